Background: an optimization exercise with open tools, aiming at small area and a short achievable clock period. Do not read the settings as production practice.
At most, simulation tests tie the RTL to the original design; equivalence was not proved.
Order is by start time. A run may have started before the one above it ended, and the first run may already hold edits.
The series may have gaps, and a smaller design here may also do less where the tests do not look.
For runs 1, 2, 4 to 7, 11 to 14, 19 to 22 and 24, only the layout was checked, not whether the RTL still works.
No activity file was given, so power comes from the tool's default toggle rates.

==> design/flow/design.v <==
`default_nettype none
package lj_pkg;
	localparam int CELL_ID_WIDTH  = 2;             
	localparam int CELL_POS_WIDTH = 6;             
	localparam int MAG_WIDTH      = 6;             
	localparam int ACC_WIDTH   = 32;               
	localparam int COUNT_WIDTH = 8;                
	localparam int CMAG_WIDTH  = 14;
	localparam int PROD_WIDTH  = CMAG_WIDTH + MAG_WIDTH;    
	localparam int FORCE_SHIFT = 6;
endpackage
`default_nettype wire
`timescale 1ns/1ns
`default_nettype none
import lj_pkg::*;
module pair_decode (
	input  logic [lj_pkg::CELL_ID_WIDTH-1:0]   hc,
	input  logic [lj_pkg::CELL_ID_WIDTH-1:0]   nc,
	input  logic [lj_pkg::CELL_POS_WIDTH-1:0]  hp,
	input  logic [lj_pkg::CELL_POS_WIDTH-1:0]  np,
	output logic                               ok,
	output logic                               neg,
	output logic [lj_pkg::MAG_WIDTH-1:0]       mag
);
	logic       up;                                
	logic       dn;                                
	logic [6:0] dp;                                
	logic       dp_neg;
	logic       dp_pos;
	always_comb begin
		up = 1'b0;
		dn = 1'b0;
		case ({hc, nc})
			4'b00_01, 4'b01_10, 4'b10_00: up = 1'b1;
			4'b00_10, 4'b01_00, 4'b10_01: dn = 1'b1;
			default: ;
		endcase
	end
	assign dp     = {1'b0, np} - {1'b0, hp};
	assign dp_neg = dp[6];
	assign dp_pos = ~dp[6] & (dp[5:0] != 6'd0);
	assign neg    = dn | (~up & dp_neg);
	assign ok     = up ? dp_neg : (dn ? dp_pos : 1'b1);
	assign mag    = neg ? (hp - np) : dp[5:0];
endmodule
`default_nettype wire
`timescale 1ns/1ns
`default_nettype none
import lj_pkg::*;
module force_execute (
	input  logic [7:0]                         tab,      
	output logic                               csign,
	output logic [lj_pkg::CMAG_WIDTH-1:0]      cmag
);
	logic [4:0]          bin;
	logic signed [15:0]  coef;
	logic signed [15:0]  coef_neg;
	assign bin = tab[4:0];
	always_comb begin
		case (tab[7:5])
			3'd0:    coef = 16'sd16000 - 16'sd255 * $signed({11'd0, bin});
			3'd1:    coef = 16'sd8000  - 16'sd200 * $signed({11'd0, bin});
			3'd2:    coef = 16'sd1800  - 16'sd60  * $signed({11'd0, bin});
			3'd3:    coef = -16'sd60   - 16'sd8   * $signed({11'd0, bin});
			3'd4:    coef = -16'sd310  - 16'sd3   * $signed({11'd0, bin});
			3'd5:    coef = -16'sd400  - 16'sd1   * $signed({11'd0, bin});
			3'd6:    coef = -16'sd300  - 16'sd2   * $signed({11'd0, bin});
			default: coef = -16'sd200  - 16'sd4   * $signed({11'd0, bin});
		endcase
	end
	assign csign = coef[15];
	assign coef_neg = -coef;
	assign cmag  = csign ? coef_neg[CMAG_WIDTH-1:0] : coef[CMAG_WIDTH-1:0];
endmodule
`default_nettype wire
`timescale 1ns/1ns
`default_nettype none
import lj_pkg::*;
module force_accumulate (
	input  logic                                clk,
	input  logic                                clr,
	input  logic                                en,
	input  logic                                s,
	input  logic                                lz,       
	input  logic [lj_pkg::PROD_WIDTH-7:0]       qh,       
	output logic [lj_pkg::ACC_WIDTH-1:0]        acc
);
	logic                         s_en;
	logic [ACC_WIDTH-1:0]         term;
	logic [ACC_WIDTH-1:0]         base;
	assign s_en = en & s;
	assign term = {{(ACC_WIDTH-PROD_WIDTH+6){s_en}}, (en ? qh : '0) ^ {(PROD_WIDTH-6){s_en}}};
	assign base = clr ? '0 : acc;
	always_ff @(posedge clk) begin
		acc <= base + term + {{(ACC_WIDTH-1){1'b0}}, s_en & lz};
	end
endmodule
`default_nettype wire
`timescale 1ns/1ns
`default_nettype none
import lj_pkg::*;
module lj_stage #(
	parameter int W   = 1,
	parameter bit ON  = 1'b1,
	parameter bit RST = 1'b0
) (
	input  logic          clk,
	input  logic          rst_n,
	input  logic [W-1:0]  d,
	output logic [W-1:0]  q
);
	generate
		if (!ON) begin : g_wire
			assign q = d;
		end else if (RST) begin : g_rst
			always_ff @(posedge clk or negedge rst_n) begin
				if (!rst_n) q <= '0;
				else        q <= d;
			end
		end else begin : g_reg
			always_ff @(posedge clk) q <= d;
		end
	endgenerate
endmodule
module lj_pair_top #(
	parameter bit B1 = 1'b1,                       
	parameter bit B2 = 1'b1,                       
	parameter bit B3 = 1'b1                        
) (
	input  logic                                   clk,
	input  logic                                   rst_n,
	input  logic                                   pair_valid,
	input  logic                                   pair_last,
	input  logic [3*lj_pkg::CELL_ID_WIDTH-1:0]     home_cell,
	input  logic [3*lj_pkg::CELL_ID_WIDTH-1:0]     nbr_cell,
	input  logic [3*lj_pkg::CELL_POS_WIDTH-1:0]    home_pos,
	input  logic [3*lj_pkg::CELL_POS_WIDTH-1:0]    nbr_pos,
	output logic                                   force_valid,
	output logic signed [lj_pkg::ACC_WIDTH-1:0]    force_x,
	output logic signed [lj_pkg::ACC_WIDTH-1:0]    force_y,
	output logic signed [lj_pkg::ACC_WIDTH-1:0]    force_z,
	output logic [lj_pkg::COUNT_WIDTH-1:0]         pair_count
);
	localparam int MW = MAG_WIDTH;
	localparam int CW = CMAG_WIDTH;
	localparam int QW = PROD_WIDTH - FORCE_SHIFT;
	logic [2:0]        ok0;
	logic [2:0]        neg0;
	logic [3*MW-1:0]   mag0;
	genvar a;
	generate
		for (a = 0; a < 3; a++) begin : g_axis
			pair_decode dec_i (
				.hc(home_cell[a*CELL_ID_WIDTH +: CELL_ID_WIDTH]),
				.nc(nbr_cell[a*CELL_ID_WIDTH +: CELL_ID_WIDTH]),
				.hp(home_pos[a*CELL_POS_WIDTH +: CELL_POS_WIDTH]),
				.np(nbr_pos[a*CELL_POS_WIDTH +: CELL_POS_WIDTH]),
				.ok(ok0[a]), .neg(neg0[a]), .mag(mag0[a*MW +: MW])
			);
		end
	endgenerate
	logic              v1, last1;
	logic [2:0]        neg1;
	logic [3*MW-1:0]   mag1;
	lj_stage #(.W(2), .RST(1'b1)) p1c (.clk(clk), .rst_n(rst_n),
		.d({pair_valid & (&ok0), pair_valid & pair_last}), .q({v1, last1}));
	lj_stage #(.W(3+3*MW)) p1d (.clk(clk), .rst_n(rst_n),
		.d({neg0, mag0}), .q({neg1, mag1}));
	logic [13:0]       r2;
	logic              en1;
	assign r2  = mag1[0 +: MW] * mag1[0 +: MW]
	           + mag1[MW +: MW] * mag1[MW +: MW]
	           + mag1[2*MW +: MW] * mag1[2*MW +: MW];
	assign en1 = v1 & (r2[13:12] == 2'b00) & (r2[11:4] != 8'd0);
	logic              en2, last2;
	logic [7:0]        tab2;
	logic [2:0]        neg2;
	logic [3*MW-1:0]   mag2;
	lj_stage #(.W(2), .ON(B1), .RST(1'b1)) p2c (.clk(clk), .rst_n(rst_n),
		.d({en1, last1}), .q({en2, last2}));
	lj_stage #(.W(8+3+3*MW), .ON(B1)) p2d (.clk(clk), .rst_n(rst_n),
		.d({r2[11:4], neg1, mag1}), .q({tab2, neg2, mag2}));
	logic              csign;
	logic [CW-1:0]     cmag;
	force_execute coef_i (.tab(tab2), .csign(csign), .cmag(cmag));
	logic              en3, last3;
	logic [2:0]        s3;
	logic [CW-1:0]     cmag3;
	logic [3*MW-1:0]   mag3;
	lj_stage #(.W(2), .ON(B2), .RST(1'b1)) p3c (.clk(clk), .rst_n(rst_n),
		.d({en2, last2}), .q({en3, last3}));
	lj_stage #(.W(3+CW+3*MW), .ON(B2)) p3d (.clk(clk), .rst_n(rst_n),
		.d({neg2 ^ {3{csign}}, cmag, mag2}), .q({s3, cmag3, mag3}));
	logic [3*QW-1:0]   qh3;
	logic [2:0]        lz3;
	generate
		for (a = 0; a < 3; a++) begin : g_mul
			logic [PROD_WIDTH-1:0] q;
			assign q = cmag3 * mag3[a*MW +: MW];
			assign qh3[a*QW +: QW] = q[PROD_WIDTH-1:FORCE_SHIFT];
			assign lz3[a]          = (q[FORCE_SHIFT-1:0] == '0);
		end
	endgenerate
	logic              en4, last4;
	logic [2:0]        s4;
	logic [2:0]        lz4;
	logic [3*QW-1:0]   qh4;
	lj_stage #(.W(2), .ON(B3), .RST(1'b1)) p4c (.clk(clk), .rst_n(rst_n),
		.d({en3, last3}), .q({en4, last4}));
	lj_stage #(.W(6+3*QW), .ON(B3)) p4d (.clk(clk), .rst_n(rst_n),
		.d({s3, lz3, qh3}), .q({s4, lz4, qh4}));
	logic              clr;
	always_ff @(posedge clk or negedge rst_n) begin
		if (!rst_n) begin
			force_valid <= 1'b0;
			clr         <= 1'b1;
		end else begin
			force_valid <= last4;
			clr         <= last4;
		end
	end
	force_accumulate acc_x (.clk(clk), .clr(clr), .en(en4), .s(s4[2]), .lz(lz4[2]),
		.qh(qh4[2*QW +: QW]), .acc(force_x));
	force_accumulate acc_y (.clk(clk), .clr(clr), .en(en4), .s(s4[1]), .lz(lz4[1]),
		.qh(qh4[QW +: QW]), .acc(force_y));
	force_accumulate acc_z (.clk(clk), .clr(clr), .en(en4), .s(s4[0]), .lz(lz4[0]),
		.qh(qh4[0 +: QW]), .acc(force_z));
	always_ff @(posedge clk) begin
		pair_count <= (clr ? '0 : pair_count) + {{(COUNT_WIDTH-1){1'b0}}, en4};
	end
endmodule
`default_nettype wire
==> design/flow/run.sh <==
#!/bin/bash
# synth_recipe.tcl (not shown) runs the flow's synth.tcl, then flattens the netlist and writes it again
# the make line also repeats each setting of config.mk as NAME=value (left out here)
make -C /OpenROAD-flow-scripts/flow DESIGN_CONFIG=/design/flow/config.mk WORK_HOME=/design/flow/orfs CLKGATE_MAP_FILE= SYNTH_SCRIPT=/design/flow/synth_recipe.tcl finish
==> design/flow/config.mk <==
export PLATFORM = sky130hd
export DESIGN_NAME = lj_pair_top
export DESIGN_NICKNAME = lj_pair_top
export VERILOG_FILES = /design/flow/design.v
export SDC_FILE = /design/flow/constraint.sdc
export NUM_CORES = 4
export LEC_CHECK = 0
export CAP_MARGIN = 20
export CORE_MARGIN = 2
export CORE_UTILIZATION = 40
export SLEW_MARGIN = 20
==> design/flow/constraint.sdc <==
create_clock -name core_clock -period 9.5 [get_ports {clk}]
set_input_delay 1.9000 -clock core_clock [delete_from_list [all_inputs] [get_ports {clk}]]
set_output_delay 1.9000 -clock core_clock [all_outputs]
set_load 0.01 [all_outputs]
==> results of run 1 <==
-- worst max-delay path: cells and delay by family, from the launching register on --
family                     cells  cell delay [ns]
and+or+nand+nor                3             0.71
AOI/OAI and AO/OA              3             0.71
buffers and inverters          4             0.23
adders and majority gates      7             3.39
DFF                            1             0.48
xor gates and xnor gates       1             0.12
-- registers in the layout, indices dropped and copies added (netlist names) --
| register | flops |
|---|---|
| acc_z.acc | 32 |
| p1d.q | 21 |
| p3c.q | 2 |
| clr | 1 |
| p4d.q | 48 |
| force_valid | 1 |
| p3d.q | 35 |
| p1c.q | 2 |
| pair_count | 8 |
| p2c.q | 2 |
| acc_x.acc | 32 |
| p2d.q | 29 |
| p4c.q | 2 |
| acc_y.acc | 32 |
-- metrics by stage --
stage               hold WS [ns]  util, %  instance area [µm²]
finish                     0.325     46.0                29100
global route               0.331     46.0                29100
floorplan                  0.310        -                25700
detailed placement         0.312     44.3                28100
global placement           0.313     44.3                28100
CTS                        0.326     46.0                29100
-- final cells by class --
type / count / area (µm²)
multi-input combinational: 2265 / 19000
inverter: 357 / 1340
tap: 846 / 1060
timing repair buffer: 166 / 1640
sequential: 247 / 5000
clock inverter: 19 / 244
fill: 6133 / 34200
clock buffer: 37 / 838
-- logic make-up (layout without fill, tap and decap cells) --
group	after synthesis	count (layout)
compound gates	514	514
xor+xnor	269	269
fa+ha+maj	535	535
buf+inv	445	579
flops	247	247
mux	14	14
simple gates	933	933
-- layer usage --
metal / GRT usage, % / vias to the layer above / share of wire, %
li1: - / 9989 / -
met5: 0 / - / 0
met2: 32.3 / 338 / 49
met3: 1.61 / 65 / 3.4
met4: 4.30 / 0 / 1.9
met1: 23.6 / 9889 / 46
-- synthesized netlist by cell type (35+ instances only) --
| cell type | n | share of area, % |
|---|---|---|
| inv_1 | 355 | 5.2 |
| nand2_1 | 326 | 4.8 |
| ha_1 | 294 | 14 |
| fa_1 | 238 | 19 |
| dfxtp_1 | 237 | 18 |
| xnor2_1 | 168 | 5.7 |
| a21oi_1 | 146 | 2.8 |
| and2_1 | 145 | 3.5 |
| nor2b_1 | 128 | 3.1 |
| nor2_1 | 105 | 1.5 |
| xor2_1 | 101 | 3.4 |
| o21ai_0 | 91 | 1.8 |
| clkbuf_1 | 81 | 1.2 |
| nand3_1 | 53 | 1.0 |
| a21o_1 | 50 | 1.5 |
| nor3_1 | 46 | 0.90 |
| nand2b_1 | 35 | 0.85 |
-- final timing paths --
check	start	to	slack, ns	cells after the start
worst max-delay path	p1d.q[0]$_DFF_P_	p2c.q[1]$_DFF_PN0_	3.75	18
worst min-delay path	p1d.q[18]$_DFF_P_	p2d.q[18]$_DFF_P_	0.33	0
worst max register to register	p1d.q[0]$_DFF_P_	p2c.q[1]$_DFF_PN0_	3.75	18
worst min register to register	p1d.q[18]$_DFF_P_	p2d.q[18]$_DFF_P_	0.33	0
max in group asynchronous	rst_n	p3c.q[1]$_DFF_PN0_	7.40	1
min in group asynchronous	rst_n	force_valid$_DFF_PN0_	1.70	1
==> summary.md, run 1 <==
| Metric | Value |
|---|---|
| Post-route ant nets | `0` |
| Final Hold Fails | `0` |
| Yosys cell types | `82` |
| H-tree depth | `1` |
| Register area share after synthesis | `19.5%` |
| FMAX | `around 170 MHz` |
| Clock skew | `about 0.023 ns` |
| Worst setup margin | `between 3 and 4 ns` |
| Pin count of the biggest net entering global routing | `63` |
| Clk Latency, worst-skew pair | `just under 0.6 ns` |
| Placer Congestion | `0.874` |
| Commonest non-fill, non-tap cell in the layout | `inv_1` |
| DRT Pass-1 Iters | `5` |
| Crit-path slowest cell | `fa_1` |
| Number of max-cap violations | `0` |
| DR iter-0 viols | `1036` |
| Largest family of logic cells by synthesized area | `adder cells` |
| Measured slew at the worst slew-check pin | `approximately 0.98 ns` |
| TritonCTS buffer count | `30` |
| Final layout net count | `~3700` |
| Core Rows | `about 90` |
| Non-filler instance count after layout | `slightly below 4000` |
| Period Utilization, post-route | `between 60% and 70%` |
| Post-DR wirelength/cell | `~15 µm` |
| Hold_buf cts | `0` |
| CP most frequent cell | `fa_1` |
| Req. time, crit path | `approximately 10 ns` |
| Post-synth EDFFs | `0` |
| Finish-stage setup viols | `0` |
| Commonest non-fill, non-tap cells in the layout | `inv_1, nand2_1, ha_1` |
| Post-synthesis compound-gate area fraction | `a little over an eighth` |
| First-pass GRT wire length | `101000 µm` |
| Critical Path End Type | `register` |
| Vias in the first global route | `21000` |
| Total I/O pin count | `approximately 160` |
| Post-synth top flop | `dfxtp_1` |
| IO buf count | `approximately 160` |
| DP Wirelength | `~48000 µm` |
| Synth Instances | `~3000` |
| Relative slew slack | `a little over a third` |
| Total die area | `around 66000 µm²` |
| Antenna Cells | `0` |
| Layout area overhead | `13.4%` |
| Multiplexer area fraction after synthesis | `less than 1%` |
| GRT overflow | `0` |
| Hold Crit Class | `register to register` |
| Adder-cell share of the synthesized area | `33.0%` |
| Simple-Gate Fraction of Synth Area | `18.3%` |
| Synth Register Bits | `247` |
| CTS clock-pin slew for the worst setup and hold paths | `around 0.060 ns` |
| Detailed-route via count | `around 20000` |
| CTS tree | `built` |
| Ys async rst share | `4.05%` |
| Pre-CTS WS | `between 3 and 4 ns` |
| Gr usage total | `18.1%` |
| Core box area | `63300 µm²` |
| XOR/XNOR share of the synthesized area | `9.17%` |
| Worst-path maximum fanout | `9` |
| Avg Inst Size Synth | `between 8 and 9 µm²` |
| Die width | `~260 µm` |
| Synthesized area | `approximately 26000 µm²` |
| Max clock buf depth | `3` |
| Placed insts | `slightly below 4000` |
| Worst EP arrival | `6.21 ns` |
| Final WL | `approximately 60000 µm` |
| Residual DRC count | `0` |
| Syn nets | `approximately 3500` |
| Slew Limit Fails | `0` |
| Fin crit period | `between 5 and 6 ns` |
| CP Launch Type | `register` |
| Post_cts resized | `0` |
| Initial antenna violation count | `0` |
| Max incr delay on CP | `approximately 0.60 ns` |
| Crit-path cells | `nand2_1, fa_1, inv_1, fa_1, inv_1, fa_1, inv_1, fa_1, fa_1, fa_1, ha_1, inv_1, o21bai_1, a21oi_1, xnor2_1, or4_1, o41ai_1, nor2_1` |
| Yosys warns | `10` |
| Initial Utilization | `40.6%` |
| RSZ-0062 raised after global routing | `no` |
| Share of cells above drive strength 1 | `under 10%` |
| Root Buffer | `clkbuf_16` |
| Post-route setup TNS | `0 ns` |
| TritonCTS Sinks | `247` |
| Post-CTS Setup Inserts | `0` |
| Type of the worst setup path | `register to register` |
| Die height | `257 µm` |
| Outcome | `no timing/DRC/antenna violations` |
| DR vias/cell | `about 5` |
Power of run 1 is left out: the tool's default activity adds up to more than one toggle a clock period on the data nets, which glitch-free logic cannot reach.
==> inputs of run 2 (changes only) <==
==> design/flow/design.v (replaced) <==
`default_nettype none
package lj_pkg;
	localparam int CELL_ID_WIDTH  = 2;             
	localparam int CELL_POS_WIDTH = 6;             
	localparam int MAG_WIDTH      = 6;             
	localparam int ACC_WIDTH   = 32;               
	localparam int COUNT_WIDTH = 8;                
	localparam int CMAG_WIDTH  = 14;
	localparam int PROD_WIDTH  = CMAG_WIDTH + MAG_WIDTH;    
	localparam int FORCE_SHIFT = 6;
	localparam int QH_WIDTH    = PROD_WIDTH - FORCE_SHIFT;
endpackage
`default_nettype wire
`timescale 1ns/1ns
`default_nettype none
import lj_pkg::*;
module pair_decode (
	input  logic [lj_pkg::CELL_ID_WIDTH-1:0]   hc,
	input  logic [lj_pkg::CELL_ID_WIDTH-1:0]   nc,
	input  logic [lj_pkg::CELL_POS_WIDTH-1:0]  hp,
	input  logic [lj_pkg::CELL_POS_WIDTH-1:0]  np,
	output logic                               ok,
	output logic                               neg,
	output logic [lj_pkg::MAG_WIDTH-1:0]       mag
);
	logic       up;                                
	logic       dn;                                
	logic [6:0] dp;                                
	logic       dp_neg;
	logic       dp_pos;
	always_comb begin
		up = 1'b0;
		dn = 1'b0;
		case ({hc, nc})
			4'b00_01, 4'b01_10, 4'b10_00: up = 1'b1;
			4'b00_10, 4'b01_00, 4'b10_01: dn = 1'b1;
			default: ;
		endcase
	end
	assign dp     = {1'b0, np} - {1'b0, hp};
	assign dp_neg = dp[6];
	assign dp_pos = ~dp[6] & (dp[5:0] != 6'd0);
	assign neg    = dn | (~up & dp_neg);
	assign ok     = up ? dp_neg : (dn ? dp_pos : 1'b1);
	assign mag    = neg ? (hp - np) : dp[5:0];
endmodule
module lj_sumsq (
	input  logic [5:0]  a,
	input  logic [5:0]  b,
	input  logic [5:0]  c,
	output logic [13:0] r2
);
	logic t1;
	logic t2;
	logic t3;
	logic t4;
	logic t5;
	logic t6;
	logic t7;
	logic t8;
	logic t9;
	logic t10;
	logic t11;
	logic t12;
	logic t13;
	logic t14;
	logic t15;
	logic t16;
	logic t17;
	logic t18;
	logic t19;
	logic t20;
	logic t21;
	logic t22;
	logic t23;
	logic t24;
	logic t25;
	logic t26;
	logic t27;
	logic t28;
	logic t29;
	logic t30;
	logic t31;
	logic t32;
	logic t33;
	logic t34;
	logic t35;
	logic t36;
	logic t37;
	logic t38;
	logic t39;
	logic t40;
	logic t41;
	logic t42;
	logic t43;
	logic t44;
	logic t45;
	logic t46;
	logic t47;
	logic t48;
	logic t49;
	logic t50;
	logic t51;
	logic t52;
	logic t53;
	logic t54;
	logic t55;
	logic t56;
	logic t57;
	logic t58;
	logic t59;
	logic t60;
	logic t61;
	logic t62;
	logic t63;
	logic t64;
	logic t65;
	logic t66;
	logic t67;
	logic t68;
	logic t69;
	logic t70;
	logic t71;
	logic t72;
	logic t73;
	logic t74;
	logic t75;
	logic t76;
	logic t77;
	logic t78;
	logic t79;
	logic t80;
	logic t81;
	logic t82;
	logic t83;
	logic t84;
	logic t85;
	logic t86;
	logic t87;
	logic t88;
	logic t89;
	logic t90;
	logic t91;
	logic t92;
	logic t93;
	logic t94;
	logic t95;
	logic t96;
	logic t97;
	logic t98;
	logic t99;
	logic t100;
	logic t101;
	logic t102;
	logic t103;
	logic t104;
	logic t105;
	logic t106;
	logic t107;
	logic t108;
	logic t109;
	logic t110;
	logic t111;
	logic t112;
	logic t113;
	logic t114;
	logic t115;
	logic t116;
	logic t117;
	logic t118;
	logic t119;
	logic t120;
	logic t121;
	logic t122;
	logic t123;
	logic t124;
	logic t125;
	logic t126;
	logic t127;
	logic t128;
	logic t129;
	logic t130;
	logic t131;
	logic t132;
	logic t133;
	logic t134;
	logic t135;
	logic t136;
	logic t137;
	assign t1 = a[0] & a[1];
	assign t2 = a[0] & a[2];
	assign t3 = a[0] & a[3];
	assign t4 = a[0] & a[4];
	assign t5 = a[0] & a[5];
	assign t6 = a[1] & a[2];
	assign t7 = a[1] & a[3];
	assign t8 = a[1] & a[4];
	assign t9 = a[1] & a[5];
	assign t10 = a[2] & a[3];
	assign t11 = a[2] & a[4];
	assign t12 = a[2] & a[5];
	assign t13 = a[3] & a[4];
	assign t14 = a[3] & a[5];
	assign t15 = a[4] & a[5];
	assign t16 = b[0] & b[1];
	assign t17 = b[0] & b[2];
	assign t18 = b[0] & b[3];
	assign t19 = b[0] & b[4];
	assign t20 = b[0] & b[5];
	assign t21 = b[1] & b[2];
	assign t22 = b[1] & b[3];
	assign t23 = b[1] & b[4];
	assign t24 = b[1] & b[5];
	assign t25 = b[2] & b[3];
	assign t26 = b[2] & b[4];
	assign t27 = b[2] & b[5];
	assign t28 = b[3] & b[4];
	assign t29 = b[3] & b[5];
	assign t30 = b[4] & b[5];
	assign t31 = c[0] & c[1];
	assign t32 = c[0] & c[2];
	assign t33 = c[0] & c[3];
	assign t34 = c[0] & c[4];
	assign t35 = c[0] & c[5];
	assign t36 = c[1] & c[2];
	assign t37 = c[1] & c[3];
	assign t38 = c[1] & c[4];
	assign t39 = c[1] & c[5];
	assign t40 = c[2] & c[3];
	assign t41 = c[2] & c[4];
	assign t42 = c[2] & c[5];
	assign t43 = c[3] & c[4];
	assign t44 = c[3] & c[5];
	assign t45 = c[4] & c[5];
	assign t46 = t5 ^ t8 ^ t10;
	assign t47 = (t5 & t8) | (t5 & t10) | (t8 & t10);
	assign t48 = a[3] ^ t20;
	assign t49 = a[3] & t20;
	assign t50 = t3 ^ t6 ^ a[2];
	assign t51 = (t3 & t6) | (t3 & a[2]) | (t6 & a[2]);
	assign t52 = t18 ^ t21;
	assign t53 = t18 & t21;
	assign t54 = t4 ^ t7 ^ t19;
	assign t55 = (t4 & t7) | (t4 & t19) | (t7 & t19);
	assign t56 = t46 ^ t48 ^ t23;
	assign t57 = (t46 & t48) | (t46 & t23) | (t48 & t23);
	assign t58 = t25 ^ b[3] ^ t35;
	assign t59 = (t25 & b[3]) | (t25 & t35) | (b[3] & t35);
	assign t60 = t47 ^ t49 ^ t9;
	assign t61 = (t47 & t49) | (t47 & t9) | (t49 & t9);
	assign t62 = t11 ^ t24 ^ t26;
	assign t63 = (t11 & t24) | (t11 & t26) | (t24 & t26);
	assign t64 = t12 ^ t13 ^ a[4];
	assign t65 = (t12 & t13) | (t12 & a[4]) | (t13 & a[4]);
	assign t66 = t27 ^ t28 ^ b[4];
	assign t67 = (t27 & t28) | (t27 & b[4]) | (t28 & b[4]);
	assign t68 = t42 ^ t43;
	assign t69 = t42 & t43;
	assign t70 = t1 ^ a[1] ^ t16;
	assign t71 = (t1 & a[1]) | (t1 & t16) | (a[1] & t16);
	assign t72 = t50 ^ t52 ^ b[2];
	assign t73 = (t50 & t52) | (t50 & b[2]) | (t52 & b[2]);
	assign t74 = t51 ^ t53 ^ t54;
	assign t75 = (t51 & t53) | (t51 & t54) | (t53 & t54);
	assign t76 = t22 ^ t34;
	assign t77 = t22 & t34;
	assign t78 = t55 ^ t56 ^ t58;
	assign t79 = (t55 & t56) | (t55 & t58) | (t56 & t58);
	assign t80 = t38 ^ t40 ^ c[3];
	assign t81 = (t38 & t40) | (t38 & c[3]) | (t40 & c[3]);
	assign t82 = t57 ^ t59 ^ t60;
	assign t83 = (t57 & t59) | (t57 & t60) | (t59 & t60);
	assign t84 = t62 ^ t39 ^ t41;
	assign t85 = (t62 & t39) | (t62 & t41) | (t39 & t41);
	assign t86 = t61 ^ t63 ^ t64;
	assign t87 = (t61 & t63) | (t61 & t64) | (t63 & t64);
	assign t88 = t66 ^ t68 ^ c[4];
	assign t89 = (t66 & t68) | (t66 & c[4]) | (t68 & c[4]);
	assign t90 = t65 ^ t67 ^ t69;
	assign t91 = (t65 & t67) | (t65 & t69) | (t67 & t69);
	assign t92 = t14 ^ t29 ^ t44;
	assign t93 = (t14 & t29) | (t14 & t44) | (t29 & t44);
	assign t94 = t15 ^ a[5] ^ t30;
	assign t95 = (t15 & a[5]) | (t15 & t30) | (a[5] & t30);
	assign t96 = b[5] ^ t45 ^ c[5];
	assign t97 = (b[5] & t45) | (b[5] & c[5]) | (t45 & c[5]);
	assign t98 = t70 ^ b[1];
	assign t99 = t70 & b[1];
	assign t100 = t71 ^ t2 ^ t17;
	assign t101 = (t71 & t2) | (t71 & t17) | (t2 & t17);
	assign t102 = t72 ^ t33 ^ t36;
	assign t103 = (t72 & t33) | (t72 & t36) | (t33 & t36);
	assign t104 = t73 ^ t74 ^ t76;
	assign t105 = (t73 & t74) | (t73 & t76) | (t74 & t76);
	assign t106 = t75 ^ t77 ^ t78;
	assign t107 = (t75 & t77) | (t75 & t78) | (t77 & t78);
	assign t108 = t79 ^ t81 ^ t82;
	assign t109 = (t79 & t81) | (t79 & t82) | (t81 & t82);
	assign t110 = t83 ^ t85 ^ t86;
	assign t111 = (t83 & t85) | (t83 & t86) | (t85 & t86);
	assign t112 = t87 ^ t89 ^ t90;
	assign t113 = (t87 & t89) | (t87 & t90) | (t89 & t90);
	assign t114 = t91 ^ t93 ^ t94;
	assign t115 = (t91 & t93) | (t91 & t94) | (t93 & t94);
	assign t116 = a[0] ^ b[0];
	assign t117 = a[0] & b[0];
	assign t118 = t98 ^ t31;
	assign t119 = t98 & t31;
	assign t120 = t99 ^ t100 ^ t32;
	assign t121 = (t99 & t100) | (t99 & t32) | (t100 & t32);
	assign t122 = t101 ^ t102 ^ c[2];
	assign t123 = (t101 & t102) | (t101 & c[2]) | (t102 & c[2]);
	assign t124 = t103 ^ t104 ^ t37;
	assign t125 = (t103 & t104) | (t103 & t37) | (t104 & t37);
	assign t126 = t105 ^ t106 ^ t80;
	assign t127 = (t105 & t106) | (t105 & t80) | (t106 & t80);
	assign t128 = t107 ^ t108 ^ t84;
	assign t129 = (t107 & t108) | (t107 & t84) | (t108 & t84);
	assign t130 = t109 ^ t110 ^ t88;
	assign t131 = (t109 & t110) | (t109 & t88) | (t110 & t88);
	assign t132 = t111 ^ t112 ^ t92;
	assign t133 = (t111 & t112) | (t111 & t92) | (t112 & t92);
	assign t134 = t113 ^ t114 ^ t96;
	assign t135 = (t113 & t114) | (t113 & t96) | (t114 & t96);
	assign t136 = t115 ^ t95 ^ t97;
	assign t137 = (t115 & t95) | (t115 & t97) | (t95 & t97);
	assign r2 = {1'b0, t137, t135, t133, t131, t129, t127, t125, t123, t121, t119, t118, t117, t116}
	          + {1'b0, 1'b0, t136, t134, t132, t130, t128, t126, t124, t122, t120, c[1], 1'b0, c[0]};
endmodule
`default_nettype wire
`timescale 1ns/1ns
`default_nettype none
import lj_pkg::*;
module force_execute (
	input  logic                               en,
	input  logic [7:0]                         tab,      
	output logic                               csign,
	output logic [lj_pkg::CMAG_WIDTH-1:0]      cmag
);
	logic                         t_sign;
	logic [lj_pkg::CMAG_WIDTH-1:0] t_mag;
	always_comb begin
		case (tab)
			8'd0: begin t_sign = 1'b0; t_mag = 14'd16000; end   
			8'd1: begin t_sign = 1'b0; t_mag = 14'd15745; end   
			8'd2: begin t_sign = 1'b0; t_mag = 14'd15490; end   
			8'd3: begin t_sign = 1'b0; t_mag = 14'd15235; end   
			8'd4: begin t_sign = 1'b0; t_mag = 14'd14980; end   
			8'd5: begin t_sign = 1'b0; t_mag = 14'd14725; end   
			8'd6: begin t_sign = 1'b0; t_mag = 14'd14470; end   
			8'd7: begin t_sign = 1'b0; t_mag = 14'd14215; end   
			8'd8: begin t_sign = 1'b0; t_mag = 14'd13960; end   
			8'd9: begin t_sign = 1'b0; t_mag = 14'd13705; end   
			8'd10: begin t_sign = 1'b0; t_mag = 14'd13450; end   
			8'd11: begin t_sign = 1'b0; t_mag = 14'd13195; end   
			8'd12: begin t_sign = 1'b0; t_mag = 14'd12940; end   
			8'd13: begin t_sign = 1'b0; t_mag = 14'd12685; end   
			8'd14: begin t_sign = 1'b0; t_mag = 14'd12430; end   
			8'd15: begin t_sign = 1'b0; t_mag = 14'd12175; end   
			8'd16: begin t_sign = 1'b0; t_mag = 14'd11920; end   
			8'd17: begin t_sign = 1'b0; t_mag = 14'd11665; end   
			8'd18: begin t_sign = 1'b0; t_mag = 14'd11410; end   
			8'd19: begin t_sign = 1'b0; t_mag = 14'd11155; end   
			8'd20: begin t_sign = 1'b0; t_mag = 14'd10900; end   
			8'd21: begin t_sign = 1'b0; t_mag = 14'd10645; end   
			8'd22: begin t_sign = 1'b0; t_mag = 14'd10390; end   
			8'd23: begin t_sign = 1'b0; t_mag = 14'd10135; end   
			8'd24: begin t_sign = 1'b0; t_mag = 14'd9880; end   
			8'd25: begin t_sign = 1'b0; t_mag = 14'd9625; end   
			8'd26: begin t_sign = 1'b0; t_mag = 14'd9370; end   
			8'd27: begin t_sign = 1'b0; t_mag = 14'd9115; end   
			8'd28: begin t_sign = 1'b0; t_mag = 14'd8860; end   
			8'd29: begin t_sign = 1'b0; t_mag = 14'd8605; end   
			8'd30: begin t_sign = 1'b0; t_mag = 14'd8350; end   
			8'd31: begin t_sign = 1'b0; t_mag = 14'd8095; end   
			8'd32: begin t_sign = 1'b0; t_mag = 14'd8000; end   
			8'd33: begin t_sign = 1'b0; t_mag = 14'd7800; end   
			8'd34: begin t_sign = 1'b0; t_mag = 14'd7600; end   
			8'd35: begin t_sign = 1'b0; t_mag = 14'd7400; end   
			8'd36: begin t_sign = 1'b0; t_mag = 14'd7200; end   
			8'd37: begin t_sign = 1'b0; t_mag = 14'd7000; end   
			8'd38: begin t_sign = 1'b0; t_mag = 14'd6800; end   
			8'd39: begin t_sign = 1'b0; t_mag = 14'd6600; end   
			8'd40: begin t_sign = 1'b0; t_mag = 14'd6400; end   
			8'd41: begin t_sign = 1'b0; t_mag = 14'd6200; end   
			8'd42: begin t_sign = 1'b0; t_mag = 14'd6000; end   
			8'd43: begin t_sign = 1'b0; t_mag = 14'd5800; end   
			8'd44: begin t_sign = 1'b0; t_mag = 14'd5600; end   
			8'd45: begin t_sign = 1'b0; t_mag = 14'd5400; end   
			8'd46: begin t_sign = 1'b0; t_mag = 14'd5200; end   
			8'd47: begin t_sign = 1'b0; t_mag = 14'd5000; end   
			8'd48: begin t_sign = 1'b0; t_mag = 14'd4800; end   
			8'd49: begin t_sign = 1'b0; t_mag = 14'd4600; end   
			8'd50: begin t_sign = 1'b0; t_mag = 14'd4400; end   
			8'd51: begin t_sign = 1'b0; t_mag = 14'd4200; end   
			8'd52: begin t_sign = 1'b0; t_mag = 14'd4000; end   
			8'd53: begin t_sign = 1'b0; t_mag = 14'd3800; end   
			8'd54: begin t_sign = 1'b0; t_mag = 14'd3600; end   
			8'd55: begin t_sign = 1'b0; t_mag = 14'd3400; end   
			8'd56: begin t_sign = 1'b0; t_mag = 14'd3200; end   
			8'd57: begin t_sign = 1'b0; t_mag = 14'd3000; end   
			8'd58: begin t_sign = 1'b0; t_mag = 14'd2800; end   
			8'd59: begin t_sign = 1'b0; t_mag = 14'd2600; end   
			8'd60: begin t_sign = 1'b0; t_mag = 14'd2400; end   
			8'd61: begin t_sign = 1'b0; t_mag = 14'd2200; end   
			8'd62: begin t_sign = 1'b0; t_mag = 14'd2000; end   
			8'd63: begin t_sign = 1'b0; t_mag = 14'd1800; end   
			8'd64: begin t_sign = 1'b0; t_mag = 14'd1800; end   
			8'd65: begin t_sign = 1'b0; t_mag = 14'd1740; end   
			8'd66: begin t_sign = 1'b0; t_mag = 14'd1680; end   
			8'd67: begin t_sign = 1'b0; t_mag = 14'd1620; end   
			8'd68: begin t_sign = 1'b0; t_mag = 14'd1560; end   
			8'd69: begin t_sign = 1'b0; t_mag = 14'd1500; end   
			8'd70: begin t_sign = 1'b0; t_mag = 14'd1440; end   
			8'd71: begin t_sign = 1'b0; t_mag = 14'd1380; end   
			8'd72: begin t_sign = 1'b0; t_mag = 14'd1320; end   
			8'd73: begin t_sign = 1'b0; t_mag = 14'd1260; end   
			8'd74: begin t_sign = 1'b0; t_mag = 14'd1200; end   
			8'd75: begin t_sign = 1'b0; t_mag = 14'd1140; end   
			8'd76: begin t_sign = 1'b0; t_mag = 14'd1080; end   
			8'd77: begin t_sign = 1'b0; t_mag = 14'd1020; end   
			8'd78: begin t_sign = 1'b0; t_mag = 14'd960; end   
			8'd79: begin t_sign = 1'b0; t_mag = 14'd900; end   
			8'd80: begin t_sign = 1'b0; t_mag = 14'd840; end   
			8'd81: begin t_sign = 1'b0; t_mag = 14'd780; end   
			8'd82: begin t_sign = 1'b0; t_mag = 14'd720; end   
			8'd83: begin t_sign = 1'b0; t_mag = 14'd660; end   
			8'd84: begin t_sign = 1'b0; t_mag = 14'd600; end   
			8'd85: begin t_sign = 1'b0; t_mag = 14'd540; end   
			8'd86: begin t_sign = 1'b0; t_mag = 14'd480; end   
			8'd87: begin t_sign = 1'b0; t_mag = 14'd420; end   
			8'd88: begin t_sign = 1'b0; t_mag = 14'd360; end   
			8'd89: begin t_sign = 1'b0; t_mag = 14'd300; end   
			8'd90: begin t_sign = 1'b0; t_mag = 14'd240; end   
			8'd91: begin t_sign = 1'b0; t_mag = 14'd180; end   
			8'd92: begin t_sign = 1'b0; t_mag = 14'd120; end   
			8'd93: begin t_sign = 1'b0; t_mag = 14'd60; end   
			8'd94: begin t_sign = 1'b0; t_mag = 14'd0; end   
			8'd95: begin t_sign = 1'b1; t_mag = 14'd60; end   
			8'd96: begin t_sign = 1'b1; t_mag = 14'd60; end   
			8'd97: begin t_sign = 1'b1; t_mag = 14'd68; end   
			8'd98: begin t_sign = 1'b1; t_mag = 14'd76; end   
			8'd99: begin t_sign = 1'b1; t_mag = 14'd84; end   
			8'd100: begin t_sign = 1'b1; t_mag = 14'd92; end   
			8'd101: begin t_sign = 1'b1; t_mag = 14'd100; end   
			8'd102: begin t_sign = 1'b1; t_mag = 14'd108; end   
			8'd103: begin t_sign = 1'b1; t_mag = 14'd116; end   
			8'd104: begin t_sign = 1'b1; t_mag = 14'd124; end   
			8'd105: begin t_sign = 1'b1; t_mag = 14'd132; end   
			8'd106: begin t_sign = 1'b1; t_mag = 14'd140; end   
			8'd107: begin t_sign = 1'b1; t_mag = 14'd148; end   
			8'd108: begin t_sign = 1'b1; t_mag = 14'd156; end   
			8'd109: begin t_sign = 1'b1; t_mag = 14'd164; end   
			8'd110: begin t_sign = 1'b1; t_mag = 14'd172; end   
			8'd111: begin t_sign = 1'b1; t_mag = 14'd180; end   
			8'd112: begin t_sign = 1'b1; t_mag = 14'd188; end   
			8'd113: begin t_sign = 1'b1; t_mag = 14'd196; end   
			8'd114: begin t_sign = 1'b1; t_mag = 14'd204; end   
			8'd115: begin t_sign = 1'b1; t_mag = 14'd212; end   
			8'd116: begin t_sign = 1'b1; t_mag = 14'd220; end   
			8'd117: begin t_sign = 1'b1; t_mag = 14'd228; end   
			8'd118: begin t_sign = 1'b1; t_mag = 14'd236; end   
			8'd119: begin t_sign = 1'b1; t_mag = 14'd244; end   
			8'd120: begin t_sign = 1'b1; t_mag = 14'd252; end   
			8'd121: begin t_sign = 1'b1; t_mag = 14'd260; end   
			8'd122: begin t_sign = 1'b1; t_mag = 14'd268; end   
			8'd123: begin t_sign = 1'b1; t_mag = 14'd276; end   
			8'd124: begin t_sign = 1'b1; t_mag = 14'd284; end   
			8'd125: begin t_sign = 1'b1; t_mag = 14'd292; end   
			8'd126: begin t_sign = 1'b1; t_mag = 14'd300; end   
			8'd127: begin t_sign = 1'b1; t_mag = 14'd308; end   
			8'd128: begin t_sign = 1'b1; t_mag = 14'd310; end   
			8'd129: begin t_sign = 1'b1; t_mag = 14'd313; end   
			8'd130: begin t_sign = 1'b1; t_mag = 14'd316; end   
			8'd131: begin t_sign = 1'b1; t_mag = 14'd319; end   
			8'd132: begin t_sign = 1'b1; t_mag = 14'd322; end   
			8'd133: begin t_sign = 1'b1; t_mag = 14'd325; end   
			8'd134: begin t_sign = 1'b1; t_mag = 14'd328; end   
			8'd135: begin t_sign = 1'b1; t_mag = 14'd331; end   
			8'd136: begin t_sign = 1'b1; t_mag = 14'd334; end   
			8'd137: begin t_sign = 1'b1; t_mag = 14'd337; end   
			8'd138: begin t_sign = 1'b1; t_mag = 14'd340; end   
			8'd139: begin t_sign = 1'b1; t_mag = 14'd343; end   
			8'd140: begin t_sign = 1'b1; t_mag = 14'd346; end   
			8'd141: begin t_sign = 1'b1; t_mag = 14'd349; end   
			8'd142: begin t_sign = 1'b1; t_mag = 14'd352; end   
			8'd143: begin t_sign = 1'b1; t_mag = 14'd355; end   
			8'd144: begin t_sign = 1'b1; t_mag = 14'd358; end   
			8'd145: begin t_sign = 1'b1; t_mag = 14'd361; end   
			8'd146: begin t_sign = 1'b1; t_mag = 14'd364; end   
			8'd147: begin t_sign = 1'b1; t_mag = 14'd367; end   
			8'd148: begin t_sign = 1'b1; t_mag = 14'd370; end   
			8'd149: begin t_sign = 1'b1; t_mag = 14'd373; end   
			8'd150: begin t_sign = 1'b1; t_mag = 14'd376; end   
			8'd151: begin t_sign = 1'b1; t_mag = 14'd379; end   
			8'd152: begin t_sign = 1'b1; t_mag = 14'd382; end   
			8'd153: begin t_sign = 1'b1; t_mag = 14'd385; end   
			8'd154: begin t_sign = 1'b1; t_mag = 14'd388; end   
			8'd155: begin t_sign = 1'b1; t_mag = 14'd391; end   
			8'd156: begin t_sign = 1'b1; t_mag = 14'd394; end   
			8'd157: begin t_sign = 1'b1; t_mag = 14'd397; end   
			8'd158: begin t_sign = 1'b1; t_mag = 14'd400; end   
			8'd159: begin t_sign = 1'b1; t_mag = 14'd403; end   
			8'd160: begin t_sign = 1'b1; t_mag = 14'd400; end   
			8'd161: begin t_sign = 1'b1; t_mag = 14'd401; end   
			8'd162: begin t_sign = 1'b1; t_mag = 14'd402; end   
			8'd163: begin t_sign = 1'b1; t_mag = 14'd403; end   
			8'd164: begin t_sign = 1'b1; t_mag = 14'd404; end   
			8'd165: begin t_sign = 1'b1; t_mag = 14'd405; end   
			8'd166: begin t_sign = 1'b1; t_mag = 14'd406; end   
			8'd167: begin t_sign = 1'b1; t_mag = 14'd407; end   
			8'd168: begin t_sign = 1'b1; t_mag = 14'd408; end   
			8'd169: begin t_sign = 1'b1; t_mag = 14'd409; end   
			8'd170: begin t_sign = 1'b1; t_mag = 14'd410; end   
			8'd171: begin t_sign = 1'b1; t_mag = 14'd411; end   
			8'd172: begin t_sign = 1'b1; t_mag = 14'd412; end   
			8'd173: begin t_sign = 1'b1; t_mag = 14'd413; end   
			8'd174: begin t_sign = 1'b1; t_mag = 14'd414; end   
			8'd175: begin t_sign = 1'b1; t_mag = 14'd415; end   
			8'd176: begin t_sign = 1'b1; t_mag = 14'd416; end   
			8'd177: begin t_sign = 1'b1; t_mag = 14'd417; end   
			8'd178: begin t_sign = 1'b1; t_mag = 14'd418; end   
			8'd179: begin t_sign = 1'b1; t_mag = 14'd419; end   
			8'd180: begin t_sign = 1'b1; t_mag = 14'd420; end   
			8'd181: begin t_sign = 1'b1; t_mag = 14'd421; end   
			8'd182: begin t_sign = 1'b1; t_mag = 14'd422; end   
			8'd183: begin t_sign = 1'b1; t_mag = 14'd423; end   
			8'd184: begin t_sign = 1'b1; t_mag = 14'd424; end   
			8'd185: begin t_sign = 1'b1; t_mag = 14'd425; end   
			8'd186: begin t_sign = 1'b1; t_mag = 14'd426; end   
			8'd187: begin t_sign = 1'b1; t_mag = 14'd427; end   
			8'd188: begin t_sign = 1'b1; t_mag = 14'd428; end   
			8'd189: begin t_sign = 1'b1; t_mag = 14'd429; end   
			8'd190: begin t_sign = 1'b1; t_mag = 14'd430; end   
			8'd191: begin t_sign = 1'b1; t_mag = 14'd431; end   
			8'd192: begin t_sign = 1'b1; t_mag = 14'd300; end   
			8'd193: begin t_sign = 1'b1; t_mag = 14'd302; end   
			8'd194: begin t_sign = 1'b1; t_mag = 14'd304; end   
			8'd195: begin t_sign = 1'b1; t_mag = 14'd306; end   
			8'd196: begin t_sign = 1'b1; t_mag = 14'd308; end   
			8'd197: begin t_sign = 1'b1; t_mag = 14'd310; end   
			8'd198: begin t_sign = 1'b1; t_mag = 14'd312; end   
			8'd199: begin t_sign = 1'b1; t_mag = 14'd314; end   
			8'd200: begin t_sign = 1'b1; t_mag = 14'd316; end   
			8'd201: begin t_sign = 1'b1; t_mag = 14'd318; end   
			8'd202: begin t_sign = 1'b1; t_mag = 14'd320; end   
			8'd203: begin t_sign = 1'b1; t_mag = 14'd322; end   
			8'd204: begin t_sign = 1'b1; t_mag = 14'd324; end   
			8'd205: begin t_sign = 1'b1; t_mag = 14'd326; end   
			8'd206: begin t_sign = 1'b1; t_mag = 14'd328; end   
			8'd207: begin t_sign = 1'b1; t_mag = 14'd330; end   
			8'd208: begin t_sign = 1'b1; t_mag = 14'd332; end   
			8'd209: begin t_sign = 1'b1; t_mag = 14'd334; end   
			8'd210: begin t_sign = 1'b1; t_mag = 14'd336; end   
			8'd211: begin t_sign = 1'b1; t_mag = 14'd338; end   
			8'd212: begin t_sign = 1'b1; t_mag = 14'd340; end   
			8'd213: begin t_sign = 1'b1; t_mag = 14'd342; end   
			8'd214: begin t_sign = 1'b1; t_mag = 14'd344; end   
			8'd215: begin t_sign = 1'b1; t_mag = 14'd346; end   
			8'd216: begin t_sign = 1'b1; t_mag = 14'd348; end   
			8'd217: begin t_sign = 1'b1; t_mag = 14'd350; end   
			8'd218: begin t_sign = 1'b1; t_mag = 14'd352; end   
			8'd219: begin t_sign = 1'b1; t_mag = 14'd354; end   
			8'd220: begin t_sign = 1'b1; t_mag = 14'd356; end   
			8'd221: begin t_sign = 1'b1; t_mag = 14'd358; end   
			8'd222: begin t_sign = 1'b1; t_mag = 14'd360; end   
			8'd223: begin t_sign = 1'b1; t_mag = 14'd362; end   
			8'd224: begin t_sign = 1'b1; t_mag = 14'd200; end   
			8'd225: begin t_sign = 1'b1; t_mag = 14'd204; end   
			8'd226: begin t_sign = 1'b1; t_mag = 14'd208; end   
			8'd227: begin t_sign = 1'b1; t_mag = 14'd212; end   
			8'd228: begin t_sign = 1'b1; t_mag = 14'd216; end   
			8'd229: begin t_sign = 1'b1; t_mag = 14'd220; end   
			8'd230: begin t_sign = 1'b1; t_mag = 14'd224; end   
			8'd231: begin t_sign = 1'b1; t_mag = 14'd228; end   
			8'd232: begin t_sign = 1'b1; t_mag = 14'd232; end   
			8'd233: begin t_sign = 1'b1; t_mag = 14'd236; end   
			8'd234: begin t_sign = 1'b1; t_mag = 14'd240; end   
			8'd235: begin t_sign = 1'b1; t_mag = 14'd244; end   
			8'd236: begin t_sign = 1'b1; t_mag = 14'd248; end   
			8'd237: begin t_sign = 1'b1; t_mag = 14'd252; end   
			8'd238: begin t_sign = 1'b1; t_mag = 14'd256; end   
			8'd239: begin t_sign = 1'b1; t_mag = 14'd260; end   
			8'd240: begin t_sign = 1'b1; t_mag = 14'd264; end   
			8'd241: begin t_sign = 1'b1; t_mag = 14'd268; end   
			8'd242: begin t_sign = 1'b1; t_mag = 14'd272; end   
			8'd243: begin t_sign = 1'b1; t_mag = 14'd276; end   
			8'd244: begin t_sign = 1'b1; t_mag = 14'd280; end   
			8'd245: begin t_sign = 1'b1; t_mag = 14'd284; end   
			8'd246: begin t_sign = 1'b1; t_mag = 14'd288; end   
			8'd247: begin t_sign = 1'b1; t_mag = 14'd292; end   
			8'd248: begin t_sign = 1'b1; t_mag = 14'd296; end   
			8'd249: begin t_sign = 1'b1; t_mag = 14'd300; end   
			8'd250: begin t_sign = 1'b1; t_mag = 14'd304; end   
			8'd251: begin t_sign = 1'b1; t_mag = 14'd308; end   
			8'd252: begin t_sign = 1'b1; t_mag = 14'd312; end   
			8'd253: begin t_sign = 1'b1; t_mag = 14'd316; end   
			8'd254: begin t_sign = 1'b1; t_mag = 14'd320; end   
			8'd255: begin t_sign = 1'b1; t_mag = 14'd324; end   
			default: begin t_sign = 1'b0; t_mag = 14'd0; end
		endcase
	end
	assign csign = t_sign;
	assign cmag  = en ? t_mag : '0;
endmodule
module lj_mul (
	input  logic [13:0] c,
	input  logic [5:0]  m,
	output logic [19:0] q
);
	logic t1;
	logic t2;
	logic t3;
	logic t4;
	logic t5;
	logic t6;
	logic t7;
	logic t8;
	logic t9;
	logic t10;
	logic t11;
	logic t12;
	logic t13;
	logic t14;
	logic t15;
	logic t16;
	logic t17;
	logic t18;
	logic t19;
	logic t20;
	logic t21;
	logic t22;
	logic t23;
	logic t24;
	logic t25;
	logic t26;
	logic t27;
	logic t28;
	logic t29;
	logic t30;
	logic t31;
	logic t32;
	logic t33;
	logic t34;
	logic t35;
	logic t36;
	logic t37;
	logic t38;
	logic t39;
	logic t40;
	logic t41;
	logic t42;
	logic t43;
	logic t44;
	logic t45;
	logic t46;
	logic t47;
	logic t48;
	logic t49;
	logic t50;
	logic t51;
	logic t52;
	logic t53;
	logic t54;
	logic t55;
	logic t56;
	logic t57;
	logic t58;
	logic t59;
	logic t60;
	logic t61;
	logic t62;
	logic t63;
	logic t64;
	logic t65;
	logic t66;
	logic t67;
	logic t68;
	logic t69;
	logic t70;
	logic t71;
	logic t72;
	logic t73;
	logic t74;
	logic t75;
	logic t76;
	logic t77;
	logic t78;
	logic t79;
	logic t80;
	logic t81;
	logic t82;
	logic t83;
	logic t84;
	logic t85;
	logic t86;
	logic t87;
	logic t88;
	logic t89;
	logic t90;
	logic t91;
	logic t92;
	logic t93;
	logic t94;
	logic t95;
	logic t96;
	logic t97;
	logic t98;
	logic t99;
	logic t100;
	logic t101;
	logic t102;
	logic t103;
	logic t104;
	logic t105;
	logic t106;
	logic t107;
	logic t108;
	logic t109;
	logic t110;
	logic t111;
	logic t112;
	logic t113;
	logic t114;
	logic t115;
	logic t116;
	logic t117;
	logic t118;
	logic t119;
	logic t120;
	logic t121;
	logic t122;
	logic t123;
	logic t124;
	logic t125;
	logic t126;
	logic t127;
	logic t128;
	logic t129;
	logic t130;
	logic t131;
	logic t132;
	logic t133;
	logic t134;
	logic t135;
	logic t136;
	logic t137;
	logic t138;
	logic t139;
	logic t140;
	logic t141;
	logic t142;
	logic t143;
	logic t144;
	logic t145;
	logic t146;
	logic t147;
	logic t148;
	logic t149;
	logic t150;
	logic t151;
	logic t152;
	logic t153;
	logic t154;
	logic t155;
	logic t156;
	logic t157;
	logic t158;
	logic t159;
	logic t160;
	logic t161;
	logic t162;
	logic t163;
	logic t164;
	logic t165;
	logic t166;
	logic t167;
	logic t168;
	logic t169;
	logic t170;
	logic t171;
	logic t172;
	logic t173;
	logic t174;
	logic t175;
	logic t176;
	logic t177;
	logic t178;
	logic t179;
	logic t180;
	logic t181;
	logic t182;
	logic t183;
	logic t184;
	logic t185;
	logic t186;
	logic t187;
	logic t188;
	assign t1 = c[0] & m[0];
	assign t2 = c[0] & m[1];
	assign t3 = c[0] & m[2];
	assign t4 = c[0] & m[3];
	assign t5 = c[0] & m[4];
	assign t6 = c[0] & m[5];
	assign t7 = c[1] & m[0];
	assign t8 = c[1] & m[1];
	assign t9 = c[1] & m[2];
	assign t10 = c[1] & m[3];
	assign t11 = c[1] & m[4];
	assign t12 = c[1] & m[5];
	assign t13 = c[2] & m[0];
	assign t14 = c[2] & m[1];
	assign t15 = c[2] & m[2];
	assign t16 = c[2] & m[3];
	assign t17 = c[2] & m[4];
	assign t18 = c[2] & m[5];
	assign t19 = c[3] & m[0];
	assign t20 = c[3] & m[1];
	assign t21 = c[3] & m[2];
	assign t22 = c[3] & m[3];
	assign t23 = c[3] & m[4];
	assign t24 = c[3] & m[5];
	assign t25 = c[4] & m[0];
	assign t26 = c[4] & m[1];
	assign t27 = c[4] & m[2];
	assign t28 = c[4] & m[3];
	assign t29 = c[4] & m[4];
	assign t30 = c[4] & m[5];
	assign t31 = c[5] & m[0];
	assign t32 = c[5] & m[1];
	assign t33 = c[5] & m[2];
	assign t34 = c[5] & m[3];
	assign t35 = c[5] & m[4];
	assign t36 = c[5] & m[5];
	assign t37 = c[6] & m[0];
	assign t38 = c[6] & m[1];
	assign t39 = c[6] & m[2];
	assign t40 = c[6] & m[3];
	assign t41 = c[6] & m[4];
	assign t42 = c[6] & m[5];
	assign t43 = c[7] & m[0];
	assign t44 = c[7] & m[1];
	assign t45 = c[7] & m[2];
	assign t46 = c[7] & m[3];
	assign t47 = c[7] & m[4];
	assign t48 = c[7] & m[5];
	assign t49 = c[8] & m[0];
	assign t50 = c[8] & m[1];
	assign t51 = c[8] & m[2];
	assign t52 = c[8] & m[3];
	assign t53 = c[8] & m[4];
	assign t54 = c[8] & m[5];
	assign t55 = c[9] & m[0];
	assign t56 = c[9] & m[1];
	assign t57 = c[9] & m[2];
	assign t58 = c[9] & m[3];
	assign t59 = c[9] & m[4];
	assign t60 = c[9] & m[5];
	assign t61 = c[10] & m[0];
	assign t62 = c[10] & m[1];
	assign t63 = c[10] & m[2];
	assign t64 = c[10] & m[3];
	assign t65 = c[10] & m[4];
	assign t66 = c[10] & m[5];
	assign t67 = c[11] & m[0];
	assign t68 = c[11] & m[1];
	assign t69 = c[11] & m[2];
	assign t70 = c[11] & m[3];
	assign t71 = c[11] & m[4];
	assign t72 = c[11] & m[5];
	assign t73 = c[12] & m[0];
	assign t74 = c[12] & m[1];
	assign t75 = c[12] & m[2];
	assign t76 = c[12] & m[3];
	assign t77 = c[12] & m[4];
	assign t78 = c[12] & m[5];
	assign t79 = c[13] & m[0];
	assign t80 = c[13] & m[1];
	assign t81 = c[13] & m[2];
	assign t82 = c[13] & m[3];
	assign t83 = c[13] & m[4];
	assign t84 = c[13] & m[5];
	assign t85 = t5 ^ t10;
	assign t86 = t5 & t10;
	assign t87 = t6 ^ t11 ^ t16;
	assign t88 = (t6 & t11) | (t6 & t16) | (t11 & t16);
	assign t89 = t21 ^ t26;
	assign t90 = t21 & t26;
	assign t91 = t12 ^ t17 ^ t22;
	assign t92 = (t12 & t17) | (t12 & t22) | (t17 & t22);
	assign t93 = t27 ^ t32 ^ t37;
	assign t94 = (t27 & t32) | (t27 & t37) | (t32 & t37);
	assign t95 = t18 ^ t23 ^ t28;
	assign t96 = (t18 & t23) | (t18 & t28) | (t23 & t28);
	assign t97 = t33 ^ t38 ^ t43;
	assign t98 = (t33 & t38) | (t33 & t43) | (t38 & t43);
	assign t99 = t24 ^ t29 ^ t34;
	assign t100 = (t24 & t29) | (t24 & t34) | (t29 & t34);
	assign t101 = t39 ^ t44 ^ t49;
	assign t102 = (t39 & t44) | (t39 & t49) | (t44 & t49);
	assign t103 = t30 ^ t35 ^ t40;
	assign t104 = (t30 & t35) | (t30 & t40) | (t35 & t40);
	assign t105 = t45 ^ t50 ^ t55;
	assign t106 = (t45 & t50) | (t45 & t55) | (t50 & t55);
	assign t107 = t36 ^ t41 ^ t46;
	assign t108 = (t36 & t41) | (t36 & t46) | (t41 & t46);
	assign t109 = t51 ^ t56 ^ t61;
	assign t110 = (t51 & t56) | (t51 & t61) | (t56 & t61);
	assign t111 = t42 ^ t47 ^ t52;
	assign t112 = (t42 & t47) | (t42 & t52) | (t47 & t52);
	assign t113 = t57 ^ t62 ^ t67;
	assign t114 = (t57 & t62) | (t57 & t67) | (t62 & t67);
	assign t115 = t48 ^ t53 ^ t58;
	assign t116 = (t48 & t53) | (t48 & t58) | (t53 & t58);
	assign t117 = t63 ^ t68 ^ t73;
	assign t118 = (t63 & t68) | (t63 & t73) | (t68 & t73);
	assign t119 = t54 ^ t59 ^ t64;
	assign t120 = (t54 & t59) | (t54 & t64) | (t59 & t64);
	assign t121 = t69 ^ t74 ^ t79;
	assign t122 = (t69 & t74) | (t69 & t79) | (t74 & t79);
	assign t123 = t60 ^ t65 ^ t70;
	assign t124 = (t60 & t65) | (t60 & t70) | (t65 & t70);
	assign t125 = t75 ^ t80;
	assign t126 = t75 & t80;
	assign t127 = t66 ^ t71 ^ t76;
	assign t128 = (t66 & t71) | (t66 & t76) | (t71 & t76);
	assign t129 = t4 ^ t9;
	assign t130 = t4 & t9;
	assign t131 = t85 ^ t15 ^ t20;
	assign t132 = (t85 & t15) | (t85 & t20) | (t15 & t20);
	assign t133 = t86 ^ t87 ^ t89;
	assign t134 = (t86 & t87) | (t86 & t89) | (t87 & t89);
	assign t135 = t88 ^ t90 ^ t91;
	assign t136 = (t88 & t90) | (t88 & t91) | (t90 & t91);
	assign t137 = t92 ^ t94 ^ t95;
	assign t138 = (t92 & t94) | (t92 & t95) | (t94 & t95);
	assign t139 = t96 ^ t98 ^ t99;
	assign t140 = (t96 & t98) | (t96 & t99) | (t98 & t99);
	assign t141 = t100 ^ t102 ^ t103;
	assign t142 = (t100 & t102) | (t100 & t103) | (t102 & t103);
	assign t143 = t104 ^ t106 ^ t107;
	assign t144 = (t104 & t106) | (t104 & t107) | (t106 & t107);
	assign t145 = t108 ^ t110 ^ t111;
	assign t146 = (t108 & t110) | (t108 & t111) | (t110 & t111);
	assign t147 = t112 ^ t114 ^ t115;
	assign t148 = (t112 & t114) | (t112 & t115) | (t114 & t115);
	assign t149 = t116 ^ t118 ^ t119;
	assign t150 = (t116 & t118) | (t116 & t119) | (t118 & t119);
	assign t151 = t120 ^ t122 ^ t123;
	assign t152 = (t120 & t122) | (t120 & t123) | (t122 & t123);
	assign t153 = t124 ^ t126 ^ t127;
	assign t154 = (t124 & t126) | (t124 & t127) | (t126 & t127);
	assign t155 = t128 ^ t72 ^ t77;
	assign t156 = (t128 & t72) | (t128 & t77) | (t72 & t77);
	assign t157 = t3 ^ t8;
	assign t158 = t3 & t8;
	assign t159 = t129 ^ t14 ^ t19;
	assign t160 = (t129 & t14) | (t129 & t19) | (t14 & t19);
	assign t161 = t130 ^ t131 ^ t25;
	assign t162 = (t130 & t131) | (t130 & t25) | (t131 & t25);
	assign t163 = t132 ^ t133 ^ t31;
	assign t164 = (t132 & t133) | (t132 & t31) | (t133 & t31);
	assign t165 = t134 ^ t135 ^ t93;
	assign t166 = (t134 & t135) | (t134 & t93) | (t135 & t93);
	assign t167 = t136 ^ t137 ^ t97;
	assign t168 = (t136 & t137) | (t136 & t97) | (t137 & t97);
	assign t169 = t138 ^ t139 ^ t101;
	assign t170 = (t138 & t139) | (t138 & t101) | (t139 & t101);
	assign t171 = t140 ^ t141 ^ t105;
	assign t172 = (t140 & t141) | (t140 & t105) | (t141 & t105);
	assign t173 = t142 ^ t143 ^ t109;
	assign t174 = (t142 & t143) | (t142 & t109) | (t143 & t109);
	assign t175 = t144 ^ t145 ^ t113;
	assign t176 = (t144 & t145) | (t144 & t113) | (t145 & t113);
	assign t177 = t146 ^ t147 ^ t117;
	assign t178 = (t146 & t147) | (t146 & t117) | (t147 & t117);
	assign t179 = t148 ^ t149 ^ t121;
	assign t180 = (t148 & t149) | (t148 & t121) | (t149 & t121);
	assign t181 = t150 ^ t151 ^ t125;
	assign t182 = (t150 & t151) | (t150 & t125) | (t151 & t125);
	assign t183 = t152 ^ t153 ^ t81;
	assign t184 = (t152 & t153) | (t152 & t81) | (t153 & t81);
	assign t185 = t154 ^ t155 ^ t82;
	assign t186 = (t154 & t155) | (t154 & t82) | (t155 & t82);
	assign t187 = t156 ^ t78 ^ t83;
	assign t188 = (t156 & t78) | (t156 & t83) | (t78 & t83);
	assign q = {1'b0, t188, t186, t184, t182, t180, t178, t176, t174, t172, t170, t168, t166, t164, t162, t160, t158, t157, t2, t1}
	         + {1'b0, t84, t187, t185, t183, t181, t179, t177, t175, t173, t171, t169, t167, t165, t163, t161, t159, t13, t7, 1'b0};
endmodule
`default_nettype wire
`timescale 1ns/1ns
`default_nettype none
import lj_pkg::*;
module force_accumulate (
	input  logic                                clk,
	input  logic                                clr,
	input  logic                                s,
	input  logic                                lz,       
	input  logic [lj_pkg::QH_WIDTH-1:0]         qh,       
	output logic [lj_pkg::ACC_WIDTH-1:0]        acc
);
	logic [ACC_WIDTH-1:0]         term;
	logic [ACC_WIDTH-1:0]         base;
	assign term = {{(ACC_WIDTH-QH_WIDTH){s}}, qh ^ {QH_WIDTH{s}}};
	assign base = clr ? '0 : acc;
	always_ff @(posedge clk) begin
		acc <= base + term + {{(ACC_WIDTH-1){1'b0}}, s & lz};
	end
endmodule
`default_nettype wire
`timescale 1ns/1ns
`default_nettype none
import lj_pkg::*;
module lj_pair_top (
	input  logic                                   clk,
	input  logic                                   rst_n,
	input  logic                                   pair_valid,
	input  logic                                   pair_last,
	input  logic [3*lj_pkg::CELL_ID_WIDTH-1:0]     home_cell,
	input  logic [3*lj_pkg::CELL_ID_WIDTH-1:0]     nbr_cell,
	input  logic [3*lj_pkg::CELL_POS_WIDTH-1:0]    home_pos,
	input  logic [3*lj_pkg::CELL_POS_WIDTH-1:0]    nbr_pos,
	output logic                                   force_valid,
	output logic signed [lj_pkg::ACC_WIDTH-1:0]    force_x,
	output logic signed [lj_pkg::ACC_WIDTH-1:0]    force_y,
	output logic signed [lj_pkg::ACC_WIDTH-1:0]    force_z,
	output logic [lj_pkg::COUNT_WIDTH-1:0]         pair_count
);
	localparam int MW = MAG_WIDTH;
	localparam int CW = CMAG_WIDTH;
	localparam int QW = QH_WIDTH;
	logic [2:0]        ok0;
	logic [2:0]        neg0;
	logic [3*MW-1:0]   mag0;
	genvar a;
	generate
		for (a = 0; a < 3; a++) begin : g_axis
			pair_decode dec_i (
				.hc(home_cell[a*CELL_ID_WIDTH +: CELL_ID_WIDTH]),
				.nc(nbr_cell[a*CELL_ID_WIDTH +: CELL_ID_WIDTH]),
				.hp(home_pos[a*CELL_POS_WIDTH +: CELL_POS_WIDTH]),
				.np(nbr_pos[a*CELL_POS_WIDTH +: CELL_POS_WIDTH]),
				.ok(ok0[a]), .neg(neg0[a]), .mag(mag0[a*MW +: MW])
			);
		end
	endgenerate
	logic              v1, last1;
	logic [2:0]        neg1;
	logic [3*MW-1:0]   mag1;
	always_ff @(posedge clk or negedge rst_n) begin
		if (!rst_n) begin
			v1    <= 1'b0;
			last1 <= 1'b0;
		end else begin
			v1    <= pair_valid & (&ok0);
			last1 <= pair_valid & pair_last;
		end
	end
	always_ff @(posedge clk) begin
		neg1 <= neg0;
		mag1 <= mag0;
	end
	logic [13:0]       r2;
	logic              en1;
	lj_sumsq sumsq_i (.a(mag1[0 +: MW]), .b(mag1[MW +: MW]), .c(mag1[2*MW +: MW]), .r2(r2));
	assign en1 = v1 & (r2[13:12] == 2'b00) & (r2[11:4] != 8'd0);    
	logic              en2, last2;
	logic [7:0]        tab2;
	logic [2:0]        neg2;
	logic [3*MW-1:0]   mag2;
	always_ff @(posedge clk or negedge rst_n) begin
		if (!rst_n) begin
			en2   <= 1'b0;
			last2 <= 1'b0;
		end else begin
			en2   <= en1;
			last2 <= last1;
		end
	end
	always_ff @(posedge clk) begin
		tab2 <= r2[11:4];
		neg2 <= neg1;
		mag2 <= mag1;
	end
	logic              csign;
	logic [CW-1:0]     cmag;
	force_execute coef_i (.en(en2), .tab(tab2), .csign(csign), .cmag(cmag));
	logic              en3, last3;
	logic [2:0]        s3;
	logic [CW-1:0]     cmag3;
	logic [3*MW-1:0]   mag3;
	always_ff @(posedge clk or negedge rst_n) begin
		if (!rst_n) begin
			en3   <= 1'b0;
			last3 <= 1'b0;
		end else begin
			en3   <= en2;
			last3 <= last2;
		end
	end
	always_ff @(posedge clk) begin
		s3    <= neg2 ^ {3{csign}};
		cmag3 <= cmag;
		mag3  <= mag2;
	end
	logic [3*QW-1:0]   qh3;
	logic [2:0]        lz3;
	generate
		for (a = 0; a < 3; a++) begin : g_mul
			logic [PROD_WIDTH-1:0] q;
			lj_mul mul_i (.c(cmag3), .m(mag3[a*MW +: MW]), .q(q));
			assign qh3[a*QW +: QW] = q[PROD_WIDTH-1:FORCE_SHIFT];
			assign lz3[a]          = (q[FORCE_SHIFT-1:0] == '0);
		end
	endgenerate
	logic              en4, last4;
	logic [2:0]        s4;
	logic [2:0]        lz4;
	logic [3*QW-1:0]   qh4;
	always_ff @(posedge clk or negedge rst_n) begin
		if (!rst_n) begin
			en4   <= 1'b0;
			last4 <= 1'b0;
		end else begin
			en4   <= en3;
			last4 <= last3;
		end
	end
	always_ff @(posedge clk) begin
		s4  <= s3;
		lz4 <= lz3;
		qh4 <= qh3;
	end
	logic              clr;
	always_ff @(posedge clk or negedge rst_n) begin
		if (!rst_n) begin
			force_valid <= 1'b0;
			clr         <= 1'b1;
		end else begin
			force_valid <= last4;
			clr         <= last4 | (clr & ~en4);
		end
	end
	force_accumulate acc_x (.clk(clk), .clr(clr), .s(s4[2]), .lz(lz4[2]),
		.qh(qh4[2*QW +: QW]), .acc(force_x));
	force_accumulate acc_y (.clk(clk), .clr(clr), .s(s4[1]), .lz(lz4[1]),
		.qh(qh4[QW +: QW]), .acc(force_y));
	force_accumulate acc_z (.clk(clk), .clr(clr), .s(s4[0]), .lz(lz4[0]),
		.qh(qh4[0 +: QW]), .acc(force_z));
	always_ff @(posedge clk) begin
		pair_count <= (clr ? '0 : pair_count) + {{(COUNT_WIDTH-1){1'b0}}, en4};
	end
endmodule
`default_nettype wire
==> run 2 against run 1 <==
Net effect: largest cell class unchanged; fmax down 9.4%; sequential share of layout area up 1.9 points; clock skew up 0.0043 ns.
==> summary.md, run 2 <==
| Metric | Value |
|---|---|
| Outcome | `no timing/DRC/antenna violations` |
| Fin crit period | `between 6 and 7 ns` |
| Clk Latency, worst-skew pair | `between 0.5 and 0.6 ns` |
| Final WL | `~55000 µm` |
| TritonCTS buffer count | `34` |
| Crit-path cells | `and2_1, ha_1, xnor2_1, fa_1, inv_1, fa_1, fa_1, ha_1, o21a_1, o22ai_1, xnor2_1, clkinv_1, ha_1, ha_1, nor2_2, a31oi_1, or3_1, o2111ai_1, o21ai_0` |
| Placer Congestion | `0.848` |
| CTS clock-pin slew for the worst setup and hold paths | `around 0.070 ns` |
| Pin count of the biggest net entering global routing | `45` |
| Gr usage total | `18.4%` |
| Yosys cell types | `approximately 90` |
| Detailed-route via count | `roughly 19000` |
| Core box area | `between 50000 and 60000 µm²` |
| Yosys warns | `4` |
| Synth Register Bits | `~250` |
| DR vias/cell | `~5.1` |
| Worst EP arrival | `6.78 ns` |
| Initial antenna violation count | `0` |
| Syn nets | `between 3000 and 4000` |
| Total I/O pin count | `roughly 160` |
| Commonest non-fill, non-tap cells in the layout | `inv_1, dfxtp_1, ha_1` |
| Vias in the first global route | `about 19000` |
| Post-DR wirelength/cell | `approximately 15 µm` |
| Clock skew | `roughly 0.028 ns` |
| Req. time, crit path | `between 9 and 10 ns` |
| Core Rows | `88` |
| Antenna Cells | `0` |
| DRT Pass-1 Iters | `5` |
| FMAX | `between 150 and 200 MHz` |
| GRT overflow | `0` |
| Relative slew slack | `between 30% and 40%` |
| Most frequent cell after synthesis | `inv_1` |
| Max incr delay on CP | `0.68 ns` |
| Die height | `246 µm` |
| Max clock buf depth | `3` |
| Post-synth EDFFs | `0` |
| Period Utilization, post-route | `66.8%` |
| Crit-path slowest cell | `xnor2_1` |
| Synth area leaders | `dfxtp_1, fa_1, ha_1, and2_1, inv_1` |
| Measured slew at the worst slew-check pin | `between 0.9 and 1 ns` |
| First-pass GRT wire length | `approximately 93000 µm` |
| Post-route ant nets | `0` |
| Hold Crit Class | `register to register` |
| CP most frequent cell | `ha_1` |
| Post-synth top flop | `dfxtp_1` |
| Final Hold Fails | `0` |
| Total die area | `around 60000 µm²` |
| Final layout net count | `about 3300` |
| TritonCTS Sinks | `between 200 and 300` |
| Root Buffer | `clkbuf_16` |
| Avg Inst Size Synth | `just under 9 µm²` |
| Synthesized area | `about 23000 µm²` |
| Leading area contributor after synthesis | `dfxtp_1` |
| Type of the worst setup path | `register to register` |
| Critical Path End Type | `register` |
| Share of cells above drive strength 1 | `under 10%` |
| Ys async rst share | `under 10%` |
| Layout area overhead | `14.9%` |
| CTS tree | `built` |
| Register area share after synthesis | `21.9%` |
| Post-route setup TNS | `0 ns` |
| Hold_buf cts | `0` |
| IO buf count | `approximately 160` |
| Max reg flops | `42` |
| Initial Utilization | `between 40% and 50%` |
| Commonest non-fill, non-tap cell in the layout | `inv_1` |
| RSZ-0062 raised after global routing | `no` |
| Synth cell count leaders | `inv_1, dfxtp_1, ha_1` |
| DR iter-0 viols | `approximately 730` |
| DP Wirelength | `about 42000 µm` |
| Layout fillers | `between 5000 and 6000` |
| Largest Register | `qh4` |
| Final Util | `about 47%` |
| H-tree depth | `2` |
| CP Launch Type | `register` |
| Synth Instances | `2691` |
| Slew Limit Fails | `0` |
| Post-CTS Setup Inserts | `0` |
| Residual DRC count | `0` |
| Yosys top cell area share | `between 20% and 30%` |
| Number of max-cap violations | `0` |
| Finish-stage setup viols | `0` |
| Die width | `246 µm` |
| Worst-path maximum fanout | `12` |
| Post_cts resized | `0` |
-- run 2: stage by stage --
step / setup WS, ns / hold slack [ns] / cells / area [µm²]
2_1_floorplan: 3.88 / 0.310 / 2691 / 23400
5_1_grt: 2.82 / 0.330 / 3608 / 26900
4_1_cts: 3.20 / 0.325 / 3608 / 26900
6_report: 3.15 / 0.325 / 3608 / 26900
3_3_place_gp: 3.32 / 0.310 / 3548 / 25700
3_5_place_dp: 3.21 / 0.313 / 3548 / 25800
-- run 2: path summary, 6_finish.rpt --
kind	startpoint	slack [ns]	cells after the start	endpoint
min in group asynchronous	rst_n	1.78	1	last1$_DFF_PN0_
worst max register to register	mag1[3]$_DFF_P_	3.15	19	coef_i.t_mag[5]$_DFF_P_
worst max-delay path	mag1[3]$_DFF_P_	3.15	19	coef_i.t_mag[5]$_DFF_P_
max in group asynchronous	rst_n	7.25	1	en4$_DFF_PN0_
worst min-delay path	mag2[15]$_DFF_P_	0.32	0	mag3[15]$_DFF_P_
worst min register to register	mag2[15]$_DFF_P_	0.32	0	mag3[15]$_DFF_P_
-- run 2: worst max-delay path, delay by kind of cell (launching register included) --
kind | cells | cell delay, ns
flip-flops | 1 | 0.46
adder cells (fa/ha/maj) | 7 | 2.78
AND/OR/NAND/NOR | 3 | 0.76
buffers and inverters | 2 | 0.67
AO/OA/AOI/OAI | 5 | 0.71
XOR/XNOR | 2 | 0.84
-- run 2: final cells by class --
cell class	instances	area [µm²]	share of cell area (%)
clock buffers	44	981	3.65
repair buffers	170	1670	6.19
well taps	765	957	3.56
inverters	323	1210	4.51
flip-flops and latches	254	5140	19.1
multi-input cells	2036	16800	62.3
clock inverters	16	178	0.660
-- run 2: cell families (layout without fill, tap and decap cells) --
family | count (synthesis) | count (layout) | synth area share, %
buf+inv | 401 | 553 | 6.51
fa+ha+maj | 418 | 418 | 28.3
flops | 254 | 254 | 21.9
compound gates | 512 | 512 | 14.7
simple gates | 860 | 860 | 19.3
xor+xnor | 226 | 226 | 8.45
mux | 20 | 20 | 0.860
-- run 2: routing by layer --
layer  vias up  global-route usage (%)  part of all wire (%)
li1       9171                       -                     -
met1      8963                    24.1                    47
met2       325                    32.3                    48
met3        59                    2.36                   3.5
met4         0                    4.22                   1.7
met5         -                       0                     0
Power of run 2 is left out for the same reason.
==> inputs of run 3 (changes only) <==
--- a/design/flow/design.v
+++ b/design/flow/design.v
@@ -42,13 +42,14 @@
 	assign dp_pos = ~dp[6] & (dp[5:0] != 6'd0);
 	assign neg    = dn | (~up & dp_neg);
 	assign ok     = up ? dp_neg : (dn ? dp_pos : 1'b1);
-	assign mag    = neg ? (hp - np) : dp[5:0];
+	assign mag    = (dp[5:0] ^ {6{neg}}) + {5'd0, neg};
 endmodule
 module lj_sumsq (
 	input  logic [5:0]  a,
 	input  logic [5:0]  b,
 	input  logic [5:0]  c,
-	output logic [13:0] r2
+	output logic [13:0] ra,      
+	output logic [13:0] rb
 );
 	logic t1;
 	logic t2;
@@ -324,8 +325,8 @@
 	assign t135 = (t113 & t114) | (t113 & t96) | (t114 & t96);
 	assign t136 = t115 ^ t95 ^ t97;
 	assign t137 = (t115 & t95) | (t115 & t97) | (t95 & t97);
-	assign r2 = {1'b0, t137, t135, t133, t131, t129, t127, t125, t123, t121, t119, t118, t117, t116}
-	          + {1'b0, 1'b0, t136, t134, t132, t130, t128, t126, t124, t122, t120, c[1], 1'b0, c[0]};
+	assign ra = {1'b0, t137, t135, t133, t131, t129, t127, t125, t123, t121, t119, t118, t117, t116};
+	assign rb = {1'b0, 1'b0, t136, t134, t132, t130, t128, t126, t124, t122, t120, c[1], 1'b0, c[0]};
 endmodule
 `default_nettype wire
 `timescale 1ns/1ns
@@ -601,7 +602,7 @@
 		endcase
 	end
 	assign csign = t_sign;
-	assign cmag  = en ? t_mag : '0;
+	assign cmag  = t_mag & {CMAG_WIDTH{en}};
 endmodule
 module lj_mul (
 	input  logic [13:0] c,
@@ -999,12 +1000,32 @@
 	input  logic [lj_pkg::QH_WIDTH-1:0]         qh,       
 	output logic [lj_pkg::ACC_WIDTH-1:0]        acc
 );
-	logic [ACC_WIDTH-1:0]         term;
+	localparam int HW = ACC_WIDTH - QH_WIDTH;        
 	logic [ACC_WIDTH-1:0]         base;
-	assign term = {{(ACC_WIDTH-QH_WIDTH){s}}, qh ^ {QH_WIDTH{s}}};
+	logic [QH_WIDTH+1:0]          lo;              
+	logic                         c;
+	logic                         inc;
+	logic                         dec;
+	logic [HW-1:0]                hi;
+	logic [HW:0]                  all1;            
+	logic [HW:0]                  all0;            
 	assign base = clr ? '0 : acc;
+	assign lo   = {1'b0, base[QH_WIDTH-1:0], 1'b1} + {1'b0, qh ^ {QH_WIDTH{s}}, s & lz};
+	assign c    = lo[QH_WIDTH+1];
+	assign inc  = c & ~s;
+	assign dec  = s & ~c;
+	assign hi   = base[ACC_WIDTH-1:QH_WIDTH];
+	assign all1[0] = 1'b1;
+	assign all0[0] = 1'b1;
+	genvar i;
+	generate
+		for (i = 0; i < HW; i++) begin : g_hi
+			assign all1[i+1] = all1[i] & hi[i];
+			assign all0[i+1] = all0[i] & ~hi[i];
+		end
+	endgenerate
 	always_ff @(posedge clk) begin
-		acc <= base + term + {{(ACC_WIDTH-1){1'b0}}, s & lz};
+		acc <= {hi ^ (({HW{inc}} & all1[HW-1:0]) | ({HW{dec}} & all0[HW-1:0])), lo[QH_WIDTH:1]};
 	end
 endmodule
 `default_nettype wire
@@ -1060,31 +1081,38 @@
 		neg1 <= neg0;
 		mag1 <= mag0;
 	end
-	logic [13:0]       r2;
-	logic              en1;
-	lj_sumsq sumsq_i (.a(mag1[0 +: MW]), .b(mag1[MW +: MW]), .c(mag1[2*MW +: MW]), .r2(r2));
-	assign en1 = v1 & (r2[13:12] == 2'b00) & (r2[11:4] != 8'd0);    
-	logic              en2, last2;
-	logic [7:0]        tab2;
+	logic [13:0]       ra1, rb1;                   
+	logic              big1;                       
+	lj_sumsq sumsq_i (.a(mag1[0 +: MW]), .b(mag1[MW +: MW]), .c(mag1[2*MW +: MW]),
+		.ra(ra1), .rb(rb1));
+	assign big1 = (mag1[5:2] != 4'd0) | (mag1[MW+5:MW+2] != 4'd0) | (mag1[2*MW+5:2*MW+2] != 4'd0);
+	logic              v2, last2, big2;
+	logic [13:0]       ra2, rb2;
 	logic [2:0]        neg2;
 	logic [3*MW-1:0]   mag2;
 	always_ff @(posedge clk or negedge rst_n) begin
 		if (!rst_n) begin
-			en2   <= 1'b0;
+			v2    <= 1'b0;
 			last2 <= 1'b0;
 		end else begin
-			en2   <= en1;
+			v2    <= v1;
 			last2 <= last1;
 		end
 	end
 	always_ff @(posedge clk) begin
-		tab2 <= r2[11:4];
+		big2 <= big1;
+		ra2  <= ra1;
+		rb2  <= rb1;
 		neg2 <= neg1;
 		mag2 <= mag1;
 	end
+	logic [13:0]       r2;
+	logic              en2;
 	logic              csign;
 	logic [CW-1:0]     cmag;
-	force_execute coef_i (.en(en2), .tab(tab2), .csign(csign), .cmag(cmag));
+	assign r2  = ra2 + rb2;
+	assign en2 = v2 & (r2[13:12] == 2'b00) & (big2 | r2[4]);
+	force_execute coef_i (.en(en2), .tab(r2[11:4]), .csign(csign), .cmag(cmag));
 	logic              en3, last3;
 	logic [2:0]        s3;
 	logic [CW-1:0]     cmag3;
==> run 3 against run 2 <==
Net effect: non-clock buffer count fell by 4; first-iteration DRC count rose by 13%; via count barely moved; global-route usage fell by 0.26 points; fmax rose by 15%; synthesized area fell by 2.5%; cell count fell by 2.7%; flip-flop and latch count rose by 8; utilization fell by 0.10 points.
==> summary.md, run 3 <==
| Metric | Value |
|---|---|
| Outcome | `no timing/DRC/antenna violations` |
| Yosys warns | `4` |
| H-tree depth | `2` |
| Synth cell count leaders | `inv_1, and2_1, dfxtp_1` |
| Hold Crit Class | `register to register` |
| Synth area leaders | `dfxtp_1, fa_1, ha_1, and2_1, inv_1` |
| Crit-path cells | `xor2_1, ha_1, a31o_2, a21oi_1, nor2b_1, o31ai_1, a211oi_1, a41o_1, o41ai_2, o21a_1, ha_1, o211ai_1, or2_2, nor2_1, o21ai_1, or3_1, o2111ai_1, o211ai_1` |
| Share of cells above drive strength 1 | `4.58%` |
| Crit-path slowest cell | `dfxtp_1` |
| Ys async rst share | `approximately 3.8%` |
| DRT Pass-1 Iters | `5` |
| First-pass GRT wire length | `~91000 µm` |
| Most frequent cell after synthesis | `inv_1` |
| Crit path buffers/inverters | `0` |
| Critical Path End Type | `register` |
| DR iter-0 viols | `827` |
| CTS clock-pin slew for the worst setup and hold paths | `~0.070 ns` |
| Avg Inst Size Synth | `roughly 8.7 µm²` |
| Post-route setup TNS | `0 ns` |
| Post-synth EDFFs | `0` |
| Leading area contributor after synthesis | `dfxtp_1` |
| Largest Register | `qh4` |
| Yosys cell types | `between 90 and 100` |
| Max reg flops | `42` |
| Type of the worst setup path | `register to register` |
| Gr usage total | `between 10% and 20%` |
| Post-synth top flop | `dfxtp_1` |
| Slew Limit Fails | `0` |
| CTS tree | `built` |
| TritonCTS Sinks | `262` |
| Total die area | `59000 µm²` |
| CP top delay family | `compound AO/OA/AOI/OAI gates` |
| Syn nets | `3041` |
| Core Rows | `87` |
| Max incr delay on CP | `roughly 0.87 ns` |
| FMAX | `181 MHz` |
| Detailed-route via count | `approximately 19000` |
| Relative slew slack | `between 20% and 30%` |
| Total I/O pin count | `about 160` |
| Final layout net count | `approximately 3100` |
| Clock skew | `~0.018 ns` |
| Synth Instances | `~2600` |
| Post_cts resized | `0` |
| Die width | `243 µm` |
| Fin crit period | `about 5.5 ns` |
| RSZ-0062 raised after global routing | `no` |
| DP Wirelength | `around 41000 µm` |
| Period Utilization, post-route | `58.1%` |
| Reg2Reg Launch Point | `s4[1]$_DFF_P_` |
| Die height | `between 200 and 250 µm` |
| Measured slew at the worst slew-check pin | `~1.1 ns` |
| Max clock buf depth | `3` |
| Worst-path maximum fanout | `18` |
| Number of max-cap violations | `0` |
| Hold_buf cts | `0` |
| Post-DR wirelength/cell | `15.2 µm` |
| DR vias/cell | `5.27` |
| Post-route ant nets | `0` |
| GRT overflow | `0` |
| Initial antenna violation count | `1` |
| Placer Congestion | `~0.82` |
| Clk Latency, worst-skew pair | `~0.54 ns` |
| Vias in the first global route | `roughly 18000` |
| Final Hold Fails | `0` |
| Antenna Cells | `0` |
| Yosys top cell area share | `22.1%` |
| Initial Utilization | `around 41%` |
| Commonest non-fill, non-tap cell in the layout | `inv_1` |
| Worst EP arrival | `between 5 and 6 ns` |
| Residual DRC count | `0` |
| TritonCTS buffer count | `34` |
| Layout area overhead | `14.6%` |
| Root Buffer | `clkbuf_16` |
| Synth Register Bits | `roughly 260` |
| Hold_sp | `mag2[8]$_DFF_P_` |
| Post-CTS Setup Inserts | `0` |
| Synthesized area | `~23000 µm²` |
| Core box area | `around 56000 µm²` |
| IO buf count | `approximately 160` |
| Crit. Startpoint | `s4[1]$_DFF_P_` |
| Pin count of the biggest net entering global routing | `between 80 and 90` |
| Req. time, crit path | `9.90 ns` |
| Final WL | `about 53000 µm` |
| Register area share after synthesis | `23.2%` |
| Commonest non-fill, non-tap cells in the layout | `inv_1, and2_1, dfxtp_1` |
| Finish-stage setup viols | `0` |
| CP Launch Type | `register` |
[run 3: cell count changes after synthesis, sizes merged, moves of 21 or more]
| cell | delta |
|---|---|
| nand2 | -43 |
| inv | -45 |
| and2 | +36 |
| nor2b | -51 |
| a21o | -31 |
| nor3 | +48 |
| xnor2 | -27 |
| buf | +21 |
| ha | -54 |
[run 3: logic make-up after synthesis]
kind of cell	count (synthesis)	share of synthesized area [%]
buf+inv	386	6.56
simple gates	897	21.3
compound gates	518	15.1
flops	262	23.2
xor+xnor	191	7.36
mux	25	1.13
fa+ha+maj	355	25.4
[run 3: area by class of cell]
type	count	area, µm²
Clock buffer	45	993
Clock inverter	16	211
Fill cell	5464	30200
Inverter	278	1040
Multi-Input combinational cell	1986	16100
Sequential cell	262	5300
Tap cell	756	946
Timing Repair Buffer	166	1640
[run 3: worst paths after layout]
check / to / slack [ns] / cells after the start
max in group asynchronous: v1$_DFF_PN0_ / 7.28 / 1
worst min register to register: mag3[8]$_DFF_P_ / 0.31 / 0
worst max-delay path: acc_y.acc[31]$_DFF_P_ / 3.99 / 18
worst min-delay path: mag3[8]$_DFF_P_ / 0.31 / 0
worst max register to register: acc_y.acc[31]$_DFF_P_ / 3.99 / 18
min in group asynchronous: last2$_DFF_PN0_ / 1.78 / 1
[run 3: through the flow]
| stage | cell area, µm² | setup slack [ns] | cells | utilization [%] | hold WS (ns) |
|---|---|---|---|---|---|
| floorplan | 22800 | 4.01 | 2634 | - | 0.310 |
| global placement | 25000 | 4.03 | 3448 | 44.3 | 0.310 |
| detailed placement | 25000 | 3.97 | 3448 | 44.3 | 0.312 |
| CTS | 26200 | 3.95 | 3509 | 46.4 | 0.312 |
| global route | 26200 | 3.41 | 3509 | 46.4 | 0.315 |
| finish | 26200 | 3.99 | 3509 | 46.4 | 0.310 |
[run 3: routing by layer]
metal,up-vias,track usage (%),routed length (µm)
met4,2,5.00,1270
met2,460,31.4,25500
met5,-,0,13
met3,80,2.84,2500
li1,9087,-,-
met1,8880,23.6,24100
[run 3: worst reg2reg max path, stage by stage, from the launching register on]
cell	delay [ns]
dfxtp_1	0.87
xor2_1	0.31
ha_1	0.28
a31o_2	0.24
a21oi_1	0.24
nor2b_1	0.09
o31ai_1	0.32
a211oi_1	0.17
a41o_1	0.30
o41ai_2	0.35
o21a_1	0.20
ha_1	0.27
o211ai_1	0.27
or2_2	0.39
nor2_1	0.25
o21ai_1	0.23
or3_1	0.37
o2111ai_1	0.11
o211ai_1	0.12
Power of run 3 is not shown: the default activity estimate is doubtful for this run.
==> inputs of run 4 (changes only) <==
--- a/design/flow/design.v
+++ b/design/flow/design.v
@@ -42,7 +42,7 @@
 	assign dp_pos = ~dp[6] & (dp[5:0] != 6'd0);
 	assign neg    = dn | (~up & dp_neg);
 	assign ok     = up ? dp_neg : (dn ? dp_pos : 1'b1);
-	assign mag    = (dp[5:0] ^ {6{neg}}) + {5'd0, neg};
+	assign mag    = neg ? (hp - np) : dp[5:0];
 endmodule
 module lj_sumsq (
 	input  logic [5:0]  a,
@@ -996,8 +996,8 @@
 	input  logic                                clk,
 	input  logic                                clr,
 	input  logic                                s,
-	input  logic                                lz,       
-	input  logic [lj_pkg::QH_WIDTH-1:0]         qh,       
+	input  logic                                cin,      
+	input  logic [lj_pkg::QH_WIDTH-1:0]         x,        
 	output logic [lj_pkg::ACC_WIDTH-1:0]        acc
 );
 	localparam int HW = ACC_WIDTH - QH_WIDTH;        
@@ -1010,7 +1010,7 @@
 	logic [HW:0]                  all1;            
 	logic [HW:0]                  all0;            
 	assign base = clr ? '0 : acc;
-	assign lo   = {1'b0, base[QH_WIDTH-1:0], 1'b1} + {1'b0, qh ^ {QH_WIDTH{s}}, s & lz};
+	assign lo   = {1'b0, base[QH_WIDTH-1:0], 1'b1} + {1'b0, x, cin};
 	assign c    = lo[QH_WIDTH+1];
 	assign inc  = c & ~s;
 	assign dec  = s & ~c;
@@ -1131,20 +1131,20 @@
 		cmag3 <= cmag;
 		mag3  <= mag2;
 	end
-	logic [3*QW-1:0]   qh3;
-	logic [2:0]        lz3;
+	logic [3*QW-1:0]   x3;
+	logic [2:0]        cin3;
 	generate
 		for (a = 0; a < 3; a++) begin : g_mul
 			logic [PROD_WIDTH-1:0] q;
 			lj_mul mul_i (.c(cmag3), .m(mag3[a*MW +: MW]), .q(q));
-			assign qh3[a*QW +: QW] = q[PROD_WIDTH-1:FORCE_SHIFT];
-			assign lz3[a]          = (q[FORCE_SHIFT-1:0] == '0);
+			assign x3[a*QW +: QW] = q[PROD_WIDTH-1:FORCE_SHIFT] ^ {QW{s3[a]}};
+			assign cin3[a]        = s3[a] & (q[FORCE_SHIFT-1:0] == '0);
 		end
 	endgenerate
 	logic              en4, last4;
 	logic [2:0]        s4;
-	logic [2:0]        lz4;
-	logic [3*QW-1:0]   qh4;
+	logic [2:0]        cin4;
+	logic [3*QW-1:0]   x4;
 	always_ff @(posedge clk or negedge rst_n) begin
 		if (!rst_n) begin
 			en4   <= 1'b0;
@@ -1155,28 +1155,34 @@
 		end
 	end
 	always_ff @(posedge clk) begin
-		s4  <= s3;
-		lz4 <= lz3;
-		qh4 <= qh3;
+		s4   <= s3;
+		cin4 <= cin3;
+		x4   <= x3;
 	end
-	logic              clr;
+	logic              clr_x, clr_y, clr_z, clr_n;    
 	always_ff @(posedge clk or negedge rst_n) begin
 		if (!rst_n) begin
 			force_valid <= 1'b0;
-			clr         <= 1'b1;
+			clr_x       <= 1'b1;
+			clr_y       <= 1'b1;
+			clr_z       <= 1'b1;
+			clr_n       <= 1'b1;
 		end else begin
 			force_valid <= last4;
-			clr         <= last4 | (clr & ~en4);
+			clr_x       <= last4 | (clr_x & ~en4);
+			clr_y       <= last4 | (clr_y & ~en4);
+			clr_z       <= last4 | (clr_z & ~en4);
+			clr_n       <= last4 | (clr_n & ~en4);
 		end
 	end
-	force_accumulate acc_x (.clk(clk), .clr(clr), .s(s4[2]), .lz(lz4[2]),
-		.qh(qh4[2*QW +: QW]), .acc(force_x));
-	force_accumulate acc_y (.clk(clk), .clr(clr), .s(s4[1]), .lz(lz4[1]),
-		.qh(qh4[QW +: QW]), .acc(force_y));
-	force_accumulate acc_z (.clk(clk), .clr(clr), .s(s4[0]), .lz(lz4[0]),
-		.qh(qh4[0 +: QW]), .acc(force_z));
+	force_accumulate acc_x (.clk(clk), .clr(clr_x), .s(s4[2]), .cin(cin4[2]),
+		.x(x4[2*QW +: QW]), .acc(force_x));
+	force_accumulate acc_y (.clk(clk), .clr(clr_y), .s(s4[1]), .cin(cin4[1]),
+		.x(x4[QW +: QW]), .acc(force_y));
+	force_accumulate acc_z (.clk(clk), .clr(clr_z), .s(s4[0]), .cin(cin4[0]),
+		.x(x4[0 +: QW]), .acc(force_z));
 	always_ff @(posedge clk) begin
-		pair_count <= (clr ? '0 : pair_count) + {{(COUNT_WIDTH-1){1'b0}}, en4};
+		pair_count <= (clr_n ? '0 : pair_count) + {{(COUNT_WIDTH-1){1'b0}}, en4};
 	end
 endmodule
 `default_nettype wire
--- a/design/flow/config.mk
+++ b/design/flow/config.mk
@@ -8,4 +8,5 @@
 export CAP_MARGIN = 20
 export CORE_MARGIN = 2
 export CORE_UTILIZATION = 40
+export SETUP_SLACK_MARGIN = 5
 export SLEW_MARGIN = 20
==> run 4 against run 3 <==
Net effect: routed wire length up 3.4%; synthesized cell count rose by 3.5%; fmax grew 27%; highest routed layer is now met4; synthesized area increased by 3.2%; critical path depth decreased by 6.
==> summary.md, run 4 <==
| Metric | Value |
|---|---|
| Commonest non-fill, non-tap cell in the layout | `inv_1` |
| TritonCTS Sinks | `around 270` |
| Yosys warns | `4` |
| RR Endpoint | `acc_x.acc[31]$_DFF_P_` |
| Req. time, crit path | `between 10 and 15 ns` |
| WHS Path Cells | `0` |
| Synthesized area | `between 20000 and 25000 µm²` |
| Core box area | `~58000 µm²` |
| Commonest non-fill, non-tap cells in the layout | `inv_1, and2_1, dfxtp_1` |
| Max clock buf depth | `3` |
| Post-DR wirelength/cell | `15.2 µm` |
| CTS clock-pin slew for the worst setup and hold paths | `about 0.05 ns` |
| Largest Register | `x4` |
| CTS tree | `built` |
| Initial Utilization | `40.6%` |
| Yosys top cell area share | `between 20% and 30%` |
| Critical Path End Type | `register` |
| Synth Instances | `around 2700` |
| Avg Inst Size Synth | `a little under 9 µm²` |
| Worst EP arrival | `~4.9 ns` |
| Root Buffer | `clkbuf_16` |
| Register area share after synthesis | `a little under a quarter` |
| Die width | `~250 µm` |
| IO buf count | `between 150 and 200` |
| Post-synth top flop | `dfxtp_1` |
| Slew Limit Fails | `0` |
| Most frequent cell after synthesis | `inv_1` |
| Synth Register Bits | `265` |
| Post-synth EDFFs | `0` |
| Final layout net count | `3277` |
| Leading area contributor after synthesis | `dfxtp_1` |
| Synth cell count leaders | `inv_1, and2_1, dfxtp_1` |
| Residual DRC count | `0` |
| Endpoint of the worst hold path | `mag3[15]$_DFF_P_` |
| Outcome | `no timing/DRC/antenna violations` |
| Layout area overhead | `16.4%` |
| Clk Latency, worst-skew pair | `around 0.6 ns` |
| Number of max-cap violations | `0` |
| FMAX | `approximately 230 MHz` |
| Vias in the first global route | `~19000` |
| Reg2reg path depth | `20` |
| Share of cells above drive strength 1 | `approximately 8%` |
| Initial antenna violation count | `1` |
| Reg-to-reg slack, setup | `between 5 and 6 ns` |
| Synth area leaders | `dfxtp_1, fa_1, ha_1, and2_1, inv_1` |
| Final Hold Fails | `0` |
| Total die area | `~60000 µm²` |
| Die height | `247 µm` |
| GRT overflow | `0` |
| Hold_sp | `mag2[15]$_DFF_P_` |
| DRT Pass-1 Iters | `5` |
| First-pass GRT wire length | `a little over 90000 µm` |
| Ys async rst share | `4.91%` |
| Pin count of the biggest net entering global routing | `31` |
| Worst-path maximum fanout | `6` |
| Reg2Reg Launch Point | `clr_x$_DFF_PN1_` |
| Period Utilization, post-route | `a little under half` |
| Hold Crit Class | `register to register` |
| Antenna Cells | `0` |
| H-tree depth | `1` |
| CP Launch Type | `input pin` |
| Total I/O pin count | `between 150 and 200` |
| Hold_buf cts | `0` |
| Measured slew at the worst slew-check pin | `~1.1 ns` |
| Post-route ant nets | `0` |
| Core Rows | `between 80 and 90` |
| DR iter-0 viols | `approximately 940` |
| Max reg flops | `42` |
| DP Wirelength | `41100 µm` |
| Finish-stage setup viols | `0` |
| Final WL | `roughly 55000 µm` |
| Fin crit period | `~4.3 ns` |
| Gr usage total | `18.2%` |
| Placer Congestion | `around 0.87` |
| Post-route setup TNS | `0 ns` |
| Syn nets | `about 3200` |
| RSZ-0062 raised after global routing | `yes` |
| DR vias/cell | `5.26` |
| Clock skew | `around 0.016 ns` |
| Yosys cell types | `90` |
| Relative slew slack | `about 29%` |
| Type of the worst setup path | `input pin to register` |
| Detailed-route via count | `19200` |
| TritonCTS buffer count | `31` |
-- run 4: changes by cell type in the layout (fill, tap and decap cells not counted), sizes merged, moves of 20 or more --
cell | previous run | this run
buf | 10 | 40
o21ai | 100 | 120
a21oi | 141 | 121
inv | 280 | 323
nand2b | 22 | 60
xor2 | 93 | 68
a221oi | 2 | 29
-- run 4: cell families (layout without fill, tap and decap cells) --
logic type	after synthesis	after routing	synth area share, %
compound gates	527	527	15.1
mux	22	22	0.982
fa+ha+maj	375	375	25.7
simple gates	938	938	22.0
xor+xnor	175	175	6.50
flops	265	265	22.8
buf+inv	424	574	6.91
-- run 4: how the worst max path moves through the flow --
stage                      start                     to  slack (ns)
2_1_floorplan    clr_z$_DFF_PN1_  acc_z.acc[31]$_DFF_P_        4.97
3_3_place_gp     clr_z$_DFF_PN1_  acc_z.acc[31]$_DFF_P_        4.44
3_5_place_dp     clr_z$_DFF_PN1_  acc_z.acc[31]$_DFF_P_        4.26
4_1_cts          clr_z$_DFF_PN1_  acc_z.acc[31]$_DFF_P_        4.95
5_1_grt        cmag3[11]$_DFF_P_         x4[27]$_DFF_P_        4.90
6_report             nbr_pos[12]       mag1[13]$_DFF_P_        5.16
-- run 4: critical path, cell delays in order --
cell	delay, ns
clkdlybuf4s50_1	0.48
inv_1	0.04
ha_1	0.20
fa_1	0.39
nand2b_1	0.20
a21bo_2	0.23
a21boi_0	0.18
o21a_1	0.23
nor2_1	0.13
maj3_1	0.43
a21oi_2	0.23
mux2i_1	0.21
-- run 4: area by class of cell --
class | instances | area, µm²
sequential | 265 | 5430
timing repair buffer | 199 | 1990
inverter | 319 | 1200
tap | 765 | 957
multi-input combinational | 2037 | 16800
clock buffer | 39 | 856
fill | 5507 | 30600
clock inverter | 17 | 190
-- run 4: stage by stage --
| stage | cells | hold WS, ns | utilization (%) | setup slack (ns) | cell area (µm²) |
|---|---|---|---|---|---|
| 6_report | 3641 | 0.323 | 47.3 | 5.16 | 27400 |
| 5_1_grt | 3641 | 0.327 | 47.3 | 4.90 | 27400 |
| 4_1_cts | 3627 | 0.324 | 46.8 | 4.95 | 27100 |
| 3_5_place_dp | 3554 | 0.312 | 44.5 | 4.26 | 25800 |
| 3_3_place_gp | 3554 | 0.311 | 44.5 | 4.44 | 25800 |
| 2_1_floorplan | 2726 | 0.310 | - | 4.97 | 23600 |
-- run 4: timing repair --
item,4_1_cts,5_1_grt
pin swaps,9,15
setup endpoints to repair,31,28
cloned,3,0
gates resized for setup,33,45
setup buffers,14,14
-- run 4: metal layers --
layer	global-route usage, %	up-vias	part of all wire [%]
met4	3.90	0	1.4
met3	2.08	57	4.5
met5	0	-	0
li1	-	9451	-
met2	31.4	413	48
met1	24.3	9230	46
Power of run 4 is not shown: the default activity estimate is doubtful for this run.
==> inputs of run 5 (changes only) <==
--- a/design/flow/config.mk
+++ b/design/flow/config.mk
@@ -7,6 +7,6 @@
 export LEC_CHECK = 0
 export CAP_MARGIN = 20
 export CORE_MARGIN = 2
-export CORE_UTILIZATION = 40
+export CORE_UTILIZATION = 60
 export SETUP_SLACK_MARGIN = 5
 export SLEW_MARGIN = 20
==> run 5 against run 4 <==
Net effect: critical path type is now register to register; via count increased by 0.67%; worst setup slack improved by 0.0087 ns; synthesized cell count did not move; still clean; fmax is 0.20% higher; clock skew up 0.012 ns; non-clock buffer count shrank 15; worst hold slack lost 0.012 ns; routed wire length fell by 3.2%; utilization up 22 points; clock-buffer cell count is 5 higher; design area decreased by 1.9%; register-to-register slack lost 0.07 ns.
==> summary.md, run 5 <==
| Metric | Value |
|---|---|
| Outcome | `no timing/DRC/antenna violations` |
| Max clock buf depth | `3` |
| FMAX | `about 230 MHz` |
| Synth cell count leaders | `inv_1, and2_1, dfxtp_1` |
| Placer Congestion | `around 0.88` |
| Register area share after synthesis | `between 20% and 30%` |
| Detailed-route via count | `between 15000 and 20000` |
| Reg-to-reg slack, setup | `between 5 and 6 ns` |
| Final WL | `roughly 53000 µm` |
| Layout fillers | `approximately 3100` |
| Die height | `202 µm` |
| Worst-path maximum fanout | `14` |
| Commonest non-fill, non-tap cell in the layout | `inv_1` |
| Residual DRC count | `0` |
| Yosys warns | `4` |
| Worst EP arrival | `~4.8 ns` |
| Final Hold Fails | `0` |
| CTS tree | `built` |
| TritonCTS buffer count | `31` |
| Synth Register Bits | `between 200 and 300` |
| Post-route setup TNS | `0 ns` |
| Total I/O pin count | `157` |
| GRT overflow | `0` |
| Hold_buf cts | `0` |
| DRT Pass-1 Iters | `6` |
| Max incr delay on CP | `roughly 0.57 ns` |
| Measured slew at the worst slew-check pin | `~1.1 ns` |
| Max reg flops | `42` |
| Share of cells above drive strength 1 | `7.13%` |
| Vias in the first global route | `~19000` |
| Critical Path End Type | `register` |
| DR vias/cell | `around 5.7` |
| Type of the worst setup path | `register to register` |
| Core box area | `about 39000 µm²` |
| Ys async rst share | `slightly below 5%` |
| Gr usage total | `a little over a quarter` |
| Leading area contributor after synthesis | `dfxtp_1` |
| Yosys top cell area share | `between 20% and 30%` |
| Pin count of the biggest net entering global routing | `46` |
| Total die area | `just over 40000 µm²` |
| Crit-path cells | `buf_12, nand2b_1, inv_1, ha_1, a21o_1, a21o_1, a21oi_2, o21ai_1, a41oi_2, a21oi_2, a31o_2, a31o_2, ha_4, nand3_4, nor4_4, nand2_2, nor3_4, and3_4, nand3_1, or4b_1, o211ai_1` |
| Core Rows | `72` |
| Final layout net count | `3262` |
| Yosys cell types | `90` |
| Post-DR wirelength/cell | `roughly 16 µm` |
| Post-synth EDFFs | `0` |
| Period Utilization, post-route | `a little under half` |
| Largest Register | `x4` |
| H-tree depth | `1` |
| Initial Utilization | `roughly 61%` |
| Hold Crit Class | `register to register` |
| Clk Latency, worst-skew pair | `0.58 ns` |
| DP Wirelength | `about 40000 µm` |
| First-pass GRT wire length | `90200 µm` |
| RSZ-0062 raised after global routing | `yes` |
| Syn nets | `between 3000 and 4000` |
| DR iter-0 viols | `between 900 and 1000` |
| Relative slew slack | `between 20% and 30%` |
| Root Buffer | `clkbuf_16` |
| Req. time, crit path | `10.00 ns` |
| Avg Inst Size Synth | `between 8 and 9 µm²` |
| Post-synth top flop | `dfxtp_1` |
| IO buf count | `~160` |
| Initial antenna violation count | `0` |
| Synth area leaders | `dfxtp_1, fa_1, ha_1, and2_1, inv_1` |
| Die width | `between 200 and 250 µm` |
| TritonCTS Sinks | `about 270` |
| Crit-path slowest cell | `dfstp_2` |
| Commonest non-fill, non-tap cells in the layout | `inv_1, and2_1, dfxtp_1` |
| Most frequent cell after synthesis | `inv_1` |
| Finish-stage setup viols | `0` |
| Clock skew | `about 0.028 ns` |
| Synth Instances | `~2700` |
| Fin crit period | `4.34 ns` |
| Number of max-cap violations | `0` |
| Synthesized area | `~24000 µm²` |
| Slew Limit Fails | `0` |
| Post-route ant nets | `0` |
| CP Launch Type | `register` |
| Layout area overhead | `14.2%` |
| CTS clock-pin slew for the worst setup and hold paths | `approximately 0.06 ns` |
[run 5: cell type report]
class,count,area [µm²],share of cell area (%)
Antenna cell,1,2.50,0.00930
Sequential cell,265,5420,20.1
Clock buffer,44,886,3.29
Tap cell,518,648,2.41
Inverter,319,1200,4.45
Clock inverter,14,173,0.642
Multi-Input combinational cell,2037,16700,62.2
Timing Repair Buffer,184,1840,6.84
[run 5: final timing paths]
check / startpoint / depth (start not counted) / to
max: clr_z$_DFF_PN1_ / 21 / acc_z.acc[31]$_DFF_P_
min: mag2[11]$_DFF_P_ / 0 / mag3[11]$_DFF_P_
max reg2reg: clr_z$_DFF_PN1_ / 21 / acc_z.acc[31]$_DFF_P_
min reg2reg: mag2[11]$_DFF_P_ / 0 / mag3[11]$_DFF_P_
max in group asynchronous: rst_n / 1 / last4$_DFF_PN0_
min in group asynchronous: rst_n / 1 / force_valid$_DFF_PN0_
[run 5: what timing repair did]
item                       CTS  global route
setup endpoints to repair   27            33
gates resized for setup     24            41
cloned                       2             0
setup buffers               12             4
pin swaps                   10             8
[run 5: logic make-up (layout without fill, tap and decap cells)]
group	after synthesis	in the layout	share of synthesized area [%]
xor+xnor	175	175	6.50
fa+ha+maj	375	375	25.7
compound gates	527	527	15.1
flops	265	265	22.8
simple gates	938	938	22.0
mux	22	22	0.982
other cells	0	1	0
buf+inv	424	561	6.91
[run 5: stage by stage]
stage	hold slack (ns)	area (µm²)	utilization (%)	worst slack [ns]	instances
after floorplan	0.310	23600	-	4.97	2726
final	0.311	26900	69.5	5.16	3382
after global routing	0.320	26900	69.5	4.93	3381
after global placement	0.310	25500	65.8	4.52	3305
after detailed placement	0.313	25500	65.8	4.45	3305
after CTS	0.306	26800	69.1	5.01	3377
[run 5: layer usage]
| layer | GRT usage [%] | wire length (µm) | part of all wire [%] | vias up |
|---|---|---|---|---|
| met3 | 3.32 | 2460 | 4.6 | 91 |
| met4 | 7.98 | 1680 | 3.1 | 0 |
| li1 | - | - | - | 9415 |
| met1 | 33.7 | 23100 | 43 | 9301 |
| met5 | 0 | 0 | 0 | - |
| met2 | 46.0 | 26100 | 49 | 473 |
[run 5: critical path: cells and delay by family, from the launching register on]
family | cells | cell delay (ns)
AND/OR/NAND/NOR | 8 | 1.58
AO/OA/AOI/OAI | 9 | 1.43
adder cells (fa/ha/maj) | 2 | 0.43
flip-flops | 1 | 0.57
buffers and inverters | 2 | 0.20
Power of run 5 is not shown: the default activity estimate is doubtful for this run.
==> inputs of run 6 (changes only) <==
--- a/design/flow/design.v
+++ b/design/flow/design.v
@@ -51,282 +51,86 @@
 	output logic [13:0] ra,      
 	output logic [13:0] rb
 );
-	logic t1;
-	logic t2;
-	logic t3;
-	logic t4;
-	logic t5;
-	logic t6;
-	logic t7;
-	logic t8;
-	logic t9;
-	logic t10;
-	logic t11;
-	logic t12;
-	logic t13;
-	logic t14;
-	logic t15;
-	logic t16;
-	logic t17;
-	logic t18;
-	logic t19;
-	logic t20;
-	logic t21;
-	logic t22;
-	logic t23;
-	logic t24;
-	logic t25;
-	logic t26;
-	logic t27;
-	logic t28;
-	logic t29;
-	logic t30;
-	logic t31;
-	logic t32;
-	logic t33;
-	logic t34;
-	logic t35;
-	logic t36;
-	logic t37;
-	logic t38;
-	logic t39;
-	logic t40;
-	logic t41;
-	logic t42;
-	logic t43;
-	logic t44;
-	logic t45;
-	logic t46;
-	logic t47;
-	logic t48;
-	logic t49;
-	logic t50;
-	logic t51;
-	logic t52;
-	logic t53;
-	logic t54;
-	logic t55;
-	logic t56;
-	logic t57;
-	logic t58;
-	logic t59;
-	logic t60;
-	logic t61;
-	logic t62;
-	logic t63;
-	logic t64;
-	logic t65;
-	logic t66;
-	logic t67;
-	logic t68;
-	logic t69;
-	logic t70;
-	logic t71;
-	logic t72;
-	logic t73;
-	logic t74;
-	logic t75;
-	logic t76;
-	logic t77;
-	logic t78;
-	logic t79;
-	logic t80;
-	logic t81;
-	logic t82;
-	logic t83;
-	logic t84;
-	logic t85;
-	logic t86;
-	logic t87;
-	logic t88;
-	logic t89;
-	logic t90;
-	logic t91;
-	logic t92;
-	logic t93;
-	logic t94;
-	logic t95;
-	logic t96;
-	logic t97;
-	logic t98;
-	logic t99;
-	logic t100;
-	logic t101;
-	logic t102;
-	logic t103;
-	logic t104;
-	logic t105;
-	logic t106;
-	logic t107;
-	logic t108;
-	logic t109;
-	logic t110;
-	logic t111;
-	logic t112;
-	logic t113;
-	logic t114;
-	logic t115;
-	logic t116;
-	logic t117;
-	logic t118;
-	logic t119;
-	logic t120;
-	logic t121;
-	logic t122;
-	logic t123;
-	logic t124;
-	logic t125;
-	logic t126;
-	logic t127;
-	logic t128;
-	logic t129;
-	logic t130;
-	logic t131;
-	logic t132;
-	logic t133;
-	logic t134;
-	logic t135;
-	logic t136;
-	logic t137;
-	assign t1 = a[0] & a[1];
-	assign t2 = a[0] & a[2];
-	assign t3 = a[0] & a[3];
-	assign t4 = a[0] & a[4];
-	assign t5 = a[0] & a[5];
-	assign t6 = a[1] & a[2];
-	assign t7 = a[1] & a[3];
-	assign t8 = a[1] & a[4];
-	assign t9 = a[1] & a[5];
-	assign t10 = a[2] & a[3];
-	assign t11 = a[2] & a[4];
-	assign t12 = a[2] & a[5];
-	assign t13 = a[3] & a[4];
-	assign t14 = a[3] & a[5];
-	assign t15 = a[4] & a[5];
-	assign t16 = b[0] & b[1];
-	assign t17 = b[0] & b[2];
-	assign t18 = b[0] & b[3];
-	assign t19 = b[0] & b[4];
-	assign t20 = b[0] & b[5];
-	assign t21 = b[1] & b[2];
-	assign t22 = b[1] & b[3];
-	assign t23 = b[1] & b[4];
-	assign t24 = b[1] & b[5];
-	assign t25 = b[2] & b[3];
-	assign t26 = b[2] & b[4];
-	assign t27 = b[2] & b[5];
-	assign t28 = b[3] & b[4];
-	assign t29 = b[3] & b[5];
-	assign t30 = b[4] & b[5];
-	assign t31 = c[0] & c[1];
-	assign t32 = c[0] & c[2];
-	assign t33 = c[0] & c[3];
-	assign t34 = c[0] & c[4];
-	assign t35 = c[0] & c[5];
-	assign t36 = c[1] & c[2];
-	assign t37 = c[1] & c[3];
-	assign t38 = c[1] & c[4];
-	assign t39 = c[1] & c[5];
-	assign t40 = c[2] & c[3];
-	assign t41 = c[2] & c[4];
-	assign t42 = c[2] & c[5];
-	assign t43 = c[3] & c[4];
-	assign t44 = c[3] & c[5];
-	assign t45 = c[4] & c[5];
-	assign t46 = t5 ^ t8 ^ t10;
-	assign t47 = (t5 & t8) | (t5 & t10) | (t8 & t10);
-	assign t48 = a[3] ^ t20;
-	assign t49 = a[3] & t20;
-	assign t50 = t3 ^ t6 ^ a[2];
-	assign t51 = (t3 & t6) | (t3 & a[2]) | (t6 & a[2]);
-	assign t52 = t18 ^ t21;
-	assign t53 = t18 & t21;
-	assign t54 = t4 ^ t7 ^ t19;
-	assign t55 = (t4 & t7) | (t4 & t19) | (t7 & t19);
-	assign t56 = t46 ^ t48 ^ t23;
-	assign t57 = (t46 & t48) | (t46 & t23) | (t48 & t23);
-	assign t58 = t25 ^ b[3] ^ t35;
-	assign t59 = (t25 & b[3]) | (t25 & t35) | (b[3] & t35);
-	assign t60 = t47 ^ t49 ^ t9;
-	assign t61 = (t47 & t49) | (t47 & t9) | (t49 & t9);
-	assign t62 = t11 ^ t24 ^ t26;
-	assign t63 = (t11 & t24) | (t11 & t26) | (t24 & t26);
-	assign t64 = t12 ^ t13 ^ a[4];
-	assign t65 = (t12 & t13) | (t12 & a[4]) | (t13 & a[4]);
-	assign t66 = t27 ^ t28 ^ b[4];
-	assign t67 = (t27 & t28) | (t27 & b[4]) | (t28 & b[4]);
-	assign t68 = t42 ^ t43;
-	assign t69 = t42 & t43;
-	assign t70 = t1 ^ a[1] ^ t16;
-	assign t71 = (t1 & a[1]) | (t1 & t16) | (a[1] & t16);
-	assign t72 = t50 ^ t52 ^ b[2];
-	assign t73 = (t50 & t52) | (t50 & b[2]) | (t52 & b[2]);
-	assign t74 = t51 ^ t53 ^ t54;
-	assign t75 = (t51 & t53) | (t51 & t54) | (t53 & t54);
-	assign t76 = t22 ^ t34;
-	assign t77 = t22 & t34;
-	assign t78 = t55 ^ t56 ^ t58;
-	assign t79 = (t55 & t56) | (t55 & t58) | (t56 & t58);
-	assign t80 = t38 ^ t40 ^ c[3];
-	assign t81 = (t38 & t40) | (t38 & c[3]) | (t40 & c[3]);
-	assign t82 = t57 ^ t59 ^ t60;
-	assign t83 = (t57 & t59) | (t57 & t60) | (t59 & t60);
-	assign t84 = t62 ^ t39 ^ t41;
-	assign t85 = (t62 & t39) | (t62 & t41) | (t39 & t41);
-	assign t86 = t61 ^ t63 ^ t64;
-	assign t87 = (t61 & t63) | (t61 & t64) | (t63 & t64);
-	assign t88 = t66 ^ t68 ^ c[4];
-	assign t89 = (t66 & t68) | (t66 & c[4]) | (t68 & c[4]);
-	assign t90 = t65 ^ t67 ^ t69;
-	assign t91 = (t65 & t67) | (t65 & t69) | (t67 & t69);
-	assign t92 = t14 ^ t29 ^ t44;
-	assign t93 = (t14 & t29) | (t14 & t44) | (t29 & t44);
-	assign t94 = t15 ^ a[5] ^ t30;
-	assign t95 = (t15 & a[5]) | (t15 & t30) | (a[5] & t30);
-	assign t96 = b[5] ^ t45 ^ c[5];
-	assign t97 = (b[5] & t45) | (b[5] & c[5]) | (t45 & c[5]);
-	assign t98 = t70 ^ b[1];
-	assign t99 = t70 & b[1];
-	assign t100 = t71 ^ t2 ^ t17;
-	assign t101 = (t71 & t2) | (t71 & t17) | (t2 & t17);
-	assign t102 = t72 ^ t33 ^ t36;
-	assign t103 = (t72 & t33) | (t72 & t36) | (t33 & t36);
-	assign t104 = t73 ^ t74 ^ t76;
-	assign t105 = (t73 & t74) | (t73 & t76) | (t74 & t76);
-	assign t106 = t75 ^ t77 ^ t78;
-	assign t107 = (t75 & t77) | (t75 & t78) | (t77 & t78);
-	assign t108 = t79 ^ t81 ^ t82;
-	assign t109 = (t79 & t81) | (t79 & t82) | (t81 & t82);
-	assign t110 = t83 ^ t85 ^ t86;
-	assign t111 = (t83 & t85) | (t83 & t86) | (t85 & t86);
-	assign t112 = t87 ^ t89 ^ t90;
-	assign t113 = (t87 & t89) | (t87 & t90) | (t89 & t90);
-	assign t114 = t91 ^ t93 ^ t94;
-	assign t115 = (t91 & t93) | (t91 & t94) | (t93 & t94);
-	assign t116 = a[0] ^ b[0];
-	assign t117 = a[0] & b[0];
-	assign t118 = t98 ^ t31;
-	assign t119 = t98 & t31;
-	assign t120 = t99 ^ t100 ^ t32;
-	assign t121 = (t99 & t100) | (t99 & t32) | (t100 & t32);
-	assign t122 = t101 ^ t102 ^ c[2];
-	assign t123 = (t101 & t102) | (t101 & c[2]) | (t102 & c[2]);
-	assign t124 = t103 ^ t104 ^ t37;
-	assign t125 = (t103 & t104) | (t103 & t37) | (t104 & t37);
-	assign t126 = t105 ^ t106 ^ t80;
-	assign t127 = (t105 & t106) | (t105 & t80) | (t106 & t80);
-	assign t128 = t107 ^ t108 ^ t84;
-	assign t129 = (t107 & t108) | (t107 & t84) | (t108 & t84);
-	assign t130 = t109 ^ t110 ^ t88;
-	assign t131 = (t109 & t110) | (t109 & t88) | (t110 & t88);
-	assign t132 = t111 ^ t112 ^ t92;
-	assign t133 = (t111 & t112) | (t111 & t92) | (t112 & t92);
-	assign t134 = t113 ^ t114 ^ t96;
-	assign t135 = (t113 & t114) | (t113 & t96) | (t114 & t96);
-	assign t136 = t115 ^ t95 ^ t97;
-	assign t137 = (t115 & t95) | (t115 & t97) | (t95 & t97);
-	assign ra = {1'b0, t137, t135, t133, t131, t129, t127, t125, t123, t121, t119, t118, t117, t116};
-	assign rb = {1'b0, 1'b0, t136, t134, t132, t130, t128, t126, t124, t122, t120, c[1], 1'b0, c[0]};
+	logic [11:0] qa, qb, qc;
+	lj_square sq_a (.m(a), .q(qa));
+	lj_square sq_b (.m(b), .q(qb));
+	lj_square sq_c (.m(c), .q(qc));
+	assign ra = {2'b00, qa} + {2'b00, qb};
+	assign rb = {2'b00, qc};
+endmodule
+module lj_square (
+	input  logic [5:0]  m,
+	output logic [11:0] q
+);
+	always_comb begin
+		case (m)
+			6'd0: q = 12'd0;
+			6'd1: q = 12'd1;
+			6'd2: q = 12'd4;
+			6'd3: q = 12'd9;
+			6'd4: q = 12'd16;
+			6'd5: q = 12'd25;
+			6'd6: q = 12'd36;
+			6'd7: q = 12'd49;
+			6'd8: q = 12'd64;
+			6'd9: q = 12'd81;
+			6'd10: q = 12'd100;
+			6'd11: q = 12'd121;
+			6'd12: q = 12'd144;
+			6'd13: q = 12'd169;
+			6'd14: q = 12'd196;
+			6'd15: q = 12'd225;
+			6'd16: q = 12'd256;
+			6'd17: q = 12'd289;
+			6'd18: q = 12'd324;
+			6'd19: q = 12'd361;
+			6'd20: q = 12'd400;
+			6'd21: q = 12'd441;
+			6'd22: q = 12'd484;
+			6'd23: q = 12'd529;
+			6'd24: q = 12'd576;
+			6'd25: q = 12'd625;
+			6'd26: q = 12'd676;
+			6'd27: q = 12'd729;
+			6'd28: q = 12'd784;
+			6'd29: q = 12'd841;
+			6'd30: q = 12'd900;
+			6'd31: q = 12'd961;
+			6'd32: q = 12'd1024;
+			6'd33: q = 12'd1089;
+			6'd34: q = 12'd1156;
+			6'd35: q = 12'd1225;
+			6'd36: q = 12'd1296;
+			6'd37: q = 12'd1369;
+			6'd38: q = 12'd1444;
+			6'd39: q = 12'd1521;
+			6'd40: q = 12'd1600;
+			6'd41: q = 12'd1681;
+			6'd42: q = 12'd1764;
+			6'd43: q = 12'd1849;
+			6'd44: q = 12'd1936;
+			6'd45: q = 12'd2025;
+			6'd46: q = 12'd2116;
+			6'd47: q = 12'd2209;
+			6'd48: q = 12'd2304;
+			6'd49: q = 12'd2401;
+			6'd50: q = 12'd2500;
+			6'd51: q = 12'd2601;
+			6'd52: q = 12'd2704;
+			6'd53: q = 12'd2809;
+			6'd54: q = 12'd2916;
+			6'd55: q = 12'd3025;
+			6'd56: q = 12'd3136;
+			6'd57: q = 12'd3249;
+			6'd58: q = 12'd3364;
+			6'd59: q = 12'd3481;
+			6'd60: q = 12'd3600;
+			6'd61: q = 12'd3721;
+			6'd62: q = 12'd3844;
+			6'd63: q = 12'd3969;
+			default: q = 12'd0;
+		endcase
+	end
 endmodule
 `default_nettype wire
 `timescale 1ns/1ns
@@ -606,6 +410,7 @@
 endmodule
 module lj_mul (
 	input  logic [13:0] c,
+	input  logic [15:0] c3,      
 	input  logic [5:0]  m,
 	output logic [19:0] q
 );
@@ -685,308 +490,84 @@
 	logic t74;
 	logic t75;
 	logic t76;
-	logic t77;
-	logic t78;
-	logic t79;
-	logic t80;
-	logic t81;
-	logic t82;
-	logic t83;
-	logic t84;
-	logic t85;
-	logic t86;
-	logic t87;
-	logic t88;
-	logic t89;
-	logic t90;
-	logic t91;
-	logic t92;
-	logic t93;
-	logic t94;
-	logic t95;
-	logic t96;
-	logic t97;
-	logic t98;
-	logic t99;
-	logic t100;
-	logic t101;
-	logic t102;
-	logic t103;
-	logic t104;
-	logic t105;
-	logic t106;
-	logic t107;
-	logic t108;
-	logic t109;
-	logic t110;
-	logic t111;
-	logic t112;
-	logic t113;
-	logic t114;
-	logic t115;
-	logic t116;
-	logic t117;
-	logic t118;
-	logic t119;
-	logic t120;
-	logic t121;
-	logic t122;
-	logic t123;
-	logic t124;
-	logic t125;
-	logic t126;
-	logic t127;
-	logic t128;
-	logic t129;
-	logic t130;
-	logic t131;
-	logic t132;
-	logic t133;
-	logic t134;
-	logic t135;
-	logic t136;
-	logic t137;
-	logic t138;
-	logic t139;
-	logic t140;
-	logic t141;
-	logic t142;
-	logic t143;
-	logic t144;
-	logic t145;
-	logic t146;
-	logic t147;
-	logic t148;
-	logic t149;
-	logic t150;
-	logic t151;
-	logic t152;
-	logic t153;
-	logic t154;
-	logic t155;
-	logic t156;
-	logic t157;
-	logic t158;
-	logic t159;
-	logic t160;
-	logic t161;
-	logic t162;
-	logic t163;
-	logic t164;
-	logic t165;
-	logic t166;
-	logic t167;
-	logic t168;
-	logic t169;
-	logic t170;
-	logic t171;
-	logic t172;
-	logic t173;
-	logic t174;
-	logic t175;
-	logic t176;
-	logic t177;
-	logic t178;
-	logic t179;
-	logic t180;
-	logic t181;
-	logic t182;
-	logic t183;
-	logic t184;
-	logic t185;
-	logic t186;
-	logic t187;
-	logic t188;
-	assign t1 = c[0] & m[0];
-	assign t2 = c[0] & m[1];
-	assign t3 = c[0] & m[2];
-	assign t4 = c[0] & m[3];
-	assign t5 = c[0] & m[4];
-	assign t6 = c[0] & m[5];
-	assign t7 = c[1] & m[0];
-	assign t8 = c[1] & m[1];
-	assign t9 = c[1] & m[2];
-	assign t10 = c[1] & m[3];
-	assign t11 = c[1] & m[4];
-	assign t12 = c[1] & m[5];
-	assign t13 = c[2] & m[0];
-	assign t14 = c[2] & m[1];
-	assign t15 = c[2] & m[2];
-	assign t16 = c[2] & m[3];
-	assign t17 = c[2] & m[4];
-	assign t18 = c[2] & m[5];
-	assign t19 = c[3] & m[0];
-	assign t20 = c[3] & m[1];
-	assign t21 = c[3] & m[2];
-	assign t22 = c[3] & m[3];
-	assign t23 = c[3] & m[4];
-	assign t24 = c[3] & m[5];
-	assign t25 = c[4] & m[0];
-	assign t26 = c[4] & m[1];
-	assign t27 = c[4] & m[2];
-	assign t28 = c[4] & m[3];
-	assign t29 = c[4] & m[4];
-	assign t30 = c[4] & m[5];
-	assign t31 = c[5] & m[0];
-	assign t32 = c[5] & m[1];
-	assign t33 = c[5] & m[2];
-	assign t34 = c[5] & m[3];
-	assign t35 = c[5] & m[4];
-	assign t36 = c[5] & m[5];
-	assign t37 = c[6] & m[0];
-	assign t38 = c[6] & m[1];
-	assign t39 = c[6] & m[2];
-	assign t40 = c[6] & m[3];
-	assign t41 = c[6] & m[4];
-	assign t42 = c[6] & m[5];
-	assign t43 = c[7] & m[0];
-	assign t44 = c[7] & m[1];
-	assign t45 = c[7] & m[2];
-	assign t46 = c[7] & m[3];
-	assign t47 = c[7] & m[4];
-	assign t48 = c[7] & m[5];
-	assign t49 = c[8] & m[0];
-	assign t50 = c[8] & m[1];
-	assign t51 = c[8] & m[2];
-	assign t52 = c[8] & m[3];
-	assign t53 = c[8] & m[4];
-	assign t54 = c[8] & m[5];
-	assign t55 = c[9] & m[0];
-	assign t56 = c[9] & m[1];
-	assign t57 = c[9] & m[2];
-	assign t58 = c[9] & m[3];
-	assign t59 = c[9] & m[4];
-	assign t60 = c[9] & m[5];
-	assign t61 = c[10] & m[0];
-	assign t62 = c[10] & m[1];
-	assign t63 = c[10] & m[2];
-	assign t64 = c[10] & m[3];
-	assign t65 = c[10] & m[4];
-	assign t66 = c[10] & m[5];
-	assign t67 = c[11] & m[0];
-	assign t68 = c[11] & m[1];
-	assign t69 = c[11] & m[2];
-	assign t70 = c[11] & m[3];
-	assign t71 = c[11] & m[4];
-	assign t72 = c[11] & m[5];
-	assign t73 = c[12] & m[0];
-	assign t74 = c[12] & m[1];
-	assign t75 = c[12] & m[2];
-	assign t76 = c[12] & m[3];
-	assign t77 = c[12] & m[4];
-	assign t78 = c[12] & m[5];
-	assign t79 = c[13] & m[0];
-	assign t80 = c[13] & m[1];
-	assign t81 = c[13] & m[2];
-	assign t82 = c[13] & m[3];
-	assign t83 = c[13] & m[4];
-	assign t84 = c[13] & m[5];
-	assign t85 = t5 ^ t10;
-	assign t86 = t5 & t10;
-	assign t87 = t6 ^ t11 ^ t16;
-	assign t88 = (t6 & t11) | (t6 & t16) | (t11 & t16);
-	assign t89 = t21 ^ t26;
-	assign t90 = t21 & t26;
-	assign t91 = t12 ^ t17 ^ t22;
-	assign t92 = (t12 & t17) | (t12 & t22) | (t17 & t22);
-	assign t93 = t27 ^ t32 ^ t37;
-	assign t94 = (t27 & t32) | (t27 & t37) | (t32 & t37);
-	assign t95 = t18 ^ t23 ^ t28;
-	assign t96 = (t18 & t23) | (t18 & t28) | (t23 & t28);
-	assign t97 = t33 ^ t38 ^ t43;
-	assign t98 = (t33 & t38) | (t33 & t43) | (t38 & t43);
-	assign t99 = t24 ^ t29 ^ t34;
-	assign t100 = (t24 & t29) | (t24 & t34) | (t29 & t34);
-	assign t101 = t39 ^ t44 ^ t49;
-	assign t102 = (t39 & t44) | (t39 & t49) | (t44 & t49);
-	assign t103 = t30 ^ t35 ^ t40;
-	assign t104 = (t30 & t35) | (t30 & t40) | (t35 & t40);
-	assign t105 = t45 ^ t50 ^ t55;
-	assign t106 = (t45 & t50) | (t45 & t55) | (t50 & t55);
-	assign t107 = t36 ^ t41 ^ t46;
-	assign t108 = (t36 & t41) | (t36 & t46) | (t41 & t46);
-	assign t109 = t51 ^ t56 ^ t61;
-	assign t110 = (t51 & t56) | (t51 & t61) | (t56 & t61);
-	assign t111 = t42 ^ t47 ^ t52;
-	assign t112 = (t42 & t47) | (t42 & t52) | (t47 & t52);
-	assign t113 = t57 ^ t62 ^ t67;
-	assign t114 = (t57 & t62) | (t57 & t67) | (t62 & t67);
-	assign t115 = t48 ^ t53 ^ t58;
-	assign t116 = (t48 & t53) | (t48 & t58) | (t53 & t58);
-	assign t117 = t63 ^ t68 ^ t73;
-	assign t118 = (t63 & t68) | (t63 & t73) | (t68 & t73);
-	assign t119 = t54 ^ t59 ^ t64;
-	assign t120 = (t54 & t59) | (t54 & t64) | (t59 & t64);
-	assign t121 = t69 ^ t74 ^ t79;
-	assign t122 = (t69 & t74) | (t69 & t79) | (t74 & t79);
-	assign t123 = t60 ^ t65 ^ t70;
-	assign t124 = (t60 & t65) | (t60 & t70) | (t65 & t70);
-	assign t125 = t75 ^ t80;
-	assign t126 = t75 & t80;
-	assign t127 = t66 ^ t71 ^ t76;
-	assign t128 = (t66 & t71) | (t66 & t76) | (t71 & t76);
-	assign t129 = t4 ^ t9;
-	assign t130 = t4 & t9;
-	assign t131 = t85 ^ t15 ^ t20;
-	assign t132 = (t85 & t15) | (t85 & t20) | (t15 & t20);
-	assign t133 = t86 ^ t87 ^ t89;
-	assign t134 = (t86 & t87) | (t86 & t89) | (t87 & t89);
-	assign t135 = t88 ^ t90 ^ t91;
-	assign t136 = (t88 & t90) | (t88 & t91) | (t90 & t91);
-	assign t137 = t92 ^ t94 ^ t95;
-	assign t138 = (t92 & t94) | (t92 & t95) | (t94 & t95);
-	assign t139 = t96 ^ t98 ^ t99;
-	assign t140 = (t96 & t98) | (t96 & t99) | (t98 & t99);
-	assign t141 = t100 ^ t102 ^ t103;
-	assign t142 = (t100 & t102) | (t100 & t103) | (t102 & t103);
-	assign t143 = t104 ^ t106 ^ t107;
-	assign t144 = (t104 & t106) | (t104 & t107) | (t106 & t107);
-	assign t145 = t108 ^ t110 ^ t111;
-	assign t146 = (t108 & t110) | (t108 & t111) | (t110 & t111);
-	assign t147 = t112 ^ t114 ^ t115;
-	assign t148 = (t112 & t114) | (t112 & t115) | (t114 & t115);
-	assign t149 = t116 ^ t118 ^ t119;
-	assign t150 = (t116 & t118) | (t116 & t119) | (t118 & t119);
-	assign t151 = t120 ^ t122 ^ t123;
-	assign t152 = (t120 & t122) | (t120 & t123) | (t122 & t123);
-	assign t153 = t124 ^ t126 ^ t127;
-	assign t154 = (t124 & t126) | (t124 & t127) | (t126 & t127);
-	assign t155 = t128 ^ t72 ^ t77;
-	assign t156 = (t128 & t72) | (t128 & t77) | (t72 & t77);
-	assign t157 = t3 ^ t8;
-	assign t158 = t3 & t8;
-	assign t159 = t129 ^ t14 ^ t19;
-	assign t160 = (t129 & t14) | (t129 & t19) | (t14 & t19);
-	assign t161 = t130 ^ t131 ^ t25;
-	assign t162 = (t130 & t131) | (t130 & t25) | (t131 & t25);
-	assign t163 = t132 ^ t133 ^ t31;
-	assign t164 = (t132 & t133) | (t132 & t31) | (t133 & t31);
-	assign t165 = t134 ^ t135 ^ t93;
-	assign t166 = (t134 & t135) | (t134 & t93) | (t135 & t93);
-	assign t167 = t136 ^ t137 ^ t97;
-	assign t168 = (t136 & t137) | (t136 & t97) | (t137 & t97);
-	assign t169 = t138 ^ t139 ^ t101;
-	assign t170 = (t138 & t139) | (t138 & t101) | (t139 & t101);
-	assign t171 = t140 ^ t141 ^ t105;
-	assign t172 = (t140 & t141) | (t140 & t105) | (t141 & t105);
-	assign t173 = t142 ^ t143 ^ t109;
-	assign t174 = (t142 & t143) | (t142 & t109) | (t143 & t109);
-	assign t175 = t144 ^ t145 ^ t113;
-	assign t176 = (t144 & t145) | (t144 & t113) | (t145 & t113);
-	assign t177 = t146 ^ t147 ^ t117;
-	assign t178 = (t146 & t147) | (t146 & t117) | (t147 & t117);
-	assign t179 = t148 ^ t149 ^ t121;
-	assign t180 = (t148 & t149) | (t148 & t121) | (t149 & t121);
-	assign t181 = t150 ^ t151 ^ t125;
-	assign t182 = (t150 & t151) | (t150 & t125) | (t151 & t125);
-	assign t183 = t152 ^ t153 ^ t81;
-	assign t184 = (t152 & t153) | (t152 & t81) | (t153 & t81);
-	assign t185 = t154 ^ t155 ^ t82;
-	assign t186 = (t154 & t155) | (t154 & t82) | (t155 & t82);
-	assign t187 = t156 ^ t78 ^ t83;
-	assign t188 = (t156 & t78) | (t156 & t83) | (t78 & t83);
-	assign q = {1'b0, t188, t186, t184, t182, t180, t178, t176, t174, t172, t170, t168, t166, t164, t162, t160, t158, t157, t2, t1}
-	         + {1'b0, t84, t187, t185, t183, t181, t179, t177, t175, t173, t171, t169, t167, t165, t163, t161, t159, t13, t7, 1'b0};
+	assign t1 = (~m[1] & m[0] & c[0]) | (m[1] & m[0] & c3[0]);
+	assign t2 = (~m[1] & m[0] & c[1]) | (m[1] & ~m[0] & c[0]) | (m[1] & m[0] & c3[1]);
+	assign t3 = (~m[1] & m[0] & c[2]) | (m[1] & ~m[0] & c[1]) | (m[1] & m[0] & c3[2]);
+	assign t4 = (~m[1] & m[0] & c[3]) | (m[1] & ~m[0] & c[2]) | (m[1] & m[0] & c3[3]);
+	assign t5 = (~m[1] & m[0] & c[4]) | (m[1] & ~m[0] & c[3]) | (m[1] & m[0] & c3[4]);
+	assign t6 = (~m[1] & m[0] & c[5]) | (m[1] & ~m[0] & c[4]) | (m[1] & m[0] & c3[5]);
+	assign t7 = (~m[1] & m[0] & c[6]) | (m[1] & ~m[0] & c[5]) | (m[1] & m[0] & c3[6]);
+	assign t8 = (~m[1] & m[0] & c[7]) | (m[1] & ~m[0] & c[6]) | (m[1] & m[0] & c3[7]);
+	assign t9 = (~m[1] & m[0] & c[8]) | (m[1] & ~m[0] & c[7]) | (m[1] & m[0] & c3[8]);
+	assign t10 = (~m[1] & m[0] & c[9]) | (m[1] & ~m[0] & c[8]) | (m[1] & m[0] & c3[9]);
+	assign t11 = (~m[1] & m[0] & c[10]) | (m[1] & ~m[0] & c[9]) | (m[1] & m[0] & c3[10]);
+	assign t12 = (~m[1] & m[0] & c[11]) | (m[1] & ~m[0] & c[10]) | (m[1] & m[0] & c3[11]);
+	assign t13 = (~m[1] & m[0] & c[12]) | (m[1] & ~m[0] & c[11]) | (m[1] & m[0] & c3[12]);
+	assign t14 = (~m[1] & m[0] & c[13]) | (m[1] & ~m[0] & c[12]) | (m[1] & m[0] & c3[13]);
+	assign t15 = (m[1] & ~m[0] & c[13]) | (m[1] & m[0] & c3[14]);
+	assign t16 = (m[1] & m[0] & c3[15]);
+	assign t17 = (~m[3] & m[2] & c[0]) | (m[3] & m[2] & c3[0]);
+	assign t18 = (~m[3] & m[2] & c[1]) | (m[3] & ~m[2] & c[0]) | (m[3] & m[2] & c3[1]);
+	assign t19 = (~m[3] & m[2] & c[2]) | (m[3] & ~m[2] & c[1]) | (m[3] & m[2] & c3[2]);
+	assign t20 = (~m[3] & m[2] & c[3]) | (m[3] & ~m[2] & c[2]) | (m[3] & m[2] & c3[3]);
+	assign t21 = (~m[3] & m[2] & c[4]) | (m[3] & ~m[2] & c[3]) | (m[3] & m[2] & c3[4]);
+	assign t22 = (~m[3] & m[2] & c[5]) | (m[3] & ~m[2] & c[4]) | (m[3] & m[2] & c3[5]);
+	assign t23 = (~m[3] & m[2] & c[6]) | (m[3] & ~m[2] & c[5]) | (m[3] & m[2] & c3[6]);
+	assign t24 = (~m[3] & m[2] & c[7]) | (m[3] & ~m[2] & c[6]) | (m[3] & m[2] & c3[7]);
+	assign t25 = (~m[3] & m[2] & c[8]) | (m[3] & ~m[2] & c[7]) | (m[3] & m[2] & c3[8]);
+	assign t26 = (~m[3] & m[2] & c[9]) | (m[3] & ~m[2] & c[8]) | (m[3] & m[2] & c3[9]);
+	assign t27 = (~m[3] & m[2] & c[10]) | (m[3] & ~m[2] & c[9]) | (m[3] & m[2] & c3[10]);
+	assign t28 = (~m[3] & m[2] & c[11]) | (m[3] & ~m[2] & c[10]) | (m[3] & m[2] & c3[11]);
+	assign t29 = (~m[3] & m[2] & c[12]) | (m[3] & ~m[2] & c[11]) | (m[3] & m[2] & c3[12]);
+	assign t30 = (~m[3] & m[2] & c[13]) | (m[3] & ~m[2] & c[12]) | (m[3] & m[2] & c3[13]);
+	assign t31 = (m[3] & ~m[2] & c[13]) | (m[3] & m[2] & c3[14]);
+	assign t32 = (m[3] & m[2] & c3[15]);
+	assign t33 = (~m[5] & m[4] & c[0]) | (m[5] & m[4] & c3[0]);
+	assign t34 = (~m[5] & m[4] & c[1]) | (m[5] & ~m[4] & c[0]) | (m[5] & m[4] & c3[1]);
+	assign t35 = (~m[5] & m[4] & c[2]) | (m[5] & ~m[4] & c[1]) | (m[5] & m[4] & c3[2]);
+	assign t36 = (~m[5] & m[4] & c[3]) | (m[5] & ~m[4] & c[2]) | (m[5] & m[4] & c3[3]);
+	assign t37 = (~m[5] & m[4] & c[4]) | (m[5] & ~m[4] & c[3]) | (m[5] & m[4] & c3[4]);
+	assign t38 = (~m[5] & m[4] & c[5]) | (m[5] & ~m[4] & c[4]) | (m[5] & m[4] & c3[5]);
+	assign t39 = (~m[5] & m[4] & c[6]) | (m[5] & ~m[4] & c[5]) | (m[5] & m[4] & c3[6]);
+	assign t40 = (~m[5] & m[4] & c[7]) | (m[5] & ~m[4] & c[6]) | (m[5] & m[4] & c3[7]);
+	assign t41 = (~m[5] & m[4] & c[8]) | (m[5] & ~m[4] & c[7]) | (m[5] & m[4] & c3[8]);
+	assign t42 = (~m[5] & m[4] & c[9]) | (m[5] & ~m[4] & c[8]) | (m[5] & m[4] & c3[9]);
+	assign t43 = (~m[5] & m[4] & c[10]) | (m[5] & ~m[4] & c[9]) | (m[5] & m[4] & c3[10]);
+	assign t44 = (~m[5] & m[4] & c[11]) | (m[5] & ~m[4] & c[10]) | (m[5] & m[4] & c3[11]);
+	assign t45 = (~m[5] & m[4] & c[12]) | (m[5] & ~m[4] & c[11]) | (m[5] & m[4] & c3[12]);
+	assign t46 = (~m[5] & m[4] & c[13]) | (m[5] & ~m[4] & c[12]) | (m[5] & m[4] & c3[13]);
+	assign t47 = (m[5] & ~m[4] & c[13]) | (m[5] & m[4] & c3[14]);
+	assign t48 = (m[5] & m[4] & c3[15]);
+	assign t49 = t5 ^ t19;
+	assign t50 = t5 & t19;
+	assign t51 = t6 ^ t20 ^ t34;
+	assign t52 = (t6 & t20) | (t6 & t34) | (t20 & t34);
+	assign t53 = t7 ^ t21 ^ t35;
+	assign t54 = (t7 & t21) | (t7 & t35) | (t21 & t35);
+	assign t55 = t8 ^ t22 ^ t36;
+	assign t56 = (t8 & t22) | (t8 & t36) | (t22 & t36);
+	assign t57 = t9 ^ t23 ^ t37;
+	assign t58 = (t9 & t23) | (t9 & t37) | (t23 & t37);
+	assign t59 = t10 ^ t24 ^ t38;
+	assign t60 = (t10 & t24) | (t10 & t38) | (t24 & t38);
+	assign t61 = t11 ^ t25 ^ t39;
+	assign t62 = (t11 & t25) | (t11 & t39) | (t25 & t39);
+	assign t63 = t12 ^ t26 ^ t40;
+	assign t64 = (t12 & t26) | (t12 & t40) | (t26 & t40);
+	assign t65 = t13 ^ t27 ^ t41;
+	assign t66 = (t13 & t27) | (t13 & t41) | (t27 & t41);
+	assign t67 = t14 ^ t28 ^ t42;
+	assign t68 = (t14 & t28) | (t14 & t42) | (t28 & t42);
+	assign t69 = t15 ^ t29 ^ t43;
+	assign t70 = (t15 & t29) | (t15 & t43) | (t29 & t43);
+	assign t71 = t16 ^ t30 ^ t44;
+	assign t72 = (t16 & t30) | (t16 & t44) | (t30 & t44);
+	assign t73 = t31 ^ t45;
+	assign t74 = t31 & t45;
+	assign t75 = t32 ^ t46;
+	assign t76 = t32 & t46;
+	assign q = {t48, t76, t74, t72, t70, t68, t66, t64, t62, t60, t58, t56, t54, t52, t50, t49, t4, t3, t2, t1}
+	         + {1'b0, t47, t75, t73, t71, t69, t67, t65, t63, t61, t59, t57, t55, t53, t51, t33, t18, t17, 1'b0, 1'b0};
 endmodule
 `default_nettype wire
 `timescale 1ns/1ns
@@ -995,38 +576,45 @@
 module force_accumulate (
 	input  logic                                clk,
 	input  logic                                clr,
+	input  logic                                clr_d,
 	input  logic                                s,
 	input  logic                                cin,      
 	input  logic [lj_pkg::QH_WIDTH-1:0]         x,        
-	output logic [lj_pkg::ACC_WIDTH-1:0]        acc
+	output logic [lj_pkg::ACC_WIDTH-1:0]        acc       
 );
 	localparam int HW = ACC_WIDTH - QH_WIDTH;        
-	logic [ACC_WIDTH-1:0]         base;
-	logic [QH_WIDTH+1:0]          lo;              
-	logic                         c;
-	logic                         inc;
-	logic                         dec;
+	logic [QH_WIDTH-1:0]          lo;
+	logic [QH_WIDTH-1:0]          lo_d;
+	logic [QH_WIDTH-1:0]          lo_base;
+	logic [QH_WIDTH+1:0]          lo_sum;          
+	logic                         inc;             
+	logic                         dec;             
 	logic [HW-1:0]                hi;
+	logic [HW-1:0]                hi_base;
 	logic [HW:0]                  all1;            
 	logic [HW:0]                  all0;            
-	assign base = clr ? '0 : acc;
-	assign lo   = {1'b0, base[QH_WIDTH-1:0], 1'b1} + {1'b0, x, cin};
-	assign c    = lo[QH_WIDTH+1];
-	assign inc  = c & ~s;
-	assign dec  = s & ~c;
-	assign hi   = base[ACC_WIDTH-1:QH_WIDTH];
+	assign lo_base = clr ? '0 : lo;
+	assign lo_sum  = {1'b0, lo_base, 1'b1} + {1'b0, x, cin};
+	always_ff @(posedge clk) begin
+		lo   <= lo_sum[QH_WIDTH:1];
+		lo_d <= lo;
+		inc  <= lo_sum[QH_WIDTH+1] & ~s;
+		dec  <= s & ~lo_sum[QH_WIDTH+1];
+	end
+	assign hi_base = clr_d ? '0 : hi;
 	assign all1[0] = 1'b1;
 	assign all0[0] = 1'b1;
 	genvar i;
 	generate
 		for (i = 0; i < HW; i++) begin : g_hi
-			assign all1[i+1] = all1[i] & hi[i];
-			assign all0[i+1] = all0[i] & ~hi[i];
+			assign all1[i+1] = all1[i] & hi_base[i];
+			assign all0[i+1] = all0[i] & ~hi_base[i];
 		end
 	endgenerate
 	always_ff @(posedge clk) begin
-		acc <= {hi ^ (({HW{inc}} & all1[HW-1:0]) | ({HW{dec}} & all0[HW-1:0])), lo[QH_WIDTH:1]};
+		hi <= hi_base ^ (({HW{inc}} & all1[HW-1:0]) | ({HW{dec}} & all0[HW-1:0]));
 	end
+	assign acc = {hi, lo_d};
 endmodule
 `default_nettype wire
 `timescale 1ns/1ns
@@ -1070,10 +658,10 @@
 	logic [3*MW-1:0]   mag1;
 	always_ff @(posedge clk or negedge rst_n) begin
 		if (!rst_n) begin
-			v1    <= 1'b0;
+			v1 <= 1'b0;
 			last1 <= 1'b0;
 		end else begin
-			v1    <= pair_valid & (&ok0);
+			v1 <= pair_valid & (&ok0);
 			last1 <= pair_valid & pair_last;
 		end
 	end
@@ -1082,61 +670,61 @@
 		mag1 <= mag0;
 	end
 	logic [13:0]       ra1, rb1;                   
-	logic              big1;                       
 	lj_sumsq sumsq_i (.a(mag1[0 +: MW]), .b(mag1[MW +: MW]), .c(mag1[2*MW +: MW]),
 		.ra(ra1), .rb(rb1));
-	assign big1 = (mag1[5:2] != 4'd0) | (mag1[MW+5:MW+2] != 4'd0) | (mag1[2*MW+5:2*MW+2] != 4'd0);
-	logic              v2, last2, big2;
-	logic [13:0]       ra2, rb2;
+	logic [13:0]       r2;
+	logic              en1;
+	assign r2  = ra1 + rb1;
+	assign en1 = v1 & (r2[13:12] == 2'b00) & (r2[11:4] != 8'd0);    
+	logic              en2, last2;
+	logic [7:0]        tabn2;                      
 	logic [2:0]        neg2;
 	logic [3*MW-1:0]   mag2;
 	always_ff @(posedge clk or negedge rst_n) begin
 		if (!rst_n) begin
-			v2    <= 1'b0;
+			en2 <= 1'b0;
 			last2 <= 1'b0;
 		end else begin
-			v2    <= v1;
+			en2 <= en1;
 			last2 <= last1;
 		end
 	end
 	always_ff @(posedge clk) begin
-		big2 <= big1;
-		ra2  <= ra1;
-		rb2  <= rb1;
+		tabn2 <= ~r2[11:4];
 		neg2 <= neg1;
 		mag2 <= mag1;
 	end
-	logic [13:0]       r2;
-	logic              en2;
+	logic [7:0]        tab2;
+	assign tab2 = ~tabn2;
 	logic              csign;
 	logic [CW-1:0]     cmag;
-	assign r2  = ra2 + rb2;
-	assign en2 = v2 & (r2[13:12] == 2'b00) & (big2 | r2[4]);
-	force_execute coef_i (.en(en2), .tab(r2[11:4]), .csign(csign), .cmag(cmag));
+	force_execute coef_i (.en(en2), .tab(tab2), .csign(csign), .cmag(cmag));
 	logic              en3, last3;
 	logic [2:0]        s3;
 	logic [CW-1:0]     cmag3;
 	logic [3*MW-1:0]   mag3;
+	logic [15:0]       c3_3;                       
 	always_ff @(posedge clk or negedge rst_n) begin
 		if (!rst_n) begin
-			en3   <= 1'b0;
+			en3 <= 1'b0;
 			last3 <= 1'b0;
 		end else begin
-			en3   <= en2;
+			en3 <= en2;
 			last3 <= last2;
 		end
 	end
 	always_ff @(posedge clk) begin
-		s3    <= neg2 ^ {3{csign}};
+		s3 <= neg2 ^ {3{csign}};
 		cmag3 <= cmag;
-		mag3  <= mag2;
+		mag3 <= mag2;
+		c3_3 <= {2'b00, cmag} + {1'b0, cmag, 1'b0};
 	end
 	logic [3*QW-1:0]   x3;
 	logic [2:0]        cin3;
 	generate
 		for (a = 0; a < 3; a++) begin : g_mul
 			logic [PROD_WIDTH-1:0] q;
-			lj_mul mul_i (.c(cmag3), .m(mag3[a*MW +: MW]), .q(q));
+			lj_mul mul_i (.c(cmag3), .c3(c3_3), .m(mag3[a*MW +: MW]), .q(q));
 			assign x3[a*QW +: QW] = q[PROD_WIDTH-1:FORCE_SHIFT] ^ {QW{s3[a]}};
 			assign cin3[a]        = s3[a] & (q[FORCE_SHIFT-1:0] == '0);
 		end
@@ -1147,42 +735,62 @@
 	logic [3*QW-1:0]   x4;
 	always_ff @(posedge clk or negedge rst_n) begin
 		if (!rst_n) begin
-			en4   <= 1'b0;
+			en4 <= 1'b0;
 			last4 <= 1'b0;
 		end else begin
-			en4   <= en3;
+			en4 <= en3;
 			last4 <= last3;
 		end
 	end
 	always_ff @(posedge clk) begin
-		s4   <= s3;
+		s4 <= s3;
 		cin4 <= cin3;
-		x4   <= x3;
+		x4 <= x3;
 	end
 	logic              clr_x, clr_y, clr_z, clr_n;    
+	logic              last5;
+	logic              clrd_x, clrd_y, clrd_z;        
 	always_ff @(posedge clk or negedge rst_n) begin
 		if (!rst_n) begin
+			last5 <= 1'b0;
 			force_valid <= 1'b0;
-			clr_x       <= 1'b1;
-			clr_y       <= 1'b1;
-			clr_z       <= 1'b1;
-			clr_n       <= 1'b1;
+			clr_x <= 1'b1;
+			clr_y <= 1'b1;
+			clr_z <= 1'b1;
+			clr_n <= 1'b1;
+			clrd_x <= 1'b1;
+			clrd_y <= 1'b1;
+			clrd_z <= 1'b1;
 		end else begin
-			force_valid <= last4;
-			clr_x       <= last4 | (clr_x & ~en4);
-			clr_y       <= last4 | (clr_y & ~en4);
-			clr_z       <= last4 | (clr_z & ~en4);
-			clr_n       <= last4 | (clr_n & ~en4);
+			last5 <= last4;
+			force_valid <= last5;
+			clr_x <= last4 | (clr_x & ~en4);
+			clr_y <= last4 | (clr_y & ~en4);
+			clr_z <= last4 | (clr_z & ~en4);
+			clr_n <= last4 | (clr_n & ~en4);
+			clrd_x <= clr_x;
+			clrd_y <= clr_y;
+			clrd_z <= clr_z;
 		end
 	end
-	force_accumulate acc_x (.clk(clk), .clr(clr_x), .s(s4[2]), .cin(cin4[2]),
+	force_accumulate acc_x (.clk(clk), .clr(clr_x), .clr_d(clrd_x), .s(s4[2]), .cin(cin4[2]),
 		.x(x4[2*QW +: QW]), .acc(force_x));
-	force_accumulate acc_y (.clk(clk), .clr(clr_y), .s(s4[1]), .cin(cin4[1]),
-		.x(x4[QW +: QW]), .acc(force_y));
-	force_accumulate acc_z (.clk(clk), .clr(clr_z), .s(s4[0]), .cin(cin4[0]),
-		.x(x4[0 +: QW]), .acc(force_z));
+	force_accumulate acc_y (.clk(clk), .clr(clr_y), .clr_d(clrd_y), .s(s4[1]), .cin(cin4[1]),
+		.x(x4[1*QW +: QW]), .acc(force_y));
+	force_accumulate acc_z (.clk(clk), .clr(clr_z), .clr_d(clrd_z), .s(s4[0]), .cin(cin4[0]),
+		.x(x4[0*QW +: QW]), .acc(force_z));
+	logic              en5, clrd_n;
+	always_ff @(posedge clk or negedge rst_n) begin
+		if (!rst_n) begin
+			en5 <= 1'b0;
+			clrd_n <= 1'b1;
+		end else begin
+			en5 <= en4;
+			clrd_n <= clr_n;
+		end
+	end
 	always_ff @(posedge clk) begin
-		pair_count <= (clr_n ? '0 : pair_count) + {{(COUNT_WIDTH-1){1'b0}}, en4};
+		pair_count <= (clrd_n ? '0 : pair_count) + {{(COUNT_WIDTH-1){1'b0}}, en5};
 	end
 endmodule
 `default_nettype wire
==> design/flow/flow/run.sh (new file) <==
#!/bin/bash
set -o pipefail
echo "export SETUP_SLACK_MARGIN = 6" >> config.mk
bash standard.sh > standard.log 2>&1
==> design/flow/standard.sh (new file) <==
#!/bin/bash
# synth_recipe.tcl (not shown) runs the flow's synth.tcl, then flattens the netlist and writes it again
# the make line also repeats each setting of config.mk as NAME=value (left out here)
make -C /OpenROAD-flow-scripts/flow DESIGN_CONFIG=/design/flow/config.mk WORK_HOME=/design/flow/orfs CLKGATE_MAP_FILE= SYNTH_SCRIPT=/design/flow/synth_recipe.tcl "${@:-finish}"
--- a/design/flow/config.mk
+++ b/design/flow/config.mk
@@ -7,6 +7,6 @@
 export LEC_CHECK = 0
 export CAP_MARGIN = 20
 export CORE_MARGIN = 2
-export CORE_UTILIZATION = 60
-export SETUP_SLACK_MARGIN = 5
+export CORE_UTILIZATION = 40
 export SLEW_MARGIN = 20
+export SETUP_SLACK_MARGIN = 6
removed: design/flow/run.sh
==> run 6 against run 5 <==
Net effect: still clean on timing, DRC and antenna; clock skew down 0.0084 ns; clock-buffer cell count up 13; flip-flop and latch count up 84; utilization down 17 points; critical path type is now input pin to register.
==> summary.md, run 6 <==
| Metric | Value |
|---|---|
| Register area share after synthesis | `between 20% and 30%` |
| Post-synth top flop | `dfxtp_1` |
| Share of cells above drive strength 1 | `26.7%` |
| Total die area | `about 63000 µm²` |
| Max reg flops | `42` |
| Finish-stage setup viols | `0` |
| DP Wirelength | `43500 µm` |
| Avg Inst Size Synth | `8.59 µm²` |
| Gr usage total | `about 20%` |
| Worst vdd ir | `roughly 0.00017 V` |
| Met3 Use GR | `2.91%` |
| Detailed-route via count | `around 22000` |
| TritonCTS Sinks | `approximately 350` |
| Die width | `251 µm` |
| Number of max-cap violations | `0` |
| Measured slew at the worst slew-check pin | `between 0.8 and 0.9 ns` |
| Synth Instances | `between 2000 and 3000` |
| CTS tree | `built` |
| Commonest non-fill, non-tap cell in the layout | `dfxtp_1` |
| Clock skew | `0.0199 ns` |
| Synth area leaders | `dfxtp_1, ha_1, mux2_2, xnor2_1, fa_1` |
| Syn nets | `roughly 3100` |
| GRT overflow | `0` |
| Met2 Usage GRT | `a little over a third` |
| Synth Register Bits | `~350` |
| CP Launch Type | `input pin` |
| Post-DR wirelength/cell | `16.8 µm` |
| Largest Register | `x4` |
| Final Hold Fails | `0` |
| Die height | `roughly 250 µm` |
| Type of the worst setup path | `input pin to register` |
| IO buf count | `156` |
| Yosys warns | `5` |
| Yosys cell types | `90` |
| FMAX | `approximately 220 MHz` |
| GRT met1 Usage | `a little under a quarter` |
| TritonCTS buffer count | `42` |
| Placer Congestion | `about 0.9` |
| Relative slew slack | `43.2%` |
| Period Utilization, post-route | `roughly half` |
| WHS Path Cells | `0` |
| Post-synth EDFFs | `0` |
| Reg2reg path depth | `15` |
| Outcome | `no timing/DRC/antenna violations` |
| Critical Path End Type | `register` |
| Ys async rst share | `about 5.4%` |
| DR vias/cell | `roughly 5.6` |
| Req. time, crit path | `around 9.9 ns` |
| First-pass GRT wire length | `approximately 110000 µm` |
| Antenna Cells | `0` |
| Total I/O pin count | `approximately 160` |
| Post-route setup TNS | `0 ns` |
| Leading area contributor after synthesis | `dfxtp_1` |
| Max clock buf depth | `3` |
| DR iter-0 viols | `approximately 1600` |
| Final WL | `66200 µm` |
| Lkg Pwr | `approximately 14 nW` |
| Synth cell count leaders | `dfxtp_1, ha_1, inv_1, nor2_1, nand2_1` |
| Layout area overhead | `29.8%` |
| DRT Pass-1 Iters | `9` |
| Slew Limit Fails | `0` |
| Core Rows | `90` |
| Final layout net count | `3426` |
| Initial antenna violation count | `0` |
| RSZ-0062 raised after global routing | `yes` |
| Commonest non-fill, non-tap cells in the layout | `dfxtp_1, buf_4, nor2_1` |
| Residual DRC count | `0` |
| Pin count of the biggest net entering global routing | `39` |
| Fin crit period | `approximately 4.6 ns` |
| Initial Utilization | `between 40% and 50%` |
| Yosys top cell area share | `~27%` |
| Root Buffer | `clkbuf_16` |
| Post-route ant nets | `0` |
| Most frequent cell after synthesis | `dfxtp_1` |
| Core box area | `~60000 µm²` |
| CTS clock-pin slew for the worst setup and hold paths | `around 0.060 ns` |
| Hold Crit Class | `register to register` |
| Final Cell Area | `approximately 32000 µm²` |
| Worst EP arrival | `roughly 5 ns` |
| Worst-path maximum fanout | `5` |
| Power after layout | `approximately 0.010 W` |
| PD cells | `327 nW/µm²` |
| H-tree depth | `2` |
| Synthesized area | `roughly 24000 µm²` |
| Vias in the first global route | `between 20000 and 25000` |
| GRT busiest layer | `met2` |
| Post-DP Area | `between 20000 and 30000 µm²` |
| Clk Latency, worst-skew pair | `~0.57 ns` |
## run 6: cell types whose count changed in the layout (fill, tap and decap cells not counted), moves of 43 or more
| cell | previous run | this run |
|---|---|---|
| inv_1 | 318 | 165 |
| buf_4 | 24 | 203 |
| and2_1 | 256 | 13 |
| fa_1 | 184 | 43 |
| mux2_2 | 9 | 125 |
| a22oi_1 | 3 | 66 |
| nor2_1 | 132 | 186 |
| clkdlybuf4s50_1 | 156 | 113 |
## run 6: logic make-up after synthesis
kind of cell,after synthesis,synth area share (%)
AND/OR/NAND/NOR,787,16.2
AO/OA/AOI/OAI,735,20.7
buffers and inverters,373,5.89
flip-flops,349,29.1
adder cells (fa/ha/maj),247,14.1
XOR/XNOR,187,6.76
multiplexers,157,7.19
## run 6: layout make-up
class                      instances  area (µm²)
fill                            5418       28600
multi-input combinational       2116       17400
sequential                       349        7280
timing repair buffer             407        3670
clock buffer                      57        1190
tap                              782         978
inverter                         210         917
clock inverter                    20         181
timing repair inverter             2        13.8
## run 6: power by group
| group | internal, W | switching, W | total (W) |
|---|---|---|---|
| Sequential | 0.00220 | 0.000772 | 0.00297 |
| Clock | 0.000920 | 0.000655 | 0.00158 |
| Combinational | 0.00288 | 0.00292 | 0.00580 |
| Total | 0.00599 | 0.00435 | 0.0103 |
## run 6: critical path, stage by stage
cell	delay [ns]
buf_12	0.11
inv_12	0.04
ha_4	0.11
inv_2	0.03
fa_2	0.34
a21o_1	0.21
a2111oi_4	0.30
buf_4	0.19
maj3_2	0.19
mux2_4	0.16
nor2_4	0.04
mux2_4	0.34
buf_12	0.14
buf_12	0.12
ha_4	0.28
a211oi_2	0.07
o32ai_2	0.28
mux2i_1	0.14
## run 6: path summary, 6_finish.rpt
| path | start | end | slack (ns) |
|---|---|---|---|
| worst max-delay path | nbr_pos[12] | sumsq_i.qc[7]$_DFF_P_ | 4.92 |
| worst min-delay path | mag2[9]$_DFF_P_ | mag3[9]$_DFF_P_ | 0.32 |
| worst max register to register | tabn2[1]$_DFF_P_ | c3_3[13]$_DFF_P_ | 5.83 |
| worst min register to register | mag2[9]$_DFF_P_ | mag3[9]$_DFF_P_ | 0.32 |
| max in group asynchronous | rst_n | clr_z$_DFF_PN1_ | 7.39 |
| min in group asynchronous | rst_n | en5$_DFF_PN0_ | 1.75 |
## run 6: through the flow
step | hold slack [ns] | utilization [%] | setup WS [ns] | std cells
after floorplan | 0.310 | - | 4.46 | 2835
after global placement | 0.312 | 44.4 | 3.58 | 3617
after detailed placement | 0.312 | 44.4 | 3.40 | 3617
after CTS | 0.325 | 50.7 | 5.05 | 3884
final | 0.323 | 52.5 | 4.92 | 3943
after global routing | 0.328 | 52.5 | 4.83 | 3943
## run 6: layer usage
layer	share of wire [%]	vias to the layer above
li1	-	10700
met1	42	10500
met2	50	632
met3	4.6	172
met4	3.4	0
met5	0	-
## run 6: repair_timing
| action | CTS | global route |
|---|---|---|
| setup endpoints to repair | 128 | 83 |
| pin swaps | 109 | 73 |
| gates resized for setup | 390 | 152 |
| setup buffers | 184 | 58 |
| hold buffers | 0 | 0 |
| gates cloned | 6 | 1 |
==> inputs of run 7 (changes only) <==
--- a/design/flow/design.v
+++ b/design/flow/design.v
@@ -51,86 +51,282 @@
 	output logic [13:0] ra,      
 	output logic [13:0] rb
 );
-	logic [11:0] qa, qb, qc;
-	lj_square sq_a (.m(a), .q(qa));
-	lj_square sq_b (.m(b), .q(qb));
-	lj_square sq_c (.m(c), .q(qc));
-	assign ra = {2'b00, qa} + {2'b00, qb};
-	assign rb = {2'b00, qc};
-endmodule
-module lj_square (
-	input  logic [5:0]  m,
-	output logic [11:0] q
-);
-	always_comb begin
-		case (m)
-			6'd0: q = 12'd0;
-			6'd1: q = 12'd1;
-			6'd2: q = 12'd4;
-			6'd3: q = 12'd9;
-			6'd4: q = 12'd16;
-			6'd5: q = 12'd25;
-			6'd6: q = 12'd36;
-			6'd7: q = 12'd49;
-			6'd8: q = 12'd64;
-			6'd9: q = 12'd81;
-			6'd10: q = 12'd100;
-			6'd11: q = 12'd121;
-			6'd12: q = 12'd144;
-			6'd13: q = 12'd169;
-			6'd14: q = 12'd196;
-			6'd15: q = 12'd225;
-			6'd16: q = 12'd256;
-			6'd17: q = 12'd289;
-			6'd18: q = 12'd324;
-			6'd19: q = 12'd361;
-			6'd20: q = 12'd400;
-			6'd21: q = 12'd441;
-			6'd22: q = 12'd484;
-			6'd23: q = 12'd529;
-			6'd24: q = 12'd576;
-			6'd25: q = 12'd625;
-			6'd26: q = 12'd676;
-			6'd27: q = 12'd729;
-			6'd28: q = 12'd784;
-			6'd29: q = 12'd841;
-			6'd30: q = 12'd900;
-			6'd31: q = 12'd961;
-			6'd32: q = 12'd1024;
-			6'd33: q = 12'd1089;
-			6'd34: q = 12'd1156;
-			6'd35: q = 12'd1225;
-			6'd36: q = 12'd1296;
-			6'd37: q = 12'd1369;
-			6'd38: q = 12'd1444;
-			6'd39: q = 12'd1521;
-			6'd40: q = 12'd1600;
-			6'd41: q = 12'd1681;
-			6'd42: q = 12'd1764;
-			6'd43: q = 12'd1849;
-			6'd44: q = 12'd1936;
-			6'd45: q = 12'd2025;
-			6'd46: q = 12'd2116;
-			6'd47: q = 12'd2209;
-			6'd48: q = 12'd2304;
-			6'd49: q = 12'd2401;
-			6'd50: q = 12'd2500;
-			6'd51: q = 12'd2601;
-			6'd52: q = 12'd2704;
-			6'd53: q = 12'd2809;
-			6'd54: q = 12'd2916;
-			6'd55: q = 12'd3025;
-			6'd56: q = 12'd3136;
-			6'd57: q = 12'd3249;
-			6'd58: q = 12'd3364;
-			6'd59: q = 12'd3481;
-			6'd60: q = 12'd3600;
-			6'd61: q = 12'd3721;
-			6'd62: q = 12'd3844;
-			6'd63: q = 12'd3969;
-			default: q = 12'd0;
-		endcase
-	end
+	logic t1;
+	logic t2;
+	logic t3;
+	logic t4;
+	logic t5;
+	logic t6;
+	logic t7;
+	logic t8;
+	logic t9;
+	logic t10;
+	logic t11;
+	logic t12;
+	logic t13;
+	logic t14;
+	logic t15;
+	logic t16;
+	logic t17;
+	logic t18;
+	logic t19;
+	logic t20;
+	logic t21;
+	logic t22;
+	logic t23;
+	logic t24;
+	logic t25;
+	logic t26;
+	logic t27;
+	logic t28;
+	logic t29;
+	logic t30;
+	logic t31;
+	logic t32;
+	logic t33;
+	logic t34;
+	logic t35;
+	logic t36;
+	logic t37;
+	logic t38;
+	logic t39;
+	logic t40;
+	logic t41;
+	logic t42;
+	logic t43;
+	logic t44;
+	logic t45;
+	logic t46;
+	logic t47;
+	logic t48;
+	logic t49;
+	logic t50;
+	logic t51;
+	logic t52;
+	logic t53;
+	logic t54;
+	logic t55;
+	logic t56;
+	logic t57;
+	logic t58;
+	logic t59;
+	logic t60;
+	logic t61;
+	logic t62;
+	logic t63;
+	logic t64;
+	logic t65;
+	logic t66;
+	logic t67;
+	logic t68;
+	logic t69;
+	logic t70;
+	logic t71;
+	logic t72;
+	logic t73;
+	logic t74;
+	logic t75;
+	logic t76;
+	logic t77;
+	logic t78;
+	logic t79;
+	logic t80;
+	logic t81;
+	logic t82;
+	logic t83;
+	logic t84;
+	logic t85;
+	logic t86;
+	logic t87;
+	logic t88;
+	logic t89;
+	logic t90;
+	logic t91;
+	logic t92;
+	logic t93;
+	logic t94;
+	logic t95;
+	logic t96;
+	logic t97;
+	logic t98;
+	logic t99;
+	logic t100;
+	logic t101;
+	logic t102;
+	logic t103;
+	logic t104;
+	logic t105;
+	logic t106;
+	logic t107;
+	logic t108;
+	logic t109;
+	logic t110;
+	logic t111;
+	logic t112;
+	logic t113;
+	logic t114;
+	logic t115;
+	logic t116;
+	logic t117;
+	logic t118;
+	logic t119;
+	logic t120;
+	logic t121;
+	logic t122;
+	logic t123;
+	logic t124;
+	logic t125;
+	logic t126;
+	logic t127;
+	logic t128;
+	logic t129;
+	logic t130;
+	logic t131;
+	logic t132;
+	logic t133;
+	logic t134;
+	logic t135;
+	logic t136;
+	logic t137;
+	assign t1 = a[0] & a[1];
+	assign t2 = a[0] & a[2];
+	assign t3 = a[0] & a[3];
+	assign t4 = a[0] & a[4];
+	assign t5 = a[0] & a[5];
+	assign t6 = a[1] & a[2];
+	assign t7 = a[1] & a[3];
+	assign t8 = a[1] & a[4];
+	assign t9 = a[1] & a[5];
+	assign t10 = a[2] & a[3];
+	assign t11 = a[2] & a[4];
+	assign t12 = a[2] & a[5];
+	assign t13 = a[3] & a[4];
+	assign t14 = a[3] & a[5];
+	assign t15 = a[4] & a[5];
+	assign t16 = b[0] & b[1];
+	assign t17 = b[0] & b[2];
+	assign t18 = b[0] & b[3];
+	assign t19 = b[0] & b[4];
+	assign t20 = b[0] & b[5];
+	assign t21 = b[1] & b[2];
+	assign t22 = b[1] & b[3];
+	assign t23 = b[1] & b[4];
+	assign t24 = b[1] & b[5];
+	assign t25 = b[2] & b[3];
+	assign t26 = b[2] & b[4];
+	assign t27 = b[2] & b[5];
+	assign t28 = b[3] & b[4];
+	assign t29 = b[3] & b[5];
+	assign t30 = b[4] & b[5];
+	assign t31 = c[0] & c[1];
+	assign t32 = c[0] & c[2];
+	assign t33 = c[0] & c[3];
+	assign t34 = c[0] & c[4];
+	assign t35 = c[0] & c[5];
+	assign t36 = c[1] & c[2];
+	assign t37 = c[1] & c[3];
+	assign t38 = c[1] & c[4];
+	assign t39 = c[1] & c[5];
+	assign t40 = c[2] & c[3];
+	assign t41 = c[2] & c[4];
+	assign t42 = c[2] & c[5];
+	assign t43 = c[3] & c[4];
+	assign t44 = c[3] & c[5];
+	assign t45 = c[4] & c[5];
+	assign t46 = t5 ^ t8 ^ t10;
+	assign t47 = (t5 & t8) | (t5 & t10) | (t8 & t10);
+	assign t48 = a[3] ^ t20;
+	assign t49 = a[3] & t20;
+	assign t50 = t3 ^ t6 ^ a[2];
+	assign t51 = (t3 & t6) | (t3 & a[2]) | (t6 & a[2]);
+	assign t52 = t18 ^ t21;
+	assign t53 = t18 & t21;
+	assign t54 = t4 ^ t7 ^ t19;
+	assign t55 = (t4 & t7) | (t4 & t19) | (t7 & t19);
+	assign t56 = t46 ^ t48 ^ t23;
+	assign t57 = (t46 & t48) | (t46 & t23) | (t48 & t23);
+	assign t58 = t25 ^ b[3] ^ t35;
+	assign t59 = (t25 & b[3]) | (t25 & t35) | (b[3] & t35);
+	assign t60 = t47 ^ t49 ^ t9;
+	assign t61 = (t47 & t49) | (t47 & t9) | (t49 & t9);
+	assign t62 = t11 ^ t24 ^ t26;
+	assign t63 = (t11 & t24) | (t11 & t26) | (t24 & t26);
+	assign t64 = t12 ^ t13 ^ a[4];
+	assign t65 = (t12 & t13) | (t12 & a[4]) | (t13 & a[4]);
+	assign t66 = t27 ^ t28 ^ b[4];
+	assign t67 = (t27 & t28) | (t27 & b[4]) | (t28 & b[4]);
+	assign t68 = t42 ^ t43;
+	assign t69 = t42 & t43;
+	assign t70 = t1 ^ a[1] ^ t16;
+	assign t71 = (t1 & a[1]) | (t1 & t16) | (a[1] & t16);
+	assign t72 = t50 ^ t52 ^ b[2];
+	assign t73 = (t50 & t52) | (t50 & b[2]) | (t52 & b[2]);
+	assign t74 = t51 ^ t53 ^ t54;
+	assign t75 = (t51 & t53) | (t51 & t54) | (t53 & t54);
+	assign t76 = t22 ^ t34;
+	assign t77 = t22 & t34;
+	assign t78 = t55 ^ t56 ^ t58;
+	assign t79 = (t55 & t56) | (t55 & t58) | (t56 & t58);
+	assign t80 = t38 ^ t40 ^ c[3];
+	assign t81 = (t38 & t40) | (t38 & c[3]) | (t40 & c[3]);
+	assign t82 = t57 ^ t59 ^ t60;
+	assign t83 = (t57 & t59) | (t57 & t60) | (t59 & t60);
+	assign t84 = t62 ^ t39 ^ t41;
+	assign t85 = (t62 & t39) | (t62 & t41) | (t39 & t41);
+	assign t86 = t61 ^ t63 ^ t64;
+	assign t87 = (t61 & t63) | (t61 & t64) | (t63 & t64);
+	assign t88 = t66 ^ t68 ^ c[4];
+	assign t89 = (t66 & t68) | (t66 & c[4]) | (t68 & c[4]);
+	assign t90 = t65 ^ t67 ^ t69;
+	assign t91 = (t65 & t67) | (t65 & t69) | (t67 & t69);
+	assign t92 = t14 ^ t29 ^ t44;
+	assign t93 = (t14 & t29) | (t14 & t44) | (t29 & t44);
+	assign t94 = t15 ^ a[5] ^ t30;
+	assign t95 = (t15 & a[5]) | (t15 & t30) | (a[5] & t30);
+	assign t96 = b[5] ^ t45 ^ c[5];
+	assign t97 = (b[5] & t45) | (b[5] & c[5]) | (t45 & c[5]);
+	assign t98 = t70 ^ b[1];
+	assign t99 = t70 & b[1];
+	assign t100 = t71 ^ t2 ^ t17;
+	assign t101 = (t71 & t2) | (t71 & t17) | (t2 & t17);
+	assign t102 = t72 ^ t33 ^ t36;
+	assign t103 = (t72 & t33) | (t72 & t36) | (t33 & t36);
+	assign t104 = t73 ^ t74 ^ t76;
+	assign t105 = (t73 & t74) | (t73 & t76) | (t74 & t76);
+	assign t106 = t75 ^ t77 ^ t78;
+	assign t107 = (t75 & t77) | (t75 & t78) | (t77 & t78);
+	assign t108 = t79 ^ t81 ^ t82;
+	assign t109 = (t79 & t81) | (t79 & t82) | (t81 & t82);
+	assign t110 = t83 ^ t85 ^ t86;
+	assign t111 = (t83 & t85) | (t83 & t86) | (t85 & t86);
+	assign t112 = t87 ^ t89 ^ t90;
+	assign t113 = (t87 & t89) | (t87 & t90) | (t89 & t90);
+	assign t114 = t91 ^ t93 ^ t94;
+	assign t115 = (t91 & t93) | (t91 & t94) | (t93 & t94);
+	assign t116 = a[0] ^ b[0];
+	assign t117 = a[0] & b[0];
+	assign t118 = t98 ^ t31;
+	assign t119 = t98 & t31;
+	assign t120 = t99 ^ t100 ^ t32;
+	assign t121 = (t99 & t100) | (t99 & t32) | (t100 & t32);
+	assign t122 = t101 ^ t102 ^ c[2];
+	assign t123 = (t101 & t102) | (t101 & c[2]) | (t102 & c[2]);
+	assign t124 = t103 ^ t104 ^ t37;
+	assign t125 = (t103 & t104) | (t103 & t37) | (t104 & t37);
+	assign t126 = t105 ^ t106 ^ t80;
+	assign t127 = (t105 & t106) | (t105 & t80) | (t106 & t80);
+	assign t128 = t107 ^ t108 ^ t84;
+	assign t129 = (t107 & t108) | (t107 & t84) | (t108 & t84);
+	assign t130 = t109 ^ t110 ^ t88;
+	assign t131 = (t109 & t110) | (t109 & t88) | (t110 & t88);
+	assign t132 = t111 ^ t112 ^ t92;
+	assign t133 = (t111 & t112) | (t111 & t92) | (t112 & t92);
+	assign t134 = t113 ^ t114 ^ t96;
+	assign t135 = (t113 & t114) | (t113 & t96) | (t114 & t96);
+	assign t136 = t115 ^ t95 ^ t97;
+	assign t137 = (t115 & t95) | (t115 & t97) | (t95 & t97);
+	assign ra = {1'b0, t137, t135, t133, t131, t129, t127, t125, t123, t121, t119, t118, t117, t116};
+	assign rb = {1'b0, 1'b0, t136, t134, t132, t130, t128, t126, t124, t122, t120, c[1], 1'b0, c[0]};
 endmodule
 `default_nettype wire
 `timescale 1ns/1ns
@@ -410,7 +606,6 @@
 endmodule
 module lj_mul (
 	input  logic [13:0] c,
-	input  logic [15:0] c3,      
 	input  logic [5:0]  m,
 	output logic [19:0] q
 );
@@ -490,84 +685,308 @@
 	logic t74;
 	logic t75;
 	logic t76;
-	assign t1 = (~m[1] & m[0] & c[0]) | (m[1] & m[0] & c3[0]);
-	assign t2 = (~m[1] & m[0] & c[1]) | (m[1] & ~m[0] & c[0]) | (m[1] & m[0] & c3[1]);
-	assign t3 = (~m[1] & m[0] & c[2]) | (m[1] & ~m[0] & c[1]) | (m[1] & m[0] & c3[2]);
-	assign t4 = (~m[1] & m[0] & c[3]) | (m[1] & ~m[0] & c[2]) | (m[1] & m[0] & c3[3]);
-	assign t5 = (~m[1] & m[0] & c[4]) | (m[1] & ~m[0] & c[3]) | (m[1] & m[0] & c3[4]);
-	assign t6 = (~m[1] & m[0] & c[5]) | (m[1] & ~m[0] & c[4]) | (m[1] & m[0] & c3[5]);
-	assign t7 = (~m[1] & m[0] & c[6]) | (m[1] & ~m[0] & c[5]) | (m[1] & m[0] & c3[6]);
-	assign t8 = (~m[1] & m[0] & c[7]) | (m[1] & ~m[0] & c[6]) | (m[1] & m[0] & c3[7]);
-	assign t9 = (~m[1] & m[0] & c[8]) | (m[1] & ~m[0] & c[7]) | (m[1] & m[0] & c3[8]);
-	assign t10 = (~m[1] & m[0] & c[9]) | (m[1] & ~m[0] & c[8]) | (m[1] & m[0] & c3[9]);
-	assign t11 = (~m[1] & m[0] & c[10]) | (m[1] & ~m[0] & c[9]) | (m[1] & m[0] & c3[10]);
-	assign t12 = (~m[1] & m[0] & c[11]) | (m[1] & ~m[0] & c[10]) | (m[1] & m[0] & c3[11]);
-	assign t13 = (~m[1] & m[0] & c[12]) | (m[1] & ~m[0] & c[11]) | (m[1] & m[0] & c3[12]);
-	assign t14 = (~m[1] & m[0] & c[13]) | (m[1] & ~m[0] & c[12]) | (m[1] & m[0] & c3[13]);
-	assign t15 = (m[1] & ~m[0] & c[13]) | (m[1] & m[0] & c3[14]);
-	assign t16 = (m[1] & m[0] & c3[15]);
-	assign t17 = (~m[3] & m[2] & c[0]) | (m[3] & m[2] & c3[0]);
-	assign t18 = (~m[3] & m[2] & c[1]) | (m[3] & ~m[2] & c[0]) | (m[3] & m[2] & c3[1]);
-	assign t19 = (~m[3] & m[2] & c[2]) | (m[3] & ~m[2] & c[1]) | (m[3] & m[2] & c3[2]);
-	assign t20 = (~m[3] & m[2] & c[3]) | (m[3] & ~m[2] & c[2]) | (m[3] & m[2] & c3[3]);
-	assign t21 = (~m[3] & m[2] & c[4]) | (m[3] & ~m[2] & c[3]) | (m[3] & m[2] & c3[4]);
-	assign t22 = (~m[3] & m[2] & c[5]) | (m[3] & ~m[2] & c[4]) | (m[3] & m[2] & c3[5]);
-	assign t23 = (~m[3] & m[2] & c[6]) | (m[3] & ~m[2] & c[5]) | (m[3] & m[2] & c3[6]);
-	assign t24 = (~m[3] & m[2] & c[7]) | (m[3] & ~m[2] & c[6]) | (m[3] & m[2] & c3[7]);
-	assign t25 = (~m[3] & m[2] & c[8]) | (m[3] & ~m[2] & c[7]) | (m[3] & m[2] & c3[8]);
-	assign t26 = (~m[3] & m[2] & c[9]) | (m[3] & ~m[2] & c[8]) | (m[3] & m[2] & c3[9]);
-	assign t27 = (~m[3] & m[2] & c[10]) | (m[3] & ~m[2] & c[9]) | (m[3] & m[2] & c3[10]);
-	assign t28 = (~m[3] & m[2] & c[11]) | (m[3] & ~m[2] & c[10]) | (m[3] & m[2] & c3[11]);
-	assign t29 = (~m[3] & m[2] & c[12]) | (m[3] & ~m[2] & c[11]) | (m[3] & m[2] & c3[12]);
-	assign t30 = (~m[3] & m[2] & c[13]) | (m[3] & ~m[2] & c[12]) | (m[3] & m[2] & c3[13]);
-	assign t31 = (m[3] & ~m[2] & c[13]) | (m[3] & m[2] & c3[14]);
-	assign t32 = (m[3] & m[2] & c3[15]);
-	assign t33 = (~m[5] & m[4] & c[0]) | (m[5] & m[4] & c3[0]);
-	assign t34 = (~m[5] & m[4] & c[1]) | (m[5] & ~m[4] & c[0]) | (m[5] & m[4] & c3[1]);
-	assign t35 = (~m[5] & m[4] & c[2]) | (m[5] & ~m[4] & c[1]) | (m[5] & m[4] & c3[2]);
-	assign t36 = (~m[5] & m[4] & c[3]) | (m[5] & ~m[4] & c[2]) | (m[5] & m[4] & c3[3]);
-	assign t37 = (~m[5] & m[4] & c[4]) | (m[5] & ~m[4] & c[3]) | (m[5] & m[4] & c3[4]);
-	assign t38 = (~m[5] & m[4] & c[5]) | (m[5] & ~m[4] & c[4]) | (m[5] & m[4] & c3[5]);
-	assign t39 = (~m[5] & m[4] & c[6]) | (m[5] & ~m[4] & c[5]) | (m[5] & m[4] & c3[6]);
-	assign t40 = (~m[5] & m[4] & c[7]) | (m[5] & ~m[4] & c[6]) | (m[5] & m[4] & c3[7]);
-	assign t41 = (~m[5] & m[4] & c[8]) | (m[5] & ~m[4] & c[7]) | (m[5] & m[4] & c3[8]);
-	assign t42 = (~m[5] & m[4] & c[9]) | (m[5] & ~m[4] & c[8]) | (m[5] & m[4] & c3[9]);
-	assign t43 = (~m[5] & m[4] & c[10]) | (m[5] & ~m[4] & c[9]) | (m[5] & m[4] & c3[10]);
-	assign t44 = (~m[5] & m[4] & c[11]) | (m[5] & ~m[4] & c[10]) | (m[5] & m[4] & c3[11]);
-	assign t45 = (~m[5] & m[4] & c[12]) | (m[5] & ~m[4] & c[11]) | (m[5] & m[4] & c3[12]);
-	assign t46 = (~m[5] & m[4] & c[13]) | (m[5] & ~m[4] & c[12]) | (m[5] & m[4] & c3[13]);
-	assign t47 = (m[5] & ~m[4] & c[13]) | (m[5] & m[4] & c3[14]);
-	assign t48 = (m[5] & m[4] & c3[15]);
-	assign t49 = t5 ^ t19;
-	assign t50 = t5 & t19;
-	assign t51 = t6 ^ t20 ^ t34;
-	assign t52 = (t6 & t20) | (t6 & t34) | (t20 & t34);
-	assign t53 = t7 ^ t21 ^ t35;
-	assign t54 = (t7 & t21) | (t7 & t35) | (t21 & t35);
-	assign t55 = t8 ^ t22 ^ t36;
-	assign t56 = (t8 & t22) | (t8 & t36) | (t22 & t36);
-	assign t57 = t9 ^ t23 ^ t37;
-	assign t58 = (t9 & t23) | (t9 & t37) | (t23 & t37);
-	assign t59 = t10 ^ t24 ^ t38;
-	assign t60 = (t10 & t24) | (t10 & t38) | (t24 & t38);
-	assign t61 = t11 ^ t25 ^ t39;
-	assign t62 = (t11 & t25) | (t11 & t39) | (t25 & t39);
-	assign t63 = t12 ^ t26 ^ t40;
-	assign t64 = (t12 & t26) | (t12 & t40) | (t26 & t40);
-	assign t65 = t13 ^ t27 ^ t41;
-	assign t66 = (t13 & t27) | (t13 & t41) | (t27 & t41);
-	assign t67 = t14 ^ t28 ^ t42;
-	assign t68 = (t14 & t28) | (t14 & t42) | (t28 & t42);
-	assign t69 = t15 ^ t29 ^ t43;
-	assign t70 = (t15 & t29) | (t15 & t43) | (t29 & t43);
-	assign t71 = t16 ^ t30 ^ t44;
-	assign t72 = (t16 & t30) | (t16 & t44) | (t30 & t44);
-	assign t73 = t31 ^ t45;
-	assign t74 = t31 & t45;
-	assign t75 = t32 ^ t46;
-	assign t76 = t32 & t46;
-	assign q = {t48, t76, t74, t72, t70, t68, t66, t64, t62, t60, t58, t56, t54, t52, t50, t49, t4, t3, t2, t1}
-	         + {1'b0, t47, t75, t73, t71, t69, t67, t65, t63, t61, t59, t57, t55, t53, t51, t33, t18, t17, 1'b0, 1'b0};
+	logic t77;
+	logic t78;
+	logic t79;
+	logic t80;
+	logic t81;
+	logic t82;
+	logic t83;
+	logic t84;
+	logic t85;
+	logic t86;
+	logic t87;
+	logic t88;
+	logic t89;
+	logic t90;
+	logic t91;
+	logic t92;
+	logic t93;
+	logic t94;
+	logic t95;
+	logic t96;
+	logic t97;
+	logic t98;
+	logic t99;
+	logic t100;
+	logic t101;
+	logic t102;
+	logic t103;
+	logic t104;
+	logic t105;
+	logic t106;
+	logic t107;
+	logic t108;
+	logic t109;
+	logic t110;
+	logic t111;
+	logic t112;
+	logic t113;
+	logic t114;
+	logic t115;
+	logic t116;
+	logic t117;
+	logic t118;
+	logic t119;
+	logic t120;
+	logic t121;
+	logic t122;
+	logic t123;
+	logic t124;
+	logic t125;
+	logic t126;
+	logic t127;
+	logic t128;
+	logic t129;
+	logic t130;
+	logic t131;
+	logic t132;
+	logic t133;
+	logic t134;
+	logic t135;
+	logic t136;
+	logic t137;
+	logic t138;
+	logic t139;
+	logic t140;
+	logic t141;
+	logic t142;
+	logic t143;
+	logic t144;
+	logic t145;
+	logic t146;
+	logic t147;
+	logic t148;
+	logic t149;
+	logic t150;
+	logic t151;
+	logic t152;
+	logic t153;
+	logic t154;
+	logic t155;
+	logic t156;
+	logic t157;
+	logic t158;
+	logic t159;
+	logic t160;
+	logic t161;
+	logic t162;
+	logic t163;
+	logic t164;
+	logic t165;
+	logic t166;
+	logic t167;
+	logic t168;
+	logic t169;
+	logic t170;
+	logic t171;
+	logic t172;
+	logic t173;
+	logic t174;
+	logic t175;
+	logic t176;
+	logic t177;
+	logic t178;
+	logic t179;
+	logic t180;
+	logic t181;
+	logic t182;
+	logic t183;
+	logic t184;
+	logic t185;
+	logic t186;
+	logic t187;
+	logic t188;
+	assign t1 = c[0] & m[0];
+	assign t2 = c[0] & m[1];
+	assign t3 = c[0] & m[2];
+	assign t4 = c[0] & m[3];
+	assign t5 = c[0] & m[4];
+	assign t6 = c[0] & m[5];
+	assign t7 = c[1] & m[0];
+	assign t8 = c[1] & m[1];
+	assign t9 = c[1] & m[2];
+	assign t10 = c[1] & m[3];
+	assign t11 = c[1] & m[4];
+	assign t12 = c[1] & m[5];
+	assign t13 = c[2] & m[0];
+	assign t14 = c[2] & m[1];
+	assign t15 = c[2] & m[2];
+	assign t16 = c[2] & m[3];
+	assign t17 = c[2] & m[4];
+	assign t18 = c[2] & m[5];
+	assign t19 = c[3] & m[0];
+	assign t20 = c[3] & m[1];
+	assign t21 = c[3] & m[2];
+	assign t22 = c[3] & m[3];
+	assign t23 = c[3] & m[4];
+	assign t24 = c[3] & m[5];
+	assign t25 = c[4] & m[0];
+	assign t26 = c[4] & m[1];
+	assign t27 = c[4] & m[2];
+	assign t28 = c[4] & m[3];
+	assign t29 = c[4] & m[4];
+	assign t30 = c[4] & m[5];
+	assign t31 = c[5] & m[0];
+	assign t32 = c[5] & m[1];
+	assign t33 = c[5] & m[2];
+	assign t34 = c[5] & m[3];
+	assign t35 = c[5] & m[4];
+	assign t36 = c[5] & m[5];
+	assign t37 = c[6] & m[0];
+	assign t38 = c[6] & m[1];
+	assign t39 = c[6] & m[2];
+	assign t40 = c[6] & m[3];
+	assign t41 = c[6] & m[4];
+	assign t42 = c[6] & m[5];
+	assign t43 = c[7] & m[0];
+	assign t44 = c[7] & m[1];
+	assign t45 = c[7] & m[2];
+	assign t46 = c[7] & m[3];
+	assign t47 = c[7] & m[4];
+	assign t48 = c[7] & m[5];
+	assign t49 = c[8] & m[0];
+	assign t50 = c[8] & m[1];
+	assign t51 = c[8] & m[2];
+	assign t52 = c[8] & m[3];
+	assign t53 = c[8] & m[4];
+	assign t54 = c[8] & m[5];
+	assign t55 = c[9] & m[0];
+	assign t56 = c[9] & m[1];
+	assign t57 = c[9] & m[2];
+	assign t58 = c[9] & m[3];
+	assign t59 = c[9] & m[4];
+	assign t60 = c[9] & m[5];
+	assign t61 = c[10] & m[0];
+	assign t62 = c[10] & m[1];
+	assign t63 = c[10] & m[2];
+	assign t64 = c[10] & m[3];
+	assign t65 = c[10] & m[4];
+	assign t66 = c[10] & m[5];
+	assign t67 = c[11] & m[0];
+	assign t68 = c[11] & m[1];
+	assign t69 = c[11] & m[2];
+	assign t70 = c[11] & m[3];
+	assign t71 = c[11] & m[4];
+	assign t72 = c[11] & m[5];
+	assign t73 = c[12] & m[0];
+	assign t74 = c[12] & m[1];
+	assign t75 = c[12] & m[2];
+	assign t76 = c[12] & m[3];
+	assign t77 = c[12] & m[4];
+	assign t78 = c[12] & m[5];
+	assign t79 = c[13] & m[0];
+	assign t80 = c[13] & m[1];
+	assign t81 = c[13] & m[2];
+	assign t82 = c[13] & m[3];
+	assign t83 = c[13] & m[4];
+	assign t84 = c[13] & m[5];
+	assign t85 = t5 ^ t10;
+	assign t86 = t5 & t10;
+	assign t87 = t6 ^ t11 ^ t16;
+	assign t88 = (t6 & t11) | (t6 & t16) | (t11 & t16);
+	assign t89 = t21 ^ t26;
+	assign t90 = t21 & t26;
+	assign t91 = t12 ^ t17 ^ t22;
+	assign t92 = (t12 & t17) | (t12 & t22) | (t17 & t22);
+	assign t93 = t27 ^ t32 ^ t37;
+	assign t94 = (t27 & t32) | (t27 & t37) | (t32 & t37);
+	assign t95 = t18 ^ t23 ^ t28;
+	assign t96 = (t18 & t23) | (t18 & t28) | (t23 & t28);
+	assign t97 = t33 ^ t38 ^ t43;
+	assign t98 = (t33 & t38) | (t33 & t43) | (t38 & t43);
+	assign t99 = t24 ^ t29 ^ t34;
+	assign t100 = (t24 & t29) | (t24 & t34) | (t29 & t34);
+	assign t101 = t39 ^ t44 ^ t49;
+	assign t102 = (t39 & t44) | (t39 & t49) | (t44 & t49);
+	assign t103 = t30 ^ t35 ^ t40;
+	assign t104 = (t30 & t35) | (t30 & t40) | (t35 & t40);
+	assign t105 = t45 ^ t50 ^ t55;
+	assign t106 = (t45 & t50) | (t45 & t55) | (t50 & t55);
+	assign t107 = t36 ^ t41 ^ t46;
+	assign t108 = (t36 & t41) | (t36 & t46) | (t41 & t46);
+	assign t109 = t51 ^ t56 ^ t61;
+	assign t110 = (t51 & t56) | (t51 & t61) | (t56 & t61);
+	assign t111 = t42 ^ t47 ^ t52;
+	assign t112 = (t42 & t47) | (t42 & t52) | (t47 & t52);
+	assign t113 = t57 ^ t62 ^ t67;
+	assign t114 = (t57 & t62) | (t57 & t67) | (t62 & t67);
+	assign t115 = t48 ^ t53 ^ t58;
+	assign t116 = (t48 & t53) | (t48 & t58) | (t53 & t58);
+	assign t117 = t63 ^ t68 ^ t73;
+	assign t118 = (t63 & t68) | (t63 & t73) | (t68 & t73);
+	assign t119 = t54 ^ t59 ^ t64;
+	assign t120 = (t54 & t59) | (t54 & t64) | (t59 & t64);
+	assign t121 = t69 ^ t74 ^ t79;
+	assign t122 = (t69 & t74) | (t69 & t79) | (t74 & t79);
+	assign t123 = t60 ^ t65 ^ t70;
+	assign t124 = (t60 & t65) | (t60 & t70) | (t65 & t70);
+	assign t125 = t75 ^ t80;
+	assign t126 = t75 & t80;
+	assign t127 = t66 ^ t71 ^ t76;
+	assign t128 = (t66 & t71) | (t66 & t76) | (t71 & t76);
+	assign t129 = t4 ^ t9;
+	assign t130 = t4 & t9;
+	assign t131 = t85 ^ t15 ^ t20;
+	assign t132 = (t85 & t15) | (t85 & t20) | (t15 & t20);
+	assign t133 = t86 ^ t87 ^ t89;
+	assign t134 = (t86 & t87) | (t86 & t89) | (t87 & t89);
+	assign t135 = t88 ^ t90 ^ t91;
+	assign t136 = (t88 & t90) | (t88 & t91) | (t90 & t91);
+	assign t137 = t92 ^ t94 ^ t95;
+	assign t138 = (t92 & t94) | (t92 & t95) | (t94 & t95);
+	assign t139 = t96 ^ t98 ^ t99;
+	assign t140 = (t96 & t98) | (t96 & t99) | (t98 & t99);
+	assign t141 = t100 ^ t102 ^ t103;
+	assign t142 = (t100 & t102) | (t100 & t103) | (t102 & t103);
+	assign t143 = t104 ^ t106 ^ t107;
+	assign t144 = (t104 & t106) | (t104 & t107) | (t106 & t107);
+	assign t145 = t108 ^ t110 ^ t111;
+	assign t146 = (t108 & t110) | (t108 & t111) | (t110 & t111);
+	assign t147 = t112 ^ t114 ^ t115;
+	assign t148 = (t112 & t114) | (t112 & t115) | (t114 & t115);
+	assign t149 = t116 ^ t118 ^ t119;
+	assign t150 = (t116 & t118) | (t116 & t119) | (t118 & t119);
+	assign t151 = t120 ^ t122 ^ t123;
+	assign t152 = (t120 & t122) | (t120 & t123) | (t122 & t123);
+	assign t153 = t124 ^ t126 ^ t127;
+	assign t154 = (t124 & t126) | (t124 & t127) | (t126 & t127);
+	assign t155 = t128 ^ t72 ^ t77;
+	assign t156 = (t128 & t72) | (t128 & t77) | (t72 & t77);
+	assign t157 = t3 ^ t8;
+	assign t158 = t3 & t8;
+	assign t159 = t129 ^ t14 ^ t19;
+	assign t160 = (t129 & t14) | (t129 & t19) | (t14 & t19);
+	assign t161 = t130 ^ t131 ^ t25;
+	assign t162 = (t130 & t131) | (t130 & t25) | (t131 & t25);
+	assign t163 = t132 ^ t133 ^ t31;
+	assign t164 = (t132 & t133) | (t132 & t31) | (t133 & t31);
+	assign t165 = t134 ^ t135 ^ t93;
+	assign t166 = (t134 & t135) | (t134 & t93) | (t135 & t93);
+	assign t167 = t136 ^ t137 ^ t97;
+	assign t168 = (t136 & t137) | (t136 & t97) | (t137 & t97);
+	assign t169 = t138 ^ t139 ^ t101;
+	assign t170 = (t138 & t139) | (t138 & t101) | (t139 & t101);
+	assign t171 = t140 ^ t141 ^ t105;
+	assign t172 = (t140 & t141) | (t140 & t105) | (t141 & t105);
+	assign t173 = t142 ^ t143 ^ t109;
+	assign t174 = (t142 & t143) | (t142 & t109) | (t143 & t109);
+	assign t175 = t144 ^ t145 ^ t113;
+	assign t176 = (t144 & t145) | (t144 & t113) | (t145 & t113);
+	assign t177 = t146 ^ t147 ^ t117;
+	assign t178 = (t146 & t147) | (t146 & t117) | (t147 & t117);
+	assign t179 = t148 ^ t149 ^ t121;
+	assign t180 = (t148 & t149) | (t148 & t121) | (t149 & t121);
+	assign t181 = t150 ^ t151 ^ t125;
+	assign t182 = (t150 & t151) | (t150 & t125) | (t151 & t125);
+	assign t183 = t152 ^ t153 ^ t81;
+	assign t184 = (t152 & t153) | (t152 & t81) | (t153 & t81);
+	assign t185 = t154 ^ t155 ^ t82;
+	assign t186 = (t154 & t155) | (t154 & t82) | (t155 & t82);
+	assign t187 = t156 ^ t78 ^ t83;
+	assign t188 = (t156 & t78) | (t156 & t83) | (t78 & t83);
+	assign q = {1'b0, t188, t186, t184, t182, t180, t178, t176, t174, t172, t170, t168, t166, t164, t162, t160, t158, t157, t2, t1}
+	         + {1'b0, t84, t187, t185, t183, t181, t179, t177, t175, t173, t171, t169, t167, t165, t163, t161, t159, t13, t7, 1'b0};
 endmodule
 `default_nettype wire
 `timescale 1ns/1ns
@@ -672,30 +1091,34 @@
 	logic [13:0]       ra1, rb1;                   
 	lj_sumsq sumsq_i (.a(mag1[0 +: MW]), .b(mag1[MW +: MW]), .c(mag1[2*MW +: MW]),
 		.ra(ra1), .rb(rb1));
-	logic [13:0]       r2;
-	logic              en1;
-	assign r2  = ra1 + rb1;
-	assign en1 = v1 & (r2[13:12] == 2'b00) & (r2[11:4] != 8'd0);    
-	logic              en2, last2;
-	logic [7:0]        tabn2;                      
+	logic              big1;                       
+	assign big1 = (mag1[5:2] != 4'd0) | (mag1[MW+5:MW+2] != 4'd0) | (mag1[2*MW+5:2*MW+2] != 4'd0);
+	logic              v2, last2, big2;
+	logic [13:0]       ra2, rb2;
 	logic [2:0]        neg2;
 	logic [3*MW-1:0]   mag2;
 	always_ff @(posedge clk or negedge rst_n) begin
 		if (!rst_n) begin
-			en2 <= 1'b0;
+			v2 <= 1'b0;
 			last2 <= 1'b0;
 		end else begin
-			en2 <= en1;
+			v2 <= v1;
 			last2 <= last1;
 		end
 	end
 	always_ff @(posedge clk) begin
-		tabn2 <= ~r2[11:4];
+		big2 <= big1;
+		ra2 <= ra1;
+		rb2 <= rb1;
 		neg2 <= neg1;
 		mag2 <= mag1;
 	end
+	logic [13:0]       r2;
+	logic              en2;
 	logic [7:0]        tab2;
-	assign tab2 = ~tabn2;
+	assign r2   = ra2 + rb2;
+	assign en2  = v2 & (r2[13:12] == 2'b00) & (big2 | r2[4]);
+	assign tab2 = r2[11:4];
 	logic              csign;
 	logic [CW-1:0]     cmag;
 	force_execute coef_i (.en(en2), .tab(tab2), .csign(csign), .cmag(cmag));
@@ -703,7 +1126,6 @@
 	logic [2:0]        s3;
 	logic [CW-1:0]     cmag3;
 	logic [3*MW-1:0]   mag3;
-	logic [15:0]       c3_3;                       
 	always_ff @(posedge clk or negedge rst_n) begin
 		if (!rst_n) begin
 			en3 <= 1'b0;
@@ -717,14 +1139,13 @@
 		s3 <= neg2 ^ {3{csign}};
 		cmag3 <= cmag;
 		mag3 <= mag2;
-		c3_3 <= {2'b00, cmag} + {1'b0, cmag, 1'b0};
 	end
 	logic [3*QW-1:0]   x3;
 	logic [2:0]        cin3;
 	generate
 		for (a = 0; a < 3; a++) begin : g_mul
 			logic [PROD_WIDTH-1:0] q;
-			lj_mul mul_i (.c(cmag3), .c3(c3_3), .m(mag3[a*MW +: MW]), .q(q));
+			lj_mul mul_i (.c(cmag3), .m(mag3[a*MW +: MW]), .q(q));
 			assign x3[a*QW +: QW] = q[PROD_WIDTH-1:FORCE_SHIFT] ^ {QW{s3[a]}};
 			assign cin3[a]        = s3[a] & (q[FORCE_SHIFT-1:0] == '0);
 		end
==> run 7 against run 6 <==
Net effect: first-iteration DRC count down 50%; critical path type is now register to register; worst hold slack worse by 0.0060 ns; worst setup slack better by 0.48 ns; non-clock buffer count fell by 125; global-route usage is 1.7 points lower; synthesized area shrank 0.13%; routed wire length decreased by 12%; largest cell class unchanged; clock-buffer cell count shrank 3; clock skew fell by 0.0098 ns.
==> summary.md, run 7 <==
| Metric | Value |
|---|---|
| Outcome | `no timing/DRC/antenna violations` |
| Core Rows | `90` |
| RSZ-0062 raised after global routing | `yes` |
| Avg Inst Size Synth | `~9.0 µm²` |
| IO buf count | `156` |
| Slew Limit Fails | `0` |
| Vias in the first global route | `19800` |
| Endpoint of the worst hold path | `mag3[1]$_DFF_P_` |
| Core box area | `between 60000 and 70000 µm²` |
| Layout area overhead | `24.1%` |
| Crit. Startpoint | `mag3[3]$_DFF_P_` |
| Hold_sp | `mag2[1]$_DFF_P_` |
| Synth Register Bits | `around 320` |
| Reg2reg path depth | `15` |
| Gr usage total | `around 18%` |
| CP Launch Type | `register` |
| Final layout net count | `3363` |
| Non-filler instance count after layout | `3753` |
| Register area share after synthesis | `between 20% and 30%` |
| Root Buffer | `clkbuf_16` |
| WHS Path Cells | `0` |
| Total I/O pin count | `about 160` |
| Synthesized area | `24300 µm²` |
| Critical Path End Type | `register` |
| DR vias/cell | `approximately 5.2` |
| Type of the worst setup path | `register to register` |
| Share of cells above drive strength 1 | `18.2%` |
| CTS clock-pin slew for the worst setup and hold paths | `roughly 0.06 ns` |
| Max clock buf depth | `3` |
| Antenna Cells | `0` |
| Worst EP arrival | `4.58 ns` |
| Ys async rst share | `5.96%` |
| Synth cell count leaders | `inv_1, dfxtp_1, and2_1` |
| Synth area leaders | `dfxtp_1, fa_1, ha_1, and2_1, inv_1` |
| Yosys cell types | `96` |
| Residual DRC count | `0` |
| Die height | `251 µm` |
| Post-route ant nets | `0` |
| Finish-stage setup viols | `0` |
| Syn nets | `between 3000 and 4000` |
| Period Utilization, post-route | `around 43%` |
| Yosys top cell area share | `24.7%` |
| Commonest non-fill, non-tap cell in the layout | `inv_1` |
| Reg2Reg Launch Point | `mag3[3]$_DFF_P_` |
| H-tree depth | `2` |
| Post-DR wirelength/cell | `~16 µm` |
| Number of max-cap violations | `0` |
| Max reg flops | `between 40 and 50` |
| Commonest non-fill, non-tap cells in the layout | `inv_1, dfxtp_1, and2_1` |
| Detailed-route via count | `~20000` |
| RR Endpoint | `x4[13]$_DFF_P_` |
| Initial antenna violation count | `1` |
| Worst-path maximum fanout | `7` |
| Clk Latency, worst-skew pair | `0.55 ns` |
| Largest Register | `x4` |
| Pin count of the biggest net entering global routing | `32` |
| DRT Pass-1 Iters | `6` |
| TritonCTS Sinks | `319` |
| Total die area | `62800 µm²` |
| Die width | `251 µm` |
| Post-synth EDFFs | `0` |
| FMAX | `about 240 MHz` |
| TritonCTS buffer count | `37` |
| Post-synth top flop | `dfxtp_1` |
| Req. time, crit path | `around 10 ns` |
| Clock skew | `between 0.01 and 0.015 ns` |
| Most frequent cell after synthesis | `inv_1` |
| Initial Utilization | `a little over 40%` |
| Post-route setup TNS | `0 ns` |
| Hold Crit Class | `register to register` |
| Reg-to-reg slack, setup | `5.40 ns` |
| Final Hold Fails | `0` |
| Post-DP Area | `26900 µm²` |
| Yosys warns | `4` |
| Layout fillers | `5469` |
| Fin crit period | `around 4 ns` |
| CTS tree | `built` |
| Leading area contributor after synthesis | `dfxtp_1` |
| Synth Instances | `around 2700` |
| First-pass GRT wire length | `between 90000 and 100000 µm` |
| Measured slew at the worst slew-check pin | `roughly 0.9 ns` |
| Placed insts | `roughly 3600` |
| Relative slew slack | `40.3%` |
| Final WL | `slightly below 60000 µm` |
| GRT overflow | `0` |
| DR iter-0 viols | `approximately 810` |
| Final Cell Area | `about 30000 µm²` |
| DP Wirelength | `between 40000 and 50000 µm` |
| Placer Congestion | `just under 0.9` |
[run 7: cell type report]
| type | count | area [µm²] | area share [%] |
|---|---|---|---|
| clock buffer | 54 | 1090 | 3.61 |
| clock inverter | 11 | 98.8 | 0.328 |
| inverter | 315 | 1210 | 4.01 |
| multi-input combinational | 1989 | 17500 | 58.1 |
| sequential | 319 | 6620 | 21.9 |
| tap | 782 | 978 | 3.24 |
| timing repair buffer | 282 | 2650 | 8.78 |
| timing repair inverter | 1 | 5.00 | 0.0166 |
[run 7: worst max-delay path by stage]
stage                      endpoint  slack, ns  depth (start not counted)
floorplan            x4[13]$_DFF_P_       5.51                         16
global placement    mag1[8]$_DFF_P_       5.02                         12
detailed placement     v1$_DFF_PN0_       4.92                         11
CTS                  x4[13]$_DFF_P_       5.40                         15
global route         x4[13]$_DFF_P_       5.26                         16
finish               x4[13]$_DFF_P_       5.40                         15
[run 7: routing by layer]
layer / GRT usage [%] / part of all wire, % / routed length [µm] / up-vias
li1: - / - / - / 9572
met1: 22.9 / 44 / 25600 / 9498
met2: 32.2 / 50 / 29200 / 397
met3: 2.64 / 3.8 / 2210 / 102
met4: 6.02 / 2.8 / 1640 / 0
met5: 0 / 0 / 0 / -
[run 7: logic make-up (layout without fill, tap and decap cells)]
logic type / Yosys count / count (layout) / share of synthesized area (%)
adders and majority gates: 366 / 366 / 24.5
buffers and inverters: 405 / 663 / 6.63
xor gates and xnor gates: 188 / 188 / 6.83
AOI/OAI and AO/OA: 518 / 519 / 14.4
DFF: 319 / 319 / 26.7
muxes: 17 / 17 / 0.715
and+or+nand+nor: 899 / 899 / 20.2
[run 7: what timing repair did]
| item | 4_1_cts | 5_1_grt |
|---|---|---|
| gates cloned | 1 | 1 |
| hold buffers | 0 | 0 |
| gates resized for setup | 178 | 191 |
| setup buffers | 66 | 54 |
| pin swaps | 67 | 112 |
| endpoints found under the setup margin | 83 | 80 |
[run 7: metrics by stage]
step / setup slack, ns / util [%] / hold WS [ns]
after floorplan: 5.51 / - / 0.310
after global routing: 5.26 / 50.1 / 0.328
after CTS: 5.40 / 48.4 / 0.320
after global placement: 5.02 / 44.7 / 0.310
final: 5.40 / 50.1 / 0.317
after detailed placement: 4.92 / 44.7 / 0.312
[run 7: worst max-delay path, cell delays in order, from the launching register on]
cell	delay (ns)
dfxtp_4	0.37
and2_4	0.16
fa_1	0.50
fa_1	0.50
inv_1	0.05
fa_1	0.52
inv_2	0.05
ha_4	0.22
a21oi_2	0.14
o21ai_2	0.08
or3_1	0.31
o211ai_1	0.28
o21ai_2	0.11
a31oi_2	0.17
or4b_1	0.45
nand4_1	0.10
Power of run 7 is not shown: the default activity estimate is doubtful for this run.
==> inputs of run 8 (changes only) <==
==> design/flow/design.v: back to that of run 3 <==
==> design/flow/run.sh (new file) <==
#!/bin/bash
# synth_recipe.tcl (not shown) runs the flow's synth.tcl, then flattens the netlist and writes it again
# the make line also repeats each setting of config.mk as NAME=value (left out here)
make -C /OpenROAD-flow-scripts/flow DESIGN_CONFIG=/design/flow/config.mk WORK_HOME=/design/flow/orfs CLKGATE_MAP_FILE= SYNTH_SCRIPT=/design/flow/synth_recipe.tcl finish
--- a/design/flow/config.mk
+++ b/design/flow/config.mk
@@ -5,8 +5,9 @@
 export SDC_FILE = /design/flow/constraint.sdc
 export NUM_CORES = 4
 export LEC_CHECK = 0
+export ABC_AREA = 1
 export CAP_MARGIN = 20
 export CORE_MARGIN = 2
 export CORE_UTILIZATION = 40
+export SETUP_SLACK_MARGIN = 5
 export SLEW_MARGIN = 20
-export SETUP_SLACK_MARGIN = 6
removed: design/flow/flow/run.sh
removed: design/flow/standard.sh
==> run 8 against run 7 <==
Net effect: still clean; clock-buffer cell count is 18 lower; routed wire length is 16% lower; flip-flop and latch count is 57 lower; register-to-register slack hardly changed; synthesized area is 7.8% lower; global-route usage is 1.0 points lower; critical endpoint is now qh4[38]$_DFF_P_; largest cell class unchanged.
==> summary.md, run 8 <==
| Metric | Value |
|---|---|
| Layout area overhead | `14.5%` |
| Synth area leaders | `dfxtp_1, fa_1, inv_1, nand2_1, ha_1` |
| Register area share after synthesis | `roughly a quarter` |
| Initial Utilization | `approximately two fifths` |
| Worst EP arrival | `roughly 4.6 ns` |
| Final WL | `49200 µm` |
| Max clock buf depth | `3` |
| DR iter-0 viols | `~960` |
| Finish-stage setup viols | `0` |
| Commonest non-fill, non-tap cell in the layout | `inv_1` |
| CP Launch Type | `register` |
| Ys async rst share | `under 10%` |
| DP Wirelength | `between 30000 and 40000 µm` |
| Crit path buffers/inverters | `3` |
| Synthesized area | `22400 µm²` |
| RSZ-0062 raised after global routing | `no` |
| Vias in the first global route | `17800` |
| Req. time, crit path | `roughly 10 ns` |
| IO buf count | `~160` |
| Total die area | `57900 µm²` |
| Crit-path cells | `nand2_1, inv_1, fa_1, fa_1, inv_1, fa_1, inv_1, ha_1, nand2_1, nor2_1, o21ai_0, o211ai_1, nor2_1, o21bai_1, nand3_1, nand2_1, xor2_1` |
| TritonCTS Sinks | `approximately 260` |
| Initial antenna violation count | `0` |
| Pin count of the biggest net entering global routing | `58` |
| Final Hold Fails | `0` |
| Synth cell count leaders | `inv_1, nand2_1, dfxtp_1` |
| Max incr delay on CP | `0.67 ns` |
| Critical Path End Type | `register` |
| Period Utilization, post-route | `between 40% and 50%` |
| Synth Instances | `between 3000 and 4000` |
| Crit-path slowest cell | `dfxtp_1` |
| Commonest non-fill, non-tap cells in the layout | `inv_1, nand2_1, dfxtp_1` |
| Outcome | `no timing/DRC/antenna violations` |
| Type of the worst setup path | `register to register` |
| WHS Path Cells | `0` |
| Measured slew at the worst slew-check pin | `0.949 ns` |
| Leading area contributor after synthesis | `dfxtp_1` |
| Avg Inst Size Synth | `7.43 µm²` |
| Final layout net count | `roughly 3500` |
| Reg-to-reg slack, setup | `5.41 ns` |
| Most frequent cell after synthesis | `inv_1` |
| FMAX | `approximately 240 MHz` |
| Clk Latency, worst-skew pair | `roughly 0.58 ns` |
| Clock skew | `0.0225 ns` |
| Die height | `about 240 µm` |
| Total I/O pin count | `~160` |
| Antenna Cells | `0` |
| Post-route ant nets | `0` |
| Core Rows | `86` |
| Max reg flops | `42` |
| Gr usage total | `17.3%` |
| First-pass GRT wire length | `between 80000 and 90000 µm` |
| CP top delay family | `adder cells` |
| GRT overflow | `0` |
| Post-route setup TNS | `0 ns` |
| Worst-path maximum fanout | `14` |
| Yosys cell types | `between 50 and 60` |
| Largest Register | `qh4` |
| Yosys warns | `4` |
| Yosys top cell area share | `a little under a quarter` |
| Number of max-cap violations | `0` |
| Detailed-route via count | `about 18000` |
| TritonCTS buffer count | `31` |
| Hold_sp | `mag2[0]$_DFF_P_` |
| Reg2Reg Launch Point | `mag3[16]$_DFF_P_` |
| Share of cells above drive strength 1 | `4.16%` |
| Placer Congestion | `0.868` |
| H-tree depth | `1` |
| Fin crit period | `approximately 4.1 ns` |
| Root Buffer | `clkbuf_16` |
| Syn nets | `about 3400` |
| Hold_buf cts | `0` |
| RR Endpoint | `qh4[38]$_DFF_P_` |
| DR vias/cell | `about 4.6` |
| Core box area | `55200 µm²` |
| Post-CTS Setup Inserts | `0` |
| Endpoint of the worst hold path | `mag3[0]$_DFF_P_` |
| CTS tree | `built` |
| DRT Pass-1 Iters | `5` |
| Relative slew slack | `36.7%` |
| Slew Limit Fails | `0` |
| Synth Register Bits | `262` |
| Residual DRC count | `0` |
| Die width | `roughly 240 µm` |
| Reg2reg path depth | `17` |
| Hold Crit Class | `register to register` |
| Post-DR wirelength/cell | `12.6 µm` |
| Post-synth EDFFs | `0` |
| CTS clock-pin slew for the worst setup and hold paths | `0.06 ns` |
| Layout fillers | `roughly 5500` |
| Post-synth top flop | `dfxtp_1` |
run 8: changes by cell type in the layout (fill, tap and decap cells not counted), sizes merged, moves of 48 or more:
cell   before  now
xnor2     132   44
dfxtp     300  252
inv       318  701
buf       128    5
xor2       56  180
nand2     178  695
nor2      112  177
nor2b      77    0
and2      257    2
run 8: final cells by class:
| class | instances | area, µm² | share of cell area [%] |
|---|---|---|---|
| sequential | 262 | 5320 | 20.7 |
| timing repair buffer | 161 | 1610 | 6.28 |
| tap | 748 | 936 | 3.65 |
| multi-input combinational | 1975 | 14100 | 55.1 |
| clock inverter | 20 | 209 | 0.814 |
| inverter | 697 | 2620 | 10.2 |
| clock buffer | 36 | 815 | 3.17 |
run 8: cell families after synthesis:
kind of cell / synth area share (%)
buffers and inverters: 13.2
xor gates and xnor gates: 8.85
muxes: 0.134
DFF: 23.6
adders and majority gates: 25.9
and+or+nand+nor: 20.3
AOI/OAI and AO/OA: 8.00
run 8: worst max path at each step:
stage / from / to / depth (start not counted)
floorplan: cmag3[6]$_DFF_P_ / qh4[25]$_DFF_P_ / 20
global placement: home_pos[12] / mag1[16]$_DFF_P_ / 16
detailed placement: home_pos[12] / mag1[16]$_DFF_P_ / 15
CTS: s4[1]$_DFF_P_ / acc_y.acc[31]$_DFF_P_ / 23
global route: cmag3[8]$_DFF_P_ / qh4[26]$_DFF_P_ / 13
finish: mag3[16]$_DFF_P_ / qh4[38]$_DFF_P_ / 17
run 8: layer usage:
| layer | share of wire [%] | global-route usage, % |
|---|---|---|
| met2 | 46 | 30.1 |
| met1 | 47 | 22.6 |
| met5 | 0 | 0 |
| met3 | 4.2 | 2.08 |
| met4 | 2.1 | 4.65 |
run 8: metrics by stage:
stage,cells,util (%),setup WS (ns),area [µm²],hold WS (ns)
2_1_floorplan,3015,-,5.47,22400,0.310
3_5_place_dp,3843,44.6,4.88,24600,0.312
4_1_cts,3899,46.4,5.13,25600,0.323
5_1_grt,3899,46.5,5.01,25700,0.329
6_report,3899,46.5,5.41,25700,0.321
3_3_place_gp,3843,44.6,4.92,24600,0.310
run 8: repair_timing:
action	in CTS	in global routing
endpoints found under the hold margin	0	0
endpoints found under the setup margin	0	26
resized for setup	0	22
Power of run 8 is not shown: the default activity estimate is doubtful for this run.
==> inputs of run 9 (changes only) <==
--- a/design/flow/config.mk
+++ b/design/flow/config.mk
@@ -5,9 +5,9 @@
 export SDC_FILE = /design/flow/constraint.sdc
 export NUM_CORES = 4
 export LEC_CHECK = 0
-export ABC_AREA = 1
 export CAP_MARGIN = 20
 export CORE_MARGIN = 2
 export CORE_UTILIZATION = 40
+export CTS_BUF_LIST = sky130_fd_sc_hd__clkbuf_4 sky130_fd_sc_hd__clkbuf_8
 export SETUP_SLACK_MARGIN = 5
 export SLEW_MARGIN = 20
==> run 9 against run 8 <==
Net effect: clock-buffer cell count grew 43; clock skew increased by 0.0098 ns; utilization up 2.0 points; worst setup slack got worse by 0.32 ns; worst hold slack lost 0.0026 ns; cell count decreased by 7.5%; via count is 5.3% higher; fmax fell by 7.3%; synthesized cell count is 13% lower; design area is 6.6% higher; critical endpoint is now mag1[10]$_DFF_P_.
==> summary.md, run 9 <==
| Metric | Value |
|---|---|
| Reg2Reg Launch Point | `clr$_DFF_PN1_` |
| Hold Crit Class | `register to register` |
| Vias in the first global route | `about 19000` |
| Gr usage total | `a little under a fifth` |
| Total I/O pin count | `approximately 160` |
| Max clock buf depth | `3` |
| Hold_buf cts | `0` |
| Commonest non-fill, non-tap cells in the layout | `inv_1, and2_1, dfxtp_1` |
| Post-DR wirelength/cell | `around 16 µm` |
| Register area share after synthesis | `23.2%` |
| Max reg flops | `42` |
| Type of the worst setup path | `input pin to register` |
| CTS clock-pin slew for the worst setup and hold paths | `~0.06 ns` |
| Critical Path End Type | `register` |
| Pin count of the biggest net entering global routing | `36` |
| CTS tree | `built` |
| Synth cell count leaders | `inv_1, and2_1, dfxtp_1` |
| Final Hold Fails | `0` |
| WHS Path Cells | `0` |
| Root Buffer | `clkbuf_8` |
| Relative slew slack | `about 28%` |
| FMAX | `about 230 MHz` |
| Core box area | `between 50000 and 60000 µm²` |
| GRT overflow | `0` |
| Initial antenna violation count | `4` |
| DRT Pass-1 Iters | `5` |
| Endpoint of the worst hold path | `mag3[2]$_DFF_P_` |
| Commonest non-fill, non-tap cell in the layout | `inv_1` |
| Yosys warns | `4` |
| Hold_sp | `mag2[2]$_DFF_P_` |
| TritonCTS buffer count | `48` |
| Final WL | `~57000 µm` |
| H-tree depth | `2` |
| FF/Latch Area | `between 5000 and 6000 µm²` |
| Ys async rst share | `around 3.8%` |
| Post-DP Area | `around 25000 µm²` |
| Synth Register Bits | `about 260` |
| Req. time, crit path | `around 10 ns` |
| Period Utilization, post-route | `between 40% and 50%` |
| Leading area contributor after synthesis | `dfxtp_1` |
| Measured slew at the worst slew-check pin | `about 1.1 ns` |
| Number of max-cap violations | `0` |
| Non-filler instance count after layout | `about 3600` |
| Outcome | `no timing/DRC/antenna violations` |
| Post-synth EDFFs | `0` |
| Layout area overhead | `19.7%` |
| First-pass GRT wire length | `approximately 94000 µm` |
| Die width | `about 240 µm` |
| Synth area leaders | `dfxtp_1, fa_1, ha_1, and2_1, inv_1` |
| TritonCTS Sinks | `roughly 260` |
| Syn nets | `between 3000 and 4000` |
| Initial Utilization | `roughly 41%` |
| Worst-path maximum fanout | `5` |
| Core Rows | `87` |
| IO buf count | `156` |
| Synth Instances | `~2600` |
| Detailed-route via count | `~19000` |
| Fin crit period | `~4.4 ns` |
| Final Cell Area | `between 20000 and 30000 µm²` |
| Yosys cell types | `98` |
| Finish-stage setup viols | `0` |
| DR vias/cell | `approximately 5.3` |
| Area of the multi-input gates | `16600 µm²` |
| Clock skew | `roughly 0.032 ns` |
| Clk Latency, worst-skew pair | `about 0.63 ns` |
| Reg2reg path depth | `19` |
| Residual DRC count | `0` |
| DP Wirelength | `40700 µm` |
| Post-route setup TNS | `0 ns` |
| Yosys top cell area share | `between 20% and 30%` |
| Largest Register | `qh4` |
| RR Endpoint | `acc_x.acc[31]$_DFF_P_` |
| DR iter-0 viols | `998` |
| Placer Congestion | `0.840` |
| Die height | `between 200 and 250 µm` |
| Total die area | `about 59000 µm²` |
| Placed insts | `between 3000 and 4000` |
| Post-synth top flop | `dfxtp_1` |
| Share of cells above drive strength 1 | `10.8%` |
| Synthesized area | `22800 µm²` |
| Avg Inst Size Synth | `around 8.7 µm²` |
| CP Launch Type | `input pin` |
| Worst EP arrival | `roughly 4.9 ns` |
| RSZ-0062 raised after global routing | `yes` |
| Layout fillers | `roughly 5300` |
| Most frequent cell after synthesis | `inv_1` |
| Final layout net count | `~3200` |
| Slew Limit Fails | `0` |
| Reg-to-reg slack, setup | `5.12 ns` |
| Post-route ant nets | `0` |
## run 9: cell types whose count changed in the layout (fill, tap and decap cells not counted), moves of 61 or more
cell      change
nand2_1     -539
inv_1       -417
and2_1      +251
xor2_1       -86
nor2b_1      +69
buf_4        +63
clkbuf_8     +61
## run 9: logic make-up after synthesis
| group | synth area share (%) |
|---|---|
| and+or+nand+nor | 21.3 |
| AOI/OAI and AO/OA | 15.1 |
| buffers and inverters | 6.56 |
| adders and majority gates | 25.4 |
| DFF | 23.2 |
| xor gates and xnor gates | 7.36 |
| muxes | 1.13 |
## run 9: metrics by stage
stage / worst slack (ns) / utilization (%) / hold WS, ns
finish: 5.09 / 48.5 / 0.318
global route: 4.95 / 48.5 / 0.327
CTS: 4.98 / 47.3 / 0.319
detailed placement: 3.81 / 44.6 / 0.312
global placement: 3.91 / 44.6 / 0.311
floorplan: 4.79 / - / 0.310
## run 9: timing repair
action                     in CTS  in global routing
setup buffers                  25                 43
gates cloned                    2                  0
pin swaps                      16                 57
resized for setup              41                 70
setup endpoints to repair      55                 32
## run 9: worst max-delay path by stage
stage	startpoint	to	slack, ns	cells past startpoint
floorplan	clr$_DFF_PN1_	acc_x.acc[31]$_DFF_P_	4.79	24
global placement	clr$_DFF_PN1_	acc_z.acc[30]$_DFF_P_	3.91	19
detailed placement	clr$_DFF_PN1_	acc_z.acc[31]$_DFF_P_	3.81	19
CTS	clr$_DFF_PN1_	acc_z.acc[31]$_DFF_P_	4.98	20
global route	clr$_DFF_PN1_	acc_y.acc[31]$_DFF_P_	4.95	20
finish	home_pos[6]	mag1[10]$_DFF_P_	5.09	16
## run 9: final cells by class
| cell class | count | share of cell area (%) |
|---|---|---|
| repair buffers | 236 | 8.54 |
| flip-flops and latches | 262 | 19.6 |
| inverters | 278 | 3.82 |
| clock buffers | 79 | 3.61 |
| diodes | 1 | 0.00915 |
| clock inverters | 7 | 0.366 |
| well taps | 756 | 3.46 |
| multi-input cells | 1986 | 60.6 |
## run 9: worst max-delay path: stages
cell             delay, ns
clkdlybuf4s50_1       0.46
ha_1                  0.16
inv_1                 0.06
fa_1                  0.40
a21o_1                0.20
a21oi_2               0.14
o21ba_2               0.17
nor2_1                0.06
o311a_1               0.34
nand2_2               0.15
xor2_1                0.16
ha_2                  0.20
inv_1                 0.04
o211ai_1              0.17
a22oi_1               0.12
xor2_1                0.16
## run 9: routing by layer
layer,share of wire [%],vias up,GRT usage [%]
met4,2.3,0,5.59
li1,-,9264,-
met2,48,425,32.5
met5,0,-,0
met3,4.9,86,3.04
met1,45,9273,24.3
Power of run 9 is not shown: the default activity estimate is doubtful for this run.
==> inputs of run 10 (changes only) <==
--- a/design/flow/config.mk
+++ b/design/flow/config.mk
@@ -8,6 +8,5 @@
 export CAP_MARGIN = 20
 export CORE_MARGIN = 2
 export CORE_UTILIZATION = 40
-export CTS_BUF_LIST = sky130_fd_sc_hd__clkbuf_4 sky130_fd_sc_hd__clkbuf_8
 export SETUP_SLACK_MARGIN = 5
 export SLEW_MARGIN = 20
==> run 10 against run 9 <==
Net effect: via count fell by 0.54%; cell count fell by 0.78%; utilization fell by 0.060 points; worst hold slack improved by 0.0046 ns; synthesized cell count did not move; die area did not move; global-route usage rose by 0.18 points; sequential share of layout area barely moved; critical path type unchanged; highest routed layer unchanged.
==> summary.md, run 10 <==
| Metric | Value |
|---|---|
| Core box area | `about 56000 µm²` |
| Ys async rst share | `about 3.8%` |
| Synth Register Bits | `approximately 260` |
| Highest routing layer actually used | `met4` |
| Period Utilization, post-route | `a little under half` |
| FMAX | `between 200 and 250 MHz` |
| Commonest non-fill, non-tap cell in the layout | `inv_1` |
| Pin count of the biggest net entering global routing | `36` |
| Vias in the first global route | `~19000` |
| DR iter-0 viols | `around 990` |
| Yosys cell types | `between 90 and 100` |
| Synthesized area | `roughly 23000 µm²` |
| Commonest non-fill, non-tap cells in the layout | `inv_1, and2_1, dfxtp_1` |
| Register area share after synthesis | `a little under a quarter` |
| Number of max-cap violations | `0` |
| First-pass GRT wire length | `approximately 95000 µm` |
| Most frequent cell after synthesis | `inv_1` |
| Synth Instances | `around 2600` |
| Slew Limit Fails | `0` |
| Measured slew at the worst slew-check pin | `1.10 ns` |
| CTS tree | `built` |
| Core Rows | `a little under 90` |
| Post-route setup TNS | `0 ns` |
| Clock skew | `0.0244 ns` |
| Critical Path End Type | `register` |
| Post-synth EDFFs | `0` |
| DR vias/cell | `around 5.3` |
| Max reg flops | `42` |
| Post-DR wirelength/cell | `approximately 16 µm` |
| Initial Utilization | `approximately 41%` |
| RSZ-0062 raised after global routing | `yes` |
| Share of cells above drive strength 1 | `9.68%` |
| Die height | `between 200 and 250 µm` |
| Worst EP arrival | `around 4.8 ns` |
| Residual DRC count | `0` |
| Outcome | `no timing/DRC/antenna violations` |
| GRT overflow | `0` |
| Yosys top cell area share | `~22%` |
| H-tree depth | `2` |
| Syn nets | `between 3000 and 4000` |
| CP Launch Type | `input pin` |
| Finish-stage setup viols | `0` |
| Detailed-route via count | `~19000` |
| Req. time, crit path | `a little under 10 ns` |
| Hold_ws | `around 0.32 ns` |
| DRT Pass-1 Iters | `5` |
| Yosys warns | `4` |
| Gr usage total | `between 10% and 20%` |
| Type of the worst setup path | `input pin to register` |
| Synth cell count leaders | `inv_1, and2_1, dfxtp_1` |
| Met3 wire length | `about 2600 µm` |
| Layout area overhead | `19.5%` |
| Post-synth top flop | `dfxtp_1` |
| Fin crit period | `around 4.4 ns` |
| Leading area contributor after synthesis | `dfxtp_1` |
| Hold Crit Class | `register to register` |
| TritonCTS buffer count | `35` |
| M1 wire length | `approximately 25000 µm` |
| Post-route ant nets | `0` |
| Root Buffer | `clkbuf_16` |
| Max clock buf depth | `3` |
| Relative slew slack | `26.4%` |
| TritonCTS Sinks | `262` |
| Die width | `243 µm` |
| DP Wirelength | `about 41000 µm` |
| Total die area | `about 59000 µm²` |
| Largest Register | `qh4` |
| Non-filler instance count after layout | `approximately 3600` |
| Placer Congestion | `0.840` |
| Clk Latency, worst-skew pair | `0.54 ns` |
| Final WL | `about 57000 µm` |
| Total I/O pin count | `between 150 and 200` |
| Avg Inst Size Synth | `between 8 and 9 µm²` |
| Initial antenna violation count | `2` |
| Final layout net count | `3204` |
| IO buf count | `~160` |
| Antenna Cells | `0` |
| CTS clock-pin slew for the worst setup and hold paths | `0.06 ns` |
| Final Hold Fails | `0` |
| Metal2 WL | `between 20000 and 30000 µm` |
| Synth area leaders | `dfxtp_1, fa_1, ha_1, and2_1, inv_1` |
| Placed insts | `between 3000 and 4000` |
| Worst-path maximum fanout | `4` |
run 10: stage by stage:
step	setup slack (ns)	area [µm²]	utilization (%)
floorplan	4.79	23100	-
finish	5.14	27300	48.4
detailed placement	3.81	25100	44.6
global route	4.93	27300	48.4
global placement	3.91	25100	44.6
CTS	4.99	26800	47.4
run 10: worst paths after layout:
kind | startpoint | endpoint | slack (ns) | depth (start not counted)
setup / recovery | home_pos[6] | mag1[10]$_DFF_P_ | 5.14 | 16
hold / removal | mag2[17]$_DFF_P_ | mag3[17]$_DFF_P_ | 0.32 | 0
setup reg to reg | clr$_DFF_PN1_ | acc_z.acc[31]$_DFF_P_ | 5.15 | 20
hold reg to reg | mag2[17]$_DFF_P_ | mag3[17]$_DFF_P_ | 0.32 | 0
max in group asynchronous | rst_n | en3$_DFF_PN0_ | 7.24 | 1
min in group asynchronous | rst_n | v1$_DFF_PN0_ | 1.78 | 1
run 10: logic make-up after synthesis:
logic type / after synthesis / synth area share, %
AOI/OAI and AO/OA: 518 / 15.1
xor gates and xnor gates: 191 / 7.36
adders and majority gates: 355 / 25.4
buffers and inverters: 386 / 6.56
DFF: 262 / 23.2
muxes: 25 / 1.13
and+or+nand+nor: 897 / 21.3
run 10: area by class of cell:
class	instances	area [µm²]
Clock inverter	15	216
Clock buffer	46	947
Tap cell	756	946
Inverter	278	1040
Fill cell	5337	29100
Multi-Input combinational cell	1986	16500
Timing Repair Buffer	234	2300
Sequential cell	262	5350
run 10: worst max-delay path: stages:
cell             delay (ns)
clkdlybuf4s50_1        0.46
ha_1                   0.16
inv_1                  0.06
fa_2                   0.35
a21o_1                 0.19
a21oi_2                0.14
o21ba_2                0.16
nor2_1                 0.06
o311a_1                0.34
nand2_2                0.11
xor2_1                 0.15
ha_2                   0.20
inv_1                  0.04
o211ai_1               0.17
a22oi_1                0.12
xor2_1                 0.16
run 10: what timing repair did:
action / 4_1_cts / 5_1_grt
resized for setup: 46 / 64
setup buffers: 27 / 39
endpoints found under the setup margin: 58 / 27
hold buffers: 0 / 0
pin swaps: 17 / 55
gates cloned: 2 / 0
run 10: per-layer routing:
metal | GRT usage [%] | vias to the layer above
met5 | 0 | -
met4 | 5.36 | 0
met3 | 2.63 | 95
met2 | 33.2 | 425
met1 | 24.6 | 9197
li1 | - | 9229
Power of run 10 is not shown: the default activity estimate is doubtful for this run.
==> inputs of run 11 (changes only) <==
--- a/design/flow/design.v
+++ b/design/flow/design.v
@@ -42,7 +42,7 @@
 	assign dp_pos = ~dp[6] & (dp[5:0] != 6'd0);
 	assign neg    = dn | (~up & dp_neg);
 	assign ok     = up ? dp_neg : (dn ? dp_pos : 1'b1);
-	assign mag    = (dp[5:0] ^ {6{neg}}) + {5'd0, neg};
+	assign mag    = neg ? (hp - np) : dp[5:0];
 endmodule
 module lj_sumsq (
 	input  logic [5:0]  a,
@@ -606,6 +606,7 @@
 endmodule
 module lj_mul (
 	input  logic [13:0] c,
+	input  logic [15:0] c3,      
 	input  logic [5:0]  m,
 	output logic [19:0] q
 );
@@ -685,308 +686,84 @@
 	logic t74;
 	logic t75;
 	logic t76;
-	logic t77;
-	logic t78;
-	logic t79;
-	logic t80;
-	logic t81;
-	logic t82;
-	logic t83;
-	logic t84;
-	logic t85;
-	logic t86;
-	logic t87;
-	logic t88;
-	logic t89;
-	logic t90;
-	logic t91;
-	logic t92;
-	logic t93;
-	logic t94;
-	logic t95;
-	logic t96;
-	logic t97;
-	logic t98;
-	logic t99;
-	logic t100;
-	logic t101;
-	logic t102;
-	logic t103;
-	logic t104;
-	logic t105;
-	logic t106;
-	logic t107;
-	logic t108;
-	logic t109;
-	logic t110;
-	logic t111;
-	logic t112;
-	logic t113;
-	logic t114;
-	logic t115;
-	logic t116;
-	logic t117;
-	logic t118;
-	logic t119;
-	logic t120;
-	logic t121;
-	logic t122;
-	logic t123;
-	logic t124;
-	logic t125;
-	logic t126;
-	logic t127;
-	logic t128;
-	logic t129;
-	logic t130;
-	logic t131;
-	logic t132;
-	logic t133;
-	logic t134;
-	logic t135;
-	logic t136;
-	logic t137;
-	logic t138;
-	logic t139;
-	logic t140;
-	logic t141;
-	logic t142;
-	logic t143;
-	logic t144;
-	logic t145;
-	logic t146;
-	logic t147;
-	logic t148;
-	logic t149;
-	logic t150;
-	logic t151;
-	logic t152;
-	logic t153;
-	logic t154;
-	logic t155;
-	logic t156;
-	logic t157;
-	logic t158;
-	logic t159;
-	logic t160;
-	logic t161;
-	logic t162;
-	logic t163;
-	logic t164;
-	logic t165;
-	logic t166;
-	logic t167;
-	logic t168;
-	logic t169;
-	logic t170;
-	logic t171;
-	logic t172;
-	logic t173;
-	logic t174;
-	logic t175;
-	logic t176;
-	logic t177;
-	logic t178;
-	logic t179;
-	logic t180;
-	logic t181;
-	logic t182;
-	logic t183;
-	logic t184;
-	logic t185;
-	logic t186;
-	logic t187;
-	logic t188;
-	assign t1 = c[0] & m[0];
-	assign t2 = c[0] & m[1];
-	assign t3 = c[0] & m[2];
-	assign t4 = c[0] & m[3];
-	assign t5 = c[0] & m[4];
-	assign t6 = c[0] & m[5];
-	assign t7 = c[1] & m[0];
-	assign t8 = c[1] & m[1];
-	assign t9 = c[1] & m[2];
-	assign t10 = c[1] & m[3];
-	assign t11 = c[1] & m[4];
-	assign t12 = c[1] & m[5];
-	assign t13 = c[2] & m[0];
-	assign t14 = c[2] & m[1];
-	assign t15 = c[2] & m[2];
-	assign t16 = c[2] & m[3];
-	assign t17 = c[2] & m[4];
-	assign t18 = c[2] & m[5];
-	assign t19 = c[3] & m[0];
-	assign t20 = c[3] & m[1];
-	assign t21 = c[3] & m[2];
-	assign t22 = c[3] & m[3];
-	assign t23 = c[3] & m[4];
-	assign t24 = c[3] & m[5];
-	assign t25 = c[4] & m[0];
-	assign t26 = c[4] & m[1];
-	assign t27 = c[4] & m[2];
-	assign t28 = c[4] & m[3];
-	assign t29 = c[4] & m[4];
-	assign t30 = c[4] & m[5];
-	assign t31 = c[5] & m[0];
-	assign t32 = c[5] & m[1];
-	assign t33 = c[5] & m[2];
-	assign t34 = c[5] & m[3];
-	assign t35 = c[5] & m[4];
-	assign t36 = c[5] & m[5];
-	assign t37 = c[6] & m[0];
-	assign t38 = c[6] & m[1];
-	assign t39 = c[6] & m[2];
-	assign t40 = c[6] & m[3];
-	assign t41 = c[6] & m[4];
-	assign t42 = c[6] & m[5];
-	assign t43 = c[7] & m[0];
-	assign t44 = c[7] & m[1];
-	assign t45 = c[7] & m[2];
-	assign t46 = c[7] & m[3];
-	assign t47 = c[7] & m[4];
-	assign t48 = c[7] & m[5];
-	assign t49 = c[8] & m[0];
-	assign t50 = c[8] & m[1];
-	assign t51 = c[8] & m[2];
-	assign t52 = c[8] & m[3];
-	assign t53 = c[8] & m[4];
-	assign t54 = c[8] & m[5];
-	assign t55 = c[9] & m[0];
-	assign t56 = c[9] & m[1];
-	assign t57 = c[9] & m[2];
-	assign t58 = c[9] & m[3];
-	assign t59 = c[9] & m[4];
-	assign t60 = c[9] & m[5];
-	assign t61 = c[10] & m[0];
-	assign t62 = c[10] & m[1];
-	assign t63 = c[10] & m[2];
-	assign t64 = c[10] & m[3];
-	assign t65 = c[10] & m[4];
-	assign t66 = c[10] & m[5];
-	assign t67 = c[11] & m[0];
-	assign t68 = c[11] & m[1];
-	assign t69 = c[11] & m[2];
-	assign t70 = c[11] & m[3];
-	assign t71 = c[11] & m[4];
-	assign t72 = c[11] & m[5];
-	assign t73 = c[12] & m[0];
-	assign t74 = c[12] & m[1];
-	assign t75 = c[12] & m[2];
-	assign t76 = c[12] & m[3];
-	assign t77 = c[12] & m[4];
-	assign t78 = c[12] & m[5];
-	assign t79 = c[13] & m[0];
-	assign t80 = c[13] & m[1];
-	assign t81 = c[13] & m[2];
-	assign t82 = c[13] & m[3];
-	assign t83 = c[13] & m[4];
-	assign t84 = c[13] & m[5];
-	assign t85 = t5 ^ t10;
-	assign t86 = t5 & t10;
-	assign t87 = t6 ^ t11 ^ t16;
-	assign t88 = (t6 & t11) | (t6 & t16) | (t11 & t16);
-	assign t89 = t21 ^ t26;
-	assign t90 = t21 & t26;
-	assign t91 = t12 ^ t17 ^ t22;
-	assign t92 = (t12 & t17) | (t12 & t22) | (t17 & t22);
-	assign t93 = t27 ^ t32 ^ t37;
-	assign t94 = (t27 & t32) | (t27 & t37) | (t32 & t37);
-	assign t95 = t18 ^ t23 ^ t28;
-	assign t96 = (t18 & t23) | (t18 & t28) | (t23 & t28);
-	assign t97 = t33 ^ t38 ^ t43;
-	assign t98 = (t33 & t38) | (t33 & t43) | (t38 & t43);
-	assign t99 = t24 ^ t29 ^ t34;
-	assign t100 = (t24 & t29) | (t24 & t34) | (t29 & t34);
-	assign t101 = t39 ^ t44 ^ t49;
-	assign t102 = (t39 & t44) | (t39 & t49) | (t44 & t49);
-	assign t103 = t30 ^ t35 ^ t40;
-	assign t104 = (t30 & t35) | (t30 & t40) | (t35 & t40);
-	assign t105 = t45 ^ t50 ^ t55;
-	assign t106 = (t45 & t50) | (t45 & t55) | (t50 & t55);
-	assign t107 = t36 ^ t41 ^ t46;
-	assign t108 = (t36 & t41) | (t36 & t46) | (t41 & t46);
-	assign t109 = t51 ^ t56 ^ t61;
-	assign t110 = (t51 & t56) | (t51 & t61) | (t56 & t61);
-	assign t111 = t42 ^ t47 ^ t52;
-	assign t112 = (t42 & t47) | (t42 & t52) | (t47 & t52);
-	assign t113 = t57 ^ t62 ^ t67;
-	assign t114 = (t57 & t62) | (t57 & t67) | (t62 & t67);
-	assign t115 = t48 ^ t53 ^ t58;
-	assign t116 = (t48 & t53) | (t48 & t58) | (t53 & t58);
-	assign t117 = t63 ^ t68 ^ t73;
-	assign t118 = (t63 & t68) | (t63 & t73) | (t68 & t73);
-	assign t119 = t54 ^ t59 ^ t64;
-	assign t120 = (t54 & t59) | (t54 & t64) | (t59 & t64);
-	assign t121 = t69 ^ t74 ^ t79;
-	assign t122 = (t69 & t74) | (t69 & t79) | (t74 & t79);
-	assign t123 = t60 ^ t65 ^ t70;
-	assign t124 = (t60 & t65) | (t60 & t70) | (t65 & t70);
-	assign t125 = t75 ^ t80;
-	assign t126 = t75 & t80;
-	assign t127 = t66 ^ t71 ^ t76;
-	assign t128 = (t66 & t71) | (t66 & t76) | (t71 & t76);
-	assign t129 = t4 ^ t9;
-	assign t130 = t4 & t9;
-	assign t131 = t85 ^ t15 ^ t20;
-	assign t132 = (t85 & t15) | (t85 & t20) | (t15 & t20);
-	assign t133 = t86 ^ t87 ^ t89;
-	assign t134 = (t86 & t87) | (t86 & t89) | (t87 & t89);
-	assign t135 = t88 ^ t90 ^ t91;
-	assign t136 = (t88 & t90) | (t88 & t91) | (t90 & t91);
-	assign t137 = t92 ^ t94 ^ t95;
-	assign t138 = (t92 & t94) | (t92 & t95) | (t94 & t95);
-	assign t139 = t96 ^ t98 ^ t99;
-	assign t140 = (t96 & t98) | (t96 & t99) | (t98 & t99);
-	assign t141 = t100 ^ t102 ^ t103;
-	assign t142 = (t100 & t102) | (t100 & t103) | (t102 & t103);
-	assign t143 = t104 ^ t106 ^ t107;
-	assign t144 = (t104 & t106) | (t104 & t107) | (t106 & t107);
-	assign t145 = t108 ^ t110 ^ t111;
-	assign t146 = (t108 & t110) | (t108 & t111) | (t110 & t111);
-	assign t147 = t112 ^ t114 ^ t115;
-	assign t148 = (t112 & t114) | (t112 & t115) | (t114 & t115);
-	assign t149 = t116 ^ t118 ^ t119;
-	assign t150 = (t116 & t118) | (t116 & t119) | (t118 & t119);
-	assign t151 = t120 ^ t122 ^ t123;
-	assign t152 = (t120 & t122) | (t120 & t123) | (t122 & t123);
-	assign t153 = t124 ^ t126 ^ t127;
-	assign t154 = (t124 & t126) | (t124 & t127) | (t126 & t127);
-	assign t155 = t128 ^ t72 ^ t77;
-	assign t156 = (t128 & t72) | (t128 & t77) | (t72 & t77);
-	assign t157 = t3 ^ t8;
-	assign t158 = t3 & t8;
-	assign t159 = t129 ^ t14 ^ t19;
-	assign t160 = (t129 & t14) | (t129 & t19) | (t14 & t19);
-	assign t161 = t130 ^ t131 ^ t25;
-	assign t162 = (t130 & t131) | (t130 & t25) | (t131 & t25);
-	assign t163 = t132 ^ t133 ^ t31;
-	assign t164 = (t132 & t133) | (t132 & t31) | (t133 & t31);
-	assign t165 = t134 ^ t135 ^ t93;
-	assign t166 = (t134 & t135) | (t134 & t93) | (t135 & t93);
-	assign t167 = t136 ^ t137 ^ t97;
-	assign t168 = (t136 & t137) | (t136 & t97) | (t137 & t97);
-	assign t169 = t138 ^ t139 ^ t101;
-	assign t170 = (t138 & t139) | (t138 & t101) | (t139 & t101);
-	assign t171 = t140 ^ t141 ^ t105;
-	assign t172 = (t140 & t141) | (t140 & t105) | (t141 & t105);
-	assign t173 = t142 ^ t143 ^ t109;
-	assign t174 = (t142 & t143) | (t142 & t109) | (t143 & t109);
-	assign t175 = t144 ^ t145 ^ t113;
-	assign t176 = (t144 & t145) | (t144 & t113) | (t145 & t113);
-	assign t177 = t146 ^ t147 ^ t117;
-	assign t178 = (t146 & t147) | (t146 & t117) | (t147 & t117);
-	assign t179 = t148 ^ t149 ^ t121;
-	assign t180 = (t148 & t149) | (t148 & t121) | (t149 & t121);
-	assign t181 = t150 ^ t151 ^ t125;
-	assign t182 = (t150 & t151) | (t150 & t125) | (t151 & t125);
-	assign t183 = t152 ^ t153 ^ t81;
-	assign t184 = (t152 & t153) | (t152 & t81) | (t153 & t81);
-	assign t185 = t154 ^ t155 ^ t82;
-	assign t186 = (t154 & t155) | (t154 & t82) | (t155 & t82);
-	assign t187 = t156 ^ t78 ^ t83;
-	assign t188 = (t156 & t78) | (t156 & t83) | (t78 & t83);
-	assign q = {1'b0, t188, t186, t184, t182, t180, t178, t176, t174, t172, t170, t168, t166, t164, t162, t160, t158, t157, t2, t1}
-	         + {1'b0, t84, t187, t185, t183, t181, t179, t177, t175, t173, t171, t169, t167, t165, t163, t161, t159, t13, t7, 1'b0};
+	assign t1 = (~m[1] & m[0] & c[0]) | (m[1] & m[0] & c3[0]);
+	assign t2 = (~m[1] & m[0] & c[1]) | (m[1] & ~m[0] & c[0]) | (m[1] & m[0] & c3[1]);
+	assign t3 = (~m[1] & m[0] & c[2]) | (m[1] & ~m[0] & c[1]) | (m[1] & m[0] & c3[2]);
+	assign t4 = (~m[1] & m[0] & c[3]) | (m[1] & ~m[0] & c[2]) | (m[1] & m[0] & c3[3]);
+	assign t5 = (~m[1] & m[0] & c[4]) | (m[1] & ~m[0] & c[3]) | (m[1] & m[0] & c3[4]);
+	assign t6 = (~m[1] & m[0] & c[5]) | (m[1] & ~m[0] & c[4]) | (m[1] & m[0] & c3[5]);
+	assign t7 = (~m[1] & m[0] & c[6]) | (m[1] & ~m[0] & c[5]) | (m[1] & m[0] & c3[6]);
+	assign t8 = (~m[1] & m[0] & c[7]) | (m[1] & ~m[0] & c[6]) | (m[1] & m[0] & c3[7]);
+	assign t9 = (~m[1] & m[0] & c[8]) | (m[1] & ~m[0] & c[7]) | (m[1] & m[0] & c3[8]);
+	assign t10 = (~m[1] & m[0] & c[9]) | (m[1] & ~m[0] & c[8]) | (m[1] & m[0] & c3[9]);
+	assign t11 = (~m[1] & m[0] & c[10]) | (m[1] & ~m[0] & c[9]) | (m[1] & m[0] & c3[10]);
+	assign t12 = (~m[1] & m[0] & c[11]) | (m[1] & ~m[0] & c[10]) | (m[1] & m[0] & c3[11]);
+	assign t13 = (~m[1] & m[0] & c[12]) | (m[1] & ~m[0] & c[11]) | (m[1] & m[0] & c3[12]);
+	assign t14 = (~m[1] & m[0] & c[13]) | (m[1] & ~m[0] & c[12]) | (m[1] & m[0] & c3[13]);
+	assign t15 = (m[1] & ~m[0] & c[13]) | (m[1] & m[0] & c3[14]);
+	assign t16 = (m[1] & m[0] & c3[15]);
+	assign t17 = (~m[3] & m[2] & c[0]) | (m[3] & m[2] & c3[0]);
+	assign t18 = (~m[3] & m[2] & c[1]) | (m[3] & ~m[2] & c[0]) | (m[3] & m[2] & c3[1]);
+	assign t19 = (~m[3] & m[2] & c[2]) | (m[3] & ~m[2] & c[1]) | (m[3] & m[2] & c3[2]);
+	assign t20 = (~m[3] & m[2] & c[3]) | (m[3] & ~m[2] & c[2]) | (m[3] & m[2] & c3[3]);
+	assign t21 = (~m[3] & m[2] & c[4]) | (m[3] & ~m[2] & c[3]) | (m[3] & m[2] & c3[4]);
+	assign t22 = (~m[3] & m[2] & c[5]) | (m[3] & ~m[2] & c[4]) | (m[3] & m[2] & c3[5]);
+	assign t23 = (~m[3] & m[2] & c[6]) | (m[3] & ~m[2] & c[5]) | (m[3] & m[2] & c3[6]);
+	assign t24 = (~m[3] & m[2] & c[7]) | (m[3] & ~m[2] & c[6]) | (m[3] & m[2] & c3[7]);
+	assign t25 = (~m[3] & m[2] & c[8]) | (m[3] & ~m[2] & c[7]) | (m[3] & m[2] & c3[8]);
+	assign t26 = (~m[3] & m[2] & c[9]) | (m[3] & ~m[2] & c[8]) | (m[3] & m[2] & c3[9]);
+	assign t27 = (~m[3] & m[2] & c[10]) | (m[3] & ~m[2] & c[9]) | (m[3] & m[2] & c3[10]);
+	assign t28 = (~m[3] & m[2] & c[11]) | (m[3] & ~m[2] & c[10]) | (m[3] & m[2] & c3[11]);
+	assign t29 = (~m[3] & m[2] & c[12]) | (m[3] & ~m[2] & c[11]) | (m[3] & m[2] & c3[12]);
+	assign t30 = (~m[3] & m[2] & c[13]) | (m[3] & ~m[2] & c[12]) | (m[3] & m[2] & c3[13]);
+	assign t31 = (m[3] & ~m[2] & c[13]) | (m[3] & m[2] & c3[14]);
+	assign t32 = (m[3] & m[2] & c3[15]);
+	assign t33 = (~m[5] & m[4] & c[0]) | (m[5] & m[4] & c3[0]);
+	assign t34 = (~m[5] & m[4] & c[1]) | (m[5] & ~m[4] & c[0]) | (m[5] & m[4] & c3[1]);
+	assign t35 = (~m[5] & m[4] & c[2]) | (m[5] & ~m[4] & c[1]) | (m[5] & m[4] & c3[2]);
+	assign t36 = (~m[5] & m[4] & c[3]) | (m[5] & ~m[4] & c[2]) | (m[5] & m[4] & c3[3]);
+	assign t37 = (~m[5] & m[4] & c[4]) | (m[5] & ~m[4] & c[3]) | (m[5] & m[4] & c3[4]);
+	assign t38 = (~m[5] & m[4] & c[5]) | (m[5] & ~m[4] & c[4]) | (m[5] & m[4] & c3[5]);
+	assign t39 = (~m[5] & m[4] & c[6]) | (m[5] & ~m[4] & c[5]) | (m[5] & m[4] & c3[6]);
+	assign t40 = (~m[5] & m[4] & c[7]) | (m[5] & ~m[4] & c[6]) | (m[5] & m[4] & c3[7]);
+	assign t41 = (~m[5] & m[4] & c[8]) | (m[5] & ~m[4] & c[7]) | (m[5] & m[4] & c3[8]);
+	assign t42 = (~m[5] & m[4] & c[9]) | (m[5] & ~m[4] & c[8]) | (m[5] & m[4] & c3[9]);
+	assign t43 = (~m[5] & m[4] & c[10]) | (m[5] & ~m[4] & c[9]) | (m[5] & m[4] & c3[10]);
+	assign t44 = (~m[5] & m[4] & c[11]) | (m[5] & ~m[4] & c[10]) | (m[5] & m[4] & c3[11]);
+	assign t45 = (~m[5] & m[4] & c[12]) | (m[5] & ~m[4] & c[11]) | (m[5] & m[4] & c3[12]);
+	assign t46 = (~m[5] & m[4] & c[13]) | (m[5] & ~m[4] & c[12]) | (m[5] & m[4] & c3[13]);
+	assign t47 = (m[5] & ~m[4] & c[13]) | (m[5] & m[4] & c3[14]);
+	assign t48 = (m[5] & m[4] & c3[15]);
+	assign t49 = t5 ^ t19;
+	assign t50 = t5 & t19;
+	assign t51 = t6 ^ t20 ^ t34;
+	assign t52 = (t6 & t20) | (t6 & t34) | (t20 & t34);
+	assign t53 = t7 ^ t21 ^ t35;
+	assign t54 = (t7 & t21) | (t7 & t35) | (t21 & t35);
+	assign t55 = t8 ^ t22 ^ t36;
+	assign t56 = (t8 & t22) | (t8 & t36) | (t22 & t36);
+	assign t57 = t9 ^ t23 ^ t37;
+	assign t58 = (t9 & t23) | (t9 & t37) | (t23 & t37);
+	assign t59 = t10 ^ t24 ^ t38;
+	assign t60 = (t10 & t24) | (t10 & t38) | (t24 & t38);
+	assign t61 = t11 ^ t25 ^ t39;
+	assign t62 = (t11 & t25) | (t11 & t39) | (t25 & t39);
+	assign t63 = t12 ^ t26 ^ t40;
+	assign t64 = (t12 & t26) | (t12 & t40) | (t26 & t40);
+	assign t65 = t13 ^ t27 ^ t41;
+	assign t66 = (t13 & t27) | (t13 & t41) | (t27 & t41);
+	assign t67 = t14 ^ t28 ^ t42;
+	assign t68 = (t14 & t28) | (t14 & t42) | (t28 & t42);
+	assign t69 = t15 ^ t29 ^ t43;
+	assign t70 = (t15 & t29) | (t15 & t43) | (t29 & t43);
+	assign t71 = t16 ^ t30 ^ t44;
+	assign t72 = (t16 & t30) | (t16 & t44) | (t30 & t44);
+	assign t73 = t31 ^ t45;
+	assign t74 = t31 & t45;
+	assign t75 = t32 ^ t46;
+	assign t76 = t32 & t46;
+	assign q = {t48, t76, t74, t72, t70, t68, t66, t64, t62, t60, t58, t56, t54, t52, t50, t49, t4, t3, t2, t1}
+	         + {1'b0, t47, t75, t73, t71, t69, t67, t65, t63, t61, t59, t57, t55, t53, t51, t33, t18, t17, 1'b0, 1'b0};
 endmodule
 `default_nettype wire
 `timescale 1ns/1ns
@@ -996,8 +773,8 @@
 	input  logic                                clk,
 	input  logic                                clr,
 	input  logic                                s,
-	input  logic                                lz,       
-	input  logic [lj_pkg::QH_WIDTH-1:0]         qh,       
+	input  logic                                cin,      
+	input  logic [lj_pkg::QH_WIDTH-1:0]         x,        
 	output logic [lj_pkg::ACC_WIDTH-1:0]        acc
 );
 	localparam int HW = ACC_WIDTH - QH_WIDTH;        
@@ -1010,7 +787,7 @@
 	logic [HW:0]                  all1;            
 	logic [HW:0]                  all0;            
 	assign base = clr ? '0 : acc;
-	assign lo   = {1'b0, base[QH_WIDTH-1:0], 1'b1} + {1'b0, qh ^ {QH_WIDTH{s}}, s & lz};
+	assign lo   = {1'b0, base[QH_WIDTH-1:0], 1'b1} + {1'b0, x, cin};
 	assign c    = lo[QH_WIDTH+1];
 	assign inc  = c & ~s;
 	assign dec  = s & ~c;
@@ -1070,10 +847,10 @@
 	logic [3*MW-1:0]   mag1;
 	always_ff @(posedge clk or negedge rst_n) begin
 		if (!rst_n) begin
-			v1    <= 1'b0;
+			v1 <= 1'b0;
 			last1 <= 1'b0;
 		end else begin
-			v1    <= pair_valid & (&ok0);
+			v1 <= pair_valid & (&ok0);
 			last1 <= pair_valid & pair_last;
 		end
 	end
@@ -1082,101 +859,107 @@
 		mag1 <= mag0;
 	end
 	logic [13:0]       ra1, rb1;                   
-	logic              big1;                       
 	lj_sumsq sumsq_i (.a(mag1[0 +: MW]), .b(mag1[MW +: MW]), .c(mag1[2*MW +: MW]),
 		.ra(ra1), .rb(rb1));
-	assign big1 = (mag1[5:2] != 4'd0) | (mag1[MW+5:MW+2] != 4'd0) | (mag1[2*MW+5:2*MW+2] != 4'd0);
-	logic              v2, last2, big2;
-	logic [13:0]       ra2, rb2;
+	logic [13:0]       r2;
+	logic              en1;
+	assign r2  = ra1 + rb1;
+	assign en1 = v1 & (r2[13:12] == 2'b00) & (r2[11:4] != 8'd0);    
+	logic              en2, last2;
+	logic [7:0]        tabn2;                      
 	logic [2:0]        neg2;
 	logic [3*MW-1:0]   mag2;
 	always_ff @(posedge clk or negedge rst_n) begin
 		if (!rst_n) begin
-			v2    <= 1'b0;
+			en2 <= 1'b0;
 			last2 <= 1'b0;
 		end else begin
-			v2    <= v1;
+			en2 <= en1;
 			last2 <= last1;
 		end
 	end
 	always_ff @(posedge clk) begin
-		big2 <= big1;
-		ra2  <= ra1;
-		rb2  <= rb1;
+		tabn2 <= ~r2[11:4];
 		neg2 <= neg1;
 		mag2 <= mag1;
 	end
-	logic [13:0]       r2;
-	logic              en2;
+	logic [7:0]        tab2;
+	assign tab2 = ~tabn2;
 	logic              csign;
 	logic [CW-1:0]     cmag;
-	assign r2  = ra2 + rb2;
-	assign en2 = v2 & (r2[13:12] == 2'b00) & (big2 | r2[4]);
-	force_execute coef_i (.en(en2), .tab(r2[11:4]), .csign(csign), .cmag(cmag));
+	force_execute coef_i (.en(en2), .tab(tab2), .csign(csign), .cmag(cmag));
 	logic              en3, last3;
 	logic [2:0]        s3;
 	logic [CW-1:0]     cmag3;
 	logic [3*MW-1:0]   mag3;
 	always_ff @(posedge clk or negedge rst_n) begin
 		if (!rst_n) begin
-			en3   <= 1'b0;
+			en3 <= 1'b0;
 			last3 <= 1'b0;
 		end else begin
-			en3   <= en2;
+			en3 <= en2;
 			last3 <= last2;
 		end
 	end
 	always_ff @(posedge clk) begin
-		s3    <= neg2 ^ {3{csign}};
+		s3 <= neg2 ^ {3{csign}};
 		cmag3 <= cmag;
-		mag3  <= mag2;
+		mag3 <= mag2;
 	end
-	logic [3*QW-1:0]   qh3;
-	logic [2:0]        lz3;
-	generate
-		for (a = 0; a < 3; a++) begin : g_mul
-			logic [PROD_WIDTH-1:0] q;
-			lj_mul mul_i (.c(cmag3), .m(mag3[a*MW +: MW]), .q(q));
-			assign qh3[a*QW +: QW] = q[PROD_WIDTH-1:FORCE_SHIFT];
-			assign lz3[a]          = (q[FORCE_SHIFT-1:0] == '0);
-		end
-	endgenerate
-	logic              en4, last4;
-	logic [2:0]        s4;
-	logic [2:0]        lz4;
-	logic [3*QW-1:0]   qh4;
-	always_ff @(posedge clk or negedge rst_n) begin
+	logic [15:0]       c3_3;                       
+	assign c3_3 = {2'b00, cmag3} + {1'b0, cmag3, 1'b0};
+    	logic [3*QW-1:0]   x3;
+    	logic [2:0]        cin3;
+    	generate
+    		for (a = 0; a < 3; a++) begin : g_mul
+    			logic [PROD_WIDTH-1:0] q;
+    			lj_mul mul_i (.c(cmag3), .c3(c3_3), .m(mag3[a*MW +: MW]), .q(q));
+    			assign x3[a*QW +: QW] = q[PROD_WIDTH-1:FORCE_SHIFT] ^ {QW{s3[a]}};
+    			assign cin3[a]        = s3[a] & (q[FORCE_SHIFT-1:0] == '0);
+    		end
+    	endgenerate
+    	logic              en4, last4;
+    	logic [2:0]        s4;
+    	logic [2:0]        cin4;
+    	logic [3*QW-1:0]   x4;
+    	always_ff @(posedge clk or negedge rst_n) begin
 		if (!rst_n) begin
-			en4   <= 1'b0;
+			en4 <= 1'b0;
 			last4 <= 1'b0;
 		end else begin
-			en4   <= en3;
+			en4 <= en3;
 			last4 <= last3;
 		end
 	end
 	always_ff @(posedge clk) begin
-		s4  <= s3;
-		lz4 <= lz3;
-		qh4 <= qh3;
+		s4 <= s3;
+		cin4 <= cin3;
+		x4 <= x3;
 	end
-	logic              clr;
+	logic              clr_x, clr_y, clr_z, clr_n;    
 	always_ff @(posedge clk or negedge rst_n) begin
 		if (!rst_n) begin
 			force_valid <= 1'b0;
-			clr         <= 1'b1;
+			clr_x <= 1'b1;
+			clr_y <= 1'b1;
+			clr_z <= 1'b1;
+			clr_n <= 1'b1;
 		end else begin
 			force_valid <= last4;
-			clr         <= last4 | (clr & ~en4);
+			clr_x <= last4 | (clr_x & ~en4);
+			clr_y <= last4 | (clr_y & ~en4);
+			clr_z <= last4 | (clr_z & ~en4);
+			clr_n <= last4 | (clr_n & ~en4);
 		end
 	end
-	force_accumulate acc_x (.clk(clk), .clr(clr), .s(s4[2]), .lz(lz4[2]),
-		.qh(qh4[2*QW +: QW]), .acc(force_x));
-	force_accumulate acc_y (.clk(clk), .clr(clr), .s(s4[1]), .lz(lz4[1]),
-		.qh(qh4[QW +: QW]), .acc(force_y));
-	force_accumulate acc_z (.clk(clk), .clr(clr), .s(s4[0]), .lz(lz4[0]),
-		.qh(qh4[0 +: QW]), .acc(force_z));
+	force_accumulate acc_x (.clk(clk), .clr(clr_x), .s(s4[2]), .cin(cin4[2]),
+		.x(x4[2*QW +: QW]), .acc(force_x));
+	force_accumulate acc_y (.clk(clk), .clr(clr_y), .s(s4[1]), .cin(cin4[1]),
+		.x(x4[1*QW +: QW]), .acc(force_y));
+	force_accumulate acc_z (.clk(clk), .clr(clr_z), .s(s4[0]), .cin(cin4[0]),
+		.x(x4[0*QW +: QW]), .acc(force_z));
 	always_ff @(posedge clk) begin
-		pair_count <= (clr ? '0 : pair_count) + {{(COUNT_WIDTH-1){1'b0}}, en4};
+		pair_count <= (clr_n ? '0 : pair_count) + {{(COUNT_WIDTH-1){1'b0}}, en4};
 	end
 endmodule
 `default_nettype wire
==> run 11 against run 10 <==
Net effect: sequential share of layout area hardly changed; fmax decreased by 6.6%; non-clock buffer count increased by 49; register-to-register slack got worse by 0.31 ns; cell count down 2.5%; global-route usage increased by 0.84 points; clock skew is 0.013 ns lower; critical path type is now register to register; highest routed layer unchanged.
==> summary.md, run 11 <==
| Metric | Value |
|---|---|
| Critical Path End Type | `register` |
| Post-synth EDFFs | `0` |
| Post-DR wirelength/cell | `16.7 µm` |
| Req. time, crit path | `around 10 ns` |
| Commonest non-fill, non-tap cells in the layout | `dfxtp_1, o21ai_0, nand2_1` |
| Detailed-route via count | `roughly 19000` |
| Die height | `roughly 230 µm` |
| Yosys cell types | `91` |
| Measured slew at the worst slew-check pin | `roughly 1.1 ns` |
| GRT busiest layer | `met2` |
| Vias in the first global route | `approximately 19000` |
| CP most frequent cell | `buf_6` |
| CP Launch Type | `register` |
| Worst-path maximum fanout | `11` |
| Initial antenna violation count | `0` |
| Final WL | `about 58000 µm` |
| Max incr delay on CP | `around 0.53 ns` |
| Worst setup margin | `4.84 ns` |
| Slew Limit Fails | `0` |
| Max reg flops | `42` |
| DR vias/cell | `around 5.6` |
| Met2 Usage GRT | `a little over a third` |
| DP Wirelength | `between 40000 and 50000 µm` |
| Hold Crit Class | `register to register` |
| Type of the worst setup path | `register to register` |
| DRT Pass-1 Iters | `5` |
| Synth cell count leaders | `dfxtp_1, o21ai_0, ha_1` |
| Final Util | `49.9%` |
| Final layout net count | `3096` |
| Crit path to | `x4[41]$_DFF_P_` |
| TritonCTS Sinks | `250` |
| Synthesized area | `roughly 21000 µm²` |
| Pin count of the biggest net entering global routing | `39` |
| Reg2Reg Launch Point | `cmag3[4]$_DFF_P_` |
| Met3 Use GR | `roughly 2.7%` |
| GRT met1 Usage | `25.3%` |
| Ys async rst share | `5.20%` |
| Crit path buffers/inverters | `2` |
| Avg Inst Size Synth | `8.22 µm²` |
| Placer Congestion | `around 0.89` |
| Outcome | `no timing/DRC/antenna violations` |
| Max clock buf depth | `3` |
| Synth Register Bits | `250` |
| Worst EP arrival | `between 5 and 6 ns` |
| H-tree depth | `1` |
| DR iter-0 viols | `between 1000 and 1500` |
| RR Endpoint | `x4[41]$_DFF_P_` |
| Gr usage total | `about 20%` |
| GRT overflow | `0` |
| Share of cells above drive strength 1 | `between 10 and 15%` |
| Total I/O pin count | `~160` |
| Crit-path slowest cell | `fa_1` |
| Period Utilization, post-route | `roughly half` |
| RSZ-0062 raised after global routing | `yes` |
| Core box area | `approximately 53000 µm²` |
| Core Rows | `84` |
| Register area share after synthesis | `approximately a quarter` |
| Pre-CTS WS | `around 3.8 ns` |
| Total die area | `~55000 µm²` |
| Fin crit period | `about 4.7 ns` |
| Post-synth top flop | `dfxtp_1` |
| TritonCTS buffer count | `28` |
| Crit. Startpoint | `cmag3[4]$_DFF_P_` |
| Leading area contributor after synthesis | `dfxtp_1` |
| Layout area overhead | `23.2%` |
| Residual DRC count | `0` |
| Root Buffer | `clkbuf_16` |
| Commonest non-fill, non-tap cell in the layout | `dfxtp_1` |
| Layout fillers | `about 4900` |
| CTS clock-pin slew for the worst setup and hold paths | `0.07 ns` |
| Crit-path cells | `ha_1, o21a_1, o31ai_4, a31o_4, o21bai_4, a211oi_2, nor2_2, buf_6, buf_6, mux2_2, a22o_1, fa_1, ha_4, a21oi_2, o21ai_1, or3_1, o21bai_1, a31o_1, a31oi_2, xnor2_1` |
| Most frequent cell after synthesis | `dfxtp_1` |
| Yosys warns | `4` |
| Final Hold Fails | `0` |
| Reg2reg path depth | `20` |
| Initial Utilization | `between 40 and 50%` |
| FMAX | `roughly 210 MHz` |
| Yosys top cell area share | `between 20% and 30%` |
| CP top delay family | `compound AO/OA/AOI/OAI gates` |
| Antenna Cells | `0` |
| CP Depth | `20` |
| Die width | `between 200 and 250 µm` |
| Finish-stage setup viols | `0` |
| Synth area leaders | `dfxtp_1, ha_1, fa_1, xnor2_1, o21ai_0` |
| Clock skew | `approximately 0.012 ns` |
| Reg-to-reg slack, setup | `just under 5 ns` |
| Relative slew slack | `between 20% and 30%` |
| CTS tree | `built` |
| Post-route ant nets | `0` |
| Number of max-cap violations | `0` |
| Clk Latency, worst-skew pair | `about 0.56 ns` |
| Largest Register | `x4` |
| Syn nets | `~2900` |
| Hold_ws | `between 0.3 and 0.4 ns` |
| Post-route setup TNS | `0 ns` |
| IO buf count | `approximately 160` |
| First-pass GRT wire length | `between 90000 and 100000 µm` |
| Synth Instances | `about 2600` |
-- run 11: cell count changes after synthesis, moves of 35 or more --
cell      change
a22o_1       +37
and2_1      -205
clkbuf_1     +43
fa_1        -104
inv_1        -96
nand2_1      +39
nor2_1       +45
o21ai_0     +102
xnor2_1      +35
xor2_1       -41
-- run 11: layout make-up --
| class | count | area, µm² | area share, % |
|---|---|---|---|
| clock inverters | 12 | 198 | 0.752 |
| clock buffers | 38 | 800 | 3.04 |
| well taps | 688 | 861 | 3.27 |
| repair buffers | 283 | 2630 | 10.0 |
| flip-flops and latches | 250 | 5150 | 19.6 |
| inverters | 184 | 701 | 2.67 |
| multi-input cells | 2032 | 15900 | 60.7 |
-- run 11: metrics by stage --
step | instance area [µm²] | instances
2_1_floorplan | 21400 | 2596
3_3_place_gp | 23400 | 3323
3_5_place_dp | 23400 | 3323
4_1_cts | 25400 | 3441
5_1_grt | 26300 | 3487
6_report | 26300 | 3487
-- run 11: worst min path at each step --
stage	from	cells past startpoint	to	slack, ns
2_1_floorplan	mag2[0]$_DFF_P_	0	mag3[0]$_DFF_P_	0.31
3_3_place_gp	mag2[7]$_DFF_P_	0	mag3[7]$_DFF_P_	0.31
3_5_place_dp	mag2[1]$_DFF_P_	0	mag3[1]$_DFF_P_	0.31
4_1_cts	mag2[3]$_DFF_P_	0	mag3[3]$_DFF_P_	0.32
5_1_grt	mag2[8]$_DFF_P_	0	mag3[8]$_DFF_P_	0.33
6_report	mag2[8]$_DFF_P_	0	mag3[8]$_DFF_P_	0.32
-- run 11: repair_timing --
| action | in CTS | in global routing |
|---|---|---|
| pin swaps | 42 | 91 |
| endpoints found under the hold margin | 0 | 0 |
| resized for setup | 106 | 122 |
| setup buffers | 68 | 45 |
| hold buffers | 0 | 0 |
| gates cloned | 0 | 1 |
| setup endpoints to repair | 73 | 55 |
-- run 11: routing by layer --
layer	share of wire [%]	wire, µm	vias to the layer above
met5	0	0	-
met4	2.9	1690	0
met3	5.2	3000	118
met2	48	28200	564
met1	43	25200	9214
li1	-	-	9515
-- run 11: cells by family (layout without fill, tap and decap cells) --
kind of cell	Yosys count	count (layout)	share of synthesized area, %
mux	79	79	4.07
compound gates	752	752	23.1
buf+inv	314	517	5.59
fa+ha+maj	266	266	18.3
flops	250	250	23.8
xor+xnor	185	185	7.63
simple gates	750	750	17.5
Power of run 11 is not shown: the default activity estimate is doubtful for this run.
==> inputs of run 12 (changes only) <==
--- a/design/flow/config.mk
+++ b/design/flow/config.mk
@@ -5,6 +5,7 @@
 export SDC_FILE = /design/flow/constraint.sdc
 export NUM_CORES = 4
 export LEC_CHECK = 0
+export ABC_AREA = 1
 export CAP_MARGIN = 20
 export CORE_MARGIN = 2
 export CORE_UTILIZATION = 40
==> run 12 against run 11 <==
Net effect: worst setup slack gained 0.035 ns; clock skew grew 0.0050 ns; clock-buffer cell count shrank 2; largest cell class unchanged.
==> summary.md, run 12 <==
| Metric | Value |
|---|---|
| Final layout net count | `3183` |
| Post-route setup TNS | `0 ns` |
| Pin count of the biggest net entering global routing | `26` |
| Vias in the first global route | `about 18000` |
| Slew Limit Fails | `0` |
| Crit-path cells | `nand2_4, fa_1, inv_2, fa_1, inv_1, fa_1, inv_1, fa_1, inv_2, fa_1, inv_2, ha_4, nand2_2, o21a_1, nand2_2, nand2_2, nand2_4, a21oi_4, o21ai_2, xor2_1, nor2_1, nand2_1, inv_1` |
| Metal2 WL | `26500 µm` |
| Syn nets | `3032` |
| Root Buffer | `clkbuf_16` |
| Max clock buf depth | `3` |
| Most frequent cell after synthesis | `nand2_1` |
| Yosys warns | `4` |
| Post-synth EDFFs | `0` |
| Req. time, crit path | `between 9 and 10 ns` |
| Synth Instances | `2715` |
| Measured slew at the worst slew-check pin | `just over 0.8 ns` |
| FMAX | `about 220 MHz` |
| Non-filler instance count after layout | `between 3000 and 4000` |
| Core box area | `between 50000 and 60000 µm²` |
| TritonCTS buffer count | `31` |
| Core Rows | `82` |
| Yosys top cell area share | `between 20% and 30%` |
| Post-DP Area | `roughly 23000 µm²` |
| Detailed-route via count | `approximately 19000` |
| M1 wire length | `around 24000 µm` |
| CP most frequent cell | `fa_1` |
| Synth cell count leaders | `nand2_1, inv_1, dfxtp_1` |
| Clk Latency, worst-skew pair | `about 0.59 ns` |
| IO buf count | `156` |
| Share of cells above drive strength 1 | `between 7 and 8%` |
| Total I/O pin count | `157` |
| Register area share after synthesis | `24.9%` |
| Yosys cell types | `between 60 and 70` |
| CP Launch Type | `register` |
| Total die area | `about 53000 µm²` |
| Avg Inst Size Synth | `7.51 µm²` |
| CTS clock-pin slew for the worst setup and hold paths | `~0.060 ns` |
| Finish-stage setup viols | `0` |
| Max reg flops | `42` |
| Die height | `230 µm` |
| First-pass GRT wire length | `roughly 90000 µm` |
| Final Cell Area | `~24000 µm²` |
| Type of the worst setup path | `register to register` |
| Final WL | `55600 µm` |
| Initial antenna violation count | `0` |
| Highest routing layer actually used | `met4` |
| Gr usage total | `around a fifth` |
| Post-route ant nets | `0` |
| Fin crit period | `4.63 ns` |
| Synth Register Bits | `250` |
| Placer Congestion | `0.917` |
| Hold Crit Class | `register to register` |
| DR iter-0 viols | `around 1300` |
| Post-synth top flop | `dfxtp_1` |
| DRT Pass-1 Iters | `8` |
| Synthesized area | `a little over 20000 µm²` |
| Leading area contributor after synthesis | `dfxtp_1` |
| Outcome | `no timing/DRC/antenna violations` |
| Number of max-cap violations | `0` |
| Placed insts | `~3500` |
| CP top delay family | `adder cells` |
| Post-DR wirelength/cell | `15.6 µm` |
| Commonest non-fill, non-tap cells in the layout | `nand2_1, inv_1, dfxtp_1` |
| Crit path buffers/inverters | `6` |
| Critical Path End Type | `register` |
| RSZ-0062 raised after global routing | `yes` |
| Worst-path maximum fanout | `3` |
| Antenna Cells | `0` |
| Crit-path slowest cell | `fa_1` |
| GRT overflow | `0` |
| Period Utilization, post-route | `48.7%` |
| Synth area leaders | `dfxtp_1, ha_1, nand2_1, inv_1, fa_1` |
| Die width | `between 200 and 250 µm` |
| Worst EP arrival | `about 5 ns` |
| Final Hold Fails | `0` |
| Layout area overhead | `19.4%` |
| Relative slew slack | `46.2%` |
| CTS tree | `built` |
| TritonCTS Sinks | `250` |
| Met3 wire length | `about 3300 µm` |
| Ys async rst share | `under 10%` |
| Max incr delay on CP | `approximately 0.54 ns` |
| Commonest non-fill, non-tap cell in the layout | `nand2_1` |
| Layout fillers | `4925` |
| H-tree depth | `1` |
| Residual DRC count | `0` |
| Largest Register | `x4` |
| DP Wirelength | `42400 µm` |
| Clock skew | `roughly 0.017 ns` |
| DR vias/cell | `about 5.2` |
| Initial Utilization | `40.5%` |
-- run 12: cell count changes in the layout (fill, tap and decap cells not counted), moves of 75 or more --
cell	previous run	this run
nand2_1	185	469
inv_1	170	453
o221ai_1	9	111
xor2_1	49	147
nand3_1	34	117
nor2b_1	79	0
buf_4	110	35
-- run 12: area by class of cell --
| cell class | count | area [µm²] | share of cell area (%) |
|---|---|---|---|
| Tap cell | 672 | 841 | 3.46 |
| Clock buffer | 36 | 825 | 3.39 |
| Clock inverter | 21 | 297 | 1.22 |
| Multi-Input combinational cell | 1904 | 13500 | 55.5 |
| Inverter | 486 | 1880 | 7.72 |
| Sequential cell | 250 | 5120 | 21.1 |
| Timing Repair Buffer | 193 | 1860 | 7.66 |
-- run 12: path summary, 6_finish.rpt --
path | to | cells past startpoint | start | slack [ns]
setup / recovery | en2$_DFF_PN0_ | 23 | mag1[0]$_DFF_P_ | 4.87
hold reg to reg | neg2[1]$_DFF_P_ | 0 | neg1[1]$_DFF_P_ | 0.32
min in group asynchronous | v1$_DFF_PN0_ | 2 | rst_n | 1.70
max in group asynchronous | clr_z$_DFF_PN1_ | 2 | rst_n | 7.49
hold / removal | neg2[1]$_DFF_P_ | 0 | neg1[1]$_DFF_P_ | 0.32
setup reg to reg | en2$_DFF_PN0_ | 23 | mag1[0]$_DFF_P_ | 4.87
-- run 12: what timing repair did --
action                     in CTS  in global routing
hold buffers                    0                  0
setup endpoints to repair      38                 36
setup buffers                  17                 17
pin swaps                       8                  8
resized for setup              36                 66
-- run 12: logic make-up after synthesis --
logic type                 after synthesis  synth area share (%)
xor gates and xnor gates               222                  9.61
DFF                                    250                  24.9
and+or+nand+nor                        911                  20.1
adders and majority gates              265                  19.1
buffers and inverters                  561                  10.7
AOI/OAI and AO/OA                      506                  15.6
-- run 12: stage by stage --
stage	setup WS (ns)	hold WS, ns	util, %
2_1_floorplan	4.99	0.310	-
3_3_place_gp	4.42	0.310	44.8
3_5_place_dp	4.26	0.312	44.8
4_1_cts	4.83	0.324	47.5
5_1_grt	4.64	0.329	48.4
6_report	4.87	0.324	48.4
-- run 12: per-layer routing --
metal	track usage, %	up-vias
met3	2.00	132
met2	35.7	596
met1	26.2	8615
met5	0	-
li1	-	9256
met4	7.86	0
Power of run 12 is not shown: the default activity estimate is doubtful for this run.
==> inputs of run 13 (changes only) <==
--- a/design/flow/design.v
+++ b/design/flow/design.v
@@ -772,38 +772,45 @@
 module force_accumulate (
 	input  logic                                clk,
 	input  logic                                clr,
+	input  logic                                clr_d,
 	input  logic                                s,
 	input  logic                                cin,      
 	input  logic [lj_pkg::QH_WIDTH-1:0]         x,        
-	output logic [lj_pkg::ACC_WIDTH-1:0]        acc
+	output logic [lj_pkg::ACC_WIDTH-1:0]        acc       
 );
 	localparam int HW = ACC_WIDTH - QH_WIDTH;        
-	logic [ACC_WIDTH-1:0]         base;
-	logic [QH_WIDTH+1:0]          lo;              
-	logic                         c;
-	logic                         inc;
-	logic                         dec;
+	logic [QH_WIDTH-1:0]          lo;
+	logic [QH_WIDTH-1:0]          lo_d;
+	logic [QH_WIDTH-1:0]          lo_base;
+	logic [QH_WIDTH+1:0]          lo_sum;          
+	logic                         inc;             
+	logic                         dec;             
 	logic [HW-1:0]                hi;
+	logic [HW-1:0]                hi_base;
 	logic [HW:0]                  all1;            
 	logic [HW:0]                  all0;            
-	assign base = clr ? '0 : acc;
-	assign lo   = {1'b0, base[QH_WIDTH-1:0], 1'b1} + {1'b0, x, cin};
-	assign c    = lo[QH_WIDTH+1];
-	assign inc  = c & ~s;
-	assign dec  = s & ~c;
-	assign hi   = base[ACC_WIDTH-1:QH_WIDTH];
+	assign lo_base = clr ? '0 : lo;
+	assign lo_sum  = {1'b0, lo_base, 1'b1} + {1'b0, x, cin};
+	always_ff @(posedge clk) begin
+		lo   <= lo_sum[QH_WIDTH:1];
+		lo_d <= lo;
+		inc  <= lo_sum[QH_WIDTH+1] & ~s;
+		dec  <= s & ~lo_sum[QH_WIDTH+1];
+	end
+	assign hi_base = clr_d ? '0 : hi;
 	assign all1[0] = 1'b1;
 	assign all0[0] = 1'b1;
 	genvar i;
 	generate
 		for (i = 0; i < HW; i++) begin : g_hi
-			assign all1[i+1] = all1[i] & hi[i];
-			assign all0[i+1] = all0[i] & ~hi[i];
+			assign all1[i+1] = all1[i] & hi_base[i];
+			assign all0[i+1] = all0[i] & ~hi_base[i];
 		end
 	endgenerate
 	always_ff @(posedge clk) begin
-		acc <= {hi ^ (({HW{inc}} & all1[HW-1:0]) | ({HW{dec}} & all0[HW-1:0])), lo[QH_WIDTH:1]};
+		hi <= hi_base ^ (({HW{inc}} & all1[HW-1:0]) | ({HW{dec}} & all0[HW-1:0]));
 	end
+	assign acc = {hi, lo_d};
 endmodule
 `default_nettype wire
 `timescale 1ns/1ns
@@ -861,30 +868,34 @@
 	logic [13:0]       ra1, rb1;                   
 	lj_sumsq sumsq_i (.a(mag1[0 +: MW]), .b(mag1[MW +: MW]), .c(mag1[2*MW +: MW]),
 		.ra(ra1), .rb(rb1));
-	logic [13:0]       r2;
-	logic              en1;
-	assign r2  = ra1 + rb1;
-	assign en1 = v1 & (r2[13:12] == 2'b00) & (r2[11:4] != 8'd0);    
-	logic              en2, last2;
-	logic [7:0]        tabn2;                      
+	logic              big1;                       
+	assign big1 = (mag1[5:2] != 4'd0) | (mag1[MW+5:MW+2] != 4'd0) | (mag1[2*MW+5:2*MW+2] != 4'd0);
+	logic              v2, last2, big2;
+	logic [13:0]       ra2, rb2;
 	logic [2:0]        neg2;
 	logic [3*MW-1:0]   mag2;
 	always_ff @(posedge clk or negedge rst_n) begin
 		if (!rst_n) begin
-			en2 <= 1'b0;
+			v2 <= 1'b0;
 			last2 <= 1'b0;
 		end else begin
-			en2 <= en1;
+			v2 <= v1;
 			last2 <= last1;
 		end
 	end
 	always_ff @(posedge clk) begin
-		tabn2 <= ~r2[11:4];
+		big2 <= big1;
+		ra2 <= ra1;
+		rb2 <= rb1;
 		neg2 <= neg1;
 		mag2 <= mag1;
 	end
+	logic [13:0]       r2;
+	logic              en2;
 	logic [7:0]        tab2;
-	assign tab2 = ~tabn2;
+	assign r2   = ra2 + rb2;
+	assign en2  = v2 & (r2[13:12] == 2'b00) & (big2 | r2[4]);
+	assign tab2 = r2[11:4];
 	logic              csign;
 	logic [CW-1:0]     cmag;
 	force_execute coef_i (.en(en2), .tab(tab2), .csign(csign), .cmag(cmag));
@@ -937,29 +948,49 @@
 		x4 <= x3;
 	end
 	logic              clr_x, clr_y, clr_z, clr_n;    
+	logic              last5;
+	logic              clrd_x, clrd_y, clrd_z;        
 	always_ff @(posedge clk or negedge rst_n) begin
 		if (!rst_n) begin
+			last5 <= 1'b0;
 			force_valid <= 1'b0;
 			clr_x <= 1'b1;
 			clr_y <= 1'b1;
 			clr_z <= 1'b1;
 			clr_n <= 1'b1;
+			clrd_x <= 1'b1;
+			clrd_y <= 1'b1;
+			clrd_z <= 1'b1;
 		end else begin
-			force_valid <= last4;
+			last5 <= last4;
+			force_valid <= last5;
 			clr_x <= last4 | (clr_x & ~en4);
 			clr_y <= last4 | (clr_y & ~en4);
 			clr_z <= last4 | (clr_z & ~en4);
 			clr_n <= last4 | (clr_n & ~en4);
+			clrd_x <= clr_x;
+			clrd_y <= clr_y;
+			clrd_z <= clr_z;
 		end
 	end
-	force_accumulate acc_x (.clk(clk), .clr(clr_x), .s(s4[2]), .cin(cin4[2]),
+	force_accumulate acc_x (.clk(clk), .clr(clr_x), .clr_d(clrd_x), .s(s4[2]), .cin(cin4[2]),
 		.x(x4[2*QW +: QW]), .acc(force_x));
-	force_accumulate acc_y (.clk(clk), .clr(clr_y), .s(s4[1]), .cin(cin4[1]),
+	force_accumulate acc_y (.clk(clk), .clr(clr_y), .clr_d(clrd_y), .s(s4[1]), .cin(cin4[1]),
 		.x(x4[1*QW +: QW]), .acc(force_y));
-	force_accumulate acc_z (.clk(clk), .clr(clr_z), .s(s4[0]), .cin(cin4[0]),
+	force_accumulate acc_z (.clk(clk), .clr(clr_z), .clr_d(clrd_z), .s(s4[0]), .cin(cin4[0]),
 		.x(x4[0*QW +: QW]), .acc(force_z));
+	logic              en5, clrd_n;
+	always_ff @(posedge clk or negedge rst_n) begin
+		if (!rst_n) begin
+			en5 <= 1'b0;
+			clrd_n <= 1'b1;
+		end else begin
+			en5 <= en4;
+			clrd_n <= clr_n;
+		end
+	end
 	always_ff @(posedge clk) begin
-		pair_count <= (clr_n ? '0 : pair_count) + {{(COUNT_WIDTH-1){1'b0}}, en4};
+		pair_count <= (clrd_n ? '0 : pair_count) + {{(COUNT_WIDTH-1){1'b0}}, en5};
 	end
 endmodule
 `default_nettype wire
==> design/flow/flow/run.sh (new file) <==
#!/bin/bash
set -o pipefail
echo "export SETUP_SLACK_MARGIN = 5.8" >> config.mk
bash standard.sh > standard.log 2>&1
==> design/flow/standard.sh (new file) <==
#!/bin/bash
# synth_recipe.tcl (not shown) runs the flow's synth.tcl, then flattens the netlist and writes it again
# the make line also repeats each setting of config.mk as NAME=value (left out here)
make -C /OpenROAD-flow-scripts/flow DESIGN_CONFIG=/design/flow/config.mk WORK_HOME=/design/flow/orfs CLKGATE_MAP_FILE= SYNTH_SCRIPT=/design/flow/synth_recipe.tcl "${@:-finish}"
--- a/design/flow/config.mk
+++ b/design/flow/config.mk
@@ -9,5 +9,5 @@
 export CAP_MARGIN = 20
 export CORE_MARGIN = 2
 export CORE_UTILIZATION = 40
-export SETUP_SLACK_MARGIN = 5
 export SLEW_MARGIN = 20
+export SETUP_SLACK_MARGIN = 5.8
removed: design/flow/run.sh
==> run 13 against run 12 <==
Net effect: global-route usage grew 1.3 points; routed wire length rose by 15%; highest routed layer unchanged; sequential share of layout area increased by 1.9 points; synthesized area up 8.6%; clock skew increased by 0.0090 ns; via count grew 9.6%; clock-buffer cell count up 21; worst setup slack better by 0.63 ns; critical endpoint is now x4[12]$_DFF_P_; utilization increased by 3.5 points; design area grew 17%; non-clock buffer count is 75 higher; critical path depth is 2 higher.
==> summary.md, run 13 <==
| Metric | Value |
|---|---|
| Critical Path End Type | `register` |
| Detailed-route via count | `20400` |
| Vias in the first global route | `just over 20000` |
| Synthesized area | `~22000 µm²` |
| Clk Latency, worst-skew pair | `0.56 ns` |
| First-pass GRT wire length | `~100000 µm` |
| Antenna Cells | `0` |
| Synth Instances | `slightly below 3000` |
| CTS clock-pin slew for the worst setup and hold paths | `around 0.07 ns` |
| Measured slew at the worst slew-check pin | `between 0.9 and 1 ns` |
| Synth Register Bits | `about 320` |
| DR iter-0 viols | `1432` |
| H-tree depth | `2` |
| DRT Pass-1 Iters | `5` |
| Highest routing layer actually used | `met4` |
| Crit path buffers/inverters | `5` |
| Metal2 WL | `~32000 µm` |
| Area of the multi-input gates | `15200 µm²` |
| Share of cells above drive strength 1 | `about 16%` |
| Hold Crit Class | `register to register` |
| FF/Latch Area | `6530 µm²` |
| Clock skew | `0.0256 ns` |
| Yosys cell types | `between 60 and 70` |
| CP top delay family | `adder cells` |
| Yosys top cell area share | `between 20% and 30%` |
| Die height | `239 µm` |
| Avg Inst Size Synth | `roughly 7.6 µm²` |
| Max clock buf depth | `3` |
| Final Hold Fails | `0` |
| IO buf count | `between 150 and 200` |
| Period Utilization, post-route | `around 42%` |
| Pre-CTS WS | `between 4 and 5 ns` |
| Final WL | `64100 µm` |
| Fin crit period | `~4 ns` |
| Outcome | `no timing/DRC/antenna violations` |
| Initial antenna violation count | `1` |
| CTS tree | `built` |
| Placer Congestion | `about 0.94` |
| Core box area | `between 50000 and 60000 µm²` |
| Gr usage total | `between 20% and 30%` |
| Relative slew slack | `between 30% and 40%` |
| Commonest non-fill, non-tap cells in the layout | `nand2_1, inv_1, dfxtp_1` |
| Total I/O pin count | `around 160` |
| TritonCTS Sinks | `about 320` |
| Post-route ant nets | `0` |
| Yosys warns | `4` |
| Final Cell Area | `roughly 28000 µm²` |
| DP Wirelength | `approximately 46000 µm` |
| Post-DP Area | `between 20000 and 25000 µm²` |
| GRT overflow | `0` |
| Syn nets | `3226` |
| FMAX | `about 250 MHz` |
| TritonCTS buffer count | `38` |
| Crit-path slowest cell | `fa_1` |
| CP Launch Type | `register` |
| Finish-stage setup viols | `0` |
| M1 wire length | `26500 µm` |
| Register area share after synthesis | `29.3%` |
| Post-synth top flop | `dfxtp_1` |
| Met3 wire length | `3130 µm` |
| Ys async rst share | `5.96%` |
| Residual DRC count | `0` |
| Largest Register | `x4` |
| Root Buffer | `clkbuf_16` |
| Slew Limit Fails | `0` |
| Total die area | `between 50000 and 60000 µm²` |
| Max reg flops | `42` |
| Layout area overhead | `28.8%` |
| Pin count of the biggest net entering global routing | `24` |
| Type of the worst setup path | `register to register` |
| Initial Utilization | `40.3%` |
| Synth cell count leaders | `nand2_1, inv_1, dfxtp_1` |
| Die width | `approximately 240 µm` |
| Req. time, crit path | `roughly 10 ns` |
| Worst-path maximum fanout | `5` |
| Final layout net count | `between 3000 and 4000` |
| Leading area contributor after synthesis | `dfxtp_1` |
| Post-route setup TNS | `0 ns` |
| Synth area leaders | `dfxtp_1, ha_1, nand2_1, inv_1, fa_1` |
| Number of max-cap violations | `0` |
| Commonest non-fill, non-tap cell in the layout | `nand2_1` |
| Core Rows | `86` |
| Worst EP arrival | `between 4 and 5 ns` |
| RSZ-0062 raised after global routing | `yes` |
| Max incr delay on CP | `~0.55 ns` |
| Post-synth EDFFs | `0` |
| Hold_ws | `approximately 0.32 ns` |
| Layout fillers | `5135` |
| Post-DR wirelength/cell | `16.5 µm` |
| DR vias/cell | `around 5.2` |
| Most frequent cell after synthesis | `nand2_1` |
| Worst setup margin | `around 5.5 ns` |
[run 13: cell types whose count changed after synthesis, moves of 14 or more]
cell,change
o21bai_1,+14
dfxtp_1,+63
o22ai_1,+22
nand2_1,+77
clkbuf_1,-16
o221ai_1,-22
nor2_1,+25
inv_1,+41
o21ai_0,-21
[run 13: logic make-up (layout without fill, tap and decap cells)]
| logic type | Yosys count | count (layout) | synth area share, % |
|---|---|---|---|
| fa+ha+maj | 264 | 264 | 17.5 |
| compound gates | 490 | 490 | 14.1 |
| buf+inv | 590 | 864 | 10.2 |
| xor+xnor | 222 | 222 | 8.86 |
| mux | 3 | 3 | 0.141 |
| flops | 319 | 319 | 29.3 |
| simple gates | 1022 | 1023 | 19.8 |
[run 13: area by class of cell]
class | count | share of cell area, %
sequential | 319 | 22.9
clock inverter | 13 | 0.773
inverter | 526 | 7.08
timing repair buffer | 268 | 8.97
tap | 704 | 3.09
multi-input combinational | 2002 | 53.2
clock buffer | 57 | 3.98
[run 13: path summary, 6_finish.rpt]
check / from / endpoint / slack (ns) / depth (start not counted)
worst max register to register: cmag3[1]$_DFF_P_ / x4[12]$_DFF_P_ / 5.50 / 25
max in group asynchronous: rst_n / clr_n$_DFF_PN1_ / 7.46 / 2
worst min register to register: mag2[4]$_DFF_P_ / mag3[4]$_DFF_P_ / 0.32 / 0
worst max-delay path: cmag3[1]$_DFF_P_ / x4[12]$_DFF_P_ / 5.50 / 25
worst min-delay path: mag2[4]$_DFF_P_ / mag3[4]$_DFF_P_ / 0.32 / 0
min in group asynchronous: rst_n / last4$_DFF_PN0_ / 1.73 / 2
[run 13: per-stage QoR]
stage	utilization (%)	instances
6_report	51.9	3889
5_1_grt	51.9	3889
4_1_cts	50.1	3853
3_5_place_dp	44.6	3708
3_3_place_gp	44.6	3708
2_1_floorplan	-	2910
[run 13: what timing repair did]
item	CTS	global route
gates resized for setup	220	159
cloned	0	1
pin swaps	101	123
endpoints found under the setup margin	48	53
setup buffers	75	35
hold buffers	0	0
[run 13: per-layer routing]
layer / vias up / GRT usage [%]
li1: 9990 / -
met1: 9607 / 26.1
met2: 632 / 38.9
met3: 160 / 2.88
met4: 0 / 9.43
met5: - / 0
Power of run 13 is not shown: the default activity estimate is doubtful for this run.
==> inputs of run 14 (changes only) <==
--- a/design/flow/design.v
+++ b/design/flow/design.v
@@ -772,45 +772,38 @@
 module force_accumulate (
 	input  logic                                clk,
 	input  logic                                clr,
-	input  logic                                clr_d,
 	input  logic                                s,
 	input  logic                                cin,      
 	input  logic [lj_pkg::QH_WIDTH-1:0]         x,        
-	output logic [lj_pkg::ACC_WIDTH-1:0]        acc       
+	output logic [lj_pkg::ACC_WIDTH-1:0]        acc
 );
 	localparam int HW = ACC_WIDTH - QH_WIDTH;        
-	logic [QH_WIDTH-1:0]          lo;
-	logic [QH_WIDTH-1:0]          lo_d;
-	logic [QH_WIDTH-1:0]          lo_base;
-	logic [QH_WIDTH+1:0]          lo_sum;          
-	logic                         inc;             
-	logic                         dec;             
+	logic [ACC_WIDTH-1:0]         base;
+	logic [QH_WIDTH+1:0]          lo;              
+	logic                         c;
+	logic                         inc;
+	logic                         dec;
 	logic [HW-1:0]                hi;
-	logic [HW-1:0]                hi_base;
 	logic [HW:0]                  all1;            
 	logic [HW:0]                  all0;            
-	assign lo_base = clr ? '0 : lo;
-	assign lo_sum  = {1'b0, lo_base, 1'b1} + {1'b0, x, cin};
-	always_ff @(posedge clk) begin
-		lo   <= lo_sum[QH_WIDTH:1];
-		lo_d <= lo;
-		inc  <= lo_sum[QH_WIDTH+1] & ~s;
-		dec  <= s & ~lo_sum[QH_WIDTH+1];
-	end
-	assign hi_base = clr_d ? '0 : hi;
+	assign base = clr ? '0 : acc;
+	assign lo   = {1'b0, base[QH_WIDTH-1:0], 1'b1} + {1'b0, x, cin};
+	assign c    = lo[QH_WIDTH+1];
+	assign inc  = c & ~s;
+	assign dec  = s & ~c;
+	assign hi   = base[ACC_WIDTH-1:QH_WIDTH];
 	assign all1[0] = 1'b1;
 	assign all0[0] = 1'b1;
 	genvar i;
 	generate
 		for (i = 0; i < HW; i++) begin : g_hi
-			assign all1[i+1] = all1[i] & hi_base[i];
-			assign all0[i+1] = all0[i] & ~hi_base[i];
+			assign all1[i+1] = all1[i] & hi[i];
+			assign all0[i+1] = all0[i] & ~hi[i];
 		end
 	endgenerate
 	always_ff @(posedge clk) begin
-		hi <= hi_base ^ (({HW{inc}} & all1[HW-1:0]) | ({HW{dec}} & all0[HW-1:0]));
+		acc <= {hi ^ (({HW{inc}} & all1[HW-1:0]) | ({HW{dec}} & all0[HW-1:0])), lo[QH_WIDTH:1]};
 	end
-	assign acc = {hi, lo_d};
 endmodule
 `default_nettype wire
 `timescale 1ns/1ns
@@ -868,34 +861,30 @@
 	logic [13:0]       ra1, rb1;                   
 	lj_sumsq sumsq_i (.a(mag1[0 +: MW]), .b(mag1[MW +: MW]), .c(mag1[2*MW +: MW]),
 		.ra(ra1), .rb(rb1));
-	logic              big1;                       
-	assign big1 = (mag1[5:2] != 4'd0) | (mag1[MW+5:MW+2] != 4'd0) | (mag1[2*MW+5:2*MW+2] != 4'd0);
-	logic              v2, last2, big2;
-	logic [13:0]       ra2, rb2;
+	logic [13:0]       r2;
+	logic              en1;
+	assign r2  = ra1 + rb1;
+	assign en1 = v1 & (r2[13:12] == 2'b00) & (r2[11:4] != 8'd0);    
+	logic              en2, last2;
+	logic [7:0]        tabn2;                      
 	logic [2:0]        neg2;
 	logic [3*MW-1:0]   mag2;
 	always_ff @(posedge clk or negedge rst_n) begin
 		if (!rst_n) begin
-			v2 <= 1'b0;
+			en2 <= 1'b0;
 			last2 <= 1'b0;
 		end else begin
-			v2 <= v1;
+			en2 <= en1;
 			last2 <= last1;
 		end
 	end
 	always_ff @(posedge clk) begin
-		big2 <= big1;
-		ra2 <= ra1;
-		rb2 <= rb1;
+		tabn2 <= ~r2[11:4];
 		neg2 <= neg1;
 		mag2 <= mag1;
 	end
-	logic [13:0]       r2;
-	logic              en2;
 	logic [7:0]        tab2;
-	assign r2   = ra2 + rb2;
-	assign en2  = v2 & (r2[13:12] == 2'b00) & (big2 | r2[4]);
-	assign tab2 = r2[11:4];
+	assign tab2 = ~tabn2;
 	logic              csign;
 	logic [CW-1:0]     cmag;
 	force_execute coef_i (.en(en2), .tab(tab2), .csign(csign), .cmag(cmag));
@@ -903,6 +892,7 @@
 	logic [2:0]        s3;
 	logic [CW-1:0]     cmag3;
 	logic [3*MW-1:0]   mag3;
+	logic [15:0]       c3_3;                       
 	always_ff @(posedge clk or negedge rst_n) begin
 		if (!rst_n) begin
 			en3 <= 1'b0;
@@ -916,9 +906,8 @@
 		s3 <= neg2 ^ {3{csign}};
 		cmag3 <= cmag;
 		mag3 <= mag2;
+		c3_3 <= {2'b00, cmag} + {1'b0, cmag, 1'b0};
 	end
-	logic [15:0]       c3_3;                       
-	assign c3_3 = {2'b00, cmag3} + {1'b0, cmag3, 1'b0};
     	logic [3*QW-1:0]   x3;
     	logic [2:0]        cin3;
     	generate
@@ -948,49 +937,29 @@
 		x4 <= x3;
 	end
 	logic              clr_x, clr_y, clr_z, clr_n;    
-	logic              last5;
-	logic              clrd_x, clrd_y, clrd_z;        
 	always_ff @(posedge clk or negedge rst_n) begin
 		if (!rst_n) begin
-			last5 <= 1'b0;
 			force_valid <= 1'b0;
 			clr_x <= 1'b1;
 			clr_y <= 1'b1;
 			clr_z <= 1'b1;
 			clr_n <= 1'b1;
-			clrd_x <= 1'b1;
-			clrd_y <= 1'b1;
-			clrd_z <= 1'b1;
 		end else begin
-			last5 <= last4;
-			force_valid <= last5;
+			force_valid <= last4;
 			clr_x <= last4 | (clr_x & ~en4);
 			clr_y <= last4 | (clr_y & ~en4);
 			clr_z <= last4 | (clr_z & ~en4);
 			clr_n <= last4 | (clr_n & ~en4);
-			clrd_x <= clr_x;
-			clrd_y <= clr_y;
-			clrd_z <= clr_z;
 		end
 	end
-	force_accumulate acc_x (.clk(clk), .clr(clr_x), .clr_d(clrd_x), .s(s4[2]), .cin(cin4[2]),
+	force_accumulate acc_x (.clk(clk), .clr(clr_x), .s(s4[2]), .cin(cin4[2]),
 		.x(x4[2*QW +: QW]), .acc(force_x));
-	force_accumulate acc_y (.clk(clk), .clr(clr_y), .clr_d(clrd_y), .s(s4[1]), .cin(cin4[1]),
+	force_accumulate acc_y (.clk(clk), .clr(clr_y), .s(s4[1]), .cin(cin4[1]),
 		.x(x4[1*QW +: QW]), .acc(force_y));
-	force_accumulate acc_z (.clk(clk), .clr(clr_z), .clr_d(clrd_z), .s(s4[0]), .cin(cin4[0]),
+	force_accumulate acc_z (.clk(clk), .clr(clr_z), .s(s4[0]), .cin(cin4[0]),
 		.x(x4[0*QW +: QW]), .acc(force_z));
-	logic              en5, clrd_n;
-	always_ff @(posedge clk or negedge rst_n) begin
-		if (!rst_n) begin
-			en5 <= 1'b0;
-			clrd_n <= 1'b1;
-		end else begin
-			en5 <= en4;
-			clrd_n <= clr_n;
-		end
-	end
 	always_ff @(posedge clk) begin
-		pair_count <= (clrd_n ? '0 : pair_count) + {{(COUNT_WIDTH-1){1'b0}}, en5};
+		pair_count <= (clr_n ? '0 : pair_count) + {{(COUNT_WIDTH-1){1'b0}}, en4};
 	end
 endmodule
 `default_nettype wire
==> design/flow/run.sh (new file) <==
#!/bin/bash
# synth_recipe.tcl (not shown) runs the flow's synth.tcl, then flattens the netlist and writes it again
# the make line also repeats each setting of config.mk as NAME=value (left out here)
make -C /OpenROAD-flow-scripts/flow DESIGN_CONFIG=/design/flow/config.mk WORK_HOME=/design/flow/orfs CLKGATE_MAP_FILE= SYNTH_SCRIPT=/design/flow/synth_recipe.tcl finish
--- a/design/flow/config.mk
+++ b/design/flow/config.mk
@@ -9,5 +9,5 @@
 export CAP_MARGIN = 20
 export CORE_MARGIN = 2
 export CORE_UTILIZATION = 40
+export SETUP_SLACK_MARGIN = 5
 export SLEW_MARGIN = 20
-export SETUP_SLACK_MARGIN = 5.8
removed: design/flow/flow/run.sh
removed: design/flow/standard.sh
==> run 14 against run 13 <==
Net effect: critical endpoint is now en2$_DFF_PN0_; sequential share of layout area down 0.28 points; highest routed layer unchanged; largest cell class unchanged; cell count is 8.3% lower; register-to-register slack lost 0.65 ns; worst hold slack got worse by 0.0068 ns; fmax shrank 14%; die area fell by 7.1%; utilization shrank 5.0 points; non-clock buffer count is 101 lower; worst setup slack got worse by 0.65 ns.
==> summary.md, run 14 <==
| Metric | Value |
|---|---|
| GRT overflow | `0` |
| Measured slew at the worst slew-check pin | `approximately 1.1 ns` |
| Slew Limit Fails | `0` |
| FMAX | `215 MHz` |
| Initial Utilization | `roughly two fifths` |
| Gr usage total | `19.6%` |
| Synth Register Bits | `~270` |
| DR vias/cell | `roughly 5.1` |
| Post-DR wirelength/cell | `approximately 15 µm` |
| Die height | `about 230 µm` |
| Root Buffer | `clkbuf_16` |
| Outcome | `no timing/DRC/antenna violations` |
| Clk Latency, worst-skew pair | `slightly below 0.6 ns` |
| Final Util | `a little under half` |
| Most frequent cell after synthesis | `inv_1` |
| Clock skew | `~0.023 ns` |
| Yosys top cell area share | `24.6%` |
| IO buf count | `approximately 160` |
| Pin count of the biggest net entering global routing | `30` |
| Non-filler instance count after layout | `3565` |
| Commonest non-fill, non-tap cells in the layout | `inv_1, nand2_1, dfxtp_1` |
| Detailed-route via count | `18200` |
| Post-synth top flop | `dfxtp_1` |
| Avg Inst Size Synth | `roughly 7.5 µm²` |
| Max clock buf depth | `3` |
| CP most frequent cell | `fa_1` |
| Total I/O pin count | `around 160` |
| Synth Instances | `between 2000 and 3000` |
| DP Wirelength | `~41000 µm` |
| Yosys cell types | `60` |
| Synth area leaders | `dfxtp_1, ha_1, inv_1, nand2_1, fa_1` |
| Crit. Startpoint | `mag1[1]$_DFF_P_` |
| Syn nets | `3056` |
| CP Launch Type | `register` |
| Crit-path cells | `nand2_2, fa_1, inv_2, fa_1, inv_2, fa_1, inv_1, fa_1, inv_2, fa_1, inv_2, ha_4, a21oi_2, o21a_1, nand2_2, nand2_2, nand2_4, a21oi_4, xor2_1, nand4_1, nand2_1, inv_1` |
| Hold_buf cts | `0` |
| Synth cell count leaders | `inv_1, nand2_1, dfxtp_1` |
| Period Utilization, post-route | `49.0%` |
| Placed insts | `3500` |
| Worst-path maximum fanout | `3` |
| Core box area | `approximately 51000 µm²` |
| CTS clock-pin slew for the worst setup and hold paths | `about 0.070 ns` |
| Crit-path slowest cell | `fa_1` |
| Finish-stage setup viols | `0` |
| TritonCTS Sinks | `roughly 270` |
| TritonCTS buffer count | `30` |
| Post-synth EDFFs | `0` |
| Post-DP Area | `between 20000 and 25000 µm²` |
| Hold_sp | `neg1[2]$_DFF_P_` |
| Synthesized area | `20500 µm²` |
| Share of cells above drive strength 1 | `5.44%` |
| Vias in the first global route | `around 18000` |
| Final WL | `52600 µm` |
| Final layout net count | `3179` |
| Commonest non-fill, non-tap cell in the layout | `inv_1` |
| Post-route setup TNS | `0 ns` |
| Reg2Reg Launch Point | `mag1[1]$_DFF_P_` |
| H-tree depth | `1` |
| Yosys warns | `4` |
| Initial antenna violation count | `0` |
| RSZ-0062 raised after global routing | `yes` |
| CTS tree | `built` |
| Layout area overhead | `16.5%` |
| Antenna Cells | `0` |
| Final Hold Fails | `0` |
| Critical Path End Type | `register` |
| Req. time, crit path | `around 10 ns` |
| Worst EP arrival | `5.10 ns` |
| Leading area contributor after synthesis | `dfxtp_1` |
| First-pass GRT wire length | `just under 90000 µm` |
| Placer Congestion | `between 0.9 and 1` |
| Total die area | `roughly 53000 µm²` |
| Core Rows | `83` |
| Ys async rst share | `between 4 and 5%` |
| CP top delay family | `adder cells` |
| Max reg flops | `42` |
| DRT Pass-1 Iters | `5` |
| Type of the worst setup path | `register to register` |
| DR iter-0 viols | `1333` |
| Residual DRC count | `0` |
| Register area share after synthesis | `a little over a quarter` |
| Max incr delay on CP | `approximately 0.56 ns` |
| Largest Register | `x4` |
| Die width | `between 200 and 250 µm` |
| Crit path buffers/inverters | `6` |
| Hold Crit Class | `register to register` |
| Number of max-cap violations | `0` |
| Relative slew slack | `between 20 and 30%` |
| Final Cell Area | `23900 µm²` |
| Fin crit period | `between 4 and 5 ns` |
| Post-route ant nets | `0` |
run 14: cell count changes after synthesis, sizes merged, moves of 9 or more:
cell,before,now
nand2,560,419
a21oi,156,237
o22ai,27,98
o221ai,92,25
dfxtp,300,252
nand3,128,80
o21bai,21,4
clkbuf,43,59
xnor2,71,60
xor2,151,161
a31oi,8,17
nor2,224,215
o211ai,13,4
run 14: per-stage QoR:
stage               worst slack (ns)  hold WS, ns
CTS                             4.82        0.315
floorplan                       4.98        0.310
global route                    4.65        0.332
detailed placement              4.66        0.312
finish                          4.85        0.315
global placement                4.77        0.311
run 14: worst paths after layout:
path / endpoint / slack (ns) / cells past startpoint
setup / recovery: en2$_DFF_PN0_ / 4.85 / 22
hold / removal: neg2[2]$_DFF_P_ / 0.32 / 0
setup reg to reg: en2$_DFF_PN0_ / 4.85 / 22
hold reg to reg: neg2[2]$_DFF_P_ / 0.32 / 0
max in group asynchronous: force_valid$_DFF_PN0_ / 7.09 / 1
min in group asynchronous: last1$_DFF_PN0_ / 1.83 / 1
run 14: cells by family (layout without fill, tap and decap cells):
| kind of cell | after synthesis | in the layout | share of synthesized area (%) |
|---|---|---|---|
| simple gates | 822 | 822 | 18.2 |
| fa+ha+maj | 266 | 266 | 19.0 |
| buf+inv | 604 | 751 | 11.3 |
| flops | 265 | 265 | 26.2 |
| compound gates | 559 | 559 | 15.7 |
| xor+xnor | 222 | 222 | 9.54 |
run 14: final cells by class:
class	instances	area (µm²)
Fill cell	5055	27100
Multi-Input combinational cell	1869	12900
Sequential cell	265	5410
Inverter	528	2000
Timing Repair Buffer	167	1660
Tap cell	680	851
Clock buffer	36	845
Clock inverter	20	243
run 14: what timing repair did:
item	CTS	global route
setup buffers	8	1
pin swaps	10	12
endpoints found under the setup margin	4	17
gates resized for setup	14	15
hold endpoints to repair	0	0
run 14: routing by layer:
layer / global-route usage, % / vias up / routed length (µm)
li1: - / 9168 / -
met1: 24.8 / 8352 / 22900
met2: 34.1 / 541 / 24900
met3: 2.59 / 96 / 3090
met4: 6.98 / 0 / 1760
met5: 0 / - / 0
Power of run 14 is not shown: the default activity estimate is doubtful for this run.
==> inputs of run 15 (changes only) <==
--- a/design/flow/design.v
+++ b/design/flow/design.v
@@ -51,6 +51,10 @@
 	output logic [13:0] ra,      
 	output logic [13:0] rb
 );
+	logic [11:0] qa, qb, qc;                       
+	lj_square sq_a (.m(a), .q(qa));
+	lj_square sq_b (.m(b), .q(qb));
+	lj_square sq_c (.m(c), .q(qc));
 	logic t1;
 	logic t2;
 	logic t3;
@@ -73,260 +77,104 @@
 	logic t20;
 	logic t21;
 	logic t22;
-	logic t23;
-	logic t24;
-	logic t25;
-	logic t26;
-	logic t27;
-	logic t28;
-	logic t29;
-	logic t30;
-	logic t31;
-	logic t32;
-	logic t33;
-	logic t34;
-	logic t35;
-	logic t36;
-	logic t37;
-	logic t38;
-	logic t39;
-	logic t40;
-	logic t41;
-	logic t42;
-	logic t43;
-	logic t44;
-	logic t45;
-	logic t46;
-	logic t47;
-	logic t48;
-	logic t49;
-	logic t50;
-	logic t51;
-	logic t52;
-	logic t53;
-	logic t54;
-	logic t55;
-	logic t56;
-	logic t57;
-	logic t58;
-	logic t59;
-	logic t60;
-	logic t61;
-	logic t62;
-	logic t63;
-	logic t64;
-	logic t65;
-	logic t66;
-	logic t67;
-	logic t68;
-	logic t69;
-	logic t70;
-	logic t71;
-	logic t72;
-	logic t73;
-	logic t74;
-	logic t75;
-	logic t76;
-	logic t77;
-	logic t78;
-	logic t79;
-	logic t80;
-	logic t81;
-	logic t82;
-	logic t83;
-	logic t84;
-	logic t85;
-	logic t86;
-	logic t87;
-	logic t88;
-	logic t89;
-	logic t90;
-	logic t91;
-	logic t92;
-	logic t93;
-	logic t94;
-	logic t95;
-	logic t96;
-	logic t97;
-	logic t98;
-	logic t99;
-	logic t100;
-	logic t101;
-	logic t102;
-	logic t103;
-	logic t104;
-	logic t105;
-	logic t106;
-	logic t107;
-	logic t108;
-	logic t109;
-	logic t110;
-	logic t111;
-	logic t112;
-	logic t113;
-	logic t114;
-	logic t115;
-	logic t116;
-	logic t117;
-	logic t118;
-	logic t119;
-	logic t120;
-	logic t121;
-	logic t122;
-	logic t123;
-	logic t124;
-	logic t125;
-	logic t126;
-	logic t127;
-	logic t128;
-	logic t129;
-	logic t130;
-	logic t131;
-	logic t132;
-	logic t133;
-	logic t134;
-	logic t135;
-	logic t136;
-	logic t137;
-	assign t1 = a[0] & a[1];
-	assign t2 = a[0] & a[2];
-	assign t3 = a[0] & a[3];
-	assign t4 = a[0] & a[4];
-	assign t5 = a[0] & a[5];
-	assign t6 = a[1] & a[2];
-	assign t7 = a[1] & a[3];
-	assign t8 = a[1] & a[4];
-	assign t9 = a[1] & a[5];
-	assign t10 = a[2] & a[3];
-	assign t11 = a[2] & a[4];
-	assign t12 = a[2] & a[5];
-	assign t13 = a[3] & a[4];
-	assign t14 = a[3] & a[5];
-	assign t15 = a[4] & a[5];
-	assign t16 = b[0] & b[1];
-	assign t17 = b[0] & b[2];
-	assign t18 = b[0] & b[3];
-	assign t19 = b[0] & b[4];
-	assign t20 = b[0] & b[5];
-	assign t21 = b[1] & b[2];
-	assign t22 = b[1] & b[3];
-	assign t23 = b[1] & b[4];
-	assign t24 = b[1] & b[5];
-	assign t25 = b[2] & b[3];
-	assign t26 = b[2] & b[4];
-	assign t27 = b[2] & b[5];
-	assign t28 = b[3] & b[4];
-	assign t29 = b[3] & b[5];
-	assign t30 = b[4] & b[5];
-	assign t31 = c[0] & c[1];
-	assign t32 = c[0] & c[2];
-	assign t33 = c[0] & c[3];
-	assign t34 = c[0] & c[4];
-	assign t35 = c[0] & c[5];
-	assign t36 = c[1] & c[2];
-	assign t37 = c[1] & c[3];
-	assign t38 = c[1] & c[4];
-	assign t39 = c[1] & c[5];
-	assign t40 = c[2] & c[3];
-	assign t41 = c[2] & c[4];
-	assign t42 = c[2] & c[5];
-	assign t43 = c[3] & c[4];
-	assign t44 = c[3] & c[5];
-	assign t45 = c[4] & c[5];
-	assign t46 = t5 ^ t8 ^ t10;
-	assign t47 = (t5 & t8) | (t5 & t10) | (t8 & t10);
-	assign t48 = a[3] ^ t20;
-	assign t49 = a[3] & t20;
-	assign t50 = t3 ^ t6 ^ a[2];
-	assign t51 = (t3 & t6) | (t3 & a[2]) | (t6 & a[2]);
-	assign t52 = t18 ^ t21;
-	assign t53 = t18 & t21;
-	assign t54 = t4 ^ t7 ^ t19;
-	assign t55 = (t4 & t7) | (t4 & t19) | (t7 & t19);
-	assign t56 = t46 ^ t48 ^ t23;
-	assign t57 = (t46 & t48) | (t46 & t23) | (t48 & t23);
-	assign t58 = t25 ^ b[3] ^ t35;
-	assign t59 = (t25 & b[3]) | (t25 & t35) | (b[3] & t35);
-	assign t60 = t47 ^ t49 ^ t9;
-	assign t61 = (t47 & t49) | (t47 & t9) | (t49 & t9);
-	assign t62 = t11 ^ t24 ^ t26;
-	assign t63 = (t11 & t24) | (t11 & t26) | (t24 & t26);
-	assign t64 = t12 ^ t13 ^ a[4];
-	assign t65 = (t12 & t13) | (t12 & a[4]) | (t13 & a[4]);
-	assign t66 = t27 ^ t28 ^ b[4];
-	assign t67 = (t27 & t28) | (t27 & b[4]) | (t28 & b[4]);
-	assign t68 = t42 ^ t43;
-	assign t69 = t42 & t43;
-	assign t70 = t1 ^ a[1] ^ t16;
-	assign t71 = (t1 & a[1]) | (t1 & t16) | (a[1] & t16);
-	assign t72 = t50 ^ t52 ^ b[2];
-	assign t73 = (t50 & t52) | (t50 & b[2]) | (t52 & b[2]);
-	assign t74 = t51 ^ t53 ^ t54;
-	assign t75 = (t51 & t53) | (t51 & t54) | (t53 & t54);
-	assign t76 = t22 ^ t34;
-	assign t77 = t22 & t34;
-	assign t78 = t55 ^ t56 ^ t58;
-	assign t79 = (t55 & t56) | (t55 & t58) | (t56 & t58);
-	assign t80 = t38 ^ t40 ^ c[3];
-	assign t81 = (t38 & t40) | (t38 & c[3]) | (t40 & c[3]);
-	assign t82 = t57 ^ t59 ^ t60;
-	assign t83 = (t57 & t59) | (t57 & t60) | (t59 & t60);
-	assign t84 = t62 ^ t39 ^ t41;
-	assign t85 = (t62 & t39) | (t62 & t41) | (t39 & t41);
-	assign t86 = t61 ^ t63 ^ t64;
-	assign t87 = (t61 & t63) | (t61 & t64) | (t63 & t64);
-	assign t88 = t66 ^ t68 ^ c[4];
-	assign t89 = (t66 & t68) | (t66 & c[4]) | (t68 & c[4]);
-	assign t90 = t65 ^ t67 ^ t69;
-	assign t91 = (t65 & t67) | (t65 & t69) | (t67 & t69);
-	assign t92 = t14 ^ t29 ^ t44;
-	assign t93 = (t14 & t29) | (t14 & t44) | (t29 & t44);
-	assign t94 = t15 ^ a[5] ^ t30;
-	assign t95 = (t15 & a[5]) | (t15 & t30) | (a[5] & t30);
-	assign t96 = b[5] ^ t45 ^ c[5];
-	assign t97 = (b[5] & t45) | (b[5] & c[5]) | (t45 & c[5]);
-	assign t98 = t70 ^ b[1];
-	assign t99 = t70 & b[1];
-	assign t100 = t71 ^ t2 ^ t17;
-	assign t101 = (t71 & t2) | (t71 & t17) | (t2 & t17);
-	assign t102 = t72 ^ t33 ^ t36;
-	assign t103 = (t72 & t33) | (t72 & t36) | (t33 & t36);
-	assign t104 = t73 ^ t74 ^ t76;
-	assign t105 = (t73 & t74) | (t73 & t76) | (t74 & t76);
-	assign t106 = t75 ^ t77 ^ t78;
-	assign t107 = (t75 & t77) | (t75 & t78) | (t77 & t78);
-	assign t108 = t79 ^ t81 ^ t82;
-	assign t109 = (t79 & t81) | (t79 & t82) | (t81 & t82);
-	assign t110 = t83 ^ t85 ^ t86;
-	assign t111 = (t83 & t85) | (t83 & t86) | (t85 & t86);
-	assign t112 = t87 ^ t89 ^ t90;
-	assign t113 = (t87 & t89) | (t87 & t90) | (t89 & t90);
-	assign t114 = t91 ^ t93 ^ t94;
-	assign t115 = (t91 & t93) | (t91 & t94) | (t93 & t94);
-	assign t116 = a[0] ^ b[0];
-	assign t117 = a[0] & b[0];
-	assign t118 = t98 ^ t31;
-	assign t119 = t98 & t31;
-	assign t120 = t99 ^ t100 ^ t32;
-	assign t121 = (t99 & t100) | (t99 & t32) | (t100 & t32);
-	assign t122 = t101 ^ t102 ^ c[2];
-	assign t123 = (t101 & t102) | (t101 & c[2]) | (t102 & c[2]);
-	assign t124 = t103 ^ t104 ^ t37;
-	assign t125 = (t103 & t104) | (t103 & t37) | (t104 & t37);
-	assign t126 = t105 ^ t106 ^ t80;
-	assign t127 = (t105 & t106) | (t105 & t80) | (t106 & t80);
-	assign t128 = t107 ^ t108 ^ t84;
-	assign t129 = (t107 & t108) | (t107 & t84) | (t108 & t84);
-	assign t130 = t109 ^ t110 ^ t88;
-	assign t131 = (t109 & t110) | (t109 & t88) | (t110 & t88);
-	assign t132 = t111 ^ t112 ^ t92;
-	assign t133 = (t111 & t112) | (t111 & t92) | (t112 & t92);
-	assign t134 = t113 ^ t114 ^ t96;
-	assign t135 = (t113 & t114) | (t113 & t96) | (t114 & t96);
-	assign t136 = t115 ^ t95 ^ t97;
-	assign t137 = (t115 & t95) | (t115 & t97) | (t95 & t97);
-	assign ra = {1'b0, t137, t135, t133, t131, t129, t127, t125, t123, t121, t119, t118, t117, t116};
-	assign rb = {1'b0, 1'b0, t136, t134, t132, t130, t128, t126, t124, t122, t120, c[1], 1'b0, c[0]};
+	assign t1 = qa[0] ^ qb[0];
+	assign t2 = qa[0] & qb[0];
+	assign t3 = qa[2] ^ qb[2];
+	assign t4 = qa[2] & qb[2];
+	assign t5 = qa[3] ^ qb[3] ^ qc[3];
+	assign t6 = (qa[3] & qb[3]) | (qa[3] & qc[3]) | (qb[3] & qc[3]);
+	assign t7 = qa[4] ^ qb[4] ^ qc[4];
+	assign t8 = (qa[4] & qb[4]) | (qa[4] & qc[4]) | (qb[4] & qc[4]);
+	assign t9 = qa[5] ^ qb[5] ^ qc[5];
+	assign t10 = (qa[5] & qb[5]) | (qa[5] & qc[5]) | (qb[5] & qc[5]);
+	assign t11 = qa[6] ^ qb[6] ^ qc[6];
+	assign t12 = (qa[6] & qb[6]) | (qa[6] & qc[6]) | (qb[6] & qc[6]);
+	assign t13 = qa[7] ^ qb[7] ^ qc[7];
+	assign t14 = (qa[7] & qb[7]) | (qa[7] & qc[7]) | (qb[7] & qc[7]);
+	assign t15 = qa[8] ^ qb[8] ^ qc[8];
+	assign t16 = (qa[8] & qb[8]) | (qa[8] & qc[8]) | (qb[8] & qc[8]);
+	assign t17 = qa[9] ^ qb[9] ^ qc[9];
+	assign t18 = (qa[9] & qb[9]) | (qa[9] & qc[9]) | (qb[9] & qc[9]);
+	assign t19 = qa[10] ^ qb[10] ^ qc[10];
+	assign t20 = (qa[10] & qb[10]) | (qa[10] & qc[10]) | (qb[10] & qc[10]);
+	assign t21 = qa[11] ^ qb[11] ^ qc[11];
+	assign t22 = (qa[11] & qb[11]) | (qa[11] & qc[11]) | (qb[11] & qc[11]);
+	assign ra = {1'b0, t22, t20, t18, t16, t14, t12, t10, t8, t6, t4, t3, t2, t1};
+	assign rb = {1'b0, 1'b0, t21, t19, t17, t15, t13, t11, t9, t7, t5, qc[2], 1'b0, qc[0]};
+endmodule
+module lj_square (
+	input  logic [5:0]  m,
+	output logic [11:0] q
+);
+	always_comb begin
+		case (m)
+			6'd0: q = 12'd0;
+			6'd1: q = 12'd1;
+			6'd2: q = 12'd4;
+			6'd3: q = 12'd9;
+			6'd4: q = 12'd16;
+			6'd5: q = 12'd25;
+			6'd6: q = 12'd36;
+			6'd7: q = 12'd49;
+			6'd8: q = 12'd64;
+			6'd9: q = 12'd81;
+			6'd10: q = 12'd100;
+			6'd11: q = 12'd121;
+			6'd12: q = 12'd144;
+			6'd13: q = 12'd169;
+			6'd14: q = 12'd196;
+			6'd15: q = 12'd225;
+			6'd16: q = 12'd256;
+			6'd17: q = 12'd289;
+			6'd18: q = 12'd324;
+			6'd19: q = 12'd361;
+			6'd20: q = 12'd400;
+			6'd21: q = 12'd441;
+			6'd22: q = 12'd484;
+			6'd23: q = 12'd529;
+			6'd24: q = 12'd576;
+			6'd25: q = 12'd625;
+			6'd26: q = 12'd676;
+			6'd27: q = 12'd729;
+			6'd28: q = 12'd784;
+			6'd29: q = 12'd841;
+			6'd30: q = 12'd900;
+			6'd31: q = 12'd961;
+			6'd32: q = 12'd1024;
+			6'd33: q = 12'd1089;
+			6'd34: q = 12'd1156;
+			6'd35: q = 12'd1225;
+			6'd36: q = 12'd1296;
+			6'd37: q = 12'd1369;
+			6'd38: q = 12'd1444;
+			6'd39: q = 12'd1521;
+			6'd40: q = 12'd1600;
+			6'd41: q = 12'd1681;
+			6'd42: q = 12'd1764;
+			6'd43: q = 12'd1849;
+			6'd44: q = 12'd1936;
+			6'd45: q = 12'd2025;
+			6'd46: q = 12'd2116;
+			6'd47: q = 12'd2209;
+			6'd48: q = 12'd2304;
+			6'd49: q = 12'd2401;
+			6'd50: q = 12'd2500;
+			6'd51: q = 12'd2601;
+			6'd52: q = 12'd2704;
+			6'd53: q = 12'd2809;
+			6'd54: q = 12'd2916;
+			6'd55: q = 12'd3025;
+			6'd56: q = 12'd3136;
+			6'd57: q = 12'd3249;
+			6'd58: q = 12'd3364;
+			6'd59: q = 12'd3481;
+			6'd60: q = 12'd3600;
+			6'd61: q = 12'd3721;
+			6'd62: q = 12'd3844;
+			6'd63: q = 12'd3969;
+			default: q = 12'd0;
+		endcase
+	end
 endmodule
 `default_nettype wire
 `timescale 1ns/1ns
@@ -772,38 +620,45 @@
 module force_accumulate (
 	input  logic                                clk,
 	input  logic                                clr,
+	input  logic                                clr_d,
 	input  logic                                s,
 	input  logic                                cin,      
 	input  logic [lj_pkg::QH_WIDTH-1:0]         x,        
-	output logic [lj_pkg::ACC_WIDTH-1:0]        acc
+	output logic [lj_pkg::ACC_WIDTH-1:0]        acc       
 );
 	localparam int HW = ACC_WIDTH - QH_WIDTH;        
-	logic [ACC_WIDTH-1:0]         base;
-	logic [QH_WIDTH+1:0]          lo;              
-	logic                         c;
-	logic                         inc;
-	logic                         dec;
+	logic [QH_WIDTH-1:0]          lo;
+	logic [QH_WIDTH-1:0]          lo_d;
+	logic [QH_WIDTH-1:0]          lo_base;
+	logic [QH_WIDTH+1:0]          lo_sum;          
+	logic                         inc;             
+	logic                         dec;             
 	logic [HW-1:0]                hi;
+	logic [HW-1:0]                hi_base;
 	logic [HW:0]                  all1;            
 	logic [HW:0]                  all0;            
-	assign base = clr ? '0 : acc;
-	assign lo   = {1'b0, base[QH_WIDTH-1:0], 1'b1} + {1'b0, x, cin};
-	assign c    = lo[QH_WIDTH+1];
-	assign inc  = c & ~s;
-	assign dec  = s & ~c;
-	assign hi   = base[ACC_WIDTH-1:QH_WIDTH];
+	assign lo_base = clr ? '0 : lo;
+	assign lo_sum  = {1'b0, lo_base, 1'b1} + {1'b0, x, cin};
+	always_ff @(posedge clk) begin
+		lo   <= lo_sum[QH_WIDTH:1];
+		lo_d <= lo;
+		inc  <= lo_sum[QH_WIDTH+1] & ~s;
+		dec  <= s & ~lo_sum[QH_WIDTH+1];
+	end
+	assign hi_base = clr_d ? '0 : hi;
 	assign all1[0] = 1'b1;
 	assign all0[0] = 1'b1;
 	genvar i;
 	generate
 		for (i = 0; i < HW; i++) begin : g_hi
-			assign all1[i+1] = all1[i] & hi[i];
-			assign all0[i+1] = all0[i] & ~hi[i];
+			assign all1[i+1] = all1[i] & hi_base[i];
+			assign all0[i+1] = all0[i] & ~hi_base[i];
 		end
 	endgenerate
 	always_ff @(posedge clk) begin
-		acc <= {hi ^ (({HW{inc}} & all1[HW-1:0]) | ({HW{dec}} & all0[HW-1:0])), lo[QH_WIDTH:1]};
+		hi <= hi_base ^ (({HW{inc}} & all1[HW-1:0]) | ({HW{dec}} & all0[HW-1:0]));
 	end
+	assign acc = {hi, lo_d};
 endmodule
 `default_nettype wire
 `timescale 1ns/1ns
@@ -845,6 +700,7 @@
 	logic              v1, last1;
 	logic [2:0]        neg1;
 	logic [3*MW-1:0]   mag1;
+	logic [3*MW-1:0]   magn1;                      
 	always_ff @(posedge clk or negedge rst_n) begin
 		if (!rst_n) begin
 			v1 <= 1'b0;
@@ -856,8 +712,9 @@
 	end
 	always_ff @(posedge clk) begin
 		neg1 <= neg0;
-		mag1 <= mag0;
+		magn1 <= ~mag0;
 	end
+	assign mag1 = ~magn1;
 	logic [13:0]       ra1, rb1;                   
 	lj_sumsq sumsq_i (.a(mag1[0 +: MW]), .b(mag1[MW +: MW]), .c(mag1[2*MW +: MW]),
 		.ra(ra1), .rb(rb1));
@@ -937,29 +794,49 @@
 		x4 <= x3;
 	end
 	logic              clr_x, clr_y, clr_z, clr_n;    
+	logic              last5;
+	logic              clrd_x, clrd_y, clrd_z;        
 	always_ff @(posedge clk or negedge rst_n) begin
 		if (!rst_n) begin
+			last5 <= 1'b0;
 			force_valid <= 1'b0;
 			clr_x <= 1'b1;
 			clr_y <= 1'b1;
 			clr_z <= 1'b1;
 			clr_n <= 1'b1;
+			clrd_x <= 1'b1;
+			clrd_y <= 1'b1;
+			clrd_z <= 1'b1;
 		end else begin
-			force_valid <= last4;
+			last5 <= last4;
+			force_valid <= last5;
 			clr_x <= last4 | (clr_x & ~en4);
 			clr_y <= last4 | (clr_y & ~en4);
 			clr_z <= last4 | (clr_z & ~en4);
 			clr_n <= last4 | (clr_n & ~en4);
+			clrd_x <= clr_x;
+			clrd_y <= clr_y;
+			clrd_z <= clr_z;
 		end
 	end
-	force_accumulate acc_x (.clk(clk), .clr(clr_x), .s(s4[2]), .cin(cin4[2]),
+	force_accumulate acc_x (.clk(clk), .clr(clr_x), .clr_d(clrd_x), .s(s4[2]), .cin(cin4[2]),
 		.x(x4[2*QW +: QW]), .acc(force_x));
-	force_accumulate acc_y (.clk(clk), .clr(clr_y), .s(s4[1]), .cin(cin4[1]),
+	force_accumulate acc_y (.clk(clk), .clr(clr_y), .clr_d(clrd_y), .s(s4[1]), .cin(cin4[1]),
 		.x(x4[1*QW +: QW]), .acc(force_y));
-	force_accumulate acc_z (.clk(clk), .clr(clr_z), .s(s4[0]), .cin(cin4[0]),
+	force_accumulate acc_z (.clk(clk), .clr(clr_z), .clr_d(clrd_z), .s(s4[0]), .cin(cin4[0]),
 		.x(x4[0*QW +: QW]), .acc(force_z));
+	logic              en5, clrd_n;
+	always_ff @(posedge clk or negedge rst_n) begin
+		if (!rst_n) begin
+			en5 <= 1'b0;
+			clrd_n <= 1'b1;
+		end else begin
+			en5 <= en4;
+			clrd_n <= clr_n;
+		end
+	end
 	always_ff @(posedge clk) begin
-		pair_count <= (clr_n ? '0 : pair_count) + {{(COUNT_WIDTH-1){1'b0}}, en4};
+		pair_count <= (clrd_n ? '0 : pair_count) + {{(COUNT_WIDTH-1){1'b0}}, en5};
 	end
 endmodule
 `default_nettype wire
==> design/flow/flow/run.sh (new file) <==
#!/bin/bash
set -o pipefail
echo "export SETUP_SLACK_MARGIN = 5.8" >> config.mk
bash standard.sh > standard.log 2>&1
==> design/flow/standard.sh (new file) <==
#!/bin/bash
# synth_recipe.tcl (not shown) runs the flow's synth.tcl, then flattens the netlist and writes it again
# the make line also repeats each setting of config.mk as NAME=value (left out here)
make -C /OpenROAD-flow-scripts/flow DESIGN_CONFIG=/design/flow/config.mk WORK_HOME=/design/flow/orfs CLKGATE_MAP_FILE= SYNTH_SCRIPT=/design/flow/synth_recipe.tcl "${@:-finish}"
--- a/design/flow/config.mk
+++ b/design/flow/config.mk
@@ -9,5 +9,5 @@
 export CAP_MARGIN = 20
 export CORE_MARGIN = 2
 export CORE_UTILIZATION = 40
-export SETUP_SLACK_MARGIN = 5
 export SLEW_MARGIN = 20
+export SETUP_SLACK_MARGIN = 5.8
removed: design/flow/run.sh
==> run 15 against run 14 <==
Net effect: design area rose by 11%; worst setup slack improved by 1.0 ns; clock-buffer cell count rose by 13; register-to-register slack improved by 1.1 ns; synthesized area rose by 8.2%; critical path type is now input pin to register; synthesized cell count rose by 9.3%; die area rose by 8.0%.
==> summary.md, run 15 <==
| Metric | Value |
|---|---|
| Crit-path slowest cell | `clkdlybuf4s50_1` |
| Final layout net count | `3447` |
| Most frequent cell after synthesis | `inv_1` |
| Layout area overhead | `19.1%` |
| Final WL | `59200 µm` |
| PD cells | `~360 nW/µm²` |
| TritonCTS buffer count | `38` |
| Hold_ws | `between 0.3 and 0.4 ns` |
| Max reg flops | `42` |
| Worst vdd ir | `0.000169 V` |
| RSZ-0062 raised after global routing | `yes` |
| GRT overflow | `0` |
| Placer Congestion | `~0.98` |
| Avg Inst Size Synth | `7.42 µm²` |
| Total I/O pin count | `157` |
| Non-filler instance count after layout | `~4000` |
| Synthesized area | `approximately 22000 µm²` |
| Relative slew slack | `around a quarter` |
| Leading area contributor after synthesis | `dfxtp_1` |
| Crit-path cells | `clkdlybuf4s50_1, inv_1, fa_2, nand3_1, nand2_1, a21oi_1, nor2_1, nor2_1, inv_1, o21ai_4, mux2_2` |
| CP Launch Type | `input pin` |
| CP top delay family | `buffers and inverters` |
| Clock skew | `slightly below 0.02 ns` |
| Register area share after synthesis | `slightly below 30%` |
| FMAX | `276 MHz` |
| DR iter-0 viols | `~1500` |
| H-tree depth | `2` |
| Largest Register | `x4` |
| Outcome | `no timing/DRC/antenna violations` |
| Yosys cell types | `60` |
| Worst setup margin | `between 5 and 6 ns` |
| Antenna Cells | `0` |
| Hold_buf cts | `0` |
| CTS tree | `built` |
| Die width | `240 µm` |
| IO buf count | `156` |
| DRT Pass-1 Iters | `5` |
| Commonest non-fill, non-tap cell in the layout | `inv_1` |
| Pre-CTS WS | `a little over 5 ns` |
| Residual DRC count | `0` |
| Lkg Pwr | `12.6 nW` |
| First-pass GRT wire length | `between 90000 and 100000 µm` |
| DR vias/cell | `5.17` |
| Max incr delay on CP | `0.54 ns` |
| Synth Instances | `around 3000` |
| Final Hold Fails | `0` |
| Slew Limit Fails | `0` |
| Crit path buffers/inverters | `3` |
| Max clock buf depth | `3` |
| Finish-stage setup viols | `0` |
| Synth area leaders | `dfxtp_1, ha_1, inv_1, nand2_1, a21oi_1` |
| Type of the worst setup path | `input pin to register` |
| Vias in the first global route | `slightly below 20000` |
| Synth Register Bits | `roughly 320` |
| Worst EP arrival | `slightly above 4 ns` |
| Clk Latency, worst-skew pair | `0.56 ns` |
| Worst-path maximum fanout | `3` |
| Placed insts | `approximately 3800` |
| Pin count of the biggest net entering global routing | `29` |
| Share of cells above drive strength 1 | `8.96%` |
| Yosys top cell area share | `27.1%` |
| Post-synth EDFFs | `0` |
| Commonest non-fill, non-tap cells in the layout | `inv_1, nand2_1, dfxtp_1` |
| Core Rows | `86` |
| Hold Crit Class | `register to register` |
| Fin crit period | `between 3 and 4 ns` |
| Total die area | `about 57000 µm²` |
| TritonCTS Sinks | `about 320` |
| Syn nets | `about 3300` |
| Ys async rst share | `under 10%` |
| CTS clock-pin slew for the worst setup and hold paths | `around 0.05 ns` |
| Yosys warns | `5` |
| Measured slew at the worst slew-check pin | `around 1.1 ns` |
| Number of max-cap violations | `0` |
| Req. time, crit path | `between 9 and 10 ns` |
| Detailed-route via count | `roughly 20000` |
| Layout fillers | `approximately 5400` |
| Root Buffer | `clkbuf_16` |
| Post-DR wirelength/cell | `~15 µm` |
| Initial Utilization | `between 40% and 50%` |
| DP Wirelength | `around 46000 µm` |
| Critical Path End Type | `register` |
| Period Utilization, post-route | `38.2%` |
| Post-route setup TNS | `0 ns` |
| Die height | `240 µm` |
| Post-route ant nets | `0` |
| Initial antenna violation count | `0` |
| Core box area | `between 50000 and 60000 µm²` |
| Gr usage total | `approximately a fifth` |
| Synth cell count leaders | `inv_1, nand2_1, dfxtp_1` |
| Post-synth top flop | `dfxtp_1` |
-- run 15: cell types whose count changed after synthesis, sizes merged, moves of 11 or more --
cell    change
o211ai     +18
o21ai      +32
inv        -12
nand2      +37
a21oi      +29
fa         -22
dfxtp      +48
xor2       -12
nor2       +46
o21bai     +14
clkbuf     +11
nand3      +25
-- run 15: cell type report --
| class | instances | area (µm²) | share of cell area, % |
|---|---|---|---|
| clock inverter | 21 | 238 | 0.899 |
| inverter | 517 | 2000 | 7.56 |
| multi-input combinational | 2074 | 13800 | 52.2 |
| timing repair inverter | 1 | 5.00 | 0.0189 |
| timing repair buffer | 190 | 1820 | 6.89 |
| clock buffer | 49 | 1090 | 4.14 |
| sequential | 319 | 6560 | 24.8 |
| tap | 748 | 936 | 3.54 |
-- run 15: metrics by stage --
| step | util, % | power (W) | instance area [µm²] |
|---|---|---|---|
| after floorplan | - | 0.00618 | 22200 |
| after global placement | 44.4 | 0.00768 | 24400 |
| after detailed placement | 44.4 | 0.00772 | 24400 |
| after CTS | 47.1 | 0.00936 | 25900 |
| after global routing | 48.1 | 0.0104 | 26400 |
| final | 48.1 | 0.00950 | 26400 |
-- run 15: worst register-to-register path: cells and delay by family (launching register included) --
| family | cells | cell delay (ns) |
|---|---|---|
| adders and majority gates | 3 | 1.01 |
| DFF | 1 | 0.39 |
| buffers and inverters | 4 | 0.40 |
| and+or+nand+nor | 10 | 1.06 |
| AOI/OAI and AO/OA | 5 | 0.59 |
-- run 15: worst paths after layout --
| kind | from | endpoint | slack (ns) | cells after the start |
|---|---|---|---|---|
| min in group asynchronous | rst_n | en4$_DFF_PN0_ | 1.73 | 2 |
| max reg2reg | magn1[13]$_DFF_P_ | en2$_DFF_PN0_ | 5.93 | 22 |
| max in group asynchronous | rst_n | clrd_y$_DFF_PN1_ | 7.45 | 2 |
| min | mag2[7]$_DFF_P_ | mag3[7]$_DFF_P_ | 0.32 | 0 |
| min reg2reg | mag2[7]$_DFF_P_ | mag3[7]$_DFF_P_ | 0.32 | 0 |
| max | home_pos[13] | magn1[17]$_DFF_P_ | 5.87 | 11 |
-- run 15: power by group --
group | total, W | internal (W) | switching, W
Sequential | 0.00252 | 0.00197 | 0.000542
Combinational | 0.00549 | 0.00221 | 0.00327
Clock | 0.00149 | 0.000906 | 0.000588
Total | 0.00950 | 0.00509 | 0.00440
-- run 15: cell families (layout without fill, tap and decap cells) --
group                    Yosys count  count (layout)  synth area share (%)
adder cells (fa/ha/maj)          254             254                  16.2
buffers and inverters            601             778                  10.3
flip-flops                       319             319                  29.2
XOR/XNOR                         215             215                  8.48
AND/OR/NAND/NOR                  928             928                  17.8
AO/OA/AOI/OAI                    673             674                  18.0
multiplexers                       3               3                 0.141
-- run 15: routing by layer --
layer	wire [µm]	vias to the layer above	global-route usage (%)
met1	25300	9230	24.9
li1	-	10200	-
met5	0	-	0
met2	28100	705	35.3
met3	3400	144	3.01
met4	2340	0	8.58
-- run 15: repair_timing --
action / in CTS / in global routing
setup endpoints to repair: 34 / 48
resized for setup: 57 / 116
setup buffers: 6 / 25
pin swaps: 1 / 14
gates cloned: 0 / 2
==> inputs of run 16 (changes only) <==
--- a/design/flow/design.v
+++ b/design/flow/design.v
@@ -620,45 +620,38 @@
 module force_accumulate (
 	input  logic                                clk,
 	input  logic                                clr,
-	input  logic                                clr_d,
 	input  logic                                s,
 	input  logic                                cin,      
 	input  logic [lj_pkg::QH_WIDTH-1:0]         x,        
-	output logic [lj_pkg::ACC_WIDTH-1:0]        acc       
+	output logic [lj_pkg::ACC_WIDTH-1:0]        acc
 );
 	localparam int HW = ACC_WIDTH - QH_WIDTH;        
-	logic [QH_WIDTH-1:0]          lo;
-	logic [QH_WIDTH-1:0]          lo_d;
-	logic [QH_WIDTH-1:0]          lo_base;
-	logic [QH_WIDTH+1:0]          lo_sum;          
-	logic                         inc;             
-	logic                         dec;             
+	logic [ACC_WIDTH-1:0]         base;
+	logic [QH_WIDTH+1:0]          lo;              
+	logic                         c;
+	logic                         inc;
+	logic                         dec;
 	logic [HW-1:0]                hi;
-	logic [HW-1:0]                hi_base;
 	logic [HW:0]                  all1;            
 	logic [HW:0]                  all0;            
-	assign lo_base = clr ? '0 : lo;
-	assign lo_sum  = {1'b0, lo_base, 1'b1} + {1'b0, x, cin};
-	always_ff @(posedge clk) begin
-		lo   <= lo_sum[QH_WIDTH:1];
-		lo_d <= lo;
-		inc  <= lo_sum[QH_WIDTH+1] & ~s;
-		dec  <= s & ~lo_sum[QH_WIDTH+1];
-	end
-	assign hi_base = clr_d ? '0 : hi;
+	assign base = clr ? '0 : acc;
+	assign lo   = {1'b0, base[QH_WIDTH-1:0], 1'b1} + {1'b0, x, cin};
+	assign c    = lo[QH_WIDTH+1];
+	assign inc  = c & ~s;
+	assign dec  = s & ~c;
+	assign hi   = base[ACC_WIDTH-1:QH_WIDTH];
 	assign all1[0] = 1'b1;
 	assign all0[0] = 1'b1;
 	genvar i;
 	generate
 		for (i = 0; i < HW; i++) begin : g_hi
-			assign all1[i+1] = all1[i] & hi_base[i];
-			assign all0[i+1] = all0[i] & ~hi_base[i];
+			assign all1[i+1] = all1[i] & hi[i];
+			assign all0[i+1] = all0[i] & ~hi[i];
 		end
 	endgenerate
 	always_ff @(posedge clk) begin
-		hi <= hi_base ^ (({HW{inc}} & all1[HW-1:0]) | ({HW{dec}} & all0[HW-1:0]));
+		acc <= {hi ^ (({HW{inc}} & all1[HW-1:0]) | ({HW{dec}} & all0[HW-1:0])), lo[QH_WIDTH:1]};
 	end
-	assign acc = {hi, lo_d};
 endmodule
 `default_nettype wire
 `timescale 1ns/1ns
@@ -794,49 +787,29 @@
 		x4 <= x3;
 	end
 	logic              clr_x, clr_y, clr_z, clr_n;    
-	logic              last5;
-	logic              clrd_x, clrd_y, clrd_z;        
 	always_ff @(posedge clk or negedge rst_n) begin
 		if (!rst_n) begin
-			last5 <= 1'b0;
 			force_valid <= 1'b0;
 			clr_x <= 1'b1;
 			clr_y <= 1'b1;
 			clr_z <= 1'b1;
 			clr_n <= 1'b1;
-			clrd_x <= 1'b1;
-			clrd_y <= 1'b1;
-			clrd_z <= 1'b1;
 		end else begin
-			last5 <= last4;
-			force_valid <= last5;
+			force_valid <= last4;
 			clr_x <= last4 | (clr_x & ~en4);
 			clr_y <= last4 | (clr_y & ~en4);
 			clr_z <= last4 | (clr_z & ~en4);
 			clr_n <= last4 | (clr_n & ~en4);
-			clrd_x <= clr_x;
-			clrd_y <= clr_y;
-			clrd_z <= clr_z;
 		end
 	end
-	force_accumulate acc_x (.clk(clk), .clr(clr_x), .clr_d(clrd_x), .s(s4[2]), .cin(cin4[2]),
+	force_accumulate acc_x (.clk(clk), .clr(clr_x), .s(s4[2]), .cin(cin4[2]),
 		.x(x4[2*QW +: QW]), .acc(force_x));
-	force_accumulate acc_y (.clk(clk), .clr(clr_y), .clr_d(clrd_y), .s(s4[1]), .cin(cin4[1]),
+	force_accumulate acc_y (.clk(clk), .clr(clr_y), .s(s4[1]), .cin(cin4[1]),
 		.x(x4[1*QW +: QW]), .acc(force_y));
-	force_accumulate acc_z (.clk(clk), .clr(clr_z), .clr_d(clrd_z), .s(s4[0]), .cin(cin4[0]),
+	force_accumulate acc_z (.clk(clk), .clr(clr_z), .s(s4[0]), .cin(cin4[0]),
 		.x(x4[0*QW +: QW]), .acc(force_z));
-	logic              en5, clrd_n;
-	always_ff @(posedge clk or negedge rst_n) begin
-		if (!rst_n) begin
-			en5 <= 1'b0;
-			clrd_n <= 1'b1;
-		end else begin
-			en5 <= en4;
-			clrd_n <= clr_n;
-		end
-	end
 	always_ff @(posedge clk) begin
-		pair_count <= (clrd_n ? '0 : pair_count) + {{(COUNT_WIDTH-1){1'b0}}, en5};
+		pair_count <= (clr_n ? '0 : pair_count) + {{(COUNT_WIDTH-1){1'b0}}, en4};
 	end
 endmodule
 `default_nettype wire
==> design/flow/run.sh (new file) <==
#!/bin/bash
# synth_recipe.tcl (not shown) runs the flow's synth.tcl, then flattens the netlist and writes it again
# the make line also repeats each setting of config.mk as NAME=value (left out here)
make -C /OpenROAD-flow-scripts/flow DESIGN_CONFIG=/design/flow/config.mk WORK_HOME=/design/flow/orfs CLKGATE_MAP_FILE= SYNTH_SCRIPT=/design/flow/synth_recipe.tcl finish
--- a/design/flow/config.mk
+++ b/design/flow/config.mk
@@ -9,5 +9,5 @@
 export CAP_MARGIN = 20
 export CORE_MARGIN = 2
 export CORE_UTILIZATION = 40
+export SETUP_SLACK_MARGIN = 5
 export SLEW_MARGIN = 20
-export SETUP_SLACK_MARGIN = 5.8
removed: design/flow/flow/run.sh
removed: design/flow/standard.sh
==> run 16 against run 15 <==
Net effect: cell count is 5.5% lower; clock power is 19% lower; fmax is 14% lower; non-clock buffer count is 31 lower; clock-buffer cell count is 5 lower; flip-flop and latch count is 54 lower; critical path depth is 6 higher; clock skew is 0.0047 ns higher; register-to-register slack worse by 0.66 ns; critical endpoint is now x4[25]$_DFF_P_.
==> summary.md, run 16 <==
| Metric | Value |
|---|---|
| Max reg flops | `42` |
| Most frequent cell after synthesis | `inv_1` |
| Slew Limit Fails | `0` |
| Number of max-cap violations | `0` |
| Layout fillers | `5201` |
| Type of the worst setup path | `register to register` |
| H-tree depth | `1` |
| Switch share | `48.5%` |
| Crit-path slowest cell | `nor2_1` |
| Worst-path maximum fanout | `12` |
| Period Utilization, post-route | `44.5%` |
| Register area share after synthesis | `between 20% and 30%` |
| Hold Crit Class | `register to register` |
| Max clock buf depth | `3` |
| Synth cell count leaders | `inv_1, nand2_1, a21oi_1` |
| Critical Path End Type | `register` |
| Residual DRC count | `0` |
| Internal | `approximately 0.0045 W` |
| Post-route ant nets | `0` |
| Yosys top cell area share | `between 20% and 30%` |
| Root Buffer | `clkbuf_16` |
| Power after layout | `0.00866 W` |
| Avg Inst Size Synth | `around 7.3 µm²` |
| Pin count of the biggest net entering global routing | `24` |
| Relative slew slack | `35.3%` |
| Total I/O pin count | `around 160` |
| Commonest non-fill, non-tap cells in the layout | `inv_1, nand2_1, a21oi_1` |
| Fin crit period | `4.23 ns` |
| Lkg Pwr | `about 12 nW` |
| CP top delay family | `simple AND/OR/NAND/NOR gates` |
| Outcome | `no timing/DRC/antenna violations` |
| PD cells | `between 300 and 400 nW/µm²` |
| Vias in the first global route | `18900` |
| RSZ-0062 raised after global routing | `no` |
| Die height | `~230 µm` |
| Hold_buf cts | `0` |
| DRT Pass-1 Iters | `7` |
| Die width | `roughly 230 µm` |
| Commonest non-fill, non-tap cell in the layout | `inv_1` |
| Clk Latency, worst-skew pair | `0.59 ns` |
| Logic pwr share | `61.7%` |
| Max incr delay on CP | `0.71 ns` |
| Post-DR wirelength/cell | `roughly 16 µm` |
| Net Sw Power | `approximately 0.0042 W` |
| DR vias/cell | `between 5 and 6` |
| Gr usage total | `about 21%` |
| Syn nets | `around 3200` |
| Core Rows | `84` |
| Placer Congestion | `around 0.92` |
| Layout area overhead | `14.6%` |
| Req. time, crit path | `9.96 ns` |
| Post-synth EDFFs | `0` |
| Synth Register Bits | `265` |
| Synth Instances | `between 2000 and 3000` |
| Reg power frac | `around a quarter` |
| Detailed-route via count | `~20000` |
| Largest Register | `x4` |
| Measured slew at the worst slew-check pin | `between 0.9 and 1 ns` |
| Synthesized area | `between 20000 and 25000 µm²` |
| Clock skew | `approximately 0.024 ns` |
| Core box area | `52400 µm²` |
| IO buf count | `~160` |
| GRT overflow | `0` |
| Final Hold Fails | `0` |
| Crit path buffers/inverters | `3` |
| CTS clock-pin slew for the worst setup and hold paths | `about 0.050 ns` |
| CTS tree | `built` |
| Final layout net count | `around 3300` |
| Worst EP arrival | `~4.7 ns` |
| FMAX | `237 MHz` |
| Leading area contributor after synthesis | `dfxtp_1` |
| Worst vdd ir | `around 0.00017 V` |
| Clock Power Share | `between 10% and 20%` |
| Synth area leaders | `dfxtp_1, ha_1, inv_1, nand2_1, xor2_1` |
| Share of cells above drive strength 1 | `under 10%` |
| Antenna Cells | `0` |
| Crit-path cells | `inv_1, nor2_1, inv_1, o22ai_1, a31oi_1, fa_1, inv_1, ha_1, nand2_1, nor2_1, nand2_1, nand3_1, nand2_1, o21ai_1, a31oi_1, o21ai_1, xnor3_1` |
| Finish-stage setup viols | `0` |
| Yosys cell types | `between 60 and 70` |
| DP Wirelength | `about 45000 µm` |
| Initial antenna violation count | `0` |
| Post-synth top flop | `dfxtp_1` |
| Final WL | `approximately 58000 µm` |
| TritonCTS buffer count | `31` |
| Ys async rst share | `between 4 and 5%` |
| CP Launch Type | `register` |
| DR iter-0 viols | `1406` |
| Initial Utilization | `just over 40%` |
| Yosys warns | `5` |
| First-pass GRT wire length | `93800 µm` |
| Total die area | `~55000 µm²` |
| TritonCTS Sinks | `roughly 270` |
| Post-route setup TNS | `0 ns` |
-- run 16: cell count changes in the layout (fill, tap and decap cells not counted), sizes merged, moves of 6 or more --
| cell | delta |
|---|---|
| a31oi | +9 |
| buf | -31 |
| clkinvlp | -16 |
| dfxtp | -48 |
| ha | +6 |
| inv | -9 |
| nand2 | -27 |
| nand3b | +8 |
| nand4 | +6 |
| nor2 | -13 |
| o21bai | -11 |
| xnor2 | -12 |
| xor2 | +10 |
-- run 16: cell type report --
class,instances,area [µm²],share of cell area (%)
multi-input combinational,2037,13500,55.7
clock buffer,44,905,3.72
inverter,503,1910,7.86
tap,688,861,3.54
sequential,265,5380,22.1
clock inverter,9,124,0.510
timing repair buffer,159,1580,6.52
-- run 16: repair_timing --
item / CTS / global route
resized for setup: 0 / 2
setup buffers: 0 / 0
setup endpoints to repair: 0 / 4
-- run 16: worst paths after layout --
kind                                  from               to  slack [ns]  depth (start not counted)
setup / recovery           mag3[9]$_DFF_P_   x4[25]$_DFF_P_        5.27                         17
hold / removal             mag2[9]$_DFF_P_  mag3[9]$_DFF_P_        0.32                          0
setup reg to reg           mag3[9]$_DFF_P_   x4[25]$_DFF_P_        5.27                         17
hold reg to reg            mag2[9]$_DFF_P_  mag3[9]$_DFF_P_        0.32                          0
max in group asynchronous            rst_n  clr_z$_DFF_PN1_        7.52                          2
min in group asynchronous            rst_n     v1$_DFF_PN0_        1.67                          2
-- run 16: power groups by stage --
stage | Sequential (W) | Combinational [W] | Clock [W]
3_3_place_gp | 0.00214 | 0.00527 | 0
6_report | 0.00212 | 0.00534 | 0.00120
3_5_place_dp | 0.00214 | 0.00531 | 0
5_1_grt | 0.00218 | 0.00603 | 0.00128
4_1_cts | 0.00212 | 0.00534 | 0.00124
2_1_floorplan | 0.00193 | 0.00401 | 0
-- run 16: kinds of logic after synthesis --
family	synth area share (%)
and+or+nand+nor	18.9
AOI/OAI and AO/OA	18.5
buffers and inverters	10.8
DFF	25.3
adders and majority gates	17.3
xor gates and xnor gates	8.97
muxes	0.147
-- run 16: layer usage --
metal  track usage [%]  up-vias  wire [µm]
met5              1.34        -        101
met4              7.16        2       1860
met3              2.80      134       3380
met2              35.7      661      27100
met1              26.1     9019      25100
li1                  -     9806          -
-- run 16: through the flow --
step	worst slack, ns	hold slack (ns)	util, %	instances	cell area, µm²
final	5.27	0.325	46.3	3705	24300
after global routing	5.00	0.328	46.3	3705	24300
after CTS	5.36	0.325	46.3	3705	24300
after detailed placement	5.10	0.312	44.4	3652	23300
after global placement	5.15	0.311	44.4	3652	23300
after floorplan	5.78	0.310	-	2898	21200
==> inputs of run 17 (changes only) <==
==> design/flow/design.v: back to that of run 15 <==
==> design/flow/flow/run.sh (new file) <==
#!/bin/bash
set -o pipefail
echo "export SETUP_SLACK_MARGIN = 6.1" >> config.mk
bash standard.sh > standard.log 2>&1
==> design/flow/standard.sh (new file) <==
#!/bin/bash
# synth_recipe.tcl (not shown) runs the flow's synth.tcl, then flattens the netlist and writes it again
# the make line also repeats each setting of config.mk as NAME=value (left out here)
make -C /OpenROAD-flow-scripts/flow DESIGN_CONFIG=/design/flow/config.mk WORK_HOME=/design/flow/orfs CLKGATE_MAP_FILE= SYNTH_SCRIPT=/design/flow/synth_recipe.tcl "${@:-finish}"
--- a/design/flow/config.mk
+++ b/design/flow/config.mk
@@ -9,5 +9,5 @@
 export CAP_MARGIN = 20
 export CORE_MARGIN = 2
 export CORE_UTILIZATION = 40
-export SETUP_SLACK_MARGIN = 5
 export SLEW_MARGIN = 20
+export SETUP_SLACK_MARGIN = 6.1
removed: design/flow/run.sh
==> run 17 against run 16 <==
Net effect: highest routed layer is now met4; critical path depth fell by 7; global-route usage fell by 0.18 points; critical endpoint is now magn1[17]$_DFF_P_; largest power group unchanged; utilization grew 4.0 points; still clean on timing, DRC and antenna; critical path type is now input pin to register; combinational power up 13%.
==> summary.md, run 17 <==
| Metric | Value |
|---|---|
| Worst EP arrival | `around 3.8 ns` |
| Final WL | `about 61000 µm` |
| Largest family of logic cells by synthesized area | `compound AO/OA/AOI/OAI gates` |
| Relative slew slack | `between 30% and 40%` |
| Synth Instances | `2993` |
| TritonCTS buffer count | `39` |
| Total die area | `~57000 µm²` |
| Type of the worst setup path | `input pin to register` |
| Slew Limit Fails | `0` |
| CTS clock-pin slew for the worst setup and hold paths | `0.06 ns` |
| Register area share after synthesis | `around 29%` |
| DR iter-0 viols | `between 1000 and 1500` |
| XOR/XNOR share of the synthesized area | `under 10%` |
| Detailed-route via count | `20800` |
| Max reg flops | `42` |
| Ys async rst share | `5.96%` |
| Synth Register Bits | `around 320` |
| First-pass GRT wire length | `about 97000 µm` |
| Leading area contributor after synthesis | `dfxtp_1` |
| Antenna Cells | `0` |
| Hold_buf cts | `0` |
| CP top delay family | `buffers and inverters` |
| Non-filler instance count after layout | `~4000` |
| Commonest non-fill, non-tap cell in the layout | `inv_1` |
| Final Cell Area | `between 20000 and 30000 µm²` |
| Post-synthesis compound-gate area fraction | `18.0%` |
| Post-DP Area | `about 24000 µm²` |
| H-tree depth | `2` |
| Core Rows | `86` |
| Power after layout | `a little over 0.01 W` |
| Lkg Pwr | `roughly 13 nW` |
| Adder-cell share of the synthesized area | `16.2%` |
| DRT Pass-1 Iters | `7` |
| Final Hold Fails | `0` |
| DP Wirelength | `45800 µm` |
| Crit path buffers/inverters | `3` |
| TritonCTS Sinks | `between 300 and 400` |
| Reg-to-reg slack, setup | `around 6.2 ns` |
| Reg2reg path depth | `22` |
| Post-synth EDFFs | `0` |
| Yosys warns | `5` |
| Number of max-cap violations | `0` |
| Critical Path End Type | `register` |
| Layout area overhead | `24.6%` |
| Gr usage total | `20.4%` |
| Syn nets | `between 3000 and 4000` |
| Worst-path maximum fanout | `8` |
| CP most frequent cell | `a21oi_1` |
| RR Endpoint | `en2$_DFF_PN0_` |
| Crit-path cells | `clkdlybuf4s50_1, inv_1, ha_4, a21oi_1, nand2_1, a21oi_1, o21bai_1, xor2_1, buf_4, mux2_4` |
| Die width | `~240 µm` |
| Post-route setup TNS | `0 ns` |
| Measured slew at the worst slew-check pin | `0.956 ns` |
| Vias in the first global route | `roughly 20000` |
| Finish-stage setup viols | `0` |
| Core box area | `around 55000 µm²` |
| Final layout net count | `roughly 3500` |
| Worst vdd ir | `about 0.00023 V` |
| Endpoint of the worst hold path | `mag3[10]$_DFF_P_` |
| Synth cell count leaders | `inv_1, nand2_1, dfxtp_1` |
| Hold_sp | `mag2[10]$_DFF_P_` |
| Period Utilization, post-route | `approximately 35%` |
| Yosys top cell area share | `27.1%` |
| Clk Latency, worst-skew pair | `0.56 ns` |
| Max clock buf depth | `3` |
| GRT overflow | `0` |
| Residual DRC count | `0` |
| Req. time, crit path | `between 9 and 10 ns` |
| Largest Register | `x4` |
| Hold_ws | `a little over 0.3 ns` |
| Total I/O pin count | `157` |
| PD cells | `around 360 nW/µm²` |
| CTS tree | `built` |
| Post-DR wirelength/cell | `approximately 15 µm` |
| WHS Path Cells | `0` |
| Yosys cell types | `60` |
| Avg Inst Size Synth | `7.42 µm²` |
| Outcome | `no timing/DRC/antenna violations` |
| RSZ-0062 raised after global routing | `yes` |
| Clock skew | `between 0.02 and 0.025 ns` |
| Pin count of the biggest net entering global routing | `29` |
| Synth area leaders | `dfxtp_1, ha_1, inv_1, nand2_1, a21oi_1` |
| Max incr delay on CP | `about 0.48 ns` |
| Synthesized area | `about 22000 µm²` |
| IO buf count | `approximately 160` |
| Share of cells above drive strength 1 | `between 10% and 20%` |
| Multiplexer area fraction after synthesis | `less than 1%` |
| Simple-Gate Fraction of Synth Area | `between 15 and 20%` |
| Root Buffer | `clkbuf_16` |
| Hold Crit Class | `register to register` |
| FMAX | `roughly 300 MHz` |
| Crit-path slowest cell | `clkdlybuf4s50_1` |
| Most frequent cell after synthesis | `inv_1` |
| CP Launch Type | `input pin` |
| Post-route ant nets | `0` |
| Initial Utilization | `40.4%` |
| Fin crit period | `around 3.4 ns` |
| Reg2Reg Launch Point | `magn1[13]$_DFF_P_` |
| Placed insts | `3815` |
| Post-synth top flop | `dfxtp_1` |
| Die height | `approximately 240 µm` |
| Placer Congestion | `around 0.95` |
| DR vias/cell | `~5.2` |
| Initial antenna violation count | `0` |
| Commonest non-fill, non-tap cells in the layout | `inv_1, nand2_1, dfxtp_1` |
-- run 17: worst max path at each step --
stage	from	to	slack (ns)	cells after the start
after floorplan	nbr_pos[12]	magn1[17]$_DFF_P_	5.91	12
after global placement	nbr_pos[12]	magn1[17]$_DFF_P_	5.18	13
after detailed placement	nbr_pos[12]	magn1[17]$_DFF_P_	5.12	13
after CTS	acc_y.hi[6]$_DFF_P_	force_y[20]	6.10	1
after global routing	magn1[6]$_DFF_P_	en2$_DFF_PN0_	6.04	22
final	home_pos[14]	magn1[17]$_DFF_P_	6.14	10
-- run 17: per-stage QoR --
step	utilization (%)	setup slack [ns]
global route	50.3	6.04
detailed placement	44.4	5.12
finish	50.3	6.14
floorplan	-	5.91
global placement	44.4	5.18
CTS	48.0	6.10
-- run 17: cell families (layout without fill, tap and decap cells) --
group,Yosys count,in the layout
fa+ha+maj,254,254
mux,3,3
flops,319,319
simple gates,928,929
xor+xnor,215,215
compound gates,673,673
buf+inv,601,836
-- run 17: what timing repair did --
action	in CTS	in global routing
pin swaps	29	71
setup buffers	30	60
resized for setup	202	237
endpoints found under the hold margin	0	0
gates cloned	0	1
setup endpoints to repair	87	58
-- run 17: layout make-up --
cell class / instances / area, µm²
clock buffers: 56 / 1150
clock inverters: 15 / 185
fillers: 5289 / 27300
inverters: 517 / 2060
multi-input cells: 2074 / 14500
flip-flops and latches: 319 / 6610
well taps: 748 / 936
repair buffers: 248 / 2270
-- run 17: where the power goes --
part           internal, W  switching (W)
Sequential         0.00198       0.000546
Clock             0.000930       0.000589
Combinational      0.00249        0.00353
Total              0.00540        0.00467
-- run 17: per-layer routing --
| metal | up-vias | wire (µm) | global-route usage, % |
|---|---|---|---|
| met1 | 9570 | 25800 | 25.2 |
| met4 | 0 | 2280 | 7.97 |
| met2 | 714 | 29500 | 36.1 |
| met3 | 155 | 3260 | 2.55 |
| li1 | 10300 | - | - |
| met5 | - | 0 | 0 |
==> inputs of run 18 (changes only) <==
==> design/flow/flow/run.sh (replaced) <==
#!/bin/bash
set -o pipefail
echo "export SETUP_SLACK_MARGIN = 6.5" >> config.mk
bash standard.sh > standard.log 2>&1
--- a/design/flow/config.mk
+++ b/design/flow/config.mk
@@ -10,4 +10,4 @@
 export CORE_MARGIN = 2
 export CORE_UTILIZATION = 40
 export SLEW_MARGIN = 20
-export SETUP_SLACK_MARGIN = 6.1
+export SETUP_SLACK_MARGIN = 6.5
==> run 18 against run 17 <==
Net effect: sequential share of layout area down 1.4 points; worst setup slack better by 0.024 ns; worst hold slack better by 0.016 ns; clock skew down 0.00087 ns; first-iteration DRC count up 12%; synthesized cell count unchanged; synthesized area unchanged; global-route usage up 1.1 points; critical path type is now register to register; largest cell class unchanged.
==> summary.md, run 18 <==
| Metric | Value |
|---|---|
| RSZ-0062 raised after global routing | `yes` |
| Max clock buf depth | `3` |
| DRT Pass-1 Iters | `5` |
| Core Rows | `86` |
| Avg Inst Size Synth | `approximately 7.4 µm²` |
| CP Launch Type | `register` |
| Critical Path End Type | `register` |
| Clk Latency, worst-skew pair | `approximately 0.56 ns` |
| Worst EP arrival | `between 3 and 4 ns` |
| Initial antenna violation count | `0` |
| Layout area overhead | `34.8%` |
| Hold_ws | `0.323 ns` |
| Die height | `~240 µm` |
| DR iter-0 viols | `~1500` |
| Residual DRC count | `0` |
| XOR/XNOR share of the synthesized area | `roughly 8.5%` |
| Adder-cell share of the synthesized area | `between 10% and 20%` |
| Yosys cell types | `60` |
| Total I/O pin count | `157` |
| Post-synth EDFFs | `0` |
| Clock skew | `0.0211 ns` |
| Placer Congestion | `slightly below 0.9` |
| DP Wirelength | `around 46000 µm` |
| Post-route setup TNS | `0 ns` |
| Most frequent cell after synthesis | `inv_1` |
| Synth Instances | `between 2000 and 3000` |
| Largest family of logic cells by synthesized area | `compound AO/OA/AOI/OAI gates` |
| Root Buffer | `clkbuf_16` |
| Hold_buf cts | `0` |
| Hold Crit Class | `register to register` |
| Vias in the first global route | `20800` |
| CTS tree | `built` |
| IO buf count | `approximately 160` |
| Pin count of the biggest net entering global routing | `29` |
| Core box area | `between 50000 and 60000 µm²` |
| Post-synthesis compound-gate area fraction | `between 15 and 20%` |
| H-tree depth | `2` |
| Antenna Cells | `0` |
| Measured slew at the worst slew-check pin | `~0.95 ns` |
| FF/Latch Area | `6730 µm²` |
| Yosys top cell area share | `27.1%` |
| Final WL | `66000 µm` |
| Post-route ant nets | `0` |
| Slew Limit Fails | `0` |
| Commonest non-fill, non-tap cell in the layout | `inv_1` |
| Register area share after synthesis | `29.2%` |
| FMAX | `around 300 MHz` |
| Worst-path maximum fanout | `6` |
| Max reg flops | `42` |
| GRT overflow | `0` |
| Commonest non-fill, non-tap cells in the layout | `inv_1, nand2_1, buf_4` |
| Synth area leaders | `dfxtp_1, ha_1, inv_1, nand2_1, a21oi_1` |
| Simple-Gate Fraction of Synth Area | `between 10% and 20%` |
| Final Hold Fails | `0` |
| TritonCTS Sinks | `319` |
| Share of cells above drive strength 1 | `roughly 30%` |
| Leading area contributor after synthesis | `dfxtp_1` |
| Multiplexer area fraction after synthesis | `less than 1%` |
| Layout fillers | `5006` |
| Synthesized area | `22200 µm²` |
| Outcome | `no timing/DRC/antenna violations` |
| Detailed-route via count | `around 22000` |
| Yosys warns | `5` |
| DR vias/cell | `5.26` |
| Fin crit period | `3.34 ns` |
| Post-synth top flop | `dfxtp_1` |
| Syn nets | `between 3000 and 4000` |
| Req. time, crit path | `around 10 ns` |
| First-pass GRT wire length | `about 100000 µm` |
| Area of the multi-input gates | `around 16000 µm²` |
| Ys async rst share | `5.96%` |
| Synth Register Bits | `~320` |
| Finish-stage setup viols | `0` |
| Synth cell count leaders | `inv_1, nand2_1, dfxtp_1` |
| Relative slew slack | `a little over a third` |
| Die width | `240 µm` |
| TritonCTS buffer count | `39` |
| Largest Register | `x4` |
| Final layout net count | `3655` |
| Total die area | `57400 µm²` |
| Type of the worst setup path | `register to register` |
| CTS clock-pin slew for the worst setup and hold paths | `~0.050 ns` |
| Number of max-cap violations | `0` |
| Period Utilization, post-route | `35.1%` |
| Gr usage total | `between 20% and 30%` |
| Initial Utilization | `approximately two fifths` |
| Post-DR wirelength/cell | `between 15 and 20 µm` |
==> run 18: cell types whose count changed in the layout (fill, tap and decap cells not counted), sizes merged, moves of 2 or more <==
cell           change
clkinvlp           +4
inv                -3
clkbuf             +2
dlymetal6s2s      -16
clkdlybuf4s50     -86
nand2              +3
clkdlybuf4s15      +2
dlygate4sd2       -17
buf              +256
==> run 18: logic make-up after synthesis <==
logic type	Yosys count
xor+xnor	215
compound gates	673
simple gates	928
mux	3
buf+inv	601
fa+ha+maj	254
flops	319
==> run 18: worst paths after layout <==
kind / cells after the start / end / startpoint / slack [ns]
min: 0 / mag3[17]$_DFF_P_ / mag2[17]$_DFF_P_ / 0.32
max: 20 / en2$_DFF_PN0_ / magn1[0]$_DFF_P_ / 6.16
max in group asynchronous: 2 / clr_z$_DFF_PN1_ / rst_n / 7.46
min in group asynchronous: 2 / en5$_DFF_PN0_ / rst_n / 1.73
max reg2reg: 20 / en2$_DFF_PN0_ / magn1[0]$_DFF_P_ / 6.16
min reg2reg: 0 / mag3[17]$_DFF_P_ / mag2[17]$_DFF_P_ / 0.32
==> run 18: area by class of cell <==
cell class,count,area share [%]
Clock inverter,17,0.753
Clock buffer,53,3.70
Timing Repair Buffer,392,9.84
Sequential cell,319,22.5
Inverter,517,7.27
Tap cell,748,3.13
Multi-Input combinational cell,2079,52.8
Timing Repair inverter,1,0.0251
==> run 18: repair_timing <==
action / in CTS / in global routing
cloned: 5 / 3
resized for setup: 937 / 305
pin swaps: 134 / 140
endpoints found under the setup margin: 187 / 77
setup buffers: 143 / 89
==> run 18: stage by stage <==
| step | cell area (µm²) | instances | setup slack, ns | utilization, % |
|---|---|---|---|---|
| 2_1_floorplan | 22500 | 2993 | 5.91 | - |
| 3_3_place_gp | 24600 | 3816 | 5.11 | 44.8 |
| 3_5_place_dp | 24600 | 3816 | 5.08 | 44.8 |
| 4_1_cts | 28100 | 4034 | 6.32 | 51.1 |
| 5_1_grt | 29900 | 4126 | 6.01 | 54.4 |
| 6_report | 29900 | 4126 | 6.16 | 54.4 |
==> run 18: per-layer routing <==
layer	routed length, µm	up-vias	GRT usage (%)
li1	-	10600	-
met4	2890	0	8.37
met5	0	-	0
met1	26500	10100	25.5
met3	3530	206	2.89
met2	33100	760	39.3
==> run 18: critical path, cell delays in order (launching register included) <==
cell and delay [ns]:
dfxtp_4 0.40, inv_8 0.06, ha_4 0.27, o21ai_2 0.05, o211ai_1 0.25, nand3_2 0.15, nand2_2 0.10, inv_2 0.05
fa_1 0.54, inv_2 0.05, ha_4 0.26, nand2_4 0.11, inv_2 0.04, nand2_2 0.06, nand2_2 0.06, a21oi_4 0.14
buf_4 0.14, xor2_2 0.15, nand3_1 0.10, nor2_1 0.14, a21oi_1 0.08
Power of run 18 is not shown: the default activity estimate is doubtful for this run.
==> inputs of run 19 (changes only) <==
--- a/design/flow/design.v
+++ b/design/flow/design.v
@@ -11,6 +11,43 @@
 	localparam int QH_WIDTH    = PROD_WIDTH - FORCE_SHIFT;
 endpackage
 `default_nettype wire
+`default_nettype none
+module lj_add #(
+	parameter int W = 8
+) (
+	input  logic [W-1:0]  a,
+	input  logic [W-1:0]  b,
+	input  logic          ci,
+	output logic [W:0]    s                        
+);
+	localparam int L = $clog2(W);
+	logic [(L+1)*W-1:0]   gg;                      
+	logic [(L+1)*W-1:0]   pp;                      
+	logic [W-1:0]         p0;
+	logic [W:0]           c;
+	assign p0        = a ^ b;
+	assign gg[W-1:0] = (a & b) | {{(W-1){1'b0}}, p0[0] & ci};
+	assign pp[W-1:0] = p0;
+	genvar l, i;
+	generate
+		for (l = 1; l <= L; l++) begin : g_lvl
+			for (i = 0; i < W; i++) begin : g_bit
+				if (((i >> (l - 1)) & 1) == 1) begin : g_op
+					localparam int J = ((i >> (l - 1)) << (l - 1)) - 1;
+					assign gg[l*W+i] = gg[(l-1)*W+i] | (pp[(l-1)*W+i] & gg[(l-1)*W+J]);
+					assign pp[l*W+i] = pp[(l-1)*W+i] & pp[(l-1)*W+J];
+				end else begin : g_pass
+					assign gg[l*W+i] = gg[(l-1)*W+i];
+					assign pp[l*W+i] = pp[(l-1)*W+i];
+				end
+			end
+		end
+	endgenerate
+	assign c[0]   = ci;
+	assign c[W:1] = gg[L*W +: W];
+	assign s      = {c[W], p0 ^ c[W-1:0]};
+endmodule
+`default_nettype wire
 `timescale 1ns/1ns
 `default_nettype none
 import lj_pkg::*;
@@ -610,8 +647,12 @@
 	assign t74 = t31 & t45;
 	assign t75 = t32 ^ t46;
 	assign t76 = t32 & t46;
-	assign q = {t48, t76, t74, t72, t70, t68, t66, t64, t62, t60, t58, t56, t54, t52, t50, t49, t4, t3, t2, t1}
-	         + {1'b0, t47, t75, t73, t71, t69, t67, t65, t63, t61, t59, t57, t55, t53, t51, t33, t18, t17, 1'b0, 1'b0};
+	logic [20:0] sum;
+	lj_add #(.W(20)) add_i (
+		.a({t48, t76, t74, t72, t70, t68, t66, t64, t62, t60, t58, t56, t54, t52, t50, t49, t4, t3, t2, t1}),
+		.b({1'b0, t47, t75, t73, t71, t69, t67, t65, t63, t61, t59, t57, t55, t53, t51, t33, t18, t17, 1'b0, 1'b0}),
+		.ci(1'b0), .s(sum));
+	assign q = sum[19:0];
 endmodule
 `default_nettype wire
 `timescale 1ns/1ns
@@ -638,7 +679,8 @@
 	logic [HW:0]                  all1;            
 	logic [HW:0]                  all0;            
 	assign lo_base = clr ? '0 : lo;
-	assign lo_sum  = {1'b0, lo_base, 1'b1} + {1'b0, x, cin};
+	lj_add #(.W(QH_WIDTH)) add_i (.a(lo_base), .b(x), .ci(cin), .s(lo_sum[QH_WIDTH+1:1]));
+	assign lo_sum[0] = 1'b0;
 	always_ff @(posedge clk) begin
 		lo   <= lo_sum[QH_WIDTH:1];
 		lo_d <= lo;
@@ -720,7 +762,9 @@
 		.ra(ra1), .rb(rb1));
 	logic [13:0]       r2;
 	logic              en1;
-	assign r2  = ra1 + rb1;
+	logic [14:0]       r2_sum;
+	lj_add #(.W(14)) add_r2 (.a(ra1), .b(rb1), .ci(1'b0), .s(r2_sum));
+	assign r2  = r2_sum[13:0];
 	assign en1 = v1 & (r2[13:12] == 2'b00) & (r2[11:4] != 8'd0);    
 	logic              en2, last2;
 	logic [7:0]        tabn2;                      
@@ -750,6 +794,8 @@
 	logic [CW-1:0]     cmag3;
 	logic [3*MW-1:0]   mag3;
 	logic [15:0]       c3_3;                       
+	logic [15:0]       c3;
+	lj_add #(.W(15)) add_c3 (.a({1'b0, cmag}), .b({cmag, 1'b0}), .ci(1'b0), .s(c3));
 	always_ff @(posedge clk or negedge rst_n) begin
 		if (!rst_n) begin
 			en3 <= 1'b0;
@@ -763,7 +809,7 @@
 		s3 <= neg2 ^ {3{csign}};
 		cmag3 <= cmag;
 		mag3 <= mag2;
-		c3_3 <= {2'b00, cmag} + {1'b0, cmag, 1'b0};
+		c3_3 <= c3;
 	end
     	logic [3*QW-1:0]   x3;
     	logic [2:0]        cin3;
==> design/flow/flow/run.sh (replaced) <==
#!/bin/bash
set -o pipefail
echo "export SETUP_SLACK_MARGIN = 6.1" >> config.mk
bash standard.sh > standard.log 2>&1
--- a/design/flow/config.mk
+++ b/design/flow/config.mk
@@ -10,4 +10,4 @@
 export CORE_MARGIN = 2
 export CORE_UTILIZATION = 40
 export SLEW_MARGIN = 20
-export SETUP_SLACK_MARGIN = 6.5
+export SETUP_SLACK_MARGIN = 6.1
==> run 19 against run 18 <==
Net effect: still clean on timing, DRC and antenna; routed wire length shrank 16%; design area decreased by 13%; synthesized cell count down 13%; synthesized area is 6.5% lower; register-to-register slack got worse by 0.47 ns; worst hold slack improved by 0.0026 ns; via count shrank 15%; fmax down 12%; global-route usage shrank 1.3 points; critical path depth is the same; non-clock buffer count shrank 150; clock skew is 0.0072 ns lower.
==> summary.md, run 19 <==
| Metric | Value |
|---|---|
| DP Wirelength | `~40000 µm` |
| Syn nets | `approximately 3000` |
| Post-synth EDFFs | `0` |
| Pin count of the biggest net entering global routing | `24` |
| Period Utilization, post-route | `about two fifths` |
| First-pass GRT wire length | `89600 µm` |
| Pre-CTS WS | `just over 5 ns` |
| TritonCTS Sinks | `approximately 320` |
| Req. time, crit path | `9.94 ns` |
| Layout area overhead | `26.1%` |
| Worst vdd ir | `between 0.00015 and 0.0002 V` |
| Type of the worst setup path | `register to register` |
| Max clock buf depth | `3` |
| PD cells | `341 nW/µm²` |
| Lkg Pwr | `around 12 nW` |
| IO buf count | `156` |
| Residual DRC count | `0` |
| CP Launch Type | `register` |
| Measured slew at the worst slew-check pin | `between 0.8 and 0.9 ns` |
| TritonCTS buffer count | `37` |
| Yosys top cell area share | `slightly below 30%` |
| Number of max-cap violations | `0` |
| Share of cells above drive strength 1 | `between 15 and 20%` |
| Reg2reg path depth | `20` |
| Synth Instances | `about 2600` |
| Layout fillers | `roughly 4800` |
| Max reg flops | `42` |
| Initial Utilization | `40.5%` |
| Die width | `between 200 and 250 µm` |
| Largest Register | `x4` |
| Detailed-route via count | `roughly 18000` |
| Total die area | `53700 µm²` |
| Yosys cell types | `between 50 and 60` |
| DR iter-0 viols | `~1200` |
| Worst setup margin | `around 5.7 ns` |
| Commonest non-fill, non-tap cells in the layout | `nand2_1, inv_1, dfxtp_1` |
| Critical Path End Type | `register` |
| WHS Path Cells | `0` |
| Yosys warns | `5` |
| Antenna Cells | `0` |
| Placer Congestion | `~0.93` |
| Area of the multi-input gates | `13400 µm²` |
| Clock skew | `between 0.01 and 0.015 ns` |
| Post-route setup TNS | `0 ns` |
| Avg Inst Size Synth | `about 8.0 µm²` |
| DR vias/cell | `5.23` |
| Outcome | `no timing/DRC/antenna violations` |
| CTS clock-pin slew for the worst setup and hold paths | `0.06 ns` |
| Register area share after synthesis | `between 30% and 40%` |
| DRT Pass-1 Iters | `6` |
| FMAX | `approximately 260 MHz` |
| Synthesized area | `20800 µm²` |
| Relative slew slack | `45.2%` |
| Post-route ant nets | `0` |
| GRT overflow | `0` |
| Fin crit period | `3.81 ns` |
| Vias in the first global route | `approximately 18000` |
| Final Hold Fails | `0` |
| Initial antenna violation count | `0` |
| Hold Crit Class | `register to register` |
| Root Buffer | `clkbuf_16` |
| Synth Register Bits | `between 300 and 400` |
| Gr usage total | `roughly 20%` |
| Ys async rst share | `around 6.0%` |
| CTS tree | `built` |
| Post-synth top flop | `dfxtp_1` |
| H-tree depth | `2` |
| Finish-stage setup viols | `0` |
| Synth area leaders | `dfxtp_1, ha_1, nand2_1, fa_1, inv_1` |
| FF/Latch Area | `~6600 µm²` |
| Clk Latency, worst-skew pair | `between 0.5 and 0.6 ns` |
| Core box area | `between 50000 and 60000 µm²` |
| Commonest non-fill, non-tap cell in the layout | `nand2_1` |
| Die height | `around 230 µm` |
| Worst-path maximum fanout | `4` |
| Leading area contributor after synthesis | `dfxtp_1` |
| Core Rows | `83` |
| Final WL | `between 50000 and 60000 µm` |
| Post-DR wirelength/cell | `about 16 µm` |
| Final Util | `around half` |
| Final layout net count | `between 3000 and 4000` |
| Hold_ws | `0.325 ns` |
| Total I/O pin count | `approximately 160` |
| Slew Limit Fails | `0` |
| RSZ-0062 raised after global routing | `yes` |
| Synth cell count leaders | `nand2_1, inv_1, dfxtp_1` |
| Worst EP arrival | `between 4 and 5 ns` |
| Most frequent cell after synthesis | `nand2_1` |
run 19: routing by layer:
layer	track usage, %	wire (µm)	vias up
met4	10.3	2640	0
met1	24.3	22600	8468
met2	35.1	27000	673
met5	0	0	-
met3	3.20	3360	168
li1	-	-	9087
run 19: repair_timing:
item / 4_1_cts / 5_1_grt
gates cloned: 1 / 1
resized for setup: 226 / 141
pin swaps: 44 / 33
hold buffers: 0 / 0
setup endpoints to repair: 87 / 48
setup buffers: 57 / 24
run 19: cell families after synthesis:
logic type,synth area share [%]
flops,31.3
buf+inv,8.58
fa+ha+maj,18.9
simple gates,17.9
mux,0.151
xor+xnor,8.06
compound gates,15.2
run 19: critical path, cell delays in order (launching register included):
cell,delay [ns]
dfxtp_4,0.37
inv_6,0.04
ha_4,0.23
or2_4,0.25
a31oi_1,0.20
o21ai_1,0.14
fa_1,0.58
ha_4,0.23
a21oi_4,0.17
nor2_2,0.06
a211oi_2,0.18
o21ai_2,0.11
fa_2,0.36
xnor2_2,0.17
nand2_1,0.09
nor3b_2,0.19
nand2_1,0.07
nor2_1,0.09
nand3_1,0.07
nand2_1,0.06
inv_1,0.03
run 19: worst paths after layout:
path	startpoint	to	slack, ns
min in group asynchronous	rst_n	v1$_DFF_PN0_	1.74
max in group asynchronous	rst_n	clrd_x$_DFF_PN1_	7.44
setup reg to reg	magn1[7]$_DFF_P_	en2$_DFF_PN0_	5.69
setup / recovery	magn1[7]$_DFF_P_	en2$_DFF_PN0_	5.69
hold / removal	mag2[3]$_DFF_P_	mag3[3]$_DFF_P_	0.33
hold reg to reg	mag2[3]$_DFF_P_	mag3[3]$_DFF_P_	0.33
run 19: stage by stage:
| step | power, W | area, µm² | cells |
|---|---|---|---|
| 3_3_place_gp | 0.00683 | 23100 | 3364 |
| 6_report | 0.00892 | 26200 | 3515 |
| 5_1_grt | 0.00966 | 26200 | 3515 |
| 4_1_cts | 0.00875 | 25400 | 3490 |
| 2_1_floorplan | 0.00556 | 21000 | 2609 |
| 3_5_place_dp | 0.00692 | 23100 | 3364 |
run 19: layout make-up:
cell class | count | share of cell area, %
clock inverters | 13 | 0.756
repair buffers | 242 | 8.72
flip-flops and latches | 319 | 25.4
well taps | 680 | 3.25
clock buffers | 55 | 4.34
inverters | 387 | 6.17
multi-input cells | 1819 | 51.4
run 19: where the power goes:
group          switching, W  internal, W  total [W]  leakage, nW
Combinational       0.00277      0.00210    0.00486         8.83
Sequential         0.000554      0.00199    0.00254         2.76
Clock              0.000572     0.000942    0.00151        0.656
==> inputs of run 20 (changes only) <==
--- a/design/flow/design.v
+++ b/design/flow/design.v
@@ -761,31 +761,33 @@
 	lj_sumsq sumsq_i (.a(mag1[0 +: MW]), .b(mag1[MW +: MW]), .c(mag1[2*MW +: MW]),
 		.ra(ra1), .rb(rb1));
 	logic [13:0]       r2;
-	logic              en1;
 	logic [14:0]       r2_sum;
 	lj_add #(.W(14)) add_r2 (.a(ra1), .b(rb1), .ci(1'b0), .s(r2_sum));
 	assign r2  = r2_sum[13:0];
-	assign en1 = v1 & (r2[13:12] == 2'b00) & (r2[11:4] != 8'd0);    
-	logic              en2, last2;
+	logic              v2, last2;
+	logic [1:0]        top2;                       
 	logic [7:0]        tabn2;                      
 	logic [2:0]        neg2;
 	logic [3*MW-1:0]   mag2;
 	always_ff @(posedge clk or negedge rst_n) begin
 		if (!rst_n) begin
-			en2 <= 1'b0;
+			v2 <= 1'b0;
 			last2 <= 1'b0;
 		end else begin
-			en2 <= en1;
+			v2 <= v1;
 			last2 <= last1;
 		end
 	end
 	always_ff @(posedge clk) begin
+		top2 <= r2[13:12];
 		tabn2 <= ~r2[11:4];
 		neg2 <= neg1;
 		mag2 <= mag1;
 	end
 	logic [7:0]        tab2;
+	logic              en2;
 	assign tab2 = ~tabn2;
+	assign en2  = v2 & (top2 == 2'b00) & (tab2 != 8'd0);    
 	logic              csign;
 	logic [CW-1:0]     cmag;
 	force_execute coef_i (.en(en2), .tab(tab2), .csign(csign), .cmag(cmag));
@@ -811,21 +813,21 @@
 		mag3 <= mag2;
 		c3_3 <= c3;
 	end
-    	logic [3*QW-1:0]   x3;
-    	logic [2:0]        cin3;
-    	generate
-    		for (a = 0; a < 3; a++) begin : g_mul
-    			logic [PROD_WIDTH-1:0] q;
-    			lj_mul mul_i (.c(cmag3), .c3(c3_3), .m(mag3[a*MW +: MW]), .q(q));
-    			assign x3[a*QW +: QW] = q[PROD_WIDTH-1:FORCE_SHIFT] ^ {QW{s3[a]}};
-    			assign cin3[a]        = s3[a] & (q[FORCE_SHIFT-1:0] == '0);
-    		end
-    	endgenerate
-    	logic              en4, last4;
-    	logic [2:0]        s4;
-    	logic [2:0]        cin4;
-    	logic [3*QW-1:0]   x4;
-    	always_ff @(posedge clk or negedge rst_n) begin
+	logic [3*QW-1:0]   x3;
+	logic [2:0]        cin3;
+	generate
+		for (a = 0; a < 3; a++) begin : g_mul
+			logic [PROD_WIDTH-1:0] q;
+			lj_mul mul_i (.c(cmag3), .c3(c3_3), .m(mag3[a*MW +: MW]), .q(q));
+			assign x3[a*QW +: QW] = q[PROD_WIDTH-1:FORCE_SHIFT] ^ {QW{s3[a]}};
+			assign cin3[a]        = s3[a] & (q[FORCE_SHIFT-1:0] == '0);
+		end
+	endgenerate
+	logic              en4, last4;
+	logic [2:0]        s4;
+	logic [2:0]        cin4;
+	logic [3*QW-1:0]   x4;
+	always_ff @(posedge clk or negedge rst_n) begin
 		if (!rst_n) begin
 			en4 <= 1'b0;
 			last4 <= 1'b0;
==> run 20 against run 19 <==
Net effect: cell count grew 1.3%; first-iteration DRC count grew 16%; sequential share of layout area shrank 0.48 points; register-to-register slack gained 0.45 ns; die area grew 0.41%; critical endpoint is now c3_3[9]$_DFF_P_; routed wire length grew 0.37%; clock-buffer cell count shrank 8; fmax grew 13%; critical path depth shrank 4.
==> summary.md, run 20 <==
| Metric | Value |
|---|---|
| Period Utilization, post-route | `35.3%` |
| Commonest non-fill, non-tap cell in the layout | `nand2_1` |
| DP Wirelength | `between 40000 and 50000 µm` |
| Share of cells above drive strength 1 | `19.5%` |
| Clk Latency, worst-skew pair | `0.55 ns` |
| Measured slew at the worst slew-check pin | `~0.8 ns` |
| Detailed-route via count | `about 19000` |
| Worst-path maximum fanout | `5` |
| Worst vdd ir | `about 0.00021 V` |
| IO buf count | `156` |
| Placed insts | `roughly 3400` |
| Core box area | `just over 50000 µm²` |
| Synth Instances | `between 2000 and 3000` |
| Req. time, crit path | `9.93 ns` |
| Initial antenna violation count | `1` |
| FMAX | `between 200 and 300 MHz` |
| Number of max-cap violations | `0` |
| Clock skew | `about 0.012 ns` |
| Finish-stage setup viols | `0` |
| Post-route ant nets | `0` |
| Post-synth EDFFs | `0` |
| Post-synth top flop | `dfxtp_1` |
| Non-filler instance count after layout | `about 3600` |
| Final layout net count | `around 3200` |
| Die width | `around 230 µm` |
| Yosys top cell area share | `a little under 30%` |
| Total die area | `around 54000 µm²` |
| Gr usage total | `approximately a fifth` |
| Leading area contributor after synthesis | `dfxtp_1` |
| Core Rows | `83` |
| GRT overflow | `0` |
| Worst EP arrival | `around 3.8 ns` |
| Largest Register | `x4` |
| Synthesized area | `20800 µm²` |
| Die height | `232 µm` |
| Yosys cell types | `52` |
| Syn nets | `approximately 2900` |
| Most frequent cell after synthesis | `nand2_1` |
| Final Hold Fails | `0` |
| DR vias/cell | `around 5.3` |
| Initial Utilization | `approximately two fifths` |
| Pin count of the biggest net entering global routing | `28` |
| Synth Register Bits | `321` |
| TritonCTS buffer count | `37` |
| Root Buffer | `clkbuf_16` |
| Slew Limit Fails | `0` |
| Outcome | `no timing/DRC/antenna violations` |
| Hold_buf cts | `0` |
| Post-route setup TNS | `0 ns` |
| Hold Crit Class | `register to register` |
| First-pass GRT wire length | `between 80000 and 90000 µm` |
| Antenna Cells | `0` |
| CTS tree | `built` |
| Max reg flops | `42` |
| Total I/O pin count | `157` |
| Layout area overhead | `28.8%` |
| Relative slew slack | `a little under half` |
| Commonest non-fill, non-tap cells in the layout | `nand2_1, inv_1, dfxtp_1` |
| Fin crit period | `around 3.4 ns` |
| Placer Congestion | `roughly 0.9` |
| CTS clock-pin slew for the worst setup and hold paths | `approximately 0.060 ns` |
| Type of the worst setup path | `register to register` |
| Max clock buf depth | `3` |
| CP Launch Type | `register` |
| Synth cell count leaders | `nand2_1, inv_1, dfxtp_1` |
| Lkg Pwr | `roughly 12 nW` |
| Post-DR wirelength/cell | `approximately 16 µm` |
| DRT Pass-1 Iters | `8` |
| Register area share after synthesis | `between 30% and 40%` |
| DR iter-0 viols | `1348` |
| H-tree depth | `2` |
| Critical Path End Type | `register` |
| Final WL | `roughly 56000 µm` |
| RSZ-0062 raised after global routing | `yes` |
| Ys async rst share | `under 10%` |
| Avg Inst Size Synth | `7.97 µm²` |
| TritonCTS Sinks | `about 320` |
| Vias in the first global route | `~18000` |
| Synth area leaders | `dfxtp_1, ha_1, nand2_1, fa_1, inv_1` |
| Residual DRC count | `0` |
| PD cells | `about 330 nW/µm²` |
| Yosys warns | `5` |
==> run 20: changes by cell type in the layout (fill, tap and decap cells not counted), sizes merged, moves of 9 or more <==
| cell | delta |
|---|---|
| nor2 | -15 |
| inv | +14 |
| clkdlybuf4s50 | -12 |
| o21ai | +14 |
| clkinvlp | +9 |
| buf | +40 |
| nand2 | -17 |
==> run 20: cell type report <==
cell class | instances | area [µm²]
Clock buffer | 47 | 1020
Clock inverter | 19 | 244
Fill cell | 4865 | 24600
Inverter | 404 | 1690
Multi-Input combinational cell | 1805 | 13800
Sequential cell | 321 | 6680
Tap cell | 680 | 851
Timing Repair Buffer | 281 | 2570
Timing Repair inverter | 2 | 10.0
==> run 20: final timing paths <==
path | from | endpoint | slack (ns) | depth (start not counted)
setup / recovery | tabn2[1]$_DFF_P_ | c3_3[9]$_DFF_P_ | 6.14 | 16
hold / removal | mag2[12]$_DFF_P_ | mag3[12]$_DFF_P_ | 0.32 | 0
setup reg to reg | tabn2[1]$_DFF_P_ | c3_3[9]$_DFF_P_ | 6.14 | 16
hold reg to reg | mag2[12]$_DFF_P_ | mag3[12]$_DFF_P_ | 0.32 | 0
max in group asynchronous | rst_n | clr_y$_DFF_PN1_ | 7.44 | 2
min in group asynchronous | rst_n | last2$_DFF_PN0_ | 1.73 | 2
==> run 20: timing repair <==
item,4_1_cts,5_1_grt
endpoints found under the setup margin,99,59
setup buffers,57,66
gates resized for setup,236,274
pin swaps,37,80
cloned,2,2
==> run 20: routing by layer <==
metal	GRT usage, %	vias to the layer above	routed length [µm]
met5	0	-	18
met4	6.93	2	1530
met3	3.35	111	3210
met2	35.3	614	28000
met1	23.3	8804	23000
li1	-	9171	-
==> run 20: per-stage QoR <==
stage	instance area (µm²)	utilization, %	hold WS (ns)	setup slack (ns)	power, W
after global routing	26900	52.2	0.328	6.00	0.00970
after global placement	23000	44.8	0.310	4.99	0.00668
after detailed placement	23000	44.8	0.312	4.92	0.00676
after floorplan	20900	-	0.310	5.91	0.00537
final	26900	52.2	0.324	6.14	0.00897
after CTS	25300	49.2	0.325	6.00	0.00850
==> run 20: logic make-up (layout without fill, tap and decap cells) <==
family	count (synthesis)	after routing	synth area share [%]
mux	4	4	0.198
flops	321	321	31.3
compound gates	499	500	15.4
xor+xnor	193	193	8.11
simple gates	839	840	17.0
fa+ha+maj	268	268	19.0
buf+inv	492	753	8.95
==> run 20: power breakdown <==
group,leakage (nW),internal (W),switching [W],total [W]
logic,8.97,0.00216,0.00282,0.00498
registers,2.77,0.00200,0.000539,0.00253
clock network,0.605,0.000882,0.000579,0.00146
==> run 20: critical path, cell delays in order, from the launching register on <==
cell and delay (ns):
dfxtp_4 0.40, clkinvlp_4 0.16, buf_4 0.16, ha_2 0.19
a31oi_4 0.19, o21ai_2 0.10, a2111oi_4 0.41, ha_1 0.34
a21oi_2 0.16, nand2_2 0.08, nand3_2 0.07, nand2_2 0.07
a21oi_2 0.16, inv_1 0.07, a21o_1 0.21, fa_2 0.34
xor2_1 0.14
==> inputs of run 21 (changes only) <==
--- a/design/flow/config.mk
+++ b/design/flow/config.mk
@@ -8,6 +8,6 @@
 export ABC_AREA = 1
 export CAP_MARGIN = 20
 export CORE_MARGIN = 2
-export CORE_UTILIZATION = 40
+export CORE_UTILIZATION = 55
 export SLEW_MARGIN = 20
 export SETUP_SLACK_MARGIN = 6.1
==> run 21 against run 20 <==
Net effect: still clean; fmax down 0.24%; clock skew rose by 0.0014 ns; sequential share of layout area grew 0.35 points; synthesized area did not move; utilization up 18 points; combinational power decreased by 2%; clock power decreased by 6%; clock-buffer cell count is 5 higher; cell count is 5.2% lower; largest cell class unchanged.
==> summary.md, run 21 <==
| Metric | Value |
|---|---|
| Outcome | `no timing/DRC/antenna violations` |
| Net Sw Power | `0.00385 W` |
| Share of cells above drive strength 1 | `around 18%` |
| Switch share | `43.9%` |
| Post-DP Area | `about 23000 µm²` |
| Post-route setup TNS | `0 ns` |
| Yosys cell types | `52` |
| Internal | `between 0.004 and 0.005 W` |
| Core box area | `37500 µm²` |
| DR iter-0 viols | `approximately 1400` |
| RSZ-0062 raised after global routing | `yes` |
| DRT Pass-1 Iters | `7` |
| Req. time, crit path | `between 9 and 10 ns` |
| DR vias/cell | `~5.6` |
| Synth cell count leaders | `nand2_1, inv_1, dfxtp_1` |
| Period Utilization, post-route | `a little over a third` |
| Total die area | `~39000 µm²` |
| Endpoint of the worst hold path | `mag3[12]$_DFF_P_` |
| Slew Limit Fails | `0` |
| Register area share after synthesis | `between 30% and 40%` |
| Number of max-cap violations | `0` |
| Lkg Pwr | `roughly 12 nW` |
| Synth Register Bits | `around 320` |
| Vias in the first global route | `~17000` |
| Final WL | `roughly 54000 µm` |
| Gr usage total | `a little over a quarter` |
| Final layout net count | `3156` |
| Synth Instances | `roughly 2600` |
| CP Launch Type | `register` |
| Met2 Usage GRT | `between 40% and 50%` |
| Commonest non-fill, non-tap cell in the layout | `nand2_1` |
| Synth area leaders | `dfxtp_1, ha_1, nand2_1, fa_1, inv_1` |
| Final Cell Area | `26400 µm²` |
| Yosys warns | `5` |
| Residual DRC count | `0` |
| Reg power frac | `between 20 and 30%` |
| Logic pwr share | `55.8%` |
| Crit. Startpoint | `mag3[16]$_DFF_P_` |
| RR Endpoint | `x4[39]$_DFF_P_` |
| Root Buffer | `clkbuf_16` |
| Leading area contributor after synthesis | `dfxtp_1` |
| Critical Path End Type | `register` |
| Worst vdd ir | `between 0.0001 and 0.00015 V` |
| Core Rows | `71` |
| Pre-CTS WS | `about 5.1 ns` |
| WHS Path Cells | `0` |
| Reg2Reg Launch Point | `mag3[16]$_DFF_P_` |
| H-tree depth | `2` |
| IO buf count | `between 150 and 200` |
| Max clock buf depth | `3` |
| Final Hold Fails | `0` |
| GRT met1 Usage | `31.9%` |
| Reg2reg path depth | `16` |
| Commonest non-fill, non-tap cells in the layout | `nand2_1, inv_1, dfxtp_1` |
| GRT overflow | `0` |
| Power after layout | `0.00877 W` |
| Met3 Use GR | `3.53%` |
| Worst EP arrival | `about 3.8 ns` |
| Layout area overhead | `26.7%` |
| CTS tree | `built` |
| Pin count of the biggest net entering global routing | `28` |
| Measured slew at the worst slew-check pin | `between 0.8 and 0.9 ns` |
| Placer Congestion | `around 0.94` |
| CTS clock-pin slew for the worst setup and hold paths | `~0.070 ns` |
| Initial antenna violation count | `0` |
| Syn nets | `~2900` |
| Hold_buf cts | `0` |
| Most frequent cell after synthesis | `nand2_1` |
| Post-route ant nets | `0` |
| Largest Register | `x4` |
| Post-synth top flop | `dfxtp_1` |
| First-pass GRT wire length | `about 84000 µm` |
| Initial Utilization | `between 50% and 60%` |
| Final Util | `~70%` |
| Antenna Cells | `0` |
| Worst-path maximum fanout | `13` |
| FMAX | `297 MHz` |
| Ys async rst share | `just under 6%` |
| Die height | `slightly below 200 µm` |
| Post-synth EDFFs | `0` |
| Clk Latency, worst-skew pair | `roughly 0.53 ns` |
| TritonCTS buffer count | `36` |
| Die width | `just under 200 µm` |
| Detailed-route via count | `18800` |
| Hold_sp | `mag2[12]$_DFF_P_` |
| DP Wirelength | `38300 µm` |
| Hold Crit Class | `register to register` |
| Reg-to-reg slack, setup | `~6 ns` |
| TritonCTS Sinks | `around 320` |
| Avg Inst Size Synth | `~8.0 µm²` |
| Worst setup margin | `between 6 and 7 ns` |
| Type of the worst setup path | `register to register` |
| Relative slew slack | `between 40 and 50%` |
| Synthesized area | `20800 µm²` |
| Yosys top cell area share | `29.0%` |
| PD cells | `about 330 nW/µm²` |
| Clock Power Share | `between 15 and 20%` |
| GRT busiest layer | `met2` |
| Finish-stage setup viols | `0` |
| Fin crit period | `~3.4 ns` |
| Total I/O pin count | `about 160` |
| Max reg flops | `42` |
| Clock skew | `between 0.01 and 0.015 ns` |
| Post-DR wirelength/cell | `15.9 µm` |
==> run 21: cell counts after synthesis <==
No cell type changed its count.
==> run 21: routing by layer <==
layer | routed length, µm | share of wire [%]
met1 | 21600 | 40
met2 | 26700 | 50
met3 | 3280 | 6.1
met4 | 1980 | 3.7
met5 | 0 | 0
==> run 21: metrics by stage <==
| step | hold WS, ns | cells |
|---|---|---|
| global placement | 0.310 | 3199 |
| detailed placement | 0.312 | 3199 |
| floorplan | 0.310 | 2616 |
| CTS | 0.322 | 3331 |
| finish | 0.321 | 3374 |
| global route | 0.324 | 3374 |
==> run 21: area by class of cell <==
class                   instances  area [µm²]
inverters                     404        1670
clock buffers                  52        1060
well taps                     511         639
repair inverters                1        5.00
clock inverters                13         124
multi-input cells            1804       13700
repair buffers                268        2550
fillers                      2937       11100
flip-flops and latches        321        6660
==> run 21: power by group through the flow <==
stage          clock, W  combinational (W)  sequential, W
6_report        0.00137            0.00489        0.00251
5_1_grt         0.00146            0.00544        0.00257
4_1_cts         0.00140            0.00456        0.00249
3_5_place_dp          0            0.00422        0.00246
3_3_place_gp          0            0.00417        0.00245
2_1_floorplan         0            0.00306        0.00231
==> run 21: repair_timing <==
action,4_1_cts,5_1_grt
pin swaps,57,76
gates resized for setup,246,216
setup buffers,64,43
gates cloned,3,0
setup endpoints to repair,76,49
==> run 21: cell families (layout without fill, tap and decap cells) <==
family | count (synthesis) | in the layout | share of synthesized area [%]
and+or+nand+nor | 839 | 839 | 17.0
AOI/OAI and AO/OA | 499 | 500 | 15.4
buffers and inverters | 492 | 738 | 8.95
DFF | 321 | 321 | 31.3
adders and majority gates | 268 | 268 | 19.0
xor gates and xnor gates | 193 | 193 | 8.11
muxes | 4 | 4 | 0.198
==> run 21: worst max path at each step <==
stage	depth (start not counted)	slack, ns	end
3_5_place_dp	13	5.12	magn1[17]$_DFF_P_
6_report	16	6.14	x4[39]$_DFF_P_
5_1_grt	17	5.98	x4[25]$_DFF_P_
3_3_place_gp	13	5.19	magn1[17]$_DFF_P_
4_1_cts	14	6.06	x4[25]$_DFF_P_
2_1_floorplan	12	5.91	magn1[17]$_DFF_P_
==> run 21: critical path, stage by stage, from the launching register on <==
cell	delay [ns]
dfxtp_2	0.39
inv_2	0.08
nand2_4	0.08
buf_4	0.20
o221ai_1	0.19
fa_1	0.55
ha_1	0.35
nand2_1	0.09
nand2_2	0.11
a21oi_4	0.07
o21ai_2	0.19
nand2_1	0.09
nand2_2	0.07
inv_1	0.06
fa_1	0.43
xnor2_1	0.14
xor2_1	0.14
==> inputs of run 22 (changes only) <==
--- a/design/flow/config.mk
+++ b/design/flow/config.mk
@@ -8,6 +8,8 @@
 export ABC_AREA = 1
 export CAP_MARGIN = 20
 export CORE_MARGIN = 2
-export CORE_UTILIZATION = 55
+export CORE_UTILIZATION = 40
+export CTS_CLUSTER_DIAMETER = 100
+export CTS_CLUSTER_SIZE = 30
 export SLEW_MARGIN = 20
 export SETUP_SLACK_MARGIN = 6.1
==> run 22 against run 21 <==
Net effect: synthesized area unchanged; sequential share of layout area is 0.55 points higher; synthesized cell count is the same; cell count is 3.9% higher; critical path depth shrank 1; clock power fell by 43%; still clean; largest cell class unchanged; combinational power barely moved; worst hold slack improved by 0.0097 ns; sequential power increased by 2%; critical endpoint is now c3_3[9]$_DFF_P_.
==> summary.md, run 22 <==
| Metric | Value |
|---|---|
| Measured slew at the worst slew-check pin | `about 0.80 ns` |
| Critical Path End Type | `register` |
| Die width | `about 230 µm` |
| Antenna Cells | `0` |
| CP Launch Type | `register` |
| Initial antenna violation count | `1` |
| Post-synth EDFFs | `0` |
| PD cells | `316 nW/µm²` |
| DR vias/cell | `~5.3` |
| Max reg flops | `42` |
| Outcome | `no timing/DRC/antenna violations` |
| First-pass GRT wire length | `between 80000 and 90000 µm` |
| Core box area | `around 51000 µm²` |
| Total die area | `53900 µm²` |
| Synth area leaders | `dfxtp_1, ha_1, nand2_1, fa_1, inv_1` |
| Type of the worst setup path | `register to register` |
| Placer Congestion | `~0.90` |
| GRT overflow | `0` |
| Commonest non-fill, non-tap cell in the layout | `nand2_1` |
| Layout area overhead | `25.1%` |
| Final Hold Fails | `0` |
| TritonCTS buffer count | `15` |
| Synth Instances | `between 2000 and 3000` |
| RSZ-0062 raised after global routing | `yes` |
| Power after layout | `around 0.0082 W` |
| Leading area contributor after synthesis | `dfxtp_1` |
| Worst vdd ir | `0.000215 V` |
| Reg2reg path depth | `15` |
| Synth cell count leaders | `nand2_1, inv_1, dfxtp_1` |
| DR iter-0 viols | `1317` |
| Finish-stage setup viols | `0` |
| Final WL | `around 55000 µm` |
| Residual DRC count | `0` |
| Vias in the first global route | `roughly 18000` |
| Slew Limit Fails | `0` |
| Core Rows | `a little over 80` |
| Avg Inst Size Synth | `approximately 8.0 µm²` |
| Yosys warns | `5` |
| Area of the multi-input gates | `13800 µm²` |
| Largest Register | `x4` |
| Fin crit period | `between 3 and 4 ns` |
| Clk Latency, worst-skew pair | `approximately 0.54 ns` |
| Ys async rst share | `approximately 6%` |
| Gr usage total | `between 10% and 20%` |
| Syn nets | `about 2900` |
| Period Utilization, post-route | `about 36%` |
| Commonest non-fill, non-tap cells in the layout | `nand2_1, inv_1, dfxtp_1` |
| Register area share after synthesis | `31.3%` |
| Pin count of the biggest net entering global routing | `32` |
| Final layout net count | `3138` |
| Req. time, crit path | `around 9.9 ns` |
| TritonCTS Sinks | `between 300 and 400` |
| Most frequent cell after synthesis | `nand2_1` |
| Share of cells above drive strength 1 | `approximately 18%` |
| Worst-path maximum fanout | `5` |
| Synth Register Bits | `~320` |
| Clock skew | `0.0284 ns` |
| Synthesized area | `around 21000 µm²` |
| CTS tree | `built` |
| WHS Path Cells | `0` |
| Post-route setup TNS | `0 ns` |
| DP Wirelength | `40100 µm` |
| CTS clock-pin slew for the worst setup and hold paths | `roughly 0.11 ns` |
| Worst EP arrival | `3.81 ns` |
| Hold Crit Class | `register to register` |
| Lkg Pwr | `between 10 and 15 nW` |
| Initial Utilization | `approximately two fifths` |
| Layout fillers | `around 5000` |
| Number of max-cap violations | `0` |
| Post-synth top flop | `dfxtp_1` |
| Detailed-route via count | `around 18000` |
| Total I/O pin count | `between 150 and 200` |
| Root Buffer | `clkbuf_16` |
| Post-route ant nets | `0` |
| Max clock buf depth | `3` |
| Relative slew slack | `45.9%` |
| Yosys top cell area share | `between 20% and 30%` |
| IO buf count | `~160` |
| FMAX | `roughly 300 MHz` |
| H-tree depth | `1` |
| Post-DR wirelength/cell | `about 16 µm` |
| Die height | `approximately 230 µm` |
| Yosys cell types | `52` |
| FF/Latch Area | `between 6000 and 7000 µm²` |
| Hold_buf cts | `0` |
| DRT Pass-1 Iters | `6` |
[run 22: cell families after synthesis]
| logic type | synth area share [%] |
|---|---|
| compound gates | 15.4 |
| xor+xnor | 8.11 |
| fa+ha+maj | 19.0 |
| buf+inv | 8.95 |
| flops | 31.3 |
| mux | 0.198 |
| simple gates | 17.0 |
[run 22: worst paths after layout]
kind                                   from  slack (ns)               endpoint
setup / recovery           tabn2[1]$_DFF_P_        6.11        c3_3[9]$_DFF_P_
hold / removal             mag2[15]$_DFF_P_        0.33       mag3[15]$_DFF_P_
setup reg to reg           tabn2[1]$_DFF_P_        6.11        c3_3[9]$_DFF_P_
hold reg to reg            mag2[15]$_DFF_P_        0.33       mag3[15]$_DFF_P_
max in group asynchronous             rst_n        7.44        clr_y$_DFF_PN1_
min in group asynchronous             rst_n        1.74  force_valid$_DFF_PN0_
[run 22: worst max-delay path, stage by stage (launching register included)]
cell	delay, ns
dfxtp_4	0.42
clkinvlp_4	0.17
ha_1	0.26
a31oi_2	0.30
o21ai_2	0.12
a2111oi_4	0.40
ha_1	0.34
a21oi_2	0.13
nand2_1	0.08
nand3_2	0.08
nand2_2	0.06
a21oi_2	0.15
inv_1	0.07
a21o_1	0.21
fa_2	0.36
xor2_1	0.14
[run 22: area by class of cell]
class	instances	area share, %
clock buffers	20	1.51
clock inverters	6	0.312
inverters	404	6.43
multi-input cells	1805	52.9
flip-flops and latches	321	25.8
well taps	680	3.26
repair buffers	268	9.77
repair inverters	3	0.0672
[run 22: timing repair]
item | in CTS | in global routing
setup buffers | 56 | 53
endpoints found under the hold margin | 0 | 0
cloned | 2 | 4
pin swaps | 41 | 84
endpoints found under the setup margin | 99 | 79
gates resized for setup | 245 | 289
[run 22: where the power goes]
group / internal [W] / switching (W)
Sequential: 0.00200 / 0.000550
Combinational: 0.00212 / 0.00279
Clock: 0.000337 / 0.000444
[run 22: through the flow]
step | instance area [µm²] | util, % | std cells | setup slack [ns] | hold WS [ns]
3_3_place_gp | 23000 | 44.8 | 3366 | 4.99 | 0.310
6_report | 26100 | 50.7 | 3507 | 6.11 | 0.331
2_1_floorplan | 20900 | - | 2616 | 5.91 | 0.310
5_1_grt | 26100 | 50.7 | 3507 | 5.92 | 0.336
4_1_cts | 24600 | 47.8 | 3450 | 6.04 | 0.331
3_5_place_dp | 23000 | 44.8 | 3366 | 4.92 | 0.312
[run 22: routing by layer]
| metal | wire, µm | share of wire, % | up-vias | track usage, % |
|---|---|---|---|---|
| met5 | 18 | 0.033 | - | 0 |
| met1 | 22600 | 41 | 8648 | 23.3 |
| li1 | - | - | 9067 | - |
| met2 | 27400 | 50 | 585 | 34.9 |
| met3 | 2800 | 5.1 | 136 | 2.44 |
| met4 | 1890 | 3.4 | 2 | 6.01 |
==> inputs of run 23 (changes only) <==
--- a/design/flow/design.v
+++ b/design/flow/design.v
@@ -13,14 +13,14 @@
 `default_nettype wire
 `default_nettype none
 module lj_add #(
-	parameter int W = 8
+	parameter int W = 8,
+	parameter int L = 3                              
 ) (
 	input  logic [W-1:0]  a,
 	input  logic [W-1:0]  b,
 	input  logic          ci,
 	output logic [W:0]    s                        
 );
-	localparam int L = $clog2(W);
 	logic [(L+1)*W-1:0]   gg;                      
 	logic [(L+1)*W-1:0]   pp;                      
 	logic [W-1:0]         p0;
@@ -648,7 +648,7 @@
 	assign t75 = t32 ^ t46;
 	assign t76 = t32 & t46;
 	logic [20:0] sum;
-	lj_add #(.W(20)) add_i (
+	lj_add #(.W(20), .L(5)) add_i (
 		.a({t48, t76, t74, t72, t70, t68, t66, t64, t62, t60, t58, t56, t54, t52, t50, t49, t4, t3, t2, t1}),
 		.b({1'b0, t47, t75, t73, t71, t69, t67, t65, t63, t61, t59, t57, t55, t53, t51, t33, t18, t17, 1'b0, 1'b0}),
 		.ci(1'b0), .s(sum));
@@ -679,7 +679,7 @@
 	logic [HW:0]                  all1;            
 	logic [HW:0]                  all0;            
 	assign lo_base = clr ? '0 : lo;
-	lj_add #(.W(QH_WIDTH)) add_i (.a(lo_base), .b(x), .ci(cin), .s(lo_sum[QH_WIDTH+1:1]));
+	lj_add #(.W(QH_WIDTH), .L(4)) add_i (.a(lo_base), .b(x), .ci(cin), .s(lo_sum[QH_WIDTH+1:1]));
 	assign lo_sum[0] = 1'b0;
 	always_ff @(posedge clk) begin
 		lo   <= lo_sum[QH_WIDTH:1];
@@ -762,7 +762,7 @@
 		.ra(ra1), .rb(rb1));
 	logic [13:0]       r2;
 	logic [14:0]       r2_sum;
-	lj_add #(.W(14)) add_r2 (.a(ra1), .b(rb1), .ci(1'b0), .s(r2_sum));
+	lj_add #(.W(14), .L(4)) add_r2 (.a(ra1), .b(rb1), .ci(1'b0), .s(r2_sum));
 	assign r2  = r2_sum[13:0];
 	logic              v2, last2;
 	logic [1:0]        top2;                       
@@ -797,7 +797,7 @@
 	logic [3*MW-1:0]   mag3;
 	logic [15:0]       c3_3;                       
 	logic [15:0]       c3;
-	lj_add #(.W(15)) add_c3 (.a({1'b0, cmag}), .b({cmag, 1'b0}), .ci(1'b0), .s(c3));
+	lj_add #(.W(15), .L(4)) add_c3 (.a({1'b0, cmag}), .b({cmag, 1'b0}), .ci(1'b0), .s(c3));
 	always_ff @(posedge clk or negedge rst_n) begin
 		if (!rst_n) begin
 			en3 <= 1'b0;
--- a/design/flow/config.mk
+++ b/design/flow/config.mk
@@ -9,7 +9,5 @@
 export CAP_MARGIN = 20
 export CORE_MARGIN = 2
 export CORE_UTILIZATION = 40
-export CTS_CLUSTER_DIAMETER = 100
-export CTS_CLUSTER_SIZE = 30
 export SLEW_MARGIN = 20
 export SETUP_SLACK_MARGIN = 6.1
==> run 23 against run 22 <==
Net effect: still clean; sequential share of layout area down 0.89 points; power increased by 8.9%; synthesized area is the same; highest routed layer unchanged.
==> summary.md, run 23 <==
| Metric | Value |
|---|---|
| Synthesized area | `~21000 µm²` |
| Critical Path End Type | `register` |
| Max clock buf depth | `3` |
| Non-filler instance count after layout | `about 3600` |
| Post-synth EDFFs | `0` |
| Final Hold Fails | `0` |
| Pin count of the biggest net entering global routing | `28` |
| Initial Utilization | `about two fifths` |
| Net Sw Power | `0.00394 W` |
| Hold_ws | `0.324 ns` |
| Measured slew at the worst slew-check pin | `slightly above 0.8 ns` |
| Yosys cell types | `52` |
| Leading area contributor after synthesis | `dfxtp_1` |
| RSZ-0062 raised after global routing | `yes` |
| Placer Congestion | `between 0.8 and 0.9` |
| Total die area | `between 50000 and 60000 µm²` |
| DRT Pass-1 Iters | `8` |
| Die height | `232 µm` |
| Commonest non-fill, non-tap cells in the layout | `nand2_1, inv_1, dfxtp_1` |
| Reg2reg path depth | `16` |
| Clock Power Share | `between 10% and 20%` |
| Clock skew | `about 0.012 ns` |
| Final WL | `roughly 56000 µm` |
| Post-route setup TNS | `0 ns` |
| Final Cell Area | `approximately 27000 µm²` |
| PD cells | `334 nW/µm²` |
| Post-DP Area | `23000 µm²` |
| Finish-stage setup viols | `0` |
| Final layout net count | `3172` |
| Synth area leaders | `dfxtp_1, ha_1, nand2_1, fa_1, inv_1` |
| TritonCTS buffer count | `37` |
| IO buf count | `about 160` |
| Worst-path maximum fanout | `5` |
| Placed insts | `between 3000 and 4000` |
| First-pass GRT wire length | `slightly below 90000 µm` |
| Max reg flops | `between 40 and 50` |
| Layout area overhead | `28.8%` |
| Syn nets | `between 2000 and 3000` |
| Residual DRC count | `0` |
| CP Launch Type | `register` |
| Gr usage total | `between 10% and 20%` |
| Slew Limit Fails | `0` |
| Yosys top cell area share | `between 20% and 30%` |
| Antenna Cells | `0` |
| Layout fillers | `a little under 5000` |
| Initial antenna violation count | `1` |
| Commonest non-fill, non-tap cell in the layout | `nand2_1` |
| DR vias/cell | `about 5.3` |
| Internal | `around 0.0050 W` |
| Synth Register Bits | `around 320` |
| CTS clock-pin slew for the worst setup and hold paths | `about 0.060 ns` |
| Core box area | `between 50000 and 60000 µm²` |
| Yosys warns | `5` |
| Core Rows | `slightly above 80` |
| Post-DR wirelength/cell | `15.7 µm` |
| Vias in the first global route | `around 18000` |
| Logic pwr share | `between 50 and 60%` |
| Type of the worst setup path | `register to register` |
| Most frequent cell after synthesis | `nand2_1` |
| CTS tree | `built` |
| Worst vdd ir | `about 0.00021 V` |
| Share of cells above drive strength 1 | `between 10% and 20%` |
| Die width | `232 µm` |
| Relative slew slack | `between 40% and 50%` |
| Synth Instances | `~2600` |
| Clk Latency, worst-skew pair | `about 0.55 ns` |
| Number of max-cap violations | `0` |
| Post-route ant nets | `0` |
| Total I/O pin count | `approximately 160` |
| Hold Crit Class | `register to register` |
| Root Buffer | `clkbuf_16` |
| Outcome | `no timing/DRC/antenna violations` |
| TritonCTS Sinks | `about 320` |
| Largest Register | `x4` |
| Avg Inst Size Synth | `around 8 µm²` |
| Detailed-route via count | `roughly 19000` |
| Register area share after synthesis | `31.3%` |
| Synth cell count leaders | `nand2_1, inv_1, dfxtp_1` |
| WHS Path Cells | `0` |
| H-tree depth | `2` |
| Req. time, crit path | `a little under 10 ns` |
| Worst EP arrival | `around 3.8 ns` |
| Period Utilization, post-route | `a little over a third` |
| FMAX | `298 MHz` |
| GRT overflow | `0` |
| Reg power frac | `roughly 28%` |
| DR iter-0 viols | `between 1000 and 1500` |
| DP Wirelength | `40100 µm` |
| Post-synth top flop | `dfxtp_1` |
| Ys async rst share | `approximately 5.9%` |
| Fin crit period | `3.36 ns` |
| Lkg Pwr | `between 10 and 15 nW` |
| Switch share | `between 40% and 50%` |
-- run 23: power groups by stage --
stage | combinational, W | sequential (W) | clock (W)
after detailed placement | 0.00426 | 0.00250 | 0
after floorplan | 0.00306 | 0.00231 | 0
after global placement | 0.00419 | 0.00249 | 0
after global routing | 0.00553 | 0.00261 | 0.00157
after CTS | 0.00448 | 0.00251 | 0.00151
final | 0.00498 | 0.00253 | 0.00146
-- run 23: cell type report --
type,instances,area (µm²),share of cell area (%)
flip-flops and latches,321,6680,24.9
well taps,680,851,3.17
inverters,404,1690,6.30
repair buffers,281,2570,9.58
clock inverters,19,244,0.909
repair inverters,2,10.0,0.0373
clock buffers,47,1020,3.82
multi-input cells,1805,13800,51.3
-- run 23: repair_timing --
| action | 4_1_cts | 5_1_grt |
|---|---|---|
| hold buffers | 0 | 0 |
| endpoints found under the setup margin | 99 | 59 |
| gates resized for setup | 236 | 274 |
| pin swaps | 37 | 80 |
| setup buffers | 57 | 66 |
| cloned | 2 | 2 |
-- run 23: cell families (layout without fill, tap and decap cells) --
kind of cell             after synthesis  count (layout)  share of synthesized area, %
adder cells (fa/ha/maj)              268             268                          19.0
flip-flops                           321             321                          31.3
AND/OR/NAND/NOR                      839             840                          17.0
buffers and inverters                492             753                          8.95
XOR/XNOR                             193             193                          8.11
multiplexers                           4               4                         0.198
AO/OA/AOI/OAI                        499             500                          15.4
-- run 23: worst paths after layout --
| path | from | end | slack, ns |
|---|---|---|---|
| max | tabn2[1]$_DFF_P_ | c3_3[9]$_DFF_P_ | 6.14 |
| min | mag2[12]$_DFF_P_ | mag3[12]$_DFF_P_ | 0.32 |
| max reg2reg | tabn2[1]$_DFF_P_ | c3_3[9]$_DFF_P_ | 6.14 |
| min reg2reg | mag2[12]$_DFF_P_ | mag3[12]$_DFF_P_ | 0.32 |
| max in group asynchronous | rst_n | clr_y$_DFF_PN1_ | 7.44 |
| min in group asynchronous | rst_n | last2$_DFF_PN0_ | 1.73 |
-- run 23: critical path, cell delays in order, from the launching register on --
cell and delay [ns]:
dfxtp_4 0.40, clkinvlp_4 0.16, buf_4 0.16, ha_2 0.19, a31oi_4 0.19, o21ai_2 0.10, a2111oi_4 0.41, ha_1 0.34
a21oi_2 0.16, nand2_2 0.08, nand3_2 0.07, nand2_2 0.07, a21oi_2 0.16, inv_1 0.07, a21o_1 0.21, fa_2 0.34
xor2_1 0.14
-- run 23: routing by layer --
layer  wire, µm  vias up  part of all wire, %  track usage (%)
met5         18        -                0.032                0
met4       1530        2                  2.7             6.93
met3       3210      111                  5.7             3.35
met2      28000      614                   50             35.3
met1      23000     8804                   41             23.3
li1           -     9171                    -                -
-- run 23: per-stage QoR --
stage / util (%) / power [W] / setup WS [ns]
final: 52.2 / 0.00897 / 6.14
after global routing: 52.2 / 0.00970 / 6.00
after CTS: 49.2 / 0.00850 / 6.00
after detailed placement: 44.8 / 0.00676 / 4.92
after global placement: 44.8 / 0.00668 / 4.99
after floorplan: - / 0.00537 / 5.91
==> inputs of run 24 (changes only) <==
--- a/design/flow/design.v
+++ b/design/flow/design.v
@@ -79,7 +79,7 @@
 	assign dp_pos = ~dp[6] & (dp[5:0] != 6'd0);
 	assign neg    = dn | (~up & dp_neg);
 	assign ok     = up ? dp_neg : (dn ? dp_pos : 1'b1);
-	assign mag    = neg ? (hp - np) : dp[5:0];
+	assign mag    = (dp[5:0] ^ {6{neg}}) + {5'd0, neg};
 endmodule
 module lj_sumsq (
 	input  logic [5:0]  a,
==> run 24 against run 23 <==
Net effect: clock skew up 0.0027 ns; critical path depth fell by 6; flip-flop and latch count unchanged; clock-buffer cell count up 7; utilization rose by 1.1 points; largest power group unchanged.
==> summary.md, run 24 <==
| Metric | Value |
|---|---|
| Outcome | `no timing/DRC/antenna violations` |
| Syn nets | `around 2900` |
| DR iter-0 viols | `1297` |
| Post-synth EDFFs | `0` |
| Crit path buffers/inverters | `2` |
| H-tree depth | `2` |
| Clk Latency, worst-skew pair | `~0.54 ns` |
| Relative slew slack | `about 45%` |
| Hold_ws | `approximately 0.32 ns` |
| Die height | `between 200 and 250 µm` |
| Worst vdd ir | `around 0.00023 V` |
| Avg Inst Size Synth | `around 8 µm²` |
| Measured slew at the worst slew-check pin | `about 0.8 ns` |
| DP Wirelength | `~40000 µm` |
| Crit-path cells | `clkdlybuf4s50_1, inv_1, nor4_1, nor3_1, nand2_2, nand2_4, xor2_1, ha_2, nand4_1, xnor2_1` |
| RSZ-0062 raised after global routing | `yes` |
| DRT Pass-1 Iters | `6` |
| Synth cell count leaders | `nand2_1, inv_1, dfxtp_1` |
| CP Launch Type | `input pin` |
| Layout area overhead | `31.1%` |
| Worst EP arrival | `about 4 ns` |
| Type of the worst setup path | `input pin to register` |
| Synth Instances | `between 2000 and 3000` |
| Max reg flops | `42` |
| Final Hold Fails | `0` |
| Number of max-cap violations | `0` |
| CTS clock-pin slew for the worst setup and hold paths | `around 0.06 ns` |
| Register area share after synthesis | `between 30% and 40%` |
| Share of cells above drive strength 1 | `a little over a fifth` |
| CP top delay family | `simple AND/OR/NAND/NOR gates` |
| Post-DR wirelength/cell | `approximately 16 µm` |
| Slew Limit Fails | `0` |
| Fin crit period | `~3.5 ns` |
| Critical Path End Type | `register` |
| Yosys warns | `5` |
| Reg2reg path depth | `15` |
| Total I/O pin count | `between 150 and 200` |
| Hold_buf cts | `0` |
| Reg-to-reg slack, setup | `between 6 and 7 ns` |
| Placer Congestion | `0.929` |
| Period Utilization, post-route | `36.7%` |
| Req. time, crit path | `about 9.9 ns` |
| Hold_sp | `mag2[2]$_DFF_P_` |
| CTS tree | `built` |
| Antenna Cells | `0` |
| Max incr delay on CP | `between 0.4 and 0.5 ns` |
| Root Buffer | `clkbuf_16` |
| Core box area | `between 50000 and 60000 µm²` |
| First-pass GRT wire length | `90600 µm` |
| Clock skew | `0.0151 ns` |
| Endpoint of the worst hold path | `mag3[2]$_DFF_P_` |
| Commonest non-fill, non-tap cell in the layout | `nand2_1` |
| Commonest non-fill, non-tap cells in the layout | `nand2_1, inv_1, dfxtp_1` |
| Vias in the first global route | `~18000` |
| Crit-path slowest cell | `clkdlybuf4s50_1` |
| Post-route setup TNS | `0 ns` |
| Final WL | `56700 µm` |
| Ys async rst share | `under 10%` |
| Core Rows | `between 80 and 90` |
| Reg2Reg Launch Point | `tabn2[1]$_DFF_P_` |
| Hold Crit Class | `register to register` |
| Yosys cell types | `between 50 and 60` |
| FMAX | `about 290 MHz` |
| Synthesized area | `20400 µm²` |
| TritonCTS buffer count | `39` |
| Initial Utilization | `between 40% and 50%` |
| Yosys top cell area share | `roughly 30%` |
| DR vias/cell | `between 5 and 6` |
| TritonCTS Sinks | `~320` |
| Detailed-route via count | `around 19000` |
| Most frequent cell after synthesis | `nand2_1` |
| Residual DRC count | `0` |
| Total die area | `52900 µm²` |
| Synth area leaders | `dfxtp_1, ha_1, nand2_1, fa_1, inv_1` |
| Synth Register Bits | `around 320` |
| Post-synth top flop | `dfxtp_1` |
| RR Endpoint | `c3_3[9]$_DFF_P_` |
| Final layout net count | `3141` |
| Lkg Pwr | `12.4 nW` |
| Pin count of the biggest net entering global routing | `29` |
| WHS Path Cells | `0` |
| Gr usage total | `around 21%` |
| Post-route ant nets | `0` |
| Largest Register | `x4` |
| Leading area contributor after synthesis | `dfxtp_1` |
| PD cells | `about 360 nW/µm²` |
| Finish-stage setup viols | `0` |
| Die width | `between 200 and 250 µm` |
| IO buf count | `156` |
| GRT overflow | `0` |
| Worst-path maximum fanout | `5` |
| Initial antenna violation count | `0` |
| Max clock buf depth | `3` |
-- run 24: report_power, final --
| part | total (W) | internal (W) | switching [W] |
|---|---|---|---|
| Combinational | 0.00571 | 0.00247 | 0.00323 |
| Clock | 0.00145 | 0.000872 | 0.000576 |
| Sequential | 0.00262 | 0.00205 | 0.000572 |
-- run 24: cells by family after synthesis --
group	count (synthesis)	share of synthesized area, %
AO/OA/AOI/OAI	466	15.0
flip-flops	321	31.9
buffers and inverters	454	8.43
AND/OR/NAND/NOR	862	18.0
XOR/XNOR	196	8.40
adder cells (fa/ha/maj)	252	18.3
-- run 24: timing repair --
item                                    in CTS  in global routing
pin swaps                                   53                 81
gates cloned                                 1                  1
setup buffers                               92                 73
gates resized for setup                    273                245
endpoints found under the setup margin      85                 53
-- run 24: worst max path at each step --
stage | to | slack, ns | from | cells after the start
6_report | magn1[16]$_DFF_P_ | 6.01 | home_cell[4] | 10
4_1_cts | magn1[10]$_DFF_P_ | 6.03 | nbr_pos[6] | 15
2_1_floorplan | magn1[16]$_DFF_P_ | 5.70 | nbr_pos[12] | 14
5_1_grt | magn1[16]$_DFF_P_ | 5.91 | nbr_cell[5] | 10
3_5_place_dp | magn1[10]$_DFF_P_ | 4.85 | nbr_pos[6] | 15
3_3_place_gp | magn1[10]$_DFF_P_ | 4.95 | nbr_pos[6] | 15
-- run 24: through the flow --
| stage | cells | util, % | total power, W | setup slack (ns) | instance area (µm²) |
|---|---|---|---|---|---|
| floorplan | 2551 | - | 0.00586 | 5.70 | 20600 |
| global route | 3538 | 53.3 | 0.0106 | 5.91 | 26800 |
| global placement | 3301 | 45.2 | 0.00726 | 4.95 | 22700 |
| CTS | 3464 | 50.4 | 0.00921 | 6.03 | 25300 |
| detailed placement | 3301 | 45.2 | 0.00734 | 4.85 | 22700 |
| finish | 3538 | 53.3 | 0.00978 | 6.01 | 26800 |
-- run 24: area by class of cell --
class                           instances  area [µm²]
Fill cell                            4617       23500
Multi-Input combinational cell       1776       13500
Timing Repair Buffer                  327        2950
Clock buffer                           54        1100
Tap cell                              672         841
Timing Repair inverter                  1        7.51
Clock inverter                         16         164
Sequential cell                       321        6690
Inverter                              371        1570
-- run 24: per-layer routing --
layer / part of all wire, % / up-vias / routed length (µm) / global-route usage [%]
met5: 0 / - / 0 / 0
met4: 5.0 / 0 / 2860 / 11.1
met3: 6.9 / 193 / 3890 / 3.82
met2: 48 / 736 / 27100 / 35.4
met1: 40 / 8719 / 22800 / 24.7
li1: - / 9091 / - / -
==> inputs of run 25 (changes only) <==
--- a/design/flow/design.v
+++ b/design/flow/design.v
@@ -79,7 +79,7 @@
 	assign dp_pos = ~dp[6] & (dp[5:0] != 6'd0);
 	assign neg    = dn | (~up & dp_neg);
 	assign ok     = up ? dp_neg : (dn ? dp_pos : 1'b1);
-	assign mag    = (dp[5:0] ^ {6{neg}}) + {5'd0, neg};
+	assign mag    = neg ? (hp - np) : dp[5:0];
 endmodule
 module lj_sumsq (
 	input  logic [5:0]  a,
--- a/design/flow/config.mk
+++ b/design/flow/config.mk
@@ -9,5 +9,7 @@
 export CAP_MARGIN = 20
 export CORE_MARGIN = 2
 export CORE_UTILIZATION = 40
+export CTS_CLUSTER_DIAMETER = 100
+export CTS_CLUSTER_SIZE = 30
 export SLEW_MARGIN = 20
 export SETUP_SLACK_MARGIN = 6.1
==> run 25 against run 24 <==
Net effect: routed wire length down 3.4%; clock power is 46% lower; sequential power is 3% lower; still clean on timing, DRC and antenna; worst hold slack better by 0.0088 ns; non-clock buffer count decreased by 59; largest power group unchanged; design area is 2.7% lower; fmax increased by 2.8%; utilization shrank 2.6 points.
==> summary.md, run 25 <==
| Metric | Value |
|---|---|
| Yosys cell types | `52` |
| Max reg flops | `between 40 and 50` |
| Die height | `232 µm` |
| RSZ-0062 raised after global routing | `yes` |
| Post-synth EDFFs | `0` |
| Antenna Cells | `0` |
| DR vias/cell | `about 5.3` |
| Final layout net count | `between 3000 and 4000` |
| Layout area overhead | `25.1%` |
| Leading area contributor after synthesis | `dfxtp_1` |
| Post-DR wirelength/cell | `between 15 and 20 µm` |
| CTS clock-pin slew for the worst setup and hold paths | `around 0.11 ns` |
| Core Rows | `between 80 and 90` |
| Total I/O pin count | `around 160` |
| Residual DRC count | `0` |
| IO buf count | `between 150 and 200` |
| Final Hold Fails | `0` |
| Worst-path maximum fanout | `5` |
| Non-filler instance count after layout | `roughly 3500` |
| Crit path buffers/inverters | `2` |
| Post-synth top flop | `dfxtp_1` |
| Internal | `between 0.004 and 0.005 W` |
| Placer Congestion | `approximately 0.90` |
| Measured slew at the worst slew-check pin | `between 0.8 and 0.9 ns` |
| Commonest non-fill, non-tap cell in the layout | `nand2_1` |
| Layout fillers | `between 4000 and 5000` |
| Area of the multi-input gates | `13800 µm²` |
| Clock skew | `approximately 0.028 ns` |
| Worst EP arrival | `3.81 ns` |
| Max incr delay on CP | `0.42 ns` |
| Largest Register | `x4` |
| Multiplexer area fraction after synthesis | `less than 1%` |
| Synth Instances | `between 2000 and 3000` |
| Detailed-route via count | `about 18000` |
| DP Wirelength | `roughly 40000 µm` |
| Hold_ws | `roughly 0.33 ns` |
| Endpoint of the worst hold path | `mag3[15]$_DFF_P_` |
| Logic pwr share | `59.6%` |
| Adder-cell share of the synthesized area | `a little under a fifth` |
| FF/Latch Area | `6730 µm²` |
| RR Endpoint | `c3_3[9]$_DFF_P_` |
| GRT overflow | `0` |
| Lkg Pwr | `approximately 12 nW` |
| Largest family of logic cells by synthesized area | `adder cells` |
| Type of the worst setup path | `register to register` |
| Placed insts | `between 3000 and 4000` |
| Max clock buf depth | `3` |
| Crit-path slowest cell | `dfxtp_4` |
| Reg2Reg Launch Point | `tabn2[1]$_DFF_P_` |
| Crit-path cells | `clkinvlp_4, ha_1, a31oi_2, o21ai_2, a2111oi_4, ha_1, a21oi_2, nand2_1, nand3_2, nand2_2, a21oi_2, inv_1, a21o_1, fa_2, xor2_1` |
| Synth cell count leaders | `nand2_1, inv_1, dfxtp_1` |
| Yosys warns | `5` |
| Req. time, crit path | `a little under 10 ns` |
| TritonCTS buffer count | `15` |
| Pin count of the biggest net entering global routing | `32` |
| Reg power frac | `between 30% and 40%` |
| Die width | `between 200 and 250 µm` |
| Final WL | `between 50000 and 60000 µm` |
| Relative slew slack | `45.9%` |
| FMAX | `295 MHz` |
| Reg2reg path depth | `15` |
| Initial Utilization | `40.5%` |
| WHS Path Cells | `0` |
| Net Sw Power | `between 0.003 and 0.004 W` |
| Worst vdd ir | `~0.00021 V` |
| Core box area | `between 50000 and 60000 µm²` |
| Post-route setup TNS | `0 ns` |
| Yosys top cell area share | `roughly 29%` |
| Synth area leaders | `dfxtp_1, ha_1, nand2_1, fa_1, inv_1` |
| Finish-stage setup viols | `0` |
| CP Launch Type | `register` |
| Clock Power Share | `under 10%` |
| TritonCTS Sinks | `321` |
| CTS tree | `built` |
| Synth Register Bits | `roughly 320` |
| Simple-Gate Fraction of Synth Area | `between 10% and 20%` |
| Register area share after synthesis | `between 30% and 40%` |
| DR iter-0 viols | `1317` |
| Synthesized area | `20800 µm²` |
| Ys async rst share | `slightly below 6%` |
| Hold Crit Class | `register to register` |
| Final Util | `50.7%` |
| Avg Inst Size Synth | `7.97 µm²` |
| Final Cell Area | `26100 µm²` |
| Reg-to-reg slack, setup | `slightly above 6 ns` |
| Share of cells above drive strength 1 | `18.4%` |
| Root Buffer | `clkbuf_16` |
| Outcome | `no timing/DRC/antenna violations` |
| Switch share | `a little under half` |
| Post-synthesis compound-gate area fraction | `between 15 and 20%` |
| Post-route ant nets | `0` |
| PD cells | `316 nW/µm²` |
| H-tree depth | `1` |
| Most frequent cell after synthesis | `nand2_1` |
| Gr usage total | `19.2%` |
| Total die area | `roughly 54000 µm²` |
| Syn nets | `2936` |
| Commonest non-fill, non-tap cells in the layout | `nand2_1, inv_1, dfxtp_1` |
| Hold_sp | `mag2[15]$_DFF_P_` |
| Clk Latency, worst-skew pair | `roughly 0.54 ns` |
| Fin crit period | `between 3 and 4 ns` |
| CP top delay family | `compound AO/OA/AOI/OAI gates` |
| Initial antenna violation count | `1` |
| Period Utilization, post-route | `a little over a third` |
| XOR/XNOR share of the synthesized area | `between 8 and 9%` |
| Post-DP Area | `between 20000 and 25000 µm²` |
| Vias in the first global route | `between 15000 and 20000` |
| Number of max-cap violations | `0` |
| Hold_buf cts | `0` |
| DRT Pass-1 Iters | `6` |
| Critical Path End Type | `register` |
| Slew Limit Fails | `0` |
| First-pass GRT wire length | `86100 µm` |
## run 25: cell count changes after synthesis, sizes merged, moves of 6 or more
cell	delta
o221ai	+6
a21oi	+12
nor3	+7
nand4	-6
clkbuf	+10
ha	+13
a211oi	+6
nand3	-11
o21ai	+29
inv	+31
## run 25: area by class of cell
cell class / instances / share of cell area (%)
Timing Repair inverter: 3 / 0.0672
Clock inverter: 6 / 0.312
Timing Repair Buffer: 268 / 9.77
Inverter: 404 / 6.43
Clock buffer: 20 / 1.51
Tap cell: 680 / 3.26
Multi-Input combinational cell: 1805 / 52.9
Sequential cell: 321 / 25.8
## run 25: per-stage QoR
step                      setup WS (ns)  power, W
after detailed placement           4.92   0.00676
after global placement             4.99   0.00668
after floorplan                    5.91   0.00537
after global routing               5.92   0.00895
final                              6.11   0.00824
after CTS                          6.04   0.00783
## run 25: power groups by stage
| stage | logic [W] | clock network, W | registers, W |
|---|---|---|---|
| 2_1_floorplan | 0.00306 | 0 | 0.00231 |
| 3_3_place_gp | 0.00419 | 0 | 0.00249 |
| 3_5_place_dp | 0.00426 | 0 | 0.00250 |
| 4_1_cts | 0.00451 | 0.000821 | 0.00251 |
| 5_1_grt | 0.00546 | 0.000866 | 0.00263 |
| 6_report | 0.00491 | 0.000781 | 0.00255 |
## run 25: worst max path at each step
stage                           from           endpoint  slack (ns)  cells past startpoint
finish              tabn2[1]$_DFF_P_    c3_3[9]$_DFF_P_        6.11                     15
global route        tabn2[0]$_DFF_P_    c3_3[9]$_DFF_P_        5.92                     18
CTS                 tabn2[0]$_DFF_P_    c3_3[9]$_DFF_P_        6.04                     19
detailed placement  tabn2[2]$_DFF_P_    c3_3[9]$_DFF_P_        4.92                     16
global placement    tabn2[2]$_DFF_P_    c3_3[9]$_DFF_P_        4.99                     16
floorplan                nbr_pos[12]  magn1[17]$_DFF_P_        5.91                     12
## run 25: kinds of logic (layout without fill, tap and decap cells)
logic type,Yosys count,count (layout)
AO/OA/AOI/OAI,499,500
XOR/XNOR,193,193
adder cells (fa/ha/maj),268,268
buffers and inverters,492,701
flip-flops,321,321
multiplexers,4,4
AND/OR/NAND/NOR,839,840
## run 25: metal layers
layer	track usage, %	vias up	share of wire [%]
li1	-	9067	-
met1	23.3	8648	41
met2	34.9	585	50
met3	2.44	136	5.1
met4	6.01	2	3.4
met5	0	-	0.033
## run 25: repair_timing
item / 4_1_cts / 5_1_grt
pin swaps: 41 / 84
setup endpoints to repair: 99 / 79
gates cloned: 2 / 4
gates resized for setup: 245 / 289
setup buffers: 56 / 53
==> inputs of run 26 (changes only) <==
--- a/design/flow/config.mk
+++ b/design/flow/config.mk
@@ -8,8 +8,8 @@
 export ABC_AREA = 1
 export CAP_MARGIN = 20
 export CORE_MARGIN = 2
-export CORE_UTILIZATION = 40
-export CTS_CLUSTER_DIAMETER = 100
-export CTS_CLUSTER_SIZE = 30
+export CORE_UTILIZATION = 55
+export CTS_CLUSTER_DIAMETER = 80
+export CTS_CLUSTER_SIZE = 25
 export SLEW_MARGIN = 20
 export SETUP_SLACK_MARGIN = 6.1
==> run 26 against run 25 <==
Net effect: register-to-register slack better by 0.09 ns; design area down 0.30%; sequential power barely moved; synthesized area is the same; clock skew fell by 0.0031 ns; combinational power hardly changed; routed wire length fell by 2.8%; power up 2.4%; cell count shrank 4.9%; first-iteration DRC count up 9.3%; sequential share of layout area is essentially flat; critical endpoint is now force_x[5]; largest power group unchanged.
==> summary.md, run 26 <==
| Metric | Value |
|---|---|
| Lkg Pwr | `between 10 and 15 nW` |
| Commonest non-fill, non-tap cell in the layout | `nand2_1` |
| Antenna Cells | `0` |
| Relative slew slack | `42.1%` |
| CP Launch Type | `register` |
| Synth cell count leaders | `nand2_1, inv_1, dfxtp_1` |
| Final WL | `between 50000 and 60000 µm` |
| Hold_ws | `0.315 ns` |
| Finish-stage setup viols | `0` |
| Pre-CTS WS | `a little over 5 ns` |
| Post-synth EDFFs | `0` |
| H-tree depth | `1` |
| Layout fillers | `~3000` |
| FF/Latch Area | `6700 µm²` |
| Fin crit period | `3.37 ns` |
| Worst vdd ir | `0.000144 V` |
| Worst setup margin | `a little over 6 ns` |
| Yosys top cell area share | `just under 30%` |
| Worst EP arrival | `about 1.5 ns` |
| Synth area leaders | `dfxtp_1, ha_1, nand2_1, fa_1, inv_1` |
| CTS tree | `built` |
| Most frequent cell after synthesis | `nand2_1` |
| Crit path buffers/inverters | `1` |
| TritonCTS buffer count | `22` |
| Placed insts | `roughly 3200` |
| RSZ-0062 raised after global routing | `yes` |
| Synth Instances | `between 2000 and 3000` |
| Period Utilization, post-route | `about 35%` |
| Vias in the first global route | `17200` |
| Gr usage total | `25.5%` |
| GRT overflow | `0` |
| Crit-path slowest cell | `clkdlybuf4s50_1` |
| Non-filler instance count after layout | `about 3300` |
| Initial Utilization | `between 50% and 60%` |
| Synthesized area | `approximately 21000 µm²` |
| Register area share after synthesis | `about a third` |
| Total I/O pin count | `157` |
| PD cells | `around 320 nW/µm²` |
| DR iter-0 viols | `around 1400` |
| Die width | `199 µm` |
| Worst-path maximum fanout | `1` |
| Pin count of the biggest net entering global routing | `28` |
| Root Buffer | `clkbuf_16` |
| Outcome | `no timing/DRC/antenna violations` |
| DRT Pass-1 Iters | `6` |
| Clock skew | `0.0253 ns` |
| Critical Path End Type | `primary output` |
| DR vias/cell | `~5.6` |
| Post-DR wirelength/cell | `approximately 16 µm` |
| Yosys cell types | `52` |
| Slew Limit Fails | `0` |
| Req. time, crit path | `around 7.6 ns` |
| Core box area | `about 37000 µm²` |
| Layout area overhead | `24.8%` |
| DP Wirelength | `between 30000 and 40000 µm` |
| Commonest non-fill, non-tap cells in the layout | `nand2_1, inv_1, dfxtp_1` |
| Max incr delay on CP | `~0.55 ns` |
| Leading area contributor after synthesis | `dfxtp_1` |
| Measured slew at the worst slew-check pin | `0.868 ns` |
| FMAX | `297 MHz` |
| Ys async rst share | `~5.9%` |
| Max reg flops | `42` |
| Die height | `between 150 and 200 µm` |
| Share of cells above drive strength 1 | `around 17%` |
| Avg Inst Size Synth | `7.97 µm²` |
| Hold_buf cts | `0` |
| CP top delay family | `buffers and inverters` |
| Largest Register | `x4` |
| Number of max-cap violations | `0` |
| Max clock buf depth | `3` |
| Crit-path cells | `clkdlybuf4s50_1` |
| Total die area | `slightly below 40000 µm²` |
| Area of the multi-input gates | `approximately 14000 µm²` |
| Clk Latency, worst-skew pair | `between 0.5 and 0.6 ns` |
| Core Rows | `71` |
| Syn nets | `a little under 3000` |
| Synth Register Bits | `roughly 320` |
| Final Hold Fails | `0` |
| Detailed-route via count | `18500` |
| Post-route setup TNS | `0 ns` |
| Residual DRC count | `0` |
| First-pass GRT wire length | `between 80000 and 90000 µm` |
| Post-route ant nets | `0` |
| IO buf count | `roughly 160` |
| Hold Crit Class | `register to register` |
| CTS clock-pin slew for the worst setup and hold paths | `around 0.090 ns` |
| Type of the worst setup path | `register to primary output` |
| Yosys warns | `5` |
| Initial antenna violation count | `0` |
| Final layout net count | `around 3100` |
| TritonCTS Sinks | `around 320` |
| Post-synth top flop | `dfxtp_1` |
| Placer Congestion | `between 0.9 and 1` |
-- run 26: worst register-to-register path: stages (launching register included) --
cell	delay, ns
dfxtp_4	0.38
buf_4	0.17
ha_1	0.18
inv_1	0.09
nand3_2	0.11
o221ai_2	0.16
nand2_1	0.09
o21ai_2	0.08
inv_1	0.08
fa_1	0.52
ha_4	0.30
nand3_1	0.09
nand2_2	0.10
nand2_1	0.05
nand2_1	0.08
nand2_1	0.07
nand2_2	0.08
inv_1	0.06
fa_1	0.37
xor2_1	0.15
-- run 26: stage by stage --
step,total power (W),instance area [µm²],util [%]
3_3_place_gp,0.00662,22800,60.9
3_5_place_dp,0.00669,22800,60.9
5_1_grt,0.00910,26000,69.4
4_1_cts,0.00808,24800,66.3
6_report,0.00843,26000,69.4
2_1_floorplan,0.00537,20900,-
-- run 26: layout make-up --
| cell class | count | share of cell area (%) |
|---|---|---|
| Timing Repair Buffer | 252 | 9.55 |
| Clock inverter | 13 | 0.760 |
| Inverter | 404 | 6.40 |
| Multi-Input combinational cell | 1805 | 52.9 |
| Timing Repair inverter | 1 | 0.0192 |
| Tap cell | 511 | 2.46 |
| Clock buffer | 27 | 2.19 |
| Sequential cell | 321 | 25.8 |
-- run 26: report_power, final --
part | internal (W) | switching (W)
combinational | 0.00211 | 0.00279
sequential | 0.00199 | 0.000522
clock | 0.000470 | 0.000543
total | 0.00458 | 0.00386
-- run 26: final timing paths --
check | depth (start not counted) | startpoint | to | slack, ns
max in group asynchronous | 2 | rst_n | clrd_z$_DFF_PN1_ | 7.46
setup reg to reg | 19 | magn1[1]$_DFF_P_ | tabn2[5]$_DFF_P_ | 6.20
setup / recovery | 1 | acc_x.lo_d[5]$_DFF_P_ | force_x[5] | 6.13
hold reg to reg | 0 | mag2[15]$_DFF_P_ | mag3[15]$_DFF_P_ | 0.31
hold / removal | 0 | mag2[15]$_DFF_P_ | mag3[15]$_DFF_P_ | 0.31
min in group asynchronous | 2 | rst_n | v2$_DFF_PN0_ | 1.73
-- run 26: cells by family (layout without fill, tap and decap cells) --
logic type,after synthesis,after routing,share of synthesized area (%)
xor gates and xnor gates,193,193,8.11
AOI/OAI and AO/OA,499,500,15.4
adders and majority gates,268,268,19.0
DFF,321,321,31.3
muxes,4,4,0.198
and+or+nand+nor,839,840,17.0
buffers and inverters,492,697,8.95
-- run 26: routing by layer --
layer	GRT usage, %	vias to the layer above	share of wire (%)
met5	0	-	0
met4	10.6	0	3.9
met3	3.19	161	5.7
met2	45.0	682	49
met1	31.5	8599	41
li1	-	9066	-
-- run 26: repair_timing --
action | in CTS | in global routing
setup buffers | 56 | 35
pin swaps | 43 | 87
resized for setup | 263 | 236
gates cloned | 4 | 0
setup endpoints to repair | 86 | 57
==> inputs of run 27 (changes only) <==
==> design/flow/flow/run.sh (replaced) <==
#!/bin/bash
set -o pipefail
echo "export SETUP_SLACK_MARGIN = 6.3" >> config.mk
bash standard.sh > standard.log 2>&1
--- a/design/flow/config.mk
+++ b/design/flow/config.mk
@@ -12,4 +12,4 @@
 export CTS_CLUSTER_DIAMETER = 80
 export CTS_CLUSTER_SIZE = 25
 export SLEW_MARGIN = 20
-export SETUP_SLACK_MARGIN = 6.1
+export SETUP_SLACK_MARGIN = 6.3
==> run 27 against run 26 <==
Net effect: flip-flop and latch count stayed put; worst setup slack better by 0.036 ns; synthesized cell count stayed put; power is 4.2% higher; critical path depth is 18 higher; critical path type is now register to register; highest routed layer unchanged.
==> summary.md, run 27 <==
| Metric | Value |
|---|---|
| TritonCTS Sinks | `roughly 320` |
| Layout fillers | `approximately 2900` |
| Vias in the first global route | `18200` |
| Synth cell count leaders | `nand2_1, inv_1, dfxtp_1` |
| Number of max-cap violations | `0` |
| Critical Path End Type | `register` |
| Commonest non-fill, non-tap cell in the layout | `nand2_1` |
| Measured slew at the worst slew-check pin | `1.05 ns` |
| Share of cells above drive strength 1 | `approximately a quarter` |
| DP Wirelength | `around 39000 µm` |
| Met2 Usage GRT | `~50%` |
| Final Hold Fails | `0` |
| DR vias/cell | `5.70` |
| Fin crit period | `roughly 3.3 ns` |
| Final layout net count | `between 3000 and 4000` |
| Worst-path maximum fanout | `4` |
| Max reg flops | `42` |
| FMAX | `300 MHz` |
| Register area share after synthesis | `approximately a third` |
| Max clock buf depth | `3` |
| CP Launch Type | `register` |
| GRT busiest layer | `met2` |
| Clk Latency, worst-skew pair | `~0.54 ns` |
| Core Rows | `71` |
| DR iter-0 viols | `about 1500` |
| RR Endpoint | `c3_3[13]$_DFF_P_` |
| Commonest non-fill, non-tap cells in the layout | `nand2_1, inv_1, dfxtp_1` |
| Clock skew | `approximately 0.015 ns` |
| Type of the worst setup path | `register to register` |
| Reg-to-reg slack, setup | `between 6 and 7 ns` |
| GRT met1 Usage | `around a third` |
| Synth area leaders | `dfxtp_1, ha_1, nand2_1, fa_1, inv_1` |
| Post-route ant nets | `0` |
| Initial Utilization | `between 50% and 60%` |
| Post-synth EDFFs | `0` |
| Yosys cell types | `52` |
| Hold Crit Class | `register to register` |
| Synth Register Bits | `between 300 and 400` |
| Die width | `about 200 µm` |
| Worst vdd ir | `~0.00022 V` |
| Endpoint of the worst hold path | `mag3[6]$_DFF_P_` |
| First-pass GRT wire length | `~90000 µm` |
| Pre-CTS WS | `roughly 5.1 ns` |
| Largest Register | `x4` |
| Period Utilization, post-route | `35.1%` |
| Post-route setup TNS | `0 ns` |
| Req. time, crit path | `around 10 ns` |
| RSZ-0062 raised after global routing | `yes` |
| Reg2Reg Launch Point | `tabn2[0]$_DFF_P_` |
| Post-DR wirelength/cell | `about 17 µm` |
| Slew Limit Fails | `0` |
| Avg Inst Size Synth | `7.97 µm²` |
| DRT Pass-1 Iters | `8` |
| Outcome | `no timing/DRC/antenna violations` |
| Hold_buf cts | `0` |
| Post-synth top flop | `dfxtp_1` |
| TritonCTS buffer count | `20` |
| CTS tree | `built` |
| CTS clock-pin slew for the worst setup and hold paths | `around 0.090 ns` |
| Total I/O pin count | `between 150 and 200` |
| Placer Congestion | `around 0.97` |
| Lkg Pwr | `between 10 and 15 nW` |
| Synth Instances | `2616` |
| Residual DRC count | `0` |
| Root Buffer | `clkbuf_16` |
| Relative slew slack | `about 29%` |
| Most frequent cell after synthesis | `nand2_1` |
| H-tree depth | `1` |
| Synthesized area | `20800 µm²` |
| Yosys warns | `5` |
| Final WL | `just under 60000 µm` |
| Antenna Cells | `0` |
| WHS Path Cells | `0` |
| Yosys top cell area share | `between 20% and 30%` |
| Initial antenna violation count | `0` |
| Die height | `199 µm` |
| Total die area | `just under 40000 µm²` |
| Layout area overhead | `31.0%` |
| Ys async rst share | `between 5 and 6%` |
| Pin count of the biggest net entering global routing | `28` |
| Worst EP arrival | `approximately 3.8 ns` |
| Syn nets | `between 2000 and 3000` |
| IO buf count | `156` |
| PD cells | `~320 nW/µm²` |
| Finish-stage setup viols | `0` |
| Core box area | `37500 µm²` |
| Leading area contributor after synthesis | `dfxtp_1` |
| Reg2reg path depth | `19` |
| Met3 Use GR | `under 10%` |
| Detailed-route via count | `19500` |
| Hold_sp | `mag2[6]$_DFF_P_` |
| Gr usage total | `roughly 28%` |
| Worst setup margin | `6.17 ns` |
| GRT overflow | `0` |
run 27: cell type report:
cell class,count,area [µm²],area share [%]
Timing Repair inverter,1,5.00,0.0183
Clock inverter,9,178,0.651
Tap cell,511,639,2.34
Multi-Input combinational cell,1805,14600,53.4
Inverter,404,1740,6.37
Sequential cell,321,6740,24.7
Timing Repair Buffer,339,2880,10.6
Clock buffer,25,541,1.98
run 27: worst max-delay path by stage:
stage / slack [ns] / start / end / depth (start not counted)
4_1_cts: 6.13 / magn1[13]$_DFF_P_ / tabn2[5]$_DFF_P_ / 19
2_1_floorplan: 5.91 / nbr_pos[12] / magn1[17]$_DFF_P_ / 12
6_report: 6.17 / tabn2[0]$_DFF_P_ / c3_3[13]$_DFF_P_ / 19
3_5_place_dp: 5.12 / nbr_pos[12] / magn1[17]$_DFF_P_ / 13
3_3_place_gp: 5.19 / nbr_pos[12] / magn1[17]$_DFF_P_ / 13
5_1_grt: 6.00 / tabn2[0]$_DFF_P_ / c3_3[13]$_DFF_P_ / 22
run 27: through the flow:
step	hold slack [ns]	power (W)	cell area (µm²)	util, %	instances
after floorplan	0.310	0.00541	21100	-	2616
after global placement	0.310	0.00659	22900	61.2	3197
after detailed placement	0.312	0.00671	22900	61.2	3197
after CTS	0.326	0.00817	25600	68.4	3338
after global routing	0.331	0.00946	27300	72.8	3415
final	0.327	0.00879	27300	72.8	3415
run 27: cell families after synthesis:
logic type	Yosys count	share of synthesized area [%]
AOI/OAI and AO/OA	499	15.4
xor gates and xnor gates	193	8.11
adders and majority gates	268	19.0
buffers and inverters	492	8.95
DFF	321	31.3
muxes	4	0.198
and+or+nand+nor	839	17.0
run 27: timing repair:
item / CTS / global route
pin swaps: 93 / 148
cloned: 2 / 4
endpoints found under the setup margin: 179 / 50
setup buffers: 105 / 73
resized for setup: 534 / 270
run 27: worst max-delay path, stage by stage (launching register included):
cell	delay, ns
dfxtp_4	0.37
buf_12	0.13
buf_6	0.11
ha_4	0.16
buf_4	0.12
inv_1	0.07
a21oi_1	0.11
o21ai_0	0.24
a21oi_1	0.13
o41ai_4	0.29
ha_1	0.33
a21oi_2	0.16
nand2_2	0.09
a21oi_4	0.13
inv_2	0.06
a21o_1	0.20
nand2_2	0.10
nand2_2	0.08
a21oi_2	0.17
xor2_1	0.18
run 27: metal layers:
metal  part of all wire, %  up-vias  routed length, µm
met5                     0        -                  0
met4                   4.9        0               2920
met3                   6.4      244               3800
met2                    49      841              29200
met1                    39     9149              23200
li1                      -     9236                  -
run 27: where the power goes:
group / switching, W / internal, W / total, W
clock network: 0.000503 / 0.000487 / 0.000990
logic: 0.00301 / 0.00226 / 0.00527
registers: 0.000528 / 0.00200 / 0.00253

separate check: timing with driven ports:
Ports are ideal in the flow. The routed layouts listed here were re-timed in OpenROAD. Step 1 assumes that a clkbuf_16 drives the clock port and a buf_2 every other input. Step 2 times the ports against the registers' clock, not the clock port: input delays grow and output delays shrink by t, the midpoint of the rising clock arrivals with the driver on. Slacks: ideal / step 1 / step 2; pairs: ideal / step 1.
run | t (ns) | setup slack, ns | clock arrival spread, ns | worst register clock-pin slew, ns
run 1 | 0.633 | 3.747 / 3.747 / 3.747 | 0.023 / 0.024 | 0.07 / 0.07
run 2 | 0.599 | 3.153 / 3.153 / 3.153 | 0.027 / 0.027 | 0.07 / 0.07
run 3 | 0.593 | 3.985 / 3.985 / 3.985 | 0.018 / 0.018 | 0.07 / 0.07
run 4 | 0.642 | 5.156 / 5.191 / 4.549 | 0.021 / 0.020 | 0.07 / 0.07
run 5 | 0.625 | 5.164 / 5.164 / 4.596 | 0.030 / 0.029 | 0.06 / 0.06
run 6 | 0.619 | 4.923 / 4.930 / 4.310 | 0.025 / 0.025 | 0.06 / 0.06
run 7 | 0.603 | 5.403 / 5.403 / 5.400 | 0.011 / 0.011 | 0.07 / 0.07
run 8 | 0.625 | 5.415 / 5.415 / 4.873 | 0.023 / 0.024 | 0.07 / 0.07
run 9 | 0.667 | 5.092 / 5.119 / 4.452 | 0.035 / 0.036 | 0.08 / 0.08
run 10 | 0.586 | 5.143 / 5.148 / 4.586 | 0.024 / 0.024 | 0.06 / 0.06
run 11 | 0.607 | 4.835 / 4.835 / 4.573 | 0.012 / 0.013 | 0.07 / 0.07
run 12 | 0.638 | 4.870 / 4.870 / 4.870 | 0.018 / 0.018 | 0.07 / 0.07
run 13 | 0.607 | 5.500 / 5.500 / 5.305 | 0.026 / 0.026 | 0.07 / 0.07
run 14 | 0.621 | 4.849 / 4.849 / 4.849 | 0.025 / 0.025 | 0.07 / 0.07
run 15 | 0.611 | 5.873 / 5.912 / 5.302 | 0.021 / 0.021 | 0.06 / 0.06
run 16 | 0.637 | 5.274 / 5.274 / 5.080 | 0.026 / 0.025 | 0.07 / 0.07
run 17 | 0.609 | 6.139 / 6.083 / 5.566 | 0.023 / 0.023 | 0.06 / 0.06
run 18 | 0.605 | 6.163 / 6.163 / 5.730 | 0.026 / 0.025 | 0.06 / 0.06
run 19 | 0.596 | 5.692 / 5.692 / 5.589 | 0.020 / 0.020 | 0.07 / 0.07
run 20 | 0.601 | 6.143 / 6.101 / 5.605 | 0.012 / 0.013 | 0.07 / 0.07
run 21 | 0.579 | 6.135 / 6.083 / 5.627 | 0.015 / 0.015 | 0.07 / 0.07
run 22 | 0.576 | 6.109 / 6.100 / 5.609 | 0.032 / 0.032 | 0.12 / 0.12
run 23 | 0.601 | 6.143 / 6.101 / 5.605 | 0.012 / 0.013 | 0.07 / 0.07
run 24 | 0.591 | 6.014 / 6.032 / 5.441 | 0.016 / 0.016 | 0.07 / 0.07
run 25 | 0.576 | 6.109 / 6.100 / 5.609 | 0.032 / 0.032 | 0.12 / 0.12
run 26 | 0.607 | 6.133 / 6.076 / 5.641 | 0.027 / 0.028 | 0.10 / 0.10
run 27 | 0.590 | 6.170 / 6.170 / 5.685 | 0.022 / 0.022 | 0.10 / 0.10
After both steps setup and hold are still met in every run listed. The setup slack of run 9, which loses most, moves by +0.027 ns with the drivers and by -0.640 ns with both steps.
